Source: an optimization exercise on an open RTL-to-GDS flow (aim: small area, a short achievable clock period and few clock cycles). Production flows keep margins and buffers that such runs may drop. Where RTL was checked, it was by simulation tests only, not by an equivalence proof against the original. Order is by start time. A run may have started before the one above it ended, and the first run may already hold edits. Not every run is shown, and edits may drop behaviour that the tests do not exercise. Function not checked in runs 4 to 7, 17, 18, 26 and 28: the RTL went through the layout flow alone. The flow treats the clock pin as an ideal source, which a real chip does not have. Power figures rest on the tool's default switching activity, not on a simulated workload.

$ cat flow/design.v
package clock_sync_pkg;
	typedef logic [15:0] stamp_t;
	typedef struct packed {
		logic [8-1:0] addr;
		logic [7:0]                data;
		logic                      we;
	} mbox_wr_t;
	typedef struct packed {
		stamp_t tx;
		stamp_t rx;
	} snapshot_t;
	typedef logic [4-1:0] node_mask_t;
	typedef struct packed {
		node_mask_t rx_ok;
		node_mask_t sync_ok;
		node_mask_t slave_rdy;
		node_mask_t scope_trigger;
	} node_status_t;
	typedef struct packed {
		stamp_t offset;
		stamp_t delay;
	} node_result_t;
	typedef node_result_t [4-1:0] result_array_t;
	typedef logic [2+1:0] stamp_addr_t;
endpackage
`timescale 1ns/1ps
module local_counter (
	input  logic                      clk_i,
	input  logic                      arst_n_i,
	input  logic [1:0]                snapshot_req_i,
	output clock_sync_pkg::stamp_t    count_o,
	output logic                      cycle_start_o,
	output clock_sync_pkg::snapshot_t snapshot_o
);
	clock_sync_pkg::stamp_t next_count;
	assign cycle_start_o = (count_o == 16'd200 - 16'd1);
	assign next_count = cycle_start_o ? '0 : count_o + 16'd1;
	always_ff @(posedge clk_i or negedge arst_n_i) begin
		if (!arst_n_i) begin
			count_o <= '0;
		end else begin
			count_o <= next_count;
		end
	end
	always_ff @(posedge clk_i or negedge arst_n_i) begin
		if (!arst_n_i) begin
			snapshot_o <= '0;
		end else begin
			if (snapshot_req_i[0]) begin
				snapshot_o.tx <= count_o;
			end
			if (snapshot_req_i[1]) begin
				snapshot_o.rx <= count_o;
			end
		end
	end
endmodule
`timescale 1ns/1ps
module timestamp_store (
	input  logic                         clk_i,
	input  logic                         arst_n_i,
	input  clock_sync_pkg::mbox_wr_t     mbox_wr_i,
	input  logic                         cycle_take_i,
	input  clock_sync_pkg::stamp_addr_t  rd_addr_i,
	output clock_sync_pkg::stamp_t       rd_data_o,
	output clock_sync_pkg::node_status_t status_o
);
	logic [7:0] stamp_lo [(4 * 4)];
	logic [7:0] stamp_hi [(4 * 4)];
	logic [15:0] flags [4];
	clock_sync_pkg::node_mask_t rdy1;
	clock_sync_pkg::node_mask_t rdy2;
	clock_sync_pkg::node_mask_t chain_ok;
	clock_sync_pkg::node_mask_t lo_hit;
	clock_sync_pkg::node_mask_t hi_hit;
	clock_sync_pkg::node_mask_t flag_lo_hit;
	clock_sync_pkg::node_mask_t flag_hi_hit;
	clock_sync_pkg::stamp_addr_t wr_idx;
	clock_sync_pkg::node_status_t status_next;
	function automatic logic [8-1:0] byte_addr(input int node, input int offs);
		logic [31:0] addr;
		addr = (8 * 2) + node * 16 + offs;
		byte_addr = addr[8-1:0];
	endfunction
	always_comb begin
		lo_hit = '0;
		hi_hit = '0;
		flag_lo_hit = '0;
		flag_hi_hit = '0;
		wr_idx = '0;
		for (int n = 0; n < 4; n++) begin
			if (mbox_wr_i.we && mbox_wr_i.addr == byte_addr(n, 2)) begin
				flag_lo_hit[n] = 1'b1;
			end
			if (mbox_wr_i.we && mbox_wr_i.addr == byte_addr(n, 3)) begin
				flag_hi_hit[n] = 1'b1;
			end
			for (int k = 0; k < 4; k++) begin
				if (mbox_wr_i.we && mbox_wr_i.addr == byte_addr(n, 4 + 2 * k)) begin
					lo_hit[n] = 1'b1;
					wr_idx = n * 4 + k;
				end
				if (mbox_wr_i.we && mbox_wr_i.addr == byte_addr(n, 5 + 2 * k)) begin
					hi_hit[n] = 1'b1;
					wr_idx = n * 4 + k;
				end
			end
		end
	end
	assign chain_ok = {rdy1[4-2:0] & rdy2[4-2:0], 1'b1};
	always_comb begin
		status_next = '0;
		for (int n = 0; n < 4; n++) begin
			status_next.rx_ok[n] = rdy1[n] & rdy2[n];
			status_next.sync_ok[n] = status_next.rx_ok[n] & flags[n][0];
			status_next.slave_rdy[n] = status_next.sync_ok[n] & flags[n][1];
			status_next.scope_trigger[n] = status_next.rx_ok[n] & flags[n][2];
		end
	end
	always_ff @(posedge clk_i or negedge arst_n_i) begin
		if (!arst_n_i) begin
			rdy1 <= '0;
			rdy2 <= '0;
			status_o <= '0;
			for (int n = 0; n < 4; n++) begin
				flags[n] <= '0;
			end
		end else if (cycle_take_i) begin
			status_o <= status_next;
			rdy1 <= '0;
			rdy2 <= '0;
			for (int n = 0; n < 4; n++) begin
				flags[n] <= '0;
			end
		end else begin
			rdy1 <= rdy1 | (lo_hit & chain_ok);
			rdy2 <= rdy2 | (hi_hit & chain_ok & rdy1);
			for (int n = 0; n < 4; n++) begin
				if (flag_lo_hit[n]) begin
					flags[n][7:0] <= mbox_wr_i.data;
				end
				if (flag_hi_hit[n]) begin
					flags[n][15:8] <= mbox_wr_i.data;
				end
			end
		end
	end
	always_ff @(posedge clk_i or negedge arst_n_i) begin
		if (!arst_n_i) begin
			for (int i = 0; i < (4 * 4); i++) begin
				stamp_lo[i] <= '0;
				stamp_hi[i] <= '0;
			end
		end else begin
			if (|lo_hit) begin
				stamp_lo[wr_idx] <= mbox_wr_i.data;
			end
			if (|hi_hit) begin
				stamp_hi[wr_idx] <= mbox_wr_i.data;
			end
		end
	end
	assign rd_data_o = {stamp_hi[rd_addr_i], stamp_lo[rd_addr_i]};
endmodule
`timescale 1ns/1ps
module offset_delay_calc (
	input  logic                          clk_i,
	input  logic                          arst_n_i,
	input  logic                          cycle_start_i,
	input  clock_sync_pkg::snapshot_t     snapshot_i,
	output logic                          cycle_take_o,
	output clock_sync_pkg::stamp_addr_t   rd_addr_o,
	input  clock_sync_pkg::stamp_t        rd_data_i,
	output logic [4*32-1:0]      results_o,
	output logic                          result_req_o,
	input  logic                          result_ack_i
);
	typedef enum logic [2:0] {
		S_IDLE,
		S_T0,
		S_T1,
		S_A,
		S_B,
		S_STORE,
		S_REQ,
		S_RELEASE
	} state_t;
	state_t state;
	logic [2-1:0] node;
	logic [2-1:0] node_prev;
	clock_sync_pkg::snapshot_t snap_r;
	clock_sync_pkg::stamp_t delay_acc;
	clock_sync_pkg::stamp_t offset_acc;
	clock_sync_pkg::stamp_t operand;
	logic first_node;
	assign cycle_take_o = (state == S_IDLE) && cycle_start_i;
	assign first_node = (node == '0);
	assign node_prev = node - 1'b1;
	always_comb begin
		case (state)
			S_T0: rd_addr_o = {node, 2'd0};
			S_T1: rd_addr_o = {node, 2'd1};
			S_A: rd_addr_o = {node_prev, 2'd2};
			S_B: rd_addr_o = {node_prev, 2'd3};
			default: rd_addr_o = {node, 2'd0};
		endcase
	end
	always_comb begin
		if (!first_node) begin
			operand = rd_data_i;
		end else if (state == S_A) begin
			operand = snap_r.tx;
		end else begin
			operand = snap_r.rx;
		end
	end
	always_ff @(posedge clk_i) begin
		if (cycle_take_o) begin
			snap_r <= snapshot_i;
		end
		case (state)
			S_T0: begin
				delay_acc <= rd_data_i;
				offset_acc <= rd_data_i;
			end
			S_T1: begin
				delay_acc <= delay_acc - rd_data_i;
				offset_acc <= offset_acc + rd_data_i;
			end
			S_A: begin
				delay_acc <= delay_acc - operand;
				offset_acc <= offset_acc - operand;
			end
			S_B: begin
				delay_acc <= delay_acc + operand;
				offset_acc <= offset_acc - operand;
			end
			default: begin
			end
		endcase
	end
	always_ff @(posedge clk_i or negedge arst_n_i) begin
		if (!arst_n_i) begin
			state <= S_IDLE;
			node <= '0;
			results_o <= '0;
			result_req_o <= 1'b0;
		end else begin
			case (state)
				S_IDLE: begin
					node <= '0;
					if (cycle_start_i) begin
						state <= S_T0;
					end
				end
				S_T0: state <= S_T1;
				S_T1: state <= S_A;
				S_A: state <= S_B;
				S_B: state <= S_STORE;
				S_STORE: begin
					for (int i = 0; i < 4; i++) begin
						if (node == i) begin
							results_o[32 * i +: 16] <= delay_acc;
							results_o[32 * i + 16 +: 16] <= offset_acc;
						end
					end
					node <= node + 1'b1;
					if (node == (4 - 1)) begin
						state <= S_REQ;
					end else begin
						state <= S_T0;
					end
				end
				S_REQ: begin
					if (result_ack_i) begin
						result_req_o <= 1'b0;
						state <= S_RELEASE;
					end else begin
						result_req_o <= 1'b1;
					end
				end
				S_RELEASE: begin
					if (!result_ack_i) begin
						state <= S_IDLE;
					end
				end
				default: state <= S_IDLE;
			endcase
		end
	end
endmodule
`timescale 1ns/1ps
module clock_sync_top (
	input  logic                          clk_i,
	input  logic                          arst_n_i,
	input  logic [7:0]                    mbox_addr_i,
	input  logic [7:0]                    mbox_data_i,
	input  logic                          mbox_we_i,
	input  logic [1:0]                    snapshot_req_i,
	output logic [15:0]                   local_count_o,
	output logic [127:0]                  results_o,
	output logic [15:0]                   status_o,
	output logic                          result_req_o,
	input  logic                          result_ack_i
);
	clock_sync_pkg::mbox_wr_t mbox_wr;
	logic cycle_start;
	logic cycle_take;
	clock_sync_pkg::snapshot_t snapshot;
	clock_sync_pkg::stamp_addr_t rd_addr;
	clock_sync_pkg::stamp_t rd_data;
	assign mbox_wr = {mbox_addr_i, mbox_data_i, mbox_we_i};
	local_counter u_local_counter (
		.clk_i          (clk_i),
		.arst_n_i       (arst_n_i),
		.snapshot_req_i (snapshot_req_i),
		.count_o        (local_count_o),
		.cycle_start_o  (cycle_start),
		.snapshot_o     (snapshot)
	);
	timestamp_store u_timestamp_store (
		.clk_i        (clk_i),
		.arst_n_i     (arst_n_i),
		.mbox_wr_i    (mbox_wr),
		.cycle_take_i (cycle_take),
		.rd_addr_i    (rd_addr),
		.rd_data_o    (rd_data),
		.status_o     (status_o)
	);
	offset_delay_calc u_offset_delay_calc (
		.clk_i         (clk_i),
		.arst_n_i      (arst_n_i),
		.cycle_start_i (cycle_start),
		.snapshot_i    (snapshot),
		.cycle_take_o  (cycle_take),
		.rd_addr_o     (rd_addr),
		.rd_data_i     (rd_data),
		.results_o     (results_o),
		.result_req_o  (result_req_o),
		.result_ack_i  (result_ack_i)
	);
endmodule
$ cat flow/constraint.sdc
create_clock -name core_clock -period 9.0 [get_ports {clk_i}]
set_input_delay 1.8000 -clock core_clock [delete_from_list [all_inputs] [get_ports {clk_i}]]
set_output_delay 1.8000 -clock core_clock [all_outputs]
set_load 0.01 [all_outputs]
$ cat flow/run.sh
#!/bin/bash
# synth_recipe.tcl (not shown) runs the flow's synth.tcl, then flattens the netlist and writes it again
# the make line also repeats each setting of config.mk as NAME=value (left out here)
make -C /OpenROAD-flow-scripts/flow DESIGN_CONFIG=/design/flow/config.mk WORK_HOME=/design/flow/orfs CLKGATE_MAP_FILE= SYNTH_SCRIPT=/design/flow/synth_recipe.tcl finish
$ cat flow/config.mk
export PLATFORM = sky130hd
export DESIGN_NAME = clock_sync_top
export DESIGN_NICKNAME = clock_sync_top
export VERILOG_FILES = /design/flow/design.v
export SDC_FILE = /design/flow/constraint.sdc
export NUM_CORES = 4
export LEC_CHECK = 0
export CAP_MARGIN = 20
export CORE_MARGIN = 2
export CORE_UTILIZATION = 40
export PLACE_DENSITY = 0.6
export SLEW_MARGIN = 20
==> results of run 1 <==
==> layer usage <==
| metal | vias to the layer above | part of all wire | wire, um | track usage |
|---|---|---|---|---|
| li1 | 7810 | - | - | - |
| met1 | 9173 | 0.46 | 33300 | 0.3118 |
| met2 | 628 | 0.45 | 33210 | 0.3457 |
| met3 | 111 | 0.060 | 4389 | 0.03694 |
| met4 | 0 | 0.031 | 2241 | 0.07115 |
| met5 | - | 0 | 0 | 0 |
==> report_power, final <==
part	switching, mW	internal, mW
registers	0.329	2.97
logic	2.98	2.23
clock network	1.00	1.51
==> critical path, stage by stage, from the launching register on <==
cell and delay, ps:
sky130_fd_sc_hd__dfrtp_1 320, sky130_fd_sc_hd__buf_4 450, sky130_fd_sc_hd__inv_1 130, sky130_fd_sc_hd__ha_1 710, sky130_fd_sc_hd__nor4bb_4 530, sky130_fd_sc_hd__and2_1 650, sky130_fd_sc_hd__a221oi_1 170, sky130_fd_sc_hd__and4_1 300
sky130_fd_sc_hd__or2_2 310, sky130_fd_sc_hd__mux2_2 300, sky130_fd_sc_hd__ha_1 290, sky130_fd_sc_hd__nand2_1 40, sky130_fd_sc_hd__and3_1 160, sky130_fd_sc_hd__a21oi_1 280, sky130_fd_sc_hd__ha_1 290, sky130_fd_sc_hd__a21o_1 160
sky130_fd_sc_hd__a21oi_1 220, sky130_fd_sc_hd__o21ba_2 180, sky130_fd_sc_hd__o21ai_0 120, sky130_fd_sc_hd__a41oi_1 340, sky130_fd_sc_hd__a21oi_1 160, sky130_fd_sc_hd__a21o_1 240, sky130_fd_sc_hd__a31o_2 280, sky130_fd_sc_hd__or3_1 310
sky130_fd_sc_hd__a32o_1 220, sky130_fd_sc_hd__nand3_1 70
==> how the worst max path moves through the flow <==
stage	start	to	slack, ps	cells after the start
finish	u_offset_delay_calc.node[0]	u_offset_delay_calc.delay_acc[15]	1650	25
global route	u_offset_delay_calc.node[0]	u_offset_delay_calc.delay_acc[15]	1260	25
CTS	u_offset_delay_calc.node[0]	u_offset_delay_calc.delay_acc[15]	1770	25
detailed placement	u_offset_delay_calc.node[0]	u_offset_delay_calc.delay_acc[15]	1800	25
global placement	u_offset_delay_calc.state[1]	u_offset_delay_calc.delay_acc[15]	1960	23
floorplan	u_offset_delay_calc.node[0]	u_offset_delay_calc.delay_acc[15]	3050	28
==> cell families after synthesis <==
group / synth area share
XOR/XNOR: 0.02060
buffers and inverters: 0.02484
flip-flops: 0.5441
adder cells (fa/ha/maj): 0.01986
multiplexers: 0.1986
AO/OA/AOI/OAI: 0.08965
AND/OR/NAND/NOR: 0.1023
==> stage by stage <==
stage | util | instance area (sq um) | cells | total power, mW
2_1_floorplan | - | 25330 | 2056 | 6.769
3_3_place_gp | 0.4459 | 28020 | 3007 | 8.338
3_5_place_dp | 0.4461 | 28040 | 3008 | 8.478
4_1_cts | 0.4789 | 30100 | 3117 | 11.01
5_1_grt | 0.4792 | 30120 | 3118 | 11.70
6_report | 0.4792 | 30120 | 3118 | 11.01
==> area by class of cell <==
cell class	count	share of cell area
clock buffer	96	0.06348
clock inverter	13	0.004985
inverter	27	0.003365
multi-input combinational	1378	0.3650
sequential	538	0.4577
tap	846	0.03515
timing repair buffer	220	0.07038
==> registers in the layout (all words and copies together) (netlist names), 4 cells and up <==
name                            flops
u_offset_delay_calc.results_o     128
u_timestamp_store.stamp_hi        128
u_timestamp_store.stamp_lo        128
u_local_counter.snapshot_o         32
u_offset_delay_calc.snap_r         32
u_local_counter.count_o            16
u_offset_delay_calc.delay_acc      16
u_offset_delay_calc.offset_acc     16
u_timestamp_store.status_o         16
u_timestamp_store.flags            12
u_timestamp_store.rdy1              4
u_timestamp_store.rdy2              4
==> Yosys cell counts (17+ instances only) <==
master,count
sky130_fd_sc_hd__nor3_1,23
sky130_fd_sc_hd__and3_1,18
sky130_fd_sc_hd__and2_1,17
sky130_fd_sc_hd__o21ai_0,74
sky130_fd_sc_hd__inv_1,26
sky130_fd_sc_hd__dfrtp_1,474
sky130_fd_sc_hd__a22oi_1,51
sky130_fd_sc_hd__xnor2_1,33
sky130_fd_sc_hd__xor2_1,24
sky130_fd_sc_hd__mux2i_1,29
sky130_fd_sc_hd__nor2b_1,18
sky130_fd_sc_hd__nand2_1,156
sky130_fd_sc_hd__mux2_2,417
sky130_fd_sc_hd__nor2_1,123
sky130_fd_sc_hd__edfxtp_1,64
sky130_fd_sc_hd__a21oi_1,63
sky130_fd_sc_hd__nand3_1,47
sky130_fd_sc_hd__ha_1,37
sky130_fd_sc_hd__clkbuf_1,75
==> run notes, run 1 <==
Setup path
The worst register-to-register path has a depth of 25. STA puts the critical path data arrival time at 7840 ps. In this run the critical register-to-register path is launched from u_offset_delay_calc.node[0]. The capturing element type of the critical path is a flop.

At the worst endpoint, the required time is 9490 ps. The endpoint identified for the worst register-to-register timing path is u_offset_delay_calc.delay_acc[15]. The critical path startpoint category is a flop. The maximum fanout count along the critical path is 47. The path type of the worst setup path is flop to flop. The setup check on the worst reg-to-reg path leaves a slack of 1650 ps.

Power and ir drop
In this run the static leakage power is 13.50 nW. Dividing total power by cell area gives a power density of 365.7 nW/um^2. The peak supply drop is 223.2 uV.

Timing
The number of endpoints with negative hold slack in the final report is 0. Setup repair after global routing left no endpoint under its margin. Based on the critical path, the design can be clocked at up to 136.1 MHz.

The setup slack of the critical path after layout is 1650 ps. The final number of setup-violating endpoints is 0. The max-slew headroom at the worst pin is 0.1963. The post-route minimum period is 7350 ps.

For the final database, setup skew stands at 25.68 ps. The total count of max-transition violations in the final report came to 0. The actual slew at the worst max-slew pin is 1201 ps. The worst hold slack after final layout is 443.9 ps. After routing, the total negative slack on setup checks comes to 0 ps. The share of the clock period used by the worst path after layout is 0.8167.

CTS
The clock transition at the registers of the reported paths is 60 ps. Once the clock tree was built, the setup fixing pass inserted 0 buffers. The CTS tree is done.

The clock sink count is 538. The number of resized instances in the post-cts repair step is 0. The maximum clock path buffer count is 3. The clock tree root driver cell is sky130_fd_sc_hd__clkbuf_16. The total of hold buffers inserted after clock tree synthesis is 0. The CTS buffer count is 58.

The maximum level of the CTS H-tree is 2. The clock insertion delay at the later pin of the skew report is 620 ps.

Place
Routability-driven placement finished with a final weighted congestion of 0.8688. The detailed-placement wirelength estimate is 50.26 mm. The count of input and output buffers is 182.

The post-placement worst setup slack is 1796 ps.

Hold path
The endpoint with the worst hold slack is u_offset_delay_calc.snap_r[23]. The startpoint identified for the worst hold timing path is u_local_counter.snapshot_o[23]. The tightest min-delay check is of the flop to flop type. Counting instances, the worst hold path has a depth of 0.

Status
The run finished with no timing, DRC or antenna violations.

Floorplan
183 I/O pins were placed. The effective utilization at floorplan is 0.4030. In this run the core area contains 92 standard-cell rows.

The die outline width is 255.7 um. The core area is 62850 sq um. The area of the die is 65360 sq um. The die span in y is 255.7 um.

Cells and area
In the layout the commonest cells are sky130_fd_sc_hd__dfrtp_1, sky130_fd_sc_hd__mux2_2, sky130_fd_sc_hd__clkdlybuf4s50_1, sky130_fd_sc_hd__nand2_1, sky130_fd_sc_hd__nor2_1. The net count reported at finish is 2284. Leaving out fill and tap cells, the most frequent cell in the layout is sky130_fd_sc_hd__dfrtp_1. 0 antenna diodes ended up in the layout. The area of all sequential standard cells is 13780 sq um. The area growth from synthesis to layout is 18.89%.

The multi-input gate area in the final layout is 10990 sq um. In the final layout, the share of cells above drive strength 1 is 0.2672. The total of fill cells in the finished design is 5642.

Synthesis
The share of synthesized area in the top cell type comes to 0.4682. The portion of the post-synthesis area used by sequential elements is 0.5441. The register bit count reported by yosys is 538. After synthesis, the share of flip-flops with an asynchronous set or reset is 0.8810. The distinct cell type count of the synthesized netlist is 93. sky130_fd_sc_hd__dfrtp_1 takes more of the synthesized area than any other cell.

The most used flip-flop cell after synthesis is sky130_fd_sc_hd__dfrtp_1. The post-synthesis cell count is 2056. After synthesis, the cell types taking the most area are sky130_fd_sc_hd__dfrtp_1, sky130_fd_sc_hd__mux2_2, sky130_fd_sc_hd__edfxtp_1. The Yosys step of the flow raised 6 warnings. Counting flops with a built-in enable in the synthesized netlist gives 64.

The mapped netlist covers 25330 sq um. The post-synthesis average cell area is 12.32 sq um.

Global routing
The pin count of the biggest net entering global routing is 162. The number of antenna violations at the first check in global routing is 0. The via count of the first global-routing pass is 17580. The global-route wire length before repair is 111.6 mm. Across every metal layer, demand over resource in global routing totals 0.2203. The aggregate global routing overflow is 0.

Detailed routing
After detailed routing, the average wire length per cell comes to 23.46 um. The number of antenna-violating nets in the routed design is 0. For this block, the routed nets add up to 73.14 mm of wire. The detailed router's first-iteration violation count is 1326. For this run, design rule violations remaining after detail routing come to 0.

The detailed-router iteration count before antenna repair is 5. Detailed routing inserted a total of 17720 vias. The average via count per standard cell is 5.684.

Flow run
The number of maximum-capacitance constraint violations is 0.
Testbench counts, summed over its fixed seeds: cycles 5,280.
==> run 2: changes to the inputs <==
==> flow/design.v (replaced) <==
package clock_sync_pkg;
	typedef logic [15:0] stamp_t;
	typedef struct packed {
		logic [8-1:0] addr;
		logic [7:0]                data;
		logic                      we;
	} mbox_wr_t;
	typedef struct packed {
		stamp_t tx;
		stamp_t rx;
	} snapshot_t;
	typedef logic [4-1:0] node_mask_t;
	typedef struct packed {
		node_mask_t rx_ok;
		node_mask_t sync_ok;
		node_mask_t slave_rdy;
		node_mask_t scope_trigger;
	} node_status_t;
	typedef struct packed {
		stamp_t offset;
		stamp_t delay;
	} node_result_t;
	typedef node_result_t [4-1:0] result_array_t;
	typedef logic [2+1:0] stamp_addr_t;
endpackage
`timescale 1ns/1ps
module local_counter (
	input  logic                      clk_i,
	input  logic                      arst_n_i,
	input  logic [1:0]                snapshot_req_i,
	output clock_sync_pkg::stamp_t    count_o,
	output logic                      cycle_start_o,
	output logic [7:0]                snap_tx_o,
	output logic [7:0]                snap_rx_o
);
	logic [7:0] count;
	assign cycle_start_o = (count == 8'd199);
	assign count_o = {8'd0, count};
	always_ff @(posedge clk_i or negedge arst_n_i) begin
		if (!arst_n_i) begin
			count <= '0;
		end else begin
			count <= cycle_start_o ? 8'd0 : count + 8'd1;
		end
	end
	always_ff @(posedge clk_i or negedge arst_n_i) begin
		if (!arst_n_i) begin
			snap_tx_o <= '0;
			snap_rx_o <= '0;
		end else begin
			if (snapshot_req_i[0]) begin
				snap_tx_o <= count;
			end
			if (snapshot_req_i[1]) begin
				snap_rx_o <= count;
			end
		end
	end
endmodule
`timescale 1ns/1ps
module timestamp_store (
	input  logic                         clk_i,
	input  logic                         arst_n_i,
	input  logic [7:0]                   mbox_addr_i,
	input  logic [7:0]                   mbox_data_i,
	input  logic                         mbox_we_i,
	input  logic                         cycle_take_i,
	output logic [16*14-1:0]             stamps_o,
	output clock_sync_pkg::node_status_t status_next_o
);
	logic [7:0] stamp_lo [14];
	logic [7:0] stamp_hi [14];
	logic [2:0] flags [4];
	logic [3:0] rdy1;
	logic [3:0] rdy2;
	logic [3:0] chain_ok;
	logic [3:0] node_hit;
	logic [3:0] lo_hit;
	logic [3:0] hi_hit;
	logic [3:0] flag_hit;
	logic stamp_off;
	always_comb begin
		for (int n = 0; n < 4; n++) begin
			node_hit[n] = mbox_we_i && (mbox_addr_i[7:4] == 4'(n + 1));
		end
	end
	assign stamp_off = (mbox_addr_i[3:2] == 2'd1) || (mbox_addr_i[3:2] == 2'd2);
	assign lo_hit = node_hit & {4{stamp_off & ~mbox_addr_i[0]}};
	assign hi_hit = node_hit & {4{stamp_off & mbox_addr_i[0]}};
	assign flag_hit = node_hit & {4{mbox_addr_i[3:0] == 4'd2}};
	assign chain_ok = {rdy1[2:0] & rdy2[2:0], 1'b1};
	always_comb begin
		status_next_o = '0;
		for (int n = 0; n < 4; n++) begin
			status_next_o.rx_ok[n] = rdy1[n] & rdy2[n];
			status_next_o.sync_ok[n] = status_next_o.rx_ok[n] & flags[n][0];
			status_next_o.slave_rdy[n] = status_next_o.sync_ok[n] & flags[n][1];
			status_next_o.scope_trigger[n] = status_next_o.rx_ok[n] & flags[n][2];
		end
	end
	always_ff @(posedge clk_i or negedge arst_n_i) begin
		if (!arst_n_i) begin
			rdy1 <= '0;
			rdy2 <= '0;
			for (int n = 0; n < 4; n++) begin
				flags[n] <= '0;
			end
		end else if (cycle_take_i) begin
			rdy1 <= '0;
			rdy2 <= '0;
			for (int n = 0; n < 4; n++) begin
				flags[n] <= '0;
			end
		end else begin
			rdy1 <= rdy1 | (lo_hit & chain_ok);
			rdy2 <= rdy2 | (hi_hit & chain_ok & rdy1);
			for (int n = 0; n < 4; n++) begin
				if (flag_hit[n]) begin
					flags[n] <= mbox_data_i[2:0];
				end
			end
		end
	end
	always_ff @(posedge clk_i or negedge arst_n_i) begin
		if (!arst_n_i) begin
			for (int i = 0; i < 14; i++) begin
				stamp_lo[i] <= '0;
				stamp_hi[i] <= '0;
			end
		end else begin
			for (int i = 0; i < 14; i++) begin
				if (lo_hit[i / 4] && mbox_addr_i[2:1] == 2'(i % 4 + 2)) begin
					stamp_lo[i] <= mbox_data_i;
				end
				if (hi_hit[i / 4] && mbox_addr_i[2:1] == 2'(i % 4 + 2)) begin
					stamp_hi[i] <= mbox_data_i;
				end
			end
		end
	end
	always_comb begin
		for (int i = 0; i < 14; i++) begin
			stamps_o[16 * i +: 16] = {stamp_hi[i], stamp_lo[i]};
		end
	end
endmodule
`timescale 1ns/1ps
module offset_delay_calc (
	input  logic                          clk_i,
	input  logic                          arst_n_i,
	input  logic                          cycle_start_i,
	input  logic [7:0]                    snap_tx_i,
	input  logic [7:0]                    snap_rx_i,
	input  logic [16*14-1:0]              stamps_i,
	input  clock_sync_pkg::node_status_t  status_next_i,
	output logic                          cycle_take_o,
	output logic [4*32-1:0]     results_o,
	output clock_sync_pkg::node_status_t  status_o,
	output logic                          result_req_o,
	input  logic                          result_ack_i
);
	logic release_q;
	logic [4*32-1:0] results_next;
	assign cycle_take_o = cycle_start_i && !result_req_o && !release_q;
	always_comb begin
		for (int k = 0; k < 4; k++) begin
			logic [15:0] t0, t1, a, b;
			t0 = stamps_i[16 * (4 * k) +: 16];
			t1 = stamps_i[16 * (4 * k + 1) +: 16];
			if (k == 0) begin
				a = {8'd0, snap_tx_i};
				b = {8'd0, snap_rx_i};
			end else begin
				a = stamps_i[16 * (4 * k - 2) +: 16];
				b = stamps_i[16 * (4 * k - 1) +: 16];
			end
			results_next[32 * k +: 16] = t0 - t1 - a + b;
			results_next[32 * k + 16 +: 16] = t0 + t1 - a - b;
		end
	end
	always_ff @(posedge clk_i) begin
		if (cycle_take_o) begin
			results_o <= results_next;
			status_o <= status_next_i;
		end
	end
	always_ff @(posedge clk_i or negedge arst_n_i) begin
		if (!arst_n_i) begin
			result_req_o <= 1'b0;
			release_q <= 1'b0;
		end else if (cycle_take_o) begin
			result_req_o <= 1'b1;
		end else if (result_req_o) begin
			if (result_ack_i) begin
				result_req_o <= 1'b0;
				release_q <= 1'b1;
			end
		end else if (release_q) begin
			if (!result_ack_i) begin
				release_q <= 1'b0;
			end
		end
	end
endmodule
`timescale 1ns/1ps
module clock_sync_top (
	input  logic                          clk_i,
	input  logic                          arst_n_i,
	input  logic [7:0]                    mbox_addr_i,
	input  logic [7:0]                    mbox_data_i,
	input  logic                          mbox_we_i,
	input  logic [1:0]                    snapshot_req_i,
	output logic [15:0]                   local_count_o,
	output logic [127:0]                  results_o,
	output logic [15:0]                   status_o,
	output logic                          result_req_o,
	input  logic                          result_ack_i
);
	logic cycle_start;
	logic cycle_take;
	logic [7:0] snap_tx;
	logic [7:0] snap_rx;
	logic [16*14-1:0] stamps;
	clock_sync_pkg::node_status_t status_next;
	local_counter u_local_counter (
		.clk_i          (clk_i),
		.arst_n_i       (arst_n_i),
		.snapshot_req_i (snapshot_req_i),
		.count_o        (local_count_o),
		.cycle_start_o  (cycle_start),
		.snap_tx_o      (snap_tx),
		.snap_rx_o      (snap_rx)
	);
	timestamp_store u_timestamp_store (
		.clk_i         (clk_i),
		.arst_n_i      (arst_n_i),
		.mbox_addr_i   (mbox_addr_i),
		.mbox_data_i   (mbox_data_i),
		.mbox_we_i     (mbox_we_i),
		.cycle_take_i  (cycle_take),
		.stamps_o      (stamps),
		.status_next_o (status_next)
	);
	offset_delay_calc u_offset_delay_calc (
		.clk_i         (clk_i),
		.arst_n_i      (arst_n_i),
		.cycle_start_i (cycle_start),
		.snap_tx_i     (snap_tx),
		.snap_rx_i     (snap_rx),
		.stamps_i      (stamps),
		.status_next_i (status_next),
		.cycle_take_o  (cycle_take),
		.results_o     (results_o),
		.status_o      (status_o),
		.result_req_o  (result_req_o),
		.result_ack_i  (result_ack_i)
	);
endmodule
==> run notes, run 2 <==
CTS
The clock insertion delay at the later pin of the skew report is 600 ps (was 620 ps). The maximum clock path buffer count came to 3 (unchanged). The CTS tree is done (unchanged). The number of resized instances in the post-cts repair step is 0 (unchanged).

The clock tree root driver cell is sky130_fd_sc_hd__clkbuf_16 (unchanged). The total of hold buffers inserted after clock tree synthesis is 0 (unchanged). The clock sink count is 414 (was 538). The maximum level of the CTS H-tree was 2 (unchanged). The clock transition at the registers of the reported paths came to 60 ps (about the same). The post-CTS setup buffer count is 0 (unchanged). The CTS buffer count is 48 (was 58).

Power and ir drop
The static leakage is 13.91 nW (was 13.50 nW). The peak supply drop is 155.6 uV (was 223.2 uV). The power density relative to cell area was 246.6 nW/um^2 (was 365.7 nW/um^2). The power after layout is 7.645 mW (was 11.01 mW).

Cells and area
Most frequent cells in the layout: sky130_fd_sc_hd__inv_1, sky130_fd_sc_hd__dfrtp_1, sky130_fd_sc_hd__fa_1, sky130_fd_sc_hd__clkdlybuf4s50_1, sky130_fd_sc_hd__nand2_1 (was sky130_fd_sc_hd__dfrtp_1, sky130_fd_sc_hd__mux2_2, sky130_fd_sc_hd__clkdlybuf4s50_1, sky130_fd_sc_hd__nand2_1, sky130_fd_sc_hd__nor2_1). The area growth from synthesis to layout is 16.06% (was 18.89%). The area of all sequential standard cells came to 11080 sq um (was 13780 sq um). The total of fill cells in the finished design is 5976 (was 5642). The register with the most flip-flops is u_offset_delay_calc.results_o. The fraction of final layout cells sized beyond drive strength 1 is 0.09477 (was 0.2672). Registers with the highest flip-flop counts: u_offset_delay_calc.results_o x128, u_timestamp_store.stamp_hi x112, u_timestamp_store.stamp_lo x112 (was u_offset_delay_calc.results_o x128, u_timestamp_store.stamp_hi x128, u_timestamp_store.stamp_lo x128).

The number of flip-flops in the largest register is 128. The net count reported at finish is 3005 (was 2284). The most common cell after layout, fill and taps aside is sky130_fd_sc_hd__inv_1 (was sky130_fd_sc_hd__dfrtp_1). The multi-input gate area in the final layout is 13680 sq um (was 10990 sq um).

Synthesis
The distinct cell type count of the synthesized netlist is 75 (was 93). Synth top cells by count: sky130_fd_sc_hd__inv_1, sky130_fd_sc_hd__dfrtp_1, sky130_fd_sc_hd__fa_1 (was sky130_fd_sc_hd__dfrtp_1, sky130_fd_sc_hd__mux2_2, sky130_fd_sc_hd__nand2_1). The cell accounting for the most synthesized area is sky130_fd_sc_hd__dfrtp_1 (unchanged). The portion of the post-synthesis area used by sequential elements came to 0.4148 (was 0.5441). The number of flops mapped to enable cells by yosys came to 144 (was 64). The post-synthesis cell count is 2453 (was 2056). Cell types with the largest area share after synthesis: sky130_fd_sc_hd__dfrtp_1, sky130_fd_sc_hd__edfxtp_1, sky130_fd_sc_hd__fa_1 (was sky130_fd_sc_hd__dfrtp_1, sky130_fd_sc_hd__mux2_2, sky130_fd_sc_hd__edfxtp_1). The Yosys warning count is 6 (unchanged). The register bit count reported by yosys is 414 (was 538). The most used flip-flop cell after synthesis is sky130_fd_sc_hd__dfrtp_1 (unchanged). The top-area cell type share of the netlist area came to 0.2529 (was 0.4682). The post-synthesis average cell area was 10.89 sq um (was 12.32 sq um). The leading cell type by number of instances after synthesis is sky130_fd_sc_hd__inv_1 (was sky130_fd_sc_hd__dfrtp_1). The post-synth design cell area came to 26710 sq um (was 25330 sq um). The fraction of registers with async set or reset after synthesis was 0.6522 (was 0.8810).

Setup path
The delay of the slowest critical-path stage is 700 ps (was 710 ps). The endpoint arrival time on the critical path is 4760 ps (was 7840 ps). Walking the worst path, the cells encountered are clkdlybuf4s50_1, inv_1, ha_1, nor2b_1, nand3_1, nor2_1, mux2_2. The critical-path cell with the highest stage delay is sky130_fd_sc_hd__nor2_1 (was sky130_fd_sc_hd__ha_1).

The critical register-to-register path startpoint is u_timestamp_store.stamp_lo[6][0] (was u_offset_delay_calc.node[0]). The maximum fanout count along the critical path is 15 (was 47). The count of buffering cells on the critical path with inverters included is 2 (unchanged). The cell class contributing the biggest share of worst-path delay is simple AND/OR/NAND/NOR gates (unchanged). The startpoint of the worst setup timing path is mbox_addr_i[2] (was u_offset_delay_calc.node[0]). The capturing element type of the critical path is a flop (unchanged). The critical path startpoint category is an input port (was flop).

The path type of the worst setup path is input port to flop (was flop to flop). The internal reg-to-reg setup slack is 5060 ps (was 1650 ps). The endpoint required time on the critical path is 9470 ps (was 9490 ps).

Timing
The share of the clock period used by the worst path after layout came to 0.4768 (was 0.8167). The final number of setup-violating endpoints was 0 (unchanged). Setup repair after global routing missed its margin: false (unchanged). The post-route minimum period is 4291 ps (was 7350 ps).

The max-slew headroom at the worst pin is 0.2834 (was 0.1963). The setup slack of the critical path after layout came to 4709 ps (was 1650 ps). The clock tree skew after final layout is 25.53 ps (was 25.68 ps). The sum of negative setup slack is 0 ps (unchanged). The highest attainable clock frequency came to 233.0 MHz (was 136.1 MHz). The number of endpoints with negative hold slack in the final report is 0 (unchanged). The actual slew at the worst max-slew pin came to 1071 ps (was 1201 ps). The worst hold slack after final layout is 504.2 ps (was 443.9 ps).

The total count of max-transition violations in the final report is 0 (unchanged).

Global routing
The number of antenna violations at the first check in global routing is 2 (was 0). The global-route total usage across every layer is 0.1807 (was 0.2203). The aggregate global routing overflow is 0 (unchanged). The global-route wire length before repair is 100.5 mm (was 111.6 mm). The pin count of the biggest net entering global routing is 163 (was 162). The via count of the first global-routing pass is 19040 (was 17580).

Hold path
The path type of the worst min-delay path is flop to flop (unchanged). The startpoint of the worst hold path is u_timestamp_store.stamp_lo[12][4] (was u_local_counter.snapshot_o[23]).

Place
The count of input and output buffers came to 174 (was 182). The post-placement worst setup slack was 4133 ps (was 1796 ps). The detailed-placement wirelength estimate is 45.49 mm (was 50.26 mm).

The weighted congestion reported at the end of routability-driven placement came to 0.8969 (was 0.8688).

Floorplan
The site row count is 94 (was 92). The core area came to 65980 sq um (was 62850 sq um). The die outline width came to 262.4 um (was 255.7 um). The effective utilization at floorplan is 0.4049 (was 0.4030). The number of top-level pins was 183 (unchanged). The area of the die is 68870 sq um (was 65360 sq um). The die span in y is 262.4 um (was 255.7 um).

Detailed routing
The detailed router's first-iteration violation count is 1218 (was 1326). The detailed-router iteration count before antenna repair is 5 (unchanged). The number of antenna-violating nets in the routed design is 0 (unchanged). The average via count per standard cell was 5.140 (was 5.684). The number of design rule violations left after detail routing was 0 (unchanged). The routed via count is 18120 (was 17720). The average wire per standard cell is 17.39 um (was 23.46 um). The sum of routed wire length over all layers was 61.29 mm (was 73.14 mm).

Flow run
The number of maximum-capacitance constraint violations is 0 (unchanged).

Status
Outcome: finished clean (unchanged).
## run 2: changes by cell type after synthesis, sizes merged, moves of 21 or more
cell | previous run | this run
mux2 | 417 | 133
o21ai | 75 | 168
fa | 2 | 213
dfrtp | 474 | 270
ha | 37 | 150
xnor2 | 33 | 86
a21o | 11 | 32
clkbuf | 75 | 52
a22oi | 52 | 1
inv | 27 | 444
edfxtp | 64 | 144
a21oi | 64 | 100
## run 2: final cells by class
cell class                 instances  share of cell area
timing repair buffer             184             0.05868
clock buffer                      66             0.04597
antenna                            2           0.0001614
multi-input combinational       1528              0.4413
tap                              864             0.03487
sequential                       414              0.3574
clock inverter                    23            0.007870
inverter                         444             0.05376
## run 2: worst register-to-register path: stages (launching register included)
cell                       delay, ps
sky130_fd_sc_hd__dfrtp_1         320
sky130_fd_sc_hd__inv_1           120
sky130_fd_sc_hd__fa_1            560
sky130_fd_sc_hd__inv_1            50
sky130_fd_sc_hd__fa_1            420
sky130_fd_sc_hd__inv_1            70
sky130_fd_sc_hd__ha_1            180
sky130_fd_sc_hd__inv_1            70
sky130_fd_sc_hd__fa_1            470
sky130_fd_sc_hd__nor2b_1         120
sky130_fd_sc_hd__o21ai_0         100
sky130_fd_sc_hd__a21boi_0        520
sky130_fd_sc_hd__o221a_2         350
sky130_fd_sc_hd__nor4_1           60
sky130_fd_sc_hd__nor4_1          330
## run 2: worst paths after layout
kind | cells after the start | endpoint
max | 7 | u_timestamp_store.stamp_hi[7][7]
min | 1 | u_timestamp_store.stamp_lo[12][4]
max reg2reg | 14 | u_offset_delay_calc.results_o[76]
min reg2reg | 1 | u_timestamp_store.stamp_lo[12][4]
max in group asynchronous | 2 | u_timestamp_store.stamp_hi[5][1]
min in group asynchronous | 1 | u_timestamp_store.stamp_lo[12][0]
## run 2: per-layer routing
metal	up-vias	routed length, um	track usage
met5	-	0	0
met4	0	1427	0.05405
met3	98	3197	0.02755
met2	453	29190	0.3016
met1	9084	27480	0.2438
li1	8482	-	-
## run 2: report_power, final
part | total [mW] | leakage (nW) | internal [mW] | switching, mW
combinational | 3.31 | 8.55 | 1.39 | 1.92
clock | 2.05 | 0.831 | 1.23 | 0.823
sequential | 2.28 | 4.53 | 2.22 | 0.0648
## run 2: logic make-up (layout without fill, tap and decap cells)
family,count (synthesis),count (layout),synth area share
simple gates,458,458,0.08046
buf+inv,518,717,0.07433
flops,414,414,0.4148
other cells,1,10,0.0001404
fa+ha+maj,364,364,0.2302
xor+xnor,107,107,0.03508
mux,142,142,0.05944
compound gates,449,449,0.1055
## run 2: through the flow
stage,instance area (sq um),utilization,cells
global placement,29330,0.4445,3434
finish,31000,0.4699,3525
global route,31000,0.4698,3523
detailed placement,29330,0.4445,3434
floorplan,26740,-,2460
CTS,31000,0.4698,3523
Testbench counts for the RTL of run 2, summed over its fixed seeds: cycles 240.
==> run 3: changes to the inputs <==
--- a/flow/config.mk
+++ b/flow/config.mk
@@ -9,4 +9,5 @@
 export CORE_MARGIN = 2
 export CORE_UTILIZATION = 40
 export PLACE_DENSITY = 0.6
+export SETUP_SLACK_MARGIN = 5
 export SLEW_MARGIN = 20
==> run notes, run 3 <==
CTS
The maximum level of the CTS H-tree is 2 (unchanged). The post-CTS setup buffer count is 0 (unchanged). The number of resized instances in the post-cts repair step came to 7 (was 0). The clock transition at the registers of the reported paths is 60 ps (about the same). The maximum clock path buffer count is 3 (unchanged). The total of hold buffers inserted after clock tree synthesis is 0 (unchanged). The clock tree root driver cell is sky130_fd_sc_hd__clkbuf_16 (unchanged).

The clock insertion delay at the later pin of the skew report was 600 ps (about the same). The CTS buffer count is 48 (unchanged). The CTS tree is done (unchanged). The clock sink count is 414 (unchanged).

Global routing
The via count of the first global-routing pass came to 19050 (was 19040). The global-route total usage across every layer is 0.1806 (was 0.1807). The pin count of the biggest net entering global routing is 163 (unchanged). The aggregate global routing overflow is 0 (unchanged). The number of antenna violations at the first check in global routing is 2 (unchanged). The global-route wire length before repair was 100.5 mm (unchanged).

Synthesis
The top-area cell type share of the netlist area is 0.2529 (unchanged). The cell accounting for the most synthesized area is sky130_fd_sc_hd__dfrtp_1 (unchanged). The post-synthesis cell count is 2453 (unchanged). The portion of the post-synthesis area used by sequential elements is 0.4148 (unchanged). The Yosys warning count came to 6 (unchanged). The most used flip-flop cell after synthesis is sky130_fd_sc_hd__dfrtp_1 (unchanged).

The leading cell type by number of instances after synthesis is sky130_fd_sc_hd__inv_1 (unchanged). The post-synth design cell area is 26710 sq um (unchanged). The number of flops mapped to enable cells by yosys is 144 (unchanged). Synth top cells by count: sky130_fd_sc_hd__inv_1, sky130_fd_sc_hd__dfrtp_1, sky130_fd_sc_hd__fa_1 (unchanged). The register bit count reported by yosys is 414 (unchanged).

The post-synthesis average cell area is 10.89 sq um (unchanged). The fraction of registers with async set or reset after synthesis is 0.6522 (unchanged). Cell types with the largest area share after synthesis: sky130_fd_sc_hd__dfrtp_1, sky130_fd_sc_hd__edfxtp_1, sky130_fd_sc_hd__fa_1 (unchanged). The distinct cell type count of the synthesized netlist came to 75 (unchanged).

Setup path
The maximum fanout count along the critical path is 15 (unchanged). The critical path startpoint category is an input port (unchanged). The capturing element type of the critical path is a flop (unchanged). The endpoint required time on the critical path was 9470 ps (about the same). The count of buffering cells on the critical path with inverters included is 1 (was 2).

The cell class contributing the biggest share of worst-path delay is simple AND/OR/NAND/NOR gates (unchanged). The critical register-to-register path startpoint is u_timestamp_store.stamp_lo[6][0] (unchanged). The terminus of the critical flop-to-flop path is u_offset_delay_calc.results_o[90] (was u_offset_delay_calc.results_o[76]). The internal reg-to-reg setup slack was 5200 ps (was 5060 ps). Cell chain of the critical path: clkdlybuf4s50_1, nand2b_1, nor2_1, nand3b_1, nor2_2, mux2_2 (was clkdlybuf4s50_1, inv_1, ha_1, nor2b_1, nand3_1, nor2_1, mux2_2). The cell count of the worst reg-to-reg path came to 13 (was 14). The endpoint arrival time on the critical path is 4430 ps (was 4760 ps). The path type of the worst setup path was input port to flop (unchanged).

The critical-path cell with the highest stage delay is sky130_fd_sc_hd__nor2_2 (was sky130_fd_sc_hd__nor2_1). The number of cells on the critical path is 6 (was 7). The delay of the slowest critical-path stage is 720 ps (was 700 ps).

Timing
The share of the clock period used by the worst path after layout was 0.4399 (was 0.4768). The worst hold slack after final layout is 504.2 ps (about the same). The max-slew headroom at the worst pin is 0.3326 (was 0.2834). The sum of negative setup slack is 0 ps (unchanged).

The final number of setup-violating endpoints is 0 (unchanged). The number of endpoints with negative hold slack in the final report is 0 (unchanged). The highest attainable clock frequency was 252.6 MHz (was 233.0 MHz). The actual slew at the worst max-slew pin is 1001 ps (was 1071 ps).

The post-route minimum period is 3959 ps (was 4291 ps). The setup slack of the critical path after layout is 5041 ps (was 4709 ps). Setup repair after global routing missed its margin: true (was false).

The clock tree skew after final layout is 25.03 ps (was 25.53 ps). The total count of max-transition violations in the final report is 0 (unchanged).

Detailed routing
The number of antenna-violating nets in the routed design is 0 (unchanged). The average via count per standard cell is 5.122 (was 5.140). The average wire per standard cell was 17.35 um (was 17.39 um). The detailed-router iteration count before antenna repair was 5 (unchanged).

The routed via count is 18060 (was 18120). The number of design rule violations left after detail routing is 0 (unchanged). The sum of routed wire length over all layers was 61.16 mm (was 61.29 mm). The detailed router's first-iteration violation count is 1235 (was 1218).

Power and ir drop
The sequential power share is 0.299 (about the same). The internal cell power is 4.840 mW (was 4.837 mW). The switching power summed over all nets was 2.809 mW (was 2.808 mW). The static leakage is 13.91 nW (about the same).

The part of the total power dissipated in the clock network is 0.268 (about the same). The combinational cell fraction of total power is 0.433 (about the same). The peak supply drop is 155.8 uV (was 155.6 uV). The net switching fraction of the power was 0.3672 (was 0.3673).

The power density relative to cell area is 246.3 nW/um^2 (was 246.6 nW/um^2).

Place
The weighted congestion reported at the end of routability-driven placement is 0.8969 (unchanged). The post-placement worst setup slack came to 4133 ps (unchanged). The count of input and output buffers came to 174 (unchanged). The instance area after placement is 29330 sq um (unchanged). The detailed-placement wirelength estimate was 45.49 mm (unchanged).

Floorplan
The site row count is 94 (unchanged). The effective utilization at floorplan is 0.4049 (unchanged). The die outline width is 262.4 um (unchanged). The number of top-level pins is 183 (unchanged). The core area came to 65980 sq um (unchanged). The area of the die was 68870 sq um (unchanged). The die span in y is 262.4 um (unchanged).

Cells and area
The post-layout instance area is 31050 sq um (was 31000 sq um). Registers with the highest flip-flop counts: u_offset_delay_calc.results_o x128, u_timestamp_store.stamp_hi x112, u_timestamp_store.stamp_lo x112 (unchanged). The fraction of final layout cells sized beyond drive strength 1 was 0.1004 (was 0.09477). The area of all sequential standard cells is 11080 sq um (unchanged). The net count reported at finish is 3005 (unchanged). The multi-input gate area in the final layout was 13730 sq um (was 13680 sq um). The most common cell after layout, fill and taps aside is sky130_fd_sc_hd__inv_1 (unchanged).

The register with the most flip-flops is u_offset_delay_calc.results_o (unchanged). The total of fill cells in the finished design is 5972 (was 5976). Most frequent cells in the layout: sky130_fd_sc_hd__inv_1, sky130_fd_sc_hd__dfrtp_1, sky130_fd_sc_hd__fa_1, sky130_fd_sc_hd__clkdlybuf4s50_1, sky130_fd_sc_hd__nand2_1 (unchanged). The area growth from synthesis to layout is 16.23% (was 16.06%).

The number of flip-flops in the largest register is 128 (unchanged).

Hold path
The path type of the worst min-delay path was flop to flop (unchanged). The count of cells along the worst hold path is 1 (unchanged). The endpoint with the worst hold slack is u_timestamp_store.stamp_lo[12][4] (unchanged). The startpoint of the worst hold path is u_timestamp_store.stamp_lo[12][4] (unchanged).

Status
Outcome: finished clean (unchanged).

Flow run
The number of maximum-capacitance constraint violations is 0 (unchanged).
[run 3: worst max-delay path by stage]
| stage | start | to | slack, ps |
|---|---|---|---|
| finish | mbox_addr_i[7] | u_timestamp_store.stamp_hi[5][7] | 5040 |
| global route | mbox_addr_i[7] | u_timestamp_store.stamp_hi[5][7] | 4880 |
| CTS | mbox_addr_i[2] | u_timestamp_store.stamp_hi[13][7] | 5020 |
| detailed placement | mbox_addr_i[2] | u_timestamp_store.stamp_hi[7][7] | 4130 |
| global placement | mbox_addr_i[2] | u_timestamp_store.stamp_hi[7][7] | 4190 |
| floorplan | mbox_addr_i[2] | u_timestamp_store.stamp_hi[3][2] | 5170 |
[run 3: through the flow]
step / instances / util / total power [mW]
after floorplan: 2460 / - / 4.799
after global placement: 3434 / 0.4445 / 5.508
after detailed placement: 3434 / 0.4445 / 5.585
after CTS: 3523 / 0.4700 / 7.702
after global routing: 3523 / 0.4705 / 8.214
final: 3525 / 0.4706 / 7.649
[run 3: area by class of cell]
class / instances / area share
Clock buffer: 66 / 0.04590
Sequential cell: 414 / 0.3569
Inverter: 444 / 0.05367
Clock inverter: 23 / 0.007858
Timing Repair Buffer: 184 / 0.05859
Tap cell: 864 / 0.03481
Antenna cell: 2 / 0.0001612
Multi-Input combinational cell: 1528 / 0.4422
[run 3: power groups by stage]
| stage | clock (mW) | combinational, mW | sequential (mW) |
|---|---|---|---|
| 4_1_cts | 2.11 | 3.30 | 2.29 |
| 5_1_grt | 2.18 | 3.73 | 2.30 |
| 3_5_place_dp | 0 | 3.26 | 2.32 |
| 3_3_place_gp | 0 | 3.19 | 2.32 |
| 6_report | 2.05 | 3.32 | 2.28 |
| 2_1_floorplan | 0 | 2.50 | 2.30 |
[run 3: cell families (layout without fill, tap and decap cells)]
family	after synthesis	in the layout	share of synthesized area
compound gates	449	449	0.1055
xor+xnor	107	107	0.03508
fa+ha+maj	364	364	0.2302
buf+inv	518	717	0.07433
flops	414	414	0.4148
mux	142	142	0.05944
other cells	1	10	0.0001404
simple gates	458	458	0.08046
[run 3: metal layers]
layer  vias to the layer above  track usage  part of all wire
met4                         0      0.05374             0.023
met5                         -            0                 0
met3                       100      0.02755             0.048
met2                       406       0.3020              0.48
li1                       8493            -                 -
met1                      9057       0.2436              0.45
==> run 4: changes to the inputs <==
--- a/flow/design.v
+++ b/flow/design.v
@@ -162,6 +162,42 @@
 	logic release_q;
 	logic [4*32-1:0] results_next;
 	assign cycle_take_o = cycle_start_i && !result_req_o && !release_q;
+	function automatic logic [15:0] cpa(input logic [15:0] x, input logic [15:0] y);
+		logic [15:0] g, p, gn, pn, h;
+		g = x & y;
+		p = x ^ y;
+		h = p;
+		for (int l = 0; l < 4; l++) begin
+			gn = g; pn = p;
+			for (int i = 0; i < 16; i++) begin
+				if ((i % (2 << l)) == (2 << l) - 1) begin
+					gn[i] = g[i] | (p[i] & g[i - (1 << l)]);
+					pn[i] = p[i] & p[i - (1 << l)];
+				end
+			end
+			g = gn; p = pn;
+		end
+		for (int l = 2; l >= 0; l--) begin
+			gn = g; pn = p;
+			for (int i = 0; i < 16; i++) begin
+				if (i >= (2 << l) && (i % (2 << l)) == (1 << l) - 1 + 0 && ((i + 1) % (2 << l)) == (1 << l)) begin
+					gn[i] = g[i] | (p[i] & g[i - (1 << l)]);
+					pn[i] = p[i] & p[i - (1 << l)];
+				end
+			end
+			g = gn; p = pn;
+		end
+		cpa = h ^ {g[14:0], 1'b0};
+	endfunction
+	function automatic logic [15:0] add4(input logic [15:0] p, input logic [15:0] q,
+			input logic [15:0] r, input logic [15:0] s, input logic [1:0] cin);
+		logic [15:0] s1, c1, s2, c2;
+		s1 = p ^ q ^ r;
+		c1 = {(p[14:0] & q[14:0]) | (p[14:0] & r[14:0]) | (q[14:0] & r[14:0]), cin[0]};
+		s2 = s1 ^ c1 ^ s;
+		c2 = {(s1[14:0] & c1[14:0]) | (s1[14:0] & s[14:0]) | (c1[14:0] & s[14:0]), cin[1]};
+		add4 = cpa(s2, c2);
+	endfunction
 	always_comb begin
 		for (int k = 0; k < 4; k++) begin
 			logic [15:0] t0, t1, a, b;
@@ -174,8 +210,8 @@
 				a = stamps_i[16 * (4 * k - 2) +: 16];
 				b = stamps_i[16 * (4 * k - 1) +: 16];
 			end
-			results_next[32 * k +: 16] = t0 - t1 - a + b;
-			results_next[32 * k + 16 +: 16] = t0 + t1 - a - b;
+			results_next[32 * k +: 16] = add4(t0, ~t1, ~a, b, 2'b11);
+			results_next[32 * k + 16 +: 16] = add4(t0, t1, ~a, ~b, 2'b11);
 		end
 	end
 	always_ff @(posedge clk_i) begin
==> flow/flow/run.sh (new file) <==
#!/bin/bash
set -euo pipefail
bash standard.sh finish \
  MATCH_CELL_FOOTPRINT=0 \
  "BUFFER_PORTS_ARGS=-buffer_cell sky130_fd_sc_hd__buf_2" \
  > flow_make.log 2>&1
==> flow/standard.sh (new file) <==
#!/bin/bash
# synth_recipe.tcl (not shown) runs the flow's synth.tcl, then flattens the netlist and writes it again
# the make line also repeats each setting of config.mk as NAME=value (left out here)
make -C /OpenROAD-flow-scripts/flow DESIGN_CONFIG=/design/flow/config.mk WORK_HOME=/design/flow/orfs CLKGATE_MAP_FILE= SYNTH_SCRIPT=/design/flow/synth_recipe.tcl "${@:-finish}"
removed: flow/run.sh
==> run notes, run 4 <==
Power and ir drop
The part of the total power dissipated in the clock network was 0.309 (was 0.268). The net switching fraction of the power came to 0.3264 (was 0.3672). The power density relative to cell area is 224.7 nW/um^2 (was 246.3 nW/um^2).

The sequential power share came to 0.348 (was 0.299). The switching power summed over all nets is 2.116 mW (was 2.809 mW). The static leakage is 13.24 nW (was 13.91 nW).

The combinational cell fraction of total power is 0.343 (was 0.433). The peak supply drop was 133.9 uV (was 155.8 uV). The internal cell power was 4.368 mW (was 4.840 mW).

The power after layout is 6.484 mW (was 7.649 mW).

Setup path
The cell repeated most along the worst path is sky130_fd_sc_hd__fa_1. The endpoint arrival time on the critical path came to 4170 ps (was 4430 ps). Cell chain of the critical path: fa_1, fa_1, fa_1, nand3_1, a21oi_1, and3b_1, o31ai_1, fa_1, xor2_1, xnor2_1, xnor2_1 (was clkdlybuf4s50_1, nand2b_1, nor2_1, nand3b_1, nor2_2, mux2_2). The maximum fanout count along the critical path came to 4 (was 15). The endpoint required time on the critical path is 9320 ps (was 9470 ps).

The critical-path cell with the highest stage delay is sky130_fd_sc_hd__fa_1 (was sky130_fd_sc_hd__nor2_2). The terminus of the critical flop-to-flop path is u_offset_delay_calc.results_o[47] (was u_offset_delay_calc.results_o[90]). The path type of the worst setup path is flop to flop (was input port to flop). The cell class contributing the biggest share of worst-path delay is adder cells (was simple AND/OR/NAND/NOR gates).

The critical path startpoint category is a flop (was input port). The count of buffering cells on the critical path with inverters included is 0 (was 1). The internal reg-to-reg setup slack is 5150 ps (was 5200 ps).

The capturing element type of the critical path is a flop (unchanged). The critical register-to-register path startpoint is u_timestamp_store.stamp_lo[2][1] (was u_timestamp_store.stamp_lo[6][0]). The number of cells on the critical path came to 11 (was 6). The cell count of the worst reg-to-reg path is 11 (was 13). The delay of the slowest critical-path stage is 610 ps (was 720 ps).

Place
The count of input and output buffers is 174 (unchanged). The detailed-placement wirelength estimate is 40.35 mm (was 45.49 mm). The number of instances in the placed design came to 2989 (was 3434). The post-placement worst setup slack came to 4734 ps (was 4133 ps). The weighted congestion reported at the end of routability-driven placement is 0.7864 (was 0.8969).

Synthesis
Synth top cells by count: sky130_fd_sc_hd__inv_1, sky130_fd_sc_hd__dfrtp_1, sky130_fd_sc_hd__fa_1 (unchanged). The fraction of registers with async set or reset after synthesis is 0.6522 (unchanged). The top-area cell type share of the netlist area is 0.2661 (was 0.2529). The most used flip-flop cell after synthesis is sky130_fd_sc_hd__dfrtp_1 (unchanged). Cell types with the largest area share after synthesis: sky130_fd_sc_hd__dfrtp_1, sky130_fd_sc_hd__fa_1, sky130_fd_sc_hd__edfxtp_1 (was sky130_fd_sc_hd__dfrtp_1, sky130_fd_sc_hd__edfxtp_1, sky130_fd_sc_hd__fa_1). The Yosys warning count is 6 (unchanged). The post-synth design cell area is 25390 sq um (was 26710 sq um).

The post-synthesis average cell area is 12.65 sq um (was 10.89 sq um). The post-synthesis cell count came to 2008 (was 2453). The cell accounting for the most synthesized area is sky130_fd_sc_hd__dfrtp_1 (unchanged). The distinct cell type count of the synthesized netlist is 53 (was 75). The leading cell type by number of instances after synthesis is sky130_fd_sc_hd__inv_1 (unchanged).

The register bit count reported by yosys is 414 (unchanged). The number of flops mapped to enable cells by yosys is 144 (unchanged). The portion of the post-synthesis area used by sequential elements came to 0.4364 (was 0.4148).

Global routing
The met3 capacity usage during global routing is 0.03436 (was 0.02755). The aggregate global routing overflow is 0 (unchanged). The number of antenna violations at the first check in global routing was 3 (was 2). The met1 track demand over resource is 0.2177 (was 0.2436). The busiest layer in global routing was met2 (unchanged). The global-route wire length before repair is 88.86 mm (was 100.5 mm). The pin count of the biggest net entering global routing is 165 (was 163). The via count of the first global-routing pass is 16220 (was 19050). The global-route total usage across every layer is 0.1726 (was 0.1806). The routing usage on met2 is 0.2985 (was 0.3020).

Timing
Setup repair after global routing missed its margin: true (unchanged). The final number of setup-violating endpoints came to 0 (unchanged). The post-route minimum period is 3848 ps (was 3959 ps). The total count of max-transition violations in the final report came to 0 (unchanged). The setup slack of the critical path after layout was 5152 ps (was 5041 ps).

The highest attainable clock frequency is 259.9 MHz (was 252.6 MHz). The number of endpoints with negative hold slack in the final report is 0 (unchanged). The actual slew at the worst max-slew pin is 1089 ps (was 1001 ps). The max-slew headroom at the worst pin is 0.2642 (was 0.3326). The clock tree skew after final layout came to 22.27 ps (was 25.03 ps). The share of the clock period used by the worst path after layout is 0.4276 (was 0.4399). The sum of negative setup slack is 0 ps (unchanged).

Floorplan
The die outline width is 256.0 um (was 262.4 um). The core area was 62970 sq um (was 65980 sq um). The die span in y is 256.0 um (was 262.4 um).

The number of top-level pins is 183 (unchanged). The area of the die came to 65510 sq um (was 68870 sq um). The effective utilization at floorplan is 0.4033 (was 0.4049). The site row count was 92 (was 94).

Detailed routing
The detailed-router iteration count before antenna repair is 4 (was 5). The number of antenna-violating nets in the routed design is 0 (unchanged). The routed via count came to 14830 (was 18060). The average via count per standard cell is 4.818 (was 5.122). The detailed router's first-iteration violation count came to 836 (was 1235). The average wire per standard cell is 17.95 um (was 17.35 um).

The number of design rule violations left after detail routing is 0 (unchanged). The sum of routed wire length over all layers was 55.23 mm (was 61.16 mm).

Hold path
The path type of the worst min-delay path is flop to flop (unchanged). The count of cells along the worst hold path is 1 (unchanged). The startpoint of the worst hold path is u_timestamp_store.stamp_lo[0][5] (was u_timestamp_store.stamp_lo[12][4]). The endpoint with the worst hold slack is u_timestamp_store.stamp_lo[0][5] (was u_timestamp_store.stamp_lo[12][4]).

Cells and area
The area growth from synthesis to layout was 13.66% (was 16.23%). Most frequent cells in the layout: sky130_fd_sc_hd__inv_1, sky130_fd_sc_hd__dfrtp_1, sky130_fd_sc_hd__fa_1, sky130_fd_sc_hd__mux2_2, sky130_fd_sc_hd__buf_2 (was sky130_fd_sc_hd__inv_1, sky130_fd_sc_hd__dfrtp_1, sky130_fd_sc_hd__fa_1, sky130_fd_sc_hd__clkdlybuf4s50_1, sky130_fd_sc_hd__nand2_1). The total of fill cells in the finished design is 5713 (was 5972). The net count reported at finish is 2617 (was 3005). The number of flip-flops in the largest register is 128 (unchanged).

The fraction of final layout cells sized beyond drive strength 1 is 0.2250 (was 0.1004). The final instance count without filler cells came to 3077 (was 3525). The register with the most flip-flops is u_offset_delay_calc.results_o (unchanged). The most common cell after layout, fill and taps aside was sky130_fd_sc_hd__inv_1 (unchanged). Registers with the highest flip-flop counts: u_offset_delay_calc.results_o x128, u_timestamp_store.stamp_hi x112, u_timestamp_store.stamp_lo x112 (unchanged). The number of diodes added for antenna fixing is 0 (was 2).

CTS
The clock sink count is 414 (unchanged). The clock tree root driver cell is sky130_fd_sc_hd__clkbuf_16 (unchanged). The maximum clock path buffer count is 3 (unchanged). The total of hold buffers inserted after clock tree synthesis is 0 (unchanged).

The CTS buffer count is 47 (was 48). The clock transition at the registers of the reported paths is 60 ps (about the same). The clock insertion delay at the later pin of the skew report is 590 ps (was 600 ps). The CTS tree is done (unchanged). The maximum level of the CTS H-tree is 2 (unchanged).

Status
Outcome: finished clean (unchanged).

Flow run
The number of maximum-capacitance constraint violations was 0 (unchanged).
==> run 4: cell count changes in the layout (fill, tap and decap cells not counted), moves of 17 or more <==
| cell | delta |
|---|---|
| sky130_fd_sc_hd__a21oi_1 | -48 |
| sky130_fd_sc_hd__buf_2 | +170 |
| sky130_fd_sc_hd__clkdlybuf4s50_1 | -170 |
| sky130_fd_sc_hd__fa_1 | +53 |
| sky130_fd_sc_hd__mux2_2 | +71 |
| sky130_fd_sc_hd__nand2_1 | -108 |
| sky130_fd_sc_hd__nor2_1 | -73 |
| sky130_fd_sc_hd__nor2b_1 | -17 |
| sky130_fd_sc_hd__nor3_1 | -29 |
| sky130_fd_sc_hd__o21a_1 | -17 |
| sky130_fd_sc_hd__o21ai_0 | -117 |
| sky130_fd_sc_hd__xnor2_1 | -31 |
==> run 4: worst max path at each step <==
stage	startpoint	end	slack, ps
final	u_timestamp_store.stamp_lo[2][1]	u_offset_delay_calc.results_o[47]	5150
after global routing	u_timestamp_store.stamp_lo[6][1]	u_offset_delay_calc.results_o[95]	4940
after CTS	u_timestamp_store.stamp_lo[10][1]	u_offset_delay_calc.results_o[127]	5050
after detailed placement	mbox_addr_i[2]	u_timestamp_store.stamp_lo[13][4]	4730
after global placement	mbox_addr_i[2]	u_timestamp_store.stamp_lo[6][7]	4810
after floorplan	u_local_counter.count[0]	u_offset_delay_calc.results_o[0]	5320
==> run 4: cells by family (layout without fill, tap and decap cells) <==
kind of cell / after synthesis / in the layout / synth area share
DFF: 414 / 414 / 0.4364
muxes: 207 / 207 / 0.09165
buffers and inverters: 505 / 721 / 0.07672
other: 1 / 8 / 0.0001477
adders and majority gates: 403 / 403 / 0.2777
xor gates and xnor gates: 86 / 86 / 0.02966
and+or+nand+nor: 224 / 224 / 0.04864
AOI/OAI and AO/OA: 168 / 168 / 0.03908
==> run 4: what timing repair did <==
action,4_1_cts,5_1_grt
resized for setup,2,11
setup buffers,0,1
pin swaps,0,2
endpoints found under the setup margin,1,5
==> run 4: cell type report <==
| class | instances | area (sq um) | share of cell area |
|---|---|---|---|
| Inverter | 455 | 1708 | 0.05918 |
| Tap cell | 846 | 1059 | 0.03668 |
| Timing Repair Buffer | 179 | 943.4 | 0.03269 |
| Clock buffer | 62 | 1346 | 0.04665 |
| Sequential cell | 414 | 11080 | 0.3839 |
| Multi-Input combinational cell | 1096 | 12450 | 0.4314 |
| Clock inverter | 25 | 275.3 | 0.009537 |
==> run 4: per-stage QoR <==
step           utilization  hold WS, ps  cell area, sq um
2_1_floorplan            -        477.6             25420
3_3_place_gp        0.4317        488.1             27180
3_5_place_dp        0.4317        492.8             27180
4_1_cts             0.4576        507.1             28810
5_1_grt             0.4584        511.4             28860
6_report            0.4584        504.8             28860
==> run 4: power by group through the flow <==
stage / sequential, mW / combinational, mW / clock, mW
floorplan: 2.28 / 1.62 / 0
detailed placement: 2.29 / 2.23 / 0
finish: 2.26 / 2.22 / 2.00
global placement: 2.29 / 2.19 / 0
CTS: 2.26 / 2.26 / 2.07
global route: 2.27 / 2.55 / 2.14
==> run 4: layer usage <==
layer,share of wire,vias to the layer above
met4,0.032,4
li1,-,6766
met2,0.50,270
met5,0.00049,-
met3,0.045,103
met1,0.42,7682
==> run 5: changes to the inputs <==
==> flow/run.sh (new file) <==
#!/bin/bash
# synth_recipe.tcl (not shown) runs the flow's synth.tcl, then flattens the netlist and writes it again
# the make line also repeats each setting of config.mk as NAME=value (left out here)
make -C /OpenROAD-flow-scripts/flow DESIGN_CONFIG=/design/flow/config.mk WORK_HOME=/design/flow/orfs CLKGATE_MAP_FILE= SYNTH_SCRIPT=/design/flow/synth_recipe.tcl finish
removed: flow/flow/run.sh
removed: flow/standard.sh
==> run notes, run 5 <==
Place
The number of instances in the placed design is 3000 (was 2989). The count of input and output buffers is 174 (unchanged). The weighted congestion reported at the end of routability-driven placement is 0.8138 (was 0.7864). The detailed-placement wirelength estimate came to 40.48 mm (was 40.35 mm).

Timing
The actual slew at the worst max-slew pin came to 1022 ps (was 1089 ps). The post-route minimum period is 3984 ps (was 3848 ps). The total count of max-transition violations in the final report is 0 (unchanged). The final number of setup-violating endpoints came to 0 (unchanged). Setup repair after global routing missed its margin: true (unchanged). The highest attainable clock frequency was 251.0 MHz (was 259.9 MHz). The clock tree skew after final layout is 10.53 ps (was 22.27 ps). The share of the clock period used by the worst path after layout came to 0.4427 (was 0.4276). The max-slew headroom at the worst pin is 0.3190 (was 0.2642). The sum of negative setup slack came to 0 ps (unchanged). The number of endpoints with negative hold slack in the final report is 0 (unchanged).

Synthesis
The most used flip-flop cell after synthesis is sky130_fd_sc_hd__dfrtp_1 (unchanged). The distinct cell type count of the synthesized netlist is 53 (unchanged). The leading cell type by number of instances after synthesis is sky130_fd_sc_hd__inv_1 (unchanged). Cell types with the largest area share after synthesis: sky130_fd_sc_hd__dfrtp_1, sky130_fd_sc_hd__fa_1, sky130_fd_sc_hd__edfxtp_1 (unchanged). The post-synth design cell area was 25390 sq um (unchanged). The cell accounting for the most synthesized area is sky130_fd_sc_hd__dfrtp_1 (unchanged). The top-area cell type share of the netlist area is 0.2661 (unchanged). The Yosys warning count is 6 (unchanged). The fraction of registers with async set or reset after synthesis is 0.6522 (unchanged).

The post-synthesis cell count was 2008 (unchanged). The portion of the post-synthesis area used by sequential elements came to 0.4364 (unchanged). The register bit count reported by yosys is 414 (unchanged). The post-synthesis average cell area was 12.65 sq um (unchanged). The number of flops mapped to enable cells by yosys came to 144 (unchanged). Synth top cells by count: sky130_fd_sc_hd__inv_1, sky130_fd_sc_hd__dfrtp_1, sky130_fd_sc_hd__fa_1 (unchanged).

Cells and area
The number of flip-flops in the largest register is 128 (unchanged). The register with the most flip-flops is u_offset_delay_calc.results_o (unchanged). Most frequent cells in the layout: sky130_fd_sc_hd__inv_1, sky130_fd_sc_hd__dfrtp_1, sky130_fd_sc_hd__fa_1, sky130_fd_sc_hd__mux2_2, sky130_fd_sc_hd__clkdlybuf4s50_1 (was sky130_fd_sc_hd__inv_1, sky130_fd_sc_hd__dfrtp_1, sky130_fd_sc_hd__fa_1, sky130_fd_sc_hd__mux2_2, sky130_fd_sc_hd__buf_2). The most common cell after layout, fill and taps aside was sky130_fd_sc_hd__inv_1 (unchanged). Registers with the highest flip-flop counts: u_offset_delay_calc.results_o x128, u_timestamp_store.stamp_hi x112, u_timestamp_store.stamp_lo x112 (unchanged). The number of diodes added for antenna fixing was 0 (unchanged). The fraction of final layout cells sized beyond drive strength 1 is 0.1569 (was 0.2250). The area growth from synthesis to layout is 17.52% (was 13.66%). The final instance count without filler cells was 3089 (was 3077). The net count reported at finish was 2629 (was 2617).

CTS
The CTS tree is done (unchanged). The clock transition at the registers of the reported paths is 60 ps (about the same). The clock sink count is 414 (unchanged).

The clock tree root driver cell was sky130_fd_sc_hd__clkbuf_16 (unchanged). The CTS buffer count is 48 (was 47). The maximum level of the CTS H-tree is 2 (unchanged).

The total of hold buffers inserted after clock tree synthesis came to 0 (unchanged). The clock insertion delay at the later pin of the skew report is 580 ps (was 590 ps). The maximum clock path buffer count was 3 (unchanged). The post-CTS setup buffer count is 0 (unchanged).

Flow run
The number of maximum-capacitance constraint violations is 0 (unchanged).

Global routing
The via count of the first global-routing pass is 16180 (was 16220). The global-route wire length before repair is 88.31 mm (was 88.86 mm). The global-route total usage across every layer came to 0.1704 (was 0.1726). The pin count of the biggest net entering global routing is 124 (was 165). The aggregate global routing overflow is 0 (unchanged).

The number of antenna violations at the first check in global routing came to 3 (unchanged).

Detailed routing
The number of design rule violations left after detail routing is 0 (unchanged). The sum of routed wire length over all layers came to 54.33 mm (was 55.23 mm). The routed via count is 14820 (was 14830). The detailed router's first-iteration violation count is 796 (was 836).

The average via count per standard cell was 4.799 (was 4.818). The detailed-router iteration count before antenna repair is 5 (was 4). The average wire per standard cell is 17.59 um (was 17.95 um). The number of antenna-violating nets in the routed design is 0 (unchanged).

Floorplan
The area of the die is 65510 sq um (unchanged). The die span in y is 256.0 um (unchanged). The number of top-level pins is 183 (unchanged). The die outline width is 256.0 um (unchanged). The site row count is 92 (unchanged). The effective utilization at floorplan came to 0.4033 (unchanged). The core area is 62970 sq um (unchanged).

Power and ir drop
The peak supply drop is 111.5 uV (was 133.9 uV). The power density relative to cell area came to 216.4 nW/um^2 (was 224.7 nW/um^2). The static leakage came to 13.30 nW (was 13.24 nW).

Setup path
The capturing element type of the critical path was a flop (unchanged). The endpoint required time on the critical path is 9450 ps (was 9320 ps). The critical path startpoint category was an input port (was flop). The path type of the worst setup path is input port to flop (was flop to flop). The endpoint arrival time on the critical path was 4430 ps (was 4170 ps). The maximum fanout count along the critical path is 10 (was 4).

Status
Outcome: finished clean (unchanged).

Hold path
The path type of the worst min-delay path is flop to flop (unchanged).
## run 5: changes by cell type in the layout (fill, tap and decap cells not counted), sizes merged
cell / before / now
inv: 459 / 457
buf: 179 / 17
clkdlybuf4s50: 0 / 173
clkinv: 13 / 10
clkbuf: 62 / 70
bufinv: 5 / 3
## run 5: cells by family (layout without fill, tap and decap cells)
group / Yosys count / count (layout) / synth area share
other: 1 / 8 / 0.0001477
AOI/OAI and AO/OA: 168 / 168 / 0.03908
muxes: 207 / 207 / 0.09165
DFF: 414 / 414 / 0.4364
buffers and inverters: 505 / 733 / 0.07672
adders and majority gates: 403 / 403 / 0.2777
xor gates and xnor gates: 86 / 86 / 0.02966
and+or+nand+nor: 224 / 224 / 0.04864
## run 5: worst max-delay path, cell delays in order
cell and delay (ps):
sky130_fd_sc_hd__clkdlybuf4s50_1 660, sky130_fd_sc_hd__inv_1 90, sky130_fd_sc_hd__ha_1 350, sky130_fd_sc_hd__nand2b_1 200
sky130_fd_sc_hd__nor2_1 630, sky130_fd_sc_hd__nand2_2 330, sky130_fd_sc_hd__mux2_2 360
## run 5: repair_timing
item / in CTS / in global routing
gates resized for setup: 5 / 25
pin swaps: 0 / 9
setup endpoints to repair: 19 / 72
endpoints found under the hold margin: 0 / 0
## run 5: final cells by class
| class | count | area, sq um |
|---|---|---|
| fillers | 5585 | 33120 |
| clock buffers | 70 | 1418 |
| inverters | 455 | 1708 |
| clock inverters | 18 | 180.2 |
| well taps | 846 | 1059 |
| flip-flops and latches | 414 | 11080 |
| repair buffers | 190 | 1887 |
| multi-input cells | 1096 | 12510 |
## run 5: metal layers
metal	vias up	share of wire	GRT usage	routed length (um)
met1	7692	0.43	0.2197	23210
li1	6768	-	-	-
met2	278	0.51	0.2964	27560
met3	80	0.042	0.03080	2302
met5	-	0.00075	0	41
met4	6	0.022	0.04418	1213
## run 5: worst paths after layout
path                                                   from                                 to  slack, ps  cells past startpoint
max                                          mbox_addr_i[2]  u_timestamp_store.stamp_lo[11][6]       5020                      7
max reg2reg                    u_local_counter.snap_tx_o[3]  u_offset_delay_calc.results_o[15]       5070                     11
min                        u_timestamp_store.stamp_hi[0][4]   u_timestamp_store.stamp_hi[0][4]        510                      1
min reg2reg                u_timestamp_store.stamp_hi[0][4]   u_timestamp_store.stamp_hi[0][4]        510                      1
min in group asynchronous                          arst_n_i   u_timestamp_store.stamp_hi[7][3]       1310                      1
max in group asynchronous                          arst_n_i   u_timestamp_store.stamp_lo[6][1]       6090                      2
## run 5: through the flow
stage / area (sq um) / worst slack, ps / hold slack, ps / util / total power [mW]
final: 29840 / 5016 / 505.9 / 0.4739 / 6.458
after global routing: 29840 / 4860 / 523.7 / 0.4739 / 6.958
after CTS: 29730 / 5023 / 506.5 / 0.4721 / 6.551
after detailed placement: 28110 / 4172 / 492.8 / 0.4464 / 4.518
after global placement: 28110 / 4291 / 487.9 / 0.4464 / 4.459
after floorplan: 25420 / 5321 / 477.6 / - / 3.896
## run 5: report_power, final
part	leakage (nW)	switching (mW)	total [mW]	internal [mW]
sequential	4.83	0.0600	2.26	2.20
clock	0.780	0.791	1.97	1.18
combinational	7.69	1.25	2.23	0.979
==> run 6: changes to the inputs <==
==> flow/flow/run.sh (new file) <==
#!/bin/bash
set -euo pipefail
bash standard.sh finish \
  MATCH_CELL_FOOTPRINT=0 SETUP_SLACK_MARGIN=5.6 \
  "BUFFER_PORTS_ARGS=-buffer_cell sky130_fd_sc_hd__buf_2" \
  > flow_make.log 2>&1
==> flow/standard.sh (new file) <==
#!/bin/bash
# synth_recipe.tcl (not shown) runs the flow's synth.tcl, then flattens the netlist and writes it again
# the make line also repeats each setting of config.mk as NAME=value (left out here)
make -C /OpenROAD-flow-scripts/flow DESIGN_CONFIG=/design/flow/config.mk WORK_HOME=/design/flow/orfs CLKGATE_MAP_FILE= SYNTH_SCRIPT=/design/flow/synth_recipe.tcl "${@:-finish}"
--- a/flow/config.mk
+++ b/flow/config.mk
@@ -9,5 +9,4 @@
 export CORE_MARGIN = 2
 export CORE_UTILIZATION = 40
 export PLACE_DENSITY = 0.6
-export SETUP_SLACK_MARGIN = 5
 export SLEW_MARGIN = 20
removed: flow/run.sh
==> run notes, run 6 <==
Synthesis
The post-synth design cell area is 25390 sq um (unchanged). The portion of the post-synthesis area used by sequential elements is 0.4364 (unchanged). The top-area cell type share of the netlist area is 0.2661 (unchanged). The fraction of registers with async set or reset after synthesis is 0.6522 (unchanged).

The register bit count reported by yosys is 414 (unchanged). The cell accounting for the most synthesized area is sky130_fd_sc_hd__dfrtp_1 (unchanged). Synth top cells by count: sky130_fd_sc_hd__inv_1, sky130_fd_sc_hd__dfrtp_1, sky130_fd_sc_hd__fa_1 (unchanged).

The Yosys warning count is 6 (unchanged). The leading cell type by number of instances after synthesis was sky130_fd_sc_hd__inv_1 (unchanged). The distinct cell type count of the synthesized netlist is 53 (unchanged). The number of flops mapped to enable cells by yosys is 144 (unchanged).

Cell types with the largest area share after synthesis: sky130_fd_sc_hd__dfrtp_1, sky130_fd_sc_hd__fa_1, sky130_fd_sc_hd__edfxtp_1 (unchanged). The post-synthesis cell count came to 2008 (unchanged). The post-synthesis average cell area was 12.65 sq um (unchanged). The most used flip-flop cell after synthesis is sky130_fd_sc_hd__dfrtp_1 (unchanged).

CTS
The maximum level of the CTS H-tree is 2 (unchanged). The clock tree root driver cell is sky130_fd_sc_hd__clkbuf_16 (unchanged). The clock sink count is 414 (unchanged). The CTS tree is done (unchanged). The clock insertion delay at the later pin of the skew report is 590 ps (was 580 ps). The clock transition at the registers of the reported paths is 60 ps (about the same). The maximum clock path buffer count came to 3 (unchanged). The CTS buffer count is 47 (was 48).

Hold path
The path type of the worst min-delay path is flop to flop (unchanged).

Floorplan
The die span in y is 256.0 um (unchanged). The site row count came to 92 (unchanged). The effective utilization at floorplan is 0.4033 (unchanged).

The core area is 62970 sq um (unchanged). The number of top-level pins is 183 (unchanged). The die outline width is 256.0 um (unchanged). The area of the die is 65510 sq um (unchanged).

Detailed routing
The detailed-router iteration count before antenna repair is 5 (unchanged). The routed via count was 15360 (was 14820). The sum of routed wire length over all layers is 58.09 mm (was 54.33 mm).

The detailed router's first-iteration violation count is 700 (was 796). The average wire per standard cell is 18.21 um (was 17.59 um). The average via count per standard cell is 4.813 (was 4.799). The number of antenna-violating nets in the routed design came to 0 (unchanged). The number of design rule violations left after detail routing was 0 (unchanged).

Setup path
The critical-path cell with the highest stage delay is sky130_fd_sc_hd__fa_1 (was sky130_fd_sc_hd__clkdlybuf4s50_1). The cell class contributing the biggest share of worst-path delay is adder cells (was simple AND/OR/NAND/NOR gates). The critical path startpoint category is a flop (was input port). The endpoint required time on the critical path came to 9330 ps (was 9450 ps). The path type of the worst setup path is flop to flop (was input port to flop). The count of buffering cells on the critical path with inverters included is 2 (unchanged). The endpoint arrival time on the critical path is 3950 ps (was 4430 ps). The capturing element type of the critical path was a flop (unchanged). The delay of the slowest critical-path stage came to 530 ps (was 660 ps). Cell chain of the critical path: inv_1, fa_1, inv_1, fa_1, ha_1, a21oi_2, o21ai_2, a31oi_2, o31ai_4, fa_2, xor2_2, xnor2_2, xnor2_1 (was clkdlybuf4s50_1, inv_1, ha_1, nand2b_1, nor2_1, nand2_2, mux2_2). The maximum fanout count along the critical path is 3 (was 10).

Status
Outcome: finished clean (unchanged).

Cells and area
Registers with the highest flip-flop counts: u_offset_delay_calc.results_o x128, u_timestamp_store.stamp_hi x112, u_timestamp_store.stamp_lo x112 (unchanged). The area growth from synthesis to layout is 22.99% (was 17.52%). The fraction of final layout cells sized beyond drive strength 1 is 0.3752 (was 0.1569). Most frequent cells in the layout: sky130_fd_sc_hd__inv_1, sky130_fd_sc_hd__dfrtp_1, sky130_fd_sc_hd__fa_1, sky130_fd_sc_hd__mux2_2, sky130_fd_sc_hd__buf_2 (was sky130_fd_sc_hd__inv_1, sky130_fd_sc_hd__dfrtp_1, sky130_fd_sc_hd__fa_1, sky130_fd_sc_hd__mux2_2, sky130_fd_sc_hd__clkdlybuf4s50_1). The register with the most flip-flops is u_offset_delay_calc.results_o (unchanged). The number of flip-flops in the largest register came to 128 (unchanged). The net count reported at finish is 2728 (was 2629).

The most common cell after layout, fill and taps aside is sky130_fd_sc_hd__inv_1 (unchanged). The post-layout instance area is 31230 sq um (was 29840 sq um). The final design utilization is 0.4960 (was 0.4739).

The total of fill cells in the finished design came to 5441 (was 5585).

Timing
The worst hold slack after final layout is 505.4 ps (was 505.9 ps). The actual slew at the worst max-slew pin is 940.1 ps (was 1022 ps). The max-slew headroom at the worst pin was 0.3733 (was 0.3190).

The sum of negative setup slack is 0 ps (unchanged). The share of the clock period used by the worst path after layout is 0.4023 (was 0.4427). The clock tree skew after final layout came to 19.07 ps (was 10.53 ps). The highest attainable clock frequency is 276.2 MHz (was 251.0 MHz). The number of endpoints with negative hold slack in the final report came to 0 (unchanged). The final number of setup-violating endpoints came to 0 (unchanged). The setup slack of the critical path after layout is 5379 ps (was 5016 ps).

The total count of max-transition violations in the final report was 0 (unchanged). The post-route minimum period is 3621 ps (was 3984 ps). Setup repair after global routing missed its margin: true (unchanged).

Place
The instance area after placement is 27510 sq um (was 28110 sq um). The count of input and output buffers is 174 (unchanged). The weighted congestion reported at the end of routability-driven placement was 0.8167 (was 0.8138).

The detailed-placement wirelength estimate is 41.29 mm (was 40.48 mm). The post-placement worst setup slack came to 4849 ps (was 4172 ps).

Global routing
The pin count of the biggest net entering global routing is 86 (was 124). The global-route wire length before repair came to 93.32 mm (was 88.31 mm). The global-route total usage across every layer came to 0.1807 (was 0.1704).

The via count of the first global-routing pass is 16830 (was 16180). The aggregate global routing overflow is 0 (unchanged). The number of antenna violations at the first check in global routing is 4 (was 3).

Power and ir drop
The peak supply drop was 131.3 uV (was 111.5 uV). The static leakage is 13.96 nW (was 13.30 nW). The power density relative to cell area came to 237.4 nW/um^2 (was 216.4 nW/um^2).

Flow run
The number of maximum-capacitance constraint violations was 0 (unchanged).
run 6: cell counts after synthesis:
Identical to the previous run, type by type.
run 6: routing by layer:
metal,global-route usage,routed length [um],up-vias
li1,-,-,6981
met1,0.2335,24640,8034
met2,0.3111,29410,266
met3,0.03694,2743,70
met4,0.04581,1264,4
met5,0,27,-
run 6: logic make-up after synthesis:
logic type,synth area share
AOI/OAI and AO/OA,0.03908
xor gates and xnor gates,0.02966
adders and majority gates,0.2777
buffers and inverters,0.07672
DFF,0.4364
muxes,0.09165
other,0.0001477
and+or+nand+nor,0.04864
run 6: final timing paths:
kind	startpoint	end	slack [ps]	cells past startpoint
worst max-delay path	u_timestamp_store.stamp_hi[5][0]	u_offset_delay_calc.results_o[63]	5380	13
worst min-delay path	u_timestamp_store.stamp_hi[12][5]	u_timestamp_store.stamp_hi[12][5]	510	1
worst max register to register	u_timestamp_store.stamp_hi[5][0]	u_offset_delay_calc.results_o[63]	5380	13
worst min register to register	u_timestamp_store.stamp_hi[12][5]	u_timestamp_store.stamp_hi[12][5]	510	1
max in group asynchronous	arst_n_i	u_timestamp_store.stamp_lo[6][0]	6290	2
min in group asynchronous	arst_n_i	u_local_counter.count[5]	1190	1
run 6: worst register-to-register path, cell delays in order (launching register included):
cell                      delay, ps
sky130_fd_sc_hd__dfrtp_1        420
sky130_fd_sc_hd__inv_1           80
sky130_fd_sc_hd__fa_1           530
sky130_fd_sc_hd__inv_1           50
sky130_fd_sc_hd__fa_1           510
sky130_fd_sc_hd__ha_1           250
sky130_fd_sc_hd__a21oi_2        190
sky130_fd_sc_hd__o21ai_2        100
sky130_fd_sc_hd__a31oi_2        230
sky130_fd_sc_hd__o31ai_4        130
sky130_fd_sc_hd__fa_2           420
sky130_fd_sc_hd__xor2_2         170
sky130_fd_sc_hd__xnor2_2        140
sky130_fd_sc_hd__xnor2_1        140
run 6: report_power, final:
| part | internal [mW] | switching, mW | leakage, nW |
|---|---|---|---|
| clock network | 1.25 | 0.827 | 0.855 |
| registers | 2.20 | 0.0585 | 4.83 |
| logic | 1.48 | 1.59 | 8.28 |
run 6: what timing repair did:
action	CTS	global route
setup endpoints to repair	76	126
hold buffers	0	0
pin swaps	143	78
setup buffers	73	35
gates resized for setup	148	126
run 6: metrics by stage:
stage,cells,power (mW)
finish,3190,7.414
global route,3190,7.913
CTS,3154,7.245
detailed placement,2993,4.679
global placement,2993,4.626
floorplan,2015,4.009
run 6: cell type report:
cell class	instances	area, sq um	area share
Clock inverter	21	219.0	0.007011
Tap cell	846	1059	0.03390
Timing Repair Buffer	290	1798	0.05757
Multi-Input combinational cell	1096	13870	0.4441
Antenna cell	1	2.502	0.00008013
Inverter	455	1708	0.05469
Sequential cell	414	11080	0.3549
Clock buffer	67	1490	0.04772
==> run 7: changes to the inputs <==
==> flow/flow/run.sh (replaced) <==
#!/bin/bash
set -euo pipefail
bash standard.sh finish \
  MATCH_CELL_FOOTPRINT=0 SETUP_SLACK_MARGIN=6.2 \
  "BUFFER_PORTS_ARGS=-buffer_cell sky130_fd_sc_hd__buf_2" \
  > flow_make.log 2>&1
==> run notes, run 7 <==
Status
Outcome: finished clean (unchanged).

Synthesis
The post-synthesis cell count is 2008 (unchanged). The distinct cell type count of the synthesized netlist came to 53 (unchanged). The most used flip-flop cell after synthesis is sky130_fd_sc_hd__dfrtp_1 (unchanged). The top-area cell type share of the netlist area was 0.2661 (unchanged). Synth top cells by count: sky130_fd_sc_hd__inv_1, sky130_fd_sc_hd__dfrtp_1, sky130_fd_sc_hd__fa_1 (unchanged). The post-synthesis average cell area is 12.65 sq um (unchanged). The portion of the post-synthesis area used by sequential elements is 0.4364 (unchanged). The post-synth design cell area came to 25390 sq um (unchanged).

The Yosys warning count is 6 (unchanged). The number of flops mapped to enable cells by yosys is 144 (unchanged). The cell accounting for the most synthesized area is sky130_fd_sc_hd__dfrtp_1 (unchanged).

The fraction of registers with async set or reset after synthesis is 0.6522 (unchanged). The leading cell type by number of instances after synthesis is sky130_fd_sc_hd__inv_1 (unchanged). The register bit count reported by yosys is 414 (unchanged).

Cell types with the largest area share after synthesis: sky130_fd_sc_hd__dfrtp_1, sky130_fd_sc_hd__fa_1, sky130_fd_sc_hd__edfxtp_1 (unchanged).

CTS
The CTS tree is done (unchanged). The total of hold buffers inserted after clock tree synthesis is 0 (unchanged). The maximum level of the CTS H-tree was 2 (unchanged).

The maximum clock path buffer count is 3 (unchanged). The CTS buffer count was 48 (was 47). The clock insertion delay at the later pin of the skew report came to 580 ps (was 590 ps). The clock tree root driver cell is sky130_fd_sc_hd__clkbuf_16 (unchanged). The clock sink count came to 414 (unchanged). The clock transition at the registers of the reported paths was 60 ps (about the same).

Floorplan
The die outline width is 256.0 um (unchanged). The site row count is 92 (unchanged). The core area came to 62970 sq um (unchanged). The die span in y is 256.0 um (unchanged).

The area of the die is 65510 sq um (unchanged). The effective utilization at floorplan was 0.4033 (unchanged). The number of top-level pins is 183 (unchanged).

Global routing
The met1 track demand over resource was 0.2393 (was 0.2335). The met3 capacity usage during global routing is 0.03288 (was 0.03694). The number of antenna violations at the first check in global routing is 2 (was 4). The pin count of the biggest net entering global routing is 147 (was 86). The via count of the first global-routing pass is 17310 (was 16830). The aggregate global routing overflow is 0 (unchanged). The global-route total usage across every layer is 0.1854 (was 0.1807). The routing usage on met2 is 0.3210 (was 0.3111). The global-route wire length before repair is 95.48 mm (was 93.32 mm). The busiest layer in global routing was met2 (unchanged).

Cells and area
The total of fill cells in the finished design is 5372 (was 5441). The register with the most flip-flops was u_offset_delay_calc.results_o (unchanged). The fraction of final layout cells sized beyond drive strength 1 is 0.4045 (was 0.3752). The net count reported at finish is 2767 (was 2728). The number of diodes added for antenna fixing came to 0 (was 1). The number of flip-flops in the largest register is 128 (unchanged). The most common cell after layout, fill and taps aside was sky130_fd_sc_hd__inv_1 (unchanged).

Most frequent cells in the layout: sky130_fd_sc_hd__inv_1, sky130_fd_sc_hd__dfrtp_1, sky130_fd_sc_hd__fa_1, sky130_fd_sc_hd__buf_2, sky130_fd_sc_hd__edfxtp_1 (was sky130_fd_sc_hd__inv_1, sky130_fd_sc_hd__dfrtp_1, sky130_fd_sc_hd__fa_1, sky130_fd_sc_hd__mux2_2, sky130_fd_sc_hd__buf_2). The area growth from synthesis to layout is 29.02% (was 22.99%). Registers with the highest flip-flop counts: u_offset_delay_calc.results_o x128, u_timestamp_store.stamp_hi x112, u_timestamp_store.stamp_lo x112 (unchanged).

Detailed routing
The number of antenna-violating nets in the routed design is 0 (unchanged). The average wire per standard cell was 18.58 um (was 18.21 um). The average via count per standard cell came to 4.825 (was 4.813). The sum of routed wire length over all layers is 59.97 mm (was 58.09 mm).

The detailed-router iteration count before antenna repair came to 5 (unchanged). The detailed router's first-iteration violation count is 662 (was 700). The number of design rule violations left after detail routing is 0 (unchanged). The routed via count is 15570 (was 15360).

Timing
The max-slew headroom at the worst pin is 0.3987 (was 0.3733). The final number of setup-violating endpoints came to 0 (unchanged). The actual slew at the worst max-slew pin is 902.0 ps (was 940.1 ps).

The clock tree skew after final layout was 10.39 ps (was 19.07 ps). Setup repair after global routing missed its margin: true (unchanged). The post-route minimum period is 3659 ps (was 3621 ps). The sum of negative setup slack is 0 ps (unchanged). The number of endpoints with negative hold slack in the final report came to 0 (unchanged).

The share of the clock period used by the worst path after layout was 0.4065 (was 0.4023). The highest attainable clock frequency is 273.3 MHz (was 276.2 MHz). The setup slack of the critical path after layout is 5341 ps (was 5379 ps). The total count of max-transition violations in the final report came to 0 (unchanged). The worst hold slack after final layout is 503.7 ps (was 505.4 ps).

Hold path
The path type of the worst min-delay path is flop to flop (unchanged).

Place
The weighted congestion reported at the end of routability-driven placement is 0.7885 (was 0.8167). The detailed-placement wirelength estimate is 40.86 mm (was 41.29 mm). The post-placement worst setup slack is 4990 ps (was 4849 ps). The count of input and output buffers is 174 (unchanged).

Setup path
The internal reg-to-reg setup slack is 5340 ps (was 5380 ps). The endpoint arrival time on the critical path is 3950 ps (about the same). The critical-path cell with the highest stage delay is sky130_fd_sc_hd__fa_2 (was sky130_fd_sc_hd__fa_1). The cell class contributing the biggest share of worst-path delay is adder cells (unchanged). Cell chain of the critical path: fa_2, inv_2, fa_1, ha_4, a21oi_4, a21oi_2, and3b_2, o31ai_4, fa_2, xor2_1, xnor2_1, xnor2_1 (was inv_1, fa_1, inv_1, fa_1, ha_1, a21oi_2, o21ai_2, a31oi_2, o31ai_4, fa_2, xor2_2, xnor2_2, xnor2_1). The path type of the worst setup path is flop to flop (unchanged).

The delay of the slowest critical-path stage came to 620 ps (was 530 ps). The maximum fanout count along the critical path is 3 (unchanged). The capturing element type of the critical path is a flop (unchanged).

The endpoint required time on the critical path is 9290 ps (was 9330 ps). The critical path startpoint category is a flop (unchanged). The count of buffering cells on the critical path with inverters included is 1 (was 2).

Flow run
The number of maximum-capacitance constraint violations came to 0 (unchanged).

Power and ir drop
The static leakage was 14.55 nW (was 13.96 nW). The peak supply drop was 145.3 uV (was 131.3 uV). The sequential power share is 0.295 (was 0.304).

The power density relative to cell area is 233.4 nW/um^2 (was 237.4 nW/um^2). The internal cell power is 5.100 mW (was 4.933 mW). The power after layout is 7.647 mW (was 7.414 mW).

The part of the total power dissipated in the clock network was 0.266 (was 0.280). The switching power summed over all nets came to 2.547 mW (was 2.480 mW). The net switching fraction of the power is 0.3330 (was 0.3346). The combinational cell fraction of total power was 0.438 (was 0.415).
-- run 7: logic make-up (layout without fill, tap and decap cells) --
kind of cell | after synthesis | in the layout | share of synthesized area
buffers and inverters | 505 | 871 | 0.07672
DFF | 414 | 414 | 0.4364
adders and majority gates | 403 | 403 | 0.2777
and+or+nand+nor | 224 | 224 | 0.04864
muxes | 207 | 207 | 0.09165
AOI/OAI and AO/OA | 168 | 168 | 0.03908
xor gates and xnor gates | 86 | 86 | 0.02966
other | 1 | 8 | 0.0001477
-- run 7: layer usage --
metal	share of wire	routed length, um	vias up
met4	0.025	1474	4
met1	0.43	25550	8173
met2	0.51	30590	261
met5	0.00043	26	-
met3	0.039	2334	86
li1	-	-	7045
-- run 7: timing repair --
action | CTS | global route
setup endpoints to repair | 540 | 582
endpoints found under the hold margin | 0 | 0
setup buffers | 89 | 57
resized for setup | 163 | 94
pin swaps | 105 | 75
cloned | 0 | 2
-- run 7: final timing paths --
check	startpoint	end	cells past startpoint
max	u_timestamp_store.stamp_lo[2][3]	u_offset_delay_calc.results_o[63]	12
min	u_timestamp_store.stamp_lo[8][0]	u_timestamp_store.stamp_lo[8][0]	1
max reg2reg	u_timestamp_store.stamp_lo[2][3]	u_offset_delay_calc.results_o[63]	12
min reg2reg	u_timestamp_store.stamp_lo[8][0]	u_timestamp_store.stamp_lo[8][0]	1
max in group asynchronous	arst_n_i	u_timestamp_store.stamp_lo[2][7]	3
min in group asynchronous	arst_n_i	u_local_counter.count[7]	1
-- run 7: layout make-up --
cell class	instances	area, sq um	area share
multi-input combinational	1096	14730	0.4496
tap	846	1059	0.03231
timing repair buffer	328	2510	0.07661
sequential	414	11100	0.3387
inverter	455	1720	0.05251
clock buffer	73	1440	0.04396
clock inverter	15	205.2	0.006264
-- run 7: power by group through the flow --
stage	Combinational, mW	Sequential (mW)	Clock [mW]
floorplan	2.00	2.28	0
global placement	2.65	2.29	0
detailed placement	2.70	2.29	0
CTS	3.13	2.26	2.10
global route	3.72	2.27	2.18
finish	3.35	2.26	2.04
-- run 7: metrics by stage --
| step | area (sq um) | instances | util |
|---|---|---|---|
| 6_report | 32760 | 3227 | 0.5203 |
| 3_3_place_gp | 28720 | 2990 | 0.4561 |
| 3_5_place_dp | 28720 | 2990 | 0.4561 |
| 2_1_floorplan | 27030 | 2015 | - |
| 5_1_grt | 32760 | 3227 | 0.5203 |
| 4_1_cts | 31820 | 3167 | 0.5054 |
==> run 8: changes to the inputs <==
--- a/flow/design.v
+++ b/flow/design.v
@@ -30,7 +30,7 @@
 	input  logic [1:0]                snapshot_req_i,
 	output clock_sync_pkg::stamp_t    count_o,
 	output logic                      cycle_start_o,
-	output logic [7:0]                snap_tx_o,
+	output logic [7:0]                snap_tx_n_o,
 	output logic [7:0]                snap_rx_o
 );
 	logic [7:0] count;
@@ -45,11 +45,11 @@
 	end
 	always_ff @(posedge clk_i or negedge arst_n_i) begin
 		if (!arst_n_i) begin
-			snap_tx_o <= '0;
+			snap_tx_n_o <= '1;
 			snap_rx_o <= '0;
 		end else begin
 			if (snapshot_req_i[0]) begin
-				snap_tx_o <= count;
+				snap_tx_n_o <= ~count;
 			end
 			if (snapshot_req_i[1]) begin
 				snap_rx_o <= count;
@@ -74,20 +74,22 @@
 	logic [3:0] rdy1;
 	logic [3:0] rdy2;
 	logic [3:0] chain_ok;
-	logic [3:0] node_hit;
 	logic [3:0] lo_hit;
 	logic [3:0] hi_hit;
 	logic [3:0] flag_hit;
-	logic stamp_off;
+	logic [15:0] lo_en;
+	logic [15:0] hi_en;
 	always_comb begin
 		for (int n = 0; n < 4; n++) begin
-			node_hit[n] = mbox_we_i && (mbox_addr_i[7:4] == 4'(n + 1));
-		end
-	end
-	assign stamp_off = (mbox_addr_i[3:2] == 2'd1) || (mbox_addr_i[3:2] == 2'd2);
-	assign lo_hit = node_hit & {4{stamp_off & ~mbox_addr_i[0]}};
-	assign hi_hit = node_hit & {4{stamp_off & mbox_addr_i[0]}};
-	assign flag_hit = node_hit & {4{mbox_addr_i[3:0] == 4'd2}};
+			flag_hit[n] = mbox_we_i && (mbox_addr_i == 8'(16 + 16 * n + 2));
+			for (int k = 0; k < 4; k++) begin
+				lo_en[4 * n + k] = mbox_we_i && (mbox_addr_i == 8'(16 + 16 * n + 4 + 2 * k));
+				hi_en[4 * n + k] = mbox_we_i && (mbox_addr_i == 8'(16 + 16 * n + 5 + 2 * k));
+			end
+			lo_hit[n] = |lo_en[4 * n +: 4];
+			hi_hit[n] = |hi_en[4 * n +: 4];
+		end
+	end
 	assign chain_ok = {rdy1[2:0] & rdy2[2:0], 1'b1};
 	always_comb begin
 		status_next_o = '0;
@@ -124,16 +126,16 @@
 	always_ff @(posedge clk_i or negedge arst_n_i) begin
 		if (!arst_n_i) begin
 			for (int i = 0; i < 14; i++) begin
-				stamp_lo[i] <= '0;
-				stamp_hi[i] <= '0;
+				stamp_lo[i] <= (i % 4 == 2) ? 8'hff : 8'h00;
+				stamp_hi[i] <= (i % 4 == 2) ? 8'hff : 8'h00;
 			end
 		end else begin
 			for (int i = 0; i < 14; i++) begin
-				if (lo_hit[i / 4] && mbox_addr_i[2:1] == 2'(i % 4 + 2)) begin
-					stamp_lo[i] <= mbox_data_i;
-				end
-				if (hi_hit[i / 4] && mbox_addr_i[2:1] == 2'(i % 4 + 2)) begin
-					stamp_hi[i] <= mbox_data_i;
+				if (lo_en[i]) begin
+					stamp_lo[i] <= (i % 4 == 2) ? ~mbox_data_i : mbox_data_i;
+				end
+				if (hi_en[i]) begin
+					stamp_hi[i] <= (i % 4 == 2) ? ~mbox_data_i : mbox_data_i;
 				end
 			end
 		end
@@ -149,7 +151,7 @@
 	input  logic                          clk_i,
 	input  logic                          arst_n_i,
 	input  logic                          cycle_start_i,
-	input  logic [7:0]                    snap_tx_i,
+	input  logic [7:0]                    snap_tx_n_i,
 	input  logic [7:0]                    snap_rx_i,
 	input  logic [16*14-1:0]              stamps_i,
 	input  clock_sync_pkg::node_status_t  status_next_i,
@@ -180,7 +182,7 @@
 		for (int l = 2; l >= 0; l--) begin
 			gn = g; pn = p;
 			for (int i = 0; i < 16; i++) begin
-				if (i >= (2 << l) && (i % (2 << l)) == (1 << l) - 1 + 0 && ((i + 1) % (2 << l)) == (1 << l)) begin
+				if (i >= (2 << l) && ((i + 1) % (2 << l)) == (1 << l)) begin
 					gn[i] = g[i] | (p[i] & g[i - (1 << l)]);
 					pn[i] = p[i] & p[i - (1 << l)];
 				end
@@ -189,29 +191,36 @@
 		end
 		cpa = h ^ {g[14:0], 1'b0};
 	endfunction
-	function automatic logic [15:0] add4(input logic [15:0] p, input logic [15:0] q,
-			input logic [15:0] r, input logic [15:0] s, input logic [1:0] cin);
-		logic [15:0] s1, c1, s2, c2;
-		s1 = p ^ q ^ r;
-		c1 = {(p[14:0] & q[14:0]) | (p[14:0] & r[14:0]) | (q[14:0] & r[14:0]), cin[0]};
-		s2 = s1 ^ c1 ^ s;
-		c2 = {(s1[14:0] & c1[14:0]) | (s1[14:0] & s[14:0]) | (c1[14:0] & s[14:0]), cin[1]};
-		add4 = cpa(s2, c2);
+	function automatic logic [15:0] csa_s(input logic [15:0] x, input logic [15:0] y,
+			input logic [15:0] z);
+		csa_s = x ^ y ^ z;
+	endfunction
+	function automatic logic [15:0] csa_c(input logic [15:0] x, input logic [15:0] y,
+			input logic [15:0] z, input logic cin);
+		csa_c = {(x[14:0] & y[14:0]) | (x[14:0] & z[14:0]) | (y[14:0] & z[14:0]), cin};
 	endfunction
 	always_comb begin
 		for (int k = 0; k < 4; k++) begin
-			logic [15:0] t0, t1, a, b;
+			logic [15:0] t0, t1, an, b, s1, c1, s2, c2;
 			t0 = stamps_i[16 * (4 * k) +: 16];
 			t1 = stamps_i[16 * (4 * k + 1) +: 16];
 			if (k == 0) begin
-				a = {8'd0, snap_tx_i};
+				an = {8'hff, snap_tx_n_i};
 				b = {8'd0, snap_rx_i};
 			end else begin
-				a = stamps_i[16 * (4 * k - 2) +: 16];
+				an = stamps_i[16 * (4 * k - 2) +: 16];
 				b = stamps_i[16 * (4 * k - 1) +: 16];
 			end
-			results_next[32 * k +: 16] = add4(t0, ~t1, ~a, b, 2'b11);
-			results_next[32 * k + 16 +: 16] = add4(t0, t1, ~a, ~b, 2'b11);
+			s1 = csa_s(t0, an, b);
+			c1 = csa_c(t0, an, b, 1'b1);
+			s2 = csa_s(s1, c1, ~t1);
+			c2 = csa_c(s1, c1, ~t1, 1'b1);
+			results_next[32 * k +: 16] = cpa(s2, c2);
+			s1 = csa_s(t0, an, t1);
+			c1 = csa_c(t0, an, t1, 1'b1);
+			s2 = csa_s(s1, c1, ~b);
+			c2 = csa_c(s1, c1, ~b, 1'b1);
+			results_next[32 * k + 16 +: 16] = cpa(s2, c2);
 		end
 	end
 	always_ff @(posedge clk_i) begin
@@ -254,7 +263,7 @@
 );
 	logic cycle_start;
 	logic cycle_take;
-	logic [7:0] snap_tx;
+	logic [7:0] snap_tx_n;
 	logic [7:0] snap_rx;
 	logic [16*14-1:0] stamps;
 	clock_sync_pkg::node_status_t status_next;
@@ -264,7 +273,7 @@
 		.snapshot_req_i (snapshot_req_i),
 		.count_o        (local_count_o),
 		.cycle_start_o  (cycle_start),
-		.snap_tx_o      (snap_tx),
+		.snap_tx_n_o    (snap_tx_n),
 		.snap_rx_o      (snap_rx)
 	);
 	timestamp_store u_timestamp_store (
@@ -281,7 +290,7 @@
 		.clk_i         (clk_i),
 		.arst_n_i      (arst_n_i),
 		.cycle_start_i (cycle_start),
-		.snap_tx_i     (snap_tx),
+		.snap_tx_n_i   (snap_tx_n),
 		.snap_rx_i     (snap_rx),
 		.stamps_i      (stamps),
 		.status_next_i (status_next),
==> flow/flow/run.sh (replaced) <==
#!/bin/bash
set -euo pipefail
bash standard.sh finish \
  MATCH_CELL_FOOTPRINT=0 \
  "BUFFER_PORTS_ARGS=-buffer_cell sky130_fd_sc_hd__buf_2" \
  > flow_make.log 2>&1
--- a/flow/config.mk
+++ b/flow/config.mk
@@ -9,4 +9,5 @@
 export CORE_MARGIN = 2
 export CORE_UTILIZATION = 40
 export PLACE_DENSITY = 0.6
+export SETUP_SLACK_MARGIN = 5
 export SLEW_MARGIN = 20
==> run notes, run 8 <==
CTS
The total of hold buffers inserted after clock tree synthesis is 0 (unchanged). The clock tree root driver cell is sky130_fd_sc_hd__clkbuf_16 (unchanged). The post-CTS setup buffer count is 0 (was 89). The clock insertion delay at the later pin of the skew report came to 590 ps (was 580 ps). The maximum clock path buffer count was 3 (unchanged).

The clock transition at the registers of the reported paths is 50 ps (was 60 ps). The CTS buffer count is 48 (unchanged). The CTS tree is done (unchanged). The clock sink count is 414 (unchanged). The maximum level of the CTS H-tree is 2 (unchanged). The number of resized instances in the post-cts repair step is 0 (was 163).

Hold path
The path type of the worst min-delay path is flop to flop (unchanged). The startpoint of the worst hold path is u_timestamp_store.stamp_hi[2][7] (was u_timestamp_store.stamp_lo[8][0]).

Timing
The post-route minimum period is 3907 ps (was 3659 ps). The number of endpoints with negative hold slack in the final report is 0 (unchanged). The final number of setup-violating endpoints came to 0 (unchanged).

The actual slew at the worst max-slew pin came to 1069 ps (was 902.0 ps). The share of the clock period used by the worst path after layout is 0.4341 (was 0.4065). The highest attainable clock frequency came to 255.9 MHz (was 273.3 MHz).

The total count of max-transition violations in the final report is 0 (unchanged). Setup repair after global routing missed its margin: false (was true). The clock tree skew after final layout is 19.68 ps (was 10.39 ps). The max-slew headroom at the worst pin came to 0.2861 (was 0.3987). The sum of negative setup slack is 0 ps (unchanged).

Cells and area
Registers with the highest flip-flop counts: u_offset_delay_calc.results_o x128, u_timestamp_store.stamp_hi x112, u_timestamp_store.stamp_lo x112 (unchanged). The number of flip-flops in the largest register was 128 (unchanged). The total of fill cells in the finished design is 5499 (was 5372).

The fraction of final layout cells sized beyond drive strength 1 is 0.2476 (was 0.4045). The register with the most flip-flops is u_offset_delay_calc.results_o (unchanged). The area growth from synthesis to layout is 13.70% (was 29.02%). The most common cell after layout, fill and taps aside is sky130_fd_sc_hd__inv_1 (unchanged).

Most frequent cells in the layout: sky130_fd_sc_hd__inv_1, sky130_fd_sc_hd__fa_1, sky130_fd_sc_hd__dfrtp_1, sky130_fd_sc_hd__buf_2, sky130_fd_sc_hd__mux2_2 (was sky130_fd_sc_hd__inv_1, sky130_fd_sc_hd__dfrtp_1, sky130_fd_sc_hd__fa_1, sky130_fd_sc_hd__buf_2, sky130_fd_sc_hd__edfxtp_1). The net count reported at finish was 2445 (was 2767).

Floorplan
The die span in y is 253.2 um (was 256.0 um). The number of top-level pins came to 183 (unchanged). The site row count is 91 (was 92). The core area is 61600 sq um (was 62970 sq um). The effective utilization at floorplan came to 0.4034 (was 0.4033). The area of the die is 64130 sq um (was 65510 sq um).

The die outline width is 253.2 um (was 256.0 um).

Setup path
The capturing element type of the critical path is a flop (unchanged). The path type of the worst setup path is input port to flop (was flop to flop). The critical path startpoint category is an input port (was flop). The endpoint required time on the critical path was 9460 ps (was 9290 ps). The critical register-to-register path startpoint was u_timestamp_store.stamp_lo[2][1] (was u_timestamp_store.stamp_lo[2][3]). The maximum fanout count along the critical path was 8 (was 3). The endpoint arrival time on the critical path is 4360 ps (was 3950 ps). The startpoint of the worst setup timing path is mbox_addr_i[3] (was u_timestamp_store.stamp_lo[2][3]).

Global routing
The global-route wire length before repair is 86.86 mm (was 95.48 mm). The global-route total usage across every layer is 0.1760 (was 0.1854). The pin count of the biggest net entering global routing is 143 (was 147). The number of antenna violations at the first check in global routing is 11 (was 2). The via count of the first global-routing pass is 15300 (was 17310). The aggregate global routing overflow is 0 (unchanged).

Detailed routing
The number of antenna-violating nets in the routed design is 0 (unchanged). The routed via count is 13970 (was 15570). The detailed-router iteration count before antenna repair is 5 (unchanged). The sum of routed wire length over all layers is 54.18 mm (was 59.97 mm). The average wire per standard cell is 18.68 um (was 18.58 um). The average via count per standard cell came to 4.815 (was 4.825). The number of design rule violations left after detail routing is 0 (unchanged). The detailed router's first-iteration violation count is 809 (was 662).

Synthesis
The number of flops mapped to enable cells by yosys is 144 (unchanged). The portion of the post-synthesis area used by sequential elements was 0.4488 (was 0.4364). The post-synthesis average cell area is 13.50 sq um (was 12.65 sq um). The cell accounting for the most synthesized area is sky130_fd_sc_hd__fa_1 (was sky130_fd_sc_hd__dfrtp_1).

Synth top cells by count: sky130_fd_sc_hd__inv_1, sky130_fd_sc_hd__fa_1, sky130_fd_sc_hd__dfrtp_1 (was sky130_fd_sc_hd__inv_1, sky130_fd_sc_hd__dfrtp_1, sky130_fd_sc_hd__fa_1). Cell types with the largest area share after synthesis: sky130_fd_sc_hd__fa_1, sky130_fd_sc_hd__dfrtp_1, sky130_fd_sc_hd__edfxtp_1 (was sky130_fd_sc_hd__dfrtp_1, sky130_fd_sc_hd__fa_1, sky130_fd_sc_hd__edfxtp_1). The register bit count reported by yosys is 414 (unchanged). The leading cell type by number of instances after synthesis is sky130_fd_sc_hd__inv_1 (unchanged).

The top-area cell type share of the netlist area is 0.2216 (was 0.2661). The distinct cell type count of the synthesized netlist came to 56 (was 53). The post-synth design cell area is 24850 sq um (was 25390 sq um). The post-synthesis cell count is 1840 (was 2008). The fraction of registers with async set or reset after synthesis is 0.6522 (unchanged). The most used flip-flop cell after synthesis is sky130_fd_sc_hd__dfrtp_1 (unchanged). The Yosys warning count is 6 (unchanged).

Flow run
The number of maximum-capacitance constraint violations is 0 (unchanged).

Place
The detailed-placement wirelength estimate is 39.93 mm (was 40.86 mm). The weighted congestion reported at the end of routability-driven placement is 0.8171 (was 0.7885). The count of input and output buffers is 174 (unchanged).

Power and ir drop
The power density relative to cell area is 219.6 nW/um^2 (was 233.4 nW/um^2). The peak supply drop is 128.0 uV (was 145.3 uV). The static leakage came to 12.94 nW (was 14.55 nW).

The power after layout is 6.204 mW (was 7.647 mW).

Status
Outcome: finished clean (unchanged).
[run 8: cell types whose count changed in the layout (fill, tap and decap cells not counted), moves of 56 or more]
cell	before	now
sky130_fd_sc_hd__fa_2	74	0
sky130_fd_sc_hd__mux2_4	75	8
sky130_fd_sc_hd__fa_1	194	275
sky130_fd_sc_hd__buf_4	110	4
sky130_fd_sc_hd__dfstp_2	0	56
sky130_fd_sc_hd__inv_1	408	280
[run 8: cell type report]
cell class,count,area (sq um),share of cell area
timing repair buffer,180,958.4,0.03393
sequential,414,11150,0.3947
clock buffer,72,1434,0.05076
inverter,280,1051,0.03720
tap,837,1047,0.03707
multi-input combinational,1098,12430,0.4402
antenna,4,10.01,0.0003543
clock inverter,16,163.9,0.005802
[run 8: critical path, cell delays in order]
cell	delay (ps)
sky130_fd_sc_hd__buf_2	130
sky130_fd_sc_hd__nand2b_1	210
sky130_fd_sc_hd__nor3b_1	870
sky130_fd_sc_hd__nor2b_1	930
sky130_fd_sc_hd__mux2_2	420
[run 8: kinds of logic (layout without fill, tap and decap cells)]
logic type	after synthesis	count (layout)	synth area share
DFF	414	414	0.4488
adders and majority gates	402	402	0.2854
buffers and inverters	335	548	0.05267
and+or+nand+nor	226	226	0.04734
muxes	219	219	0.09835
AOI/OAI and AO/OA	156	156	0.03661
xor gates and xnor gates	87	87	0.03067
other	1	12	0.0001509
[run 8: power by group]
part / internal [mW] / switching (mW)
Combinational: 0.875 / 1.10
Clock: 1.18 / 0.793
Sequential: 2.19 / 0.0649
[run 8: worst paths after layout]
path / endpoint / slack, ps / cells past startpoint
hold / removal: u_timestamp_store.stamp_hi[2][7] / 490 / 2
hold reg to reg: u_timestamp_store.stamp_hi[2][7] / 490 / 2
setup reg to reg: u_offset_delay_calc.results_o[47] / 5210 / 11
setup / recovery: u_timestamp_store.stamp_lo[9][3] / 5090 / 5
max in group asynchronous: u_timestamp_store.stamp_lo[3][1] / 6860 / 2
min in group asynchronous: u_timestamp_store.stamp_lo[11][4] / 1070 / 1
[run 8: metrics by stage]
stage	worst slack [ps]	std cells	hold WS, ps	util	cell area (sq um)
detailed placement	4507	2808	483.6	0.4320	26610
finish	5093	2901	492.3	0.4586	28250
floorplan	5296	1847	467.6	-	24870
CTS	5083	2896	491.7	0.4579	28210
global route	5006	2900	521.7	0.4586	28250
global placement	4581	2808	475.6	0.4320	26610
[run 8: metal layers]
layer / track usage / share of wire
met5: 0 / 0.0019
met3: 0.03752 / 0.048
met4: 0.04987 / 0.023
met1: 0.2394 / 0.45
met2: 0.2852 / 0.48
Testbench counts for the RTL of run 8, summed over its fixed seeds: cycles 240.
==> run 9: changes to the inputs <==
--- a/flow/config.mk
+++ b/flow/config.mk
@@ -7,7 +7,7 @@
 export LEC_CHECK = 0
 export CAP_MARGIN = 20
 export CORE_MARGIN = 2
-export CORE_UTILIZATION = 40
-export PLACE_DENSITY = 0.6
+export CORE_UTILIZATION = 65
+export PLACE_DENSITY = 0.8
 export SETUP_SLACK_MARGIN = 5
 export SLEW_MARGIN = 20
==> run notes, run 9 <==
Status
Outcome: finished clean (unchanged).

Detailed routing
The detailed-router iteration count before antenna repair was 5 (unchanged). The average via count per standard cell is 5.643 (was 4.815). The number of design rule violations left after detail routing is 0 (unchanged). The detailed router's first-iteration violation count was 986 (was 809). The number of antenna-violating nets in the routed design is 0 (unchanged). The routed via count was 14480 (was 13970). The average wire per standard cell is 20.02 um (was 18.68 um). The sum of routed wire length over all layers is 51.36 mm (was 54.18 mm).

CTS
The maximum clock path buffer count is 3 (unchanged). The CTS buffer count is 44 (was 48). The maximum level of the CTS H-tree is 2 (unchanged). The clock transition at the registers of the reported paths is 60 ps (was 50 ps).

The clock sink count was 414 (unchanged). The CTS tree is done (unchanged). The total of hold buffers inserted after clock tree synthesis is 0 (unchanged). The post-CTS setup buffer count is 0 (unchanged). The clock tree root driver cell is sky130_fd_sc_hd__clkbuf_16 (unchanged). The number of resized instances in the post-cts repair step is 0 (unchanged). The clock insertion delay at the later pin of the skew report is 550 ps (was 590 ps).

Cells and area
The most common cell after layout, fill and taps aside was sky130_fd_sc_hd__inv_1 (unchanged). The fraction of final layout cells sized beyond drive strength 1 is 0.2472 (was 0.2476). The area growth from synthesis to layout came to 11.62% (was 13.70%). The net count reported at finish was 2440 (was 2445). The register with the most flip-flops is u_offset_delay_calc.results_o (unchanged). Most frequent cells in the layout: sky130_fd_sc_hd__inv_1, sky130_fd_sc_hd__fa_1, sky130_fd_sc_hd__dfrtp_1, sky130_fd_sc_hd__buf_2, sky130_fd_sc_hd__mux2_2 (unchanged). Registers with the highest flip-flop counts: u_offset_delay_calc.results_o x128, u_timestamp_store.stamp_hi x112, u_timestamp_store.stamp_lo x112 (unchanged). The number of flip-flops in the largest register is 128 (unchanged). The final design utilization was 0.7363 (was 0.4586).

Place
The count of input and output buffers is 174 (unchanged). The weighted congestion reported at the end of routability-driven placement is 0.9319 (was 0.8171). The post-placement worst setup slack came to 4990 ps (was 4507 ps).

The detailed-placement wirelength estimate came to 36.78 mm (was 39.93 mm).

Synthesis
Synth top cells by count: sky130_fd_sc_hd__inv_1, sky130_fd_sc_hd__fa_1, sky130_fd_sc_hd__dfrtp_1 (unchanged). The largest family of logic cells by synthesized area was adder cells (unchanged). The cell accounting for the most synthesized area is sky130_fd_sc_hd__fa_1 (unchanged). The top-area cell type share of the netlist area is 0.2216 (unchanged). The fraction of registers with async set or reset after synthesis is 0.6522 (unchanged). The fraction of synthesized area in multiplexers was 0.09835 (unchanged). The post-synthesis xor/xnor area fraction was 0.03067 (unchanged). The number of flops mapped to enable cells by yosys was 144 (unchanged). The post-synth design cell area is 24850 sq um (unchanged). The adder and majority cell fraction of the synthesized area is 0.2854 (unchanged). The leading cell type by number of instances after synthesis is sky130_fd_sc_hd__inv_1 (unchanged).

The post-synthesis cell count is 1840 (unchanged). The Yosys warning count came to 6 (unchanged). The share of the synthesized area in compound gates (AO/OA/AOI/OAI) was 0.03661 (unchanged). The register bit count reported by yosys came to 414 (unchanged). The most used flip-flop cell after synthesis is sky130_fd_sc_hd__dfrtp_1 (unchanged). The post-synthesis average cell area is 13.50 sq um (unchanged). The distinct cell type count of the synthesized netlist is 56 (unchanged). The portion of the post-synthesis area used by sequential elements is 0.4488 (unchanged). Cell types with the largest area share after synthesis: sky130_fd_sc_hd__fa_1, sky130_fd_sc_hd__dfrtp_1, sky130_fd_sc_hd__edfxtp_1 (unchanged). The simple-gate share of the synthesized area is 0.04734 (unchanged).

Timing
The max-slew headroom at the worst pin is 0.3678 (was 0.2861). The final number of setup-violating endpoints came to 0 (unchanged). The post-route minimum period is 3852 ps (was 3907 ps). The clock tree skew after final layout came to 12.42 ps (was 19.68 ps). Setup repair after global routing missed its margin: false (unchanged). The share of the clock period used by the worst path after layout is 0.4281 (was 0.4341). The sum of negative setup slack is 0 ps (unchanged). The actual slew at the worst max-slew pin is 948.3 ps (was 1069 ps). The setup slack of the critical path after layout was 5148 ps (was 5093 ps). The number of endpoints with negative hold slack in the final report came to 0 (unchanged). The total count of max-transition violations in the final report came to 0 (unchanged).

The highest attainable clock frequency is 259.6 MHz (was 255.9 MHz).

Global routing
The global-route wire length before repair is 83.17 mm (was 86.86 mm). The number of antenna violations at the first check in global routing was 4 (was 11). The global-route total usage across every layer is 0.2740 (was 0.1760).

The aggregate global routing overflow is 0 (unchanged). The pin count of the biggest net entering global routing is 152 (was 143). The via count of the first global-routing pass is 15880 (was 15300).

Power and ir drop
The peak supply drop came to 160.9 uV (was 128.0 uV). The power after layout is 6.096 mW (was 6.204 mW). The static leakage is 12.91 nW (was 12.94 nW). The power density relative to cell area is 219.8 nW/um^2 (was 219.6 nW/um^2).

Setup path
The critical register-to-register path startpoint was u_timestamp_store.stamp_hi[10][1] (was u_timestamp_store.stamp_lo[2][1]). The internal reg-to-reg setup slack is 5150 ps (was 5210 ps). The capturing element type of the critical path is a flop (unchanged). Cell chain of the critical path: fa_1, fa_1, ha_1, a21oi_1, o21ai_0, a31oi_1, o31ai_1, fa_1, xor2_1, xnor2_1, xnor2_1 (was buf_2, nand2b_1, nor3b_1, nor2b_1, mux2_2). The critical-path cell with the highest stage delay is sky130_fd_sc_hd__dfstp_2 (was sky130_fd_sc_hd__nor2b_1).

The endpoint arrival time on the critical path is 4130 ps (was 4360 ps). The cell repeated most along the worst path is sky130_fd_sc_hd__fa_1. The critical path startpoint category is a flop (was input port).

The path type of the worst setup path is flop to flop (was input port to flop). The delay of the slowest critical-path stage is 580 ps (was 930 ps). The cell count of the worst reg-to-reg path is 11 (unchanged). The terminus of the critical flop-to-flop path is u_offset_delay_calc.results_o[127] (was u_offset_delay_calc.results_o[47]). The endpoint required time on the critical path was 9280 ps (was 9460 ps). The maximum fanout count along the critical path is 4 (was 8).

Floorplan
The number of top-level pins is 183 (unchanged). The die outline width is 199.5 um (was 253.2 um). The core area is 37670 sq um (was 61600 sq um). The site row count is 71 (was 91). The area of the die is 39800 sq um (was 64130 sq um).

The effective utilization at floorplan is 0.6596 (was 0.4034). The die span in y is 199.5 um (was 253.2 um).

Hold path
The path type of the worst min-delay path is flop to flop (unchanged). The startpoint of the worst hold path was u_timestamp_store.stamp_hi[2][7] (unchanged). The count of cells along the worst hold path is 2 (unchanged). The endpoint with the worst hold slack is u_timestamp_store.stamp_hi[2][7] (unchanged).

Flow run
The number of maximum-capacitance constraint violations was 0 (unchanged).
## run 9: metal layers
metal | vias to the layer above | wire [um] | track usage
met4 | 4 | 2038 | 0.1117
met1 | 7532 | 21050 | 0.3712
li1 | 6416 | - | -
met5 | - | 21 | 0
met2 | 393 | 25540 | 0.4509
met3 | 130 | 2707 | 0.04051
## run 9: worst max-delay path by stage
stage,from,end,slack [ps]
after detailed placement,mbox_addr_i[3],u_timestamp_store.stamp_lo[9][3],4990
after CTS,u_timestamp_store.stamp_lo[6][1],u_offset_delay_calc.results_o[95],5080
after global placement,mbox_addr_i[3],u_timestamp_store.stamp_lo[8][5],5170
final,u_timestamp_store.stamp_hi[10][1],u_offset_delay_calc.results_o[127],5150
after floorplan,u_local_counter.count[3],u_offset_delay_calc.results_o[0],5300
after global routing,u_timestamp_store.stamp_lo[10][7],u_offset_delay_calc.results_o[111],5010
## run 9: logic make-up (layout without fill, tap and decap cells)
logic type / count (synthesis) / count (layout)
compound gates: 156 / 156
buf+inv: 335 / 539
mux: 219 / 219
flops: 414 / 414
other cells: 1 / 11
simple gates: 226 / 226
fa+ha+maj: 402 / 402
xor+xnor: 87 / 87
## run 9: through the flow
| stage | cells | instance area [sq um] | hold slack, ps |
|---|---|---|---|
| after floorplan | 1847 | 24870 | 467.6 |
| after global placement | 2482 | 26200 | 476.0 |
| after detailed placement | 2482 | 26200 | 488.0 |
| after CTS | 2562 | 27700 | 496.9 |
| after global routing | 2564 | 27730 | 511.1 |
| final | 2565 | 27730 | 493.3 |
## run 9: area by class of cell
type,instances,area (sq um)
diodes,3,7.507
clock buffers,69,1423
clock inverters,11,81.33
fillers,2430,9933
inverters,280,1051
multi-input cells,1098,12450
flip-flops and latches,414,11150
well taps,511,639.4
repair buffers,179,934.6
## run 9: power by group
part | switching [mW] | internal [mW] | leakage, nW
Combinational | 1.11 | 0.871 | 7.34
Sequential | 0.0658 | 2.18 | 4.82
Clock | 0.746 | 1.11 | 0.746
## run 9: worst max-delay path, delay by kind of cell (launching register included)
family / cells / cell delay (ps)
XOR/XNOR: 3 / 440
AO/OA/AOI/OAI: 4 / 800
flip-flops: 1 / 580
adder cells (fa/ha/maj): 4 / 1740
==> run 10: changes to the inputs <==
--- a/flow/config.mk
+++ b/flow/config.mk
@@ -8,6 +8,8 @@
 export CAP_MARGIN = 20
 export CORE_MARGIN = 2
 export CORE_UTILIZATION = 65
+export CTS_BUF_LIST = sky130_fd_sc_hd__clkbuf_8
+export CTS_CLUSTER_SIZE = 30
 export PLACE_DENSITY = 0.8
 export SETUP_SLACK_MARGIN = 5
 export SLEW_MARGIN = 20
==> run notes, run 10 <==
Cells and area
The total of fill cells in the finished design is 2486 (was 2430). The multi-input gate area in the final layout was 12440 sq um (was 12450 sq um). The final design utilization is 0.7316 (was 0.7363).

The area of all sequential standard cells is 11150 sq um (unchanged). The net count reported at finish was 2466 (was 2440). The area growth from synthesis to layout came to 10.90% (was 11.62%). Registers with the highest flip-flop counts: u_offset_delay_calc.results_o x128, u_timestamp_store.stamp_hi x112, u_timestamp_store.stamp_lo x112 (unchanged). The most common cell after layout, fill and taps aside is sky130_fd_sc_hd__inv_1 (unchanged).

The fraction of final layout cells sized beyond drive strength 1 is 0.2500 (was 0.2472). The number of flip-flops in the largest register is 128 (unchanged). Most frequent cells in the layout: sky130_fd_sc_hd__inv_1, sky130_fd_sc_hd__fa_1, sky130_fd_sc_hd__dfrtp_1, sky130_fd_sc_hd__buf_2, sky130_fd_sc_hd__mux2_2 (unchanged).

The register with the most flip-flops is u_offset_delay_calc.results_o (unchanged).

Timing
The share of the clock period used by the worst path after layout is 0.4207 (was 0.4281). The final number of setup-violating endpoints is 0 (unchanged). The sum of negative setup slack is 0 ps (unchanged). The post-route minimum period is 3786 ps (was 3852 ps). The total count of max-transition violations in the final report is 0 (unchanged). The clock tree skew after final layout is 21.26 ps (was 12.42 ps).

The max-slew headroom at the worst pin is 0.3679 (was 0.3678). The actual slew at the worst max-slew pin is 948.2 ps (was 948.3 ps). The highest attainable clock frequency is 264.1 MHz (was 259.6 MHz). Setup repair after global routing missed its margin: false (unchanged).

The worst hold slack after final layout is 492.5 ps (was 493.3 ps). The number of endpoints with negative hold slack in the final report came to 0 (unchanged).

Floorplan
The core area is 37670 sq um (unchanged). The area of the die came to 39800 sq um (unchanged). The die span in y came to 199.5 um (unchanged). The effective utilization at floorplan came to 0.6596 (unchanged). The number of top-level pins came to 183 (unchanged). The die outline width is 199.5 um (unchanged). The site row count is 71 (unchanged).

CTS
The maximum clock path buffer count is 3 (unchanged). The clock sink count came to 414 (unchanged). The clock tree root driver cell was sky130_fd_sc_hd__clkbuf_8 (was sky130_fd_sc_hd__clkbuf_16).

The post-CTS setup buffer count is 0 (unchanged). The CTS tree was done (unchanged). The CTS buffer count was 70 (was 44). The clock insertion delay at the later pin of the skew report came to 600 ps (was 550 ps). The maximum level of the CTS H-tree is 3 (was 2). The clock transition at the registers of the reported paths is 60 ps (about the same).

Flow run
The number of maximum-capacitance constraint violations was 0 (unchanged).

Detailed routing
The average via count per standard cell is 5.545 (was 5.643). The detailed-router iteration count before antenna repair is 5 (unchanged). The number of antenna-violating nets in the routed design came to 0 (unchanged).

The sum of routed wire length over all layers is 50.28 mm (was 51.36 mm). The routed via count came to 14480 (about the same). The average wire per standard cell is 19.25 um (was 20.02 um). The number of design rule violations left after detail routing came to 0 (unchanged).

The detailed router's first-iteration violation count was 890 (was 986).

Global routing
The pin count of the biggest net entering global routing came to 152 (unchanged). The number of antenna violations at the first check in global routing is 8 (was 4). The via count of the first global-routing pass is 15890 (was 15880). The aggregate global routing overflow is 0 (unchanged). The global-route wire length before repair is 82.38 mm (was 83.17 mm). The global-route total usage across every layer is 0.2717 (was 0.2740).

Power and ir drop
The static leakage was 12.96 nW (was 12.91 nW). The peak supply drop is 180.5 uV (was 160.9 uV). The power density relative to cell area is 211.2 nW/um^2 (was 219.8 nW/um^2). The power after layout came to 5.819 mW (was 6.096 mW).

Setup path
The maximum fanout count along the critical path is 4 (unchanged). Cell chain of the critical path: fa_1, fa_1, ha_1, nand3_1, a21oi_1, a31o_2, a41oi_1, fa_1, xnor2_1, xnor2_1, xor2_1 (was fa_1, fa_1, ha_1, a21oi_1, o21ai_0, a31oi_1, o31ai_1, fa_1, xor2_1, xnor2_1, xnor2_1). The critical path startpoint category is a flop (unchanged).

The path type of the worst setup path is flop to flop (unchanged). The endpoint arrival time on the critical path was 4130 ps (about the same). The endpoint required time on the critical path was 9350 ps (was 9280 ps). The critical-path cell with the highest stage delay is sky130_fd_sc_hd__dfstp_2 (unchanged). The delay of the slowest critical-path stage is 570 ps (was 580 ps). The cell repeated most along the worst path is sky130_fd_sc_hd__fa_1 (unchanged).

The capturing element type of the critical path is a flop (unchanged).

Synthesis
Cell types with the largest area share after synthesis: sky130_fd_sc_hd__fa_1, sky130_fd_sc_hd__dfrtp_1, sky130_fd_sc_hd__edfxtp_1 (unchanged). The share of the synthesized area in compound gates (AO/OA/AOI/OAI) is 0.03661 (unchanged). The fraction of synthesized area in multiplexers was 0.09835 (unchanged). The post-synthesis average cell area is 13.50 sq um (unchanged). The register bit count reported by yosys is 414 (unchanged). The portion of the post-synthesis area used by sequential elements is 0.4488 (unchanged). The largest family of logic cells by synthesized area is adder cells (unchanged). The simple-gate share of the synthesized area is 0.04734 (unchanged). The post-synth design cell area was 24850 sq um (unchanged). The cell accounting for the most synthesized area is sky130_fd_sc_hd__fa_1 (unchanged). Synth top cells by count: sky130_fd_sc_hd__inv_1, sky130_fd_sc_hd__fa_1, sky130_fd_sc_hd__dfrtp_1 (unchanged). The fraction of registers with async set or reset after synthesis came to 0.6522 (unchanged). The number of flops mapped to enable cells by yosys is 144 (unchanged). The leading cell type by number of instances after synthesis is sky130_fd_sc_hd__inv_1 (unchanged). The adder and majority cell fraction of the synthesized area is 0.2854 (unchanged). The most used flip-flop cell after synthesis is sky130_fd_sc_hd__dfrtp_1 (unchanged). The post-synthesis xor/xnor area fraction came to 0.03067 (unchanged).

The top-area cell type share of the netlist area is 0.2216 (unchanged). The post-synthesis cell count was 1840 (unchanged). The Yosys warning count is 6 (unchanged). The distinct cell type count of the synthesized netlist was 56 (unchanged).

Hold path
The path type of the worst min-delay path is flop to flop (unchanged).

Place
The weighted congestion reported at the end of routability-driven placement was 0.9319 (unchanged). The detailed-placement wirelength estimate is 36.78 mm (unchanged). The count of input and output buffers is 174 (unchanged).

Status
Outcome: finished clean (unchanged).
## run 10: worst max-delay path: cells and delay by family (launching register included)
family          cells  cell delay [ps]
fa+ha+maj           4             1650
compound gates      3              750
flops               1              570
xor+xnor            3              450
simple gates        1              110
## run 10: final timing paths
check / cells past startpoint / start / slack, ps / end
setup / recovery: 11 / u_local_counter.snap_tx_n_o[3] / 5210 / u_offset_delay_calc.results_o[31]
hold / removal: 2 / u_timestamp_store.stamp_hi[6][7] / 490 / u_timestamp_store.stamp_hi[6][7]
setup reg to reg: 11 / u_local_counter.snap_tx_n_o[3] / 5210 / u_offset_delay_calc.results_o[31]
hold reg to reg: 2 / u_timestamp_store.stamp_hi[6][7] / 490 / u_timestamp_store.stamp_hi[6][7]
max in group asynchronous: 2 / arst_n_i / 6410 / u_timestamp_store.stamp_hi[7][3]
min in group asynchronous: 1 / arst_n_i / 1240 / u_timestamp_store.stamp_hi[1][6]
## run 10: cell families after synthesis
family | Yosys count
flip-flops | 414
adder cells (fa/ha/maj) | 402
buffers and inverters | 335
AND/OR/NAND/NOR | 226
multiplexers | 219
AO/OA/AOI/OAI | 156
XOR/XNOR | 87
other | 1
## run 10: repair_timing
item,in CTS,in global routing
gates resized for setup,0,2
hold buffers,0,0
endpoints found under the hold margin,0,0
endpoints found under the setup margin,0,2
## run 10: report_power, final
group,internal (mW),switching [mW]
Sequential,2.19,0.0654
Clock,0.863,0.751
Combinational,0.866,1.09
Total,3.91,1.91
## run 10: cell type report
type / count / area share
multi-input cells: 1098 / 0.4515
flip-flops and latches: 414 / 0.4047
inverters: 280 / 0.03814
clock buffers: 76 / 0.03796
repair buffers: 179 / 0.03392
well taps: 511 / 0.02320
clock inverters: 49 / 0.01013
diodes: 5 / 0.0004541
## run 10: stage by stage
stage	setup WS, ps	cell area [sq um]	std cells
after detailed placement	4990	26200	2482
after global routing	5026	27550	2611
after global placement	5166	26200	2482
final	5214	27560	2612
after floorplan	5296	24870	1847
after CTS	5098	27520	2607
## run 10: per-layer routing
layer | part of all wire | track usage | vias up
met5 | 0.00042 | 0 | -
met4 | 0.032 | 0.1073 | 4
met3 | 0.057 | 0.05097 | 103
met2 | 0.50 | 0.4424 | 421
met1 | 0.42 | 0.3666 | 7476
li1 | - | - | 6479
==> run 11: changes to the inputs <==
--- a/flow/config.mk
+++ b/flow/config.mk
@@ -8,8 +8,7 @@
 export CAP_MARGIN = 20
 export CORE_MARGIN = 2
 export CORE_UTILIZATION = 65
-export CTS_BUF_LIST = sky130_fd_sc_hd__clkbuf_8
-export CTS_CLUSTER_SIZE = 30
+export CTS_BUF_LIST = sky130_fd_sc_hd__clkbuf_4
 export PLACE_DENSITY = 0.8
 export SETUP_SLACK_MARGIN = 5
 export SLEW_MARGIN = 20
==> run notes, run 11 <==
Global routing
The aggregate global routing overflow is 0 (unchanged). The global-route total usage across every layer is 0.2719 (was 0.2717). The pin count of the biggest net entering global routing is 152 (unchanged). The via count of the first global-routing pass is 16170 (was 15890). The number of antenna violations at the first check in global routing came to 9 (was 8). The global-route wire length before repair is 82.45 mm (was 82.38 mm).

Timing
The share of the clock period used by the worst path after layout is 0.4234 (was 0.4207). The setup slack of the critical path after layout came to 5190 ps (was 5214 ps). Setup repair after global routing missed its margin: false (unchanged).

The number of endpoints with negative hold slack in the final report was 0 (unchanged). The clock tree skew after final layout is 55.11 ps (was 21.26 ps). The max-slew headroom at the worst pin is 0.3736 (was 0.3679). The final number of setup-violating endpoints is 0 (unchanged). The highest attainable clock frequency came to 262.4 MHz (was 264.1 MHz). The total count of max-transition violations in the final report is 0 (unchanged). The actual slew at the worst max-slew pin is 939.6 ps (was 948.2 ps). The post-route minimum period is 3810 ps (was 3786 ps). The sum of negative setup slack was 0 ps (unchanged).

Synthesis
The post-synthesis average cell area is 13.50 sq um (unchanged). The register bit count reported by yosys is 414 (unchanged). The Yosys warning count is 6 (unchanged). Cell types with the largest area share after synthesis: sky130_fd_sc_hd__fa_1, sky130_fd_sc_hd__dfrtp_1, sky130_fd_sc_hd__edfxtp_1 (unchanged). The fraction of synthesized area in multiplexers is 0.09835 (unchanged). The simple-gate share of the synthesized area came to 0.04734 (unchanged). The fraction of registers with async set or reset after synthesis was 0.6522 (unchanged). The post-synthesis xor/xnor area fraction was 0.03067 (unchanged). The top-area cell type share of the netlist area is 0.2216 (unchanged). The adder and majority cell fraction of the synthesized area is 0.2854 (unchanged). The post-synth design cell area is 24850 sq um (unchanged). The most used flip-flop cell after synthesis is sky130_fd_sc_hd__dfrtp_1 (unchanged). The cell accounting for the most synthesized area is sky130_fd_sc_hd__fa_1 (unchanged). Synth top cells by count: sky130_fd_sc_hd__inv_1, sky130_fd_sc_hd__fa_1, sky130_fd_sc_hd__dfrtp_1 (unchanged).

The distinct cell type count of the synthesized netlist is 56 (unchanged). The post-synthesis cell count is 1840 (unchanged). The portion of the post-synthesis area used by sequential elements is 0.4488 (unchanged). The share of the synthesized area in compound gates (AO/OA/AOI/OAI) is 0.03661 (unchanged). The number of flops mapped to enable cells by yosys is 144 (unchanged). The leading cell type by number of instances after synthesis is sky130_fd_sc_hd__inv_1 (unchanged). The largest family of logic cells by synthesized area is adder cells (unchanged).

Floorplan
The effective utilization at floorplan is 0.6596 (unchanged). The core area is 37670 sq um (unchanged). The site row count is 71 (unchanged). The number of top-level pins is 183 (unchanged). The die span in y is 199.5 um (unchanged). The area of the die came to 39800 sq um (unchanged). The die outline width was 199.5 um (unchanged).

Place
The number of instances in the placed design was 2482 (unchanged). The count of input and output buffers is 174 (unchanged). The weighted congestion reported at the end of routability-driven placement is 0.9319 (unchanged). The detailed-placement wirelength estimate was 36.78 mm (unchanged). The post-placement worst setup slack is 4990 ps (unchanged).

Cells and area
Registers with the highest flip-flop counts: u_offset_delay_calc.results_o x128, u_timestamp_store.stamp_hi x112, u_timestamp_store.stamp_lo x112 (unchanged). Most frequent cells in the layout: sky130_fd_sc_hd__inv_1, sky130_fd_sc_hd__fa_1, sky130_fd_sc_hd__dfrtp_1, sky130_fd_sc_hd__buf_2 (was sky130_fd_sc_hd__inv_1, sky130_fd_sc_hd__fa_1, sky130_fd_sc_hd__dfrtp_1, sky130_fd_sc_hd__buf_2, sky130_fd_sc_hd__mux2_2). The fraction of final layout cells sized beyond drive strength 1 is 0.2822 (was 0.2500).

The register with the most flip-flops is u_offset_delay_calc.results_o (unchanged). The net count reported at finish is 2500 (was 2466). The most common cell after layout, fill and taps aside is sky130_fd_sc_hd__inv_1 (unchanged). The final design utilization is 0.7336 (was 0.7316). The number of flip-flops in the largest register was 128 (unchanged). The final instance count without filler cells is 2682 (was 2612). The area growth from synthesis to layout is 11.20% (was 10.90%).

Setup path
The critical path startpoint category is a flop (unchanged). The internal reg-to-reg setup slack is 5190 ps (was 5210 ps). The endpoint arrival time on the critical path is 4310 ps (was 4130 ps). The path type of the worst setup path is flop to flop (unchanged). The maximum fanout count along the critical path was 4 (unchanged).

The endpoint required time on the critical path is 9500 ps (was 9350 ps). The capturing element type of the critical path is a flop (unchanged).

CTS
The CTS tree is done (unchanged). The maximum level of the CTS H-tree is 3 (unchanged). The maximum clock path buffer count was 3 (unchanged). The clock transition at the registers of the reported paths came to 70 ps (was 60 ps). The clock tree root driver cell is sky130_fd_sc_hd__clkbuf_4 (was sky130_fd_sc_hd__clkbuf_8).

The clock sink count is 414 (unchanged). The CTS buffer count was 104 (was 70). The clock insertion delay at the later pin of the skew report is 810 ps (was 600 ps).

The total of hold buffers inserted after clock tree synthesis is 0 (unchanged).

Status
Outcome: finished clean (unchanged).

Detailed routing
The number of antenna-violating nets in the routed design came to 0 (unchanged). The sum of routed wire length over all layers came to 50.37 mm (was 50.28 mm). The total length of routed met3 wires was 3.069 mm (was 2.862 mm). The average via count per standard cell is 5.475 (was 5.545).

The average wire per standard cell is 18.78 um (was 19.25 um). The top routing layer in use is met5 (unchanged). The number of design rule violations left after detail routing is 0 (unchanged). The routed via count was 14680 (was 14480). The detailed-router iteration count before antenna repair is 6 (was 5). The routed length on met2 is 24.93 mm (about the same). The post-route met1 wirelength came to 20.64 mm (was 20.88 mm).

The detailed router's first-iteration violation count is 861 (was 890).

Hold path
The path type of the worst min-delay path was flop to flop (unchanged).

Power and ir drop
The power density relative to cell area is 211.6 nW/um^2 (was 211.2 nW/um^2). The static leakage is 13.00 nW (was 12.96 nW). The peak supply drop is 138.6 uV (was 180.5 uV).

Flow run
The number of maximum-capacitance constraint violations was 0 (unchanged).
## run 11: cell counts after synthesis
No cell type changed its count.
## run 11: per-layer routing
metal | vias up | global-route usage
met3 | 123 | 0.05873
met2 | 420 | 0.4381
met4 | 6 | 0.1207
met1 | 7531 | 0.3597
li1 | 6603 | -
met5 | - | 0
## run 11: report_power, final
| group | leakage (nW) | switching, mW | internal, mW |
|---|---|---|---|
| Clock | 0.836 | 0.773 | 0.870 |
| Sequential | 4.82 | 0.0650 | 2.18 |
| Combinational | 7.34 | 1.09 | 0.865 |
| Total | 13.0 | 1.93 | 3.92 |
## run 11: repair_timing
item                       in CTS  in global routing
setup endpoints to repair       0                  4
gates resized for setup         0                  4
setup buffers                   0                  0
## run 11: cells by family (layout without fill, tap and decap cells)
group                    count (synthesis)  after routing
other                                    1             14
AND/OR/NAND/NOR                        226            226
multiplexers                           219            219
flip-flops                             414            414
adder cells (fa/ha/maj)                402            402
AO/OA/AOI/OAI                          156            156
XOR/XNOR                                87             87
buffers and inverters                  335            653
## run 11: worst paths after layout
kind / from / to / cells after the start
setup / recovery: u_timestamp_store.stamp_lo[6][1] / u_offset_delay_calc.results_o[79] / 11
max in group asynchronous: arst_n_i / u_timestamp_store.stamp_lo[3][2] / 2
hold / removal: u_timestamp_store.stamp_hi[6][7] / u_timestamp_store.stamp_hi[6][7] / 2
hold reg to reg: u_timestamp_store.stamp_hi[6][7] / u_timestamp_store.stamp_hi[6][7] / 2
min in group asynchronous: arst_n_i / u_timestamp_store.stamp_hi[1][6] / 1
setup reg to reg: u_timestamp_store.stamp_lo[6][1] / u_offset_delay_calc.results_o[79] / 11
## run 11: critical path, stage by stage, from the launching register on
cell and delay (ps):
sky130_fd_sc_hd__dfstp_2 580, sky130_fd_sc_hd__fa_1 460, sky130_fd_sc_hd__fa_1 530, sky130_fd_sc_hd__fa_1 490, sky130_fd_sc_hd__nand3_1 120, sky130_fd_sc_hd__a21oi_1 60, sky130_fd_sc_hd__and3b_1 330, sky130_fd_sc_hd__o31ai_1 150
sky130_fd_sc_hd__fa_1 400, sky130_fd_sc_hd__xor2_1 170, sky130_fd_sc_hd__xnor2_1 140, sky130_fd_sc_hd__xnor2_1 120
## run 11: final cells by class
type | instances | area [sq um]
sequential | 414 | 11150
multi-input combinational | 1098 | 12450
clock buffer | 168 | 1261
inverter | 280 | 1051
antenna | 6 | 15.01
tap | 511 | 639.4
timing repair buffer | 179 | 934.6
fill | 2531 | 10040
clock inverter | 26 | 127.6
## run 11: stage by stage
step	instance area, sq um	hold slack, ps	power (mW)
2_1_floorplan	24870	467.6	3.692
3_3_place_gp	26200	476.0	4.123
3_5_place_dp	26200	488.0	4.206
4_1_cts	27590	496.5	5.886
5_1_grt	27630	513.4	6.279
6_report	27630	495.8	5.847
==> run 12: changes to the inputs <==
--- a/flow/config.mk
+++ b/flow/config.mk
@@ -8,7 +8,9 @@
 export CAP_MARGIN = 20
 export CORE_MARGIN = 2
 export CORE_UTILIZATION = 65
-export CTS_BUF_LIST = sky130_fd_sc_hd__clkbuf_4
+export CTS_BUF_LIST = sky130_fd_sc_hd__clkbuf_16
+export CTS_CLUSTER_DIAMETER = 100
+export CTS_CLUSTER_SIZE = 30
 export PLACE_DENSITY = 0.8
 export SETUP_SLACK_MARGIN = 5
 export SLEW_MARGIN = 20
==> run notes, run 12 <==
Detailed routing
The detailed router's first-iteration violation count is 925 (was 861). The sum of routed wire length over all layers was 48.82 mm (was 50.37 mm). The post-route met1 wirelength was 20.50 mm (was 20.64 mm). The top routing layer in use was met5 (unchanged). The detailed-router iteration count before antenna repair is 5 (was 6). The average wire per standard cell is 19.43 um (was 18.78 um). The routed length on met2 is 24.70 mm (was 24.93 mm). The routed via count is 14140 (was 14680). The number of design rule violations left after detail routing was 0 (unchanged). The total length of routed met3 wires is 2.258 mm (was 3.069 mm). The number of antenna-violating nets in the routed design is 0 (unchanged). The average via count per standard cell is 5.626 (was 5.475).

CTS
The clock tree root driver cell is sky130_fd_sc_hd__clkbuf_16 (was sky130_fd_sc_hd__clkbuf_4). The number of resized instances in the post-cts repair step is 0 (unchanged). The maximum level of the CTS H-tree is 1 (was 3). The post-CTS setup buffer count is 0 (unchanged). The maximum clock path buffer count is 3 (unchanged). The clock sink count is 414 (unchanged). The clock insertion delay at the later pin of the skew report is 530 ps (was 810 ps).

The total of hold buffers inserted after clock tree synthesis is 0 (unchanged). The clock transition at the registers of the reported paths is 110 ps (was 70 ps). The CTS tree is done (unchanged). The CTS buffer count is 17 (was 104).

Cells and area
The net count reported at finish is 2413 (was 2500). The most common cell after layout, fill and taps aside is sky130_fd_sc_hd__inv_1 (unchanged). The register with the most flip-flops is u_offset_delay_calc.results_o (unchanged). The total of fill cells in the finished design came to 2590 (was 2531). Most frequent cells in the layout: sky130_fd_sc_hd__inv_1, sky130_fd_sc_hd__fa_1, sky130_fd_sc_hd__dfrtp_1, sky130_fd_sc_hd__buf_2, sky130_fd_sc_hd__mux2_2 (was sky130_fd_sc_hd__inv_1, sky130_fd_sc_hd__fa_1, sky130_fd_sc_hd__dfrtp_1, sky130_fd_sc_hd__buf_2).

The final design utilization was 0.7088 (was 0.7336). The number of flip-flops in the largest register is 128 (unchanged). The post-layout instance area was 26700 sq um (was 27630 sq um).

The area growth from synthesis to layout is 7.453% (was 11.20%). Registers with the highest flip-flop counts: u_offset_delay_calc.results_o x128, u_timestamp_store.stamp_hi x112, u_timestamp_store.stamp_lo x112 (unchanged). The final instance count without filler cells was 2513 (was 2682). The fraction of final layout cells sized beyond drive strength 1 was 0.2285 (was 0.2822).

Place
The detailed-placement wirelength estimate was 36.78 mm (unchanged). The weighted congestion reported at the end of routability-driven placement was 0.9319 (unchanged). The count of input and output buffers is 174 (unchanged). The instance area after placement is 26200 sq um (unchanged). The post-placement worst setup slack is 4990 ps (unchanged). The number of instances in the placed design is 2482 (unchanged).

Floorplan
The die outline width is 199.5 um (unchanged). The area of the die came to 39800 sq um (unchanged). The site row count is 71 (unchanged). The core area was 37670 sq um (unchanged). The effective utilization at floorplan is 0.6596 (unchanged).

The number of top-level pins came to 183 (unchanged). The die span in y is 199.5 um (unchanged).

Synthesis
The share of the synthesized area in compound gates (AO/OA/AOI/OAI) was 0.03661 (unchanged). The post-synth design cell area is 24850 sq um (unchanged). The distinct cell type count of the synthesized netlist came to 56 (unchanged). The top-area cell type share of the netlist area is 0.2216 (unchanged). The post-synthesis xor/xnor area fraction is 0.03067 (unchanged). The fraction of registers with async set or reset after synthesis is 0.6522 (unchanged). Cell types with the largest area share after synthesis: sky130_fd_sc_hd__fa_1, sky130_fd_sc_hd__dfrtp_1, sky130_fd_sc_hd__edfxtp_1 (unchanged). The most used flip-flop cell after synthesis is sky130_fd_sc_hd__dfrtp_1 (unchanged).

The portion of the post-synthesis area used by sequential elements is 0.4488 (unchanged). The register bit count reported by yosys is 414 (unchanged). The leading cell type by number of instances after synthesis is sky130_fd_sc_hd__inv_1 (unchanged).

The number of flops mapped to enable cells by yosys came to 144 (unchanged). The fraction of synthesized area in multiplexers is 0.09835 (unchanged). The largest family of logic cells by synthesized area is adder cells (unchanged).

The post-synthesis cell count is 1840 (unchanged). The cell accounting for the most synthesized area is sky130_fd_sc_hd__fa_1 (unchanged). Synth top cells by count: sky130_fd_sc_hd__inv_1, sky130_fd_sc_hd__fa_1, sky130_fd_sc_hd__dfrtp_1 (unchanged). The post-synthesis average cell area was 13.50 sq um (unchanged). The simple-gate share of the synthesized area is 0.04734 (unchanged). The Yosys warning count is 6 (unchanged). The adder and majority cell fraction of the synthesized area is 0.2854 (unchanged).

Setup path
The delay of the slowest critical-path stage is 590 ps (was 580 ps). The path type of the worst setup path is flop to flop (unchanged). The cell class contributing the biggest share of worst-path delay is adder cells (unchanged).

The count of buffering cells on the critical path with inverters included was 0 (unchanged). The maximum fanout count along the critical path is 4 (unchanged). The internal reg-to-reg setup slack is 5210 ps (was 5190 ps). The critical path startpoint category is a flop (unchanged). The capturing element type of the critical path is a flop (unchanged).

Cell chain of the critical path: fa_1, fa_1, ha_1, nand3_1, a21oi_1, a31o_2, a41oi_1, fa_1, xnor2_1, xnor2_1, xor2_1 (was fa_1, fa_1, fa_1, nand3_1, a21oi_1, and3b_1, o31ai_1, fa_1, xor2_1, xnor2_1, xnor2_1). The endpoint arrival time on the critical path is 4070 ps (was 4310 ps). The endpoint required time on the critical path was 9280 ps (was 9500 ps). The critical-path cell with the highest stage delay is sky130_fd_sc_hd__dfstp_2 (unchanged).

The cell repeated most along the worst path is sky130_fd_sc_hd__fa_1 (unchanged).

Timing
The setup slack of the critical path after layout is 5206 ps (was 5190 ps). The number of endpoints with negative hold slack in the final report was 0 (unchanged). The share of the clock period used by the worst path after layout is 0.4215 (was 0.4234). The post-route minimum period is 3794 ps (was 3810 ps). The actual slew at the worst max-slew pin is 931.4 ps (was 939.6 ps).

The clock tree skew after final layout came to 10.71 ps (was 55.11 ps). Setup repair after global routing missed its margin: false (unchanged). The max-slew headroom at the worst pin is 0.3790 (was 0.3736). The total count of max-transition violations in the final report is 0 (unchanged). The highest attainable clock frequency is 263.6 MHz (was 262.4 MHz).

The final number of setup-violating endpoints was 0 (unchanged). The sum of negative setup slack is 0 ps (unchanged). The worst hold slack after final layout is 510.9 ps (was 495.8 ps).

Hold path
The path type of the worst min-delay path is flop to flop (unchanged).

Power and ir drop
The power after layout is 5.109 mW (was 5.847 mW). The static leakage is 12.43 nW (was 13.00 nW). The peak supply drop is 142.4 uV (was 138.6 uV). The power density relative to cell area is 191.4 nW/um^2 (was 211.6 nW/um^2).

Flow run
The number of maximum-capacitance constraint violations came to 0 (unchanged).

Global routing
The number of antenna violations at the first check in global routing is 7 (was 9). The aggregate global routing overflow is 0 (unchanged). The via count of the first global-routing pass was 15250 (was 16170). The global-route wire length before repair came to 79.86 mm (was 82.45 mm). The global-route total usage across every layer is 0.2609 (was 0.2719). The pin count of the biggest net entering global routing is 152 (unchanged).

Status
Outcome: finished clean (unchanged).
==> run 12: worst paths after layout <==
kind / start / end / depth (start not counted)
max: u_local_counter.snap_tx_n_o[3] / u_offset_delay_calc.results_o[31] / 11
min: u_local_counter.snap_tx_n_o[1] / u_local_counter.snap_tx_n_o[1] / 2
max reg2reg: u_local_counter.snap_tx_n_o[3] / u_offset_delay_calc.results_o[31] / 11
min reg2reg: u_local_counter.snap_tx_n_o[1] / u_local_counter.snap_tx_n_o[1] / 2
max in group asynchronous: arst_n_i / u_timestamp_store.stamp_lo[3][1] / 2
min in group asynchronous: arst_n_i / u_timestamp_store.stamp_hi[1][6] / 1
==> run 12: cell families (layout without fill, tap and decap cells) <==
| family | after synthesis | count (layout) |
|---|---|---|
| buffers and inverters | 335 | 488 |
| XOR/XNOR | 87 | 87 |
| adder cells (fa/ha/maj) | 402 | 402 |
| other | 1 | 10 |
| multiplexers | 219 | 219 |
| flip-flops | 414 | 414 |
| AO/OA/AOI/OAI | 156 | 156 |
| AND/OR/NAND/NOR | 226 | 226 |
==> run 12: final cells by class <==
cell class              instances  area (sq um)  area share
diodes                          2         5.005   0.0001875
clock buffers                  17         425.4     0.01593
clock inverters                12         45.04    0.001687
inverters                     280          1051     0.03937
multi-input cells            1098         12450      0.4662
flip-flops and latches        414         11150      0.4177
well taps                     511         639.4     0.02395
repair buffers                179         934.6     0.03501
==> run 12: layer usage <==
layer | track usage | up-vias
li1 | - | 6325
met1 | 0.3625 | 7387
met2 | 0.4376 | 338
met3 | 0.03342 | 81
met4 | 0.07654 | 6
met5 | 0 | -
==> run 12: where the power goes <==
part / total, mW / switching (mW) / internal, mW
Clock: 0.915 / 0.562 / 0.352
Sequential: 2.25 / 0.0651 / 2.18
Combinational: 1.95 / 1.08 / 0.865
==> run 12: tightest hold or removal path, cell delays in order (launching register included) <==
cell                      delay [ps]
sky130_fd_sc_hd__dfstp_2         410
sky130_fd_sc_hd__inv_1            50
sky130_fd_sc_hd__mux2i_1          50
==> run 13: changes to the inputs <==
--- a/flow/config.mk
+++ b/flow/config.mk
@@ -8,9 +8,9 @@
 export CAP_MARGIN = 20
 export CORE_MARGIN = 2
 export CORE_UTILIZATION = 65
-export CTS_BUF_LIST = sky130_fd_sc_hd__clkbuf_16
-export CTS_CLUSTER_DIAMETER = 100
-export CTS_CLUSTER_SIZE = 30
+export CTS_BUF_LIST = sky130_fd_sc_hd__clkbuf_8
+export CTS_CLUSTER_DIAMETER = 80
+export CTS_CLUSTER_SIZE = 16
 export PLACE_DENSITY = 0.8
 export SETUP_SLACK_MARGIN = 5
 export SLEW_MARGIN = 20
==> run notes, run 13 <==
Status
Outcome: finished clean (unchanged).

Timing
The share of the clock period used by the worst path after layout was 0.4208 (was 0.4215). The highest attainable clock frequency was 264.0 MHz (was 263.6 MHz). The post-route minimum period came to 3787 ps (was 3794 ps).

The total count of max-transition violations in the final report is 0 (unchanged). Setup repair after global routing missed its margin: false (unchanged). The actual slew at the worst max-slew pin is 950.0 ps (was 931.4 ps). The max-slew headroom at the worst pin came to 0.3666 (was 0.3790).

The number of endpoints with negative hold slack in the final report came to 0 (unchanged). The worst hold slack after final layout is 500.4 ps (was 510.9 ps). The clock tree skew after final layout was 29.37 ps (was 10.71 ps). The sum of negative setup slack came to 0 ps (unchanged). The final number of setup-violating endpoints is 0 (unchanged).

Detailed routing
The detailed router's first-iteration violation count is 858 (was 925). The detailed-router iteration count before antenna repair came to 7 (was 5). The routed via count is 14190 (was 14140). The sum of routed wire length over all layers is 49.05 mm (was 48.82 mm). The number of design rule violations left after detail routing is 0 (unchanged). The average wire per standard cell was 19.32 um (was 19.43 um). The number of antenna-violating nets in the routed design is 0 (unchanged). The average via count per standard cell is 5.589 (was 5.626).

Place
The count of input and output buffers is 174 (unchanged). The detailed-placement wirelength estimate is 36.78 mm (unchanged). The weighted congestion reported at the end of routability-driven placement is 0.9319 (unchanged).

CTS
The total of hold buffers inserted after clock tree synthesis is 0 (unchanged). The CTS buffer count is 29 (was 17). The clock insertion delay at the later pin of the skew report is 650 ps (was 530 ps). The number of resized instances in the post-cts repair step was 0 (unchanged). The clock tree root driver cell was sky130_fd_sc_hd__clkbuf_8 (was sky130_fd_sc_hd__clkbuf_16). The maximum level of the CTS H-tree came to 1 (unchanged). The CTS tree is done (unchanged). The maximum clock path buffer count came to 3 (unchanged). The clock sink count is 414 (unchanged). The post-CTS setup buffer count came to 0 (unchanged). The clock transition at the registers of the reported paths is 110 ps (about the same).

Global routing
The via count of the first global-routing pass came to 15290 (was 15250). The number of antenna violations at the first check in global routing is 4 (was 7). The global-route wire length before repair came to 80.25 mm (was 79.86 mm). The aggregate global routing overflow is 0 (unchanged). The pin count of the biggest net entering global routing is 152 (unchanged).

The global-route total usage across every layer is 0.2625 (was 0.2609).

Setup path
The endpoint required time on the critical path is 9370 ps (was 9280 ps). The capturing element type of the critical path is a flop (unchanged). The maximum fanout count along the critical path came to 4 (unchanged). The critical register-to-register path startpoint is u_timestamp_store.stamp_lo[10][1] (was u_local_counter.snap_tx_n_o[3]). The terminus of the critical flop-to-flop path is u_offset_delay_calc.results_o[127] (was u_offset_delay_calc.results_o[31]).

The endpoint arrival time on the critical path is 4160 ps (was 4070 ps). The critical-path cell with the highest stage delay is sky130_fd_sc_hd__dfstp_2 (unchanged). The cell repeated most along the worst path is sky130_fd_sc_hd__fa_1 (unchanged). Cell chain of the critical path: fa_1, fa_1, fa_1, nand3_1, nand2_1, a21oi_2, o31ai_1, fa_1, xor2_1, xnor2_1, xnor2_1 (was fa_1, fa_1, ha_1, nand3_1, a21oi_1, a31o_2, a41oi_1, fa_1, xnor2_1, xnor2_1, xor2_1). The critical path startpoint category is a flop (unchanged).

The cell count of the worst reg-to-reg path was 11 (unchanged). The internal reg-to-reg setup slack came to 5210 ps (about the same). The path type of the worst setup path is flop to flop (unchanged). The delay of the slowest critical-path stage came to 590 ps (about the same).

Cells and area
The net count reported at finish is 2425 (was 2413). Registers with the highest flip-flop counts: u_offset_delay_calc.results_o x128, u_timestamp_store.stamp_hi x112, u_timestamp_store.stamp_lo x112 (unchanged). The total of fill cells in the finished design is 2590 (unchanged).

The number of flip-flops in the largest register is 128 (unchanged). Most frequent cells in the layout: sky130_fd_sc_hd__inv_1, sky130_fd_sc_hd__fa_1, sky130_fd_sc_hd__dfrtp_1, sky130_fd_sc_hd__buf_2, sky130_fd_sc_hd__mux2_2 (unchanged). The most common cell after layout, fill and taps aside is sky130_fd_sc_hd__inv_1 (unchanged). The area growth from synthesis to layout is 7.609% (was 7.453%).

The final design utilization came to 0.7098 (was 0.7088). The fraction of final layout cells sized beyond drive strength 1 was 0.2311 (was 0.2285). The register with the most flip-flops is u_offset_delay_calc.results_o (unchanged).

Synthesis
The leading cell type by number of instances after synthesis is sky130_fd_sc_hd__inv_1 (unchanged). The post-synthesis average cell area came to 13.50 sq um (unchanged). Cell types with the largest area share after synthesis: sky130_fd_sc_hd__fa_1, sky130_fd_sc_hd__dfrtp_1, sky130_fd_sc_hd__edfxtp_1 (unchanged). Synth top cells by count: sky130_fd_sc_hd__inv_1, sky130_fd_sc_hd__fa_1, sky130_fd_sc_hd__dfrtp_1 (unchanged).

The fraction of registers with async set or reset after synthesis was 0.6522 (unchanged). The post-synthesis cell count was 1840 (unchanged). The most used flip-flop cell after synthesis was sky130_fd_sc_hd__dfrtp_1 (unchanged).

The top-area cell type share of the netlist area is 0.2216 (unchanged). The portion of the post-synthesis area used by sequential elements came to 0.4488 (unchanged). The Yosys warning count is 6 (unchanged). The cell accounting for the most synthesized area is sky130_fd_sc_hd__fa_1 (unchanged). The register bit count reported by yosys is 414 (unchanged).

The post-synth design cell area was 24850 sq um (unchanged). The number of flops mapped to enable cells by yosys is 144 (unchanged). The distinct cell type count of the synthesized netlist is 56 (unchanged).

Floorplan
The core area was 37670 sq um (unchanged). The die outline width was 199.5 um (unchanged). The number of top-level pins is 183 (unchanged).

The die span in y is 199.5 um (unchanged). The site row count is 71 (unchanged). The area of the die came to 39800 sq um (unchanged). The effective utilization at floorplan is 0.6596 (unchanged).

Power and ir drop
The power density relative to cell area is 191.2 nW/um^2 (was 191.4 nW/um^2). The static leakage was 12.50 nW (was 12.43 nW). The peak supply drop is 121.8 uV (was 142.4 uV).

Hold path
The count of cells along the worst hold path was 2 (unchanged). The endpoint with the worst hold slack is u_timestamp_store.stamp_hi[2][7] (was u_local_counter.snap_tx_n_o[1]). The path type of the worst min-delay path is flop to flop (unchanged). The startpoint of the worst hold path is u_timestamp_store.stamp_hi[2][7] (was u_local_counter.snap_tx_n_o[1]).

Flow run
The number of maximum-capacitance constraint violations was 0 (unchanged).
-- run 13: cell counts after synthesis --
No cell type changed its count.
-- run 13: report_power, final --
part | total (mW) | internal [mW] | leakage, nW | switching [mW]
Combinational | 1.95 | 0.865 | 7.34 | 1.09
Clock | 0.916 | 0.311 | 0.338 | 0.604
Sequential | 2.25 | 2.18 | 4.82 | 0.0649
Total | 5.11 | 3.36 | 12.5 | 1.75
-- run 13: how the worst max path moves through the flow --
stage,startpoint,to,slack (ps),depth (start not counted)
floorplan,u_local_counter.count[3],u_offset_delay_calc.results_o[0],5300,5
global placement,mbox_addr_i[3],u_timestamp_store.stamp_lo[8][5],5170,5
detailed placement,mbox_addr_i[3],u_timestamp_store.stamp_lo[9][3],4990,5
CTS,u_timestamp_store.stamp_lo[6][1],u_offset_delay_calc.results_o[95],5060,11
global route,u_local_counter.snap_tx_n_o[3],u_offset_delay_calc.results_o[31],5020,11
finish,u_timestamp_store.stamp_lo[10][1],u_offset_delay_calc.results_o[127],5210,11
-- run 13: logic make-up after synthesis --
kind of cell / count (synthesis) / synth area share
XOR/XNOR: 87 / 0.03067
buffers and inverters: 335 / 0.05267
adder cells (fa/ha/maj): 402 / 0.2854
AO/OA/AOI/OAI: 156 / 0.03661
other: 1 / 0.0001509
multiplexers: 219 / 0.09835
AND/OR/NAND/NOR: 226 / 0.04734
flip-flops: 414 / 0.4488
-- run 13: cell type report --
class | instances | area, sq um | share of cell area
Antenna cell | 3 | 7.507 | 0.0002808
Clock inverter | 24 | 93.84 | 0.003510
Sequential cell | 414 | 11150 | 0.4171
Tap cell | 511 | 639.4 | 0.02391
Multi-Input combinational cell | 1098 | 12450 | 0.4655
Clock buffer | 30 | 412.9 | 0.01544
Timing Repair Buffer | 179 | 934.6 | 0.03496
Inverter | 280 | 1051 | 0.03931
-- run 13: per-stage QoR --
step	setup WS (ps)	std cells	instance area (sq um)	total power, mW
after floorplan	5296	1847	24870	3.692
after CTS	5058	2536	26700	5.132
after global routing	5019	2539	26740	5.502
after global placement	5166	2482	26200	4.123
final	5213	2539	26740	5.112
after detailed placement	4990	2482	26200	4.206
-- run 13: layer usage --
metal / up-vias / wire [um] / track usage
met4: 2 / 1471 / 0.08477
met5: - / 16 / 0
li1: 6358 / - / -
met3: 104 / 2602 / 0.03865
met2: 379 / 24340 / 0.4329
met1: 7347 / 20620 / 0.3649
-- run 13: worst max-delay path: cells and delay by family (launching register included) --
family	cells	cell delay (ps)
compound gates	2	420
xor+xnor	3	440
fa+ha+maj	4	1820
flops	1	590
simple gates	2	240
==> run 14: changes to the inputs <==
==> flow/flow/run.sh (replaced) <==
#!/bin/bash
set -euo pipefail
bash standard.sh finish \
  MATCH_CELL_FOOTPRINT=0 \
  "BUFFER_PORTS_ARGS=-buffer_cell sky130_fd_sc_hd__buf_1" \
  > flow_make.log 2>&1
==> run notes, run 14 <==
Global routing
The pin count of the biggest net entering global routing came to 153 (was 152). The number of antenna violations at the first check in global routing is 3 (was 4). The global-route total usage across every layer is 0.2626 (was 0.2625). The via count of the first global-routing pass is 15530 (was 15290).

The aggregate global routing overflow is 0 (unchanged). The global-route wire length before repair is 80.64 mm (was 80.25 mm).

Cells and area
The register with the most flip-flops is u_offset_delay_calc.results_o (unchanged). The most common cell after layout, fill and taps aside is sky130_fd_sc_hd__inv_1 (unchanged). Most frequent cells in the layout: sky130_fd_sc_hd__inv_1, sky130_fd_sc_hd__fa_1, sky130_fd_sc_hd__dfrtp_1, sky130_fd_sc_hd__buf_1, sky130_fd_sc_hd__mux2_2 (was sky130_fd_sc_hd__inv_1, sky130_fd_sc_hd__fa_1, sky130_fd_sc_hd__dfrtp_1, sky130_fd_sc_hd__buf_2, sky130_fd_sc_hd__mux2_2). Registers with the highest flip-flop counts: u_offset_delay_calc.results_o x128, u_timestamp_store.stamp_hi x112, u_timestamp_store.stamp_lo x112 (unchanged). The number of flip-flops in the largest register came to 128 (unchanged).

The final instance count without filler cells was 2548 (was 2539). The net count reported at finish is 2435 (was 2425). The fraction of final layout cells sized beyond drive strength 1 was 0.1523 (was 0.2311). The area growth from synthesis to layout is 7.151% (was 7.609%).

Setup path
The critical path startpoint category is a flop (unchanged). The endpoint required time on the critical path came to 9400 ps (was 9370 ps). The capturing element type of the critical path is a flop (unchanged). The maximum fanout count along the critical path was 4 (unchanged). The endpoint arrival time on the critical path came to 4190 ps (was 4160 ps). The path type of the worst setup path is flop to flop (unchanged).

Synthesis
Synth top cells by count: sky130_fd_sc_hd__inv_1, sky130_fd_sc_hd__fa_1, sky130_fd_sc_hd__dfrtp_1 (unchanged). The post-synth design cell area is 24850 sq um (unchanged). The cell accounting for the most synthesized area is sky130_fd_sc_hd__fa_1 (unchanged). The portion of the post-synthesis area used by sequential elements was 0.4488 (unchanged).

Cell types with the largest area share after synthesis: sky130_fd_sc_hd__fa_1, sky130_fd_sc_hd__dfrtp_1, sky130_fd_sc_hd__edfxtp_1 (unchanged). The post-synthesis cell count is 1840 (unchanged). The top-area cell type share of the netlist area came to 0.2216 (unchanged). The distinct cell type count of the synthesized netlist was 56 (unchanged). The leading cell type by number of instances after synthesis is sky130_fd_sc_hd__inv_1 (unchanged). The most used flip-flop cell after synthesis is sky130_fd_sc_hd__dfrtp_1 (unchanged). The register bit count reported by yosys is 414 (unchanged). The number of flops mapped to enable cells by yosys is 144 (unchanged). The Yosys warning count is 6 (unchanged). The fraction of registers with async set or reset after synthesis is 0.6522 (unchanged). The post-synthesis average cell area is 13.50 sq um (unchanged).

Hold path
The path type of the worst min-delay path was flop to flop (unchanged).

Timing
The setup slack of the critical path after layout came to 5212 ps (was 5213 ps). Setup repair after global routing missed its margin: false (unchanged). The post-route minimum period was 3788 ps (was 3787 ps). The number of endpoints with negative hold slack in the final report was 0 (unchanged). The highest attainable clock frequency came to 264.0 MHz (about the same). The sum of negative setup slack came to 0 ps (unchanged). The clock tree skew after final layout was 19.80 ps (was 29.37 ps). The share of the clock period used by the worst path after layout is 0.4209 (was 0.4208).

The total count of max-transition violations in the final report is 0 (unchanged). The max-slew headroom at the worst pin is 0.2913 (was 0.3666). The final number of setup-violating endpoints is 0 (unchanged).

The actual slew at the worst max-slew pin is 1060 ps (was 950.0 ps).

Place
The number of instances in the placed design came to 2491 (was 2482). The count of input and output buffers is 174 (unchanged). The post-placement worst setup slack came to 4903 ps (was 4990 ps). The detailed-placement wirelength estimate is 36.54 mm (was 36.78 mm). The weighted congestion reported at the end of routability-driven placement is 0.8903 (was 0.9319).

Floorplan
The die span in y is 199.5 um (unchanged). The site row count is 71 (unchanged). The die outline width is 199.5 um (unchanged). The number of top-level pins is 183 (unchanged). The effective utilization at floorplan is 0.6596 (unchanged). The core area was 37670 sq um (unchanged).

The area of the die came to 39800 sq um (unchanged).

CTS
The maximum level of the CTS H-tree is 1 (unchanged). The clock transition at the registers of the reported paths came to 110 ps (about the same). The maximum clock path buffer count is 3 (unchanged). The clock sink count came to 414 (unchanged). The clock tree root driver cell is sky130_fd_sc_hd__clkbuf_8 (unchanged).

The CTS tree is done (unchanged). The post-CTS setup buffer count is 0 (unchanged). The clock insertion delay at the later pin of the skew report is 650 ps (about the same). The number of resized instances in the post-cts repair step is 0 (unchanged). The total of hold buffers inserted after clock tree synthesis is 0 (unchanged). The CTS buffer count is 30 (was 29).

Detailed routing
The average via count per standard cell is 5.561 (was 5.589). The sum of routed wire length over all layers was 48.55 mm (was 49.05 mm). The number of antenna-violating nets in the routed design is 0 (unchanged). The average wire per standard cell was 19.05 um (was 19.32 um). The number of design rule violations left after detail routing was 0 (unchanged). The routed via count came to 14170 (was 14190). The detailed router's first-iteration violation count is 763 (was 858).

The detailed-router iteration count before antenna repair is 5 (was 7).

Power and ir drop
The static leakage is 12.07 nW (was 12.50 nW). The power after layout is 5.175 mW (was 5.112 mW). The peak supply drop is 177.5 uV (was 121.8 uV). The power density relative to cell area is 194.4 nW/um^2 (was 191.2 nW/um^2).

Flow run
The number of maximum-capacitance constraint violations is 0 (unchanged).

Status
Outcome: finished clean (unchanged).
==> run 14: kinds of logic after synthesis <==
logic type / synth area share
compound gates: 0.03661
xor+xnor: 0.03067
buf+inv: 0.05267
fa+ha+maj: 0.2854
mux: 0.09835
other cells: 0.0001509
flops: 0.4488
simple gates: 0.04734
==> run 14: final timing paths <==
path | startpoint | endpoint | slack (ps) | cells past startpoint
setup / recovery | u_timestamp_store.stamp_lo[6][7] | u_offset_delay_calc.results_o[79] | 5210 | 11
hold / removal | u_timestamp_store.stamp_hi[2][7] | u_timestamp_store.stamp_hi[2][7] | 490 | 2
setup reg to reg | u_timestamp_store.stamp_lo[6][7] | u_offset_delay_calc.results_o[79] | 5210 | 11
hold reg to reg | u_timestamp_store.stamp_hi[2][7] | u_timestamp_store.stamp_hi[2][7] | 490 | 2
max in group asynchronous | arst_n_i | u_timestamp_store.stamp_hi[8][2] | 6450 | 2
min in group asynchronous | arst_n_i | u_timestamp_store.stamp_hi[0][5] | 1250 | 1
==> run 14: cell type report <==
class / count / area [sq um]
Inverter: 280 / 1051
Multi-Input combinational cell: 1098 / 12450
Fill cell: 2630 / 11040
Timing Repair Buffer: 188 / 774.5
Antenna cell: 1 / 2.502
Clock buffer: 31 / 426.7
Sequential cell: 414 / 11150
Clock inverter: 25 / 127.6
Tap cell: 511 / 639.4
==> run 14: worst max-delay path: stages, from the launching register on <==
cell and delay [ps]:
sky130_fd_sc_hd__dfstp_2 590, sky130_fd_sc_hd__fa_1 430, sky130_fd_sc_hd__fa_1 540, sky130_fd_sc_hd__ha_1 400, sky130_fd_sc_hd__nand4_1 120, sky130_fd_sc_hd__a21oi_1 130
sky130_fd_sc_hd__and3b_1 270, sky130_fd_sc_hd__o31ai_2 390, sky130_fd_sc_hd__fa_1 250, sky130_fd_sc_hd__xor2_1 170, sky130_fd_sc_hd__xnor2_1 150, sky130_fd_sc_hd__xnor2_1 100
==> run 14: per-stage QoR <==
| stage | area, sq um | hold slack, ps | utilization |
|---|---|---|---|
| 2_1_floorplan | 24870 | 467.6 | - |
| 3_3_place_gp | 26040 | 476.2 | 0.6914 |
| 3_5_place_dp | 26040 | 485.3 | 0.6914 |
| 4_1_cts | 26600 | 499.9 | 0.7061 |
| 5_1_grt | 26620 | 526.8 | 0.7068 |
| 6_report | 26620 | 495.0 | 0.7068 |
==> run 14: metal layers <==
metal / wire length [um] / GRT usage / vias to the layer above
met1: 20870 / 0.3633 / 7385
met3: 1901 / 0.03460 / 110
met2: 24050 / 0.4320 / 286
li1: - / - / 6385
met5: 23 / 0 / -
met4: 1708 / 0.09657 / 4
==> run 14: report_power, final <==
| part | total (mW) | internal [mW] | leakage, nW | switching (mW) |
|---|---|---|---|---|
| combinational | 1.97 | 0.874 | 6.88 | 1.10 |
| clock | 0.959 | 0.352 | 0.361 | 0.607 |
| sequential | 2.25 | 2.18 | 4.82 | 0.0649 |
==> run 15: changes to the inputs <==
==> flow/flow/run.sh (replaced) <==
#!/bin/bash
set -euo pipefail
bash standard.sh finish \
  MATCH_CELL_FOOTPRINT=0 SETUP_SLACK_MARGIN=5.3 \
  "BUFFER_PORTS_ARGS=-buffer_cell sky130_fd_sc_hd__buf_1" \
  > flow_make.log 2>&1
==> run notes, run 15 <==
CTS
The maximum clock path buffer count came to 3 (unchanged). The CTS buffer count was 30 (unchanged). The clock sink count is 414 (unchanged). The clock transition at the registers of the reported paths came to 110 ps (about the same). The total of hold buffers inserted after clock tree synthesis is 0 (unchanged). The CTS tree is done (unchanged). The maximum level of the CTS H-tree was 1 (unchanged). The clock insertion delay at the later pin of the skew report is 660 ps (was 650 ps). The clock tree root driver cell is sky130_fd_sc_hd__clkbuf_8 (unchanged).

Timing
The number of endpoints with negative hold slack in the final report is 0 (unchanged). The actual slew at the worst max-slew pin is 932.1 ps (was 1060 ps). Setup repair after global routing missed its margin: true (was false).

The final number of setup-violating endpoints is 0 (unchanged). The share of the clock period used by the worst path after layout was 0.4034 (was 0.4209). The clock tree skew after final layout is 21.73 ps (was 19.80 ps). The highest attainable clock frequency was 275.5 MHz (was 264.0 MHz). The post-route minimum period is 3630 ps (was 3788 ps). The total count of max-transition violations in the final report was 0 (unchanged). The setup slack of the critical path after layout came to 5370 ps (was 5212 ps).

The max-slew headroom at the worst pin is 0.3759 (was 0.2913). The sum of negative setup slack is 0 ps (unchanged).

Cells and area
The area of all sequential standard cells came to 11150 sq um (unchanged). The register with the most flip-flops is u_offset_delay_calc.results_o (unchanged). Registers with the highest flip-flop counts: u_offset_delay_calc.results_o x128, u_timestamp_store.stamp_hi x112, u_timestamp_store.stamp_lo x112 (unchanged). The net count reported at finish is 2440 (was 2435).

Most frequent cells in the layout: sky130_fd_sc_hd__inv_1, sky130_fd_sc_hd__fa_1, sky130_fd_sc_hd__dfrtp_1, sky130_fd_sc_hd__buf_1, sky130_fd_sc_hd__mux2_2 (unchanged). The fraction of final layout cells sized beyond drive strength 1 is 0.1828 (was 0.1523). The most common cell after layout, fill and taps aside is sky130_fd_sc_hd__inv_1 (unchanged). The total of fill cells in the finished design was 2570 (was 2630). The post-layout instance area was 27120 sq um (was 26620 sq um). The area growth from synthesis to layout is 9.135% (was 7.151%). The number of flip-flops in the largest register is 128 (unchanged). The multi-input gate area in the final layout is 12870 sq um (was 12450 sq um).

Flow run
The number of maximum-capacitance constraint violations came to 0 (unchanged).

Power and ir drop
The static leakage is 12.14 nW (was 12.07 nW). The power after layout is 5.419 mW (was 5.175 mW). The power density relative to cell area is 199.8 nW/um^2 (was 194.4 nW/um^2). The peak supply drop is 186.7 uV (was 177.5 uV).

Setup path
The critical register-to-register path startpoint is u_local_counter.snap_tx_n_o[7] (was u_timestamp_store.stamp_lo[6][7]). The endpoint arrival time on the critical path is 4050 ps (was 4190 ps). The terminus of the critical flop-to-flop path is u_offset_delay_calc.results_o[31] (was u_offset_delay_calc.results_o[79]). The critical path startpoint category is a flop (unchanged). The cell count of the worst reg-to-reg path is 11 (unchanged).

The startpoint of the worst setup timing path is u_local_counter.snap_tx_n_o[7] (was u_timestamp_store.stamp_lo[6][7]). The capturing element type of the critical path is a flop (unchanged). The path type of the worst setup path is flop to flop (unchanged). The capturing element of the worst setup path is u_offset_delay_calc.results_o[31] (was u_offset_delay_calc.results_o[79]). The endpoint required time on the critical path is 9420 ps (was 9400 ps). The critical-path cell with the highest stage delay is sky130_fd_sc_hd__dfstp_2 (unchanged). The delay of the slowest critical-path stage is 600 ps (was 590 ps). Cell chain of the critical path: fa_1, fa_1, ha_1, nand2_1, o21ai_0, a31o_4, a41oi_2, fa_2, xnor2_2, xnor2_1, xor2_1 (was fa_1, fa_1, ha_1, nand4_1, a21oi_1, and3b_1, o31ai_2, fa_1, xor2_1, xnor2_1, xnor2_1).

The maximum fanout count along the critical path was 4 (unchanged). The count of buffering cells on the critical path with inverters included is 0 (unchanged). The cell repeated most along the worst path is sky130_fd_sc_hd__fa_1 (unchanged). The cell class contributing the biggest share of worst-path delay was adder cells (unchanged). The internal reg-to-reg setup slack is 5370 ps (was 5210 ps). The number of cells on the critical path came to 11 (unchanged).

Global routing
The number of antenna violations at the first check in global routing is 6 (was 3). The via count of the first global-routing pass is 15230 (was 15530). The global-route total usage across every layer came to 0.2630 (was 0.2626).

The pin count of the biggest net entering global routing came to 152 (was 153). The aggregate global routing overflow is 0 (unchanged). The global-route wire length before repair is 80.33 mm (was 80.64 mm).

Detailed routing
The number of antenna-violating nets in the routed design is 0 (unchanged). The detailed-router iteration count before antenna repair came to 5 (unchanged). The routed via count was 14280 (was 14170).

The sum of routed wire length over all layers is 50.46 mm (was 48.55 mm). The number of design rule violations left after detail routing is 0 (unchanged). The average via count per standard cell is 5.582 (was 5.561).

The average wire per standard cell is 19.72 um (was 19.05 um). The detailed router's first-iteration violation count was 897 (was 763).

Synthesis
The post-synth design cell area is 24850 sq um (unchanged). The cell accounting for the most synthesized area is sky130_fd_sc_hd__fa_1 (unchanged). The distinct cell type count of the synthesized netlist was 56 (unchanged). Synth top cells by count: sky130_fd_sc_hd__inv_1, sky130_fd_sc_hd__fa_1, sky130_fd_sc_hd__dfrtp_1 (unchanged). The post-synthesis average cell area came to 13.50 sq um (unchanged). The most used flip-flop cell after synthesis is sky130_fd_sc_hd__dfrtp_1 (unchanged). The Yosys warning count is 6 (unchanged). The register bit count reported by yosys is 414 (unchanged).

The leading cell type by number of instances after synthesis is sky130_fd_sc_hd__inv_1 (unchanged). The number of flops mapped to enable cells by yosys is 144 (unchanged). The fraction of registers with async set or reset after synthesis is 0.6522 (unchanged). The post-synthesis cell count is 1840 (unchanged).

The portion of the post-synthesis area used by sequential elements is 0.4488 (unchanged). Cell types with the largest area share after synthesis: sky130_fd_sc_hd__fa_1, sky130_fd_sc_hd__dfrtp_1, sky130_fd_sc_hd__edfxtp_1 (unchanged). The top-area cell type share of the netlist area is 0.2216 (unchanged).

Floorplan
The die outline width was 199.5 um (unchanged). The number of top-level pins is 183 (unchanged). The die span in y is 199.5 um (unchanged). The effective utilization at floorplan is 0.6596 (unchanged). The core area is 37670 sq um (unchanged). The site row count is 71 (unchanged). The area of the die is 39800 sq um (unchanged).

Place
The instance area after placement is 26040 sq um (about the same). The weighted congestion reported at the end of routability-driven placement came to 0.8718 (was 0.8903). The detailed-placement wirelength estimate came to 36.59 mm (was 36.54 mm).

The count of input and output buffers is 174 (unchanged). The post-placement worst setup slack is 4807 ps (was 4903 ps).

Hold path
The startpoint of the worst hold path is u_timestamp_store.stamp_hi[2][7] (unchanged). The path type of the worst min-delay path is flop to flop (unchanged).

Status
Outcome: finished clean (unchanged).
[run 15: changes by cell type in the layout (fill, tap and decap cells not counted), moves of 5 or more]
cell / previous run / this run
sky130_fd_sc_hd__ha_4: 0 / 16
sky130_fd_sc_hd__a21oi_2: 2 / 14
sky130_fd_sc_hd__a21oi_1: 57 / 43
sky130_fd_sc_hd__o31ai_1: 6 / 1
sky130_fd_sc_hd__fa_2: 0 / 7
sky130_fd_sc_hd__fa_1: 275 / 268
sky130_fd_sc_hd__ha_1: 126 / 109
sky130_fd_sc_hd__diode_2: 1 / 7
[run 15: where the power goes]
group	total, mW	internal, mW	switching, mW
clock network	0.982	0.361	0.620
registers	2.25	2.18	0.0651
logic	2.19	0.998	1.19
total	5.42	3.54	1.88
[run 15: metal layers]
| metal | share of wire | track usage | wire, um |
|---|---|---|---|
| met1 | 0.42 | 0.3689 | 21110 |
| met2 | 0.50 | 0.4311 | 25370 |
| met3 | 0.049 | 0.03612 | 2452 |
| met4 | 0.030 | 0.08697 | 1534 |
| met5 | 0 | 0 | 0 |
[run 15: layout make-up]
cell class / count / share of cell area
antenna: 7 / 0.0006460
clock buffer: 32 / 0.01624
clock inverter: 24 / 0.004753
inverter: 280 / 0.03876
multi-input combinational: 1098 / 0.4747
sequential: 414 / 0.4112
tap: 511 / 0.02358
timing repair buffer: 193 / 0.03008
[run 15: worst reg2reg max path: stages (launching register included)]
cell and delay (ps):
sky130_fd_sc_hd__dfstp_2 600, sky130_fd_sc_hd__fa_1 450, sky130_fd_sc_hd__fa_1 500, sky130_fd_sc_hd__ha_1 400
sky130_fd_sc_hd__nand2_1 70, sky130_fd_sc_hd__o21ai_0 240, sky130_fd_sc_hd__a31o_4 180, sky130_fd_sc_hd__a41oi_2 140
sky130_fd_sc_hd__fa_2 380, sky130_fd_sc_hd__xnor2_2 150, sky130_fd_sc_hd__xnor2_1 140, sky130_fd_sc_hd__xor2_1 150
[run 15: what timing repair did]
item | 4_1_cts | 5_1_grt
pin swaps | 2 | 17
resized for setup | 17 | 57
setup buffers | 3 | 3
endpoints found under the setup margin | 7 | 26
[run 15: stage by stage]
stage	hold WS, ps	cells	utilization
floorplan	467.6	1847	-
global placement	475.1	2490	0.6913
detailed placement	491.0	2490	0.6913
CTS	501.7	2549	0.7088
global route	525.0	2557	0.7198
finish	504.6	2559	0.7199
[run 15: worst min-delay path by stage]
| stage | cells after the start | slack (ps) | to |
|---|---|---|---|
| 6_report | 2 | 500 | u_timestamp_store.stamp_hi[2][7] |
| 4_1_cts | 2 | 500 | u_timestamp_store.stamp_hi[6][7] |
| 3_5_place_dp | 2 | 490 | u_timestamp_store.stamp_hi[2][7] |
| 5_1_grt | 2 | 530 | u_local_counter.snap_tx_n_o[3] |
| 2_1_floorplan | 2 | 470 | u_timestamp_store.stamp_hi[2][7] |
| 3_3_place_gp | 2 | 480 | u_timestamp_store.stamp_hi[6][7] |
[run 15: logic make-up after synthesis]
kind of cell	Yosys count	share of synthesized area
AOI/OAI and AO/OA	156	0.03661
DFF	414	0.4488
adders and majority gates	402	0.2854
xor gates and xnor gates	87	0.03067
muxes	219	0.09835
and+or+nand+nor	226	0.04734
other	1	0.0001509
buffers and inverters	335	0.05267
==> run 16: changes to the inputs <==
==> flow/flow/run.sh (replaced) <==
#!/bin/bash
set -euo pipefail
bash standard.sh finish \
  MATCH_CELL_FOOTPRINT=0 SETUP_SLACK_MARGIN=5.45 \
  "BUFFER_PORTS_ARGS=-buffer_cell sky130_fd_sc_hd__buf_1" \
  > flow_make.log 2>&1
==> run notes, run 16 <==
Status
Outcome: finished clean (unchanged).

Global routing
The global-route wire length before repair was 82.39 mm (was 80.33 mm). The pin count of the biggest net entering global routing is 152 (unchanged). The via count of the first global-routing pass is 15470 (was 15230). The aggregate global routing overflow is 0 (unchanged). The number of antenna violations at the first check in global routing is 6 (unchanged). The global-route total usage across every layer is 0.2701 (was 0.2630).

Setup path
The endpoint required time on the critical path is 9430 ps (was 9420 ps). The terminus of the critical flop-to-flop path is u_offset_delay_calc.results_o[31] (unchanged). The startpoint of the worst setup timing path is u_local_counter.snap_tx_n_o[7] (unchanged). The critical path startpoint category is a flop (unchanged). The maximum fanout count along the critical path came to 4 (unchanged). The capturing element of the worst setup path is u_offset_delay_calc.results_o[31] (unchanged).

The critical register-to-register path startpoint is u_local_counter.snap_tx_n_o[7] (unchanged). The endpoint arrival time on the critical path was 4020 ps (was 4050 ps). The cell count of the worst reg-to-reg path is 11 (unchanged).

The internal reg-to-reg setup slack is 5400 ps (was 5370 ps). The capturing element type of the critical path was a flop (unchanged). The path type of the worst setup path was flop to flop (unchanged).

CTS
The clock transition at the registers of the reported paths is 110 ps (about the same). The maximum level of the CTS H-tree is 1 (unchanged). The clock tree root driver cell is sky130_fd_sc_hd__clkbuf_8 (unchanged). The maximum clock path buffer count is 3 (unchanged). The CTS tree was done (unchanged).

The clock sink count is 414 (unchanged). The CTS buffer count is 30 (unchanged). The clock insertion delay at the later pin of the skew report was 660 ps (about the same). The total of hold buffers inserted after clock tree synthesis is 0 (unchanged).

Flow run
The number of maximum-capacitance constraint violations came to 0 (unchanged).

Floorplan
The die outline width was 199.5 um (unchanged). The site row count is 71 (unchanged). The effective utilization at floorplan is 0.6596 (unchanged). The area of the die is 39800 sq um (unchanged). The number of top-level pins was 183 (unchanged). The core area is 37670 sq um (unchanged). The die span in y came to 199.5 um (unchanged).

Cells and area
The final design utilization is 0.7311 (was 0.7199). Most frequent cells in the layout: sky130_fd_sc_hd__inv_1, sky130_fd_sc_hd__fa_1, sky130_fd_sc_hd__dfrtp_1, sky130_fd_sc_hd__buf_1, sky130_fd_sc_hd__mux2_2 (unchanged). The most common cell after layout, fill and taps aside is sky130_fd_sc_hd__inv_1 (unchanged). The post-layout instance area is 27540 sq um (was 27120 sq um).

The register with the most flip-flops was u_offset_delay_calc.results_o (unchanged). Registers with the highest flip-flop counts: u_offset_delay_calc.results_o x128, u_timestamp_store.stamp_hi x112, u_timestamp_store.stamp_lo x112 (unchanged). The net count reported at finish is 2449 (was 2440). The number of flip-flops in the largest register is 128 (unchanged). The final instance count without filler cells is 2566 (was 2559). The fraction of final layout cells sized beyond drive strength 1 came to 0.2083 (was 0.1828). The area growth from synthesis to layout is 10.83% (was 9.135%). The total of fill cells in the finished design is 2480 (was 2570).

Hold path
The count of cells along the worst hold path is 2 (unchanged). The path type of the worst min-delay path is flop to flop (unchanged). The startpoint of the worst hold path is u_timestamp_store.stamp_hi[6][7] (was u_timestamp_store.stamp_hi[2][7]).

Synthesis
The post-synthesis cell count came to 1840 (unchanged). The fraction of registers with async set or reset after synthesis was 0.6522 (unchanged). The post-synthesis average cell area was 13.50 sq um (unchanged). The portion of the post-synthesis area used by sequential elements is 0.4488 (unchanged). The leading cell type by number of instances after synthesis was sky130_fd_sc_hd__inv_1 (unchanged). The most used flip-flop cell after synthesis was sky130_fd_sc_hd__dfrtp_1 (unchanged). Synth top cells by count: sky130_fd_sc_hd__inv_1, sky130_fd_sc_hd__fa_1, sky130_fd_sc_hd__dfrtp_1 (unchanged). The number of flops mapped to enable cells by yosys was 144 (unchanged). The cell accounting for the most synthesized area is sky130_fd_sc_hd__fa_1 (unchanged). Cell types with the largest area share after synthesis: sky130_fd_sc_hd__fa_1, sky130_fd_sc_hd__dfrtp_1, sky130_fd_sc_hd__edfxtp_1 (unchanged). The distinct cell type count of the synthesized netlist is 56 (unchanged). The post-synth design cell area is 24850 sq um (unchanged). The register bit count reported by yosys was 414 (unchanged). The Yosys warning count is 6 (unchanged). The top-area cell type share of the netlist area was 0.2216 (unchanged).

Power and ir drop
The power density relative to cell area came to 203.4 nW/um^2 (was 199.8 nW/um^2). The peak supply drop is 206.6 uV (was 186.7 uV). The static leakage is 12.21 nW (was 12.14 nW).

Place
The count of input and output buffers came to 174 (unchanged). The instance area after placement is 26040 sq um (unchanged). The number of instances in the placed design is 2490 (unchanged).

The detailed-placement wirelength estimate was 36.59 mm (unchanged). The weighted congestion reported at the end of routability-driven placement was 0.8718 (unchanged).

Detailed routing
The sum of routed wire length over all layers is 52.02 mm (was 50.46 mm). The average via count per standard cell came to 5.630 (was 5.582). The number of design rule violations left after detail routing is 0 (unchanged). The top routing layer in use is met4 (unchanged). The detailed router's first-iteration violation count is 961 (was 897). The routed via count came to 14450 (was 14280). The detailed-router iteration count before antenna repair is 5 (unchanged). The total length of routed met3 wires is 2.555 mm (was 2.452 mm).

The average wire per standard cell is 20.27 um (was 19.72 um). The post-route met1 wirelength is 21.40 mm (was 21.11 mm). The number of antenna-violating nets in the routed design is 0 (unchanged). The routed length on met2 was 26.23 mm (was 25.37 mm).

Timing
The sum of negative setup slack is 0 ps (unchanged). The total count of max-transition violations in the final report is 0 (unchanged). The final number of setup-violating endpoints is 0 (unchanged).

The worst hold slack after final layout is 503.2 ps (was 504.6 ps). The actual slew at the worst max-slew pin came to 930.1 ps (was 932.1 ps). The number of endpoints with negative hold slack in the final report came to 0 (unchanged).

The post-route minimum period came to 3598 ps (was 3630 ps). The share of the clock period used by the worst path after layout came to 0.3997 (was 0.4034). The max-slew headroom at the worst pin is 0.3772 (was 0.3759). Setup repair after global routing missed its margin: true (unchanged).

The highest attainable clock frequency is 278.0 MHz (was 275.5 MHz). The clock tree skew after final layout is 25.03 ps (was 21.73 ps).
==> run 16: cell count changes in the layout (fill, tap and decap cells not counted), sizes merged <==
cell and delta:
buf +9, diode -2
==> run 16: routing by layer <==
metal  GRT usage  vias up
met4     0.09794        0
met1      0.3769     7496
met5           0        -
li1            -     6422
met2      0.4447      414
met3     0.03207      115
==> run 16: final cells by class <==
cell class | count | area, sq um | area share
multi-input cells | 1098 | 13230 | 0.4805
flip-flops and latches | 414 | 11150 | 0.4049
inverters | 280 | 1051 | 0.03817
repair buffers | 202 | 883.3 | 0.03208
well taps | 511 | 639.4 | 0.02322
clock buffers | 32 | 440.4 | 0.01599
clock inverters | 24 | 128.9 | 0.004680
diodes | 5 | 12.51 | 0.0004544
==> run 16: worst min path at each step <==
stage                                             endpoint  slack (ps)
after detailed placement  u_timestamp_store.stamp_hi[2][7]         490
after global routing        u_local_counter.snap_tx_n_o[3]         530
after global placement    u_timestamp_store.stamp_hi[6][7]         480
after floorplan           u_timestamp_store.stamp_hi[2][7]         470
final                     u_timestamp_store.stamp_hi[6][7]         500
after CTS                 u_timestamp_store.stamp_hi[6][7]         500
==> run 16: cells by family (layout without fill, tap and decap cells) <==
kind of cell | count (synthesis) | after routing | share of synthesized area
compound gates | 156 | 156 | 0.03661
xor+xnor | 87 | 87 | 0.03067
fa+ha+maj | 402 | 402 | 0.2854
buf+inv | 335 | 538 | 0.05267
flops | 414 | 414 | 0.4488
mux | 219 | 219 | 0.09835
other cells | 1 | 13 | 0.0001509
simple gates | 226 | 226 | 0.04734
==> run 16: power breakdown <==
| part | internal [mW] | switching (mW) |
|---|---|---|
| combinational | 1.10 | 1.27 |
| clock | 0.361 | 0.619 |
| sequential | 2.18 | 0.0654 |
==> run 16: what timing repair did <==
action	CTS	global route
gates resized for setup	76	56
setup buffers	9	6
pin swaps	45	54
endpoints found under the setup margin	22	47
==> run 16: worst max-delay path, cell delays in order (launching register included) <==
cell and delay, ps:
sky130_fd_sc_hd__dfstp_2 600, sky130_fd_sc_hd__fa_1 450, sky130_fd_sc_hd__fa_1 550, sky130_fd_sc_hd__ha_4 330, sky130_fd_sc_hd__nand2_1 60, sky130_fd_sc_hd__o21ai_0 260, sky130_fd_sc_hd__a31o_4 180, sky130_fd_sc_hd__a41oi_2 120
sky130_fd_sc_hd__fa_2 380, sky130_fd_sc_hd__xnor2_2 150, sky130_fd_sc_hd__xnor2_1 140, sky130_fd_sc_hd__xor2_1 150
==> run 16: per-stage QoR <==
| step | total power, mW | setup slack [ps] |
|---|---|---|
| after floorplan | 3.692 | 5480 |
| after global placement | 4.122 | 4954 |
| after detailed placement | 4.215 | 4807 |
| after CTS | 5.456 | 5405 |
| after global routing | 5.963 | 5270 |
| final | 5.600 | 5402 |
==> run 17: changes to the inputs <==
--- a/flow/design.v
+++ b/flow/design.v
@@ -30,9 +30,10 @@
 	input  logic [1:0]                snapshot_req_i,
 	output clock_sync_pkg::stamp_t    count_o,
 	output logic                      cycle_start_o,
-	output logic [7:0]                snap_tx_n_o,
-	output logic [7:0]                snap_rx_o
+	output logic [7:0]                snap_tx_h_o,
+	output logic [7:0]                snap_rx_h_o
 );
+	localparam logic [3:0] INV = 4'b0000;
 	logic [7:0] count;
 	assign cycle_start_o = (count == 8'd199);
 	assign count_o = {8'd0, count};
@@ -45,14 +46,14 @@
 	end
 	always_ff @(posedge clk_i or negedge arst_n_i) begin
 		if (!arst_n_i) begin
-			snap_tx_n_o <= '1;
-			snap_rx_o <= '0;
+			snap_tx_h_o <= {8{INV[2]}};
+			snap_rx_h_o <= {8{INV[3]}};
 		end else begin
 			if (snapshot_req_i[0]) begin
-				snap_tx_n_o <= ~count;
+				snap_tx_h_o <= count ^ {8{INV[2]}};
 			end
 			if (snapshot_req_i[1]) begin
-				snap_rx_o <= count;
+				snap_rx_h_o <= count ^ {8{INV[3]}};
 			end
 		end
 	end
@@ -68,6 +69,7 @@
 	output logic [16*14-1:0]             stamps_o,
 	output clock_sync_pkg::node_status_t status_next_o
 );
+	localparam logic [3:0] INV = 4'b0000;
 	logic [7:0] stamp_lo [14];
 	logic [7:0] stamp_hi [14];
 	logic [2:0] flags [4];
@@ -126,16 +128,16 @@
 	always_ff @(posedge clk_i or negedge arst_n_i) begin
 		if (!arst_n_i) begin
 			for (int i = 0; i < 14; i++) begin
-				stamp_lo[i] <= (i % 4 == 2) ? 8'hff : 8'h00;
-				stamp_hi[i] <= (i % 4 == 2) ? 8'hff : 8'h00;
+				stamp_lo[i] <= {8{INV[i % 4]}};
+				stamp_hi[i] <= {8{INV[i % 4]}};
 			end
 		end else begin
 			for (int i = 0; i < 14; i++) begin
 				if (lo_en[i]) begin
-					stamp_lo[i] <= (i % 4 == 2) ? ~mbox_data_i : mbox_data_i;
+					stamp_lo[i] <= mbox_data_i ^ {8{INV[i % 4]}};
 				end
 				if (hi_en[i]) begin
-					stamp_hi[i] <= (i % 4 == 2) ? ~mbox_data_i : mbox_data_i;
+					stamp_hi[i] <= mbox_data_i ^ {8{INV[i % 4]}};
 				end
 			end
 		end
@@ -151,8 +153,8 @@
 	input  logic                          clk_i,
 	input  logic                          arst_n_i,
 	input  logic                          cycle_start_i,
-	input  logic [7:0]                    snap_tx_n_i,
-	input  logic [7:0]                    snap_rx_i,
+	input  logic [7:0]                    snap_tx_h_i,
+	input  logic [7:0]                    snap_rx_h_i,
 	input  logic [16*14-1:0]              stamps_i,
 	input  clock_sync_pkg::node_status_t  status_next_i,
 	output logic                          cycle_take_o,
@@ -161,6 +163,7 @@
 	output logic                          result_req_o,
 	input  logic                          result_ack_i
 );
+	localparam logic [3:0] INV = 4'b0000;
 	logic release_q;
 	logic [4*32-1:0] results_next;
 	assign cycle_take_o = cycle_start_i && !result_req_o && !release_q;
@@ -201,25 +204,25 @@
 	endfunction
 	always_comb begin
 		for (int k = 0; k < 4; k++) begin
-			logic [15:0] t0, t1, an, b, s1, c1, s2, c2;
-			t0 = stamps_i[16 * (4 * k) +: 16];
-			t1 = stamps_i[16 * (4 * k + 1) +: 16];
+			logic [15:0] t0_h, t1_h, a_h, b_h, s1, c1, s2, c2;
+			t0_h = stamps_i[16 * (4 * k) +: 16];
+			t1_h = stamps_i[16 * (4 * k + 1) +: 16];
 			if (k == 0) begin
-				an = {8'hff, snap_tx_n_i};
-				b = {8'd0, snap_rx_i};
+				a_h = {{8{INV[2]}}, snap_tx_h_i};
+				b_h = {{8{INV[3]}}, snap_rx_h_i};
 			end else begin
-				an = stamps_i[16 * (4 * k - 2) +: 16];
-				b = stamps_i[16 * (4 * k - 1) +: 16];
+				a_h = stamps_i[16 * (4 * k - 2) +: 16];
+				b_h = stamps_i[16 * (4 * k - 1) +: 16];
 			end
-			s1 = csa_s(t0, an, b);
-			c1 = csa_c(t0, an, b, 1'b1);
-			s2 = csa_s(s1, c1, ~t1);
-			c2 = csa_c(s1, c1, ~t1, 1'b1);
+			s1 = csa_s(t0_h, ~t1_h, ~a_h);
+			c1 = csa_c(t0_h, ~t1_h, ~a_h, 1'b1);
+			s2 = csa_s(s1, c1, b_h);
+			c2 = csa_c(s1, c1, b_h, 1'b1);
 			results_next[32 * k +: 16] = cpa(s2, c2);
-			s1 = csa_s(t0, an, t1);
-			c1 = csa_c(t0, an, t1, 1'b1);
-			s2 = csa_s(s1, c1, ~b);
-			c2 = csa_c(s1, c1, ~b, 1'b1);
+			s1 = csa_s(t0_h, ~a_h, ~b_h);
+			c1 = csa_c(t0_h, ~a_h, ~b_h, 1'b1);
+			s2 = csa_s(s1, c1, t1_h);
+			c2 = csa_c(s1, c1, t1_h, 1'b1);
 			results_next[32 * k + 16 +: 16] = cpa(s2, c2);
 		end
 	end
@@ -263,8 +266,8 @@
 );
 	logic cycle_start;
 	logic cycle_take;
-	logic [7:0] snap_tx_n;
-	logic [7:0] snap_rx;
+	logic [7:0] snap_tx_h;
+	logic [7:0] snap_rx_h;
 	logic [16*14-1:0] stamps;
 	clock_sync_pkg::node_status_t status_next;
 	local_counter u_local_counter (
@@ -273,8 +276,8 @@
 		.snapshot_req_i (snapshot_req_i),
 		.count_o        (local_count_o),
 		.cycle_start_o  (cycle_start),
-		.snap_tx_n_o    (snap_tx_n),
-		.snap_rx_o      (snap_rx)
+		.snap_tx_h_o    (snap_tx_h),
+		.snap_rx_h_o    (snap_rx_h)
 	);
 	timestamp_store u_timestamp_store (
 		.clk_i         (clk_i),
@@ -290,8 +293,8 @@
 		.clk_i         (clk_i),
 		.arst_n_i      (arst_n_i),
 		.cycle_start_i (cycle_start),
-		.snap_tx_n_i   (snap_tx_n),
-		.snap_rx_i     (snap_rx),
+		.snap_tx_h_i   (snap_tx_h),
+		.snap_rx_h_i   (snap_rx_h),
 		.stamps_i      (stamps),
 		.status_next_i (status_next),
 		.cycle_take_o  (cycle_take),
==> flow/flow/run.sh (replaced) <==
#!/bin/bash
set -euo pipefail
bash standard.sh finish \
  MATCH_CELL_FOOTPRINT=0 SETUP_SLACK_MARGIN=5.3 \
  "BUFFER_PORTS_ARGS=-buffer_cell sky130_fd_sc_hd__buf_1" \
  > flow_make.log 2>&1
--- a/flow/config.mk
+++ b/flow/config.mk
@@ -12,5 +12,4 @@
 export CTS_CLUSTER_DIAMETER = 80
 export CTS_CLUSTER_SIZE = 16
 export PLACE_DENSITY = 0.8
-export SETUP_SLACK_MARGIN = 5
 export SLEW_MARGIN = 20
==> run notes, run 17 <==
Detailed routing
The routed via count was 14370 (was 14450). The sum of routed wire length over all layers is 49.98 mm (was 52.02 mm). The top routing layer in use is met4 (unchanged). The detailed router's first-iteration violation count is 845 (was 961). The average wire per standard cell is 19.39 um (was 20.27 um). The total length of routed met3 wires was 2.392 mm (was 2.555 mm).

The number of design rule violations left after detail routing was 0 (unchanged). The post-route met1 wirelength is 20.97 mm (was 21.40 mm). The detailed-router iteration count before antenna repair is 5 (unchanged). The number of antenna-violating nets in the routed design came to 0 (unchanged). The average via count per standard cell is 5.573 (was 5.630). The routed length on met2 is 25.47 mm (was 26.23 mm).

Setup path
The number of cells on the critical path is 11 (unchanged). The maximum fanout count along the critical path was 3 (was 4). The endpoint required time on the critical path is 9350 ps (was 9430 ps). The count of buffering cells on the critical path with inverters included is 1 (was 0).

The delay of the slowest critical-path stage is 500 ps (was 600 ps). The startpoint of the worst setup timing path is u_timestamp_store.stamp_lo[9][1] (was u_local_counter.snap_tx_n_o[7]). The critical register-to-register path startpoint is u_timestamp_store.stamp_lo[9][1] (was u_local_counter.snap_tx_n_o[7]).

The path type of the worst setup path is flop to flop (unchanged). The terminus of the critical flop-to-flop path is u_offset_delay_calc.results_o[79] (was u_offset_delay_calc.results_o[31]). Cell chain of the critical path: inv_1, fa_1, fa_1, fa_1, nand3_2, a21oi_1, and3b_2, o31ai_1, fa_1, xnor2_2, xnor2_1 (was fa_1, fa_1, ha_4, nand2_1, o21ai_0, a31o_4, a41oi_2, fa_2, xnor2_2, xnor2_1, xor2_1). The cell repeated most along the worst path is sky130_fd_sc_hd__fa_1 (unchanged).

The cell count of the worst reg-to-reg path is 11 (unchanged). The cell class contributing the biggest share of worst-path delay is adder cells (unchanged). The capturing element type of the critical path is a flop (unchanged). The critical-path cell with the highest stage delay is sky130_fd_sc_hd__fa_1 (was sky130_fd_sc_hd__dfstp_2). The critical path startpoint category was a flop (unchanged). The internal reg-to-reg setup slack is 5370 ps (was 5400 ps).

The endpoint arrival time on the critical path was 3980 ps (was 4020 ps).

Place
The post-placement worst setup slack is 4935 ps (was 4807 ps). The weighted congestion reported at the end of routability-driven placement is 0.8884 (was 0.8718). The detailed-placement wirelength estimate is 36.43 mm (was 36.59 mm). The count of input and output buffers is 174 (unchanged).

Synthesis
The leading cell type by number of instances after synthesis is sky130_fd_sc_hd__inv_1 (unchanged). The number of flops mapped to enable cells by yosys is 144 (unchanged). The post-synthesis cell count is 1850 (was 1840). The Yosys warning count is 6 (unchanged). The post-synthesis average cell area is 13.48 sq um (was 13.50 sq um). Synth top cells by count: sky130_fd_sc_hd__inv_1, sky130_fd_sc_hd__dfrtp_1, sky130_fd_sc_hd__fa_1 (was sky130_fd_sc_hd__inv_1, sky130_fd_sc_hd__fa_1, sky130_fd_sc_hd__dfrtp_1). The distinct cell type count of the synthesized netlist was 64 (was 56). The most used flip-flop cell after synthesis is sky130_fd_sc_hd__dfrtp_1 (unchanged). The post-synth design cell area is 24930 sq um (was 24850 sq um). The fraction of registers with async set or reset after synthesis is 0.6522 (unchanged).

Cell types with the largest area share after synthesis: sky130_fd_sc_hd__dfrtp_1, sky130_fd_sc_hd__fa_1, sky130_fd_sc_hd__edfxtp_1 (was sky130_fd_sc_hd__fa_1, sky130_fd_sc_hd__dfrtp_1, sky130_fd_sc_hd__edfxtp_1). The top-area cell type share of the netlist area is 0.2710 (was 0.2216). The portion of the post-synthesis area used by sequential elements is 0.4444 (was 0.4488). The register bit count reported by yosys is 414 (unchanged). The cell accounting for the most synthesized area is sky130_fd_sc_hd__dfrtp_1 (was sky130_fd_sc_hd__fa_1).

Timing
The sum of negative setup slack is 0 ps (unchanged). The setup slack of the critical path after layout is 5372 ps (was 5402 ps). The total count of max-transition violations in the final report came to 0 (unchanged). The highest attainable clock frequency is 275.6 MHz (was 278.0 MHz). The post-route minimum period is 3628 ps (was 3598 ps). The actual slew at the worst max-slew pin is 994.2 ps (was 930.1 ps). The number of endpoints with negative hold slack in the final report was 0 (unchanged). The max-slew headroom at the worst pin is 0.3354 (was 0.3772). The share of the clock period used by the worst path after layout is 0.4031 (was 0.3997). The final number of setup-violating endpoints is 0 (unchanged).

The clock tree skew after final layout is 51.35 ps (was 25.03 ps). Setup repair after global routing missed its margin: true (unchanged).

Global routing
The number of antenna violations at the first check in global routing is 0 (was 6). The pin count of the biggest net entering global routing is 190 (was 152). The via count of the first global-routing pass is 15600 (was 15470). The global-route wire length before repair is 80.61 mm (was 82.39 mm). The aggregate global routing overflow came to 0 (unchanged). The global-route total usage across every layer was 0.2625 (was 0.2701).

CTS
The CTS buffer count is 29 (was 30). The clock sink count was 414 (unchanged). The maximum level of the CTS H-tree is 1 (unchanged). The CTS tree is done (unchanged). The clock insertion delay at the later pin of the skew report is 640 ps (was 660 ps).

The clock transition at the registers of the reported paths was 110 ps (about the same). The clock tree root driver cell is sky130_fd_sc_hd__clkbuf_8 (unchanged). The maximum clock path buffer count is 3 (unchanged).

Floorplan
The site row count is 71 (unchanged). The core area is 37760 sq um (was 37670 sq um). The effective utilization at floorplan is 0.6604 (was 0.6596).

The area of the die is 39940 sq um (was 39800 sq um). The number of top-level pins is 183 (unchanged). The die outline width was 199.9 um (was 199.5 um). The die span in y was 199.9 um (was 199.5 um).

Power and ir drop
The internal cell power is 3.456 mW (was 3.644 mW). The static leakage came to 12.05 nW (was 12.21 nW). The net switching fraction of the power is 0.3504 (was 0.3492). The power after layout came to 5.321 mW (was 5.600 mW). The power density relative to cell area is 194.9 nW/um^2 (was 203.4 nW/um^2). The switching power summed over all nets came to 1.865 mW (was 1.955 mW). The part of the total power dissipated in the clock network was 0.171 (was 0.175). The combinational cell fraction of total power is 0.414 (was 0.424). The peak supply drop is 121.0 uV (was 206.6 uV). The sequential power share is 0.415 (was 0.401).

Hold path
The path type of the worst min-delay path is flop to flop (unchanged). The endpoint with the worst hold slack is u_timestamp_store.stamp_lo[10][6] (was u_timestamp_store.stamp_hi[6][7]). The count of cells along the worst hold path came to 1 (was 2). The startpoint of the worst hold path is u_timestamp_store.stamp_lo[10][6] (was u_timestamp_store.stamp_hi[6][7]).

Status
Outcome: finished clean (unchanged).

Flow run
The number of maximum-capacitance constraint violations is 0 (unchanged).

Cells and area
The multi-input gate area in the final layout is 12930 sq um (was 13230 sq um). The total of fill cells in the finished design was 2529 (was 2480). The area of all sequential standard cells is 11080 sq um (was 11150 sq um). The fraction of final layout cells sized beyond drive strength 1 is 0.1872 (was 0.2083). The number of flip-flops in the largest register is 128 (unchanged). The area growth from synthesis to layout is 9.495% (was 10.83%).

Most frequent cells in the layout: sky130_fd_sc_hd__inv_1, sky130_fd_sc_hd__dfrtp_1, sky130_fd_sc_hd__fa_1, sky130_fd_sc_hd__mux2_2, sky130_fd_sc_hd__buf_1 (was sky130_fd_sc_hd__inv_1, sky130_fd_sc_hd__fa_1, sky130_fd_sc_hd__dfrtp_1, sky130_fd_sc_hd__buf_1, sky130_fd_sc_hd__mux2_2). The net count reported at finish was 2462 (was 2449). The most common cell after layout, fill and taps aside is sky130_fd_sc_hd__inv_1 (unchanged). The register with the most flip-flops is u_offset_delay_calc.results_o (unchanged).

Registers with the highest flip-flop counts: u_offset_delay_calc.results_o x128, u_timestamp_store.stamp_hi x112, u_timestamp_store.stamp_lo x112 (unchanged). The number of diodes added for antenna fixing is 0 (was 5).
run 17: cell count changes after synthesis, sizes merged, moves of 7 or more:
cell,before,now
clkbuf,35,28
dfrtp,214,270
dfstp,56,0
inv,280,314
mux2,177,224
mux2i,42,3
nor2,36,27
o21ai,35,27
run 17: how the worst max path moves through the flow:
stage,to
after global placement,u_timestamp_store.stamp_hi[12][2]
final,u_offset_delay_calc.results_o[79]
after global routing,u_offset_delay_calc.results_o[47]
after CTS,u_offset_delay_calc.results_o[127]
after floorplan,u_offset_delay_calc.results_o[0]
after detailed placement,u_timestamp_store.stamp_hi[12][2]
run 17: cell type report:
type / count / area share
Clock inverter: 22 / 0.003162
Tap cell: 511 / 0.02342
Clock buffer: 30 / 0.01512
Inverter: 314 / 0.04317
Timing Repair Buffer: 211 / 0.03557
Multi-Input combinational cell: 1076 / 0.4736
Sequential cell: 414 / 0.4059
run 17: worst register-to-register path, delay by kind of cell (launching register included):
kind / cells / cell delay, ps
fa+ha+maj: 4 / 1910
simple gates: 2 / 450
flops: 1 / 410
xor+xnor: 2 / 300
compound gates: 2 / 190
buf+inv: 1 / 70
run 17: per-layer routing:
metal | vias to the layer above | track usage
met2 | 315 | 0.4479
met1 | 7520 | 0.3603
li1 | 6441 | -
met5 | - | 0
met4 | 0 | 0.06859
met3 | 92 | 0.03679
run 17: stage by stage:
| stage | cells | utilization | instance area [sq um] | hold WS (ps) |
|---|---|---|---|---|
| global placement | 2502 | 0.6916 | 26110 | 476.5 |
| detailed placement | 2502 | 0.6916 | 26110 | 494.4 |
| CTS | 2560 | 0.7076 | 26720 | 519.2 |
| finish | 2578 | 0.7231 | 27300 | 514.2 |
| floorplan | 1857 | - | 24960 | 458.1 |
| global route | 2578 | 0.7231 | 27300 | 530.2 |
run 17: timing repair:
| action | CTS | global route |
|---|---|---|
| setup buffers | 6 | 17 |
| endpoints found under the setup margin | 7 | 10 |
| pin swaps | 4 | 38 |
| hold buffers | 0 | 0 |
| gates resized for setup | 19 | 73 |
run 17: power groups by stage:
stage	Combinational [mW]	Clock [mW]	Sequential, mW
finish	2.20	0.910	2.21
detailed placement	1.93	0	2.25
CTS	2.01	0.932	2.21
global placement	1.84	0	2.24
global route	2.48	0.996	2.22
floorplan	1.41	0	2.23
run 17: cell families (layout without fill, tap and decap cells):
| logic type | Yosys count | after routing | synth area share |
|---|---|---|---|
| fa+ha+maj | 395 | 395 | 0.2791 |
| compound gates | 147 | 147 | 0.03528 |
| flops | 414 | 414 | 0.4444 |
| other cells | 1 | 8 | 0.0001504 |
| buf+inv | 367 | 577 | 0.05766 |
| simple gates | 213 | 213 | 0.05079 |
| xor+xnor | 86 | 86 | 0.03021 |
| mux | 227 | 227 | 0.1024 |
==> run 18: changes to the inputs <==
--- a/flow/design.v
+++ b/flow/design.v
@@ -214,10 +214,10 @@
 				a_h = stamps_i[16 * (4 * k - 2) +: 16];
 				b_h = stamps_i[16 * (4 * k - 1) +: 16];
 			end
-			s1 = csa_s(t0_h, ~t1_h, ~a_h);
-			c1 = csa_c(t0_h, ~t1_h, ~a_h, 1'b1);
-			s2 = csa_s(s1, c1, b_h);
-			c2 = csa_c(s1, c1, b_h, 1'b1);
+			s1 = csa_s(~t1_h, ~a_h, b_h);
+			c1 = csa_c(~t1_h, ~a_h, b_h, 1'b1);
+			s2 = csa_s(s1, c1, t0_h);
+			c2 = csa_c(s1, c1, t0_h, 1'b1);
 			results_next[32 * k +: 16] = cpa(s2, c2);
 			s1 = csa_s(t0_h, ~a_h, ~b_h);
 			c1 = csa_c(t0_h, ~a_h, ~b_h, 1'b1);
==> run notes, run 18 <==
Setup path
The path type of the worst setup path is flop to flop (unchanged). The cell count of the worst reg-to-reg path is 12 (was 11). The terminus of the critical flop-to-flop path is u_offset_delay_calc.results_o[79] (unchanged). The internal reg-to-reg setup slack is 5360 ps (was 5370 ps). The maximum fanout count along the critical path was 2 (was 3). The endpoint required time on the critical path is 9420 ps (was 9350 ps).

The critical path startpoint category is a flop (unchanged). The critical register-to-register path startpoint is u_timestamp_store.stamp_lo[6][1] (was u_timestamp_store.stamp_lo[9][1]). The endpoint arrival time on the critical path came to 4060 ps (was 3980 ps).

The capturing element type of the critical path was a flop (unchanged).

Global routing
The aggregate global routing overflow is 0 (unchanged). The pin count of the biggest net entering global routing is 82 (was 190). The global-route total usage across every layer came to 0.2625 (about the same).

The number of antenna violations at the first check in global routing is 0 (unchanged). The via count of the first global-routing pass came to 15640 (was 15600). The global-route wire length before repair is 80.95 mm (was 80.61 mm).

Timing
The max-slew headroom at the worst pin is 0.3118 (was 0.3354). The post-route minimum period is 3638 ps (was 3628 ps). The number of endpoints with negative hold slack in the final report is 0 (unchanged). The highest attainable clock frequency is 274.9 MHz (was 275.6 MHz).

The sum of negative setup slack is 0 ps (unchanged). The clock tree skew after final layout is 38.71 ps (was 51.35 ps). The setup slack of the critical path after layout is 5362 ps (was 5372 ps). The share of the clock period used by the worst path after layout was 0.4042 (was 0.4031). The total count of max-transition violations in the final report was 0 (unchanged). Setup repair after global routing missed its margin: true (unchanged). The final number of setup-violating endpoints came to 0 (unchanged). The actual slew at the worst max-slew pin came to 1030 ps (was 994.2 ps).

The worst hold slack after final layout is 514.3 ps (was 514.2 ps).

Place
The number of instances in the placed design came to 2491 (was 2502). The weighted congestion reported at the end of routability-driven placement was 0.8612 (was 0.8884). The count of input and output buffers is 174 (unchanged). The post-placement worst setup slack is 4869 ps (was 4935 ps). The detailed-placement wirelength estimate is 36.89 mm (was 36.43 mm).

Detailed routing
The number of antenna-violating nets in the routed design is 0 (unchanged). The detailed router's first-iteration violation count is 698 (was 845). The average via count per standard cell is 5.592 (was 5.573).

The number of design rule violations left after detail routing is 0 (unchanged). The detailed-router iteration count before antenna repair is 7 (was 5). The sum of routed wire length over all layers was 50.05 mm (was 49.98 mm). The routed via count is 14330 (was 14370). The average wire per standard cell is 19.53 um (was 19.39 um).

Synthesis
The number of flops mapped to enable cells by yosys is 144 (unchanged). The distinct cell type count of the synthesized netlist came to 53 (was 64). The portion of the post-synthesis area used by sequential elements is 0.4435 (was 0.4444). The post-synth design cell area was 24980 sq um (was 24930 sq um). The Yosys warning count is 6 (unchanged). The post-synthesis cell count is 1832 (was 1850). The fraction of registers with async set or reset after synthesis is 0.6522 (unchanged). The post-synthesis average cell area is 13.64 sq um (was 13.48 sq um). The top-area cell type share of the netlist area came to 0.2704 (was 0.2710).

The most used flip-flop cell after synthesis is sky130_fd_sc_hd__dfrtp_1 (unchanged). The cell accounting for the most synthesized area was sky130_fd_sc_hd__dfrtp_1 (unchanged). Synth top cells by count: sky130_fd_sc_hd__inv_1, sky130_fd_sc_hd__fa_1, sky130_fd_sc_hd__dfrtp_1 (was sky130_fd_sc_hd__inv_1, sky130_fd_sc_hd__dfrtp_1, sky130_fd_sc_hd__fa_1). The register bit count reported by yosys is 414 (unchanged). Cell types with the largest area share after synthesis: sky130_fd_sc_hd__dfrtp_1, sky130_fd_sc_hd__fa_1, sky130_fd_sc_hd__edfxtp_1 (unchanged).

The leading cell type by number of instances after synthesis is sky130_fd_sc_hd__inv_1 (unchanged).

CTS
The maximum level of the CTS H-tree is 1 (unchanged). The CTS tree is done (unchanged). The clock sink count is 414 (unchanged). The CTS buffer count came to 30 (was 29).

The maximum clock path buffer count is 3 (unchanged). The clock transition at the registers of the reported paths was 110 ps (about the same). The total of hold buffers inserted after clock tree synthesis is 0 (unchanged).

The clock insertion delay at the later pin of the skew report is 670 ps (was 640 ps). The clock tree root driver cell was sky130_fd_sc_hd__clkbuf_8 (unchanged).

Cells and area
The area growth from synthesis to layout is 9.450% (was 9.495%). The number of diodes added for antenna fixing is 0 (unchanged). The final instance count without filler cells came to 2562 (was 2578). The net count reported at finish is 2439 (was 2462).

The most common cell after layout, fill and taps aside is sky130_fd_sc_hd__inv_1 (unchanged). Registers with the highest flip-flop counts: u_offset_delay_calc.results_o x128, u_timestamp_store.stamp_hi x112, u_timestamp_store.stamp_lo x112 (unchanged). The fraction of final layout cells sized beyond drive strength 1 is 0.1926 (was 0.1872).

The register with the most flip-flops is u_offset_delay_calc.results_o (unchanged). The number of flip-flops in the largest register is 128 (unchanged). Most frequent cells in the layout: sky130_fd_sc_hd__inv_1, sky130_fd_sc_hd__fa_1, sky130_fd_sc_hd__dfrtp_1, sky130_fd_sc_hd__mux2_2, sky130_fd_sc_hd__buf_1 (was sky130_fd_sc_hd__inv_1, sky130_fd_sc_hd__dfrtp_1, sky130_fd_sc_hd__fa_1, sky130_fd_sc_hd__mux2_2, sky130_fd_sc_hd__buf_1).

Floorplan
The die span in y is 200.1 um (was 199.9 um). The site row count is 71 (unchanged). The effective utilization at floorplan is 0.6617 (was 0.6604). The core area is 37760 sq um (unchanged). The die outline width is 200.1 um (was 199.9 um). The number of top-level pins is 183 (unchanged).

The area of the die is 40020 sq um (was 39940 sq um).

Flow run
The number of maximum-capacitance constraint violations was 0 (unchanged).

Power and ir drop
The static leakage is 12.27 nW (was 12.05 nW). The power density relative to cell area came to 196.8 nW/um^2 (was 194.9 nW/um^2). The peak supply drop is 171.3 uV (was 121.0 uV).

Hold path
The count of cells along the worst hold path is 1 (unchanged). The endpoint with the worst hold slack is u_timestamp_store.stamp_hi[0][3] (was u_timestamp_store.stamp_lo[10][6]). The path type of the worst min-delay path is flop to flop (unchanged). The startpoint of the worst hold path is u_timestamp_store.stamp_hi[0][3] (was u_timestamp_store.stamp_lo[10][6]).

Status
Outcome: finished clean (unchanged).
-- run 18: through the flow --
stage / utilization / power, mW / area [sq um]
2_1_floorplan: - / 3.629 / 25010
3_3_place_gp: 0.6936 / 4.116 / 26190
3_5_place_dp: 0.6936 / 4.197 / 26190
4_1_cts: 0.7112 / 5.245 / 26850
5_1_grt: 0.7243 / 5.762 / 27350
6_report: 0.7243 / 5.381 / 27350
-- run 18: cell type report --
type,count,area [sq um]
clock inverter,19,78.83
inverter,315,1182
timing repair buffer,207,907.1
clock buffer,34,467.9
fill,2466,10410
tap,511,639.4
sequential,414,11090
multi-input combinational,1062,12980
-- run 18: cell families after synthesis --
family | count (synthesis) | synth area share
AOI/OAI and AO/OA | 154 | 0.03661
xor gates and xnor gates | 85 | 0.02980
adders and majority gates | 388 | 0.2771
buffers and inverters | 363 | 0.05699
DFF | 414 | 0.4435
muxes | 227 | 0.1022
other | 1 | 0.0001501
and+or+nand+nor | 200 | 0.05364
-- run 18: routing by layer --
metal  share of wire  track usage
met1            0.42       0.3601
met2            0.51       0.4448
met3           0.046      0.03881
met4           0.025      0.07270
met5               0            0
-- run 18: power by group --
| part | internal (mW) | switching [mW] | total, mW |
|---|---|---|---|
| clock network | 0.347 | 0.617 | 0.964 |
| logic | 0.985 | 1.22 | 2.21 |
| registers | 2.16 | 0.0560 | 2.21 |
-- run 18: worst max path at each step --
stage / startpoint / to
floorplan: u_local_counter.count[0] / u_offset_delay_calc.results_o[0]
global placement: mbox_addr_i[2] / u_timestamp_store.stamp_hi[13][4]
detailed placement: mbox_addr_i[2] / u_timestamp_store.stamp_hi[13][0]
CTS: u_timestamp_store.stamp_lo[3][3] / u_offset_delay_calc.results_o[63]
global route: u_timestamp_store.stamp_lo[6][1] / u_offset_delay_calc.results_o[79]
finish: u_timestamp_store.stamp_lo[6][1] / u_offset_delay_calc.results_o[79]
-- run 18: timing repair --
action                     CTS  global route
setup endpoints to repair    5             9
setup buffers                4            14
pin swaps                    5            31
resized for setup           23            67
-- run 18: critical path, cell delays in order, from the launching register on --
cell,delay (ps)
sky130_fd_sc_hd__dfrtp_1,370
sky130_fd_sc_hd__inv_1,100
sky130_fd_sc_hd__fa_1,580
sky130_fd_sc_hd__fa_1,450
sky130_fd_sc_hd__fa_2,420
sky130_fd_sc_hd__nand3_1,140
sky130_fd_sc_hd__a21oi_1,80
sky130_fd_sc_hd__and3b_2,330
sky130_fd_sc_hd__o31ai_4,100
sky130_fd_sc_hd__fa_2,380
sky130_fd_sc_hd__xor2_2,170
sky130_fd_sc_hd__xnor2_2,140
sky130_fd_sc_hd__xnor2_1,120
==> run 19: changes to the inputs <==
==> flow/design.v: back to that of run 8 <==
==> flow/flow/run.sh (replaced) <==
#!/bin/bash
set -euo pipefail
here=$(pwd)
bash standard.sh finish \
  MATCH_CELL_FOOTPRINT=0 SETUP_SLACK_MARGIN=5.3 \
  "BUFFER_PORTS_ARGS=-buffer_cell sky130_fd_sc_hd__buf_1" \
  PRE_CTS_TCL=$here/flow/skew.tcl SKEW_BUF_CELL=sky130_fd_sc_hd__clkbuf_4 \
  > flow_make.log 2>&1
==> flow/flow/skew.tcl (new file) <==
# Useful skew for the stamp -> result paths: the result registers take their clock through
# one extra buffer, so they capture a little later than the stamp registers launch. Only
# register-to-register paths into the result registers gain; their paths to the outputs lose.
set block [ord::get_db_block]
set clk_net [$block findNet clk_i]
set master [[ord::get_db] findMaster $::env(SKEW_BUF_CELL)]
set inst [odb::dbInst_create $block $master skew_buf_results]
set net [odb::dbNet_create $block clk_results]
$net setSigType CLOCK
[$inst findITerm A] connect $clk_net
[$inst findITerm X] connect $net
set sx 0
set sy 0
set n 0
foreach it [$clk_net getITerms] {
  set i [$it getInst]
  if { [string match "u_offset_delay_calc.results_o*" [$i getName]] } {
    $it disconnect
    $it connect $net
    set loc [$i getLocation]
    incr sx [lindex $loc 0]
    incr sy [lindex $loc 1]
    incr n
  }
}
$inst setLocation [expr { $sx / $n }] [expr { $sy / $n }]
$inst setPlacementStatus PLACED
puts "skew: moved $n result register clock pins behind [$master getName]"
--- a/flow/config.mk
+++ b/flow/config.mk
@@ -12,4 +12,5 @@
 export CTS_CLUSTER_DIAMETER = 80
 export CTS_CLUSTER_SIZE = 16
 export PLACE_DENSITY = 0.8
+export SETUP_SLACK_MARGIN = 5
 export SLEW_MARGIN = 20
==> run notes, run 19 <==
Place
The weighted congestion reported at the end of routability-driven placement is 0.8718 (was 0.8612). The number of instances in the placed design was 2490 (was 2491). The count of input and output buffers came to 174 (unchanged). The detailed-placement wirelength estimate is 36.59 mm (was 36.89 mm).

Global routing
The pin count of the biggest net entering global routing is 152 (was 82). The via count of the first global-routing pass was 15360 (was 15640). The global-route wire length before repair is 82.11 mm (was 80.95 mm).

The aggregate global routing overflow is 0 (unchanged). The global-route total usage across every layer was 0.2714 (was 0.2625). The number of antenna violations at the first check in global routing was 6 (was 0).

Power and ir drop
The sequential power share came to 0.399 (was 0.411). The part of the total power dissipated in the clock network is 0.214 (was 0.179). The combinational cell fraction of total power came to 0.386 (was 0.410). The switching power summed over all nets is 1.974 mW (was 1.894 mW). The power density relative to cell area came to 206.4 nW/um^2 (was 196.8 nW/um^2). The static leakage is 12.23 nW (was 12.27 nW). The peak supply drop is 136.8 uV (was 171.3 uV).

The net switching fraction of the power is 0.3509 (was 0.3519). The internal cell power is 3.652 mW (was 3.487 mW).

Synthesis
Cell types with the largest area share after synthesis: sky130_fd_sc_hd__fa_1, sky130_fd_sc_hd__dfrtp_1, sky130_fd_sc_hd__edfxtp_1 (was sky130_fd_sc_hd__dfrtp_1, sky130_fd_sc_hd__fa_1, sky130_fd_sc_hd__edfxtp_1). Synth top cells by count: sky130_fd_sc_hd__inv_1, sky130_fd_sc_hd__fa_1, sky130_fd_sc_hd__dfrtp_1 (unchanged). The post-synthesis average cell area is 13.50 sq um (was 13.64 sq um).

The portion of the post-synthesis area used by sequential elements is 0.4488 (was 0.4435). The cell accounting for the most synthesized area is sky130_fd_sc_hd__fa_1 (was sky130_fd_sc_hd__dfrtp_1). The Yosys warning count came to 6 (unchanged). The most used flip-flop cell after synthesis is sky130_fd_sc_hd__dfrtp_1 (unchanged). The leading cell type by number of instances after synthesis is sky130_fd_sc_hd__inv_1 (unchanged). The register bit count reported by yosys is 414 (unchanged). The number of flops mapped to enable cells by yosys is 144 (unchanged). The post-synthesis cell count is 1840 (was 1832). The distinct cell type count of the synthesized netlist is 56 (was 53). The top-area cell type share of the netlist area is 0.2216 (was 0.2704). The fraction of registers with async set or reset after synthesis was 0.6522 (unchanged). The post-synth design cell area came to 24850 sq um (was 24980 sq um).

Floorplan
The die outline width is 199.5 um (was 200.1 um). The core area is 37670 sq um (was 37760 sq um). The site row count is 71 (unchanged). The die span in y is 199.5 um (was 200.1 um). The effective utilization at floorplan is 0.6596 (was 0.6617).

The area of the die is 39800 sq um (was 40020 sq um). The number of top-level pins is 183 (unchanged).

Timing
The final number of setup-violating endpoints is 0 (unchanged). The clock tree skew after final layout is 82.52 ps (was 38.71 ps). The max-slew headroom at the worst pin was 0.3476 (was 0.3118). The highest attainable clock frequency is 274.9 MHz (about the same). The number of endpoints with negative hold slack in the final report is 0 (unchanged). The share of the clock period used by the worst path after layout was 0.4041 (was 0.4042). Setup repair after global routing missed its margin: true (unchanged).

The post-route minimum period is 3637 ps (was 3638 ps). The sum of negative setup slack was 0 ps (unchanged). The total count of max-transition violations in the final report is 0 (unchanged). The actual slew at the worst max-slew pin was 976.5 ps (was 1030 ps).

Detailed routing
The detailed-router iteration count before antenna repair came to 5 (was 7). The number of design rule violations left after detail routing was 0 (unchanged). The average via count per standard cell came to 5.586 (was 5.592). The routed via count is 14380 (was 14330). The detailed router's first-iteration violation count is 1021 (was 698). The number of antenna-violating nets in the routed design is 0 (unchanged). The average wire per standard cell came to 20.07 um (was 19.53 um). The sum of routed wire length over all layers was 51.69 mm (was 50.05 mm).

Cells and area
The fraction of final layout cells sized beyond drive strength 1 is 0.1870 (was 0.1926). Registers with the highest flip-flop counts: u_offset_delay_calc.results_o x128, u_timestamp_store.stamp_hi x112, u_timestamp_store.stamp_lo x112 (unchanged). The number of flip-flops in the largest register came to 128 (unchanged). The register with the most flip-flops was u_offset_delay_calc.results_o (unchanged). The net count reported at finish is 2453 (was 2439). The total of fill cells in the finished design was 2526 (was 2466). Most frequent cells in the layout: sky130_fd_sc_hd__inv_1, sky130_fd_sc_hd__fa_1, sky130_fd_sc_hd__dfrtp_1, sky130_fd_sc_hd__buf_1, sky130_fd_sc_hd__mux2_2 (was sky130_fd_sc_hd__inv_1, sky130_fd_sc_hd__fa_1, sky130_fd_sc_hd__dfrtp_1, sky130_fd_sc_hd__mux2_2, sky130_fd_sc_hd__buf_1). The final instance count without filler cells is 2575 (was 2562). The most common cell after layout, fill and taps aside is sky130_fd_sc_hd__inv_1 (unchanged).

The area growth from synthesis to layout is 9.679% (was 9.450%).

CTS
The CTS tree is done (unchanged). The clock transition at the registers of the reported paths came to 110 ps (about the same). The clock insertion delay at the later pin of the skew report was 880 ps (was 670 ps).

Setup path
The path type of the worst setup path was flop to flop (unchanged). The endpoint arrival time on the critical path is 4260 ps (was 4060 ps). The cell repeated most along the worst path is sky130_fd_sc_hd__fa_1. The endpoint required time on the critical path is 9620 ps (was 9420 ps). The delay of the slowest critical-path stage is 580 ps (about the same). The capturing element type of the critical path is a flop (unchanged).

Cell chain of the critical path: fa_1, fa_1, fa_2, nand3_1, nand2_2, a21oi_4, o31ai_1, fa_1, xor2_2, xnor2_1, xnor2_1 (was inv_1, fa_1, fa_1, fa_2, nand3_1, a21oi_1, and3b_2, o31ai_4, fa_2, xor2_2, xnor2_2, xnor2_1). The critical path startpoint category is a flop (unchanged). The cell count of the worst reg-to-reg path is 11 (was 12). The maximum fanout count along the critical path was 3 (was 2). The critical-path cell with the highest stage delay is sky130_fd_sc_hd__dfstp_2 (was sky130_fd_sc_hd__fa_1).

Status
Outcome: finished clean (unchanged).

Flow run
The number of maximum-capacitance constraint violations was 0 (unchanged).

Hold path
The count of cells along the worst hold path is 2 (was 1). The path type of the worst min-delay path is flop to flop (unchanged).
run 19: cell families after synthesis:
group / share of synthesized area
buf+inv: 0.05267
fa+ha+maj: 0.2854
xor+xnor: 0.03067
other cells: 0.0001509
mux: 0.09835
compound gates: 0.03661
flops: 0.4488
simple gates: 0.04734
run 19: repair_timing:
item | 4_1_cts | 5_1_grt
hold buffers | 0 | 0
endpoints found under the setup margin | 5 | 11
pin swaps | 0 | 26
setup buffers | 0 | 5
gates cloned | 0 | 0
resized for setup | 6 | 57
run 19: worst paths after layout:
| check | start | to | slack, ps |
|---|---|---|---|
| worst min-delay path | u_timestamp_store.stamp_hi[6][7] | u_timestamp_store.stamp_hi[6][7] | 500 |
| min in group asynchronous | arst_n_i | u_timestamp_store.stamp_hi[1][5] | 1110 |
| worst max-delay path | u_timestamp_store.stamp_lo[10][1] | u_offset_delay_calc.results_o[127] | 5360 |
| worst min register to register | u_timestamp_store.stamp_hi[6][7] | u_timestamp_store.stamp_hi[6][7] | 500 |
| max in group asynchronous | arst_n_i | u_timestamp_store.stamp_lo[8][1] | 6530 |
| worst max register to register | u_timestamp_store.stamp_lo[10][1] | u_offset_delay_calc.results_o[127] | 5360 |
run 19: power groups by stage:
stage	combinational [mW]	sequential, mW	clock (mW)
2_1_floorplan	1.42	2.27	0
3_3_place_gp	1.84	2.28	0
3_5_place_dp	1.93	2.28	0
4_1_cts	1.98	2.25	1.23
5_1_grt	2.44	2.26	1.30
6_report	2.17	2.25	1.21
run 19: worst max-delay path, delay by kind of cell (launching register included):
| kind | cells | cell delay [ps] |
|---|---|---|
| AOI/OAI and AO/OA | 2 | 340 |
| and+or+nand+nor | 2 | 240 |
| adders and majority gates | 4 | 1820 |
| DFF | 1 | 580 |
| xor gates and xnor gates | 3 | 470 |
run 19: per-stage QoR:
| stage | worst slack [ps] | total power, mW | area [sq um] | hold slack [ps] | util |
|---|---|---|---|---|---|
| global placement | 4954 | 4.122 | 26040 | 475.1 | 0.6913 |
| CTS | 5278 | 5.460 | 26830 | 501.7 | 0.7124 |
| floorplan | 5480 | 3.692 | 24870 | 467.6 | - |
| detailed placement | 4807 | 4.215 | 26040 | 491.0 | 0.6913 |
| global route | 5217 | 6.000 | 27250 | 525.0 | 0.7235 |
| finish | 5363 | 5.626 | 27250 | 500.4 | 0.7235 |
run 19: final cells by class, without the clock buffers:
type	instances	area, sq um	area share
plain buffers	1	7.507	0.0002755
multi-input cells	1098	12810	0.4702
repair buffers	192	808.3	0.02966
well taps	511	639.4	0.02346
clock inverters	27	122.6	0.004500
flip-flops and latches	414	11150	0.4092
inverters	280	1051	0.03857
diodes	5	12.51	0.0004591
run 19: per-layer routing:
layer  share of wire  up-vias  wire length, um  global-route usage
met5               0        -                0            0.002554
met4           0.036        0             1835              0.1023
met3           0.050      108             2602             0.03966
met2            0.49      392            25580              0.4340
met1            0.42     7452            21670              0.3832
li1                -     6431                -                   -
Testbench counts for the RTL of run 19, summed over its fixed seeds: cycles 240.
==> run 20: changes to the inputs <==
--- a/flow/flow/run.sh
+++ b/flow/flow/run.sh
@@ -5,4 +5,5 @@
   MATCH_CELL_FOOTPRINT=0 SETUP_SLACK_MARGIN=5.3 \
   "BUFFER_PORTS_ARGS=-buffer_cell sky130_fd_sc_hd__buf_1" \
   PRE_CTS_TCL=$here/flow/skew.tcl SKEW_BUF_CELL=sky130_fd_sc_hd__clkbuf_4 \
+  "CTS_ARGS=-sink_clustering_enable -repair_clock_nets -sink_clustering_size 16 -sink_clustering_max_diameter 80 -buf_list sky130_fd_sc_hd__clkbuf_8 -no_insertion_delay" \
   > flow_make.log 2>&1
==> run notes, run 20 <==
Cells and area
The multi-input gate area in the final layout was 12440 sq um (was 12810 sq um). Registers with the highest flip-flop counts: u_offset_delay_calc.results_o x128, u_timestamp_store.stamp_hi x112, u_timestamp_store.stamp_lo x112 (unchanged). The area of all sequential standard cells is 11150 sq um (unchanged). The final design utilization came to 0.7133 (was 0.7235). The net count reported at finish is 2451 (was 2453). The most common cell after layout, fill and taps aside is sky130_fd_sc_hd__inv_1 (unchanged). The post-layout instance area was 26870 sq um (was 27250 sq um). The total of fill cells in the finished design is 2592 (was 2526). The final instance count without filler cells is 2577 (was 2575).

The register with the most flip-flops is u_offset_delay_calc.results_o (unchanged). The area growth from synthesis to layout is 8.138% (was 9.679%). Most frequent cells in the layout: sky130_fd_sc_hd__inv_1, sky130_fd_sc_hd__fa_1, sky130_fd_sc_hd__dfrtp_1, sky130_fd_sc_hd__mux2_2, sky130_fd_sc_hd__buf_1 (was sky130_fd_sc_hd__inv_1, sky130_fd_sc_hd__fa_1, sky130_fd_sc_hd__dfrtp_1, sky130_fd_sc_hd__buf_1, sky130_fd_sc_hd__mux2_2).

The number of flip-flops in the largest register is 128 (unchanged). The fraction of final layout cells sized beyond drive strength 1 was 0.1604 (was 0.1870).

Floorplan
The number of top-level pins is 183 (unchanged). The effective utilization at floorplan is 0.6596 (unchanged). The core area is 37670 sq um (unchanged). The die span in y is 199.5 um (unchanged).

The area of the die is 39800 sq um (unchanged). The site row count is 71 (unchanged). The die outline width is 199.5 um (unchanged).

Setup path
The count of buffering cells on the critical path with inverters included is 1 (was 0). The delay of the slowest critical-path stage is 440 ps (was 580 ps). The maximum fanout count along the critical path is 1 (was 3).

The cell count of the worst reg-to-reg path is 11 (unchanged). The critical path startpoint category is a flop (unchanged). The endpoint required time on the critical path is 7200 ps (was 9620 ps). The startpoint of the worst setup timing path was u_offset_delay_calc.results_o[113] (was u_timestamp_store.stamp_lo[10][1]). The cell class contributing the biggest share of worst-path delay is flip-flops (was adder cells). The capturing element type of the critical path is a primary output (was flop). The capturing element of the worst setup path is results_o[113] (was u_offset_delay_calc.results_o[127]). The terminus of the critical flop-to-flop path is u_offset_delay_calc.results_o[127] (unchanged).

The number of cells on the critical path came to 1 (was 11). The critical-path cell with the highest stage delay is sky130_fd_sc_hd__edfxtp_1 (was sky130_fd_sc_hd__dfstp_2). The critical register-to-register path startpoint is u_timestamp_store.stamp_lo[10][1] (unchanged). Cell chain of the critical path: clkbuf_2 (was fa_1, fa_1, fa_2, nand3_1, nand2_2, a21oi_4, o31ai_1, fa_1, xor2_2, xnor2_1, xnor2_1). The path type of the worst setup path is flop to primary output (was flop to flop). The endpoint arrival time on the critical path came to 1850 ps (was 4260 ps). The internal reg-to-reg setup slack is 5760 ps (was 5360 ps).

Global routing
The global-route total usage across every layer was 0.2680 (was 0.2714). The aggregate global routing overflow came to 0 (unchanged). The pin count of the biggest net entering global routing is 152 (unchanged). The number of antenna violations at the first check in global routing is 7 (was 6). The via count of the first global-routing pass is 15320 (was 15360).

The global-route wire length before repair is 81.60 mm (was 82.11 mm).

Place
The number of instances in the placed design came to 2490 (unchanged). The detailed-placement wirelength estimate is 36.59 mm (unchanged). The count of input and output buffers is 174 (unchanged). The instance area after placement is 26040 sq um (unchanged). The post-placement worst setup slack is 4807 ps (unchanged). The weighted congestion reported at the end of routability-driven placement is 0.8718 (unchanged).

Timing
The sum of negative setup slack came to 0 ps (unchanged). The max-slew headroom at the worst pin is 0.3800 (was 0.3476). The number of endpoints with negative hold slack in the final report is 0 (unchanged). Setup repair after global routing missed its margin: true (unchanged). The post-route minimum period is 3647 ps (was 3637 ps). The setup slack of the critical path after layout is 5353 ps (was 5363 ps).

The final number of setup-violating endpoints was 0 (unchanged). The clock tree skew after final layout is 710.6 ps (was 82.52 ps). The worst hold slack after final layout is 66.08 ps (was 500.4 ps). The share of the clock period used by the worst path after layout is 0.4052 (was 0.4041). The total count of max-transition violations in the final report is 0 (unchanged).

The actual slew at the worst max-slew pin was 926.0 ps (was 976.5 ps). The highest attainable clock frequency is 274.2 MHz (was 274.9 MHz).

Synthesis
The distinct cell type count of the synthesized netlist is 56 (unchanged). The post-synthesis cell count is 1840 (unchanged). The post-synthesis xor/xnor area fraction is 0.03067 (unchanged). The cell accounting for the most synthesized area is sky130_fd_sc_hd__fa_1 (unchanged).

The largest family of logic cells by synthesized area is adder cells (unchanged). The fraction of registers with async set or reset after synthesis is 0.6522 (unchanged). Synth top cells by count: sky130_fd_sc_hd__inv_1, sky130_fd_sc_hd__fa_1, sky130_fd_sc_hd__dfrtp_1 (unchanged). The top-area cell type share of the netlist area is 0.2216 (unchanged).

The simple-gate share of the synthesized area is 0.04734 (unchanged). The leading cell type by number of instances after synthesis is sky130_fd_sc_hd__inv_1 (unchanged). The portion of the post-synthesis area used by sequential elements came to 0.4488 (unchanged).

The most used flip-flop cell after synthesis is sky130_fd_sc_hd__dfrtp_1 (unchanged). The number of flops mapped to enable cells by yosys came to 144 (unchanged). The fraction of synthesized area in multiplexers is 0.09835 (unchanged).

The Yosys warning count is 6 (unchanged). The post-synth design cell area is 24850 sq um (unchanged). The post-synthesis average cell area is 13.50 sq um (unchanged).

The register bit count reported by yosys is 414 (unchanged). The adder and majority cell fraction of the synthesized area is 0.2854 (unchanged). The share of the synthesized area in compound gates (AO/OA/AOI/OAI) is 0.03661 (unchanged). Cell types with the largest area share after synthesis: sky130_fd_sc_hd__fa_1, sky130_fd_sc_hd__dfrtp_1, sky130_fd_sc_hd__edfxtp_1 (unchanged).

Detailed routing
The average via count per standard cell is 5.546 (was 5.586). The sum of routed wire length over all layers is 50.11 mm (was 51.69 mm). The number of design rule violations left after detail routing is 0 (unchanged). The detailed router's first-iteration violation count came to 1045 (was 1021). The routed via count is 14290 (was 14380). The detailed-router iteration count before antenna repair was 6 (was 5). The number of antenna-violating nets in the routed design is 0 (unchanged). The average wire per standard cell was 19.45 um (was 20.07 um).

Flow run
The number of maximum-capacitance constraint violations was 0 (unchanged).

CTS
The clock transition at the registers of the reported paths is 110 ps (about the same). The CTS tree is done (unchanged). The clock insertion delay at the later pin of the skew report is 1250 ps (was 880 ps).

The post-CTS setup buffer count came to 0 (unchanged).

Hold path
The startpoint of the worst hold path is u_timestamp_store.stamp_lo[7][0] (was u_timestamp_store.stamp_hi[6][7]). The path type of the worst min-delay path is flop to flop (unchanged).

Power and ir drop
The power after layout was 5.346 mW (was 5.626 mW). The static leakage came to 12.20 nW (was 12.23 nW). The power density relative to cell area is 199.0 nW/um^2 (was 206.4 nW/um^2). The peak supply drop is 124.3 uV (was 136.8 uV).

Status
Outcome: finished clean (unchanged).
## run 20: report_power, final
part	switching [mW]	leakage [nW]	internal, mW
registers	0.0647	4.82	2.18
clock network	0.699	0.433	0.440
logic	1.09	6.94	0.872
## run 20: kinds of logic after synthesis
group | after synthesis
xor+xnor | 87
compound gates | 156
buf+inv | 335
other cells | 1
fa+ha+maj | 402
simple gates | 226
flops | 414
mux | 219
## run 20: routing by layer
metal / vias up / track usage / part of all wire
met1: 7356 / 0.3802 / 0.43
met4: 0 / 0.1032 / 0.038
met2: 389 / 0.4311 / 0.49
met3: 112 / 0.03241 / 0.046
met5: - / 0 / 0
li1: 6435 / - / -
## run 20: layout make-up, without the clock buffers
type,instances,area share
multi-input cells,1098,0.4632
flip-flops and latches,414,0.4150
inverters,280,0.03912
repair buffers,194,0.03157
well taps,511,0.02380
clock inverters,28,0.004703
diodes,9,0.0008382
plain buffers,1,0.0002794
## run 20: timing repair
item,CTS,global route
endpoints found under the hold margin,7,0
hold buffers,7,0
gates resized for setup,1,7
endpoints found under the setup margin,1,22
## run 20: worst min-delay path by stage
stage | endpoint | slack, ps | cells past startpoint
after floorplan | u_timestamp_store.stamp_hi[2][7] | 470 | 2
after global placement | u_timestamp_store.stamp_hi[6][7] | 480 | 2
after detailed placement | u_timestamp_store.stamp_hi[2][7] | 490 | 2
after CTS | u_offset_delay_calc.results_o[80] | 10 | 1
after global routing | u_offset_delay_calc.results_o[80] | 30 | 1
final | u_offset_delay_calc.results_o[80] | 70 | 1
==> run 21: changes to the inputs <==
==> flow/flow/run.sh (replaced) <==
#!/bin/bash
set -euo pipefail
here=$(pwd)
bash standard.sh finish \
  MATCH_CELL_FOOTPRINT=0 SETUP_SLACK_MARGIN=5.3 \
  "BUFFER_PORTS_ARGS=-buffer_cell sky130_fd_sc_hd__buf_1" \
  POST_CTS_TCL=$here/flow/skew.tcl SKEW_BUF_CELL=sky130_fd_sc_hd__clkbuf_4 \
  > flow_make.log 2>&1
==> flow/flow/skew.tcl (replaced) <==
# Useful skew for the stamp -> result paths. After clock tree synthesis, the result registers
# under each leaf clock net are moved behind one extra clock buffer driven by that leaf net,
# so they capture a little later than the stamp registers launch. Only the register-to-
# register paths into the result registers gain; their paths to the outputs lose.
set block [ord::get_db_block]
set master [[ord::get_db] findMaster $::env(SKEW_BUF_CELL)]
array set groups {}
foreach inst [$block getInsts] {
  if { [string match "u_offset_delay_calc.results_o*" [$inst getName]] } {
    set it [$inst findITerm CLK]
    lappend groups([[$it getNet] getName]) $it
  }
}
set k 0
foreach leaf [lsort [array names groups]] {
  set buf [odb::dbInst_create $block $master skew_buf_$k]
  set net [odb::dbNet_create $block clknet_skew_$k]
  $net setSigType CLOCK
  [$buf findITerm A] connect [$block findNet $leaf]
  [$buf findITerm X] connect $net
  set sx 0
  set sy 0
  foreach it $groups($leaf) {
    $it disconnect
    $it connect $net
    set loc [[$it getInst] getLocation]
    incr sx [lindex $loc 0]
    incr sy [lindex $loc 1]
  }
  set n [llength $groups($leaf)]
  $buf setLocation [expr { $sx / $n }] [expr { $sy / $n }]
  $buf setPlacementStatus PLACED
  puts "skew: $n result registers under $leaf now behind skew_buf_$k"
  incr k
}
detailed_placement
estimate_parasitics -placement
repair_timing_helper
detailed_placement
check_placement -verbose
--- a/flow/config.mk
+++ b/flow/config.mk
@@ -12,5 +12,4 @@
 export CTS_CLUSTER_DIAMETER = 80
 export CTS_CLUSTER_SIZE = 16
 export PLACE_DENSITY = 0.8
-export SETUP_SLACK_MARGIN = 5
 export SLEW_MARGIN = 20
==> run notes, run 21 <==
Synthesis
The register bit count reported by yosys is 414 (unchanged). The simple-gate share of the synthesized area was 0.04734 (unchanged). The post-synthesis cell count was 1840 (unchanged). The post-synthesis average cell area is 13.50 sq um (unchanged).

The distinct cell type count of the synthesized netlist came to 56 (unchanged). The top-area cell type share of the netlist area is 0.2216 (unchanged). The most used flip-flop cell after synthesis is sky130_fd_sc_hd__dfrtp_1 (unchanged). The post-synth design cell area is 24850 sq um (unchanged).

The Yosys warning count is 6 (unchanged). The share of the synthesized area in compound gates (AO/OA/AOI/OAI) is 0.03661 (unchanged). The portion of the post-synthesis area used by sequential elements is 0.4488 (unchanged). The leading cell type by number of instances after synthesis is sky130_fd_sc_hd__inv_1 (unchanged).

The cell accounting for the most synthesized area is sky130_fd_sc_hd__fa_1 (unchanged). The largest family of logic cells by synthesized area is adder cells (unchanged). The number of flops mapped to enable cells by yosys was 144 (unchanged). The adder and majority cell fraction of the synthesized area is 0.2854 (unchanged). The post-synthesis xor/xnor area fraction is 0.03067 (unchanged).

The fraction of synthesized area in multiplexers came to 0.09835 (unchanged). The fraction of registers with async set or reset after synthesis is 0.6522 (unchanged). Synth top cells by count: sky130_fd_sc_hd__inv_1, sky130_fd_sc_hd__fa_1, sky130_fd_sc_hd__dfrtp_1 (unchanged). Cell types with the largest area share after synthesis: sky130_fd_sc_hd__fa_1, sky130_fd_sc_hd__dfrtp_1, sky130_fd_sc_hd__edfxtp_1 (unchanged).

Setup path
Cell chain of the critical path: fa_1, fa_1, ha_1, a21oi_2, o21ai_0, a31oi_1, o31ai_2, fa_1, xor2_1, xnor2_1, xnor2_1 (was clkbuf_2). The maximum fanout count along the critical path is 4 (was 1). By instance count, the cell type seen most on the critical path is sky130_fd_sc_hd__fa_1. The critical-path cell with the highest stage delay is sky130_fd_sc_hd__dfstp_2 (was sky130_fd_sc_hd__edfxtp_1). The endpoint arrival time on the critical path came to 4080 ps (was 1850 ps). The capturing element type of the critical path is a flop (was primary output). The cell count of the worst reg-to-reg path is 11 (unchanged). The path type of the worst setup path is flop to flop (was flop to primary output). The delay of the slowest critical-path stage is 590 ps (was 440 ps).

The endpoint required time on the critical path is 9530 ps (was 7200 ps). The critical path startpoint category is a flop (unchanged).

Cells and area
The fraction of final layout cells sized beyond drive strength 1 was 0.1689 (was 0.1604). The most common cell after layout, fill and taps aside is sky130_fd_sc_hd__inv_1 (unchanged). The number of flip-flops in the largest register was 128 (unchanged). The total of fill cells in the finished design is 2587 (was 2592). The register with the most flip-flops is u_offset_delay_calc.results_o (unchanged). The area growth from synthesis to layout was 8.304% (was 8.138%).

The multi-input gate area in the final layout is 12520 sq um (was 12440 sq um). Registers with the highest flip-flop counts: u_offset_delay_calc.results_o x128, u_timestamp_store.stamp_hi x112, u_timestamp_store.stamp_lo x112 (unchanged). The area of all sequential standard cells is 11150 sq um (unchanged). Most frequent cells in the layout: sky130_fd_sc_hd__inv_1, sky130_fd_sc_hd__fa_1, sky130_fd_sc_hd__dfrtp_1, sky130_fd_sc_hd__buf_1, sky130_fd_sc_hd__mux2_2 (was sky130_fd_sc_hd__inv_1, sky130_fd_sc_hd__fa_1, sky130_fd_sc_hd__dfrtp_1, sky130_fd_sc_hd__mux2_2, sky130_fd_sc_hd__buf_1). The net count reported at finish is 2459 (was 2451).

Hold path
The count of cells along the worst hold path is 2 (was 1). The path type of the worst min-delay path is flop to flop (unchanged).

Detailed routing
The routed via count was 14310 (was 14290). The number of antenna-violating nets in the routed design is 0 (unchanged). The average wire per standard cell is 19.27 um (was 19.45 um). The average via count per standard cell is 5.549 (was 5.546). The sum of routed wire length over all layers is 49.70 mm (was 50.11 mm).

The detailed router's first-iteration violation count is 901 (was 1045). The number of design rule violations left after detail routing is 0 (unchanged). The detailed-router iteration count before antenna repair is 6 (unchanged).

Place
The weighted congestion reported at the end of routability-driven placement came to 0.8718 (unchanged). The count of input and output buffers was 174 (unchanged). The detailed-placement wirelength estimate is 36.59 mm (unchanged).

Global routing
The global-route wire length before repair is 81.20 mm (was 81.60 mm). The aggregate global routing overflow came to 0 (unchanged). The global-route total usage across every layer is 0.2661 (was 0.2680).

The number of antenna violations at the first check in global routing is 6 (was 7). The via count of the first global-routing pass came to 15390 (was 15320). The pin count of the biggest net entering global routing is 152 (unchanged).

CTS
The CTS tree is done (unchanged). CTS saw 414 sinks. The clock insertion delay at the later pin of the skew report is 830 ps (was 1250 ps). The clock transition at the registers of the reported paths is 110 ps (about the same).

Floorplan
The die span in y came to 199.5 um (unchanged). The area of the die is 39800 sq um (unchanged). The effective utilization at floorplan was 0.6596 (unchanged). The site row count is 71 (unchanged).

The core area is 37670 sq um (unchanged). The number of top-level pins was 183 (unchanged). The die outline width is 199.5 um (unchanged).

Timing
The clock tree skew after final layout is 217.9 ps (was 710.6 ps). The share of the clock period used by the worst path after layout is 0.3947 (was 0.4052). The sum of negative setup slack was 0 ps (unchanged). The worst hold slack after final layout is 503.0 ps (was 66.08 ps). The number of endpoints with negative hold slack in the final report was 0 (unchanged). The highest attainable clock frequency is 281.5 MHz (was 274.2 MHz).

The final number of setup-violating endpoints is 0 (unchanged). The max-slew headroom at the worst pin is 0.3886 (was 0.3800). The actual slew at the worst max-slew pin is 913.1 ps (was 926.0 ps). The post-route minimum period is 3552 ps (was 3647 ps). The total count of max-transition violations in the final report is 0 (unchanged). Setup repair after global routing missed its margin: true (unchanged).

Power and ir drop
The peak supply drop is 163.8 uV (was 124.3 uV). The switching power summed over all nets is 1.845 mW (was 1.852 mW). The net switching fraction of the power was 0.3415 (was 0.3464).

The internal cell power came to 3.556 mW (was 3.494 mW). The power density relative to cell area is 200.7 nW/um^2 (was 199.0 nW/um^2). The part of the total power dissipated in the clock network is 0.210 (was 0.213). The combinational cell fraction of total power is 0.374 (was 0.367). The sequential power share is 0.416 (was 0.420). The power after layout was 5.401 mW (was 5.346 mW). The static leakage came to 12.20 nW (about the same).

Flow run
The number of maximum-capacitance constraint violations came to 0 (unchanged).

Status
Outcome: finished clean (unchanged).
## run 21: changes by cell type in the layout (fill, tap and decap cells not counted), sizes merged
cell	change
buf	+9
bufinv	+1
clkbuf	+5
clkinv	-6
clkinvlp	-2
diode	-1
dlygate4sd3	-7
inv	+3
## run 21: path summary, 6_finish.rpt
| path | start | to | slack (ps) |
|---|---|---|---|
| min in group asynchronous | arst_n_i | u_timestamp_store.stamp_hi[0][6] | 1290 |
| setup / recovery | u_timestamp_store.stamp_hi[10][1] | u_offset_delay_calc.results_o[111] | 5450 |
| setup reg to reg | u_timestamp_store.stamp_hi[10][1] | u_offset_delay_calc.results_o[111] | 5450 |
| max in group asynchronous | arst_n_i | u_timestamp_store.stamp_hi[8][3] | 6320 |
| hold reg to reg | u_timestamp_store.stamp_hi[6][7] | u_timestamp_store.stamp_hi[6][7] | 500 |
| hold / removal | u_timestamp_store.stamp_hi[6][7] | u_timestamp_store.stamp_hi[6][7] | 500 |
## run 21: metrics by stage
stage	utilization	cell area (sq um)	cells	setup WS (ps)
2_1_floorplan	-	24870	1847	5480
3_3_place_gp	0.6913	26040	2490	4954
3_5_place_dp	0.6913	26040	2490	4807
5_1_grt	0.7142	26900	2576	5261
6_report	0.7144	26910	2579	5448
## run 21: cell type report, without the clock buffers
class                      count  share of cell area
inverter                     280             0.03906
tap                          511             0.02376
timing repair buffer         190             0.02948
sequential                   414              0.4144
multi-input combinational   1098              0.4653
clock inverter                24            0.004789
antenna                        8           0.0007439
buffer                        22            0.006138
## run 21: worst max-delay path: cells and delay by family (launching register included)
kind                     cells  cell delay [ps]
AO/OA/AOI/OAI                4              710
flip-flops                   1              590
XOR/XNOR                     3              440
adder cells (fa/ha/maj)      4             1700
## run 21: logic make-up after synthesis
family,Yosys count
compound gates,156
xor+xnor,87
fa+ha+maj,402
buf+inv,335
flops,414
mux,219
other cells,1
simple gates,226
## run 21: power by group through the flow
stage | logic [mW] | clock network [mW] | registers, mW
final | 2.02 | 1.13 | 2.25
after global routing | 2.29 | 1.23 | 2.26
after detailed placement | 1.93 | 0 | 2.28
after global placement | 1.84 | 0 | 2.28
after floorplan | 1.42 | 0 | 2.27
## run 21: metal layers
metal | global-route usage | up-vias | share of wire
met1 | 0.3705 | 7407 | 0.42
met5 | 0 | - | 0
li1 | - | 6440 | -
met3 | 0.03646 | 99 | 0.046
met2 | 0.4384 | 365 | 0.50
met4 | 0.08944 | 0 | 0.030
==> run 22: changes to the inputs <==
==> flow/flow/run.sh (replaced) <==
#!/bin/bash
set -euo pipefail
here=$(pwd)
bash standard.sh finish \
  MATCH_CELL_FOOTPRINT=0 SETUP_SLACK_MARGIN=5.3 \
  "BUFFER_PORTS_ARGS=-buffer_cell sky130_fd_sc_hd__buf_1" \
  POST_CTS_TCL=$here/flow/skew.tcl SKEW_BUF_CELL=sky130_fd_sc_hd__clkbuf_4 SKEW_PRE_CELL=sky130_fd_sc_hd__clkbuf_2 \
  > flow_make.log 2>&1
--- a/flow/flow/skew.tcl
+++ b/flow/flow/skew.tcl
@@ -1,7 +1,8 @@
 # Useful skew for the stamp -> result paths. After clock tree synthesis, the result registers
 # under each leaf clock net are moved behind one extra clock buffer driven by that leaf net,
 # so they capture a little later than the stamp registers launch. Only the register-to-
-# register paths into the result registers gain; their paths to the outputs lose.
+# register paths into the result registers gain; their paths to the outputs lose. With
+# SKEW_PRE_CELL set, a second, smaller buffer drives the extra buffer, for a longer delay.
 set block [ord::get_db_block]
 set master [[ord::get_db] findMaster $::env(SKEW_BUF_CELL)]
 array set groups {}
@@ -16,7 +17,17 @@
   set buf [odb::dbInst_create $block $master skew_buf_$k]
   set net [odb::dbNet_create $block clknet_skew_$k]
   $net setSigType CLOCK
-  [$buf findITerm A] connect [$block findNet $leaf]
+  if { [info exists ::env(SKEW_PRE_CELL)] && $::env(SKEW_PRE_CELL) != "" } {
+    set pre [odb::dbInst_create $block [[ord::get_db] findMaster $::env(SKEW_PRE_CELL)] skew_pre_$k]
+    set mid [odb::dbNet_create $block clknet_skew_pre_$k]
+    $mid setSigType CLOCK
+    [$pre findITerm A] connect [$block findNet $leaf]
+    [$pre findITerm X] connect $mid
+    [$buf findITerm A] connect $mid
+  } else {
+    set pre ""
+    [$buf findITerm A] connect [$block findNet $leaf]
+  }
   [$buf findITerm X] connect $net
   set sx 0
   set sy 0
@@ -30,6 +41,10 @@
   set n [llength $groups($leaf)]
   $buf setLocation [expr { $sx / $n }] [expr { $sy / $n }]
   $buf setPlacementStatus PLACED
+  if { $pre != "" } {
+    $pre setLocation [expr { $sx / $n }] [expr { $sy / $n }]
+    $pre setPlacementStatus PLACED
+  }
   puts "skew: $n result registers under $leaf now behind skew_buf_$k"
   incr k
 }
==> run notes, run 22 <==
Hold path
The path type of the worst min-delay path is flop to flop (unchanged). The startpoint of the worst hold path is u_timestamp_store.stamp_lo[13][0] (was u_timestamp_store.stamp_hi[6][7]).

Cells and area
The fraction of final layout cells sized beyond drive strength 1 is 0.1768 (was 0.1689). The area growth from synthesis to layout is 8.686% (was 8.304%). Most frequent cells in the layout: sky130_fd_sc_hd__inv_1, sky130_fd_sc_hd__fa_1, sky130_fd_sc_hd__dfrtp_1, sky130_fd_sc_hd__buf_1, sky130_fd_sc_hd__mux2_2 (unchanged). Registers with the highest flip-flop counts: u_offset_delay_calc.results_o x128, u_timestamp_store.stamp_hi x112, u_timestamp_store.stamp_lo x112 (unchanged). The number of flip-flops in the largest register is 128 (unchanged). The register with the most flip-flops is u_offset_delay_calc.results_o (unchanged). The most common cell after layout, fill and taps aside is sky130_fd_sc_hd__inv_1 (unchanged). The net count reported at finish was 2481 (was 2459).

CTS
The clock insertion delay at the later pin of the skew report was 910 ps (was 830 ps). The CTS tree was done (unchanged). The clock sink count is 414 (unchanged). The clock transition at the registers of the reported paths is 100 ps (was 110 ps).

Power and ir drop
The net switching fraction of the power is 0.3406 (was 0.3415). The sequential power share is 0.409 (was 0.416). The peak supply drop is 163.5 uV (was 163.8 uV). The power after layout is 5.488 mW (was 5.401 mW).

The switching power summed over all nets is 1.869 mW (was 1.845 mW). The power density relative to cell area is 203.2 nW/um^2 (was 200.7 nW/um^2). The internal cell power is 3.619 mW (was 3.556 mW). The combinational cell fraction of total power came to 0.368 (was 0.374). The part of the total power dissipated in the clock network came to 0.223 (was 0.210). The static leakage came to 12.29 nW (was 12.20 nW).

Synthesis
The distinct cell type count of the synthesized netlist is 56 (unchanged). Cell types with the largest area share after synthesis: sky130_fd_sc_hd__fa_1, sky130_fd_sc_hd__dfrtp_1, sky130_fd_sc_hd__edfxtp_1 (unchanged). The fraction of registers with async set or reset after synthesis was 0.6522 (unchanged).

The cell accounting for the most synthesized area is sky130_fd_sc_hd__fa_1 (unchanged). The most used flip-flop cell after synthesis was sky130_fd_sc_hd__dfrtp_1 (unchanged). The leading cell type by number of instances after synthesis was sky130_fd_sc_hd__inv_1 (unchanged). The register bit count reported by yosys is 414 (unchanged). The portion of the post-synthesis area used by sequential elements came to 0.4488 (unchanged). The post-synth design cell area is 24850 sq um (unchanged). The top-area cell type share of the netlist area is 0.2216 (unchanged). The Yosys warning count came to 6 (unchanged). The number of flops mapped to enable cells by yosys is 144 (unchanged).

The post-synthesis average cell area was 13.50 sq um (unchanged). Synth top cells by count: sky130_fd_sc_hd__inv_1, sky130_fd_sc_hd__fa_1, sky130_fd_sc_hd__dfrtp_1 (unchanged). The post-synthesis cell count is 1840 (unchanged).

Setup path
The maximum fanout count along the critical path is 4 (unchanged). Cell chain of the critical path: fa_1, fa_1, ha_1, a21oi_1, o21ai_0, a31oi_1, o31ai_2, fa_1, xor2_1, xnor2_1, xnor2_1 (was fa_1, fa_1, ha_1, a21oi_2, o21ai_0, a31oi_1, o31ai_2, fa_1, xor2_1, xnor2_1, xnor2_1). The critical register-to-register path startpoint was u_timestamp_store.stamp_hi[10][1] (unchanged). The cell class contributing the biggest share of worst-path delay was adder cells (unchanged). The critical path startpoint category was a flop (unchanged).

The path type of the worst setup path was flop to flop (unchanged). The startpoint of the worst setup timing path is u_timestamp_store.stamp_hi[10][1] (unchanged). The critical-path cell with the highest stage delay was sky130_fd_sc_hd__dfstp_2 (unchanged). The endpoint required time on the critical path was 9620 ps (was 9530 ps). The capturing element type of the critical path is a flop (unchanged). The count of buffering cells on the critical path with inverters included is 0 (unchanged). The cell repeated most along the worst path is sky130_fd_sc_hd__fa_1 (unchanged). The delay of the slowest critical-path stage is 590 ps (about the same).

The endpoint arrival time on the critical path is 4100 ps (was 4080 ps).

Detailed routing
The routed via count is 14400 (was 14310). The number of design rule violations left after detail routing is 0 (unchanged). The detailed router's first-iteration violation count is 873 (was 901). The average wire per standard cell is 19.21 um (was 19.27 um).

The sum of routed wire length over all layers is 49.91 mm (was 49.70 mm). The number of antenna-violating nets in the routed design came to 0 (unchanged). The average via count per standard cell is 5.541 (was 5.549). The detailed-router iteration count before antenna repair is 6 (unchanged).

Global routing
The number of antenna violations at the first check in global routing is 6 (unchanged). The pin count of the biggest net entering global routing is 152 (unchanged). The global-route wire length before repair is 81.62 mm (was 81.20 mm).

The global-route total usage across every layer was 0.2671 (was 0.2661). The aggregate global routing overflow was 0 (unchanged). The via count of the first global-routing pass is 15550 (was 15390).

Floorplan
The number of top-level pins is 183 (unchanged). The site row count is 71 (unchanged). The effective utilization at floorplan is 0.6596 (unchanged). The die outline width was 199.5 um (unchanged). The die span in y is 199.5 um (unchanged). The area of the die is 39800 sq um (unchanged).

The core area is 37670 sq um (unchanged).

Timing
The max-slew headroom at the worst pin was 0.3802 (was 0.3886). The final number of setup-violating endpoints is 0 (unchanged). The highest attainable clock frequency is 286.6 MHz (was 281.5 MHz). The total count of max-transition violations in the final report is 0 (unchanged).

The clock tree skew after final layout is 299.2 ps (was 217.9 ps). The post-route minimum period came to 3489 ps (was 3552 ps). The number of endpoints with negative hold slack in the final report was 0 (unchanged).

The sum of negative setup slack was 0 ps (unchanged). The actual slew at the worst max-slew pin is 925.6 ps (was 913.1 ps). Setup repair after global routing missed its margin: false (was true). The share of the clock period used by the worst path after layout is 0.3877 (was 0.3947).

Flow run
The number of maximum-capacitance constraint violations is 0 (unchanged).

Place
The count of input and output buffers is 174 (unchanged). The weighted congestion reported at the end of routability-driven placement is 0.8718 (unchanged). The detailed-placement wirelength estimate came to 36.59 mm (unchanged).

Status
Outcome: finished clean (unchanged).
-- run 22: cell counts after synthesis --
Identical to the previous run, type by type.
-- run 22: path summary, 6_finish.rpt --
kind | to | slack [ps] | cells past startpoint
worst max-delay path | u_offset_delay_calc.results_o[111] | 5510 | 11
worst min-delay path | u_offset_delay_calc.results_o[96] | 430 | 1
worst max register to register | u_offset_delay_calc.results_o[111] | 5510 | 11
worst min register to register | u_offset_delay_calc.results_o[96] | 430 | 1
max in group asynchronous | u_timestamp_store.stamp_hi[8][3] | 6320 | 2
min in group asynchronous | u_timestamp_store.stamp_hi[0][5] | 1290 | 1
-- run 22: kinds of logic after synthesis --
group / share of synthesized area
buffers and inverters: 0.05267
flip-flops: 0.4488
XOR/XNOR: 0.03067
AO/OA/AOI/OAI: 0.03661
multiplexers: 0.09835
AND/OR/NAND/NOR: 0.04734
adder cells (fa/ha/maj): 0.2854
other: 0.0001509
-- run 22: final cells by class, without the clock buffers --
class	instances	area, sq um
buffer	44	275.3
fill	2582	10660
inverter	280	1051
clock inverter	24	128.9
timing repair buffer	190	793.3
tap	511	639.4
sequential	414	11150
multi-input combinational	1098	12510
antenna	5	12.51
-- run 22: power by group through the flow --
| stage | combinational [mW] | clock, mW | sequential, mW |
|---|---|---|---|
| 2_1_floorplan | 1.42 | 0 | 2.27 |
| 3_3_place_gp | 1.84 | 0 | 2.28 |
| 3_5_place_dp | 1.93 | 0 | 2.28 |
| 5_1_grt | 2.29 | 1.33 | 2.26 |
| 6_report | 2.02 | 1.22 | 2.25 |
-- run 22: metal layers --
metal	share of wire	track usage
met5	0	0
met4	0.027	0.08724
met3	0.045	0.03713
met2	0.50	0.4416
met1	0.42	0.3710
-- run 22: metrics by stage --
stage	std cells	util	cell area, sq um	setup slack [ps]	hold slack (ps)
after floorplan	1847	-	24870	5480	467.6
after global placement	2490	0.6913	26040	4954	475.1
after detailed placement	2490	0.6913	26040	4807	491.0
after global routing	2598	0.7169	27000	5301	430.1
final	2598	0.7169	27000	5511	430.5
==> run 23: changes to the inputs <==
==> flow/flow/run.sh (replaced) <==
#!/bin/bash
set -euo pipefail
here=$(pwd)
bash standard.sh finish \
  MATCH_CELL_FOOTPRINT=0 SETUP_SLACK_MARGIN=5.3 \
  "BUFFER_PORTS_ARGS=-buffer_cell sky130_fd_sc_hd__buf_1" \
  POST_CTS_TCL=$here/flow/skew.tcl SKEW_BUF_CELL=sky130_fd_sc_hd__clkbuf_4 SKEW_PRE_CELL=sky130_fd_sc_hd__clkbuf_1 \
  > flow_make.log 2>&1
==> run notes, run 23 <==
Hold path
The path type of the worst min-delay path is flop to flop (unchanged). The count of cells along the worst hold path is 1 (unchanged). The startpoint of the worst hold path is u_timestamp_store.stamp_lo[13][0] (unchanged). The endpoint with the worst hold slack is u_offset_delay_calc.results_o[96] (unchanged).

Setup path
The critical-path cell with the highest stage delay is sky130_fd_sc_hd__dfstp_2 (unchanged). The endpoint required time on the critical path is 9600 ps (was 9620 ps). The path type of the worst setup path is flop to flop (unchanged). The number of cells on the critical path came to 11 (unchanged). The count of buffering cells on the critical path with inverters included came to 0 (unchanged). The cell class contributing the biggest share of worst-path delay is adder cells (unchanged). The internal reg-to-reg setup slack is 5530 ps (was 5510 ps). The critical path startpoint category is a flop (unchanged). The critical register-to-register path startpoint was u_timestamp_store.stamp_hi[10][1] (unchanged). Cell chain of the critical path: fa_1, fa_1, ha_1, a21oi_1, o21ai_0, a31oi_1, o31ai_1, fa_1, xor2_1, xnor2_1, xnor2_1 (was fa_1, fa_1, ha_1, a21oi_1, o21ai_0, a31oi_1, o31ai_2, fa_1, xor2_1, xnor2_1, xnor2_1). The delay of the slowest critical-path stage was 590 ps (about the same). The cell count of the worst reg-to-reg path is 11 (unchanged). The capturing element type of the critical path was a flop (unchanged). The maximum fanout count along the critical path was 4 (unchanged). The cell repeated most along the worst path is sky130_fd_sc_hd__fa_1 (unchanged). The endpoint arrival time on the critical path is 4070 ps (was 4100 ps).

The terminus of the critical flop-to-flop path is u_offset_delay_calc.results_o[127] (was u_offset_delay_calc.results_o[111]).

Synthesis
The distinct cell type count of the synthesized netlist is 56 (unchanged). The top-area cell type share of the netlist area is 0.2216 (unchanged). The cell accounting for the most synthesized area is sky130_fd_sc_hd__fa_1 (unchanged).

The leading cell type by number of instances after synthesis is sky130_fd_sc_hd__inv_1 (unchanged). The post-synthesis cell count came to 1840 (unchanged). The fraction of registers with async set or reset after synthesis is 0.6522 (unchanged). The Yosys warning count is 6 (unchanged). The post-synthesis average cell area is 13.50 sq um (unchanged). Synth top cells by count: sky130_fd_sc_hd__inv_1, sky130_fd_sc_hd__fa_1, sky130_fd_sc_hd__dfrtp_1 (unchanged).

The portion of the post-synthesis area used by sequential elements is 0.4488 (unchanged). The register bit count reported by yosys is 414 (unchanged). The most used flip-flop cell after synthesis is sky130_fd_sc_hd__dfrtp_1 (unchanged).

The post-synth design cell area is 24850 sq um (unchanged). The number of flops mapped to enable cells by yosys is 144 (unchanged). Cell types with the largest area share after synthesis: sky130_fd_sc_hd__fa_1, sky130_fd_sc_hd__dfrtp_1, sky130_fd_sc_hd__edfxtp_1 (unchanged).

Detailed routing
The detailed router's first-iteration violation count was 898 (was 873). The detailed-router iteration count before antenna repair is 5 (was 6). The sum of routed wire length over all layers is 49.86 mm (was 49.91 mm). The number of antenna-violating nets in the routed design is 0 (unchanged).

The average via count per standard cell is 5.524 (was 5.541). The number of design rule violations left after detail routing is 0 (unchanged). The routed via count came to 14360 (was 14400). The average wire per standard cell is 19.18 um (was 19.21 um).

Global routing
The number of antenna violations at the first check in global routing is 6 (unchanged). The pin count of the biggest net entering global routing is 152 (unchanged). The global-route wire length before repair came to 81.63 mm (was 81.62 mm).

The via count of the first global-routing pass is 15540 (was 15550). The aggregate global routing overflow is 0 (unchanged). The global-route total usage across every layer is 0.2671 (about the same).

Flow run
The number of maximum-capacitance constraint violations was 0 (unchanged).

Floorplan
The effective utilization at floorplan came to 0.6596 (unchanged). The area of the die is 39800 sq um (unchanged). The number of top-level pins is 183 (unchanged).

The die outline width is 199.5 um (unchanged). The site row count was 71 (unchanged). The core area is 37670 sq um (unchanged). The die span in y is 199.5 um (unchanged).

Timing
The max-slew headroom at the worst pin came to 0.3831 (was 0.3802). The sum of negative setup slack is 0 ps (unchanged). The highest attainable clock frequency was 288.3 MHz (was 286.6 MHz). The actual slew at the worst max-slew pin is 921.3 ps (was 925.6 ps). Setup repair after global routing missed its margin: false (unchanged). The share of the clock period used by the worst path after layout is 0.3854 (was 0.3877). The total count of max-transition violations in the final report is 0 (unchanged). The clock tree skew after final layout is 314.1 ps (was 299.2 ps). The post-route minimum period is 3468 ps (was 3489 ps). The number of endpoints with negative hold slack in the final report is 0 (unchanged). The final number of setup-violating endpoints came to 0 (unchanged).

Cells and area
Registers with the highest flip-flop counts: u_offset_delay_calc.results_o x128, u_timestamp_store.stamp_hi x112, u_timestamp_store.stamp_lo x112 (unchanged). Most frequent cells in the layout: sky130_fd_sc_hd__inv_1, sky130_fd_sc_hd__fa_1, sky130_fd_sc_hd__dfrtp_1, sky130_fd_sc_hd__buf_1, sky130_fd_sc_hd__mux2_2 (unchanged). The net count reported at finish is 2481 (unchanged). The register with the most flip-flops is u_offset_delay_calc.results_o (unchanged). The total of fill cells in the finished design is 2577 (was 2582). The fraction of final layout cells sized beyond drive strength 1 is 0.1667 (was 0.1768).

The final instance count without filler cells is 2600 (was 2598). The most common cell after layout, fill and taps aside is sky130_fd_sc_hd__inv_1 (unchanged). The number of flip-flops in the largest register is 128 (unchanged). The area growth from synthesis to layout is 8.611% (was 8.686%).

Power and ir drop
The peak supply drop is 163.8 uV (was 163.5 uV). The power density relative to cell area is 202.7 nW/um^2 (was 203.2 nW/um^2). The static leakage is 12.23 nW (was 12.29 nW).

CTS
The clock insertion delay at the later pin of the skew report was 930 ps (was 910 ps). The CTS tree is done (unchanged). The clock sink count was 414 (unchanged).

The clock transition at the registers of the reported paths is 100 ps (about the same).

Place
The count of input and output buffers is 174 (unchanged). The number of instances in the placed design is 2490 (unchanged). The weighted congestion reported at the end of routability-driven placement is 0.8718 (unchanged). The detailed-placement wirelength estimate is 36.59 mm (unchanged).

Status
Outcome: finished clean (unchanged).
[run 23: cell counts after synthesis]
No cell type changed its count.
[run 23: cells by family (layout without fill, tap and decap cells)]
| group | Yosys count | in the layout | synth area share |
|---|---|---|---|
| DFF | 414 | 414 | 0.4488 |
| adders and majority gates | 402 | 402 | 0.2854 |
| buffers and inverters | 335 | 570 | 0.05267 |
| AOI/OAI and AO/OA | 156 | 156 | 0.03661 |
| muxes | 219 | 219 | 0.09835 |
| xor gates and xnor gates | 87 | 87 | 0.03067 |
| and+or+nand+nor | 226 | 226 | 0.04734 |
| other | 1 | 15 | 0.0001509 |
[run 23: worst reg2reg max path: stages (launching register included)]
cell	delay, ps
sky130_fd_sc_hd__dfstp_2	590
sky130_fd_sc_hd__fa_1	430
sky130_fd_sc_hd__fa_1	540
sky130_fd_sc_hd__ha_1	380
sky130_fd_sc_hd__a21oi_1	210
sky130_fd_sc_hd__o21ai_0	160
sky130_fd_sc_hd__a31oi_1	190
sky130_fd_sc_hd__o31ai_1	110
sky130_fd_sc_hd__fa_1	390
sky130_fd_sc_hd__xor2_1	210
sky130_fd_sc_hd__xnor2_1	170
sky130_fd_sc_hd__xnor2_1	80
[run 23: layer usage]
layer	vias to the layer above	GRT usage	routed length, um
li1	6480	-	-
met1	7429	0.3708	20780
met2	373	0.4419	25050
met3	80	0.03595	2632
met4	0	0.08944	1391
met5	-	0	0
[run 23: how the worst max path moves through the flow]
stage | startpoint | endpoint | slack [ps]
6_report | u_timestamp_store.stamp_hi[10][1] | u_offset_delay_calc.results_o[127] | 5530
5_1_grt | u_timestamp_store.stamp_hi[10][1] | u_offset_delay_calc.results_o[111] | 5360
3_5_place_dp | mbox_addr_i[3] | u_timestamp_store.stamp_lo[8][1] | 4810
3_3_place_gp | mbox_addr_i[3] | u_timestamp_store.stamp_lo[8][5] | 4950
2_1_floorplan | u_local_counter.count[3] | u_offset_delay_calc.results_o[0] | 5480
[run 23: per-stage QoR]
step	power [mW]	utilization	hold WS [ps]	setup WS (ps)	instance area [sq um]
finish	5.469	0.7165	430.7	5532	26990
floorplan	3.692	-	467.6	5480	24870
global route	5.852	0.7163	420.6	5355	26980
global placement	4.122	0.6913	475.1	4954	26040
detailed placement	4.215	0.6913	491.0	4807	26040
[run 23: final cells by class, without the clock buffers]
class	count	area [sq um]	area share
sequential	414	11150	0.4132
inverter	280	1051	0.03895
multi-input combinational	1098	12520	0.4638
buffer	44	247.7	0.009180
tap	511	639.4	0.02369
antenna	7	17.52	0.0006491
timing repair buffer	190	793.3	0.02940
clock inverter	24	128.9	0.004776
[run 23: power breakdown]
group	total [mW]	switching (mW)	internal [mW]
logic	2.02	1.12	0.903
clock network	1.20	0.689	0.511
registers	2.25	0.0647	2.18
==> run 24: changes to the inputs <==
==> flow/flow/run.sh (replaced) <==
#!/bin/bash
set -euo pipefail
here=$(pwd)
bash standard.sh finish \
  MATCH_CELL_FOOTPRINT=0 SETUP_SLACK_MARGIN=5.15 \
  "BUFFER_PORTS_ARGS=-buffer_cell sky130_fd_sc_hd__buf_1" \
  POST_CTS_TCL=$here/flow/skew.tcl SKEW_BUF_CELL=sky130_fd_sc_hd__clkbuf_4 SKEW_PRE_CELL=sky130_fd_sc_hd__clkbuf_1 \
  > flow_make.log 2>&1
==> run notes, run 24 <==
Status
Outcome: finished clean (unchanged).

CTS
The CTS tree is done (unchanged). The clock sink count is 414 (unchanged). The clock transition at the registers of the reported paths is 110 ps (was 100 ps). The clock insertion delay at the later pin of the skew report came to 910 ps (was 930 ps).

Flow run
The number of maximum-capacitance constraint violations is 0 (unchanged).

Synthesis
The adder and majority cell fraction of the synthesized area is 0.2854 (unchanged). The distinct cell type count of the synthesized netlist is 56 (unchanged). The post-synthesis cell count is 1840 (unchanged). The simple-gate share of the synthesized area was 0.04734 (unchanged). Synth top cells by count: sky130_fd_sc_hd__inv_1, sky130_fd_sc_hd__fa_1, sky130_fd_sc_hd__dfrtp_1 (unchanged). The share of the synthesized area in compound gates (AO/OA/AOI/OAI) is 0.03661 (unchanged). The post-synthesis average cell area is 13.50 sq um (unchanged). The largest family of logic cells by synthesized area is adder cells (unchanged). The fraction of synthesized area in multiplexers was 0.09835 (unchanged).

Cell types with the largest area share after synthesis: sky130_fd_sc_hd__fa_1, sky130_fd_sc_hd__dfrtp_1, sky130_fd_sc_hd__edfxtp_1 (unchanged). The Yosys warning count is 6 (unchanged). The post-synthesis xor/xnor area fraction is 0.03067 (unchanged). The fraction of registers with async set or reset after synthesis is 0.6522 (unchanged). The leading cell type by number of instances after synthesis is sky130_fd_sc_hd__inv_1 (unchanged). The register bit count reported by yosys is 414 (unchanged). The number of flops mapped to enable cells by yosys is 144 (unchanged).

The cell accounting for the most synthesized area is sky130_fd_sc_hd__fa_1 (unchanged). The top-area cell type share of the netlist area is 0.2216 (unchanged). The portion of the post-synthesis area used by sequential elements is 0.4488 (unchanged).

The most used flip-flop cell after synthesis is sky130_fd_sc_hd__dfrtp_1 (unchanged). The post-synth design cell area is 24850 sq um (unchanged).

Cells and area
Most frequent cells in the layout: sky130_fd_sc_hd__inv_1, sky130_fd_sc_hd__fa_1, sky130_fd_sc_hd__dfrtp_1, sky130_fd_sc_hd__buf_1, sky130_fd_sc_hd__mux2_2 (unchanged). The register with the most flip-flops is u_offset_delay_calc.results_o (unchanged). The area growth from synthesis to layout was 7.952% (was 8.611%).

The most common cell after layout, fill and taps aside is sky130_fd_sc_hd__inv_1 (unchanged). The net count reported at finish is 2473 (was 2481). Registers with the highest flip-flop counts: u_offset_delay_calc.results_o x128, u_timestamp_store.stamp_hi x112, u_timestamp_store.stamp_lo x112 (unchanged).

The fraction of final layout cells sized beyond drive strength 1 came to 0.1572 (was 0.1667). The number of flip-flops in the largest register is 128 (unchanged).

Detailed routing
The detailed-router iteration count before antenna repair is 7 (was 5). The number of design rule violations left after detail routing is 0 (unchanged). The detailed router's first-iteration violation count came to 841 (was 898).

The sum of routed wire length over all layers came to 49.12 mm (was 49.86 mm). The average via count per standard cell came to 5.551 (was 5.524). The average wire per standard cell was 18.99 um (was 19.18 um).

The number of antenna-violating nets in the routed design was 0 (unchanged). The routed via count is 14360 (about the same).

Timing
The max-slew headroom at the worst pin came to 0.2779 (was 0.3831). The post-route minimum period is 3630 ps (was 3468 ps). The highest attainable clock frequency came to 275.5 MHz (was 288.3 MHz).

The number of endpoints with negative hold slack in the final report is 0 (unchanged). The sum of negative setup slack is 0 ps (unchanged). The share of the clock period used by the worst path after layout is 0.4033 (was 0.3854).

The clock tree skew after final layout came to 300.3 ps (was 314.1 ps). The total count of max-transition violations in the final report is 0 (unchanged). The worst hold slack after final layout is 426.6 ps (was 430.7 ps). Setup repair after global routing missed its margin: false (unchanged). The setup slack of the critical path after layout is 5370 ps (was 5532 ps).

The final number of setup-violating endpoints is 0 (unchanged). The actual slew at the worst max-slew pin came to 1080 ps (was 921.3 ps).

Global routing
The routing usage on met2 is 0.4356 (was 0.4419). The met1 track demand over resource came to 0.3651 (was 0.3708). The via count of the first global-routing pass is 15870 (was 15540).

The aggregate global routing overflow came to 0 (unchanged). The busiest layer in global routing is met2 (unchanged). The global-route total usage across every layer is 0.2665 (was 0.2671). The pin count of the biggest net entering global routing came to 153 (was 152).

The met3 capacity usage during global routing is 0.03899 (was 0.03595). The global-route wire length before repair came to 81.79 mm (was 81.63 mm). The number of antenna violations at the first check in global routing was 3 (was 6).

Floorplan
The site row count was 71 (unchanged). The core area was 37670 sq um (unchanged). The number of top-level pins is 183 (unchanged). The die outline width was 199.5 um (unchanged).

The effective utilization at floorplan was 0.6596 (unchanged). The area of the die is 39800 sq um (unchanged). The die span in y is 199.5 um (unchanged).

Power and ir drop
The power density relative to cell area came to 199.9 nW/um^2 (was 202.7 nW/um^2). The power after layout is 5.361 mW (was 5.469 mW). The part of the total power dissipated in the clock network is 0.216 (was 0.219). The switching power summed over all nets was 1.828 mW (was 1.873 mW).

The combinational cell fraction of total power is 0.365 (was 0.370). The static leakage is 12.18 nW (was 12.23 nW). The peak supply drop is 173.6 uV (was 163.8 uV). The internal cell power is 3.533 mW (was 3.596 mW).

The net switching fraction of the power came to 0.3410 (was 0.3425). The sequential power share is 0.419 (was 0.411).

Hold path
The count of cells along the worst hold path was 1 (unchanged). The path type of the worst min-delay path is flop to flop (unchanged).

Setup path
The endpoint required time on the critical path is 9610 ps (was 9600 ps). The critical path startpoint category is a flop (unchanged). The cell repeated most along the worst path is sky130_fd_sc_hd__fa_1 (unchanged).

The path type of the worst setup path is flop to flop (unchanged). The cell count of the worst reg-to-reg path is 11 (unchanged). The critical-path cell with the highest stage delay was sky130_fd_sc_hd__dfstp_2 (unchanged). The endpoint arrival time on the critical path came to 4240 ps (was 4070 ps). The capturing element type of the critical path is a flop (unchanged). Cell chain of the critical path: fa_1, fa_1, ha_1, nand4_1, a21oi_1, and3b_1, o31ai_1, fa_1, xor2_1, xnor2_1, xnor2_1 (was fa_1, fa_1, ha_1, a21oi_1, o21ai_0, a31oi_1, o31ai_1, fa_1, xor2_1, xnor2_1, xnor2_1). The delay of the slowest critical-path stage is 590 ps (about the same). The maximum fanout count along the critical path is 4 (unchanged).

Place
The count of input and output buffers is 174 (unchanged). The detailed-placement wirelength estimate is 36.54 mm (was 36.59 mm). The post-placement worst setup slack was 4903 ps (was 4807 ps).

The weighted congestion reported at the end of routability-driven placement is 0.8903 (was 0.8718).
run 24: changes by cell type in the layout (fill, tap and decap cells not counted), moves of 2 or more:
cell,previous run,this run
sky130_fd_sc_hd__fa_2,2,0
sky130_fd_sc_hd__o31ai_1,4,7
sky130_fd_sc_hd__o31ai_2,3,0
sky130_fd_sc_hd__fa_1,273,275
sky130_fd_sc_hd__and3b_2,4,0
sky130_fd_sc_hd__nor2b_1,7,9
sky130_fd_sc_hd__diode_2,7,2
sky130_fd_sc_hd__and3b_1,1,5
sky130_fd_sc_hd__clkbuf_4,23,20
sky130_fd_sc_hd__clkbuf_1,22,19
sky130_fd_sc_hd__a21oi_4,2,0
sky130_fd_sc_hd__nor2b_2,2,0
sky130_fd_sc_hd__clkinv_2,0,2
sky130_fd_sc_hd__a21oi_1,56,58
run 24: cell families (layout without fill, tap and decap cells):
group / Yosys count / in the layout
AOI/OAI and AO/OA: 156 / 156
xor gates and xnor gates: 87 / 87
adders and majority gates: 402 / 402
buffers and inverters: 335 / 562
DFF: 414 / 414
muxes: 219 / 219
other: 1 / 10
and+or+nand+nor: 226 / 226
run 24: power groups by stage:
stage                     clock network (mW)  logic (mW)  registers, mW
after global routing                    1.26        2.25           2.26
after detailed placement                   0        1.94           2.29
after global placement                     0        1.84           2.28
final                                   1.16        1.96           2.25
after floorplan                            0        1.42           2.27
run 24: path summary, 6_finish.rpt:
check | from | slack (ps) | endpoint
worst max-delay path | u_timestamp_store.stamp_lo[6][7] | 5370 | u_offset_delay_calc.results_o[79]
worst min-delay path | u_local_counter.snap_rx_o[0] | 430 | u_offset_delay_calc.results_o[16]
worst max register to register | u_timestamp_store.stamp_lo[6][7] | 5370 | u_offset_delay_calc.results_o[79]
worst min register to register | u_local_counter.snap_rx_o[0] | 430 | u_offset_delay_calc.results_o[16]
max in group asynchronous | arst_n_i | 6420 | u_timestamp_store.stamp_hi[8][2]
min in group asynchronous | arst_n_i | 1270 | u_timestamp_store.stamp_hi[0][6]
run 24: metal layers:
layer	wire, um	share of wire
met5	23	0.00047
met4	1836	0.037
met3	2388	0.049
met2	24150	0.49
met1	20720	0.42
run 24: metrics by stage:
step             util  cells  cell area, sq um
6_report       0.7121   2587             26820
5_1_grt        0.7120   2586             26820
3_5_place_dp   0.6914   2491             26040
3_3_place_gp   0.6914   2491             26040
2_1_floorplan       -   1847             24870
run 24: worst max-delay path: cells and delay by family (launching register included):
kind                     cells  cell delay [ps]
AO/OA/AOI/OAI                2              570
XOR/XNOR                     3              410
adder cells (fa/ha/maj)      4             1640
flip-flops                   1              590
AND/OR/NAND/NOR              2              380
run 24: cell type report, without the clock buffers:
type	instances	area, sq um
Multi-Input combinational cell	1098	12430
Buffer	38	214.0
Tap cell	511	639.4
Inverter	280	1051
Timing Repair Buffer	188	774.5
Fill cell	2611	10840
Sequential cell	414	11150
Antenna cell	2	5.005
Clock inverter	25	127.6
==> run 25: changes to the inputs <==
==> flow/flow/run.sh (replaced) <==
#!/bin/bash
set -euo pipefail
here=$(pwd)
bash standard.sh finish \
  MATCH_CELL_FOOTPRINT=0 SETUP_SLACK_MARGIN=5.5 \
  "BUFFER_PORTS_ARGS=-buffer_cell sky130_fd_sc_hd__buf_1" \
  POST_CTS_TCL=$here/flow/skew.tcl SKEW_BUF_CELL=sky130_fd_sc_hd__clkbuf_4 SKEW_PRE_CELL=sky130_fd_sc_hd__clkbuf_1 \
  > flow_make.log 2>&1
==> run notes, run 25 <==
Setup path
Cell chain of the critical path: fa_1, fa_1, ha_1, nand4_1, a21oi_2, and3b_2, o31ai_4, fa_2, xor2_1, xnor2_1, xnor2_1 (was fa_1, fa_1, ha_1, nand4_1, a21oi_1, and3b_1, o31ai_1, fa_1, xor2_1, xnor2_1, xnor2_1). The path type of the worst setup path is flop to flop (unchanged). The delay of the slowest critical-path stage was 590 ps (about the same). The count of buffering cells on the critical path with inverters included is 0 (unchanged).

The endpoint required time on the critical path is 9610 ps (about the same). The endpoint arrival time on the critical path is 4000 ps (was 4240 ps). The cell class contributing the biggest share of worst-path delay is adder cells (unchanged). The critical path startpoint category is a flop (unchanged). The critical-path cell with the highest stage delay is sky130_fd_sc_hd__dfstp_2 (unchanged). The capturing element type of the critical path is a flop (unchanged). The maximum fanout count along the critical path is 3 (was 4).

Global routing
The global-route wire length before repair is 84.14 mm (was 81.79 mm). The global-route total usage across every layer was 0.2757 (was 0.2665). The met3 capacity usage during global routing is 0.03359 (was 0.03899).

The met1 track demand over resource was 0.3746 (was 0.3651). The aggregate global routing overflow is 0 (unchanged). The via count of the first global-routing pass is 15950 (was 15870). The routing usage on met2 was 0.4631 (was 0.4356). The pin count of the biggest net entering global routing is 93 (was 153). The number of antenna violations at the first check in global routing is 7 (was 3). The busiest layer in global routing is met2 (unchanged).

Synthesis
The adder and majority cell fraction of the synthesized area is 0.2854 (unchanged). The distinct cell type count of the synthesized netlist is 56 (unchanged). The post-synth design cell area is 24850 sq um (unchanged). The fraction of registers with async set or reset after synthesis came to 0.6522 (unchanged). The cell accounting for the most synthesized area is sky130_fd_sc_hd__fa_1 (unchanged). The post-synthesis average cell area was 13.50 sq um (unchanged). The share of the synthesized area in compound gates (AO/OA/AOI/OAI) is 0.03661 (unchanged). The simple-gate share of the synthesized area is 0.04734 (unchanged). The Yosys warning count is 6 (unchanged). Cell types with the largest area share after synthesis: sky130_fd_sc_hd__fa_1, sky130_fd_sc_hd__dfrtp_1, sky130_fd_sc_hd__edfxtp_1 (unchanged).

The post-synthesis cell count is 1840 (unchanged). The register bit count reported by yosys came to 414 (unchanged). The number of flops mapped to enable cells by yosys is 144 (unchanged). The leading cell type by number of instances after synthesis is sky130_fd_sc_hd__inv_1 (unchanged). The fraction of synthesized area in multiplexers is 0.09835 (unchanged). The portion of the post-synthesis area used by sequential elements is 0.4488 (unchanged). Synth top cells by count: sky130_fd_sc_hd__inv_1, sky130_fd_sc_hd__fa_1, sky130_fd_sc_hd__dfrtp_1 (unchanged). The post-synthesis xor/xnor area fraction is 0.03067 (unchanged). The most used flip-flop cell after synthesis is sky130_fd_sc_hd__dfrtp_1 (unchanged). The top-area cell type share of the netlist area is 0.2216 (unchanged). The largest family of logic cells by synthesized area is adder cells (unchanged).

Detailed routing
The average wire per standard cell is 19.78 um (was 18.99 um). The sum of routed wire length over all layers was 51.50 mm (was 49.12 mm). The number of design rule violations left after detail routing is 0 (unchanged). The detailed router's first-iteration violation count is 943 (was 841). The detailed-router iteration count before antenna repair is 5 (was 7). The routed via count came to 14570 (was 14360).

The number of antenna-violating nets in the routed design is 0 (unchanged). The average via count per standard cell is 5.595 (was 5.551).

Cells and area
The net count reported at finish came to 2487 (was 2473). The area growth from synthesis to layout is 11.03% (was 7.952%). The fraction of final layout cells sized beyond drive strength 1 came to 0.2035 (was 0.1572). The number of flip-flops in the largest register is 128 (unchanged). The most common cell after layout, fill and taps aside is sky130_fd_sc_hd__inv_1 (unchanged). The register with the most flip-flops is u_offset_delay_calc.results_o (unchanged). Most frequent cells in the layout: sky130_fd_sc_hd__inv_1, sky130_fd_sc_hd__fa_1, sky130_fd_sc_hd__dfrtp_1, sky130_fd_sc_hd__buf_1, sky130_fd_sc_hd__mux2_2 (unchanged). Registers with the highest flip-flop counts: u_offset_delay_calc.results_o x128, u_timestamp_store.stamp_hi x112, u_timestamp_store.stamp_lo x112 (unchanged).

Timing
Setup repair after global routing missed its margin: false (unchanged). The highest attainable clock frequency is 295.1 MHz (was 275.5 MHz). The number of endpoints with negative hold slack in the final report is 0 (unchanged). The total count of max-transition violations in the final report is 0 (unchanged).

The actual slew at the worst max-slew pin is 992.9 ps (was 1080 ps). The sum of negative setup slack came to 0 ps (unchanged). The post-route minimum period was 3389 ps (was 3630 ps). The worst hold slack after final layout was 409.8 ps (was 426.6 ps). The share of the clock period used by the worst path after layout is 0.3765 (was 0.4033). The final number of setup-violating endpoints is 0 (unchanged). The clock tree skew after final layout is 290.9 ps (was 300.3 ps). The max-slew headroom at the worst pin is 0.3381 (was 0.2779).

CTS
The clock insertion delay at the later pin of the skew report came to 890 ps (was 910 ps). The CTS tree is done (unchanged). The clock transition at the registers of the reported paths is 110 ps (about the same). The clock sink count is 414 (unchanged).

Power and ir drop
The power after layout came to 5.683 mW (was 5.361 mW). The combinational cell fraction of total power is 0.407 (was 0.365). The peak supply drop is 161.9 uV (was 173.6 uV). The static leakage is 12.33 nW (was 12.18 nW). The net switching fraction of the power is 0.3484 (was 0.3410). The power density relative to cell area is 206.0 nW/um^2 (was 199.9 nW/um^2). The part of the total power dissipated in the clock network is 0.197 (was 0.216). The internal cell power is 3.703 mW (was 3.533 mW). The switching power summed over all nets is 1.980 mW (was 1.828 mW).

The sequential power share is 0.395 (was 0.419).

Floorplan
The number of top-level pins is 183 (unchanged). The core area is 37670 sq um (unchanged). The area of the die is 39800 sq um (unchanged). The effective utilization at floorplan came to 0.6596 (unchanged). The die outline width came to 199.5 um (unchanged). The die span in y is 199.5 um (unchanged). The site row count came to 71 (unchanged).

Status
Outcome: finished clean (unchanged).

Place
The detailed-placement wirelength estimate is 36.13 mm (was 36.54 mm). The weighted congestion reported at the end of routability-driven placement is 0.8605 (was 0.8903). The count of input and output buffers was 174 (unchanged).

Hold path
The path type of the worst min-delay path is flop to flop (unchanged).

Flow run
The number of maximum-capacitance constraint violations is 0 (unchanged).
==> run 25: cell counts after synthesis <==
Identical to the previous run, type by type.
==> run 25: per-stage QoR <==
stage / instance area (sq um) / utilization / cells / setup slack (ps)
final: 27590 / 0.7324 / 2604 / 5611
after global routing: 27590 / 0.7324 / 2604 / 5508
after detailed placement: 26020 / 0.6907 / 2488 / 4818
after global placement: 26020 / 0.6907 / 2488 / 4904
after floorplan: 24880 / - / 1847 / 5523
==> run 25: cells by family after synthesis <==
logic type / Yosys count
AO/OA/AOI/OAI: 156
flip-flops: 414
multiplexers: 219
adder cells (fa/ha/maj): 402
XOR/XNOR: 87
buffers and inverters: 335
AND/OR/NAND/NOR: 226
other: 1
==> run 25: cell type report, without the clock buffers <==
type	count	area (sq um)
well taps	511	639.4
diodes	5	12.51
clock inverters	25	105.1
inverters	280	1051
repair buffers	204	893.4
plain buffers	36	202.7
fillers	2424	10080
multi-input cells	1098	13110
flip-flops and latches	414	11150
==> run 25: layer usage <==
metal	wire, um	up-vias	part of all wire
met1	21410	7597	0.42
li1	-	6492	-
met2	26190	380	0.51
met3	2294	97	0.045
met4	1585	4	0.031
met5	19	-	0.00037
==> run 25: power groups by stage <==
stage	Sequential (mW)	Clock, mW	Combinational, mW
2_1_floorplan	2.27	0	1.42
3_3_place_gp	2.28	0	1.84
3_5_place_dp	2.28	0	1.92
5_1_grt	2.26	1.23	2.59
6_report	2.25	1.12	2.32
==> run 25: worst paths after layout <==
kind | start | endpoint | slack [ps] | cells after the start
max reg2reg | u_timestamp_store.stamp_lo[2][4] | u_offset_delay_calc.results_o[47] | 5610 | 11
max | u_timestamp_store.stamp_lo[2][4] | u_offset_delay_calc.results_o[47] | 5610 | 11
min in group asynchronous | arst_n_i | u_timestamp_store.stamp_hi[13][6] | 1180 | 1
max in group asynchronous | arst_n_i | u_timestamp_store.stamp_lo[3][7] | 6390 | 2
min | u_timestamp_store.stamp_lo[13][0] | u_offset_delay_calc.results_o[96] | 410 | 1
min reg2reg | u_timestamp_store.stamp_lo[13][0] | u_offset_delay_calc.results_o[96] | 410 | 1
==> run 26: changes to the inputs <==
--- a/flow/design.v
+++ b/flow/design.v
@@ -30,9 +30,10 @@
 	input  logic [1:0]                snapshot_req_i,
 	output clock_sync_pkg::stamp_t    count_o,
 	output logic                      cycle_start_o,
-	output logic [7:0]                snap_tx_n_o,
-	output logic [7:0]                snap_rx_o
+	output logic [7:0]                snap_tx_h_o,
+	output logic [7:0]                snap_rx_h_o
 );
+	localparam logic [3:0] INV = 4'b0000;
 	logic [7:0] count;
 	assign cycle_start_o = (count == 8'd199);
 	assign count_o = {8'd0, count};
@@ -45,14 +46,14 @@
 	end
 	always_ff @(posedge clk_i or negedge arst_n_i) begin
 		if (!arst_n_i) begin
-			snap_tx_n_o <= '1;
-			snap_rx_o <= '0;
+			snap_tx_h_o <= {8{INV[2]}};
+			snap_rx_h_o <= {8{INV[3]}};
 		end else begin
 			if (snapshot_req_i[0]) begin
-				snap_tx_n_o <= ~count;
+				snap_tx_h_o <= count ^ {8{INV[2]}};
 			end
 			if (snapshot_req_i[1]) begin
-				snap_rx_o <= count;
+				snap_rx_h_o <= count ^ {8{INV[3]}};
 			end
 		end
 	end
@@ -68,6 +69,7 @@
 	output logic [16*14-1:0]             stamps_o,
 	output clock_sync_pkg::node_status_t status_next_o
 );
+	localparam logic [3:0] INV = 4'b0000;
 	logic [7:0] stamp_lo [14];
 	logic [7:0] stamp_hi [14];
 	logic [2:0] flags [4];
@@ -126,16 +128,16 @@
 	always_ff @(posedge clk_i or negedge arst_n_i) begin
 		if (!arst_n_i) begin
 			for (int i = 0; i < 14; i++) begin
-				stamp_lo[i] <= (i % 4 == 2) ? 8'hff : 8'h00;
-				stamp_hi[i] <= (i % 4 == 2) ? 8'hff : 8'h00;
+				stamp_lo[i] <= {8{INV[i % 4]}};
+				stamp_hi[i] <= {8{INV[i % 4]}};
 			end
 		end else begin
 			for (int i = 0; i < 14; i++) begin
 				if (lo_en[i]) begin
-					stamp_lo[i] <= (i % 4 == 2) ? ~mbox_data_i : mbox_data_i;
+					stamp_lo[i] <= mbox_data_i ^ {8{INV[i % 4]}};
 				end
 				if (hi_en[i]) begin
-					stamp_hi[i] <= (i % 4 == 2) ? ~mbox_data_i : mbox_data_i;
+					stamp_hi[i] <= mbox_data_i ^ {8{INV[i % 4]}};
 				end
 			end
 		end
@@ -151,8 +153,8 @@
 	input  logic                          clk_i,
 	input  logic                          arst_n_i,
 	input  logic                          cycle_start_i,
-	input  logic [7:0]                    snap_tx_n_i,
-	input  logic [7:0]                    snap_rx_i,
+	input  logic [7:0]                    snap_tx_h_i,
+	input  logic [7:0]                    snap_rx_h_i,
 	input  logic [16*14-1:0]              stamps_i,
 	input  clock_sync_pkg::node_status_t  status_next_i,
 	output logic                          cycle_take_o,
@@ -161,6 +163,7 @@
 	output logic                          result_req_o,
 	input  logic                          result_ack_i
 );
+	localparam logic [3:0] INV = 4'b0000;
 	logic release_q;
 	logic [4*32-1:0] results_next;
 	assign cycle_take_o = cycle_start_i && !result_req_o && !release_q;
@@ -201,26 +204,27 @@
 	endfunction
 	always_comb begin
 		for (int k = 0; k < 4; k++) begin
-			logic [15:0] t0, t1, an, b, s1, c1, s2, c2;
-			t0 = stamps_i[16 * (4 * k) +: 16];
-			t1 = stamps_i[16 * (4 * k + 1) +: 16];
+			logic [15:0] t0_h, t1_h, a_h, b_h, s1, c1, s2, c2;
+			t0_h = stamps_i[16 * (4 * k) +: 16];
+			t1_h = stamps_i[16 * (4 * k + 1) +: 16];
 			if (k == 0) begin
-				an = {8'hff, snap_tx_n_i};
-				b = {8'd0, snap_rx_i};
+				a_h = {{8{INV[2]}}, snap_tx_h_i};
+				b_h = {{8{INV[3]}}, snap_rx_h_i};
 			end else begin
-				an = stamps_i[16 * (4 * k - 2) +: 16];
-				b = stamps_i[16 * (4 * k - 1) +: 16];
+				a_h = stamps_i[16 * (4 * k - 2) +: 16];
+				b_h = stamps_i[16 * (4 * k - 1) +: 16];
 			end
-			s1 = csa_s(t0, an, b);
-			c1 = csa_c(t0, an, b, 1'b1);
-			s2 = csa_s(s1, c1, ~t1);
-			c2 = csa_c(s1, c1, ~t1, 1'b1);
+			s1 = csa_s(~t1_h, ~a_h, b_h);
+			c1 = csa_c(~t1_h, ~a_h, b_h, 1'b1);
+			s2 = csa_s(s1, c1, t0_h);
+			c2 = csa_c(s1, c1, t0_h, 1'b1);
 			results_next[32 * k +: 16] = cpa(s2, c2);
-			s1 = csa_s(t0, an, t1);
-			c1 = csa_c(t0, an, t1, 1'b1);
-			s2 = csa_s(s1, c1, ~b);
-			c2 = csa_c(s1, c1, ~b, 1'b1);
+			s1 = csa_s(t0_h, ~a_h, ~b_h);
+			c1 = csa_c(t0_h, ~a_h, ~b_h, 1'b1);
+			s2 = csa_s(s1, c1, t1_h);
+			c2 = csa_c(s1, c1, t1_h, 1'b1);
 			results_next[32 * k + 16 +: 16] = cpa(s2, c2);
+			results_next[32 * k] = results_next[32 * k + 16];
 		end
 	end
 	always_ff @(posedge clk_i) begin
@@ -263,8 +267,8 @@
 );
 	logic cycle_start;
 	logic cycle_take;
-	logic [7:0] snap_tx_n;
-	logic [7:0] snap_rx;
+	logic [7:0] snap_tx_h;
+	logic [7:0] snap_rx_h;
 	logic [16*14-1:0] stamps;
 	clock_sync_pkg::node_status_t status_next;
 	local_counter u_local_counter (
@@ -273,8 +277,8 @@
 		.snapshot_req_i (snapshot_req_i),
 		.count_o        (local_count_o),
 		.cycle_start_o  (cycle_start),
-		.snap_tx_n_o    (snap_tx_n),
-		.snap_rx_o      (snap_rx)
+		.snap_tx_h_o    (snap_tx_h),
+		.snap_rx_h_o    (snap_rx_h)
 	);
 	timestamp_store u_timestamp_store (
 		.clk_i         (clk_i),
@@ -290,8 +294,8 @@
 		.clk_i         (clk_i),
 		.arst_n_i      (arst_n_i),
 		.cycle_start_i (cycle_start),
-		.snap_tx_n_i   (snap_tx_n),
-		.snap_rx_i     (snap_rx),
+		.snap_tx_h_i   (snap_tx_h),
+		.snap_rx_h_i   (snap_rx_h),
 		.stamps_i      (stamps),
 		.status_next_i (status_next),
 		.cycle_take_o  (cycle_take),
==> flow/flow/run.sh (replaced) <==
#!/bin/bash
set -euo pipefail
here=$(pwd)
bash standard.sh finish \
  MATCH_CELL_FOOTPRINT=0 SETUP_SLACK_MARGIN=5.3 \
  "BUFFER_PORTS_ARGS=-buffer_cell sky130_fd_sc_hd__buf_1" \
  POST_CTS_TCL=$here/flow/skew.tcl SKEW_BUF_CELL=sky130_fd_sc_hd__clkbuf_4 SKEW_PRE_CELL=sky130_fd_sc_hd__clkbuf_1 \
  > flow_make.log 2>&1
==> run notes, run 26 <==
Floorplan
The effective utilization at floorplan is 0.6585 (was 0.6596). The area of the die came to 39650 sq um (was 39800 sq um). The site row count is 71 (unchanged). The number of top-level pins is 183 (unchanged). The die outline width is 199.1 um (was 199.5 um). The die span in y was 199.1 um (was 199.5 um). The core area is 37580 sq um (was 37670 sq um).

Setup path
The delay of the slowest critical-path stage came to 590 ps (about the same). The endpoint arrival time on the critical path came to 4120 ps (was 4000 ps). The internal reg-to-reg setup slack came to 5490 ps (was 5610 ps). The critical-path cell with the highest stage delay is sky130_fd_sc_hd__fa_1 (was sky130_fd_sc_hd__dfstp_2).

The terminus of the critical flop-to-flop path is u_offset_delay_calc.results_o[127] (was u_offset_delay_calc.results_o[47]). The critical path startpoint category is a flop (unchanged). The capturing element type of the critical path is a flop (unchanged). The path type of the worst setup path is flop to flop (unchanged). Cell chain of the critical path: inv_1, fa_1, fa_1, ha_1, a21oi_1, o21ai_0, a21oi_2, o31ai_4, fa_2, xor2_2, xnor2_1, xnor2_1 (was fa_1, fa_1, ha_1, nand4_1, a21oi_2, and3b_2, o31ai_4, fa_2, xor2_1, xnor2_1, xnor2_1). The maximum fanout count along the critical path came to 4 (was 3). The critical register-to-register path startpoint is u_timestamp_store.stamp_lo[10][5] (was u_timestamp_store.stamp_lo[2][4]). The endpoint required time on the critical path is 9610 ps (about the same).

The cell count of the worst reg-to-reg path is 12 (was 11).

Hold path
The endpoint with the worst hold slack is u_offset_delay_calc.results_o[112] (was u_offset_delay_calc.results_o[96]). The startpoint of the worst hold path is u_timestamp_store.stamp_lo[13][0] (unchanged). The path type of the worst min-delay path is flop to flop (unchanged). The count of cells along the worst hold path is 2 (was 1).

Synthesis
The most used flip-flop cell after synthesis is sky130_fd_sc_hd__dfrtp_1 (unchanged). The number of flops mapped to enable cells by yosys is 140 (was 144). The post-synthesis cell count was 1836 (was 1840). The distinct cell type count of the synthesized netlist was 58 (was 56). The post-synthesis average cell area is 13.48 sq um (was 13.50 sq um).

Cell types with the largest area share after synthesis: sky130_fd_sc_hd__dfrtp_1, sky130_fd_sc_hd__fa_1, sky130_fd_sc_hd__edfxtp_1 (was sky130_fd_sc_hd__fa_1, sky130_fd_sc_hd__dfrtp_1, sky130_fd_sc_hd__edfxtp_1). The fraction of registers with async set or reset after synthesis was 0.6585 (was 0.6522). The register bit count reported by yosys is 410 (was 414). The post-synth design cell area is 24740 sq um (was 24850 sq um). The portion of the post-synthesis area used by sequential elements is 0.4429 (was 0.4488). The Yosys warning count is 6 (unchanged). The leading cell type by number of instances after synthesis is sky130_fd_sc_hd__inv_1 (unchanged). The top-area cell type share of the netlist area came to 0.2730 (was 0.2216). The cell accounting for the most synthesized area is sky130_fd_sc_hd__dfrtp_1 (was sky130_fd_sc_hd__fa_1). Synth top cells by count: sky130_fd_sc_hd__inv_1, sky130_fd_sc_hd__fa_1, sky130_fd_sc_hd__dfrtp_1 (unchanged).

Place
The weighted congestion reported at the end of routability-driven placement is 0.8576 (was 0.8605). The count of input and output buffers came to 174 (unchanged). The detailed-placement wirelength estimate is 36.37 mm (was 36.13 mm). The post-placement worst setup slack is 5039 ps (was 4818 ps). The number of instances in the placed design came to 2480 (was 2488).

Cells and area
The fraction of final layout cells sized beyond drive strength 1 was 0.1542 (was 0.2035). The final instance count without filler cells was 2575 (was 2604). The net count reported at finish is 2450 (was 2487).

The number of flip-flops in the largest register came to 124 (was 128). Most frequent cells in the layout: sky130_fd_sc_hd__inv_1, sky130_fd_sc_hd__fa_1, sky130_fd_sc_hd__dfrtp_1, sky130_fd_sc_hd__mux2_2, sky130_fd_sc_hd__buf_1 (was sky130_fd_sc_hd__inv_1, sky130_fd_sc_hd__fa_1, sky130_fd_sc_hd__dfrtp_1, sky130_fd_sc_hd__buf_1, sky130_fd_sc_hd__mux2_2). The area growth from synthesis to layout is 7.974% (was 11.03%). The area of all sequential standard cells is 10960 sq um (was 11150 sq um). Registers with the highest flip-flop counts: u_offset_delay_calc.results_o x124, u_timestamp_store.stamp_hi x112, u_timestamp_store.stamp_lo x112 (was u_offset_delay_calc.results_o x128, u_timestamp_store.stamp_hi x112, u_timestamp_store.stamp_lo x112). The register with the most flip-flops is u_offset_delay_calc.results_o (unchanged).

The most common cell after layout, fill and taps aside is sky130_fd_sc_hd__inv_1 (unchanged). The multi-input gate area in the final layout is 12410 sq um (was 13110 sq um). The total of fill cells in the finished design is 2570 (was 2424).

Detailed routing
The routed via count is 14310 (was 14570). The detailed-router iteration count before antenna repair is 5 (unchanged). The detailed router's first-iteration violation count is 815 (was 943). The number of antenna-violating nets in the routed design is 0 (unchanged). The average via count per standard cell is 5.558 (was 5.595). The sum of routed wire length over all layers came to 49.52 mm (was 51.50 mm). The average wire per standard cell is 19.23 um (was 19.78 um). The number of design rule violations left after detail routing came to 0 (unchanged).

Timing
The post-route minimum period came to 3515 ps (was 3389 ps). The share of the clock period used by the worst path after layout is 0.3905 (was 0.3765). The max-slew headroom at the worst pin is 0.3779 (was 0.3381). Setup repair after global routing missed its margin: false (unchanged).

The sum of negative setup slack is 0 ps (unchanged). The highest attainable clock frequency is 284.5 MHz (was 295.1 MHz). The final number of setup-violating endpoints is 0 (unchanged). The clock tree skew after final layout was 299.4 ps (was 290.9 ps). The worst hold slack after final layout is 479.7 ps (was 409.8 ps). The number of endpoints with negative hold slack in the final report is 0 (unchanged).

The total count of max-transition violations in the final report came to 0 (unchanged). The actual slew at the worst max-slew pin came to 930.7 ps (was 992.9 ps). The setup slack of the critical path after layout is 5485 ps (was 5611 ps).

Power and ir drop
The sequential power share is 0.416 (was 0.395). The combinational cell fraction of total power is 0.368 (was 0.407). The part of the total power dissipated in the clock network is 0.216 (was 0.197). The peak supply drop came to 161.8 uV (was 161.9 uV). The net switching fraction of the power came to 0.3441 (was 0.3484). The switching power summed over all nets came to 1.809 mW (was 1.980 mW). The static leakage is 11.85 nW (was 12.33 nW).

The internal cell power is 3.448 mW (was 3.703 mW). The power density relative to cell area came to 196.8 nW/um^2 (was 206.0 nW/um^2). The power after layout is 5.257 mW (was 5.683 mW).

Flow run
The number of maximum-capacitance constraint violations is 0 (unchanged).

Global routing
The global-route wire length before repair came to 81.04 mm (was 84.14 mm). The via count of the first global-routing pass is 15870 (was 15950). The number of antenna violations at the first check in global routing was 7 (unchanged). The aggregate global routing overflow came to 0 (unchanged). The pin count of the biggest net entering global routing is 162 (was 93). The global-route total usage across every layer is 0.2660 (was 0.2757).

CTS
The clock insertion delay at the later pin of the skew report is 910 ps (was 890 ps). The clock transition at the registers of the reported paths came to 100 ps (was 110 ps). The clock sink count is 410 (was 414).

The CTS tree is done (unchanged).

Status
Outcome: finished clean (unchanged).
==> run 26: area by class of cell, without the clock buffers <==
cell class / instances / share of cell area
diodes: 2 / 0.0001873
plain buffers: 38 / 0.008008
clock inverters: 20 / 0.003184
inverters: 314 / 0.04411
multi-input cells: 1064 / 0.4644
flip-flops and latches: 410 / 0.4102
well taps: 511 / 0.02393
repair buffers: 183 / 0.02899
==> run 26: how the worst max path moves through the flow <==
| stage | from | endpoint | slack, ps | cells past startpoint |
|---|---|---|---|---|
| after detailed placement | mbox_we_i | u_timestamp_store.stamp_hi[7][4] | 5040 | 5 |
| after global routing | u_timestamp_store.stamp_lo[10][5] | u_offset_delay_calc.results_o[127] | 5300 | 12 |
| final | u_timestamp_store.stamp_lo[10][5] | u_offset_delay_calc.results_o[127] | 5490 | 12 |
| after floorplan | u_local_counter.count[0] | u_offset_delay_calc.results_o[100] | 5370 | 5 |
| after global placement | mbox_we_i | u_timestamp_store.stamp_hi[7][6] | 5130 | 5 |
==> run 26: per-layer routing <==
layer / wire (um) / part of all wire / up-vias / track usage
li1: - / - / 6413 / -
met5: 68 / 0.0014 / - / 0
met2: 25910 / 0.52 / 341 / 0.4669
met3: 2505 / 0.051 / 93 / 0.04084
met1: 19730 / 0.40 / 7455 / 0.3437
met4: 1305 / 0.026 / 10 / 0.08375
==> run 26: per-stage QoR <==
| stage | cell area, sq um | util |
|---|---|---|
| 3_5_place_dp | 25880 | 0.6888 |
| 2_1_floorplan | 24770 | - |
| 6_report | 26720 | 0.7110 |
| 5_1_grt | 26710 | 0.7109 |
| 3_3_place_gp | 25880 | 0.6888 |
==> run 26: kinds of logic (layout without fill, tap and decap cells) <==
| logic type | after synthesis | count (layout) | share of synthesized area |
|---|---|---|---|
| AOI/OAI and AO/OA | 141 | 141 | 0.03408 |
| xor gates and xnor gates | 86 | 86 | 0.03044 |
| adders and majority gates | 388 | 388 | 0.2798 |
| muxes | 230 | 230 | 0.1044 |
| DFF | 410 | 410 | 0.4429 |
| other | 1 | 10 | 0.0001515 |
| buffers and inverters | 369 | 588 | 0.05865 |
| and+or+nand+nor | 211 | 211 | 0.04955 |
==> run 26: worst max-delay path, delay by kind of cell (launching register included) <==
kind	cells	cell delay, ps
adders and majority gates	4	1780
buffers and inverters	1	90
AOI/OAI and AO/OA	4	740
xor gates and xnor gates	3	480
DFF	1	370
==> run 26: power by group through the flow <==
| stage | clock network [mW] | logic, mW | registers [mW] |
|---|---|---|---|
| after global placement | 0 | 1.81 | 2.22 |
| after floorplan | 0 | 1.39 | 2.21 |
| after global routing | 1.24 | 2.21 | 2.20 |
| final | 1.13 | 1.93 | 2.19 |
| after detailed placement | 0 | 1.89 | 2.23 |
==> run 27: changes to the inputs <==
==> flow/design.v: back to that of run 8 <==
--- a/flow/flow/skew.tcl
+++ b/flow/flow/skew.tcl
@@ -1,5 +1,6 @@
 # Useful skew for the stamp -> result paths. After clock tree synthesis, the result registers
-# under each leaf clock net are moved behind one extra clock buffer driven by that leaf net,
+# under each leaf clock net are moved, in groups of at most SKEW_MAX_FANOUT (8), behind one
+# extra clock buffer driven by that leaf net,
 # so they capture a little later than the stamp registers launch. Only the register-to-
 # register paths into the result registers gain; their paths to the outputs lose. With
 # SKEW_PRE_CELL set, a second, smaller buffer drives the extra buffer, for a longer delay.
@@ -12,8 +13,28 @@
     lappend groups([[$it getNet] getName]) $it
   }
 }
+# at most SKEW_MAX_FANOUT registers behind each extra buffer, taken in order along x
+set max_fanout 8
+if { [info exists ::env(SKEW_MAX_FANOUT)] } {
+  set max_fanout $::env(SKEW_MAX_FANOUT)
+}
+array set chunks {}
+set c 0
+foreach leaf [lsort [array names groups]] {
+  set sorted [lsort -integer -index 0 [lmap it $groups($leaf) {
+    list [lindex [[$it getInst] getLocation] 0] $it
+  }]]
+  set n [llength $sorted]
+  set parts [expr { ($n + $max_fanout - 1) / $max_fanout }]
+  set size [expr { ($n + $parts - 1) / $parts }]
+  for { set i 0 } { $i < $n } { incr i $size } {
+    set chunks($c) [list $leaf [lmap x [lrange $sorted $i [expr { $i + $size - 1 }]] { lindex $x 1 }]]
+    incr c
+  }
+}
 set k 0
-foreach leaf [lsort [array names groups]] {
+foreach c [lsort -integer [array names chunks]] {
+  lassign $chunks($c) leaf its
   set buf [odb::dbInst_create $block $master skew_buf_$k]
   set net [odb::dbNet_create $block clknet_skew_$k]
   $net setSigType CLOCK
@@ -31,14 +52,14 @@
   [$buf findITerm X] connect $net
   set sx 0
   set sy 0
-  foreach it $groups($leaf) {
+  foreach it $its {
     $it disconnect
     $it connect $net
     set loc [[$it getInst] getLocation]
     incr sx [lindex $loc 0]
     incr sy [lindex $loc 1]
   }
-  set n [llength $groups($leaf)]
+  set n [llength $its]
   $buf setLocation [expr { $sx / $n }] [expr { $sy / $n }]
   $buf setPlacementStatus PLACED
   if { $pre != "" } {
==> run notes, run 27 <==
Floorplan
The number of top-level pins is 183 (unchanged). The site row count is 71 (unchanged). The effective utilization at floorplan is 0.6596 (was 0.6585).

The die outline width is 199.5 um (was 199.1 um). The core area is 37670 sq um (was 37580 sq um). The die span in y is 199.5 um (was 199.1 um).

The area of the die is 39800 sq um (was 39650 sq um).

Synthesis
The most used flip-flop cell after synthesis is sky130_fd_sc_hd__dfrtp_1 (unchanged). The distinct cell type count of the synthesized netlist is 56 (was 58). The fraction of registers with async set or reset after synthesis came to 0.6522 (was 0.6585). The top-area cell type share of the netlist area is 0.2216 (was 0.2730). The register bit count reported by yosys is 414 (was 410). The post-synthesis average cell area is 13.50 sq um (was 13.48 sq um). Cell types with the largest area share after synthesis: sky130_fd_sc_hd__fa_1, sky130_fd_sc_hd__dfrtp_1, sky130_fd_sc_hd__edfxtp_1 (was sky130_fd_sc_hd__dfrtp_1, sky130_fd_sc_hd__fa_1, sky130_fd_sc_hd__edfxtp_1). Synth top cells by count: sky130_fd_sc_hd__inv_1, sky130_fd_sc_hd__fa_1, sky130_fd_sc_hd__dfrtp_1 (unchanged).

The number of flops mapped to enable cells by yosys is 144 (was 140). The post-synthesis cell count was 1840 (was 1836). The cell accounting for the most synthesized area is sky130_fd_sc_hd__fa_1 (was sky130_fd_sc_hd__dfrtp_1). The leading cell type by number of instances after synthesis is sky130_fd_sc_hd__inv_1 (unchanged). The Yosys warning count is 6 (unchanged).

The portion of the post-synthesis area used by sequential elements is 0.4488 (was 0.4429). The post-synth design cell area is 24850 sq um (was 24740 sq um).

Cells and area
The number of flip-flops in the largest register is 128 (was 124). The net count reported at finish is 2491 (was 2450). Registers with the highest flip-flop counts: u_offset_delay_calc.results_o x128, u_timestamp_store.stamp_hi x112, u_timestamp_store.stamp_lo x112 (was u_offset_delay_calc.results_o x124, u_timestamp_store.stamp_hi x112, u_timestamp_store.stamp_lo x112).

The fraction of final layout cells sized beyond drive strength 1 came to 0.1683 (was 0.1542). The total of fill cells in the finished design is 2558 (was 2570). Most frequent cells in the layout: sky130_fd_sc_hd__inv_1, sky130_fd_sc_hd__fa_1, sky130_fd_sc_hd__dfrtp_1, sky130_fd_sc_hd__buf_1, sky130_fd_sc_hd__mux2_2 (was sky130_fd_sc_hd__inv_1, sky130_fd_sc_hd__fa_1, sky130_fd_sc_hd__dfrtp_1, sky130_fd_sc_hd__mux2_2, sky130_fd_sc_hd__buf_1). The area growth from synthesis to layout is 8.828% (was 7.974%). The register with the most flip-flops is u_offset_delay_calc.results_o (unchanged). The most common cell after layout, fill and taps aside is sky130_fd_sc_hd__inv_1 (unchanged).

Detailed routing
The detailed-router iteration count before antenna repair is 5 (unchanged). The average via count per standard cell was 5.507 (was 5.558). The average wire per standard cell is 19.16 um (was 19.23 um). The routed via count is 14370 (was 14310). The detailed router's first-iteration violation count is 927 (was 815). The sum of routed wire length over all layers is 49.98 mm (was 49.52 mm). The number of design rule violations left after detail routing came to 0 (unchanged).

The number of antenna-violating nets in the routed design is 0 (unchanged).

Power and ir drop
The peak supply drop is 184.0 uV (was 161.8 uV). The power density relative to cell area is 203.9 nW/um^2 (was 196.8 nW/um^2). The static leakage was 12.26 nW (was 11.85 nW).

Hold path
The path type of the worst min-delay path is flop to flop (unchanged).

CTS
The clock transition at the registers of the reported paths was 100 ps (about the same). The clock sink count is 414 (was 410). The clock insertion delay at the later pin of the skew report is 930 ps (was 910 ps). The CTS tree is done (unchanged).

Setup path
The capturing element type of the critical path is a flop (unchanged). The delay of the slowest critical-path stage is 580 ps (was 590 ps). The maximum fanout count along the critical path is 4 (unchanged).

Cell chain of the critical path: fa_1, fa_1, ha_1, a21oi_1, a21oi_1, and3b_1, o21ai_0, fa_1, xor2_1 (was inv_1, fa_1, fa_1, ha_1, a21oi_1, o21ai_0, a21oi_2, o31ai_4, fa_2, xor2_2, xnor2_1, xnor2_1). The critical path startpoint category is a flop (unchanged). The critical-path cell with the highest stage delay is sky130_fd_sc_hd__dfstp_2 (was sky130_fd_sc_hd__fa_1). Among the stages of the critical path, the cell type that occurs most often is sky130_fd_sc_hd__fa_1.

The endpoint required time on the critical path was 9610 ps (about the same). The cell class contributing the biggest share of worst-path delay is adder cells (unchanged). The count of buffering cells on the critical path with inverters included is 0 (was 1).

The path type of the worst setup path is flop to flop (unchanged). The endpoint arrival time on the critical path is 4080 ps (was 4120 ps).

Timing
The highest attainable clock frequency is 288.1 MHz (was 284.5 MHz). The final number of setup-violating endpoints is 0 (unchanged). The post-route minimum period is 3471 ps (was 3515 ps). The total count of max-transition violations in the final report is 0 (unchanged). The number of endpoints with negative hold slack in the final report was 0 (unchanged). The clock tree skew after final layout is 306.8 ps (was 299.4 ps).

Setup repair after global routing missed its margin: false (unchanged). The actual slew at the worst max-slew pin is 921.9 ps (was 930.7 ps). The max-slew headroom at the worst pin is 0.3827 (was 0.3779). The worst hold slack after final layout is 433.0 ps (was 479.7 ps). The sum of negative setup slack is 0 ps (unchanged). The share of the clock period used by the worst path after layout is 0.3857 (was 0.3905).

Global routing
The via count of the first global-routing pass is 15630 (was 15870). The global-route wire length before repair is 81.96 mm (was 81.04 mm). The global-route total usage across every layer is 0.2683 (was 0.2660). The aggregate global routing overflow came to 0 (unchanged). The number of antenna violations at the first check in global routing is 6 (was 7). The pin count of the biggest net entering global routing is 152 (was 162).

Place
The count of input and output buffers came to 174 (unchanged). The detailed-placement wirelength estimate is 36.59 mm (was 36.37 mm). The weighted congestion reported at the end of routability-driven placement is 0.8718 (was 0.8576).

Status
Outcome: finished clean (unchanged).

Flow run
The number of maximum-capacitance constraint violations is 0 (unchanged).
## run 27: worst paths after layout
path | from | end | slack (ps) | cells past startpoint
setup / recovery | u_local_counter.snap_tx_n_o[3] | u_offset_delay_calc.results_o[11] | 5530 | 9
hold / removal | u_timestamp_store.stamp_lo[3][0] | u_offset_delay_calc.results_o[48] | 430 | 1
setup reg to reg | u_local_counter.snap_tx_n_o[3] | u_offset_delay_calc.results_o[11] | 5530 | 9
hold reg to reg | u_timestamp_store.stamp_lo[3][0] | u_offset_delay_calc.results_o[48] | 430 | 1
max in group asynchronous | arst_n_i | u_timestamp_store.stamp_hi[8][3] | 6310 | 2
min in group asynchronous | arst_n_i | u_timestamp_store.stamp_hi[0][5] | 1280 | 1
## run 27: final cells by class, without the clock buffers
class	instances	area, sq um	area share
Multi-Input combinational cell	1098	12520	0.4629
Inverter	280	1051	0.03887
Buffer	54	304.0	0.01124
Clock inverter	24	128.9	0.004766
Sequential cell	414	11150	0.4124
Timing Repair Buffer	190	793.3	0.02934
Tap cell	511	639.4	0.02365
Antenna cell	6	15.01	0.0005553
## run 27: worst reg2reg max path, stage by stage (launching register included)
cell	delay, ps
sky130_fd_sc_hd__dfstp_2	580
sky130_fd_sc_hd__fa_1	430
sky130_fd_sc_hd__fa_1	490
sky130_fd_sc_hd__ha_1	360
sky130_fd_sc_hd__a21oi_1	320
sky130_fd_sc_hd__a21oi_1	130
sky130_fd_sc_hd__and3b_1	370
sky130_fd_sc_hd__o21ai_0	160
sky130_fd_sc_hd__fa_1	410
sky130_fd_sc_hd__xor2_1	180
## run 27: per-stage QoR
| stage | power [mW] | setup WS [ps] | area, sq um | instances | utilization |
|---|---|---|---|---|---|
| floorplan | 3.692 | 5480 | 24870 | 1847 | - |
| global placement | 4.122 | 4954 | 26040 | 2490 | 0.6913 |
| detailed placement | 4.215 | 4807 | 26040 | 2490 | 0.6913 |
| global route | 5.909 | 5346 | 27040 | 2608 | 0.7178 |
| finish | 5.514 | 5529 | 27040 | 2609 | 0.7179 |
## run 27: power breakdown
part           switching [mW]  leakage, nW  internal, mW
Combinational            1.12         6.91         0.904
Sequential             0.0647         4.82          2.18
Clock                   0.701        0.524         0.545
## run 27: layer usage
| metal | GRT usage | vias to the layer above | routed length (um) |
|---|---|---|---|
| li1 | - | 6512 | - |
| met1 | 0.3722 | 7429 | 21140 |
| met2 | 0.4429 | 341 | 25070 |
| met3 | 0.03629 | 85 | 2285 |
| met4 | 0.09246 | 0 | 1484 |
| met5 | 0 | - | 0 |
## run 27: kinds of logic after synthesis
family / count (synthesis) / synth area share
DFF: 414 / 0.4488
adders and majority gates: 402 / 0.2854
buffers and inverters: 335 / 0.05267
and+or+nand+nor: 226 / 0.04734
muxes: 219 / 0.09835
AOI/OAI and AO/OA: 156 / 0.03661
xor gates and xnor gates: 87 / 0.03067
other: 1 / 0.0001509
Testbench counts for the RTL of run 27, summed over its fixed seeds: cycles 240.
==> run 28: changes to the inputs <==
==> flow/design.v: back to that of run 26 <==
==> run notes, run 28 <==
Status
Outcome: finished clean (unchanged).

Flow run
The number of maximum-capacitance constraint violations is 0 (unchanged).

Cells and area
The final instance count without filler cells is 2585 (was 2609). Registers with the highest flip-flop counts: u_offset_delay_calc.results_o x124, u_timestamp_store.stamp_hi x112, u_timestamp_store.stamp_lo x112 (was u_offset_delay_calc.results_o x128, u_timestamp_store.stamp_hi x112, u_timestamp_store.stamp_lo x112). The most common cell after layout, fill and taps aside is sky130_fd_sc_hd__inv_1 (unchanged). The final design utilization was 0.7125 (was 0.7179). The total of fill cells in the finished design came to 2561 (was 2558).

The fraction of final layout cells sized beyond drive strength 1 is 0.1559 (was 0.1683). The number of flip-flops in the largest register is 124 (was 128). The net count reported at finish is 2460 (was 2491). Most frequent cells in the layout: sky130_fd_sc_hd__inv_1, sky130_fd_sc_hd__fa_1, sky130_fd_sc_hd__dfrtp_1, sky130_fd_sc_hd__mux2_2, sky130_fd_sc_hd__buf_1 (was sky130_fd_sc_hd__inv_1, sky130_fd_sc_hd__fa_1, sky130_fd_sc_hd__dfrtp_1, sky130_fd_sc_hd__buf_1, sky130_fd_sc_hd__mux2_2). The area growth from synthesis to layout is 8.201% (was 8.828%).

The register with the most flip-flops is u_offset_delay_calc.results_o (unchanged).

Synthesis
The fraction of registers with async set or reset after synthesis is 0.6585 (was 0.6522). The leading cell type by number of instances after synthesis is sky130_fd_sc_hd__inv_1 (unchanged). The cell accounting for the most synthesized area is sky130_fd_sc_hd__dfrtp_1 (was sky130_fd_sc_hd__fa_1).

The post-synthesis cell count is 1836 (was 1840). Cell types with the largest area share after synthesis: sky130_fd_sc_hd__dfrtp_1, sky130_fd_sc_hd__fa_1, sky130_fd_sc_hd__edfxtp_1 (was sky130_fd_sc_hd__fa_1, sky130_fd_sc_hd__dfrtp_1, sky130_fd_sc_hd__edfxtp_1). The post-synth design cell area is 24740 sq um (was 24850 sq um). The most used flip-flop cell after synthesis is sky130_fd_sc_hd__dfrtp_1 (unchanged). The number of flops mapped to enable cells by yosys is 140 (was 144). The portion of the post-synthesis area used by sequential elements is 0.4429 (was 0.4488).

The distinct cell type count of the synthesized netlist is 58 (was 56). The register bit count reported by yosys is 410 (was 414). The post-synthesis average cell area came to 13.48 sq um (was 13.50 sq um). The Yosys warning count is 6 (unchanged). Synth top cells by count: sky130_fd_sc_hd__inv_1, sky130_fd_sc_hd__fa_1, sky130_fd_sc_hd__dfrtp_1 (unchanged). The top-area cell type share of the netlist area came to 0.2730 (was 0.2216).

Detailed routing
The number of design rule violations left after detail routing is 0 (unchanged). The sum of routed wire length over all layers was 49.59 mm (was 49.98 mm). The average wire per standard cell is 19.19 um (was 19.16 um). The average via count per standard cell came to 5.540 (was 5.507). The detailed router's first-iteration violation count is 775 (was 927). The number of antenna-violating nets in the routed design was 0 (unchanged). The detailed-router iteration count before antenna repair is 5 (unchanged). The routed via count came to 14320 (was 14370).

Setup path
The critical path startpoint category is a flop (unchanged). The path type of the worst setup path is flop to flop (unchanged). The endpoint arrival time on the critical path is 4150 ps (was 4080 ps). The endpoint required time on the critical path is 9610 ps (about the same). The capturing element type of the critical path was a flop (unchanged). The maximum fanout count along the critical path came to 4 (unchanged).

Timing
The actual slew at the worst max-slew pin is 905.1 ps (was 921.9 ps). The post-route minimum period is 3540 ps (was 3471 ps). The share of the clock period used by the worst path after layout is 0.3933 (was 0.3857).

The sum of negative setup slack came to 0 ps (unchanged). The final number of setup-violating endpoints is 0 (unchanged). The highest attainable clock frequency came to 282.5 MHz (was 288.1 MHz). The number of endpoints with negative hold slack in the final report came to 0 (unchanged). The max-slew headroom at the worst pin is 0.3950 (was 0.3827). The total count of max-transition violations in the final report came to 0 (unchanged). Setup repair after global routing missed its margin: false (unchanged). The clock tree skew after final layout is 287.2 ps (was 306.8 ps).

Floorplan
The die outline width came to 199.1 um (was 199.5 um). The effective utilization at floorplan came to 0.6585 (was 0.6596). The core area is 37580 sq um (was 37670 sq um). The die span in y was 199.1 um (was 199.5 um). The area of the die was 39650 sq um (was 39800 sq um). The site row count is 71 (unchanged). The number of top-level pins is 183 (unchanged).

Place
The weighted congestion reported at the end of routability-driven placement is 0.8576 (was 0.8718). The number of instances in the placed design is 2480 (was 2490). The count of input and output buffers is 174 (unchanged). The detailed-placement wirelength estimate is 36.37 mm (was 36.59 mm).

CTS
The clock insertion delay at the later pin of the skew report is 910 ps (was 930 ps). The clock transition at the registers of the reported paths was 100 ps (about the same). The CTS tree is done (unchanged). The clock sink count came to 410 (was 414).

Global routing
The number of antenna violations at the first check in global routing is 7 (was 6). The via count of the first global-routing pass is 15960 (was 15630). The global-route wire length before repair was 81.31 mm (was 81.96 mm). The global-route total usage across every layer is 0.2669 (was 0.2683). The aggregate global routing overflow came to 0 (unchanged). The pin count of the biggest net entering global routing was 162 (was 152).

Power and ir drop
The static leakage is 11.88 nW (was 12.26 nW). The peak supply drop is 162.0 uV (was 184.0 uV). The power after layout came to 5.306 mW (was 5.514 mW). The power density relative to cell area was 198.2 nW/um^2 (was 203.9 nW/um^2).

Hold path
The path type of the worst min-delay path is flop to flop (unchanged).
==> run 28: cell count changes after synthesis, moves of 11 or more <==
cell / delta
sky130_fd_sc_hd__clkbuf_1: -14
sky130_fd_sc_hd__dfrtp_1: +56
sky130_fd_sc_hd__mux2_2: +45
sky130_fd_sc_hd__nand2_1: -13
sky130_fd_sc_hd__mux2i_1: -36
sky130_fd_sc_hd__inv_1: +34
sky130_fd_sc_hd__a21oi_1: -11
sky130_fd_sc_hd__dfstp_2: -56
sky130_fd_sc_hd__ha_1: -15
==> run 28: metal layers <==
| metal | track usage | share of wire |
|---|---|---|
| met4 | 0.08541 | 0.027 |
| met5 | 0 | 0.0014 |
| met3 | 0.04068 | 0.051 |
| met1 | 0.3447 | 0.40 |
| met2 | 0.4681 | 0.52 |
==> run 28: critical path, cell delays in order, from the launching register on <==
cell	delay, ps
sky130_fd_sc_hd__dfrtp_1	380
sky130_fd_sc_hd__inv_1	100
sky130_fd_sc_hd__fa_1	570
sky130_fd_sc_hd__fa_1	420
sky130_fd_sc_hd__ha_1	360
sky130_fd_sc_hd__a21oi_1	190
sky130_fd_sc_hd__o21ai_0	150
sky130_fd_sc_hd__a31oi_1	310
sky130_fd_sc_hd__o31ai_4	160
sky130_fd_sc_hd__fa_2	400
sky130_fd_sc_hd__xor2_2	170
sky130_fd_sc_hd__xnor2_1	190
sky130_fd_sc_hd__xnor2_1	110
==> run 28: cells by family after synthesis <==
family                   Yosys count  synth area share
flip-flops                       410            0.4429
adder cells (fa/ha/maj)          388            0.2798
buffers and inverters            369           0.05865
multiplexers                     230            0.1044
AND/OR/NAND/NOR                  211           0.04955
AO/OA/AOI/OAI                    141           0.03408
XOR/XNOR                          86           0.03044
other                              1         0.0001515
==> run 28: metrics by stage <==
stage / hold WS [ps] / setup slack [ps] / cell area (sq um)
global route: 504.2 / 5288 / 26770
floorplan: 458.1 / 5374 / 24770
detailed placement: 485.3 / 5039 / 25880
finish: 487.6 / 5460 / 26770
global placement: 470.7 / 5133 / 25880
==> run 28: power breakdown <==
part | internal, mW | total [mW] | leakage [nW] | switching (mW)
clock network | 0.503 | 1.18 | 0.480 | 0.680
logic | 0.844 | 1.93 | 6.47 | 1.09
registers | 2.13 | 2.19 | 4.92 | 0.0552
total | 3.48 | 5.31 | 11.9 | 1.82
==> run 28: worst paths after layout <==
path	to	startpoint	depth (start not counted)	slack, ps
worst max-delay path	u_offset_delay_calc.results_o[127]	u_timestamp_store.stamp_hi[10][1]	12	5460
worst min-delay path	u_offset_delay_calc.results_o[16]	u_timestamp_store.stamp_lo[1][0]	2	490
worst max register to register	u_offset_delay_calc.results_o[127]	u_timestamp_store.stamp_hi[10][1]	12	5460
worst min register to register	u_offset_delay_calc.results_o[16]	u_timestamp_store.stamp_lo[1][0]	2	490
max in group asynchronous	u_timestamp_store.stamp_lo[7][4]	arst_n_i	2	6560
min in group asynchronous	u_timestamp_store.stamp_lo[11][4]	arst_n_i	1	1160
==> run 28: cell type report, without the clock buffers <==
class	count	area, sq um	area share
diodes	2	5.005	0.0001869
plain buffers	48	270.3	0.01009
clock inverters	20	85.08	0.003178
inverters	314	1179	0.04402
multi-input cells	1064	12410	0.4634
flip-flops and latches	410	10960	0.4094
well taps	511	639.4	0.02388
repair buffers	183	774.5	0.02893
==> run 29: changes to the inputs <==
==> flow/design.v: back to that of run 8 <==
==> flow/flow/run.sh (replaced) <==
#!/bin/bash
set -euo pipefail
here=$(pwd)
bash standard.sh finish \
  MATCH_CELL_FOOTPRINT=0 SETUP_SLACK_MARGIN=5.3 \
  "BUFFER_PORTS_ARGS=-buffer_cell sky130_fd_sc_hd__buf_1" \
  POST_CTS_TCL=$here/flow/skew.tcl SKEW_BUF_CELL=sky130_fd_sc_hd__clkbuf_4 SKEW_PRE_CELL=sky130_fd_sc_hd__clkbuf_1 SKEW_REPAIR_MARGIN=5.6 \
  > flow_make.log 2>&1
--- a/flow/flow/skew.tcl
+++ b/flow/flow/skew.tcl
@@ -71,6 +71,12 @@
 }
 detailed_placement
 estimate_parasitics -placement
+# repair with the flow's setup margin, or with SKEW_REPAIR_MARGIN when that is set
+set saved_margin $::env(SETUP_SLACK_MARGIN)
+if { [info exists ::env(SKEW_REPAIR_MARGIN)] } {
+  set ::env(SETUP_SLACK_MARGIN) $::env(SKEW_REPAIR_MARGIN)
+}
 repair_timing_helper
+set ::env(SETUP_SLACK_MARGIN) $saved_margin
 detailed_placement
 check_placement -verbose
==> run notes, run 29 <==
Status
Outcome: finished clean (unchanged).

Flow run
The number of maximum-capacitance constraint violations was 0 (unchanged).

Power and ir drop
The power density relative to cell area is 206.1 nW/um^2 (was 198.2 nW/um^2). The static leakage was 12.28 nW (was 11.88 nW). The peak supply drop is 184.2 uV (was 162.0 uV). The combinational cell fraction of total power is 0.376 (was 0.364). The switching power summed over all nets is 1.931 mW (was 1.824 mW). The sequential power share is 0.401 (was 0.413). The net switching fraction of the power came to 0.3447 (was 0.3438).

The internal cell power was 3.671 mW (was 3.482 mW). The part of the total power dissipated in the clock network is 0.223 (about the same).

Synthesis
The leading cell type by number of instances after synthesis is sky130_fd_sc_hd__inv_1 (unchanged). The fraction of registers with async set or reset after synthesis is 0.6522 (was 0.6585). The register bit count reported by yosys is 414 (was 410).

The number of flops mapped to enable cells by yosys is 144 (was 140). The distinct cell type count of the synthesized netlist is 56 (was 58). The post-synthesis average cell area came to 13.50 sq um (was 13.48 sq um). The portion of the post-synthesis area used by sequential elements is 0.4488 (was 0.4429). Cell types with the largest area share after synthesis: sky130_fd_sc_hd__fa_1, sky130_fd_sc_hd__dfrtp_1, sky130_fd_sc_hd__edfxtp_1 (was sky130_fd_sc_hd__dfrtp_1, sky130_fd_sc_hd__fa_1, sky130_fd_sc_hd__edfxtp_1). The cell accounting for the most synthesized area is sky130_fd_sc_hd__fa_1 (was sky130_fd_sc_hd__dfrtp_1). Synth top cells by count: sky130_fd_sc_hd__inv_1, sky130_fd_sc_hd__fa_1, sky130_fd_sc_hd__dfrtp_1 (unchanged). The post-synth design cell area was 24850 sq um (was 24740 sq um). The top-area cell type share of the netlist area is 0.2216 (was 0.2730). The post-synthesis cell count was 1840 (was 1836). The Yosys warning count was 6 (unchanged).

The most used flip-flop cell after synthesis is sky130_fd_sc_hd__dfrtp_1 (unchanged).

Timing
The actual slew at the worst max-slew pin came to 910.9 ps (was 905.1 ps). The worst hold slack after final layout is 436.6 ps (was 487.6 ps). The post-route minimum period is 3449 ps (was 3540 ps). The setup slack of the critical path after layout is 5551 ps (was 5460 ps). The highest attainable clock frequency is 289.9 MHz (was 282.5 MHz). The max-slew headroom at the worst pin is 0.3901 (was 0.3950). The clock tree skew after final layout came to 300.1 ps (was 287.2 ps).

The sum of negative setup slack is 0 ps (unchanged). The final number of setup-violating endpoints was 0 (unchanged). Setup repair after global routing missed its margin: false (unchanged). The number of endpoints with negative hold slack in the final report was 0 (unchanged).

The share of the clock period used by the worst path after layout was 0.3832 (was 0.3933). The total count of max-transition violations in the final report is 0 (unchanged).

Cells and area
Most frequent cells in the layout: sky130_fd_sc_hd__inv_1, sky130_fd_sc_hd__fa_1, sky130_fd_sc_hd__dfrtp_1, sky130_fd_sc_hd__buf_1, sky130_fd_sc_hd__mux2_2 (was sky130_fd_sc_hd__inv_1, sky130_fd_sc_hd__fa_1, sky130_fd_sc_hd__dfrtp_1, sky130_fd_sc_hd__mux2_2, sky130_fd_sc_hd__buf_1). The fraction of final layout cells sized beyond drive strength 1 came to 0.1767 (was 0.1559). The net count reported at finish is 2493 (was 2460). The register with the most flip-flops is u_offset_delay_calc.results_o (unchanged).

The most common cell after layout, fill and taps aside is sky130_fd_sc_hd__inv_1 (unchanged). The number of flip-flops in the largest register was 128 (was 124). Registers with the highest flip-flop counts: u_offset_delay_calc.results_o x128, u_timestamp_store.stamp_hi x112, u_timestamp_store.stamp_lo x112 (was u_offset_delay_calc.results_o x124, u_timestamp_store.stamp_hi x112, u_timestamp_store.stamp_lo x112). The area growth from synthesis to layout is 9.402% (was 8.201%).

Global routing
The aggregate global routing overflow is 0 (unchanged). The global-route wire length before repair came to 82.78 mm (was 81.31 mm). The number of antenna violations at the first check in global routing is 5 (was 7). The via count of the first global-routing pass came to 15750 (was 15960). The global-route total usage across every layer is 0.2713 (was 0.2669).

The pin count of the biggest net entering global routing was 152 (was 162).

Setup path
The capturing element type of the critical path is a flop (unchanged). The critical-path cell with the highest stage delay was sky130_fd_sc_hd__dfstp_2 (was sky130_fd_sc_hd__fa_1). By instance count, the cell type seen most on the critical path is sky130_fd_sc_hd__fa_1. The cell count of the worst reg-to-reg path is 11 (was 12). The maximum fanout count along the critical path was 4 (unchanged). The endpoint required time on the critical path is 9610 ps (about the same). Cell chain of the critical path: fa_1, fa_1, ha_4, a21oi_2, o21ai_0, a31oi_1, o31ai_4, fa_1, xor2_1, xnor2_1, xnor2_1 (was inv_1, fa_1, fa_1, ha_1, a21oi_1, o21ai_0, a31oi_1, o31ai_4, fa_2, xor2_2, xnor2_1, xnor2_1). The endpoint arrival time on the critical path came to 4060 ps (was 4150 ps). The delay of the slowest critical-path stage is 600 ps (was 570 ps). The critical path startpoint category is a flop (unchanged). The path type of the worst setup path is flop to flop (unchanged).

Place
The post-placement worst setup slack came to 4807 ps (was 5039 ps). The count of input and output buffers is 174 (unchanged). The weighted congestion reported at the end of routability-driven placement is 0.8718 (was 0.8576). The detailed-placement wirelength estimate came to 36.59 mm (was 36.37 mm).

CTS
The clock sink count was 414 (was 410). The clock transition at the registers of the reported paths came to 110 ps (was 100 ps). The CTS tree was done (unchanged). The clock insertion delay at the later pin of the skew report was 920 ps (was 910 ps).

Floorplan
The die outline width is 199.5 um (was 199.1 um). The die span in y is 199.5 um (was 199.1 um). The number of top-level pins is 183 (unchanged).

The site row count is 71 (unchanged). The area of the die is 39800 sq um (was 39650 sq um). The effective utilization at floorplan came to 0.6596 (was 0.6585).

The core area is 37670 sq um (was 37580 sq um).

Hold path
The count of cells along the worst hold path came to 1 (was 2). The path type of the worst min-delay path is flop to flop (unchanged).

Detailed routing
The sum of routed wire length over all layers is 50.76 mm (was 49.59 mm). The routed via count is 14500 (was 14320). The detailed-router iteration count before antenna repair came to 5 (unchanged). The average wire per standard cell is 19.44 um (was 19.19 um). The number of design rule violations left after detail routing is 0 (unchanged). The average via count per standard cell was 5.552 (was 5.540). The number of antenna-violating nets in the routed design is 0 (unchanged). The detailed router's first-iteration violation count is 943 (was 775).
run 29: cell count changes after synthesis, moves of 8 or more:
cell                       delta
sky130_fd_sc_hd__dfrtp_1     -56
sky130_fd_sc_hd__dfstp_2     +56
sky130_fd_sc_hd__mux2_2      -45
sky130_fd_sc_hd__mux2i_1     +36
sky130_fd_sc_hd__inv_1       -34
sky130_fd_sc_hd__ha_1        +15
sky130_fd_sc_hd__clkbuf_1    +14
sky130_fd_sc_hd__nand2_1     +13
sky130_fd_sc_hd__a21oi_1     +11
sky130_fd_sc_hd__mux2_1      -10
sky130_fd_sc_hd__mux2_4       +8
sky130_fd_sc_hd__o21ai_0      +8
run 29: through the flow:
| step | power (mW) | std cells | utilization | cell area (sq um) |
|---|---|---|---|---|
| floorplan | 3.692 | 1847 | - | 24870 |
| global placement | 4.122 | 2490 | 0.6913 | 26040 |
| detailed placement | 4.215 | 2490 | 0.6913 | 26040 |
| global route | 5.984 | 2609 | 0.7215 | 27180 |
| finish | 5.601 | 2611 | 0.7217 | 27180 |
run 29: worst max-delay path, delay by kind of cell, from the launching register on:
kind                       cells  cell delay, ps
xor gates and xnor gates       3             420
adders and majority gates      4            1670
DFF                            1             600
AOI/OAI and AO/OA              4             730
run 29: path summary, 6_finish.rpt:
check / startpoint / endpoint / slack (ps)
max: u_timestamp_store.stamp_hi[6][1] / u_offset_delay_calc.results_o[79] / 5550
min: u_timestamp_store.stamp_lo[13][0] / u_offset_delay_calc.results_o[96] / 440
max reg2reg: u_timestamp_store.stamp_hi[6][1] / u_offset_delay_calc.results_o[79] / 5550
min reg2reg: u_timestamp_store.stamp_lo[13][0] / u_offset_delay_calc.results_o[96] / 440
max in group asynchronous: arst_n_i / u_timestamp_store.stamp_hi[8][3] / 6290
min in group asynchronous: arst_n_i / u_timestamp_store.stamp_hi[0][5] / 1290
run 29: cells by family after synthesis:
kind of cell,synth area share
flops,0.4488
fa+ha+maj,0.2854
buf+inv,0.05267
simple gates,0.04734
mux,0.09835
compound gates,0.03661
xor+xnor,0.03067
other cells,0.0001509
run 29: final cells by class, without the clock buffers:
cell class | count | area (sq um)
flip-flops and latches | 414 | 11150
well taps | 511 | 639.4
diodes | 6 | 15.01
repair buffers | 192 | 808.3
clock inverters | 24 | 128.9
fillers | 2543 | 10480
inverters | 280 | 1051
multi-input cells | 1098 | 12640
plain buffers | 54 | 304.0
run 29: layer usage:
layer,wire length (um),vias up,track usage
met5,0,-,0
met2,25520,393,0.4514
met3,2384,98,0.03646
li1,-,6519,-
met1,21270,7487,0.3725
met4,1585,0,0.09465
run 29: power by group through the flow:
stage / combinational [mW] / sequential, mW / clock (mW)
floorplan: 1.42 / 2.27 / 0
global placement: 1.84 / 2.28 / 0
detailed placement: 1.93 / 2.28 / 0
global route: 2.37 / 2.26 / 1.36
finish: 2.11 / 2.25 / 1.25
Testbench counts for the RTL of run 29, summed over its fixed seeds: cycles 240.
==> run 30: changes to the inputs <==
==> flow/flow/run.sh (replaced) <==
#!/bin/bash
set -euo pipefail
here=$(pwd)
bash standard.sh finish \
  MATCH_CELL_FOOTPRINT=0 SETUP_SLACK_MARGIN=5.3 \
  "BUFFER_PORTS_ARGS=-buffer_cell sky130_fd_sc_hd__buf_1" \
  POST_CTS_TCL=$here/flow/skew.tcl SKEW_BUF_CELL=sky130_fd_sc_hd__clkbuf_4 SKEW_PRE_CELL=sky130_fd_sc_hd__clkbuf_1 SKEW_REPAIR_MARGIN=5.7 \
  > flow_make.log 2>&1
==> run notes, run 30 <==
Synthesis
The post-synth design cell area is 24850 sq um (unchanged). The post-synthesis xor/xnor area fraction was 0.03067 (unchanged). The number of flops mapped to enable cells by yosys was 144 (unchanged). The most used flip-flop cell after synthesis is sky130_fd_sc_hd__dfrtp_1 (unchanged). The post-synthesis cell count came to 1840 (unchanged).

The adder and majority cell fraction of the synthesized area came to 0.2854 (unchanged). The top-area cell type share of the netlist area is 0.2216 (unchanged). The largest family of logic cells by synthesized area is adder cells (unchanged). The fraction of registers with async set or reset after synthesis is 0.6522 (unchanged).

The Yosys warning count is 6 (unchanged). The fraction of synthesized area in multiplexers was 0.09835 (unchanged). The distinct cell type count of the synthesized netlist is 56 (unchanged).

The simple-gate share of the synthesized area is 0.04734 (unchanged). The cell accounting for the most synthesized area was sky130_fd_sc_hd__fa_1 (unchanged). The portion of the post-synthesis area used by sequential elements is 0.4488 (unchanged). Synth top cells by count: sky130_fd_sc_hd__inv_1, sky130_fd_sc_hd__fa_1, sky130_fd_sc_hd__dfrtp_1 (unchanged).

The post-synthesis average cell area is 13.50 sq um (unchanged). Cell types with the largest area share after synthesis: sky130_fd_sc_hd__fa_1, sky130_fd_sc_hd__dfrtp_1, sky130_fd_sc_hd__edfxtp_1 (unchanged). The share of the synthesized area in compound gates (AO/OA/AOI/OAI) is 0.03661 (unchanged). The leading cell type by number of instances after synthesis is sky130_fd_sc_hd__inv_1 (unchanged). The register bit count reported by yosys is 414 (unchanged).

Detailed routing
The number of design rule violations left after detail routing is 0 (unchanged). The top routing layer in use is met4 (unchanged). The number of antenna-violating nets in the routed design is 0 (unchanged). The routed length on met2 was 26.19 mm (was 25.52 mm).

The detailed router's first-iteration violation count came to 926 (was 943). The sum of routed wire length over all layers is 51.81 mm (was 50.76 mm). The detailed-router iteration count before antenna repair was 5 (unchanged). The average via count per standard cell is 5.568 (was 5.552). The routed via count came to 14570 (was 14500). The total length of routed met3 wires came to 2.272 mm (was 2.384 mm). The average wire per standard cell is 19.80 um (was 19.44 um).

The post-route met1 wirelength is 21.58 mm (was 21.27 mm).

Setup path
The count of buffering cells on the critical path with inverters included is 1 (was 0). Cell chain of the critical path: buf_4, fa_1, fa_1, ha_4, a21oi_1, o21ai_2, a31oi_2, o31ai_4, fa_2, xor2_1, xnor2_1, xnor2_1 (was fa_1, fa_1, ha_4, a21oi_2, o21ai_0, a31oi_1, o31ai_4, fa_1, xor2_1, xnor2_1, xnor2_1). The critical-path cell with the highest stage delay is sky130_fd_sc_hd__dfstp_2 (unchanged). The path type of the worst setup path is flop to flop (unchanged). The endpoint required time on the critical path is 9590 ps (was 9610 ps). The delay of the slowest critical-path stage is 570 ps (was 600 ps). The cell class contributing the biggest share of worst-path delay is adder cells (unchanged). The maximum fanout count along the critical path is 4 (unchanged). The capturing element type of the critical path is a flop (unchanged). The critical path startpoint category was a flop (unchanged). The endpoint arrival time on the critical path is 4010 ps (was 4060 ps).

Floorplan
The die outline width is 199.5 um (unchanged). The area of the die is 39800 sq um (unchanged). The site row count is 71 (unchanged).

The number of top-level pins came to 183 (unchanged). The die span in y came to 199.5 um (unchanged). The core area was 37670 sq um (unchanged). The effective utilization at floorplan is 0.6596 (unchanged).

CTS
The clock transition at the registers of the reported paths is 110 ps (about the same). The CTS tree was done (unchanged). The clock sink count is 414 (unchanged). The clock insertion delay at the later pin of the skew report is 920 ps (about the same).

Global routing
The pin count of the biggest net entering global routing is 152 (unchanged). The global-route wire length before repair is 84.37 mm (was 82.78 mm). The global-route total usage across every layer is 0.2766 (was 0.2713). The number of antenna violations at the first check in global routing was 6 (was 5). The aggregate global routing overflow was 0 (unchanged). The via count of the first global-routing pass is 15920 (was 15750).

Cells and area
The number of flip-flops in the largest register was 128 (unchanged). The net count reported at finish is 2498 (was 2493). The area growth from synthesis to layout came to 11.08% (was 9.402%). The fraction of final layout cells sized beyond drive strength 1 is 0.2030 (was 0.1767).

Most frequent cells in the layout: sky130_fd_sc_hd__inv_1, sky130_fd_sc_hd__fa_1, sky130_fd_sc_hd__dfrtp_1, sky130_fd_sc_hd__mux2_2, sky130_fd_sc_hd__buf_1 (was sky130_fd_sc_hd__inv_1, sky130_fd_sc_hd__fa_1, sky130_fd_sc_hd__dfrtp_1, sky130_fd_sc_hd__buf_1, sky130_fd_sc_hd__mux2_2). The most common cell after layout, fill and taps aside is sky130_fd_sc_hd__inv_1 (unchanged). The register with the most flip-flops is u_offset_delay_calc.results_o (unchanged).

Registers with the highest flip-flop counts: u_offset_delay_calc.results_o x128, u_timestamp_store.stamp_hi x112, u_timestamp_store.stamp_lo x112 (unchanged).

Hold path
The path type of the worst min-delay path is flop to flop (unchanged).

Timing
The clock tree skew after final layout is 300.3 ps (was 300.1 ps). The total count of max-transition violations in the final report is 0 (unchanged). The actual slew at the worst max-slew pin is 906.4 ps (was 910.9 ps).

The setup slack of the critical path after layout was 5580 ps (was 5551 ps). The number of endpoints with negative hold slack in the final report was 0 (unchanged). The final number of setup-violating endpoints is 0 (unchanged).

The highest attainable clock frequency is 292.4 MHz (was 289.9 MHz). The sum of negative setup slack is 0 ps (unchanged). The max-slew headroom at the worst pin was 0.3931 (was 0.3901). Setup repair after global routing missed its margin: false (unchanged).

The share of the clock period used by the worst path after layout is 0.3800 (was 0.3832). The post-route minimum period came to 3420 ps (was 3449 ps).

Place
The detailed-placement wirelength estimate is 36.59 mm (unchanged). The post-placement worst setup slack was 4807 ps (unchanged). The count of input and output buffers is 174 (unchanged). The weighted congestion reported at the end of routability-driven placement is 0.8718 (unchanged).

Power and ir drop
The static leakage is 12.34 nW (was 12.28 nW). The peak supply drop is 184.3 uV (was 184.2 uV). The power density relative to cell area is 208.9 nW/um^2 (was 206.1 nW/um^2). The part of the total power dissipated in the clock network is 0.217 (was 0.223). The sequential power share is 0.390 (was 0.401). The combinational cell fraction of total power is 0.393 (was 0.376). The internal cell power is 3.767 mW (was 3.671 mW). The switching power summed over all nets is 1.997 mW (was 1.931 mW). The net switching fraction of the power is 0.3465 (was 0.3447).

Flow run
The number of maximum-capacitance constraint violations is 0 (unchanged).

Status
Outcome: finished clean (unchanged).
run 30: cell types whose count changed in the layout (fill, tap and decap cells not counted), sizes merged:
cell,previous run,this run
buf,191,189
clkbuf,87,94
run 30: layer usage:
layer / up-vias / GRT usage
met1: 7542 / 0.3805
met3: 116 / 0.03224
met4: 0 / 0.1012
met5: - / 0
met2: 394 / 0.4610
li1: 6514 / -
run 30: power groups by stage:
stage / Combinational (mW) / Clock [mW] / Sequential [mW]
detailed placement: 1.93 / 0 / 2.28
finish: 2.26 / 1.25 / 2.25
floorplan: 1.42 / 0 / 2.27
global route: 2.52 / 1.36 / 2.26
global placement: 1.84 / 0 / 2.28
run 30: through the flow:
| stage | power, mW | area (sq um) | util | std cells | hold WS (ps) |
|---|---|---|---|---|---|
| finish | 5.764 | 27600 | 0.7327 | 2616 | 434.1 |
| global route | 6.141 | 27600 | 0.7327 | 2615 | 420.6 |
| detailed placement | 4.215 | 26040 | 0.6913 | 2490 | 491.0 |
| global placement | 4.122 | 26040 | 0.6913 | 2490 | 475.1 |
| floorplan | 3.692 | 24870 | - | 1847 | 467.6 |
run 30: area by class of cell, without the clock buffers:
class                      count  area [sq um]
tap                          511         639.4
fill                        2482         10070
buffer                        54         304.0
antenna                        6         15.01
inverter                     280          1051
clock inverter                24         128.9
multi-input combinational   1098         13020
sequential                   414         11150
timing repair buffer         197         854.6
run 30: cell families after synthesis:
logic type / Yosys count
and+or+nand+nor: 226
AOI/OAI and AO/OA: 156
other: 1
adders and majority gates: 402
muxes: 219
DFF: 414
xor gates and xnor gates: 87
buffers and inverters: 335
run 30: worst register-to-register path, stage by stage (launching register included):
cell                      delay, ps
sky130_fd_sc_hd__dfstp_2        570
sky130_fd_sc_hd__buf_4          120
sky130_fd_sc_hd__fa_1           420
sky130_fd_sc_hd__fa_1           560
sky130_fd_sc_hd__ha_4           230
sky130_fd_sc_hd__a21oi_1        190
sky130_fd_sc_hd__o21ai_2        110
sky130_fd_sc_hd__a31oi_2        240
sky130_fd_sc_hd__o31ai_4        120
sky130_fd_sc_hd__fa_2           370
sky130_fd_sc_hd__xor2_1         160
sky130_fd_sc_hd__xnor2_1        200
sky130_fd_sc_hd__xnor2_1        100
run 30: final timing paths:
kind | from | end | slack, ps | cells past startpoint
worst max register to register | u_timestamp_store.stamp_hi[10][3] | u_offset_delay_calc.results_o[111] | 5580 | 12
worst min-delay path | u_timestamp_store.stamp_lo[13][0] | u_offset_delay_calc.results_o[96] | 430 | 1
min in group asynchronous | arst_n_i | u_timestamp_store.stamp_hi[0][5] | 1280 | 1
worst max-delay path | u_timestamp_store.stamp_hi[10][3] | u_offset_delay_calc.results_o[111] | 5580 | 12
worst min register to register | u_timestamp_store.stamp_lo[13][0] | u_offset_delay_calc.results_o[96] | 430 | 1
max in group asynchronous | arst_n_i | u_timestamp_store.stamp_hi[8][3] | 6320 | 2
==> run 31: changes to the inputs <==
==> flow/flow/run.sh (replaced) <==
#!/bin/bash
set -euo pipefail
here=$(pwd)
bash standard.sh finish \
  MATCH_CELL_FOOTPRINT=0 SETUP_SLACK_MARGIN=5.3 \
  "BUFFER_PORTS_ARGS=-buffer_cell sky130_fd_sc_hd__buf_1" \
  POST_CTS_TCL=$here/flow/skew.tcl SKEW_BUF_CELL=sky130_fd_sc_hd__clkbuf_4 SKEW_PRE_CELL=sky130_fd_sc_hd__clkbuf_1 \
  > flow_make.log 2>&1
--- a/flow/flow/skew.tcl
+++ b/flow/flow/skew.tcl
@@ -71,12 +71,6 @@
 }
 detailed_placement
 estimate_parasitics -placement
-# repair with the flow's setup margin, or with SKEW_REPAIR_MARGIN when that is set
-set saved_margin $::env(SETUP_SLACK_MARGIN)
-if { [info exists ::env(SKEW_REPAIR_MARGIN)] } {
-  set ::env(SETUP_SLACK_MARGIN) $::env(SKEW_REPAIR_MARGIN)
-}
 repair_timing_helper
-set ::env(SETUP_SLACK_MARGIN) $saved_margin
 detailed_placement
 check_placement -verbose
--- a/flow/config.mk
+++ b/flow/config.mk
@@ -7,9 +7,9 @@
 export LEC_CHECK = 0
 export CAP_MARGIN = 20
 export CORE_MARGIN = 2
-export CORE_UTILIZATION = 65
+export CORE_UTILIZATION = 75
 export CTS_BUF_LIST = sky130_fd_sc_hd__clkbuf_8
 export CTS_CLUSTER_DIAMETER = 80
 export CTS_CLUSTER_SIZE = 16
-export PLACE_DENSITY = 0.8
+export PLACE_DENSITY = 0.88
 export SLEW_MARGIN = 20
==> run notes, run 31 <==
Setup path
The maximum fanout count along the critical path was 4 (unchanged). The cell repeated most along the worst path is sky130_fd_sc_hd__fa_1. The cell class contributing the biggest share of worst-path delay is adder cells (unchanged). The count of buffering cells on the critical path with inverters included is 0 (was 1). The critical path startpoint category is a flop (unchanged). The path type of the worst setup path is flop to flop (unchanged). Cell chain of the critical path: fa_1, fa_1, fa_1, nand3_1, nand2_1, a21oi_4, o31ai_1, fa_1, xor2_1, xnor2_1, xnor2_1 (was buf_4, fa_1, fa_1, ha_4, a21oi_1, o21ai_2, a31oi_2, o31ai_4, fa_2, xor2_1, xnor2_1, xnor2_1). The critical-path cell with the highest stage delay was sky130_fd_sc_hd__dfstp_2 (unchanged). The capturing element type of the critical path is a flop (unchanged). The delay of the slowest critical-path stage is 590 ps (was 570 ps). The endpoint required time on the critical path was 9550 ps (was 9590 ps). The endpoint arrival time on the critical path came to 4090 ps (was 4010 ps).

Synthesis
The leading cell type by number of instances after synthesis is sky130_fd_sc_hd__inv_1 (unchanged). The portion of the post-synthesis area used by sequential elements is 0.4488 (unchanged). The distinct cell type count of the synthesized netlist is 56 (unchanged). The number of flops mapped to enable cells by yosys is 144 (unchanged). The Yosys warning count is 6 (unchanged). Synth top cells by count: sky130_fd_sc_hd__inv_1, sky130_fd_sc_hd__fa_1, sky130_fd_sc_hd__dfrtp_1 (unchanged). The cell accounting for the most synthesized area is sky130_fd_sc_hd__fa_1 (unchanged). The post-synthesis cell count is 1840 (unchanged). Cell types with the largest area share after synthesis: sky130_fd_sc_hd__fa_1, sky130_fd_sc_hd__dfrtp_1, sky130_fd_sc_hd__edfxtp_1 (unchanged). The fraction of registers with async set or reset after synthesis is 0.6522 (unchanged). The top-area cell type share of the netlist area was 0.2216 (unchanged). The post-synthesis average cell area is 13.50 sq um (unchanged). The register bit count reported by yosys was 414 (unchanged).

The post-synth design cell area is 24850 sq um (unchanged). The most used flip-flop cell after synthesis is sky130_fd_sc_hd__dfrtp_1 (unchanged).

Floorplan
The die span in y came to 186.0 um (was 199.5 um). The number of top-level pins came to 183 (unchanged). The effective utilization at floorplan is 0.7617 (was 0.6596). The die outline width was 186.0 um (was 199.5 um). The site row count is 66 (was 71). The area of the die is 34600 sq um (was 39800 sq um). The core area is 32620 sq um (was 37670 sq um).

Global routing
The via count of the first global-routing pass came to 16520 (was 15920). The number of antenna violations at the first check in global routing was 4 (was 6). The pin count of the biggest net entering global routing is 138 (was 152). The global-route wire length before repair is 83.21 mm (was 84.37 mm). The global-route total usage across every layer is 0.3129 (was 0.2766). The aggregate global routing overflow is 0 (unchanged).

Cells and area
The area growth from synthesis to layout is 8.078% (was 11.08%). Most frequent cells in the layout: sky130_fd_sc_hd__inv_1, sky130_fd_sc_hd__fa_1, sky130_fd_sc_hd__dfrtp_1, sky130_fd_sc_hd__buf_1, sky130_fd_sc_hd__mux2_2 (was sky130_fd_sc_hd__inv_1, sky130_fd_sc_hd__fa_1, sky130_fd_sc_hd__dfrtp_1, sky130_fd_sc_hd__mux2_2, sky130_fd_sc_hd__buf_1). The net count reported at finish is 2487 (was 2498). The final design utilization was 0.8232 (was 0.7327).

The fraction of final layout cells sized beyond drive strength 1 is 0.1649 (was 0.2030). The number of flip-flops in the largest register was 128 (unchanged). The register with the most flip-flops is u_offset_delay_calc.results_o (unchanged). Registers with the highest flip-flop counts: u_offset_delay_calc.results_o x128, u_timestamp_store.stamp_hi x112, u_timestamp_store.stamp_lo x112 (unchanged). The most common cell after layout, fill and taps aside is sky130_fd_sc_hd__inv_1 (unchanged).

Detailed routing
The average via count per standard cell is 5.884 (was 5.568). The sum of routed wire length over all layers is 50.60 mm (was 51.81 mm). The number of design rule violations left after detail routing is 0 (unchanged). The detailed-router iteration count before antenna repair is 5 (unchanged). The number of antenna-violating nets in the routed design was 0 (unchanged). The detailed router's first-iteration violation count is 1192 (was 926). The routed via count was 14890 (was 14570).

The average wire per standard cell is 19.99 um (was 19.80 um).

Power and ir drop
The peak supply drop came to 168.4 uV (was 184.3 uV). The static leakage is 12.21 nW (was 12.34 nW). The power after layout came to 5.451 mW (was 5.764 mW). The power density relative to cell area is 203.0 nW/um^2 (was 208.9 nW/um^2).

Place
The count of input and output buffers is 174 (unchanged). The post-placement worst setup slack is 5047 ps (was 4807 ps). The weighted congestion reported at the end of routability-driven placement is 0.9167 (was 0.8718). The detailed-placement wirelength estimate is 37.14 mm (was 36.59 mm).

Timing
The setup slack of the critical path after layout is 5459 ps (was 5580 ps). The post-route minimum period was 3541 ps (was 3420 ps). The actual slew at the worst max-slew pin was 1095 ps (was 906.4 ps).

The clock tree skew after final layout is 292.9 ps (was 300.3 ps). The number of endpoints with negative hold slack in the final report was 0 (unchanged). Setup repair after global routing missed its margin: false (unchanged). The worst hold slack after final layout is 432.2 ps (was 434.1 ps). The highest attainable clock frequency is 282.4 MHz (was 292.4 MHz). The total count of max-transition violations in the final report was 0 (unchanged). The share of the clock period used by the worst path after layout is 0.3934 (was 0.3800). The final number of setup-violating endpoints was 0 (unchanged). The sum of negative setup slack is 0 ps (unchanged). The max-slew headroom at the worst pin is 0.2680 (was 0.3931).

CTS
The clock transition at the registers of the reported paths came to 110 ps (about the same). The CTS tree is done (unchanged). The clock insertion delay at the later pin of the skew report is 880 ps (was 920 ps). The clock sink count is 414 (unchanged).

Status
Outcome: finished clean (unchanged).

Flow run
The number of maximum-capacitance constraint violations is 0 (unchanged).

Hold path
The path type of the worst min-delay path is flop to flop (unchanged).
==> run 31: cell counts after synthesis <==
No cell type changed its count.
==> run 31: cell type report, without the clock buffers <==
type                            instances  area [sq um]
Multi-Input combinational cell       1098         12510
Sequential cell                       414         11150
Fill cell                            1701          5766
Inverter                              280          1051
Timing Repair Buffer                  191         797.0
Tap cell                              442         553.0
Buffer                                 50         281.5
Clock inverter                         23         86.33
Antenna cell                            3         7.507
==> run 31: final timing paths <==
kind | slack (ps) | depth (start not counted) | endpoint | startpoint
max in group asynchronous | 6260 | 2 | u_local_counter.snap_rx_o[0] | arst_n_i
max | 5460 | 11 | u_offset_delay_calc.results_o[95] | u_timestamp_store.stamp_lo[6][1]
max reg2reg | 5460 | 11 | u_offset_delay_calc.results_o[95] | u_timestamp_store.stamp_lo[6][1]
min in group asynchronous | 1340 | 1 | u_timestamp_store.stamp_lo[11][5] | arst_n_i
min reg2reg | 430 | 1 | u_offset_delay_calc.results_o[96] | u_timestamp_store.stamp_lo[13][0]
min | 430 | 1 | u_offset_delay_calc.results_o[96] | u_timestamp_store.stamp_lo[13][0]
==> run 31: routing by layer <==
metal | track usage | vias to the layer above | part of all wire | wire length, um
met5 | 0 | - | 0.00061 | 31
met4 | 0.1247 | 4 | 0.037 | 1886
met3 | 0.05068 | 142 | 0.059 | 3000
met2 | 0.5291 | 500 | 0.51 | 25990
met1 | 0.4115 | 7730 | 0.39 | 19690
li1 | - | 6516 | - | -
==> run 31: worst reg2reg max path, cell delays in order (launching register included) <==
cell	delay, ps
sky130_fd_sc_hd__dfstp_2	590
sky130_fd_sc_hd__fa_1	430
sky130_fd_sc_hd__fa_1	530
sky130_fd_sc_hd__fa_1	480
sky130_fd_sc_hd__nand3_1	110
sky130_fd_sc_hd__nand2_1	140
sky130_fd_sc_hd__a21oi_4	230
sky130_fd_sc_hd__o31ai_1	120
sky130_fd_sc_hd__fa_1	400
sky130_fd_sc_hd__xor2_1	160
sky130_fd_sc_hd__xnor2_1	210
sky130_fd_sc_hd__xnor2_1	90
==> run 31: kinds of logic (layout without fill, tap and decap cells) <==
logic type,after synthesis,in the layout,synth area share
AO/OA/AOI/OAI,156,156,0.03661
XOR/XNOR,87,87,0.03067
adder cells (fa/ha/maj),402,402,0.2854
buffers and inverters,335,574,0.05267
flip-flops,414,414,0.4488
multiplexers,219,219,0.09835
other,1,11,0.0001509
AND/OR/NAND/NOR,226,226,0.04734
==> run 31: where the power goes <==
part	total, mW	leakage [nW]	switching (mW)	internal, mW
sequential	2.25	4.82	0.0681	2.18
combinational	2.05	6.90	1.14	0.911
clock	1.15	0.483	0.668	0.481
==> run 31: stage by stage <==
step / cell area, sq um / std cells
3_5_place_dp: 25950 / 2422
2_1_floorplan: 24870 / 1847
3_3_place_gp: 25950 / 2422
5_1_grt: 26850 / 2530
6_report: 26850 / 2531
==> run 32: changes to the inputs <==
==> flow/flow/run.sh (replaced) <==
#!/bin/bash
set -euo pipefail
here=$(pwd)
bash standard.sh finish \
  MATCH_CELL_FOOTPRINT=0 SETUP_SLACK_MARGIN=5.3 \
  "BUFFER_PORTS_ARGS=-buffer_cell sky130_fd_sc_hd__buf_1" \
  POST_CTS_TCL=$here/flow/skew.tcl SKEW_BUF_CELL=sky130_fd_sc_hd__clkbuf_4 SKEW_PRE_CELL=sky130_fd_sc_hd__clkbuf_1 SKEW_OTHER_MARGIN=5.9 \
  > flow_make.log 2>&1
--- a/flow/flow/skew.tcl
+++ b/flow/flow/skew.tcl
@@ -71,6 +71,20 @@
 }
 detailed_placement
 estimate_parasitics -placement
+# repair with the flow's setup margin, or with SKEW_REPAIR_MARGIN when that is set
+set saved_margin $::env(SETUP_SLACK_MARGIN)
+if { [info exists ::env(SKEW_REPAIR_MARGIN)] } {
+  set ::env(SETUP_SLACK_MARGIN) $::env(SKEW_REPAIR_MARGIN)
+}
 repair_timing_helper
+set ::env(SETUP_SLACK_MARGIN) $saved_margin
+# with SKEW_OTHER_MARGIN set, one more repair towards that margin that leaves the logic in
+# front of the result registers alone (it is held by set_dont_touch during the repair)
+if { [info exists ::env(SKEW_OTHER_MARGIN)] } {
+  set front [get_cells -of_objects [all_fanin -flat -to [get_pins u_offset_delay_calc.results_o*/D]]]
+  set_dont_touch $front
+  repair_timing -setup -setup_margin $::env(SKEW_OTHER_MARGIN) -repair_tns 100 -verbose
+  unset_dont_touch $front
+}
 detailed_placement
 check_placement -verbose
--- a/flow/config.mk
+++ b/flow/config.mk
@@ -7,9 +7,9 @@
 export LEC_CHECK = 0
 export CAP_MARGIN = 20
 export CORE_MARGIN = 2
-export CORE_UTILIZATION = 75
+export CORE_UTILIZATION = 65
 export CTS_BUF_LIST = sky130_fd_sc_hd__clkbuf_8
 export CTS_CLUSTER_DIAMETER = 80
 export CTS_CLUSTER_SIZE = 16
-export PLACE_DENSITY = 0.88
+export PLACE_DENSITY = 0.8
 export SLEW_MARGIN = 20
==> run notes, run 32 <==
Synthesis
The post-synthesis cell count is 1840 (unchanged). The post-synthesis average cell area was 13.50 sq um (unchanged). The post-synth design cell area came to 24850 sq um (unchanged).

The fraction of registers with async set or reset after synthesis is 0.6522 (unchanged). The cell accounting for the most synthesized area was sky130_fd_sc_hd__fa_1 (unchanged). The most used flip-flop cell after synthesis was sky130_fd_sc_hd__dfrtp_1 (unchanged). The adder and majority cell fraction of the synthesized area is 0.2854 (unchanged). Cell types with the largest area share after synthesis: sky130_fd_sc_hd__fa_1, sky130_fd_sc_hd__dfrtp_1, sky130_fd_sc_hd__edfxtp_1 (unchanged). The Yosys warning count is 6 (unchanged). The largest family of logic cells by synthesized area is adder cells (unchanged).

Synth top cells by count: sky130_fd_sc_hd__inv_1, sky130_fd_sc_hd__fa_1, sky130_fd_sc_hd__dfrtp_1 (unchanged). The leading cell type by number of instances after synthesis is sky130_fd_sc_hd__inv_1 (unchanged). The portion of the post-synthesis area used by sequential elements came to 0.4488 (unchanged). The distinct cell type count of the synthesized netlist was 56 (unchanged). The post-synthesis xor/xnor area fraction is 0.03067 (unchanged).

The simple-gate share of the synthesized area is 0.04734 (unchanged). The register bit count reported by yosys is 414 (unchanged). The number of flops mapped to enable cells by yosys came to 144 (unchanged). The top-area cell type share of the netlist area came to 0.2216 (unchanged). The fraction of synthesized area in multiplexers was 0.09835 (unchanged). The share of the synthesized area in compound gates (AO/OA/AOI/OAI) came to 0.03661 (unchanged).

Floorplan
The die outline width is 199.5 um (was 186.0 um). The die span in y is 199.5 um (was 186.0 um). The site row count is 71 (was 66). The effective utilization at floorplan is 0.6596 (was 0.7617). The number of top-level pins was 183 (unchanged).

Place
The detailed-placement wirelength estimate came to 36.59 mm (was 37.14 mm). The count of input and output buffers is 174 (unchanged). The weighted congestion reported at the end of routability-driven placement was 0.8718 (was 0.9167).

Status
The tool reported: "Error: cts.tcl, 90 invalid command name ”all_fanin”". The flow stopped in 4_1_cts. Outcome: aborted with a tool error (was finished clean).

CTS
The clock sink count is 414 (unchanged).
run 32: cell counts after synthesis:
Identical to the previous run, type by type.
run 32: kinds of logic after synthesis:
group / Yosys count
flip-flops: 414
adder cells (fa/ha/maj): 402
buffers and inverters: 335
AND/OR/NAND/NOR: 226
multiplexers: 219
AO/OA/AOI/OAI: 156
XOR/XNOR: 87
other: 1
run 32: how the worst min path moves through the flow:
stage,from,to,slack (ps),cells past startpoint
2_1_floorplan,u_timestamp_store.stamp_hi[2][7],u_timestamp_store.stamp_hi[2][7],470,2
3_3_place_gp,u_timestamp_store.stamp_hi[6][7],u_timestamp_store.stamp_hi[6][7],480,2
3_5_place_dp,u_timestamp_store.stamp_hi[2][7],u_timestamp_store.stamp_hi[2][7],490,2
run 32: power groups by stage:
stage,registers [mW],logic (mW),clock network (mW)
after detailed placement,2.28,1.93,0
after floorplan,2.27,1.42,0
after global placement,2.28,1.84,0
run 32: through the flow:
step | utilization | hold slack (ps) | cells | setup slack [ps] | cell area, sq um
3_5_place_dp | 0.6913 | 491.0 | 2490 | 4807 | 26040
3_3_place_gp | 0.6913 | 475.1 | 2490 | 4954 | 26040
2_1_floorplan | - | 467.6 | 1847 | 5480 | 24870
==> run 33: changes to the inputs <==
--- a/flow/flow/skew.tcl
+++ b/flow/flow/skew.tcl
@@ -81,7 +81,7 @@
 # with SKEW_OTHER_MARGIN set, one more repair towards that margin that leaves the logic in
 # front of the result registers alone (it is held by set_dont_touch during the repair)
 if { [info exists ::env(SKEW_OTHER_MARGIN)] } {
-  set front [get_cells -of_objects [all_fanin -flat -to [get_pins u_offset_delay_calc.results_o*/D]]]
+  set front [get_fanin -to [get_pins u_offset_delay_calc.results_o*/D] -only_cells -flat]
   set_dont_touch $front
   repair_timing -setup -setup_margin $::env(SKEW_OTHER_MARGIN) -repair_tns 100 -verbose
   unset_dont_touch $front
==> run notes, run 33 <==
Status
Outcome: finished clean (was aborted with a tool error).

Synthesis
The distinct cell type count of the synthesized netlist is 56 (unchanged). The leading cell type by number of instances after synthesis is sky130_fd_sc_hd__inv_1 (unchanged). The post-synth design cell area came to 24850 sq um (unchanged). Synth top cells by count: sky130_fd_sc_hd__inv_1, sky130_fd_sc_hd__fa_1, sky130_fd_sc_hd__dfrtp_1 (unchanged). The number of flops mapped to enable cells by yosys is 144 (unchanged). The fraction of registers with async set or reset after synthesis is 0.6522 (unchanged).

The Yosys warning count came to 6 (unchanged). The portion of the post-synthesis area used by sequential elements is 0.4488 (unchanged). The most used flip-flop cell after synthesis was sky130_fd_sc_hd__dfrtp_1 (unchanged). The register bit count reported by yosys is 414 (unchanged).

The post-synthesis cell count is 1840 (unchanged). The post-synthesis average cell area was 13.50 sq um (unchanged). The cell accounting for the most synthesized area is sky130_fd_sc_hd__fa_1 (unchanged). The top-area cell type share of the netlist area is 0.2216 (unchanged). Cell types with the largest area share after synthesis: sky130_fd_sc_hd__fa_1, sky130_fd_sc_hd__dfrtp_1, sky130_fd_sc_hd__edfxtp_1 (unchanged).

Setup path
The worst setup path is of the flop to flop kind. The largest individual stage delay along the critical path comes from the cell sky130_fd_sc_hd__dfstp_2. Walking the worst path, the cells encountered are fa_1, fa_1, ha_1, a21oi_1, o21ai_0, a31oi_1, o31ai_1, fa_1, xor2_1, xnor2_1, xnor2_1. The critical path startpoint category is a flop. For this run, the slowest stage of the critical path takes 600 ps.

The endpoint arrival time on the critical path is 4070 ps. The cell repeated most along the worst path is sky130_fd_sc_hd__fa_1. The maximum fanout count along the critical path is 4. STA puts the critical path data required time at 9600 ps. The worst setup path is captured at a flop.

Cells and area
The library cell used most frequently in the layout, excluding fill and tap cells, is sky130_fd_sc_hd__inv_1. The multi-input gate area in the final layout is 12560 sq um. After the last flow step, the layout net total stands at 2497.

The register with the most flip-flops is u_offset_delay_calc.results_o. Summing all flip-flop and latch instances after layout gives 11160 sq um. In the final layout, the share of cells above drive strength 1 is 0.2031. The register with the most flip-flops in the layout has 128 of them.

The largest registers in the layout are u_offset_delay_calc.results_o x128, u_timestamp_store.stamp_hi x112, u_timestamp_store.stamp_lo x112. The area growth from synthesis to layout is 9.508%. Leaving out fill and tap cells, the most frequent cells in the layout are sky130_fd_sc_hd__inv_1, sky130_fd_sc_hd__fa_1, sky130_fd_sc_hd__dfrtp_1, sky130_fd_sc_hd__mux2_2, sky130_fd_sc_hd__edfxtp_1.

The total of fill cells in the finished design is 2551.

Power and ir drop
The power density relative to cell area is 202.7 nW/um^2. The power after layout is 5.516 mW. The analysis attributes to cell leakage a power of 12.47 nW. The peak supply drop is 183.7 uV.

Global routing
The via count of the first global-routing pass was 15710. The pin count of the biggest net entering global routing is 152. For this run, global-route usage on met1 was measured as 0.3718.

The first global-routing pass estimated 82.48 mm of wire. The busiest layer in global routing is met2. The met3 capacity usage during global routing is 0.03797.

The routing usage on met2 is 0.4473. The total overflow left after global routing is 0. The global-route total usage across every layer is 0.2701. The number of antenna violations at the first check in global routing came to 6.

Hold path
The min-delay analysis places its worst path in the category flop to flop.

Timing
The actual slew at the worst max-slew pin is 901.8 ps. Of the available clock period, the critical path in the final layout requires 0.3857. The total count of max-transition violations in the final report is 0. Based on the critical path, the design can be clocked at up to 288.1 MHz. Adding up every negative setup slack in the final design gives 0 ps.

Setup repair after global routing left no endpoint under its margin. Headroom to the max-slew limit came out at 0.3988. Counting I/O delays and the setup requirement, the final critical path takes 3471 ps. The clock tree skew after final layout is 300.4 ps. The number of endpoints with negative hold slack in the final report is 0.

The worst hold slack after final layout is 433.0 ps. The setup slack of the critical path after layout is 5529 ps. The final number of setup-violating endpoints is 0.

Floorplan
The core area is 37670 sq um. The area of the die is 39800 sq um. The effective utilization at floorplan is 0.6596 (unchanged).

The die span in y is 199.5 um (unchanged). The site row count came to 71 (unchanged). The number of top-level pins was 183 (unchanged). The die outline width was 199.5 um (unchanged).

Detailed routing
The detailed router's first-iteration violation count is 790. The detail route stage leaves a number of antenna-violating nets equal to 0. The average wire per standard cell is 19.24 um.

The detailed router placed 14460 vias in this run. Dividing the detail-routed via count by the number of cells gives 5.529. The number of design rule violations left after detail routing is 0. The first detailed-routing pass ran for 4 iterations. The sum of routed wire length over all layers is 50.32 mm.

Flow run
The number of maximum-capacitance constraint violations is 0.

Place
The post-placement worst setup slack is 4807 ps (unchanged). The weighted congestion reported at the end of routability-driven placement is 0.8718 (unchanged). The detailed-placement wirelength estimate is 36.59 mm (unchanged). The count of input and output buffers is 174 (unchanged).

CTS
For the worst-skew pair, the clock arrives at the later sink with an insertion delay of 920 ps. Clock-pin slew was measured on the worst setup and hold paths at 100 ps. The clock sink count was 414 (unchanged).

TritonCTS built the clock tree.
-- run 33: cell counts after synthesis --
No cell type changed its count.
-- run 33: critical path, delay by kind of cell, from the launching register on --
family                     cells  cell delay (ps)
AOI/OAI and AO/OA              4              670
xor gates and xnor gates       3              450
adders and majority gates      4             1730
DFF                            1              600
-- run 33: layer usage --
layer  vias to the layer above  wire length, um
met3                        89             2577
met2                       419            25230
met1                      7418            20940
met4                         0             1570
met5                         -                0
li1                       6532                -
-- run 33: kinds of logic (layout without fill, tap and decap cells) --
group / Yosys count / in the layout / synth area share
flops: 414 / 414 / 0.4488
fa+ha+maj: 402 / 402 / 0.2854
buf+inv: 335 / 586 / 0.05267
simple gates: 226 / 226 / 0.04734
mux: 219 / 219 / 0.09835
compound gates: 156 / 156 / 0.03661
xor+xnor: 87 / 87 / 0.03067
other cells: 1 / 14 / 0.0001509
-- run 33: cell type report, without the clock buffers --
class / count / area share
Multi-Input combinational cell: 1098 / 0.4616
Sequential cell: 414 / 0.4101
Inverter: 280 / 0.03863
Timing Repair Buffer: 196 / 0.03352
Tap cell: 511 / 0.02350
Buffer: 54 / 0.01117
Clock inverter: 24 / 0.004737
Antenna cell: 6 / 0.0005518
-- run 33: worst paths after layout --
path	cells after the start	from	to	slack (ps)
max in group asynchronous	2	arst_n_i	u_timestamp_store.stamp_hi[8][3]	6310
worst min register to register	1	u_timestamp_store.stamp_lo[3][0]	u_offset_delay_calc.results_o[48]	430
worst max-delay path	11	u_timestamp_store.stamp_hi[10][1]	u_offset_delay_calc.results_o[127]	5530
worst max register to register	11	u_timestamp_store.stamp_hi[10][1]	u_offset_delay_calc.results_o[127]	5530
worst min-delay path	1	u_timestamp_store.stamp_lo[3][0]	u_offset_delay_calc.results_o[48]	430
min in group asynchronous	1	arst_n_i	u_timestamp_store.stamp_hi[0][5]	1300
-- run 33: stage by stage --
stage | util | std cells | area [sq um]
global route | 0.7223 | 2614 | 27210
detailed placement | 0.6913 | 2490 | 26040
global placement | 0.6913 | 2490 | 26040
finish | 0.7224 | 2615 | 27210
floorplan | - | 1847 | 24870
-- run 33: power by group --
part | switching, mW | internal (mW)
logic | 1.12 | 0.903
clock network | 0.702 | 0.545
registers | 0.0649 | 2.18
==> run 34: changes to the inputs <==
==> flow/flow/run.sh (replaced) <==
#!/bin/bash
set -euo pipefail
here=$(pwd)
bash standard.sh finish \
  MATCH_CELL_FOOTPRINT=0 SETUP_SLACK_MARGIN=5.3 \
  "BUFFER_PORTS_ARGS=-buffer_cell sky130_fd_sc_hd__buf_1" \
  POST_CTS_TCL=$here/flow/skew.tcl SKEW_BUF_CELL=sky130_fd_sc_hd__clkbuf_4 SKEW_PRE_CELL=sky130_fd_sc_hd__dlygate4sd1_1 SKEW_OTHER_MARGIN=5.9 \
  > flow_make.log 2>&1
==> run notes, run 34 <==
Setup path
The count of buffering cells on the critical path with inverters included is 1 (was 0). The critical path startpoint category was a flop (unchanged). The critical register-to-register path startpoint was u_timestamp_store.stamp_hi[10][1] (unchanged). The endpoint arrival time on the critical path is 1600 ps (was 4070 ps). The capturing element type of the critical path is a primary output (was flop).

The terminus of the critical flop-to-flop path is u_offset_delay_calc.results_o[111] (was u_offset_delay_calc.results_o[127]). The delay of the slowest critical-path stage is 430 ps (was 600 ps). The maximum fanout count along the critical path is 1 (was 4). The endpoint required time on the critical path is 7200 ps (was 9600 ps). The critical-path cell with the highest stage delay is sky130_fd_sc_hd__edfxtp_1 (was sky130_fd_sc_hd__dfstp_2).

Cell chain of the critical path: buf_1 (was fa_1, fa_1, ha_1, a21oi_1, o21ai_0, a31oi_1, o31ai_1, fa_1, xor2_1, xnor2_1, xnor2_1). The internal reg-to-reg setup slack came to 5600 ps (was 5530 ps). The cell count of the worst reg-to-reg path is 11 (unchanged). The cell class contributing the biggest share of worst-path delay was flip-flops (was adder cells). The path type of the worst setup path is flop to primary output (was flop to flop).

Synthesis
The leading cell type by number of instances after synthesis is sky130_fd_sc_hd__inv_1 (unchanged). The fraction of registers with async set or reset after synthesis is 0.6522 (unchanged). The Yosys warning count is 6 (unchanged). The cell accounting for the most synthesized area is sky130_fd_sc_hd__fa_1 (unchanged). The portion of the post-synthesis area used by sequential elements is 0.4488 (unchanged). The post-synth design cell area is 24850 sq um (unchanged). The distinct cell type count of the synthesized netlist is 56 (unchanged).

Cell types with the largest area share after synthesis: sky130_fd_sc_hd__fa_1, sky130_fd_sc_hd__dfrtp_1, sky130_fd_sc_hd__edfxtp_1 (unchanged). Synth top cells by count: sky130_fd_sc_hd__inv_1, sky130_fd_sc_hd__fa_1, sky130_fd_sc_hd__dfrtp_1 (unchanged). The top-area cell type share of the netlist area is 0.2216 (unchanged). The number of flops mapped to enable cells by yosys was 144 (unchanged). The post-synthesis cell count is 1840 (unchanged). The post-synthesis average cell area was 13.50 sq um (unchanged). The most used flip-flop cell after synthesis is sky130_fd_sc_hd__dfrtp_1 (unchanged). The register bit count reported by yosys is 414 (unchanged).

CTS
The clock sink count is 414 (unchanged). The CTS tree was done (unchanged). The clock insertion delay at the later pin of the skew report was 1020 ps (was 920 ps). The clock transition at the registers of the reported paths is 110 ps (was 100 ps).

Detailed routing
The number of antenna-violating nets in the routed design was 0 (unchanged). The number of design rule violations left after detail routing is 0 (unchanged). The detailed-router iteration count before antenna repair is 5 (was 4). The sum of routed wire length over all layers is 50.61 mm (was 50.32 mm). The average wire per standard cell is 19.35 um (was 19.24 um). The average via count per standard cell came to 5.528 (was 5.529).

The routed via count is 14460 (about the same). The detailed router's first-iteration violation count is 885 (was 790).

Floorplan
The site row count was 71 (unchanged). The die span in y is 199.5 um (unchanged). The area of the die is 39800 sq um (unchanged). The effective utilization at floorplan was 0.6596 (unchanged).

The core area is 37670 sq um (unchanged). The die outline width is 199.5 um (unchanged). The number of top-level pins came to 183 (unchanged).

Power and ir drop
The peak supply drop is 212.9 uV (was 183.7 uV). The power density relative to cell area is 204.5 nW/um^2 (was 202.7 nW/um^2). The static leakage came to 12.60 nW (was 12.47 nW).

Global routing
The global-route wire length before repair is 82.56 mm (was 82.48 mm). The aggregate global routing overflow is 0 (unchanged). The routing usage on met2 is 0.4501 (was 0.4473). The busiest layer in global routing is met2 (unchanged).

The via count of the first global-routing pass is 15690 (was 15710). The number of antenna violations at the first check in global routing was 6 (unchanged). The pin count of the biggest net entering global routing was 152 (unchanged). The met1 track demand over resource was 0.3725 (was 0.3718). The met3 capacity usage during global routing is 0.03797 (unchanged). The global-route total usage across every layer is 0.2705 (was 0.2701).

Cells and area
The final design utilization is 0.7259 (was 0.7224). The most common cell after layout, fill and taps aside is sky130_fd_sc_hd__inv_1 (unchanged). The net count reported at finish is 2497 (unchanged).

The fraction of final layout cells sized beyond drive strength 1 is 0.2026 (was 0.2031). Registers with the highest flip-flop counts: u_offset_delay_calc.results_o x128, u_timestamp_store.stamp_hi x112, u_timestamp_store.stamp_lo x112 (unchanged). Most frequent cells in the layout: sky130_fd_sc_hd__inv_1, sky130_fd_sc_hd__fa_1, sky130_fd_sc_hd__dfrtp_1, sky130_fd_sc_hd__mux2_2, sky130_fd_sc_hd__edfxtp_1 (unchanged). The area growth from synthesis to layout is 10.04% (was 9.508%).

The register with the most flip-flops is u_offset_delay_calc.results_o (unchanged). The number of flip-flops in the largest register is 128 (unchanged).

Status
Outcome: finished clean (unchanged).

Timing
The total count of max-transition violations in the final report is 0 (unchanged). The share of the clock period used by the worst path after layout is 0.3783 (was 0.3857). The highest attainable clock frequency is 293.7 MHz (was 288.1 MHz). The sum of negative setup slack is 0 ps (unchanged).

The number of endpoints with negative hold slack in the final report is 0 (unchanged). The post-route minimum period came to 3405 ps (was 3471 ps). The clock tree skew after final layout is 400.0 ps (was 300.4 ps).

Setup repair after global routing missed its margin: false (unchanged). The final number of setup-violating endpoints was 0 (unchanged). The max-slew headroom at the worst pin was 0.4054 (was 0.3988).

The actual slew at the worst max-slew pin is 891.9 ps (was 901.8 ps).

Place
The weighted congestion reported at the end of routability-driven placement was 0.8718 (unchanged). The detailed-placement wirelength estimate is 36.59 mm (unchanged). The count of input and output buffers is 174 (unchanged).

Hold path
The startpoint of the worst hold path is u_local_counter.snap_rx_o[0] (was u_timestamp_store.stamp_lo[3][0]). The path type of the worst min-delay path was flop to flop (unchanged). The count of cells along the worst hold path came to 1 (unchanged).

The endpoint with the worst hold slack is u_offset_delay_calc.results_o[16] (was u_offset_delay_calc.results_o[48]).

Flow run
The number of maximum-capacitance constraint violations is 0 (unchanged).
==> run 34: cell counts after synthesis <==
No cell type changed its count.
==> run 34: cells by family (layout without fill, tap and decap cells) <==
logic type | Yosys count | count (layout) | share of synthesized area
xor+xnor | 87 | 87 | 0.03067
mux | 219 | 219 | 0.09835
fa+ha+maj | 402 | 402 | 0.2854
simple gates | 226 | 226 | 0.04734
buf+inv | 335 | 586 | 0.05267
flops | 414 | 414 | 0.4488
compound gates | 156 | 156 | 0.03661
other cells | 1 | 14 | 0.0001509
==> run 34: through the flow <==
step	instance area, sq um	hold WS [ps]	cells	power (mW)	worst slack [ps]
after floorplan	24870	467.6	1847	3.692	5480
after global placement	26040	475.1	2490	4.122	4954
after detailed placement	26040	491.0	2490	4.215	4807
after global routing	27340	337.0	2614	5.976	5402
final	27340	335.1	2615	5.592	5595
==> run 34: worst max path at each step <==
stage	start	endpoint	slack (ps)	depth (start not counted)
2_1_floorplan	u_local_counter.count[3]	u_offset_delay_calc.results_o[0]	5480	5
3_3_place_gp	mbox_addr_i[3]	u_timestamp_store.stamp_lo[8][5]	4950	5
3_5_place_dp	mbox_addr_i[3]	u_timestamp_store.stamp_lo[8][1]	4810	5
5_1_grt	u_timestamp_store.stamp_hi[10][1]	u_offset_delay_calc.results_o[111]	5400	11
6_report	u_offset_delay_calc.results_o[101]	results_o[101]	5600	1
==> run 34: area by class of cell, without the clock buffers <==
class | instances | area (sq um)
tap | 511 | 639.4
fill | 2528 | 10330
sequential | 414 | 11160
inverter | 280 | 1051
clock inverter | 24 | 128.9
antenna | 6 | 15.01
buffer | 54 | 439.2
timing repair buffer | 196 | 912.1
multi-input combinational | 1098 | 12550
==> run 34: metal layers <==
layer  vias to the layer above  part of all wire
met3                        83             0.046
met4                         0             0.027
met5                         -                 0
met2                       382              0.50
met1                      7477              0.42
li1                       6513                 -
==> run 34: where the power goes <==
group | internal (mW) | switching, mW | leakage [nW] | total, mW
clock network | 0.607 | 0.708 | 0.649 | 1.31
logic | 0.904 | 1.13 | 7.13 | 2.03
registers | 2.18 | 0.0648 | 4.82 | 2.25
==> run 35: changes to the inputs <==
==> flow/flow/run.sh (replaced) <==
#!/bin/bash
set -euo pipefail
here=$(pwd)
bash standard.sh finish \
  MATCH_CELL_FOOTPRINT=0 SETUP_SLACK_MARGIN=5.3 \
  "BUFFER_PORTS_ARGS=-buffer_cell sky130_fd_sc_hd__buf_1" \
  POST_CTS_TCL=$here/flow/skew.tcl SKEW_BUF_CELL=sky130_fd_sc_hd__clkbuf_4 SKEW_PRE_CELL=sky130_fd_sc_hd__clkbuf_1 SKEW_OTHER_MARGIN=5.9 SKEW_REPAIR_MARGIN=5.62 \
  > flow_make.log 2>&1
==> run notes, run 35 <==
Detailed routing
The detailed router's first-iteration violation count was 827 (was 885). The number of antenna-violating nets in the routed design is 0 (unchanged). The average via count per standard cell is 5.532 (was 5.528). The number of design rule violations left after detail routing is 0 (unchanged). The routed via count is 14500 (was 14460). The detailed-router iteration count before antenna repair was 8 (was 5). The average wire per standard cell is 19.56 um (was 19.35 um). The sum of routed wire length over all layers came to 51.26 mm (was 50.61 mm).

Setup path
The critical-path cell with the highest stage delay is sky130_fd_sc_hd__dfstp_2 (was sky130_fd_sc_hd__edfxtp_1). The cell class contributing the biggest share of worst-path delay is adder cells (was flip-flops). The delay of the slowest critical-path stage is 600 ps (was 430 ps).

The count of buffering cells on the critical path with inverters included is 0 (was 1). The path type of the worst setup path is flop to flop (was flop to primary output). The internal reg-to-reg setup slack was 5600 ps (about the same). The maximum fanout count along the critical path came to 3 (was 1). The terminus of the critical flop-to-flop path is u_offset_delay_calc.results_o[127] (was u_offset_delay_calc.results_o[111]). The critical register-to-register path startpoint is u_timestamp_store.stamp_hi[10][0] (was u_timestamp_store.stamp_hi[10][1]).

The endpoint required time on the critical path is 9610 ps (was 7200 ps). The endpoint arrival time on the critical path came to 4010 ps (was 1600 ps). The capturing element type of the critical path is a flop (was primary output).

Cell chain of the critical path: fa_1, fa_1, ha_1, a21oi_2, o21ai_0, a31oi_1, o31ai_1, fa_1, xor2_1, xnor2_1, xnor2_1 (was buf_1). The cell repeated most along the worst path is sky130_fd_sc_hd__fa_1. The cell count of the worst reg-to-reg path is 11 (unchanged). The critical path startpoint category is a flop (unchanged).

Power and ir drop
The static leakage is 12.51 nW (was 12.60 nW). The combinational cell fraction of total power was 0.378 (was 0.363). The internal cell power came to 3.687 mW (was 3.693 mW).

The power density relative to cell area is 205.2 nW/um^2 (was 204.5 nW/um^2). The switching power summed over all nets is 1.943 mW (was 1.899 mW). The peak supply drop is 185.4 uV (was 212.9 uV). The net switching fraction of the power is 0.3451 (was 0.3395).

The part of the total power dissipated in the clock network is 0.223 (was 0.235). The sequential power share is 0.399 (was 0.402).

Global routing
The number of antenna violations at the first check in global routing is 6 (unchanged). The global-route wire length before repair was 83.72 mm (was 82.56 mm). The global-route total usage across every layer is 0.2742 (was 0.2705). The aggregate global routing overflow is 0 (unchanged).

The pin count of the biggest net entering global routing is 152 (unchanged). The via count of the first global-routing pass is 15950 (was 15690).

Timing
The total count of max-transition violations in the final report is 0 (unchanged). The final number of setup-violating endpoints was 0 (unchanged). The number of endpoints with negative hold slack in the final report is 0 (unchanged). The sum of negative setup slack came to 0 ps (unchanged). The share of the clock period used by the worst path after layout is 0.3783 (about the same). The post-route minimum period is 3405 ps (about the same). The highest attainable clock frequency came to 293.7 MHz (about the same). The actual slew at the worst max-slew pin came to 891.4 ps (was 891.9 ps). The max-slew headroom at the worst pin came to 0.4058 (was 0.4054). Setup repair after global routing missed its margin: false (unchanged). The clock tree skew after final layout is 307.4 ps (was 400.0 ps).

Floorplan
The die span in y is 199.5 um (unchanged). The area of the die is 39800 sq um (unchanged). The number of top-level pins is 183 (unchanged). The effective utilization at floorplan is 0.6596 (unchanged). The core area is 37670 sq um (unchanged).

The site row count is 71 (unchanged). The die outline width is 199.5 um (unchanged).

Place
The detailed-placement wirelength estimate was 36.59 mm (unchanged). The weighted congestion reported at the end of routability-driven placement is 0.8718 (unchanged). The count of input and output buffers came to 174 (unchanged).

The instance area after placement is 26040 sq um (unchanged).

Cells and area
The area growth from synthesis to layout is 10.44% (was 10.04%). The number of flip-flops in the largest register is 128 (unchanged). The net count reported at finish came to 2501 (was 2497). Registers with the highest flip-flop counts: u_offset_delay_calc.results_o x128, u_timestamp_store.stamp_hi x112, u_timestamp_store.stamp_lo x112 (unchanged). The post-layout instance area came to 27440 sq um (was 27340 sq um). The fraction of final layout cells sized beyond drive strength 1 is 0.2160 (was 0.2026).

The total of fill cells in the finished design was 2519 (was 2528). The register with the most flip-flops is u_offset_delay_calc.results_o (unchanged). The most common cell after layout, fill and taps aside is sky130_fd_sc_hd__inv_1 (unchanged). Most frequent cells in the layout: sky130_fd_sc_hd__inv_1, sky130_fd_sc_hd__fa_1, sky130_fd_sc_hd__dfrtp_1, sky130_fd_sc_hd__mux2_2, sky130_fd_sc_hd__edfxtp_1 (unchanged).

Synthesis
The post-synth design cell area was 24850 sq um (unchanged). The post-synthesis average cell area is 13.50 sq um (unchanged). Synth top cells by count: sky130_fd_sc_hd__inv_1, sky130_fd_sc_hd__fa_1, sky130_fd_sc_hd__dfrtp_1 (unchanged).

The cell accounting for the most synthesized area is sky130_fd_sc_hd__fa_1 (unchanged). The most used flip-flop cell after synthesis is sky130_fd_sc_hd__dfrtp_1 (unchanged). The leading cell type by number of instances after synthesis is sky130_fd_sc_hd__inv_1 (unchanged). Cell types with the largest area share after synthesis: sky130_fd_sc_hd__fa_1, sky130_fd_sc_hd__dfrtp_1, sky130_fd_sc_hd__edfxtp_1 (unchanged).

The top-area cell type share of the netlist area is 0.2216 (unchanged). The fraction of registers with async set or reset after synthesis is 0.6522 (unchanged). The distinct cell type count of the synthesized netlist is 56 (unchanged). The Yosys warning count is 6 (unchanged). The number of flops mapped to enable cells by yosys is 144 (unchanged).

The portion of the post-synthesis area used by sequential elements is 0.4488 (unchanged). The register bit count reported by yosys was 414 (unchanged). The post-synthesis cell count came to 1840 (unchanged).

Hold path
The path type of the worst min-delay path is flop to flop (unchanged). The count of cells along the worst hold path is 1 (unchanged). The endpoint with the worst hold slack is u_offset_delay_calc.results_o[96] (was u_offset_delay_calc.results_o[16]). The startpoint of the worst hold path is u_timestamp_store.stamp_lo[13][0] (was u_local_counter.snap_rx_o[0]).

Flow run
The number of maximum-capacitance constraint violations is 0 (unchanged).

Status
Outcome: finished clean (unchanged).

CTS
The CTS tree is done (unchanged). The clock sink count is 414 (unchanged). The clock transition at the registers of the reported paths is 110 ps (about the same). The clock insertion delay at the later pin of the skew report came to 930 ps (was 1020 ps).
==> run 35: cell type report, without the clock buffers <==
cell class	instances	area [sq um]	share of cell area
Tap cell	511	639.4	0.02330
Buffer	54	304.0	0.01108
Multi-Input combinational cell	1098	12740	0.4645
Antenna cell	7	17.52	0.0006384
Timing Repair Buffer	200	954.7	0.03479
Sequential cell	414	11160	0.4067
Inverter	280	1051	0.03830
Clock inverter	24	128.9	0.004697
==> run 35: kinds of logic after synthesis <==
kind of cell,Yosys count,synth area share
flops,414,0.4488
xor+xnor,87,0.03067
compound gates,156,0.03661
simple gates,226,0.04734
buf+inv,335,0.05267
fa+ha+maj,402,0.2854
mux,219,0.09835
other cells,1,0.0001509
==> run 35: power by group through the flow <==
stage	logic (mW)	clock network (mW)	registers, mW
finish	2.13	1.25	2.25
detailed placement	1.93	0	2.28
global route	2.39	1.36	2.26
global placement	1.84	0	2.28
floorplan	1.42	0	2.27
==> run 35: worst max-delay path by stage <==
stage,startpoint,end,slack (ps),cells after the start
final,u_timestamp_store.stamp_hi[10][0],u_offset_delay_calc.results_o[127],5600,11
after global routing,u_timestamp_store.stamp_lo[10][7],u_offset_delay_calc.results_o[127],5400,11
after detailed placement,mbox_addr_i[3],u_timestamp_store.stamp_lo[8][1],4810,5
after global placement,mbox_addr_i[3],u_timestamp_store.stamp_lo[8][5],4950,5
after floorplan,u_local_counter.count[3],u_offset_delay_calc.results_o[0],5480,5
==> run 35: metal layers <==
metal  part of all wire  vias up  routed length (um)  track usage
met4              0.034        0                1739       0.1007
met5                  0        -                   0            0
li1                   -     6538                   -            -
met2               0.50      397               25750       0.4572
met3              0.048      112                2437      0.03797
met1               0.42     7448               21330       0.3728
==> run 35: through the flow <==
step,hold WS [ps],setup slack [ps],power [mW],cells,util
5_1_grt,420.8,5401,6.012,2618,0.7284
2_1_floorplan,467.6,5480,3.692,1847,-
3_5_place_dp,491.0,4807,4.215,2490,0.6913
3_3_place_gp,475.1,4954,4.122,2490,0.6913
6_report,439.0,5595,5.630,2620,0.7285
==> run 36: changes to the inputs <==
--- a/flow/design.v
+++ b/flow/design.v
@@ -30,9 +30,10 @@
 	input  logic [1:0]                snapshot_req_i,
 	output clock_sync_pkg::stamp_t    count_o,
 	output logic                      cycle_start_o,
-	output logic [7:0]                snap_tx_n_o,
-	output logic [7:0]                snap_rx_o
+	output logic [7:0]                snap_tx_h_o,
+	output logic [7:0]                snap_rx_h_o
 );
+	localparam logic [3:0] INV = 4'b0000;
 	logic [7:0] count;
 	assign cycle_start_o = (count == 8'd199);
 	assign count_o = {8'd0, count};
@@ -45,14 +46,14 @@
 	end
 	always_ff @(posedge clk_i or negedge arst_n_i) begin
 		if (!arst_n_i) begin
-			snap_tx_n_o <= '1;
-			snap_rx_o <= '0;
+			snap_tx_h_o <= {8{INV[2]}};
+			snap_rx_h_o <= {8{INV[3]}};
 		end else begin
 			if (snapshot_req_i[0]) begin
-				snap_tx_n_o <= ~count;
+				snap_tx_h_o <= count ^ {8{INV[2]}};
 			end
 			if (snapshot_req_i[1]) begin
-				snap_rx_o <= count;
+				snap_rx_h_o <= count ^ {8{INV[3]}};
 			end
 		end
 	end
@@ -68,6 +69,7 @@
 	output logic [16*14-1:0]             stamps_o,
 	output clock_sync_pkg::node_status_t status_next_o
 );
+	localparam logic [3:0] INV = 4'b0000;
 	logic [7:0] stamp_lo [14];
 	logic [7:0] stamp_hi [14];
 	logic [2:0] flags [4];
@@ -126,16 +128,16 @@
 	always_ff @(posedge clk_i or negedge arst_n_i) begin
 		if (!arst_n_i) begin
 			for (int i = 0; i < 14; i++) begin
-				stamp_lo[i] <= (i % 4 == 2) ? 8'hff : 8'h00;
-				stamp_hi[i] <= (i % 4 == 2) ? 8'hff : 8'h00;
+				stamp_lo[i] <= {8{INV[i % 4]}};
+				stamp_hi[i] <= {8{INV[i % 4]}};
 			end
 		end else begin
 			for (int i = 0; i < 14; i++) begin
 				if (lo_en[i]) begin
-					stamp_lo[i] <= (i % 4 == 2) ? ~mbox_data_i : mbox_data_i;
+					stamp_lo[i] <= mbox_data_i ^ {8{INV[i % 4]}};
 				end
 				if (hi_en[i]) begin
-					stamp_hi[i] <= (i % 4 == 2) ? ~mbox_data_i : mbox_data_i;
+					stamp_hi[i] <= mbox_data_i ^ {8{INV[i % 4]}};
 				end
 			end
 		end
@@ -151,8 +153,8 @@
 	input  logic                          clk_i,
 	input  logic                          arst_n_i,
 	input  logic                          cycle_start_i,
-	input  logic [7:0]                    snap_tx_n_i,
-	input  logic [7:0]                    snap_rx_i,
+	input  logic [7:0]                    snap_tx_h_i,
+	input  logic [7:0]                    snap_rx_h_i,
 	input  logic [16*14-1:0]              stamps_i,
 	input  clock_sync_pkg::node_status_t  status_next_i,
 	output logic                          cycle_take_o,
@@ -161,6 +163,7 @@
 	output logic                          result_req_o,
 	input  logic                          result_ack_i
 );
+	localparam logic [3:0] INV = 4'b0000;
 	logic release_q;
 	logic [4*32-1:0] results_next;
 	assign cycle_take_o = cycle_start_i && !result_req_o && !release_q;
@@ -201,26 +204,27 @@
 	endfunction
 	always_comb begin
 		for (int k = 0; k < 4; k++) begin
-			logic [15:0] t0, t1, an, b, s1, c1, s2, c2;
-			t0 = stamps_i[16 * (4 * k) +: 16];
-			t1 = stamps_i[16 * (4 * k + 1) +: 16];
+			logic [15:0] t0_h, t1_h, a_h, b_h, s1, c1, s2, c2;
+			t0_h = stamps_i[16 * (4 * k) +: 16];
+			t1_h = stamps_i[16 * (4 * k + 1) +: 16];
 			if (k == 0) begin
-				an = {8'hff, snap_tx_n_i};
-				b = {8'd0, snap_rx_i};
+				a_h = {{8{INV[2]}}, snap_tx_h_i};
+				b_h = {{8{INV[3]}}, snap_rx_h_i};
 			end else begin
-				an = stamps_i[16 * (4 * k - 2) +: 16];
-				b = stamps_i[16 * (4 * k - 1) +: 16];
+				a_h = stamps_i[16 * (4 * k - 2) +: 16];
+				b_h = stamps_i[16 * (4 * k - 1) +: 16];
 			end
-			s1 = csa_s(t0, an, b);
-			c1 = csa_c(t0, an, b, 1'b1);
-			s2 = csa_s(s1, c1, ~t1);
-			c2 = csa_c(s1, c1, ~t1, 1'b1);
+			s1 = csa_s(t0_h, ~t1_h, ~a_h);
+			c1 = csa_c(t0_h, ~t1_h, ~a_h, 1'b1);
+			s2 = csa_s(s1, c1, b_h);
+			c2 = csa_c(s1, c1, b_h, 1'b1);
 			results_next[32 * k +: 16] = cpa(s2, c2);
-			s1 = csa_s(t0, an, t1);
-			c1 = csa_c(t0, an, t1, 1'b1);
-			s2 = csa_s(s1, c1, ~b);
-			c2 = csa_c(s1, c1, ~b, 1'b1);
+			s1 = csa_s(t0_h, ~a_h, ~b_h);
+			c1 = csa_c(t0_h, ~a_h, ~b_h, 1'b1);
+			s2 = csa_s(s1, c1, t1_h);
+			c2 = csa_c(s1, c1, t1_h, 1'b1);
 			results_next[32 * k + 16 +: 16] = cpa(s2, c2);
+			results_next[32 * k] = results_next[32 * k + 16];
 		end
 	end
 	always_ff @(posedge clk_i) begin
@@ -263,8 +267,8 @@
 );
 	logic cycle_start;
 	logic cycle_take;
-	logic [7:0] snap_tx_n;
-	logic [7:0] snap_rx;
+	logic [7:0] snap_tx_h;
+	logic [7:0] snap_rx_h;
 	logic [16*14-1:0] stamps;
 	clock_sync_pkg::node_status_t status_next;
 	local_counter u_local_counter (
@@ -273,8 +277,8 @@
 		.snapshot_req_i (snapshot_req_i),
 		.count_o        (local_count_o),
 		.cycle_start_o  (cycle_start),
-		.snap_tx_n_o    (snap_tx_n),
-		.snap_rx_o      (snap_rx)
+		.snap_tx_h_o    (snap_tx_h),
+		.snap_rx_h_o    (snap_rx_h)
 	);
 	timestamp_store u_timestamp_store (
 		.clk_i         (clk_i),
@@ -290,8 +294,8 @@
 		.clk_i         (clk_i),
 		.arst_n_i      (arst_n_i),
 		.cycle_start_i (cycle_start),
-		.snap_tx_n_i   (snap_tx_n),
-		.snap_rx_i     (snap_rx),
+		.snap_tx_h_i   (snap_tx_h),
+		.snap_rx_h_i   (snap_rx_h),
 		.stamps_i      (stamps),
 		.status_next_i (status_next),
 		.cycle_take_o  (cycle_take),
==> flow/flow/run.sh (replaced) <==
#!/bin/bash
# The standard layout (standard.sh, standard synthesis included), with these changes:
#  - the port buffers are plain buf_1 cells instead of the resizer's default pick;
#  - timing repair may resize cells across footprints and aims at a setup slack of 5.3 ns;
#  - after clock tree synthesis, flow/skew.tcl moves the result registers behind one extra
#    clock buffer pair per group of at most 8 registers (useful skew: the stamp -> result
#    register paths gain, the result -> output paths lose), repairs timing again, and then
#    repairs the other paths towards 5.9 ns while the logic in front of the result registers
#    is held unchanged.
# make's own output goes to flow_make.log; each ORFS step logs to orfs/logs/.
set -euo pipefail
here=$(pwd)
bash standard.sh finish \
  MATCH_CELL_FOOTPRINT=0 SETUP_SLACK_MARGIN=5.3 \
  "BUFFER_PORTS_ARGS=-buffer_cell sky130_fd_sc_hd__buf_1" \
  POST_CTS_TCL=$here/flow/skew.tcl \
  SKEW_BUF_CELL=sky130_fd_sc_hd__clkbuf_4 SKEW_PRE_CELL=sky130_fd_sc_hd__dlygate4sd1_1 \
  SKEW_OTHER_MARGIN=5.9 \
  > flow_make.log 2>&1
==> run notes, run 36 <==
Timing
The total count of max-transition violations in the final report is 0 (unchanged). The clock tree skew after final layout is 411.0 ps (was 307.4 ps). Setup repair after global routing missed its margin: false (unchanged). The share of the clock period used by the worst path after layout was 0.3782 (was 0.3783).

The sum of negative setup slack came to 0 ps (unchanged). The number of endpoints with negative hold slack in the final report came to 0 (unchanged). The post-route minimum period was 3404 ps (was 3405 ps). The highest attainable clock frequency is 293.8 MHz (was 293.7 MHz). The max-slew headroom at the worst pin is 0.3792 (was 0.4058). The actual slew at the worst max-slew pin is 931.2 ps (was 891.4 ps). The final number of setup-violating endpoints is 0 (unchanged).

Detailed routing
The detailed-router iteration count before antenna repair came to 8 (unchanged). The average via count per standard cell is 5.537 (was 5.532). The number of design rule violations left after detail routing is 0 (unchanged). The detailed router's first-iteration violation count is 878 (was 827). The routed via count was 14590 (was 14500). The sum of routed wire length over all layers is 48.81 mm (was 51.26 mm). The number of antenna-violating nets in the routed design came to 0 (unchanged). The average wire per standard cell came to 18.52 um (was 19.56 um).

Setup path
The cell count of the worst reg-to-reg path came to 12 (was 11). The count of buffering cells on the critical path with inverters included is 1 (was 0). The endpoint arrival time on the critical path is 4120 ps (was 4010 ps). The maximum fanout count along the critical path was 4 (was 3). The endpoint required time on the critical path is 9720 ps (was 9610 ps).

The critical register-to-register path startpoint is u_timestamp_store.stamp_hi[2][1] (was u_timestamp_store.stamp_hi[10][0]). The critical path startpoint category is a flop (unchanged). The internal reg-to-reg setup slack is 5600 ps (about the same). The path type of the worst setup path is flop to flop (unchanged). The cell repeated most along the worst path is sky130_fd_sc_hd__fa_1 (unchanged).

The terminus of the critical flop-to-flop path is u_offset_delay_calc.results_o[47] (was u_offset_delay_calc.results_o[127]). The cell class contributing the biggest share of worst-path delay was adder cells (unchanged). The critical-path cell with the highest stage delay is sky130_fd_sc_hd__fa_1 (was sky130_fd_sc_hd__dfstp_2). The delay of the slowest critical-path stage was 570 ps (was 600 ps). Cell chain of the critical path: inv_1, fa_1, fa_1, ha_1, a21oi_1, o21ai_0, a31oi_1, o31ai_2, fa_1, xor2_1, xnor2_1, xnor2_1 (was fa_1, fa_1, ha_1, a21oi_2, o21ai_0, a31oi_1, o31ai_1, fa_1, xor2_1, xnor2_1, xnor2_1). The capturing element type of the critical path is a flop (unchanged).

Floorplan
The die outline width was 198.9 um (was 199.5 um). The number of top-level pins was 183 (unchanged). The core area is 37490 sq um (was 37670 sq um). The area of the die is 39550 sq um (was 39800 sq um). The die span in y is 198.9 um (was 199.5 um). The site row count came to 71 (unchanged). The effective utilization at floorplan is 0.6585 (was 0.6596).

Cells and area
The fraction of final layout cells sized beyond drive strength 1 is 0.1944 (was 0.2160). The final design utilization is 0.7225 (was 0.7285). The register with the most flip-flops is u_offset_delay_calc.results_o (unchanged). Registers with the highest flip-flop counts: u_offset_delay_calc.results_o x124, u_timestamp_store.stamp_hi x112, u_timestamp_store.stamp_lo x112 (was u_offset_delay_calc.results_o x128, u_timestamp_store.stamp_hi x112, u_timestamp_store.stamp_lo x112). The net count reported at finish came to 2513 (was 2501). The most common cell after layout, fill and taps aside is sky130_fd_sc_hd__inv_1 (unchanged). The number of flip-flops in the largest register came to 124 (was 128). The area growth from synthesis to layout is 9.727% (was 10.44%). Most frequent cells in the layout: sky130_fd_sc_hd__inv_1, sky130_fd_sc_hd__fa_1, sky130_fd_sc_hd__dfrtp_1, sky130_fd_sc_hd__mux2_2, sky130_fd_sc_hd__edfxtp_1 (unchanged).

Power and ir drop
The power after layout is 5.369 mW (was 5.630 mW). The part of the total power dissipated in the clock network is 0.229 (was 0.223). The switching power summed over all nets is 1.826 mW (was 1.943 mW). The static leakage is 12.26 nW (was 12.51 nW).

The net switching fraction of the power was 0.3402 (was 0.3451). The sequential power share came to 0.409 (was 0.399). The combinational cell fraction of total power is 0.362 (was 0.378).

The peak supply drop came to 129.2 uV (was 185.4 uV). The power density relative to cell area is 198.2 nW/um^2 (was 205.2 nW/um^2). The internal cell power was 3.542 mW (was 3.687 mW).

Synthesis
The register bit count reported by yosys is 410 (was 414). The cell accounting for the most synthesized area is sky130_fd_sc_hd__dfrtp_1 (was sky130_fd_sc_hd__fa_1). The top-area cell type share of the netlist area is 0.2737 (was 0.2216).

The Yosys warning count is 6 (unchanged). Synth top cells by count: sky130_fd_sc_hd__inv_1, sky130_fd_sc_hd__dfrtp_1, sky130_fd_sc_hd__fa_1 (was sky130_fd_sc_hd__inv_1, sky130_fd_sc_hd__fa_1, sky130_fd_sc_hd__dfrtp_1). The post-synthesis average cell area is 13.32 sq um (was 13.50 sq um).

The number of flops mapped to enable cells by yosys is 140 (was 144). The most used flip-flop cell after synthesis is sky130_fd_sc_hd__dfrtp_1 (unchanged). The post-synthesis cell count is 1853 (was 1840). The leading cell type by number of instances after synthesis is sky130_fd_sc_hd__inv_1 (unchanged).

Cell types with the largest area share after synthesis: sky130_fd_sc_hd__dfrtp_1, sky130_fd_sc_hd__fa_1, sky130_fd_sc_hd__edfxtp_1 (was sky130_fd_sc_hd__fa_1, sky130_fd_sc_hd__dfrtp_1, sky130_fd_sc_hd__edfxtp_1). The fraction of registers with async set or reset after synthesis is 0.6585 (was 0.6522). The portion of the post-synthesis area used by sequential elements is 0.4440 (was 0.4488). The distinct cell type count of the synthesized netlist is 55 (was 56).

The post-synth design cell area was 24680 sq um (was 24850 sq um).

Status
Outcome: finished clean (unchanged).

Global routing
The number of antenna violations at the first check in global routing was 8 (was 6). The global-route wire length before repair was 80.28 mm (was 83.72 mm). The via count of the first global-routing pass is 16100 (was 15950). The pin count of the biggest net entering global routing is 83 (was 152). The global-route total usage across every layer is 0.2626 (was 0.2742). The aggregate global routing overflow is 0 (unchanged).

Flow run
The number of maximum-capacitance constraint violations is 0 (unchanged).

Place
The detailed-placement wirelength estimate is 35.92 mm (was 36.59 mm). The count of input and output buffers is 174 (unchanged). The weighted congestion reported at the end of routability-driven placement came to 0.8746 (was 0.8718).

Hold path
The count of cells along the worst hold path is 2 (was 1). The endpoint with the worst hold slack is u_offset_delay_calc.results_o[48] (was u_offset_delay_calc.results_o[96]). The path type of the worst min-delay path is flop to flop (unchanged). The startpoint of the worst hold path was u_timestamp_store.stamp_lo[5][0] (was u_timestamp_store.stamp_lo[13][0]).

CTS
The CTS tree is done (unchanged). The clock insertion delay at the later pin of the skew report is 1020 ps (was 930 ps). The clock sink count is 410 (was 414). The clock transition at the registers of the reported paths is 100 ps (was 110 ps).
[run 36: tightest hold or removal path: cells and delay by family (launching register included)]
kind | cells | cell delay, ps
adders and majority gates | 1 | 160
buffers and inverters | 1 | 90
DFF | 1 | 380
[run 36: per-stage QoR]
step | instance area [sq um] | std cells | setup WS (ps) | hold WS, ps
2_1_floorplan | 24710 | 1860 | 5443 | 464.2
3_3_place_gp | 25860 | 2506 | 5147 | 479.2
3_5_place_dp | 25860 | 2506 | 5014 | 493.0
5_1_grt | 27090 | 2635 | 5427 | 379.6
6_report | 27090 | 2635 | 5596 | 366.2
[run 36: final cells by class, without the clock buffers]
class	count	area (sq um)
Multi-Input combinational cell	1084	12360
Tap cell	511	639.4
Timing Repair Buffer	208	999.7
Fill cell	2568	10400
Antenna cell	5	12.51
Clock inverter	24	108.9
Inverter	313	1175
Buffer	50	406.6
Sequential cell	410	10970
[run 36: layer usage]
metal / track usage / vias to the layer above / wire (um) / part of all wire
met2: 0.4474 / 355 / 24610 / 0.50
met3: 0.04442 / 108 / 2691 / 0.055
met4: 0.07739 / 6 / 1322 / 0.027
met5: 0 / - / 37 / 0.00076
met1: 0.3509 / 7573 / 20150 / 0.41
li1: - / 6547 / - / -
[run 36: power by group through the flow]
stage | logic (mW) | clock network (mW) | registers (mW)
6_report | 1.94 | 1.23 | 2.19
5_1_grt | 2.22 | 1.35 | 2.20
3_5_place_dp | 1.91 | 0 | 2.23
3_3_place_gp | 1.82 | 0 | 2.23
2_1_floorplan | 1.41 | 0 | 2.22
[run 36: logic make-up after synthesis]
kind of cell,Yosys count,share of synthesized area
multiplexers,220,0.1002
XOR/XNOR,86,0.03051
buffers and inverters,366,0.05799
adder cells (fa/ha/maj),395,0.2819
AO/OA/AOI/OAI,152,0.03624
other,1,0.0001519
AND/OR/NAND/NOR,223,0.04896
flip-flops,410,0.4440
[run 36: worst max-delay path by stage]
stage | start | endpoint | slack [ps] | cells after the start
global route | u_timestamp_store.stamp_hi[2][1] | u_offset_delay_calc.results_o[47] | 5430 | 12
detailed placement | mbox_addr_i[1] | u_timestamp_store.flags[2][2] | 5010 | 5
floorplan | u_local_counter.count[0] | u_offset_delay_calc.results_o[100] | 5440 | 5
finish | u_timestamp_store.stamp_hi[2][1] | u_offset_delay_calc.results_o[47] | 5600 | 12
global placement | mbox_addr_i[1] | u_timestamp_store.flags[2][1] | 5150 | 5
Testbench counts for the RTL of run 36, summed over its fixed seeds: cycles 240.
==> run 37: changes to the inputs <==
==> flow/design.v: back to that of run 8 <==
==> run notes, run 37 <==
Detailed routing
The routed via count is 14460 (was 14590). The sum of routed wire length over all layers is 50.61 mm (was 48.81 mm). The detailed-router iteration count before antenna repair came to 5 (was 8).

The average via count per standard cell came to 5.528 (was 5.537). The number of antenna-violating nets in the routed design was 0 (unchanged). The number of design rule violations left after detail routing is 0 (unchanged). The average wire per standard cell is 19.35 um (was 18.52 um). The detailed router's first-iteration violation count was 885 (was 878).

Global routing
The aggregate global routing overflow was 0 (unchanged). The number of antenna violations at the first check in global routing is 6 (was 8). The global-route total usage across every layer came to 0.2705 (was 0.2626). The global-route wire length before repair is 82.56 mm (was 80.28 mm). The via count of the first global-routing pass is 15690 (was 16100). The pin count of the biggest net entering global routing was 152 (was 83).

Setup path
The path type of the worst setup path is flop to primary output (was flop to flop). The number of cells on the critical path is 1 (was 12). The internal reg-to-reg setup slack was 5600 ps (about the same). The count of buffering cells on the critical path with inverters included was 1 (unchanged). The capturing element type of the critical path is a primary output (was flop). The critical path startpoint category is a flop (unchanged). The delay of the slowest critical-path stage is 430 ps (was 570 ps).

Cell chain of the critical path: buf_1 (was inv_1, fa_1, fa_1, ha_1, a21oi_1, o21ai_0, a31oi_1, o31ai_2, fa_1, xor2_1, xnor2_1, xnor2_1). The critical register-to-register path startpoint is u_timestamp_store.stamp_hi[10][1] (was u_timestamp_store.stamp_hi[2][1]). The endpoint required time on the critical path is 7200 ps (was 9720 ps). The endpoint arrival time on the critical path came to 1600 ps (was 4120 ps). The terminus of the critical flop-to-flop path is u_offset_delay_calc.results_o[111] (was u_offset_delay_calc.results_o[47]). The cell count of the worst reg-to-reg path is 11 (was 12). The cell class contributing the biggest share of worst-path delay is flip-flops (was adder cells). The critical-path cell with the highest stage delay was sky130_fd_sc_hd__edfxtp_1 (was sky130_fd_sc_hd__fa_1). The maximum fanout count along the critical path is 1 (was 4).

Floorplan
The number of top-level pins is 183 (unchanged). The site row count came to 71 (unchanged). The die outline width is 199.5 um (was 198.9 um). The core area was 37670 sq um (was 37490 sq um). The effective utilization at floorplan was 0.6596 (was 0.6585). The die span in y is 199.5 um (was 198.9 um). The area of the die is 39800 sq um (was 39550 sq um).

Synthesis
The cell accounting for the most synthesized area is sky130_fd_sc_hd__fa_1 (was sky130_fd_sc_hd__dfrtp_1). The register bit count reported by yosys is 414 (was 410). The number of flops mapped to enable cells by yosys is 144 (was 140). The post-synth design cell area is 24850 sq um (was 24680 sq um). The post-synthesis average cell area is 13.50 sq um (was 13.32 sq um). The Yosys warning count came to 6 (unchanged).

The distinct cell type count of the synthesized netlist is 56 (was 55). The top-area cell type share of the netlist area was 0.2216 (was 0.2737). Cell types with the largest area share after synthesis: sky130_fd_sc_hd__fa_1, sky130_fd_sc_hd__dfrtp_1, sky130_fd_sc_hd__edfxtp_1 (was sky130_fd_sc_hd__dfrtp_1, sky130_fd_sc_hd__fa_1, sky130_fd_sc_hd__edfxtp_1). The leading cell type by number of instances after synthesis is sky130_fd_sc_hd__inv_1 (unchanged). The post-synthesis cell count is 1840 (was 1853). The most used flip-flop cell after synthesis is sky130_fd_sc_hd__dfrtp_1 (unchanged).

The portion of the post-synthesis area used by sequential elements is 0.4488 (was 0.4440). The fraction of registers with async set or reset after synthesis was 0.6522 (was 0.6585). Synth top cells by count: sky130_fd_sc_hd__inv_1, sky130_fd_sc_hd__fa_1, sky130_fd_sc_hd__dfrtp_1 (was sky130_fd_sc_hd__inv_1, sky130_fd_sc_hd__dfrtp_1, sky130_fd_sc_hd__fa_1).

Cells and area
The register with the most flip-flops is u_offset_delay_calc.results_o (unchanged). The net count reported at finish is 2497 (was 2513). The number of flip-flops in the largest register came to 128 (was 124). The area growth from synthesis to layout is 10.04% (was 9.727%). The most common cell after layout, fill and taps aside was sky130_fd_sc_hd__inv_1 (unchanged).

The post-layout instance area is 27340 sq um (was 27090 sq um). The final instance count without filler cells is 2615 (was 2635). Registers with the highest flip-flop counts: u_offset_delay_calc.results_o x128, u_timestamp_store.stamp_hi x112, u_timestamp_store.stamp_lo x112 (was u_offset_delay_calc.results_o x124, u_timestamp_store.stamp_hi x112, u_timestamp_store.stamp_lo x112). The final design utilization is 0.7259 (was 0.7225). Most frequent cells in the layout: sky130_fd_sc_hd__inv_1, sky130_fd_sc_hd__fa_1, sky130_fd_sc_hd__dfrtp_1, sky130_fd_sc_hd__mux2_2, sky130_fd_sc_hd__edfxtp_1 (unchanged). The fraction of final layout cells sized beyond drive strength 1 was 0.2026 (was 0.1944).

CTS
The clock transition at the registers of the reported paths is 110 ps (was 100 ps). The clock insertion delay at the later pin of the skew report came to 1020 ps (about the same). The clock sink count is 414 (was 410). The CTS tree was done (unchanged).

Hold path
The startpoint of the worst hold path is u_local_counter.snap_rx_o[0] (was u_timestamp_store.stamp_lo[5][0]). The endpoint with the worst hold slack was u_offset_delay_calc.results_o[16] (was u_offset_delay_calc.results_o[48]). The count of cells along the worst hold path is 1 (was 2).

The path type of the worst min-delay path is flop to flop (unchanged).

Timing
The total count of max-transition violations in the final report is 0 (unchanged). The max-slew headroom at the worst pin is 0.4054 (was 0.3792). The final number of setup-violating endpoints is 0 (unchanged). The post-route minimum period is 3405 ps (was 3404 ps). The highest attainable clock frequency was 293.7 MHz (was 293.8 MHz). The actual slew at the worst max-slew pin was 891.9 ps (was 931.2 ps). The setup slack of the critical path after layout is 5595 ps (was 5596 ps). The sum of negative setup slack is 0 ps (unchanged). The number of endpoints with negative hold slack in the final report is 0 (unchanged). The worst hold slack after final layout is 335.1 ps (was 366.2 ps). Setup repair after global routing missed its margin: false (unchanged). The share of the clock period used by the worst path after layout is 0.3783 (was 0.3782). The clock tree skew after final layout is 400.0 ps (was 411.0 ps).

Power and ir drop
The static leakage is 12.60 nW (was 12.26 nW). The combinational cell fraction of total power is 0.363 (was 0.362). The sequential power share is 0.402 (was 0.409). The peak supply drop is 212.9 uV (was 129.2 uV). The internal cell power is 3.693 mW (was 3.542 mW).

The power after layout is 5.592 mW (was 5.369 mW). The part of the total power dissipated in the clock network was 0.235 (was 0.229). The switching power summed over all nets came to 1.899 mW (was 1.826 mW). The power density relative to cell area is 204.5 nW/um^2 (was 198.2 nW/um^2). The net switching fraction of the power came to 0.3395 (was 0.3402).

Place
The detailed-placement wirelength estimate is 36.59 mm (was 35.92 mm). The instance area after placement came to 26040 sq um (was 25860 sq um). The number of instances in the placed design is 2490 (was 2506). The count of input and output buffers is 174 (unchanged). The post-placement worst setup slack is 4807 ps (was 5014 ps). The weighted congestion reported at the end of routability-driven placement is 0.8718 (was 0.8746).

Flow run
The number of maximum-capacitance constraint violations is 0 (unchanged).

Status
Outcome: finished clean (unchanged).
-- run 37: cell count changes after synthesis, moves of 7 or more --
cell | before | now
sky130_fd_sc_hd__clkbuf_1 | 28 | 35
sky130_fd_sc_hd__dfrtp_1 | 270 | 214
sky130_fd_sc_hd__dfstp_2 | 0 | 56
sky130_fd_sc_hd__inv_1 | 313 | 280
sky130_fd_sc_hd__mux2_2 | 214 | 168
sky130_fd_sc_hd__mux2_4 | 0 | 8
sky130_fd_sc_hd__mux2i_1 | 3 | 42
-- run 37: worst register-to-register path: stages (launching register included) --
cell and delay (ps):
sky130_fd_sc_hd__dfstp_2 590, sky130_fd_sc_hd__fa_1 440, sky130_fd_sc_hd__fa_1 500, sky130_fd_sc_hd__ha_1 360, sky130_fd_sc_hd__a21oi_1 200, sky130_fd_sc_hd__o21ai_0 180, sky130_fd_sc_hd__a31oi_1 230, sky130_fd_sc_hd__o31ai_2 110
sky130_fd_sc_hd__fa_1 390, sky130_fd_sc_hd__xor2_1 160, sky130_fd_sc_hd__xnor2_1 180, sky130_fd_sc_hd__xnor2_1 110
-- run 37: power groups by stage --
stage	clock, mW	combinational [mW]	sequential, mW
after detailed placement	0	1.93	2.28
final	1.31	2.03	2.25
after floorplan	0	1.42	2.27
after global routing	1.42	2.29	2.26
after global placement	0	1.84	2.28
-- run 37: cells by family after synthesis --
kind of cell / after synthesis / synth area share
multiplexers: 219 / 0.09835
XOR/XNOR: 87 / 0.03067
AO/OA/AOI/OAI: 156 / 0.03661
flip-flops: 414 / 0.4488
AND/OR/NAND/NOR: 226 / 0.04734
buffers and inverters: 335 / 0.05267
other: 1 / 0.0001509
adder cells (fa/ha/maj): 402 / 0.2854
-- run 37: layout make-up, without the clock buffers --
| type | count | area [sq um] |
|---|---|---|
| diodes | 6 | 15.01 |
| inverters | 280 | 1051 |
| clock inverters | 24 | 128.9 |
| repair buffers | 196 | 912.1 |
| flip-flops and latches | 414 | 11160 |
| well taps | 511 | 639.4 |
| fillers | 2528 | 10330 |
| multi-input cells | 1098 | 12550 |
| plain buffers | 54 | 439.2 |
-- run 37: how the worst max path moves through the flow --
stage / start / to / slack (ps)
6_report: u_offset_delay_calc.results_o[101] / results_o[101] / 5600
3_5_place_dp: mbox_addr_i[3] / u_timestamp_store.stamp_lo[8][1] / 4810
3_3_place_gp: mbox_addr_i[3] / u_timestamp_store.stamp_lo[8][5] / 4950
2_1_floorplan: u_local_counter.count[3] / u_offset_delay_calc.results_o[0] / 5480
5_1_grt: u_timestamp_store.stamp_hi[10][1] / u_offset_delay_calc.results_o[111] / 5400
-- run 37: per-layer routing --
metal / global-route usage / vias up / part of all wire
met4: 0.08916 / 0 / 0.027
met1: 0.3725 / 7477 / 0.42
li1: - / 6513 / -
met2: 0.4501 / 382 / 0.50
met5: 0 / - / 0
met3: 0.03797 / 83 / 0.046
Testbench counts for the RTL of run 37, summed over its fixed seeds: cycles 240.
==> run 38: changes to the inputs <==
==> flow/design.v: back to that of run 36 <==
--- a/flow/config.mk
+++ b/flow/config.mk
@@ -8,8 +8,8 @@
 export CAP_MARGIN = 20
 export CORE_MARGIN = 2
 export CORE_UTILIZATION = 65
-export CTS_BUF_LIST = sky130_fd_sc_hd__clkbuf_8
+export CTS_BUF_LIST = sky130_fd_sc_hd__clkbuf_16
 export CTS_CLUSTER_DIAMETER = 80
-export CTS_CLUSTER_SIZE = 16
+export CTS_CLUSTER_SIZE = 24
 export PLACE_DENSITY = 0.8
 export SLEW_MARGIN = 20
==> run notes, run 38 <==
Setup path
The number of cells on the critical path is 12 (was 1). The count of buffering cells on the critical path with inverters included is 1 (unchanged). The endpoint arrival time on the critical path is 4010 ps (was 1600 ps). The cell class contributing the biggest share of worst-path delay was adder cells (was flip-flops).

The capturing element type of the critical path is a flop (was primary output). The most numerous cell type found on the critical path is sky130_fd_sc_hd__fa_1. Cell chain of the critical path: inv_1, fa_1, fa_1, ha_1, a21oi_1, o21ai_0, a31oi_1, o31ai_1, fa_1, xor2_1, xnor2_1, xnor2_1 (was buf_1). The path type of the worst setup path is flop to flop (was flop to primary output). The delay of the slowest critical-path stage came to 540 ps (was 430 ps). The maximum fanout count along the critical path is 4 (was 1). The endpoint required time on the critical path is 9640 ps (was 7200 ps). The critical-path cell with the highest stage delay is sky130_fd_sc_hd__fa_1 (was sky130_fd_sc_hd__edfxtp_1).

The cell count of the worst reg-to-reg path came to 12 (was 11). The critical path startpoint category is a flop (unchanged).

Power and ir drop
The static leakage is 12.33 nW (was 12.60 nW). The power after layout came to 5.687 mW (was 5.592 mW). The peak supply drop is 156.0 uV (was 212.9 uV). The power density relative to cell area is 208.1 nW/um^2 (was 204.5 nW/um^2).

Timing
The highest attainable clock frequency is 297.1 MHz (was 293.7 MHz). The clock tree skew after final layout came to 434.7 ps (was 400.0 ps). The number of endpoints with negative hold slack in the final report was 0 (unchanged).

The worst hold slack after final layout is 385.4 ps (was 335.1 ps). The final number of setup-violating endpoints was 0 (unchanged). The share of the clock period used by the worst path after layout is 0.3739 (was 0.3783). The actual slew at the worst max-slew pin came to 923.0 ps (was 891.9 ps). The sum of negative setup slack is 0 ps (unchanged). The max-slew headroom at the worst pin is 0.3847 (was 0.4054). The total count of max-transition violations in the final report is 0 (unchanged). The post-route minimum period was 3366 ps (was 3405 ps).

Setup repair after global routing missed its margin: false (unchanged).

Global routing
The number of antenna violations at the first check in global routing is 7 (was 6). The via count of the first global-routing pass was 16010 (was 15690). The global-route wire length before repair is 80.87 mm (was 82.56 mm). The global-route total usage across every layer was 0.2657 (was 0.2705). The aggregate global routing overflow is 0 (unchanged). The pin count of the biggest net entering global routing is 83 (was 152).

Synthesis
The post-synthesis xor/xnor area fraction is 0.03051 (was 0.03067). The fraction of synthesized area in multiplexers was 0.1002 (was 0.09835). The simple-gate share of the synthesized area was 0.04896 (was 0.04734). The adder and majority cell fraction of the synthesized area is 0.2819 (was 0.2854). The largest family of logic cells by synthesized area was adder cells (unchanged). The register bit count reported by yosys is 410 (was 414).

The number of flops mapped to enable cells by yosys is 140 (was 144). The post-synth design cell area is 24680 sq um (was 24850 sq um). Cell types with the largest area share after synthesis: sky130_fd_sc_hd__dfrtp_1, sky130_fd_sc_hd__fa_1, sky130_fd_sc_hd__edfxtp_1 (was sky130_fd_sc_hd__fa_1, sky130_fd_sc_hd__dfrtp_1, sky130_fd_sc_hd__edfxtp_1).

The most used flip-flop cell after synthesis is sky130_fd_sc_hd__dfrtp_1 (unchanged). The distinct cell type count of the synthesized netlist is 55 (was 56). Synth top cells by count: sky130_fd_sc_hd__inv_1, sky130_fd_sc_hd__dfrtp_1, sky130_fd_sc_hd__fa_1 (was sky130_fd_sc_hd__inv_1, sky130_fd_sc_hd__fa_1, sky130_fd_sc_hd__dfrtp_1). The fraction of registers with async set or reset after synthesis is 0.6585 (was 0.6522). The post-synthesis cell count came to 1853 (was 1840). The cell accounting for the most synthesized area is sky130_fd_sc_hd__dfrtp_1 (was sky130_fd_sc_hd__fa_1). The portion of the post-synthesis area used by sequential elements is 0.4440 (was 0.4488). The top-area cell type share of the netlist area was 0.2737 (was 0.2216). The Yosys warning count is 6 (unchanged). The post-synthesis average cell area came to 13.32 sq um (was 13.50 sq um). The leading cell type by number of instances after synthesis is sky130_fd_sc_hd__inv_1 (unchanged). The share of the synthesized area in compound gates (AO/OA/AOI/OAI) is 0.03624 (was 0.03661).

Cells and area
The final design utilization was 0.7290 (was 0.7259). Most frequent cells in the layout: sky130_fd_sc_hd__inv_1, sky130_fd_sc_hd__fa_1, sky130_fd_sc_hd__dfrtp_1, sky130_fd_sc_hd__mux2_2, sky130_fd_sc_hd__edfxtp_1 (unchanged). The total of fill cells in the finished design is 2524 (was 2528). The register with the most flip-flops is u_offset_delay_calc.results_o (unchanged).

The net count reported at finish is 2500 (was 2497). The number of flip-flops in the largest register is 124 (was 128). The fraction of final layout cells sized beyond drive strength 1 is 0.1923 (was 0.2026).

The area of all sequential standard cells is 10960 sq um (was 11160 sq um). The most common cell after layout, fill and taps aside is sky130_fd_sc_hd__inv_1 (unchanged). Registers with the highest flip-flop counts: u_offset_delay_calc.results_o x124, u_timestamp_store.stamp_hi x112, u_timestamp_store.stamp_lo x112 (was u_offset_delay_calc.results_o x128, u_timestamp_store.stamp_hi x112, u_timestamp_store.stamp_lo x112).

The area growth from synthesis to layout is 10.71% (was 10.04%). The multi-input gate area in the final layout is 12380 sq um (was 12550 sq um).

Floorplan
The core area was 37490 sq um (was 37670 sq um). The effective utilization at floorplan is 0.6585 (was 0.6596). The area of the die came to 39550 sq um (was 39800 sq um).

The die outline width came to 198.9 um (was 199.5 um). The site row count is 71 (unchanged). The die span in y is 198.9 um (was 199.5 um). The number of top-level pins is 183 (unchanged).

CTS
The clock sink count is 410 (was 414). The clock insertion delay at the later pin of the skew report is 960 ps (was 1020 ps). The clock transition at the registers of the reported paths is 100 ps (was 110 ps).

The CTS tree is done (unchanged).

Hold path
The count of cells along the worst hold path is 2 (was 1). The path type of the worst min-delay path is flop to flop (unchanged).

Detailed routing
The detailed router's first-iteration violation count is 774 (was 885). The detailed-router iteration count before antenna repair is 6 (was 5). The number of antenna-violating nets in the routed design is 0 (unchanged). The sum of routed wire length over all layers came to 49.46 mm (was 50.61 mm).

The average wire per standard cell came to 18.91 um (was 19.35 um). The routed via count is 14650 (was 14460). The number of design rule violations left after detail routing is 0 (unchanged). The average via count per standard cell is 5.599 (was 5.528).

Place
The detailed-placement wirelength estimate is 35.92 mm (was 36.59 mm). The count of input and output buffers is 174 (unchanged). The weighted congestion reported at the end of routability-driven placement is 0.8746 (was 0.8718).

Flow run
The number of maximum-capacitance constraint violations was 0 (unchanged).

Status
Outcome: finished clean (unchanged).
-- run 38: cell count changes in the layout (fill, tap and decap cells not counted), moves of 8 or more --
| cell | change |
|---|---|
| sky130_fd_sc_hd__dfrtp_1 | +62 |
| sky130_fd_sc_hd__dfstp_2 | -56 |
| sky130_fd_sc_hd__mux2_2 | +46 |
| sky130_fd_sc_hd__mux2i_1 | -39 |
| sky130_fd_sc_hd__clkbuf_8 | -32 |
| sky130_fd_sc_hd__clkbuf_16 | +27 |
| sky130_fd_sc_hd__inv_1 | +18 |
| sky130_fd_sc_hd__mux2_4 | -8 |
-- run 38: through the flow --
stage	std cells	worst slack, ps	instance area (sq um)
2_1_floorplan	1860	5443	24710
6_report	2616	5634	27330
3_5_place_dp	2506	5014	25860
3_3_place_gp	2506	5147	25860
5_1_grt	2616	5421	27330
-- run 38: layer usage --
layer / share of wire / GRT usage
met5: 0.00079 / 0
met4: 0.028 / 0.08181
met3: 0.056 / 0.04290
met2: 0.51 / 0.4579
met1: 0.40 / 0.3500
-- run 38: kinds of logic (layout without fill, tap and decap cells) --
group	Yosys count	in the layout
xor gates and xnor gates	86	86
AOI/OAI and AO/OA	152	152
buffers and inverters	366	607
and+or+nand+nor	223	223
DFF	410	410
adders and majority gates	395	395
other	1	12
muxes	220	220
-- run 38: cell type report, without the clock buffers --
class | instances | share of cell area
multi-input cells | 1084 | 0.4529
flip-flops and latches | 410 | 0.4011
inverters | 313 | 0.04299
repair buffers | 201 | 0.03484
well taps | 511 | 0.02340
plain buffers | 50 | 0.01488
clock inverters | 16 | 0.004761
diodes | 4 | 0.0003663
-- run 38: tightest hold or removal path, stage by stage (launching register included) --
cell and delay [ps]:
sky130_fd_sc_hd__dfrtp_1 380, sky130_fd_sc_hd__inv_1 100, sky130_fd_sc_hd__ha_1 160
-- run 38: power breakdown --
group | total [mW] | internal (mW) | switching, mW
Sequential | 2.19 | 2.14 | 0.0535
Combinational | 1.96 | 0.859 | 1.10
Clock | 1.53 | 0.791 | 0.740
Total | 5.69 | 3.79 | 1.90
-- run 38: worst paths after layout --
check	from	slack, ps	to
setup reg to reg	u_timestamp_store.stamp_hi[11][1]	5630	u_offset_delay_calc.results_o[127]
max in group asynchronous	arst_n_i	6410	u_timestamp_store.stamp_lo[9][4]
setup / recovery	u_timestamp_store.stamp_hi[11][1]	5630	u_offset_delay_calc.results_o[127]
min in group asynchronous	arst_n_i	1230	u_timestamp_store.stamp_hi[4][6]
hold reg to reg	u_timestamp_store.stamp_lo[13][0]	390	u_offset_delay_calc.results_o[112]
hold / removal	u_timestamp_store.stamp_lo[13][0]	390	u_offset_delay_calc.results_o[112]
Testbench counts for the RTL of run 38, summed over its fixed seeds: cycles 240.
==> run 39: changes to the inputs <==
--- a/flow/config.mk
+++ b/flow/config.mk
@@ -8,8 +8,8 @@
 export CAP_MARGIN = 20
 export CORE_MARGIN = 2
 export CORE_UTILIZATION = 65
-export CTS_BUF_LIST = sky130_fd_sc_hd__clkbuf_16
+export CTS_BUF_LIST = sky130_fd_sc_hd__clkbuf_8 sky130_fd_sc_hd__clkbuf_16
 export CTS_CLUSTER_DIAMETER = 80
-export CTS_CLUSTER_SIZE = 24
+export CTS_CLUSTER_SIZE = 20
 export PLACE_DENSITY = 0.8
 export SLEW_MARGIN = 20
==> run notes, run 39 <==
Detailed routing
The detailed router's first-iteration violation count came to 829 (was 774). The routed via count is 14560 (was 14650). The sum of routed wire length over all layers is 49.55 mm (was 49.46 mm).

The number of design rule violations left after detail routing is 0 (unchanged). The number of antenna-violating nets in the routed design is 0 (unchanged). The average via count per standard cell is 5.560 (was 5.599).

The average wire per standard cell was 18.92 um (was 18.91 um). The detailed-router iteration count before antenna repair is 6 (unchanged).

CTS
The CTS tree was done (unchanged). The clock transition at the registers of the reported paths is 80 ps (was 100 ps). The clock sink count is 410 (unchanged). The clock insertion delay at the later pin of the skew report is 940 ps (was 960 ps).

Setup path
The count of buffering cells on the critical path with inverters included came to 1 (unchanged). The path type of the worst setup path is flop to flop (unchanged). The cell class contributing the biggest share of worst-path delay is adder cells (unchanged). The critical-path cell with the highest stage delay was sky130_fd_sc_hd__fa_1 (unchanged). The critical register-to-register path startpoint is u_timestamp_store.stamp_lo[10][1] (was u_timestamp_store.stamp_hi[11][1]). The internal reg-to-reg setup slack is 5640 ps (was 5630 ps).

The critical path startpoint category was a flop (unchanged). The cell repeated most along the worst path was sky130_fd_sc_hd__fa_1 (unchanged). The delay of the slowest critical-path stage is 560 ps (was 540 ps).

Cell chain of the critical path: inv_1, fa_1, fa_1, fa_1, nand3_1, nand2_1, a21oi_2, o31ai_1, fa_1, xor2_1, xnor2_1, xnor2_1 (was inv_1, fa_1, fa_1, ha_1, a21oi_1, o21ai_0, a31oi_1, o31ai_1, fa_1, xor2_1, xnor2_1, xnor2_1). The endpoint required time on the critical path came to 9660 ps (was 9640 ps). The maximum fanout count along the critical path is 4 (unchanged). The terminus of the critical flop-to-flop path was u_offset_delay_calc.results_o[127] (unchanged). The endpoint arrival time on the critical path is 4020 ps (was 4010 ps).

The cell count of the worst reg-to-reg path is 12 (unchanged). The capturing element type of the critical path is a flop (unchanged).

Floorplan
The die span in y was 198.9 um (unchanged). The die outline width was 198.9 um (unchanged). The effective utilization at floorplan came to 0.6585 (unchanged). The site row count came to 71 (unchanged). The core area is 37490 sq um (unchanged). The number of top-level pins is 183 (unchanged). The area of the die came to 39550 sq um (unchanged).

Synthesis
The post-synth design cell area was 24680 sq um (unchanged). The leading cell type by number of instances after synthesis was sky130_fd_sc_hd__inv_1 (unchanged). The Yosys warning count was 6 (unchanged). The register bit count reported by yosys is 410 (unchanged). The fraction of registers with async set or reset after synthesis is 0.6585 (unchanged).

The top-area cell type share of the netlist area was 0.2737 (unchanged). Synth top cells by count: sky130_fd_sc_hd__inv_1, sky130_fd_sc_hd__dfrtp_1, sky130_fd_sc_hd__fa_1 (unchanged). The number of flops mapped to enable cells by yosys is 140 (unchanged). The cell accounting for the most synthesized area was sky130_fd_sc_hd__dfrtp_1 (unchanged).

Cell types with the largest area share after synthesis: sky130_fd_sc_hd__dfrtp_1, sky130_fd_sc_hd__fa_1, sky130_fd_sc_hd__edfxtp_1 (unchanged). The distinct cell type count of the synthesized netlist is 55 (unchanged). The portion of the post-synthesis area used by sequential elements is 0.4440 (unchanged). The post-synthesis cell count is 1853 (unchanged). The most used flip-flop cell after synthesis is sky130_fd_sc_hd__dfrtp_1 (unchanged).

The post-synthesis average cell area came to 13.32 sq um (unchanged).

Cells and area
The post-layout instance area was 27320 sq um (was 27330 sq um). The net count reported at finish was 2500 (unchanged). Registers with the highest flip-flop counts: u_offset_delay_calc.results_o x124, u_timestamp_store.stamp_hi x112, u_timestamp_store.stamp_lo x112 (unchanged). The number of flip-flops in the largest register is 124 (unchanged). The fraction of final layout cells sized beyond drive strength 1 came to 0.1892 (was 0.1923).

The total of fill cells in the finished design came to 2509 (was 2524). The register with the most flip-flops is u_offset_delay_calc.results_o (unchanged). The most common cell after layout, fill and taps aside is sky130_fd_sc_hd__inv_1 (unchanged).

The area of all sequential standard cells was 10960 sq um (unchanged). Most frequent cells in the layout: sky130_fd_sc_hd__inv_1, sky130_fd_sc_hd__fa_1, sky130_fd_sc_hd__dfrtp_1, sky130_fd_sc_hd__mux2_2, sky130_fd_sc_hd__edfxtp_1 (unchanged). The final design utilization was 0.7288 (was 0.7290).

The multi-input gate area in the final layout is 12380 sq um (about the same). The area growth from synthesis to layout is 10.68% (was 10.71%).

Hold path
The endpoint with the worst hold slack is u_offset_delay_calc.results_o[48] (was u_offset_delay_calc.results_o[112]). The count of cells along the worst hold path is 2 (unchanged). The startpoint of the worst hold path is u_timestamp_store.stamp_lo[5][0] (was u_timestamp_store.stamp_lo[13][0]). The path type of the worst min-delay path was flop to flop (unchanged).

Timing
The highest attainable clock frequency is 297.4 MHz (was 297.1 MHz). The max-slew headroom at the worst pin is 0.3847 (about the same). The number of endpoints with negative hold slack in the final report is 0 (unchanged).

The clock tree skew after final layout is 408.9 ps (was 434.7 ps). The share of the clock period used by the worst path after layout is 0.3737 (was 0.3739). The actual slew at the worst max-slew pin is 923.0 ps (about the same). The sum of negative setup slack is 0 ps (unchanged).

The final number of setup-violating endpoints is 0 (unchanged). Setup repair after global routing missed its margin: false (unchanged). The post-route minimum period came to 3363 ps (was 3366 ps). The total count of max-transition violations in the final report was 0 (unchanged).

Place
The weighted congestion reported at the end of routability-driven placement is 0.8746 (unchanged). The instance area after placement is 25860 sq um (unchanged). The detailed-placement wirelength estimate is 35.92 mm (unchanged). The count of input and output buffers is 174 (unchanged).

Power and ir drop
The power density relative to cell area is 208.3 nW/um^2 (was 208.1 nW/um^2). The static leakage came to 12.35 nW (was 12.33 nW). The peak supply drop came to 151.4 uV (was 156.0 uV).

Global routing
The number of antenna violations at the first check in global routing was 7 (unchanged). The pin count of the biggest net entering global routing is 83 (unchanged). The aggregate global routing overflow is 0 (unchanged). The via count of the first global-routing pass came to 15950 (was 16010).

The global-route wire length before repair is 80.90 mm (was 80.87 mm). The global-route total usage across every layer is 0.2660 (was 0.2657).

Flow run
The number of maximum-capacitance constraint violations came to 0 (unchanged).

Status
Outcome: finished clean (unchanged).
-- run 39: cell types whose count changed in the layout (fill, tap and decap cells not counted), sizes merged --
| cell | change |
|---|---|
| dlygate4sd1 | -1 |
| inv | +1 |
| clkbuf | -5 |
| buf | +4 |
| bufinv | +1 |
| clkinv | +3 |
-- run 39: how the worst max path moves through the flow --
stage                     slack [ps]                                 end                              start  depth (start not counted)
after floorplan                 5440  u_offset_delay_calc.results_o[100]           u_local_counter.count[0]                          5
final                           5640  u_offset_delay_calc.results_o[127]  u_timestamp_store.stamp_lo[10][1]                         12
after detailed placement        5010       u_timestamp_store.flags[2][2]                     mbox_addr_i[1]                          5
after global routing            5470   u_offset_delay_calc.results_o[95]   u_timestamp_store.stamp_hi[7][1]                         12
after global placement          5150       u_timestamp_store.flags[2][1]                     mbox_addr_i[1]                          5
-- run 39: logic make-up (layout without fill, tap and decap cells) --
kind of cell             count (synthesis)  in the layout  share of synthesized area
flip-flops                             410            410                     0.4440
adder cells (fa/ha/maj)                395            395                     0.2819
buffers and inverters                  366            610                    0.05799
AND/OR/NAND/NOR                        223            223                    0.04896
multiplexers                           220            220                     0.1002
AO/OA/AOI/OAI                          152            152                    0.03624
XOR/XNOR                                86             86                    0.03051
other                                    1             12                  0.0001519
-- run 39: stage by stage --
step	setup WS (ps)	instances	hold slack, ps	total power [mW]
floorplan	5443	1860	464.2	3.632
global placement	5147	2506	479.2	4.054
detailed placement	5014	2506	493.0	4.143
finish	5637	2619	391.2	5.692
global route	5473	2619	399.7	6.078
-- run 39: final cells by class, without the clock buffers --
type,count,share of cell area
inverters,313,0.04300
plain buffers,48,0.01429
multi-input cells,1084,0.4530
diodes,4,0.0003664
repair buffers,201,0.03467
clock inverters,21,0.005312
well taps,511,0.02340
flip-flops and latches,410,0.4012
-- run 39: layer usage --
metal	track usage	wire, um
met1	0.3520	20080
met3	0.04307	2749
met2	0.4597	25440
met4	0.07573	1242
met5	0	37
-- run 39: worst min-delay path, cell delays in order, from the launching register on --
cell and delay, ps:
sky130_fd_sc_hd__dfrtp_1 370, sky130_fd_sc_hd__inv_1 90, sky130_fd_sc_hd__ha_1 160
-- run 39: power breakdown --
part	leakage [nW]	internal, mW	switching, mW
logic	6.75	0.859	1.10
clock network	0.703	0.800	0.734
registers	4.90	2.14	0.0533
total	12.3	3.80	1.89

[what the ideal ports hide]
The flow's constraints put no driver on any port. The routed layouts listed below were extracted and timed again, unchanged, in two steps. Step 1 assumes that a clkbuf_16 drives the clock port and a buf_2 every other input. Step 2, shift: input delay + t, output delay - t, t = (earliest + latest rising clock arrival at the registers) / 2. This alone moves slack from input paths to output paths. Slacks: ideal ports / drivers / drivers and shift; pairs: ideal ports / drivers.
| run | t, ns | setup slack, ns | worst setup path after step 2 | latest minus earliest clock arrival (ns) | pins driven straight from the clock port |
|---|---|---|---|---|---|
| run 1 | 0.679 | 1.650 / 1.650 / 1.650 | register to register | 0.035 / 0.034 | 1 |
| run 2 | 0.647 | 4.709 / 4.667 / 4.019 | input to register | 0.026 / 0.025 | 1 |
| run 3 | 0.647 | 5.041 / 5.032 / 4.385 | input to register | 0.025 / 0.025 | 1 |
| run 4 | 0.639 | 5.152 / 5.152 / 4.601 | input to register | 0.023 / 0.022 | 1 |
| run 5 | 0.627 | 5.016 / 4.969 / 4.342 | input to register | 0.015 / 0.015 | 1 |
| run 6 | 0.641 | 5.379 / 5.379 / 5.013 | input to register | 0.020 / 0.019 | 1 |
| run 7 | 0.627 | 5.341 / 5.341 / 5.341 | register to register | 0.013 / 0.013 | 1 |
| run 8 | 0.635 | 5.093 / 5.080 / 4.445 | input to register | 0.021 / 0.021 | 1 |
| run 9 | 0.601 | 5.148 / 5.148 / 4.844 | input to register | 0.013 / 0.013 | 1 |
| run 10 | 0.644 | 5.214 / 5.214 / 4.801 | input to register | 0.024 / 0.024 | 1 |
| run 11 | 0.832 | 5.190 / 5.190 / 4.801 | input to register | 0.062 / 0.063 | 1 |
| run 12 | 0.579 | 5.206 / 5.206 / 4.893 | input to register | 0.013 / 0.013 | 1 |
| run 13 | 0.690 | 5.213 / 5.213 / 4.850 | input to register | 0.033 / 0.033 | 1 |
| run 14 | 0.693 | 5.212 / 5.212 / 4.795 | input to register | 0.021 / 0.022 | 1 |
| run 15 | 0.697 | 5.370 / 5.370 / 4.915 | input to register | 0.025 / 0.026 | 1 |
| run 16 | 0.703 | 5.402 / 5.402 / 4.903 | input to register | 0.027 / 0.026 | 1 |
| run 17 | 0.673 | 5.372 / 5.372 / 4.848 | input to register | 0.058 / 0.057 | 1 |
| run 18 | 0.706 | 5.362 / 5.362 / 4.899 | input to register | 0.040 / 0.040 | 1 |
| run 19 | 0.895 | 5.363 / 5.363 / 4.645 | input to register | 0.083 / 0.083 | 2 |
| run 20 | 0.948 | 5.353 / 5.299 / 4.615 | input to register | 0.711 / 0.711 | 1 |
| run 21 | 0.772 | 5.448 / 5.448 / 4.829 | input to register | 0.218 / 0.219 | 1 |
| run 22 | 0.812 | 5.511 / 5.511 / 4.806 | input to register | 0.305 / 0.305 | 1 |
| run 23 | 0.819 | 5.532 / 5.532 / 4.782 | input to register | 0.325 / 0.325 | 1 |
| run 24 | 0.810 | 5.370 / 5.370 / 4.666 | input to register | 0.303 / 0.303 | 1 |
| run 25 | 0.812 | 5.611 / 5.592 / 4.780 | input to register | 0.309 / 0.308 | 1 |
| run 26 | 0.809 | 5.485 / 5.485 / 4.871 | input to register | 0.310 / 0.310 | 1 |
| run 27 | 0.819 | 5.529 / 5.529 / 4.786 | input to register | 0.319 / 0.320 | 1 |
| run 28 | 0.809 | 5.460 / 5.460 / 4.879 | input to register | 0.304 / 0.303 | 1 |
| run 29 | 0.814 | 5.551 / 5.551 / 4.756 | input to register | 0.319 / 0.318 | 1 |
| run 30 | 0.818 | 5.580 / 5.577 / 4.760 | input to register | 0.317 / 0.317 | 1 |
| run 31 | 0.780 | 5.459 / 5.459 / 4.766 | input to register | 0.314 / 0.313 | 1 |
| run 33 | 0.817 | 5.529 / 5.529 / 4.902 | input to register | 0.320 / 0.320 | 1 |
| run 34 | 0.869 | 5.595 / 5.542 / 4.857 | input to register | 0.418 / 0.418 | 1 |
| run 35 | 0.823 | 5.595 / 5.595 / 4.887 | input to register | 0.320 / 0.320 | 1 |
| run 36 | 0.854 | 5.596 / 5.577 / 4.963 | input to register | 0.421 / 0.421 | 1 |
| run 37 | 0.869 | 5.595 / 5.542 / 4.857 | input to register | 0.418 / 0.418 | 1 |
| run 38 | 0.799 | 5.634 / 5.593 / 4.995 | input to register | 0.435 / 0.434 | 1 |
| run 39 | 0.794 | 5.637 / 5.630 / 5.018 | input to register | 0.414 / 0.414 | 1 |
In 18 of these runs the clock reaches the registers at very different times; t lies between them, and the last value is a rough guide only. The setup slack of run 25, which loses most, moves by -0.019 ns with the drivers and by -0.831 ns with both steps.
